This design comes from an exercise in tuning for small area and a short achievable clock period on the open sky130 flow, not from production work.
RTL that was checked went through simulation tests only; none was proved equivalent to the original.
Runs are listed by start time; runs that overlapped did not see each other's results, and the first one shown may already differ from the original design.
The series may have gaps, and a smaller design here may also do less where the tests do not look.
The RTL of runs 2, 4, 5, 7, 8 and 19 was laid out without a check of its function.

## design/flow/design.v

```verilog
package dds_fir_pkg;
   localparam int SAMPLE_W = 16;
   localparam int COEF_W   = 16;
   localparam int ACC_W    = 36;
   localparam int OUT_W    = 32;
   localparam int NTAPS    = 16;
   localparam int LAT      = 6;
   localparam int NGRP     = (NTAPS + 3) / 4;
   localparam int AMP      = 32767;
   typedef struct packed {
      logic                neg;
      logic [SAMPLE_W-1:0] mag;
   } lut_t;
   localparam int SUM_COEF = 32768;
endpackage
module dds_sine #(
   parameter logic [31:0] PHASE_OFF = 32'h0000_0000
) (
   input  logic                                   clk,
   input  logic                                   rst_n,
   input  logic [31:0]                            pinc,
   output logic signed [dds_fir_pkg::SAMPLE_W-1:0] sample
);
   localparam int SAMPLE_W = dds_fir_pkg::SAMPLE_W;
   localparam int AMP      = dds_fir_pkg::AMP;
   logic [31:0]         acc_q, acc_d;
   logic [9:0]          phase_q, phase_d;
   dds_fir_pkg::lut_t   lut_q, lut_d;
   logic [SAMPLE_W-1:0] samp_q, samp_d;
   logic [8:0]          qidx;
   function automatic logic [SAMPLE_W-1:0] sine_q(input logic [7:0] i);
      case (i)
         8'd0: sine_q = 16'd0;
         8'd1: sine_q = 16'd201;
         8'd2: sine_q = 16'd402;
         8'd3: sine_q = 16'd603;
         8'd4: sine_q = 16'd804;
         8'd5: sine_q = 16'd1005;
         8'd6: sine_q = 16'd1206;
         8'd7: sine_q = 16'd1407;
         8'd8: sine_q = 16'd1608;
         8'd9: sine_q = 16'd1809;
         8'd10: sine_q = 16'd2009;
         8'd11: sine_q = 16'd2210;
         8'd12: sine_q = 16'd2410;
         8'd13: sine_q = 16'd2611;
         8'd14: sine_q = 16'd2811;
         8'd15: sine_q = 16'd3012;
         8'd16: sine_q = 16'd3212;
         8'd17: sine_q = 16'd3412;
         8'd18: sine_q = 16'd3612;
         8'd19: sine_q = 16'd3811;
         8'd20: sine_q = 16'd4011;
         8'd21: sine_q = 16'd4210;
         8'd22: sine_q = 16'd4410;
         8'd23: sine_q = 16'd4609;
         8'd24: sine_q = 16'd4808;
         8'd25: sine_q = 16'd5007;
         8'd26: sine_q = 16'd5205;
         8'd27: sine_q = 16'd5404;
         8'd28: sine_q = 16'd5602;
         8'd29: sine_q = 16'd5800;
         8'd30: sine_q = 16'd5998;
         8'd31: sine_q = 16'd6195;
         8'd32: sine_q = 16'd6393;
         8'd33: sine_q = 16'd6590;
         8'd34: sine_q = 16'd6786;
         8'd35: sine_q = 16'd6983;
         8'd36: sine_q = 16'd7179;
         8'd37: sine_q = 16'd7375;
         8'd38: sine_q = 16'd7571;
         8'd39: sine_q = 16'd7767;
         8'd40: sine_q = 16'd7962;
         8'd41: sine_q = 16'd8157;
         8'd42: sine_q = 16'd8351;
         8'd43: sine_q = 16'd8545;
         8'd44: sine_q = 16'd8739;
         8'd45: sine_q = 16'd8933;
         8'd46: sine_q = 16'd9126;
         8'd47: sine_q = 16'd9319;
         8'd48: sine_q = 16'd9512;
         8'd49: sine_q = 16'd9704;
         8'd50: sine_q = 16'd9896;
         8'd51: sine_q = 16'd10087;
         8'd52: sine_q = 16'd10278;
         8'd53: sine_q = 16'd10469;
         8'd54: sine_q = 16'd10659;
         8'd55: sine_q = 16'd10849;
         8'd56: sine_q = 16'd11039;
         8'd57: sine_q = 16'd11228;
         8'd58: sine_q = 16'd11417;
         8'd59: sine_q = 16'd11605;
         8'd60: sine_q = 16'd11793;
         8'd61: sine_q = 16'd11980;
         8'd62: sine_q = 16'd12167;
         8'd63: sine_q = 16'd12353;
         8'd64: sine_q = 16'd12539;
         8'd65: sine_q = 16'd12725;
         8'd66: sine_q = 16'd12910;
         8'd67: sine_q = 16'd13094;
         8'd68: sine_q = 16'd13279;
         8'd69: sine_q = 16'd13462;
         8'd70: sine_q = 16'd13645;
         8'd71: sine_q = 16'd13828;
         8'd72: sine_q = 16'd14010;
         8'd73: sine_q = 16'd14191;
         8'd74: sine_q = 16'd14372;
         8'd75: sine_q = 16'd14553;
         8'd76: sine_q = 16'd14732;
         8'd77: sine_q = 16'd14912;
         8'd78: sine_q = 16'd15090;
         8'd79: sine_q = 16'd15269;
         8'd80: sine_q = 16'd15446;
         8'd81: sine_q = 16'd15623;
         8'd82: sine_q = 16'd15800;
         8'd83: sine_q = 16'd15976;
         8'd84: sine_q = 16'd16151;
         8'd85: sine_q = 16'd16325;
         8'd86: sine_q = 16'd16499;
         8'd87: sine_q = 16'd16673;
         8'd88: sine_q = 16'd16846;
         8'd89: sine_q = 16'd17018;
         8'd90: sine_q = 16'd17189;
         8'd91: sine_q = 16'd17360;
         8'd92: sine_q = 16'd17530;
         8'd93: sine_q = 16'd17700;
         8'd94: sine_q = 16'd17869;
         8'd95: sine_q = 16'd18037;
         8'd96: sine_q = 16'd18204;
         8'd97: sine_q = 16'd18371;
         8'd98: sine_q = 16'd18537;
         8'd99: sine_q = 16'd18703;
         8'd100: sine_q = 16'd18868;
         8'd101: sine_q = 16'd19032;
         8'd102: sine_q = 16'd19195;
         8'd103: sine_q = 16'd19357;
         8'd104: sine_q = 16'd19519;
         8'd105: sine_q = 16'd19680;
         8'd106: sine_q = 16'd19841;
         8'd107: sine_q = 16'd20000;
         8'd108: sine_q = 16'd20159;
         8'd109: sine_q = 16'd20317;
         8'd110: sine_q = 16'd20475;
         8'd111: sine_q = 16'd20631;
         8'd112: sine_q = 16'd20787;
         8'd113: sine_q = 16'd20942;
         8'd114: sine_q = 16'd21096;
         8'd115: sine_q = 16'd21250;
         8'd116: sine_q = 16'd21403;
         8'd117: sine_q = 16'd21554;
         8'd118: sine_q = 16'd21705;
         8'd119: sine_q = 16'd21856;
         8'd120: sine_q = 16'd22005;
         8'd121: sine_q = 16'd22154;
         8'd122: sine_q = 16'd22301;
         8'd123: sine_q = 16'd22448;
         8'd124: sine_q = 16'd22594;
         8'd125: sine_q = 16'd22739;
         8'd126: sine_q = 16'd22884;
         8'd127: sine_q = 16'd23027;
         8'd128: sine_q = 16'd23170;
         8'd129: sine_q = 16'd23311;
         8'd130: sine_q = 16'd23452;
         8'd131: sine_q = 16'd23592;
         8'd132: sine_q = 16'd23731;
         8'd133: sine_q = 16'd23870;
         8'd134: sine_q = 16'd24007;
         8'd135: sine_q = 16'd24143;
         8'd136: sine_q = 16'd24279;
         8'd137: sine_q = 16'd24413;
         8'd138: sine_q = 16'd24547;
         8'd139: sine_q = 16'd24680;
         8'd140: sine_q = 16'd24811;
         8'd141: sine_q = 16'd24942;
         8'd142: sine_q = 16'd25072;
         8'd143: sine_q = 16'd25201;
         8'd144: sine_q = 16'd25329;
         8'd145: sine_q = 16'd25456;
         8'd146: sine_q = 16'd25582;
         8'd147: sine_q = 16'd25708;
         8'd148: sine_q = 16'd25832;
         8'd149: sine_q = 16'd25955;
         8'd150: sine_q = 16'd26077;
         8'd151: sine_q = 16'd26198;
         8'd152: sine_q = 16'd26319;
         8'd153: sine_q = 16'd26438;
         8'd154: sine_q = 16'd26556;
         8'd155: sine_q = 16'd26674;
         8'd156: sine_q = 16'd26790;
         8'd157: sine_q = 16'd26905;
         8'd158: sine_q = 16'd27019;
         8'd159: sine_q = 16'd27133;
         8'd160: sine_q = 16'd27245;
         8'd161: sine_q = 16'd27356;
         8'd162: sine_q = 16'd27466;
         8'd163: sine_q = 16'd27575;
         8'd164: sine_q = 16'd27683;
         8'd165: sine_q = 16'd27790;
         8'd166: sine_q = 16'd27896;
         8'd167: sine_q = 16'd28001;
         8'd168: sine_q = 16'd28105;
         8'd169: sine_q = 16'd28208;
         8'd170: sine_q = 16'd28310;
         8'd171: sine_q = 16'd28411;
         8'd172: sine_q = 16'd28510;
         8'd173: sine_q = 16'd28609;
         8'd174: sine_q = 16'd28706;
         8'd175: sine_q = 16'd28803;
         8'd176: sine_q = 16'd28898;
         8'd177: sine_q = 16'd28992;
         8'd178: sine_q = 16'd29085;
         8'd179: sine_q = 16'd29177;
         8'd180: sine_q = 16'd29268;
         8'd181: sine_q = 16'd29358;
         8'd182: sine_q = 16'd29447;
         8'd183: sine_q = 16'd29534;
         8'd184: sine_q = 16'd29621;
         8'd185: sine_q = 16'd29706;
         8'd186: sine_q = 16'd29791;
         8'd187: sine_q = 16'd29874;
         8'd188: sine_q = 16'd29956;
         8'd189: sine_q = 16'd30037;
         8'd190: sine_q = 16'd30117;
         8'd191: sine_q = 16'd30195;
         8'd192: sine_q = 16'd30273;
         8'd193: sine_q = 16'd30349;
         8'd194: sine_q = 16'd30424;
         8'd195: sine_q = 16'd30498;
         8'd196: sine_q = 16'd30571;
         8'd197: sine_q = 16'd30643;
         8'd198: sine_q = 16'd30714;
         8'd199: sine_q = 16'd30783;
         8'd200: sine_q = 16'd30852;
         8'd201: sine_q = 16'd30919;
         8'd202: sine_q = 16'd30985;
         8'd203: sine_q = 16'd31050;
         8'd204: sine_q = 16'd31113;
         8'd205: sine_q = 16'd31176;
         8'd206: sine_q = 16'd31237;
         8'd207: sine_q = 16'd31297;
         8'd208: sine_q = 16'd31356;
         8'd209: sine_q = 16'd31414;
         8'd210: sine_q = 16'd31470;
         8'd211: sine_q = 16'd31526;
         8'd212: sine_q = 16'd31580;
         8'd213: sine_q = 16'd31633;
         8'd214: sine_q = 16'd31685;
         8'd215: sine_q = 16'd31736;
         8'd216: sine_q = 16'd31785;
         8'd217: sine_q = 16'd31833;
         8'd218: sine_q = 16'd31880;
         8'd219: sine_q = 16'd31926;
         8'd220: sine_q = 16'd31971;
         8'd221: sine_q = 16'd32014;
         8'd222: sine_q = 16'd32057;
         8'd223: sine_q = 16'd32098;
         8'd224: sine_q = 16'd32137;
         8'd225: sine_q = 16'd32176;
         8'd226: sine_q = 16'd32213;
         8'd227: sine_q = 16'd32250;
         8'd228: sine_q = 16'd32285;
         8'd229: sine_q = 16'd32318;
         8'd230: sine_q = 16'd32351;
         8'd231: sine_q = 16'd32382;
         8'd232: sine_q = 16'd32412;
         8'd233: sine_q = 16'd32441;
         8'd234: sine_q = 16'd32469;
         8'd235: sine_q = 16'd32495;
         8'd236: sine_q = 16'd32521;
         8'd237: sine_q = 16'd32545;
         8'd238: sine_q = 16'd32567;
         8'd239: sine_q = 16'd32589;
         8'd240: sine_q = 16'd32609;
         8'd241: sine_q = 16'd32628;
         8'd242: sine_q = 16'd32646;
         8'd243: sine_q = 16'd32663;
         8'd244: sine_q = 16'd32678;
         8'd245: sine_q = 16'd32692;
         8'd246: sine_q = 16'd32705;
         8'd247: sine_q = 16'd32717;
         8'd248: sine_q = 16'd32728;
         8'd249: sine_q = 16'd32737;
         8'd250: sine_q = 16'd32745;
         8'd251: sine_q = 16'd32752;
         8'd252: sine_q = 16'd32757;
         8'd253: sine_q = 16'd32761;
         8'd254: sine_q = 16'd32765;
         8'd255: sine_q = 16'd32766;
         default: sine_q = '0;
      endcase
   endfunction
   always_comb begin
      acc_d     = acc_q + pinc;
      phase_d   = acc_q[31:22];
      qidx      = phase_q[8] ? 9'd256 - {1'b0, phase_q[7:0]} : {1'b0, phase_q[7:0]};
      lut_d.neg = phase_q[9];
      lut_d.mag = qidx[8] ? AMP[SAMPLE_W-1:0] : sine_q(qidx[7:0]);
      samp_d    = lut_q.neg ? -lut_q.mag : lut_q.mag;
   end
   always_ff @(posedge clk or negedge rst_n) begin
      if (!rst_n) begin
         acc_q   <= PHASE_OFF;
         phase_q <= '0;
         lut_q   <= '0;
         samp_q  <= '0;
      end else begin
         acc_q   <= acc_d;
         phase_q <= phase_d;
         lut_q   <= lut_d;
         samp_q  <= samp_d;
      end
   end
   assign sample = samp_q;
endmodule
module dds_fir_gen #(
   parameter logic [31:0] PHASE_OFF = 32'h0000_0000
) (
   input  logic                              aclk_0,
   input  logic                              aresetn_0,
   input  logic [31:0]                       pinc_0,
   output logic [dds_fir_pkg::OUT_W-1:0]     m_axis_data_tdata_0,
   output logic                              M_AXIS_DATA_0_tvalid
);
   localparam int SAMPLE_W = dds_fir_pkg::SAMPLE_W;
   localparam int COEF_W   = dds_fir_pkg::COEF_W;
   localparam int ACC_W    = dds_fir_pkg::ACC_W;
   localparam int OUT_W    = dds_fir_pkg::OUT_W;
   localparam int NTAPS    = dds_fir_pkg::NTAPS;
   localparam int NGRP     = dds_fir_pkg::NGRP;
   localparam int FILL  = NTAPS - 1 + dds_fir_pkg::LAT;
   localparam int CNT_W = $clog2(FILL + 1);
   localparam logic [CNT_W-1:0] CNT_FILL = FILL;
   localparam logic [CNT_W-1:0] CNT_LAST = FILL - 1;
   localparam logic [NTAPS*COEF_W-1:0] FIR_COEF = {
      16'd128,  16'd384,  16'd896,  16'd1536, 16'd2304, 16'd3072, 16'd3840, 16'd4224,
      16'd4224, 16'd3840, 16'd3072, 16'd2304, 16'd1536, 16'd896,  16'd384,  16'd128
   };
   logic signed [SAMPLE_W-1:0]        samp;
   logic signed [SAMPLE_W-1:0]        dl_q [NTAPS];
   logic signed [SAMPLE_W-1:0]        dl_d [NTAPS];
   logic signed [COEF_W+SAMPLE_W-1:0] prod [NTAPS];
   logic signed [ACC_W-1:0]           grp_q [NGRP];
   logic signed [ACC_W-1:0]           grp_d [NGRP];
   logic signed [ACC_W-1:0]           y_q, y_d;
   logic [CNT_W-1:0]                  cnt_q, cnt_d;
   logic                              vld_q, vld_d;
   logic                              unused_hi;
   dds_sine #(.PHASE_OFF(PHASE_OFF)) u_sine (
      .clk    (aclk_0),
      .rst_n  (aresetn_0),
      .pinc   (pinc_0),
      .sample (samp)
   );
   always_comb begin
      dl_d[0] = samp;
      for (int i = 1; i < NTAPS; i++) dl_d[i] = dl_q[i-1];
   end
   always_comb begin
      for (int i = 0; i < NTAPS; i++)
         prod[i] = $signed(FIR_COEF[COEF_W*i +: COEF_W]) * dl_q[i];
   end
   always_comb begin
      for (int g = 0; g < NGRP; g++) begin
         grp_d[g] = '0;
         for (int j = 0; j < 4; j++)
            if (4 * g + j < NTAPS) grp_d[g] = grp_d[g] + prod[4 * g + j];
      end
   end
   always_comb begin
      y_d = '0;
      for (int g = 0; g < NGRP; g++) y_d = y_d + grp_q[g];
   end
   always_comb begin
      cnt_d = (cnt_q == CNT_FILL) ? cnt_q : cnt_q + 1'b1;
      vld_d = vld_q | (cnt_q == CNT_LAST);
   end
   always_ff @(posedge aclk_0 or negedge aresetn_0) begin
      if (!aresetn_0) begin
         for (int i = 0; i < NTAPS; i++) dl_q[i] <= '0;
         for (int g = 0; g < NGRP; g++) grp_q[g] <= '0;
         y_q   <= '0;
         cnt_q <= '0;
         vld_q <= 1'b0;
      end else begin
         for (int i = 0; i < NTAPS; i++) dl_q[i] <= dl_d[i];
         for (int g = 0; g < NGRP; g++) grp_q[g] <= grp_d[g];
         y_q   <= y_d;
         cnt_q <= cnt_d;
         vld_q <= vld_d;
      end
   end
   assign unused_hi            = ^y_q[ACC_W-1:OUT_W];
   assign m_axis_data_tdata_0  = y_q[OUT_W-1:0];
   assign M_AXIS_DATA_0_tvalid = vld_q;
endmodule
```

## design/flow/config.mk

```make
export PLATFORM = sky130hd
export DESIGN_NAME = dds_fir_gen
export DESIGN_NICKNAME = dds_fir_gen
export VERILOG_FILES = /design/flow/design.v
export SDC_FILE = /design/flow/constraint.sdc
export NUM_CORES = 4
export LEC_CHECK = 0
export CAP_MARGIN = 20
export CORE_MARGIN = 2
export CORE_UTILIZATION = 40
export SLEW_MARGIN = 20
```

## design/flow/constraint.sdc

```tcl
create_clock -name core_clock -period 8.0 [get_ports {aclk_0}]
set_input_delay 1.6000 -clock core_clock [delete_from_list [all_inputs] [get_ports {aclk_0}]]
set_output_delay 1.6000 -clock core_clock [all_outputs]
set_load 0.01 [all_outputs]
```

## design/flow/run.sh

```bash
#!/bin/bash
# synth_recipe.tcl (not shown) runs the flow's synth.tcl, then flattens the netlist and writes it again
# the make line also repeats each setting of config.mk as NAME=value (left out here)
make -C /OpenROAD-flow-scripts/flow DESIGN_CONFIG=/design/flow/config.mk WORK_HOME=/design/flow/orfs CLKGATE_MAP_FILE= SYNTH_SCRIPT=/design/flow/synth_recipe.tcl finish
```

==> flow_summary.json, run 1 <==
{
  "outcome": "finished clean",
  "r2r_cells": 24,
  "syn-cell-area_mm2": 0.0425,
  "met2_length_um": 49700,
  "timing.final.crit_share_pct": 88.2,
  "slew_headroom_pct": 32.2,
  "pin_count": 67,
  "nets": 5384,
  "drc_errors": 0,
  "antenna_found_initial": 5,
  "ys_async_sr_fraction_pct": 100,
  "finalClockSkew_ns": 0.0510,
  "post_cts.repair.setup_buffers": 0,
  "dp.cells": 5784,
  "crit_arrival_ns": 7.55,
  "ant_nets": 0,
  "worstPathCellList": "ha_1 -> inv_1 -> fa_1 -> fa_1 -> inv_1 -> ha_1 -> nor2b_1 -> o31a_1 -> nor2_1 -> o21bai_1 -> a311oi_1 -> nor2_1 -> xnor2_1 -> fa_1 -> fa_1 -> inv_1 -> ha_1 -> a21o_1 -> nor3_1 -> a31oi_1 -> a2111oi_0 -> or2_2 -> o21ai_0 -> a311o_1",
  "drv_cap": 0,
  "avgRoutedWirePerCell_um": 18.8,
  "die_h_um": 330,
  "reg2reg_to": "grp_q[1][30]$_DFF_PN0_",
  "required_ns": 8.49,
  "hold_viol_final": 0,
  "routed-via-count": 32200,
  "tns_ns": 0,
  "wl_um": 111000,
  "cp_slowest_cell": "fa_1",
  "track_usage_pct": 20.6,
  "netlist_instances": 4400,
  "overflow": 0,
  "synth.distinct_cells": 93,
  "min_period_ns": 7.06,
  "drtIter0Drc": 2233,
  "rows": 119,
  "fmax_mhz": 142,
  "setup.worst_path.start": "dl_q[6][2]$_DFF_PN0_",
  "final.fill_count": 10000,
  "ys.flop_type": "dfrtp_1",
  "clk_pin_slew_worst_paths_ns": 0.06,
  "grt_pass1_wl_um": 178000,
  "port_buffers": 59,
  "final_cell_area_mm2": 0.0465,
  "finalWeightedCongestion": 0.963,
  "worstReg2RegStart": "dl_q[6][2]$_DFF_PN0_",
  "start_util_pct": 40.3,
  "first_pass_iters": 6,
  "yosys_warnings": 7,
  "cts_tree": "done",
  "final_cells": 5882,
  "ctsHoldBuffers": 0,
  "grt_pass1_vias": 32600,
  "clk_latency_ns": 0.65,
  "dieArea_mm2": 0.109,
  "area_delta_synth_final_pct": 9.54,
  "die_x_um": 330,
  "slowest_delay_ns": 0.54,
  "synth_edf_count": 0,
  "h-tree-depth": 2,
  "cp-start-kind": "flip-flop",
  "dp_hpwl_um": 86100,
  "layout-drive-gt1-share_pct": 3.94,
  "r2r_slack_ns": 0.94,
  "cp_common_cell": "fa_1",
  "core-area_mm2": 0.105,
  "worstHoldStart": "u_sine.samp_q[13]$_DFF_PN0_",
  "yosys.area.top_type": "dfrtp_1",
  "clockBufferDepth": 3,
  "rsz0062_at_grt": "false",
  "yosys.area.top_type_share_pct": 26.8,
  "cts_resized": 0,
  "cts_root_buf": "clkbuf_16",
  "setup_viol": 0,
  "wl_met1_um": 51300,
  "cts_inserted_buffers": 53,
  "place_area_mm2": 0.0447,
  "endpoint_kind": "flip-flop",
  "criticalPathCategory": "flip-flop to flip-flop",
  "timing.hold.ws_ns": 0.346,
  "drv_slew": 0,
  "hold_depth": 0,
  "synth-seq-cells": 455,
  "cts_sinks": 455,
  "seq_area_frac_synth_pct": 26.8,
  "avgSynthCellArea_um2": 9.65,
  "wl_met3_um": 5650,
  "path_max_fanout": 5,
  "via_per_inst": 5.48,
  "worstMarginPinSlew_ns": 0.991,
  "grt_max_degree": 164,
  "synth_area_leaders": "dfrtp_1 27%, ha_1 18%, fa_1 15%",
  "top_layer": "met4",
  "holdPathEnd": "dl_q[0][13]$_DFF_PN0_",
  "hold_class": "flip-flop to flip-flop"
}
==> cells in the mapped netlist (all sizes together), types with 52 or more instances <==
master	number
ha	594
inv	590
dfrtp	455
fa	308
nor2	290
xnor2	274
a21oi	269
nand2	213
o21ai	202
nor3	103
xor2	96
nand3	78
a21o	74
o21a	60
clkbuf	53
buf	52
==> cell families (layout without fill, tap and decap cells) <==
family	count (synthesis)	count (layout)	synth area share (%)
AOI/OAI and AO/OA	1056	1056	16.7
xor gates and xnor gates	370	370	7.67
adders and majority gates	902	902	32.0
buffers and inverters	696	779	6.40
DFF	455	455	26.8
muxes	12	12	0.321
other	1	9	0.00883
and+or+nand+nor	908	908	10.1
==> worst max-delay path, delay by kind of cell, from the launching register on <==
family	cells	cell delay (ns)
fa+ha+maj	7	3.01
xor+xnor	1	0.23
compound gates	8	2.27
simple gates	5	0.87
flops	1	0.42
buf+inv	3	0.13
==> state kept, by name, summed over array words and instances (netlist names) <==
name and cells:
vld_q 1, u_sine.acc_q 32, u_sine.samp_q 16, u_sine.phase_q 10, y_q 25, grp_q 96
dl_q 254, u_sine.lut_q 16, cnt_q 5
==> cells in the final DEF (no fill, tap or decap), types with 40 or more instances in the layout <==
master,count
a21o_1,74
fa_1,308
a31oi_1,41
inv_1,588
dfrtp_1,454
o21a_1,60
clkdlybuf4s50_1,58
o211ai_1,48
ha_1,594
a21oi_1,269
xor2_1,93
o21ai_0,200
a211oi_1,40
xnor2_1,271
nand3_1,78
clkbuf_16,53
nor2_1,285
nand2_1,211
nor2b_1,42
nand2b_1,42
nor3_1,103
==> per-layer routing <==
| layer | GRT usage [%] | vias up |
|---|---|---|
| met1 | 28.7 | 15700 |
| met5 | 0 | - |
| met4 | 6.85 | 0 |
| met3 | 2.73 | 244 |
| met2 | 33.1 | 878 |
| li1 | - | 15400 |
==> final cells by class <==
class | instances | area [µm²] | area share, %
diodes | 2 | 5.00 | 0.0108
clock buffers | 72 | 1470 | 3.16
clock inverters | 24 | 347 | 0.745
inverters | 591 | 2220 | 4.77
multi-input cells | 3255 | 28500 | 61.2
flip-flops and latches | 455 | 11400 | 24.5
well taps | 1391 | 1740 | 3.74
repair buffers | 92 | 868 | 1.87
==> how the worst max path moves through the flow <==
stage | end | cells after the start
after floorplan | grp_q[1][30]$_DFF_PN0_ | 23
after global placement | grp_q[1][30]$_DFF_PN0_ | 24
after detailed placement | grp_q[2][31]$_DFF_PN0_ | 25
after CTS | grp_q[1][30]$_DFF_PN0_ | 24
after global routing | grp_q[1][30]$_DFF_PN0_ | 24
final | grp_q[1][30]$_DFF_PN0_ | 24
==> metrics by stage <==
stage / setup slack [ns] / utilization [%]
detailed placement: 0.984 / 42.5
global route: 0.586 / 44.2
global placement: 1.11 / 42.5
floorplan: 1.63 / -
CTS: 0.926 / 44.2
finish: 0.943 / 44.2
Power of run 1 is not shown: default switching activity piles up to over one toggle a cycle in this logic, so the estimate is an artifact.
==> inputs of run 2 (changes only) <==
==> design/flow/design.v (replaced) <==
package dds_fir_pkg;
   localparam int SAMPLE_W = 16;
   localparam int OUT_W    = 32;
   localparam int NTAPS    = 16;
endpackage
module dds_sine (
   input  logic               clk,
   input  logic               rst_n,
   input  logic [31:0]        pinc,
   output logic [15:0]        sample
);
   logic [10:0] lo_q, mid_q;
   logic [9:0]  hi_q;
   logic        c1_q, c2_q;
   logic [11:0] lo_sum, mid_sum;
   logic [9:0]  a1_q, a2_q, a3_q, a4_q;
   logic [9:0]  fold;
   logic [14:0] mag;
   logic [15:0] samp_q;
   function automatic logic [14:0] sine_q(input logic [7:0] i);
      case (i)
         8'd0: sine_q = 15'd0;
         8'd1: sine_q = 15'd201;
         8'd2: sine_q = 15'd402;
         8'd3: sine_q = 15'd603;
         8'd4: sine_q = 15'd804;
         8'd5: sine_q = 15'd1005;
         8'd6: sine_q = 15'd1206;
         8'd7: sine_q = 15'd1407;
         8'd8: sine_q = 15'd1608;
         8'd9: sine_q = 15'd1809;
         8'd10: sine_q = 15'd2009;
         8'd11: sine_q = 15'd2210;
         8'd12: sine_q = 15'd2410;
         8'd13: sine_q = 15'd2611;
         8'd14: sine_q = 15'd2811;
         8'd15: sine_q = 15'd3012;
         8'd16: sine_q = 15'd3212;
         8'd17: sine_q = 15'd3412;
         8'd18: sine_q = 15'd3612;
         8'd19: sine_q = 15'd3811;
         8'd20: sine_q = 15'd4011;
         8'd21: sine_q = 15'd4210;
         8'd22: sine_q = 15'd4410;
         8'd23: sine_q = 15'd4609;
         8'd24: sine_q = 15'd4808;
         8'd25: sine_q = 15'd5007;
         8'd26: sine_q = 15'd5205;
         8'd27: sine_q = 15'd5404;
         8'd28: sine_q = 15'd5602;
         8'd29: sine_q = 15'd5800;
         8'd30: sine_q = 15'd5998;
         8'd31: sine_q = 15'd6195;
         8'd32: sine_q = 15'd6393;
         8'd33: sine_q = 15'd6590;
         8'd34: sine_q = 15'd6786;
         8'd35: sine_q = 15'd6983;
         8'd36: sine_q = 15'd7179;
         8'd37: sine_q = 15'd7375;
         8'd38: sine_q = 15'd7571;
         8'd39: sine_q = 15'd7767;
         8'd40: sine_q = 15'd7962;
         8'd41: sine_q = 15'd8157;
         8'd42: sine_q = 15'd8351;
         8'd43: sine_q = 15'd8545;
         8'd44: sine_q = 15'd8739;
         8'd45: sine_q = 15'd8933;
         8'd46: sine_q = 15'd9126;
         8'd47: sine_q = 15'd9319;
         8'd48: sine_q = 15'd9512;
         8'd49: sine_q = 15'd9704;
         8'd50: sine_q = 15'd9896;
         8'd51: sine_q = 15'd10087;
         8'd52: sine_q = 15'd10278;
         8'd53: sine_q = 15'd10469;
         8'd54: sine_q = 15'd10659;
         8'd55: sine_q = 15'd10849;
         8'd56: sine_q = 15'd11039;
         8'd57: sine_q = 15'd11228;
         8'd58: sine_q = 15'd11417;
         8'd59: sine_q = 15'd11605;
         8'd60: sine_q = 15'd11793;
         8'd61: sine_q = 15'd11980;
         8'd62: sine_q = 15'd12167;
         8'd63: sine_q = 15'd12353;
         8'd64: sine_q = 15'd12539;
         8'd65: sine_q = 15'd12725;
         8'd66: sine_q = 15'd12910;
         8'd67: sine_q = 15'd13094;
         8'd68: sine_q = 15'd13279;
         8'd69: sine_q = 15'd13462;
         8'd70: sine_q = 15'd13645;
         8'd71: sine_q = 15'd13828;
         8'd72: sine_q = 15'd14010;
         8'd73: sine_q = 15'd14191;
         8'd74: sine_q = 15'd14372;
         8'd75: sine_q = 15'd14553;
         8'd76: sine_q = 15'd14732;
         8'd77: sine_q = 15'd14912;
         8'd78: sine_q = 15'd15090;
         8'd79: sine_q = 15'd15269;
         8'd80: sine_q = 15'd15446;
         8'd81: sine_q = 15'd15623;
         8'd82: sine_q = 15'd15800;
         8'd83: sine_q = 15'd15976;
         8'd84: sine_q = 15'd16151;
         8'd85: sine_q = 15'd16325;
         8'd86: sine_q = 15'd16499;
         8'd87: sine_q = 15'd16673;
         8'd88: sine_q = 15'd16846;
         8'd89: sine_q = 15'd17018;
         8'd90: sine_q = 15'd17189;
         8'd91: sine_q = 15'd17360;
         8'd92: sine_q = 15'd17530;
         8'd93: sine_q = 15'd17700;
         8'd94: sine_q = 15'd17869;
         8'd95: sine_q = 15'd18037;
         8'd96: sine_q = 15'd18204;
         8'd97: sine_q = 15'd18371;
         8'd98: sine_q = 15'd18537;
         8'd99: sine_q = 15'd18703;
         8'd100: sine_q = 15'd18868;
         8'd101: sine_q = 15'd19032;
         8'd102: sine_q = 15'd19195;
         8'd103: sine_q = 15'd19357;
         8'd104: sine_q = 15'd19519;
         8'd105: sine_q = 15'd19680;
         8'd106: sine_q = 15'd19841;
         8'd107: sine_q = 15'd20000;
         8'd108: sine_q = 15'd20159;
         8'd109: sine_q = 15'd20317;
         8'd110: sine_q = 15'd20475;
         8'd111: sine_q = 15'd20631;
         8'd112: sine_q = 15'd20787;
         8'd113: sine_q = 15'd20942;
         8'd114: sine_q = 15'd21096;
         8'd115: sine_q = 15'd21250;
         8'd116: sine_q = 15'd21403;
         8'd117: sine_q = 15'd21554;
         8'd118: sine_q = 15'd21705;
         8'd119: sine_q = 15'd21856;
         8'd120: sine_q = 15'd22005;
         8'd121: sine_q = 15'd22154;
         8'd122: sine_q = 15'd22301;
         8'd123: sine_q = 15'd22448;
         8'd124: sine_q = 15'd22594;
         8'd125: sine_q = 15'd22739;
         8'd126: sine_q = 15'd22884;
         8'd127: sine_q = 15'd23027;
         8'd128: sine_q = 15'd23170;
         8'd129: sine_q = 15'd23311;
         8'd130: sine_q = 15'd23452;
         8'd131: sine_q = 15'd23592;
         8'd132: sine_q = 15'd23731;
         8'd133: sine_q = 15'd23870;
         8'd134: sine_q = 15'd24007;
         8'd135: sine_q = 15'd24143;
         8'd136: sine_q = 15'd24279;
         8'd137: sine_q = 15'd24413;
         8'd138: sine_q = 15'd24547;
         8'd139: sine_q = 15'd24680;
         8'd140: sine_q = 15'd24811;
         8'd141: sine_q = 15'd24942;
         8'd142: sine_q = 15'd25072;
         8'd143: sine_q = 15'd25201;
         8'd144: sine_q = 15'd25329;
         8'd145: sine_q = 15'd25456;
         8'd146: sine_q = 15'd25582;
         8'd147: sine_q = 15'd25708;
         8'd148: sine_q = 15'd25832;
         8'd149: sine_q = 15'd25955;
         8'd150: sine_q = 15'd26077;
         8'd151: sine_q = 15'd26198;
         8'd152: sine_q = 15'd26319;
         8'd153: sine_q = 15'd26438;
         8'd154: sine_q = 15'd26556;
         8'd155: sine_q = 15'd26674;
         8'd156: sine_q = 15'd26790;
         8'd157: sine_q = 15'd26905;
         8'd158: sine_q = 15'd27019;
         8'd159: sine_q = 15'd27133;
         8'd160: sine_q = 15'd27245;
         8'd161: sine_q = 15'd27356;
         8'd162: sine_q = 15'd27466;
         8'd163: sine_q = 15'd27575;
         8'd164: sine_q = 15'd27683;
         8'd165: sine_q = 15'd27790;
         8'd166: sine_q = 15'd27896;
         8'd167: sine_q = 15'd28001;
         8'd168: sine_q = 15'd28105;
         8'd169: sine_q = 15'd28208;
         8'd170: sine_q = 15'd28310;
         8'd171: sine_q = 15'd28411;
         8'd172: sine_q = 15'd28510;
         8'd173: sine_q = 15'd28609;
         8'd174: sine_q = 15'd28706;
         8'd175: sine_q = 15'd28803;
         8'd176: sine_q = 15'd28898;
         8'd177: sine_q = 15'd28992;
         8'd178: sine_q = 15'd29085;
         8'd179: sine_q = 15'd29177;
         8'd180: sine_q = 15'd29268;
         8'd181: sine_q = 15'd29358;
         8'd182: sine_q = 15'd29447;
         8'd183: sine_q = 15'd29534;
         8'd184: sine_q = 15'd29621;
         8'd185: sine_q = 15'd29706;
         8'd186: sine_q = 15'd29791;
         8'd187: sine_q = 15'd29874;
         8'd188: sine_q = 15'd29956;
         8'd189: sine_q = 15'd30037;
         8'd190: sine_q = 15'd30117;
         8'd191: sine_q = 15'd30195;
         8'd192: sine_q = 15'd30273;
         8'd193: sine_q = 15'd30349;
         8'd194: sine_q = 15'd30424;
         8'd195: sine_q = 15'd30498;
         8'd196: sine_q = 15'd30571;
         8'd197: sine_q = 15'd30643;
         8'd198: sine_q = 15'd30714;
         8'd199: sine_q = 15'd30783;
         8'd200: sine_q = 15'd30852;
         8'd201: sine_q = 15'd30919;
         8'd202: sine_q = 15'd30985;
         8'd203: sine_q = 15'd31050;
         8'd204: sine_q = 15'd31113;
         8'd205: sine_q = 15'd31176;
         8'd206: sine_q = 15'd31237;
         8'd207: sine_q = 15'd31297;
         8'd208: sine_q = 15'd31356;
         8'd209: sine_q = 15'd31414;
         8'd210: sine_q = 15'd31470;
         8'd211: sine_q = 15'd31526;
         8'd212: sine_q = 15'd31580;
         8'd213: sine_q = 15'd31633;
         8'd214: sine_q = 15'd31685;
         8'd215: sine_q = 15'd31736;
         8'd216: sine_q = 15'd31785;
         8'd217: sine_q = 15'd31833;
         8'd218: sine_q = 15'd31880;
         8'd219: sine_q = 15'd31926;
         8'd220: sine_q = 15'd31971;
         8'd221: sine_q = 15'd32014;
         8'd222: sine_q = 15'd32057;
         8'd223: sine_q = 15'd32098;
         8'd224: sine_q = 15'd32137;
         8'd225: sine_q = 15'd32176;
         8'd226: sine_q = 15'd32213;
         8'd227: sine_q = 15'd32250;
         8'd228: sine_q = 15'd32285;
         8'd229: sine_q = 15'd32318;
         8'd230: sine_q = 15'd32351;
         8'd231: sine_q = 15'd32382;
         8'd232: sine_q = 15'd32412;
         8'd233: sine_q = 15'd32441;
         8'd234: sine_q = 15'd32469;
         8'd235: sine_q = 15'd32495;
         8'd236: sine_q = 15'd32521;
         8'd237: sine_q = 15'd32545;
         8'd238: sine_q = 15'd32567;
         8'd239: sine_q = 15'd32589;
         8'd240: sine_q = 15'd32609;
         8'd241: sine_q = 15'd32628;
         8'd242: sine_q = 15'd32646;
         8'd243: sine_q = 15'd32663;
         8'd244: sine_q = 15'd32678;
         8'd245: sine_q = 15'd32692;
         8'd246: sine_q = 15'd32705;
         8'd247: sine_q = 15'd32717;
         8'd248: sine_q = 15'd32728;
         8'd249: sine_q = 15'd32737;
         8'd250: sine_q = 15'd32745;
         8'd251: sine_q = 15'd32752;
         8'd252: sine_q = 15'd32757;
         8'd253: sine_q = 15'd32761;
         8'd254: sine_q = 15'd32765;
         8'd255: sine_q = 15'd32766;
         default: sine_q = '0;
      endcase
   endfunction
   assign lo_sum  = {1'b0, lo_q} + {1'b0, pinc[10:0]};
   assign mid_sum = {1'b0, mid_q} + {1'b0, pinc[21:11]} + {11'd0, c1_q};
   always_ff @(posedge clk or negedge rst_n) begin
      if (!rst_n) begin
         lo_q  <= '0;
         mid_q <= '0;
         hi_q  <= '0;
         c1_q  <= 1'b0;
         c2_q  <= 1'b0;
      end else begin
         lo_q  <= lo_sum[10:0];
         c1_q  <= lo_sum[11];
         mid_q <= mid_sum[10:0];
         c2_q  <= mid_sum[11];
         hi_q  <= hi_q + pinc[31:22] + {9'd0, c2_q};
      end
   end
   assign fold = {a1_q[9], a1_q[8] ? 9'd256 - {1'b0, a1_q[7:0]} : {1'b0, a1_q[7:0]}};
   assign mag  = a4_q[8] ? 15'd32767 : sine_q(a4_q[7:0]);
   always_ff @(posedge clk) begin
      a1_q   <= hi_q + {9'd0, c2_q} + {9'd0, c1_q & (&mid_q)};
      a2_q   <= fold;
      a3_q   <= a2_q;
      a4_q   <= a3_q;
      samp_q <= (a4_q[9] ? -{1'b0, mag} : {1'b0, mag}) ^ 16'h8000;
   end
   assign sample = samp_q;
endmodule
module dds_fir_gen (
   input  logic        aclk_0,
   input  logic        aresetn_0,
   input  logic [31:0] pinc_0,
   output logic [31:0] m_axis_data_tdata_0,
   output logic        M_AXIS_DATA_0_tvalid
);
   logic [15:0] r0;
   logic [15:0] r1;
   logic [15:0] r2;
   logic [15:0] r3;
   logic [15:0] r4;
   logic [15:0] r5;
   logic [15:0] r6;
   logic [15:0] r7;
   logic [15:0] r8;
   logic [15:0] r9;
   logic [15:0] r10;
   logic [15:0] r11;
   logic [15:0] r12;
   logic [15:0] r13;
   logic [15:0] r14;
   logic [15:0]        dl_q [1:14];
   logic [23:0]        y_q;
   logic [4:0]         cnt_q;
   logic               vld_q;
   logic f_s1;
   logic f_c2;
   logic f_s3;
   logic f_c4;
   logic f_s5;
   logic f_c6;
   logic f_s7;
   logic f_c8;
   logic f_s9;
   logic f_c10;
   logic f_s11;
   logic f_c12;
   logic f_s13;
   logic f_c14;
   logic f_s15;
   logic f_c16;
   logic f_s17;
   logic f_c18;
   logic f_s19;
   logic f_c20;
   logic f_s21;
   logic f_c22;
   logic f_s23;
   logic f_c24;
   logic f_s25;
   logic f_c26;
   logic f_s27;
   logic f_c28;
   logic f_s29;
   logic f_c30;
   logic f_s31;
   logic f_c32;
   logic f_s33;
   logic f_c34;
   logic f_s35;
   logic f_c36;
   logic f_s37;
   logic f_c38;
   logic f_s39;
   logic f_c40;
   logic f_s41;
   logic f_c42;
   logic f_s43;
   logic f_c44;
   logic f_s45;
   logic f_c46;
   logic f_s47;
   logic f_c48;
   logic f_s49;
   logic f_c50;
   logic f_s51;
   logic f_c52;
   logic f_s53;
   logic f_c54;
   logic f_s55;
   logic f_c56;
   logic f_s57;
   logic f_c58;
   logic f_s59;
   logic f_c60;
   logic f_s61;
   logic f_c62;
   logic f_s63;
   logic f_c64;
   logic f_s65;
   logic f_c66;
   logic f_s67;
   logic f_c68;
   logic f_s69;
   logic f_c70;
   logic f_s71;
   logic f_c72;
   logic f_s73;
   logic f_c74;
   logic f_s75;
   logic f_c76;
   logic f_s77;
   logic f_c78;
   logic f_s79;
   logic f_c80;
   logic f_s81;
   logic f_c82;
   logic f_s83;
   logic f_c84;
   logic f_s85;
   logic f_c86;
   logic f_s87;
   logic f_c88;
   logic f_s89;
   logic f_c90;
   logic f_s91;
   logic f_c92;
   logic f_s93;
   logic f_c94;
   logic f_s95;
   logic f_c96;
   logic f_s97;
   logic f_c98;
   logic f_s99;
   logic f_c100;
   logic f_s101;
   logic f_c102;
   logic f_s103;
   logic f_c104;
   logic f_s105;
   logic f_c106;
   logic f_s107;
   logic f_c108;
   logic f_s109;
   logic f_c110;
   logic f_s111;
   logic f_c112;
   logic f_s113;
   logic f_c114;
   logic f_s115;
   logic f_c116;
   logic f_s117;
   logic f_c118;
   logic f_s119;
   logic f_c120;
   logic f_s121;
   logic f_c122;
   logic f_s123;
   logic f_c124;
   logic f_s125;
   logic f_c126;
   logic f_s127;
   logic f_c128;
   logic f_s129;
   logic f_c130;
   logic f_s131;
   logic f_c132;
   logic f_s133;
   logic f_c134;
   logic f_s135;
   logic f_c136;
   logic f_s137;
   logic f_c138;
   logic f_s139;
   logic f_c140;
   logic f_s141;
   logic f_c142;
   logic f_s143;
   logic f_c144;
   logic f_s145;
   logic f_c146;
   logic f_s147;
   logic f_c148;
   logic f_s149;
   logic f_c150;
   logic f_s151;
   logic f_c152;
   logic f_s153;
   logic f_c154;
   logic f_s155;
   logic f_c156;
   logic f_s157;
   logic f_c158;
   logic f_s159;
   logic f_c160;
   logic f_s161;
   logic f_c162;
   logic f_s163;
   logic f_c164;
   logic f_s165;
   logic f_c166;
   logic f_s167;
   logic f_c168;
   logic f_s169;
   logic f_c170;
   logic f_s171;
   logic f_c172;
   logic f_s173;
   logic f_c174;
   logic f_s175;
   logic f_c176;
   logic f_s177;
   logic f_c178;
   logic f_s179;
   logic f_c180;
   logic f_s181;
   logic f_c182;
   logic f_s183;
   logic f_c184;
   logic f_s185;
   logic f_c186;
   logic f_s187;
   logic f_c188;
   logic f_s189;
   logic f_c190;
   logic f_s191;
   logic f_c192;
   logic f_s193;
   logic f_c194;
   logic f_s195;
   logic f_c196;
   logic f_s197;
   logic f_c198;
   logic f_s199;
   logic f_c200;
   logic f_s201;
   logic f_c202;
   logic f_s203;
   logic f_c204;
   logic f_s205;
   logic f_c206;
   logic f_s207;
   logic f_c208;
   logic f_s209;
   logic f_c210;
   logic f_s211;
   logic f_c212;
   logic f_s213;
   logic f_c214;
   logic f_s215;
   logic f_c216;
   logic f_s217;
   logic f_c218;
   logic f_s219;
   logic f_c220;
   logic f_s221;
   logic f_c222;
   logic f_s223;
   logic f_c224;
   logic f_s225;
   logic f_c226;
   logic f_s227;
   logic f_c228;
   logic f_s229;
   logic f_c230;
   logic f_s231;
   logic f_c232;
   logic f_s233;
   logic f_c234;
   logic f_s235;
   logic f_c236;
   logic f_s237;
   logic f_c238;
   logic f_s239;
   logic f_c240;
   logic f_s241;
   logic f_c242;
   logic f_s243;
   logic f_c244;
   logic f_s245;
   logic f_c246;
   logic f_s247;
   logic f_c248;
   logic f_s249;
   logic f_c250;
   logic f_s251;
   logic f_c252;
   logic f_s253;
   logic f_c254;
   logic f_s255;
   logic f_c256;
   logic f_s257;
   logic f_c258;
   logic f_s259;
   logic f_c260;
   logic f_s261;
   logic f_c262;
   logic f_s263;
   logic f_c264;
   logic f_s265;
   logic f_c266;
   logic f_s267;
   logic f_c268;
   logic f_s269;
   logic f_c270;
   logic f_s271;
   logic f_c272;
   logic f_s273;
   logic f_c274;
   logic f_s275;
   logic f_c276;
   logic f_s277;
   logic f_c278;
   logic f_s279;
   logic f_c280;
   logic f_s281;
   logic f_c282;
   logic f_s283;
   logic f_c284;
   logic f_s285;
   logic f_c286;
   logic f_s287;
   logic f_c288;
   logic f_s289;
   logic f_c290;
   logic f_s291;
   logic f_c292;
   logic f_s293;
   logic f_c294;
   logic f_s295;
   logic f_c296;
   logic f_s297;
   logic f_c298;
   logic f_s299;
   logic f_c300;
   logic f_s301;
   logic f_c302;
   logic f_s303;
   logic f_c304;
   logic f_s305;
   logic f_c306;
   logic f_s307;
   logic f_c308;
   logic f_s309;
   logic f_c310;
   logic f_s311;
   logic f_c312;
   logic f_s313;
   logic f_c314;
   logic f_s315;
   logic f_c316;
   logic f_s317;
   logic f_c318;
   logic f_s319;
   logic f_c320;
   logic f_s321;
   logic f_c322;
   logic f_s323;
   logic f_c324;
   logic f_s325;
   logic f_c326;
   logic f_s327;
   logic f_c328;
   logic f_s329;
   logic f_c330;
   logic f_s331;
   logic f_c332;
   logic f_s333;
   logic f_c334;
   logic f_s335;
   logic f_c336;
   logic f_s337;
   logic f_c338;
   logic f_s339;
   logic f_c340;
   logic f_s341;
   logic f_c342;
   logic f_s343;
   logic f_c344;
   logic f_s345;
   logic f_c346;
   logic f_s347;
   logic f_c348;
   logic f_s349;
   logic f_c350;
   logic f_s351;
   logic f_c352;
   logic f_s353;
   logic f_c354;
   logic f_s355;
   logic f_c356;
   logic f_s357;
   logic f_c358;
   logic f_s359;
   logic f_c360;
   logic f_s361;
   logic f_c362;
   logic f_s363;
   logic f_c364;
   logic f_s365;
   logic f_c366;
   logic f_s367;
   logic f_c368;
   logic f_s369;
   logic f_c370;
   logic f_s371;
   logic f_c372;
   logic f_s373;
   logic f_c374;
   logic f_s375;
   logic f_c376;
   logic f_s377;
   logic f_c378;
   logic f_s379;
   logic f_c380;
   logic f_s381;
   logic f_c382;
   logic f_s383;
   logic f_c384;
   logic f_s385;
   logic f_c386;
   logic f_s387;
   logic f_c388;
   logic f_s389;
   logic f_c390;
   logic f_s391;
   logic f_c392;
   logic f_s393;
   logic f_c394;
   logic f_s395;
   logic f_c396;
   logic f_s397;
   logic f_c398;
   logic f_s399;
   logic f_c400;
   logic f_s401;
   logic f_c402;
   logic f_s403;
   logic f_c404;
   logic f_s405;
   logic f_c406;
   logic f_s407;
   logic f_c408;
   logic f_s409;
   logic f_c410;
   logic f_s411;
   logic f_c412;
   logic f_s413;
   logic f_c414;
   logic f_s415;
   logic f_c416;
   logic f_s417;
   logic f_c418;
   logic [46:0] cs1_d, cs1_q;
   logic f_s419;
   logic f_c420;
   logic f_s421;
   logic f_c422;
   logic f_s423;
   logic f_c424;
   logic f_s425;
   logic f_c426;
   logic f_s427;
   logic f_c428;
   logic f_s429;
   logic f_c430;
   logic f_s431;
   logic f_c432;
   logic f_s433;
   logic f_c434;
   logic f_s435;
   logic f_c436;
   logic f_s437;
   logic f_c438;
   logic f_s439;
   logic f_c440;
   logic f_s441;
   logic f_c442;
   logic f_s443;
   logic f_c444;
   logic f_s445;
   logic f_c446;
   logic f_s447;
   logic f_c448;
   logic f_s449;
   logic f_c450;
   logic f_s451;
   logic f_c452;
   logic f_s453;
   logic f_c454;
   logic f_s455;
   logic f_c456;
   logic f_s457;
   logic f_c458;
   logic f_s459;
   logic f_c460;
   logic f_s461;
   logic f_c462;
   logic f_s463;
   logic f_c464;
   logic f_s465;
   logic f_c466;
   logic f_s467;
   logic f_c468;
   logic f_s469;
   logic f_c470;
   logic f_s471;
   logic f_c472;
   logic f_s473;
   logic f_c474;
   logic f_s475;
   logic f_c476;
   logic f_s477;
   logic f_c478;
   logic f_s479;
   logic f_c480;
   logic f_s481;
   logic f_c482;
   logic f_s483;
   logic f_c484;
   logic f_s485;
   logic f_c486;
   logic f_s487;
   logic f_c488;
   logic f_s489;
   logic f_c490;
   logic f_s491;
   logic f_c492;
   logic f_s493;
   logic f_c494;
   logic f_s495;
   logic f_c496;
   logic f_s497;
   logic f_c498;
   logic f_s499;
   logic f_c500;
   logic f_s501;
   logic f_c502;
   logic f_s503;
   logic f_c504;
   logic f_s505;
   logic f_c506;
   logic f_s507;
   logic f_c508;
   logic f_s509;
   logic f_c510;
   logic f_s511;
   logic f_c512;
   logic f_s513;
   logic f_c514;
   logic f_s515;
   logic f_c516;
   logic f_s517;
   logic f_c518;
   logic f_s519;
   logic f_c520;
   logic f_s521;
   logic f_c522;
   logic f_s523;
   logic f_c524;
   logic f_s525;
   logic f_c526;
   logic f_s527;
   logic f_c528;
   logic f_s529;
   logic f_c530;
   logic f_s531;
   logic f_c532;
   logic f_s533;
   logic f_c534;
   logic f_s535;
   logic f_c536;
   logic f_s537;
   logic f_c538;
   logic f_s539;
   logic f_c540;
   logic f_s541;
   logic f_c542;
   logic f_s543;
   logic f_c544;
   logic f_s545;
   logic f_c546;
   logic f_s547;
   logic f_c548;
   logic f_s549;
   logic f_c550;
   logic f_s551;
   logic f_c552;
   logic f_s553;
   logic f_c554;
   logic f_s555;
   logic f_c556;
   logic f_s557;
   logic f_c558;
   logic f_s559;
   logic f_c560;
   logic f_s561;
   logic f_c562;
   logic f_s563;
   logic f_c564;
   logic f_s565;
   logic f_c566;
   logic f_s567;
   logic f_c568;
   logic f_s569;
   logic f_c570;
   logic f_s571;
   logic f_c572;
   logic f_s573;
   logic f_c574;
   logic f_s575;
   logic f_c576;
   logic f_s577;
   logic f_c578;
   logic f_s579;
   logic f_c580;
   logic f_s581;
   logic f_c582;
   logic f_s583;
   logic f_c584;
   logic f_s585;
   logic f_c586;
   logic f_s587;
   logic f_c588;
   logic f_s589;
   logic f_c590;
   logic f_s591;
   logic f_c592;
   logic f_s593;
   logic f_c594;
   logic f_s595;
   logic f_c596;
   logic f_s597;
   logic f_c598;
   logic f_s599;
   logic f_c600;
   logic f_s601;
   logic f_c602;
   logic f_s603;
   logic f_c604;
   logic f_s605;
   logic f_c606;
   logic f_s607;
   logic f_c608;
   logic f_s609;
   logic f_c610;
   logic f_s611;
   logic f_c612;
   logic f_s613;
   logic f_c614;
   logic f_s615;
   logic f_c616;
   logic f_s617;
   logic f_c618;
   logic f_s619;
   logic f_c620;
   logic f_s621;
   logic f_c622;
   logic f_s623;
   logic f_c624;
   logic f_s625;
   logic f_c626;
   logic f_s627;
   logic f_c628;
   logic f_s629;
   logic f_c630;
   logic f_s631;
   logic f_c632;
   logic f_s633;
   logic f_c634;
   logic f_s635;
   logic f_c636;
   logic f_s637;
   logic f_c638;
   logic f_s639;
   logic f_c640;
   logic f_s641;
   logic f_c642;
   logic f_s643;
   logic f_c644;
   logic f_s645;
   logic f_c646;
   logic f_s647;
   logic f_c648;
   logic f_s649;
   logic f_c650;
   logic f_s651;
   logic f_c652;
   logic f_s653;
   logic f_c654;
   logic f_s655;
   logic f_c656;
   logic f_s657;
   logic f_c658;
   logic f_s659;
   logic f_c660;
   logic f_s661;
   logic f_c662;
   logic f_s663;
   logic f_c664;
   logic f_s665;
   logic f_c666;
   logic f_s667;
   logic f_c668;
   logic f_s669;
   logic f_c670;
   logic f_s671;
   logic f_c672;
   logic f_s673;
   logic f_c674;
   logic f_s675;
   logic f_c676;
   logic f_s677;
   logic f_c678;
   logic f_s679;
   logic f_c680;
   logic f_s681;
   logic f_c682;
   logic f_s683;
   logic f_c684;
   logic f_s685;
   logic f_c686;
   logic f_s687;
   logic f_c688;
   logic f_s689;
   logic f_c690;
   logic f_s691;
   logic f_c692;
   logic f_s693;
   logic f_c694;
   logic f_s695;
   logic f_c696;
   logic f_s697;
   logic f_c698;
   logic f_s699;
   logic f_c700;
   logic f_s701;
   logic f_c702;
   logic f_s703;
   logic f_c704;
   logic f_s705;
   logic f_c706;
   logic f_s707;
   logic f_c708;
   logic f_s709;
   logic f_c710;
   logic f_s711;
   logic f_c712;
   logic f_s713;
   logic f_c714;
   logic f_s715;
   logic f_c716;
   logic f_s717;
   logic f_c718;
   logic f_s719;
   logic f_c720;
   logic f_s721;
   logic f_c722;
   logic f_s723;
   logic f_c724;
   logic f_s725;
   logic f_c726;
   logic f_s727;
   logic f_c728;
   logic f_s729;
   logic f_c730;
   logic f_s731;
   logic f_c732;
   logic f_s733;
   logic f_c734;
   logic f_s735;
   logic f_c736;
   logic f_s737;
   logic f_c738;
   logic f_s739;
   logic f_c740;
   logic f_s741;
   logic f_c742;
   logic f_s743;
   logic f_c744;
   logic f_s745;
   logic f_c746;
   logic f_s747;
   logic f_c748;
   logic f_s749;
   logic f_c750;
   logic f_s751;
   logic f_c752;
   logic f_s753;
   logic f_c754;
   logic f_s755;
   logic f_c756;
   logic f_s757;
   logic f_c758;
   logic f_s759;
   logic f_c760;
   logic f_s761;
   logic f_c762;
   logic f_s763;
   logic f_c764;
   logic f_s765;
   logic f_c766;
   logic f_s767;
   logic f_c768;
   logic f_s769;
   logic f_c770;
   logic f_s771;
   logic f_c772;
   logic f_s773;
   logic f_c774;
   logic f_s775;
   logic f_c776;
   logic f_s777;
   logic f_c778;
   logic f_s779;
   logic f_c780;
   logic f_s781;
   logic f_c782;
   logic f_s783;
   logic f_c784;
   logic f_s785;
   logic f_c786;
   logic f_s787;
   logic f_c788;
   logic f_s789;
   logic f_c790;
   logic f_s791;
   logic f_c792;
   logic f_s793;
   logic f_c794;
   logic f_s795;
   logic f_c796;
   logic f_s797;
   logic f_c798;
   logic f_s799;
   logic f_c800;
   logic f_s801;
   logic f_c802;
   logic f_s803;
   logic f_c804;
   logic f_s805;
   logic f_c806;
   logic f_s807;
   logic f_c808;
   logic f_s809;
   logic f_c810;
   logic f_s811;
   logic f_c812;
   logic f_s813;
   logic f_c814;
   logic f_s815;
   logic f_c816;
   logic f_s817;
   logic f_c818;
   logic f_s819;
   logic f_c820;
   logic f_s821;
   logic f_c822;
   logic f_s823;
   logic f_c824;
   logic f_s825;
   logic f_c826;
   logic f_s827;
   logic f_c828;
   logic [47:0] cs2_d, cs2_q;
   logic f_s829;
   logic f_c830;
   logic f_s831;
   logic f_c832;
   logic f_s833;
   logic f_c834;
   logic f_s835;
   logic f_c836;
   logic f_s837;
   logic f_c838;
   logic f_s839;
   logic f_c840;
   logic f_s841;
   logic f_c842;
   logic f_s843;
   logic f_c844;
   logic f_s845;
   logic f_c846;
   logic f_s847;
   logic f_c848;
   logic f_s849;
   logic f_c850;
   logic f_s851;
   logic f_c852;
   logic f_s853;
   logic f_c854;
   logic f_s855;
   logic f_c856;
   logic f_s857;
   logic f_c858;
   logic f_s859;
   logic f_c860;
   logic f_s861;
   logic f_c862;
   logic f_s863;
   logic f_c864;
   logic f_s865;
   logic f_c866;
   logic f_s867;
   logic f_c868;
   logic f_s869;
   logic f_c870;
   logic f_s871;
   logic f_c872;
   logic f_s873;
   logic f_c874;
   logic f_s875;
   logic f_c876;
   logic f_s877;
   logic f_c878;
   logic f_s879;
   logic f_c880;
   logic f_s881;
   logic f_c882;
   logic f_s883;
   logic f_c884;
   logic f_s885;
   logic f_c886;
   logic f_s887;
   logic f_c888;
   logic f_s889;
   logic f_c890;
   logic f_s891;
   logic f_c892;
   logic f_s893;
   logic f_c894;
   logic f_s895;
   logic f_c896;
   logic f_s897;
   logic f_c898;
   logic f_s899;
   logic f_c900;
   logic f_s901;
   logic f_c902;
   logic f_s903;
   logic f_c904;
   logic f_s905;
   logic f_c906;
   logic f_s907;
   logic f_c908;
   logic f_s909;
   logic f_c910;
   logic f_s911;
   logic f_c912;
   logic f_s913;
   logic f_c914;
   logic f_s915;
   logic f_c916;
   logic f_s917;
   logic f_c918;
   logic f_s919;
   logic f_c920;
   logic f_s921;
   logic f_c922;
   logic f_s923;
   logic f_c924;
   logic f_s925;
   logic f_c926;
   logic f_s927;
   logic f_c928;
   logic f_s929;
   logic f_c930;
   logic f_s931;
   logic f_c932;
   logic f_s933;
   logic f_c934;
   logic f_s935;
   logic f_c936;
   logic f_s937;
   logic f_c938;
   logic f_s939;
   logic f_c940;
   logic [23:0] y_a, y_b, y_d;
   dds_sine u_sine (
      .clk    (aclk_0),
      .rst_n  (aresetn_0),
      .pinc   (pinc_0),
      .sample (r0)
   );
   always_ff @(posedge aclk_0) begin
      dl_q[1] <= r0;
      for (int j = 2; j < 15; j++) dl_q[j] <= dl_q[j-1];
   end
   assign r1 = dl_q[1];
   assign r2 = dl_q[2];
   assign r3 = dl_q[3];
   assign r4 = dl_q[4];
   assign r5 = dl_q[5];
   assign r6 = dl_q[6];
   assign r7 = dl_q[7];
   assign r8 = dl_q[8];
   assign r9 = dl_q[9];
   assign r10 = dl_q[10];
   assign r11 = dl_q[11];
   assign r12 = dl_q[12];
   assign r13 = dl_q[13];
   assign r14 = dl_q[14];
   dds_fa u_f_s1 (.a(r6[0]), .b(r12[0]), .c(r13[0]), .s(f_s1), .co(f_c2));
   dds_ha u_f_s3 (.a(~r0[0]), .b(~r11[0]), .s(f_s3), .co(f_c4));
   dds_fa u_f_s5 (.a(r6[1]), .b(r12[0]), .c(r12[1]), .s(f_s5), .co(f_c6));
   dds_fa u_f_s7 (.a(r13[1]), .b(~r0[1]), .c(~r7[0]), .s(f_s7), .co(f_c8));
   dds_fa u_f_s9 (.a(~r11[1]), .b(f_c4), .c(f_c2), .s(f_s9), .co(f_c10));
   dds_ha u_f_s11 (.a(f_s5), .b(f_s7), .s(f_s11), .co(f_c12));
   assign f_s13 = ~(r6[2] ^ r10[0]);
   assign f_c14 = r6[2] | r10[0];
   dds_fa u_f_s15 (.a(r12[1]), .b(r12[2]), .c(r13[2]), .s(f_s15), .co(f_c16));
   dds_fa u_f_s17 (.a(~r0[2]), .b(~r7[1]), .c(~r11[2]), .s(f_s17), .co(f_c18));
   dds_fa u_f_s19 (.a(f_s13), .b(f_c6), .c(f_c8), .s(f_s19), .co(f_c20));
   dds_fa u_f_s21 (.a(f_s15), .b(f_s17), .c(f_c12), .s(f_s21), .co(f_c22));
   dds_ha u_f_s23 (.a(f_c10), .b(f_s19), .s(f_s23), .co(f_c24));
   dds_fa u_f_s25 (.a(r0[0]), .b(r6[3]), .c(r8[0]), .s(f_s25), .co(f_c26));
   dds_fa u_f_s27 (.a(r10[0]), .b(r10[1]), .c(r11[0]), .s(f_s27), .co(f_c28));
   dds_fa u_f_s29 (.a(r12[2]), .b(r12[3]), .c(r13[3]), .s(f_s29), .co(f_c30));
   dds_fa u_f_s31 (.a(~r0[3]), .b(~r7[2]), .c(~r11[3]), .s(f_s31), .co(f_c32));
   dds_fa u_f_s33 (.a(f_c14), .b(f_c16), .c(f_c18), .s(f_s33), .co(f_c34));
   dds_fa u_f_s35 (.a(f_s25), .b(f_s27), .c(f_s29), .s(f_s35), .co(f_c36));
   dds_fa u_f_s37 (.a(f_s31), .b(f_c20), .c(f_s33), .s(f_s37), .co(f_c38));
   dds_fa u_f_s39 (.a(f_s35), .b(f_c22), .c(f_c24), .s(f_s39), .co(f_c40));
   dds_fa u_f_s41 (.a(r0[1]), .b(r6[4]), .c(r8[0]), .s(f_s41), .co(f_c42));
   dds_fa u_f_s43 (.a(r8[1]), .b(r10[1]), .c(r10[2]), .s(f_s43), .co(f_c44));
   dds_fa u_f_s45 (.a(r11[1]), .b(r12[3]), .c(r12[4]), .s(f_s45), .co(f_c46));
   dds_fa u_f_s47 (.a(r13[4]), .b(~r0[4]), .c(~r7[3]), .s(f_s47), .co(f_c48));
   dds_fa u_f_s49 (.a(~r11[4]), .b(f_c26), .c(f_c28), .s(f_s49), .co(f_c50));
   dds_fa u_f_s51 (.a(f_c30), .b(f_c32), .c(f_s41), .s(f_s51), .co(f_c52));
   dds_fa u_f_s53 (.a(f_s43), .b(f_s45), .c(f_s47), .s(f_s53), .co(f_c54));
   dds_fa u_f_s55 (.a(f_c34), .b(f_c36), .c(f_s49), .s(f_s55), .co(f_c56));
   dds_fa u_f_s57 (.a(f_s51), .b(f_s53), .c(f_c38), .s(f_s57), .co(f_c58));
   dds_ha u_f_s59 (.a(f_s55), .b(f_c40), .s(f_s59), .co(f_c60));
   dds_fa u_f_s61 (.a(r0[2]), .b(r6[0]), .c(r6[5]), .s(f_s61), .co(f_c62));
   dds_fa u_f_s63 (.a(r7[0]), .b(r8[1]), .c(r8[2]), .s(f_s63), .co(f_c64));
   dds_fa u_f_s65 (.a(r10[2]), .b(r10[3]), .c(r11[2]), .s(f_s65), .co(f_c66));
   dds_fa u_f_s67 (.a(r12[4]), .b(r12[5]), .c(r13[5]), .s(f_s67), .co(f_c68));
   dds_fa u_f_s69 (.a(~r0[5]), .b(~r7[4]), .c(~r11[5]), .s(f_s69), .co(f_c70));
   dds_fa u_f_s71 (.a(f_c42), .b(f_c44), .c(f_c46), .s(f_s71), .co(f_c72));
   dds_fa u_f_s73 (.a(f_c48), .b(f_s61), .c(f_s63), .s(f_s73), .co(f_c74));
   dds_fa u_f_s75 (.a(f_s65), .b(f_s67), .c(f_s69), .s(f_s75), .co(f_c76));
   dds_fa u_f_s77 (.a(f_c50), .b(f_c52), .c(f_s71), .s(f_s77), .co(f_c78));
   dds_fa u_f_s79 (.a(f_c54), .b(f_s73), .c(f_s75), .s(f_s79), .co(f_c80));
   dds_fa u_f_s81 (.a(f_c56), .b(f_s77), .c(f_s79), .s(f_s81), .co(f_c82));
   dds_ha u_f_s83 (.a(f_c58), .b(f_c60), .s(f_s83), .co(f_c84));
   dds_fa u_f_s85 (.a(r0[3]), .b(r6[1]), .c(r6[6]), .s(f_s85), .co(f_c86));
   dds_fa u_f_s87 (.a(r7[1]), .b(r8[2]), .c(r8[3]), .s(f_s87), .co(f_c88));
   dds_fa u_f_s89 (.a(r10[3]), .b(r10[4]), .c(r11[3]), .s(f_s89), .co(f_c90));
   dds_fa u_f_s91 (.a(r12[5]), .b(r12[6]), .c(r13[6]), .s(f_s91), .co(f_c92));
   dds_fa u_f_s93 (.a(~r0[6]), .b(~r7[5]), .c(~r11[6]), .s(f_s93), .co(f_c94));
   dds_fa u_f_s95 (.a(f_c62), .b(f_c64), .c(f_c66), .s(f_s95), .co(f_c96));
   dds_fa u_f_s97 (.a(f_c68), .b(f_c70), .c(f_s85), .s(f_s97), .co(f_c98));
   dds_fa u_f_s99 (.a(f_s87), .b(f_s89), .c(f_s91), .s(f_s99), .co(f_c100));
   dds_fa u_f_s101 (.a(f_s93), .b(f_c72), .c(f_c74), .s(f_s101), .co(f_c102));
   dds_fa u_f_s103 (.a(f_s95), .b(f_c76), .c(f_s97), .s(f_s103), .co(f_c104));
   dds_fa u_f_s105 (.a(f_s99), .b(f_c78), .c(f_s101), .s(f_s105), .co(f_c106));
   dds_fa u_f_s107 (.a(f_c80), .b(f_s103), .c(f_s105), .s(f_s107), .co(f_c108));
   dds_ha u_f_s109 (.a(f_c82), .b(f_c84), .s(f_s109), .co(f_c110));
   dds_fa u_f_s111 (.a(r0[4]), .b(r6[2]), .c(r6[7]), .s(f_s111), .co(f_c112));
   dds_fa u_f_s113 (.a(r7[2]), .b(r8[3]), .c(r8[4]), .s(f_s113), .co(f_c114));
   dds_fa u_f_s115 (.a(r10[4]), .b(r10[5]), .c(r11[4]), .s(f_s115), .co(f_c116));
   dds_fa u_f_s117 (.a(r12[6]), .b(r12[7]), .c(r13[7]), .s(f_s117), .co(f_c118));
   dds_fa u_f_s119 (.a(~r0[7]), .b(~r7[6]), .c(~r11[7]), .s(f_s119), .co(f_c120));
   dds_fa u_f_s121 (.a(f_c86), .b(f_c88), .c(f_c90), .s(f_s121), .co(f_c122));
   dds_fa u_f_s123 (.a(f_c92), .b(f_c94), .c(f_s111), .s(f_s123), .co(f_c124));
   dds_fa u_f_s125 (.a(f_s113), .b(f_s115), .c(f_s117), .s(f_s125), .co(f_c126));
   dds_fa u_f_s127 (.a(f_s119), .b(f_c96), .c(f_c98), .s(f_s127), .co(f_c128));
   dds_fa u_f_s129 (.a(f_c100), .b(f_s121), .c(f_s123), .s(f_s129), .co(f_c130));
   dds_fa u_f_s131 (.a(f_s125), .b(f_c102), .c(f_c104), .s(f_s131), .co(f_c132));
   dds_fa u_f_s133 (.a(f_s127), .b(f_s129), .c(f_c106), .s(f_s133), .co(f_c134));
   dds_fa u_f_s135 (.a(f_s131), .b(f_c108), .c(f_s133), .s(f_s135), .co(f_c136));
   dds_fa u_f_s137 (.a(r0[5]), .b(r6[3]), .c(r6[8]), .s(f_s137), .co(f_c138));
   dds_fa u_f_s139 (.a(r7[3]), .b(r8[4]), .c(r8[5]), .s(f_s139), .co(f_c140));
   dds_fa u_f_s141 (.a(r10[5]), .b(r10[6]), .c(r11[5]), .s(f_s141), .co(f_c142));
   dds_fa u_f_s143 (.a(r12[7]), .b(r12[8]), .c(r13[8]), .s(f_s143), .co(f_c144));
   dds_fa u_f_s145 (.a(~r0[8]), .b(~r7[7]), .c(~r11[8]), .s(f_s145), .co(f_c146));
   dds_fa u_f_s147 (.a(f_c112), .b(f_c114), .c(f_c116), .s(f_s147), .co(f_c148));
   dds_fa u_f_s149 (.a(f_c118), .b(f_c120), .c(f_s137), .s(f_s149), .co(f_c150));
   dds_fa u_f_s151 (.a(f_s139), .b(f_s141), .c(f_s143), .s(f_s151), .co(f_c152));
   dds_fa u_f_s153 (.a(f_s145), .b(f_c122), .c(f_c124), .s(f_s153), .co(f_c154));
   dds_fa u_f_s155 (.a(f_c126), .b(f_s147), .c(f_s149), .s(f_s155), .co(f_c156));
   dds_fa u_f_s157 (.a(f_s151), .b(f_c128), .c(f_c130), .s(f_s157), .co(f_c158));
   dds_fa u_f_s159 (.a(f_s153), .b(f_s155), .c(f_c132), .s(f_s159), .co(f_c160));
   dds_fa u_f_s161 (.a(f_s157), .b(f_c134), .c(f_s159), .s(f_s161), .co(f_c162));
   dds_fa u_f_s163 (.a(r0[6]), .b(r6[4]), .c(r6[9]), .s(f_s163), .co(f_c164));
   dds_fa u_f_s165 (.a(r7[4]), .b(r8[5]), .c(r8[6]), .s(f_s165), .co(f_c166));
   dds_fa u_f_s167 (.a(r10[6]), .b(r10[7]), .c(r11[6]), .s(f_s167), .co(f_c168));
   dds_fa u_f_s169 (.a(r12[8]), .b(r12[9]), .c(r13[9]), .s(f_s169), .co(f_c170));
   dds_fa u_f_s171 (.a(~r0[9]), .b(~r7[8]), .c(~r11[9]), .s(f_s171), .co(f_c172));
   dds_fa u_f_s173 (.a(f_c138), .b(f_c140), .c(f_c142), .s(f_s173), .co(f_c174));
   dds_fa u_f_s175 (.a(f_c144), .b(f_c146), .c(f_s163), .s(f_s175), .co(f_c176));
   dds_fa u_f_s177 (.a(f_s165), .b(f_s167), .c(f_s169), .s(f_s177), .co(f_c178));
   dds_fa u_f_s179 (.a(f_s171), .b(f_c148), .c(f_c150), .s(f_s179), .co(f_c180));
   dds_fa u_f_s181 (.a(f_c152), .b(f_s173), .c(f_s175), .s(f_s181), .co(f_c182));
   dds_fa u_f_s183 (.a(f_s177), .b(f_c154), .c(f_c156), .s(f_s183), .co(f_c184));
   dds_fa u_f_s185 (.a(f_s179), .b(f_s181), .c(f_c158), .s(f_s185), .co(f_c186));
   dds_fa u_f_s187 (.a(f_s183), .b(f_c160), .c(f_s185), .s(f_s187), .co(f_c188));
   dds_fa u_f_s189 (.a(r0[7]), .b(r6[5]), .c(r6[10]), .s(f_s189), .co(f_c190));
   dds_fa u_f_s191 (.a(r7[5]), .b(r8[6]), .c(r8[7]), .s(f_s191), .co(f_c192));
   dds_fa u_f_s193 (.a(r10[7]), .b(r10[8]), .c(r11[7]), .s(f_s193), .co(f_c194));
   dds_fa u_f_s195 (.a(r12[9]), .b(r12[10]), .c(r13[10]), .s(f_s195), .co(f_c196));
   dds_fa u_f_s197 (.a(~r0[10]), .b(~r7[9]), .c(~r11[10]), .s(f_s197), .co(f_c198));
   dds_fa u_f_s199 (.a(f_c164), .b(f_c166), .c(f_c168), .s(f_s199), .co(f_c200));
   dds_fa u_f_s201 (.a(f_c170), .b(f_c172), .c(f_s189), .s(f_s201), .co(f_c202));
   dds_fa u_f_s203 (.a(f_s191), .b(f_s193), .c(f_s195), .s(f_s203), .co(f_c204));
   dds_fa u_f_s205 (.a(f_s197), .b(f_c174), .c(f_c176), .s(f_s205), .co(f_c206));
   dds_fa u_f_s207 (.a(f_c178), .b(f_s199), .c(f_s201), .s(f_s207), .co(f_c208));
   dds_fa u_f_s209 (.a(f_s203), .b(f_c180), .c(f_c182), .s(f_s209), .co(f_c210));
   dds_fa u_f_s211 (.a(f_s205), .b(f_s207), .c(f_c184), .s(f_s211), .co(f_c212));
   dds_fa u_f_s213 (.a(f_s209), .b(f_c186), .c(f_s211), .s(f_s213), .co(f_c214));
   dds_fa u_f_s215 (.a(r0[8]), .b(r6[6]), .c(r6[11]), .s(f_s215), .co(f_c216));
   dds_fa u_f_s217 (.a(r7[6]), .b(r8[7]), .c(r8[8]), .s(f_s217), .co(f_c218));
   dds_fa u_f_s219 (.a(r10[8]), .b(r10[9]), .c(r11[8]), .s(f_s219), .co(f_c220));
   dds_fa u_f_s221 (.a(r12[10]), .b(r12[11]), .c(r13[11]), .s(f_s221), .co(f_c222));
   dds_fa u_f_s223 (.a(~r0[11]), .b(~r7[10]), .c(~r11[11]), .s(f_s223), .co(f_c224));
   dds_fa u_f_s225 (.a(f_c190), .b(f_c192), .c(f_c194), .s(f_s225), .co(f_c226));
   dds_fa u_f_s227 (.a(f_c196), .b(f_c198), .c(f_s215), .s(f_s227), .co(f_c228));
   dds_fa u_f_s229 (.a(f_s217), .b(f_s219), .c(f_s221), .s(f_s229), .co(f_c230));
   dds_fa u_f_s231 (.a(f_s223), .b(f_c200), .c(f_c202), .s(f_s231), .co(f_c232));
   dds_fa u_f_s233 (.a(f_c204), .b(f_s225), .c(f_s227), .s(f_s233), .co(f_c234));
   dds_fa u_f_s235 (.a(f_s229), .b(f_c206), .c(f_c208), .s(f_s235), .co(f_c236));
   dds_fa u_f_s237 (.a(f_s231), .b(f_s233), .c(f_c210), .s(f_s237), .co(f_c238));
   dds_fa u_f_s239 (.a(f_s235), .b(f_c212), .c(f_s237), .s(f_s239), .co(f_c240));
   dds_fa u_f_s241 (.a(r0[9]), .b(r6[7]), .c(r6[12]), .s(f_s241), .co(f_c242));
   dds_fa u_f_s243 (.a(r7[7]), .b(r8[8]), .c(r8[9]), .s(f_s243), .co(f_c244));
   dds_fa u_f_s245 (.a(r10[9]), .b(r10[10]), .c(r11[9]), .s(f_s245), .co(f_c246));
   dds_fa u_f_s247 (.a(r12[11]), .b(r12[12]), .c(r13[12]), .s(f_s247), .co(f_c248));
   dds_fa u_f_s249 (.a(~r0[12]), .b(~r7[11]), .c(~r11[12]), .s(f_s249), .co(f_c250));
   dds_fa u_f_s251 (.a(f_c216), .b(f_c218), .c(f_c220), .s(f_s251), .co(f_c252));
   dds_fa u_f_s253 (.a(f_c222), .b(f_c224), .c(f_s241), .s(f_s253), .co(f_c254));
   dds_fa u_f_s255 (.a(f_s243), .b(f_s245), .c(f_s247), .s(f_s255), .co(f_c256));
   dds_fa u_f_s257 (.a(f_s249), .b(f_c226), .c(f_c228), .s(f_s257), .co(f_c258));
   dds_fa u_f_s259 (.a(f_c230), .b(f_s251), .c(f_s253), .s(f_s259), .co(f_c260));
   dds_fa u_f_s261 (.a(f_s255), .b(f_c232), .c(f_c234), .s(f_s261), .co(f_c262));
   dds_fa u_f_s263 (.a(f_s257), .b(f_s259), .c(f_c236), .s(f_s263), .co(f_c264));
   dds_fa u_f_s265 (.a(f_s261), .b(f_c238), .c(f_s263), .s(f_s265), .co(f_c266));
   dds_fa u_f_s267 (.a(r0[10]), .b(r6[8]), .c(r6[13]), .s(f_s267), .co(f_c268));
   dds_fa u_f_s269 (.a(r7[8]), .b(r8[9]), .c(r8[10]), .s(f_s269), .co(f_c270));
   dds_fa u_f_s271 (.a(r10[10]), .b(r10[11]), .c(r11[10]), .s(f_s271), .co(f_c272));
   dds_fa u_f_s273 (.a(r12[12]), .b(r12[13]), .c(r13[13]), .s(f_s273), .co(f_c274));
   dds_fa u_f_s275 (.a(~r0[13]), .b(~r7[12]), .c(~r11[13]), .s(f_s275), .co(f_c276));
   dds_fa u_f_s277 (.a(f_c242), .b(f_c244), .c(f_c246), .s(f_s277), .co(f_c278));
   dds_fa u_f_s279 (.a(f_c248), .b(f_c250), .c(f_s267), .s(f_s279), .co(f_c280));
   dds_fa u_f_s281 (.a(f_s269), .b(f_s271), .c(f_s273), .s(f_s281), .co(f_c282));
   dds_fa u_f_s283 (.a(f_s275), .b(f_c252), .c(f_c254), .s(f_s283), .co(f_c284));
   dds_fa u_f_s285 (.a(f_c256), .b(f_s277), .c(f_s279), .s(f_s285), .co(f_c286));
   dds_fa u_f_s287 (.a(f_s281), .b(f_c258), .c(f_c260), .s(f_s287), .co(f_c288));
   dds_fa u_f_s289 (.a(f_s283), .b(f_s285), .c(f_c262), .s(f_s289), .co(f_c290));
   dds_fa u_f_s291 (.a(f_s287), .b(f_c264), .c(f_s289), .s(f_s291), .co(f_c292));
   dds_fa u_f_s293 (.a(r0[11]), .b(r6[9]), .c(r6[14]), .s(f_s293), .co(f_c294));
   dds_fa u_f_s295 (.a(r7[9]), .b(r8[10]), .c(r8[11]), .s(f_s295), .co(f_c296));
   dds_fa u_f_s297 (.a(r10[11]), .b(r10[12]), .c(r11[11]), .s(f_s297), .co(f_c298));
   dds_fa u_f_s299 (.a(r12[13]), .b(r12[14]), .c(r13[14]), .s(f_s299), .co(f_c300));
   dds_fa u_f_s301 (.a(~r0[14]), .b(~r7[13]), .c(~r11[14]), .s(f_s301), .co(f_c302));
   dds_fa u_f_s303 (.a(f_c268), .b(f_c270), .c(f_c272), .s(f_s303), .co(f_c304));
   dds_fa u_f_s305 (.a(f_c274), .b(f_c276), .c(f_s293), .s(f_s305), .co(f_c306));
   dds_fa u_f_s307 (.a(f_s295), .b(f_s297), .c(f_s299), .s(f_s307), .co(f_c308));
   dds_fa u_f_s309 (.a(f_s301), .b(f_c278), .c(f_c280), .s(f_s309), .co(f_c310));
   dds_fa u_f_s311 (.a(f_c282), .b(f_s303), .c(f_s305), .s(f_s311), .co(f_c312));
   dds_fa u_f_s313 (.a(f_s307), .b(f_c284), .c(f_c286), .s(f_s313), .co(f_c314));
   dds_fa u_f_s315 (.a(f_s309), .b(f_s311), .c(f_c288), .s(f_s315), .co(f_c316));
   dds_fa u_f_s317 (.a(f_s313), .b(f_c290), .c(f_s315), .s(f_s317), .co(f_c318));
   dds_fa u_f_s319 (.a(r0[12]), .b(r6[10]), .c(r6[15]), .s(f_s319), .co(f_c320));
   dds_fa u_f_s321 (.a(r7[10]), .b(r8[11]), .c(r8[12]), .s(f_s321), .co(f_c322));
   dds_fa u_f_s323 (.a(r10[12]), .b(r10[13]), .c(r11[12]), .s(f_s323), .co(f_c324));
   dds_fa u_f_s325 (.a(r12[14]), .b(r12[15]), .c(r13[15]), .s(f_s325), .co(f_c326));
   dds_fa u_f_s327 (.a(~r0[15]), .b(~r7[14]), .c(~r11[15]), .s(f_s327), .co(f_c328));
   dds_fa u_f_s329 (.a(f_c294), .b(f_c296), .c(f_c298), .s(f_s329), .co(f_c330));
   dds_fa u_f_s331 (.a(f_c300), .b(f_c302), .c(f_s319), .s(f_s331), .co(f_c332));
   dds_fa u_f_s333 (.a(f_s321), .b(f_s323), .c(f_s325), .s(f_s333), .co(f_c334));
   dds_fa u_f_s335 (.a(f_s327), .b(f_c304), .c(f_c306), .s(f_s335), .co(f_c336));
   dds_fa u_f_s337 (.a(f_c308), .b(f_s329), .c(f_s331), .s(f_s337), .co(f_c338));
   dds_fa u_f_s339 (.a(f_s333), .b(f_c310), .c(f_c312), .s(f_s339), .co(f_c340));
   dds_fa u_f_s341 (.a(f_s335), .b(f_s337), .c(f_c314), .s(f_s341), .co(f_c342));
   dds_fa u_f_s343 (.a(f_s339), .b(f_c316), .c(f_s341), .s(f_s343), .co(f_c344));
   dds_fa u_f_s345 (.a(r0[13]), .b(r6[11]), .c(r7[11]), .s(f_s345), .co(f_c346));
   dds_fa u_f_s347 (.a(r8[12]), .b(r8[13]), .c(r10[13]), .s(f_s347), .co(f_c348));
   dds_fa u_f_s349 (.a(r10[14]), .b(r11[13]), .c(r12[15]), .s(f_s349), .co(f_c350));
   dds_fa u_f_s351 (.a(~r7[15]), .b(f_c320), .c(f_c322), .s(f_s351), .co(f_c352));
   dds_fa u_f_s353 (.a(f_c324), .b(f_c326), .c(f_c328), .s(f_s353), .co(f_c354));
   dds_fa u_f_s355 (.a(f_s345), .b(f_s347), .c(f_s349), .s(f_s355), .co(f_c356));
   dds_fa u_f_s357 (.a(f_c330), .b(f_c332), .c(f_c334), .s(f_s357), .co(f_c358));
   dds_fa u_f_s359 (.a(f_s351), .b(f_s353), .c(f_s355), .s(f_s359), .co(f_c360));
   dds_fa u_f_s361 (.a(f_c336), .b(f_c338), .c(f_s357), .s(f_s361), .co(f_c362));
   dds_fa u_f_s363 (.a(f_s359), .b(f_c340), .c(f_s361), .s(f_s363), .co(f_c364));
   dds_ha u_f_s365 (.a(f_c342), .b(f_s363), .s(f_s365), .co(f_c366));
   dds_fa u_f_s367 (.a(r0[14]), .b(r6[12]), .c(r7[12]), .s(f_s367), .co(f_c368));
   dds_fa u_f_s369 (.a(r8[13]), .b(r8[14]), .c(r10[14]), .s(f_s369), .co(f_c370));
   dds_fa u_f_s371 (.a(r10[15]), .b(r11[14]), .c(f_c346), .s(f_s371), .co(f_c372));
   dds_fa u_f_s373 (.a(f_c348), .b(f_c350), .c(f_s367), .s(f_s373), .co(f_c374));
   dds_fa u_f_s375 (.a(f_s369), .b(f_c352), .c(f_c354), .s(f_s375), .co(f_c376));
   dds_fa u_f_s377 (.a(f_c356), .b(f_s371), .c(f_s373), .s(f_s377), .co(f_c378));
   dds_fa u_f_s379 (.a(f_c358), .b(f_c360), .c(f_s375), .s(f_s379), .co(f_c380));
   dds_fa u_f_s381 (.a(f_s377), .b(f_c362), .c(f_s379), .s(f_s381), .co(f_c382));
   dds_ha u_f_s383 (.a(f_c364), .b(f_s381), .s(f_s383), .co(f_c384));
   assign f_s385 = ~(r0[15] ^ r6[13]);
   assign f_c386 = r0[15] | r6[13];
   dds_fa u_f_s387 (.a(r7[13]), .b(r8[14]), .c(r8[15]), .s(f_s387), .co(f_c388));
   dds_fa u_f_s389 (.a(r10[15]), .b(r11[15]), .c(f_s385), .s(f_s389), .co(f_c390));
   dds_fa u_f_s391 (.a(f_c368), .b(f_c370), .c(f_s387), .s(f_s391), .co(f_c392));
   dds_fa u_f_s393 (.a(f_s389), .b(f_c372), .c(f_c374), .s(f_s393), .co(f_c394));
   dds_fa u_f_s395 (.a(f_s391), .b(f_c376), .c(f_c378), .s(f_s395), .co(f_c396));
   dds_fa u_f_s397 (.a(f_s393), .b(f_c380), .c(f_s395), .s(f_s397), .co(f_c398));
   dds_ha u_f_s399 (.a(f_c382), .b(f_s397), .s(f_s399), .co(f_c400));
   assign f_s401 = ~(r6[14] ^ r7[14]);
   assign f_c402 = r6[14] | r7[14];
   dds_fa u_f_s403 (.a(r8[15]), .b(f_c386), .c(f_s401), .s(f_s403), .co(f_c404));
   dds_fa u_f_s405 (.a(f_c388), .b(f_c390), .c(f_s403), .s(f_s405), .co(f_c406));
   dds_fa u_f_s407 (.a(f_c392), .b(f_s405), .c(f_c394), .s(f_s407), .co(f_c408));
   dds_fa u_f_s409 (.a(f_c396), .b(f_s407), .c(f_c398), .s(f_s409), .co(f_c410));
   assign f_s411 = ~(r6[15] ^ r7[15]);
   assign f_c412 = r6[15] | r7[15];
   dds_fa u_f_s413 (.a(f_c402), .b(f_s411), .c(f_c404), .s(f_s413), .co(f_c414));
   dds_fa u_f_s415 (.a(f_c406), .b(f_s413), .c(f_c408), .s(f_s415), .co(f_c416));
   assign f_s417 = ~(f_c412 ^ f_c414);
   assign f_c418 = f_c412 | f_c414;
   assign cs1_d[0] = f_s1;
   assign cs1_d[1] = f_s3;
   assign cs1_d[2] = f_s9;
   assign cs1_d[3] = f_s11;
   assign cs1_d[4] = f_s21;
   assign cs1_d[5] = f_s23;
   assign cs1_d[6] = f_s37;
   assign cs1_d[7] = f_s39;
   assign cs1_d[8] = f_s57;
   assign cs1_d[9] = f_s59;
   assign cs1_d[10] = f_s81;
   assign cs1_d[11] = f_s83;
   assign cs1_d[12] = f_s107;
   assign cs1_d[13] = f_s109;
   assign cs1_d[14] = f_c110;
   assign cs1_d[15] = f_s135;
   assign cs1_d[16] = f_c136;
   assign cs1_d[17] = f_s161;
   assign cs1_d[18] = f_c162;
   assign cs1_d[19] = f_s187;
   assign cs1_d[20] = f_c188;
   assign cs1_d[21] = f_s213;
   assign cs1_d[22] = f_c214;
   assign cs1_d[23] = f_s239;
   assign cs1_d[24] = f_c240;
   assign cs1_d[25] = f_s265;
   assign cs1_d[26] = f_c266;
   assign cs1_d[27] = f_s291;
   assign cs1_d[28] = f_c292;
   assign cs1_d[29] = f_s317;
   assign cs1_d[30] = f_c318;
   assign cs1_d[31] = f_s343;
   assign cs1_d[32] = f_c344;
   assign cs1_d[33] = f_s365;
   assign cs1_d[34] = f_c366;
   assign cs1_d[35] = f_s383;
   assign cs1_d[36] = f_c384;
   assign cs1_d[37] = f_s399;
   assign cs1_d[38] = f_c400;
   assign cs1_d[39] = f_s409;
   assign cs1_d[40] = f_c410;
   assign cs1_d[41] = f_s415;
   assign cs1_d[42] = f_c416;
   assign cs1_d[43] = f_s417;
   assign cs1_d[44] = f_c418;
   assign cs1_d[45] = 1'b1;
   assign cs1_d[46] = 1'b1;
   dds_fa u_f_s419 (.a(r0[0]), .b(r6[0]), .c(cs1_q[0]), .s(f_s419), .co(f_c420));
   assign f_s421 = ~(r0[0] ^ r0[1]);
   assign f_c422 = r0[0] | r0[1];
   dds_fa u_f_s423 (.a(r3[0]), .b(r6[1]), .c(cs1_q[2]), .s(f_s423), .co(f_c424));
   dds_fa u_f_s425 (.a(cs1_q[3]), .b(~r5[0]), .c(f_s421), .s(f_s425), .co(f_c426));
   dds_ha u_f_s427 (.a(f_c420), .b(f_s423), .s(f_s427), .co(f_c428));
   dds_fa u_f_s429 (.a(r0[1]), .b(r0[2]), .c(r2[0]), .s(f_s429), .co(f_c430));
   dds_fa u_f_s431 (.a(r3[1]), .b(r6[2]), .c(cs1_q[4]), .s(f_s431), .co(f_c432));
   dds_fa u_f_s433 (.a(cs1_q[5]), .b(~r5[1]), .c(f_c422), .s(f_s433), .co(f_c434));
   dds_fa u_f_s435 (.a(f_c424), .b(f_s429), .c(f_s431), .s(f_s435), .co(f_c436));
   dds_fa u_f_s437 (.a(f_c426), .b(f_c428), .c(f_s433), .s(f_s437), .co(f_c438));
   dds_fa u_f_s439 (.a(r0[2]), .b(r0[3]), .c(r2[0]), .s(f_s439), .co(f_c440));
   dds_fa u_f_s441 (.a(r2[1]), .b(r3[2]), .c(r4[0]), .s(f_s441), .co(f_c442));
   dds_fa u_f_s443 (.a(r6[3]), .b(cs1_q[6]), .c(cs1_q[7]), .s(f_s443), .co(f_c444));
   dds_fa u_f_s445 (.a(~r5[2]), .b(f_c430), .c(f_c432), .s(f_s445), .co(f_c446));
   dds_fa u_f_s447 (.a(f_s439), .b(f_s441), .c(f_s443), .s(f_s447), .co(f_c448));
   dds_fa u_f_s449 (.a(f_c434), .b(f_c436), .c(f_s445), .s(f_s449), .co(f_c450));
   dds_ha u_f_s451 (.a(f_s447), .b(f_c438), .s(f_s451), .co(f_c452));
   dds_fa u_f_s453 (.a(r0[3]), .b(r0[4]), .c(r2[1]), .s(f_s453), .co(f_c454));
   dds_fa u_f_s455 (.a(r2[2]), .b(r3[0]), .c(r3[3]), .s(f_s455), .co(f_c456));
   dds_fa u_f_s457 (.a(r4[0]), .b(r4[1]), .c(r6[4]), .s(f_s457), .co(f_c458));
   dds_fa u_f_s459 (.a(cs1_q[8]), .b(cs1_q[9]), .c(~r5[3]), .s(f_s459), .co(f_c460));
   dds_fa u_f_s461 (.a(f_c440), .b(f_c442), .c(f_c444), .s(f_s461), .co(f_c462));
   dds_fa u_f_s463 (.a(f_s453), .b(f_s455), .c(f_s457), .s(f_s463), .co(f_c464));
   dds_fa u_f_s465 (.a(f_s459), .b(f_c446), .c(f_c448), .s(f_s465), .co(f_c466));
   dds_fa u_f_s467 (.a(f_s461), .b(f_s463), .c(f_c450), .s(f_s467), .co(f_c468));
   dds_ha u_f_s469 (.a(f_c452), .b(f_s465), .s(f_s469), .co(f_c470));
   dds_fa u_f_s471 (.a(r0[4]), .b(r0[5]), .c(r2[2]), .s(f_s471), .co(f_c472));
   dds_fa u_f_s473 (.a(r2[3]), .b(r3[1]), .c(r3[4]), .s(f_s473), .co(f_c474));
   dds_fa u_f_s475 (.a(r4[1]), .b(r4[2]), .c(r5[0]), .s(f_s475), .co(f_c476));
   dds_fa u_f_s477 (.a(r6[0]), .b(r6[5]), .c(cs1_q[10]), .s(f_s477), .co(f_c478));
   dds_fa u_f_s479 (.a(cs1_q[11]), .b(~r5[4]), .c(f_c454), .s(f_s479), .co(f_c480));
   dds_fa u_f_s481 (.a(f_c456), .b(f_c458), .c(f_c460), .s(f_s481), .co(f_c482));
   dds_fa u_f_s483 (.a(f_s471), .b(f_s473), .c(f_s475), .s(f_s483), .co(f_c484));
   dds_fa u_f_s485 (.a(f_s477), .b(f_c462), .c(f_c464), .s(f_s485), .co(f_c486));
   dds_fa u_f_s487 (.a(f_s479), .b(f_s481), .c(f_s483), .s(f_s487), .co(f_c488));
   dds_fa u_f_s489 (.a(f_c466), .b(f_s485), .c(f_s487), .s(f_s489), .co(f_c490));
   dds_ha u_f_s491 (.a(f_c470), .b(f_c468), .s(f_s491), .co(f_c492));
   dds_fa u_f_s493 (.a(r0[5]), .b(r0[6]), .c(r2[3]), .s(f_s493), .co(f_c494));
   dds_fa u_f_s495 (.a(r2[4]), .b(r3[2]), .c(r3[5]), .s(f_s495), .co(f_c496));
   dds_fa u_f_s497 (.a(r4[2]), .b(r4[3]), .c(r5[1]), .s(f_s497), .co(f_c498));
   dds_fa u_f_s499 (.a(r6[1]), .b(r6[6]), .c(cs1_q[12]), .s(f_s499), .co(f_c500));
   dds_fa u_f_s501 (.a(cs1_q[13]), .b(~r5[5]), .c(f_c472), .s(f_s501), .co(f_c502));
   dds_fa u_f_s503 (.a(f_c474), .b(f_c476), .c(f_c478), .s(f_s503), .co(f_c504));
   dds_fa u_f_s505 (.a(f_s493), .b(f_s495), .c(f_s497), .s(f_s505), .co(f_c506));
   dds_fa u_f_s507 (.a(f_s499), .b(f_c480), .c(f_c482), .s(f_s507), .co(f_c508));
   dds_fa u_f_s509 (.a(f_c484), .b(f_s501), .c(f_s503), .s(f_s509), .co(f_c510));
   dds_fa u_f_s511 (.a(f_s505), .b(f_c486), .c(f_c488), .s(f_s511), .co(f_c512));
   dds_fa u_f_s513 (.a(f_s507), .b(f_s509), .c(f_c490), .s(f_s513), .co(f_c514));
   dds_ha u_f_s515 (.a(f_s511), .b(f_c492), .s(f_s515), .co(f_c516));
   dds_fa u_f_s517 (.a(r0[6]), .b(r0[7]), .c(r2[4]), .s(f_s517), .co(f_c518));
   dds_fa u_f_s519 (.a(r2[5]), .b(r3[3]), .c(r3[6]), .s(f_s519), .co(f_c520));
   dds_fa u_f_s521 (.a(r4[3]), .b(r4[4]), .c(r5[2]), .s(f_s521), .co(f_c522));
   dds_fa u_f_s523 (.a(r6[2]), .b(r6[7]), .c(cs1_q[14]), .s(f_s523), .co(f_c524));
   dds_fa u_f_s525 (.a(cs1_q[15]), .b(~r5[6]), .c(f_c494), .s(f_s525), .co(f_c526));
   dds_fa u_f_s527 (.a(f_c496), .b(f_c498), .c(f_c500), .s(f_s527), .co(f_c528));
   dds_fa u_f_s529 (.a(f_s517), .b(f_s519), .c(f_s521), .s(f_s529), .co(f_c530));
   dds_fa u_f_s531 (.a(f_s523), .b(f_c502), .c(f_c504), .s(f_s531), .co(f_c532));
   dds_fa u_f_s533 (.a(f_c506), .b(f_s525), .c(f_s527), .s(f_s533), .co(f_c534));
   dds_fa u_f_s535 (.a(f_s529), .b(f_c508), .c(f_c510), .s(f_s535), .co(f_c536));
   dds_fa u_f_s537 (.a(f_s531), .b(f_s533), .c(f_c512), .s(f_s537), .co(f_c538));
   dds_fa u_f_s539 (.a(f_s535), .b(f_c516), .c(f_c514), .s(f_s539), .co(f_c540));
   dds_fa u_f_s541 (.a(r0[7]), .b(r0[8]), .c(r2[5]), .s(f_s541), .co(f_c542));
   dds_fa u_f_s543 (.a(r2[6]), .b(r3[4]), .c(r3[7]), .s(f_s543), .co(f_c544));
   dds_fa u_f_s545 (.a(r4[4]), .b(r4[5]), .c(r5[3]), .s(f_s545), .co(f_c546));
   dds_fa u_f_s547 (.a(r6[3]), .b(r6[8]), .c(cs1_q[16]), .s(f_s547), .co(f_c548));
   dds_fa u_f_s549 (.a(cs1_q[17]), .b(~r5[7]), .c(f_c518), .s(f_s549), .co(f_c550));
   dds_fa u_f_s551 (.a(f_c520), .b(f_c522), .c(f_c524), .s(f_s551), .co(f_c552));
   dds_fa u_f_s553 (.a(f_s541), .b(f_s543), .c(f_s545), .s(f_s553), .co(f_c554));
   dds_fa u_f_s555 (.a(f_s547), .b(f_c526), .c(f_c528), .s(f_s555), .co(f_c556));
   dds_fa u_f_s557 (.a(f_c530), .b(f_s549), .c(f_s551), .s(f_s557), .co(f_c558));
   dds_fa u_f_s559 (.a(f_s553), .b(f_c532), .c(f_c534), .s(f_s559), .co(f_c560));
   dds_fa u_f_s561 (.a(f_s555), .b(f_s557), .c(f_c536), .s(f_s561), .co(f_c562));
   dds_fa u_f_s563 (.a(f_s559), .b(f_s561), .c(f_c538), .s(f_s563), .co(f_c564));
   dds_fa u_f_s565 (.a(r0[8]), .b(r0[9]), .c(r2[6]), .s(f_s565), .co(f_c566));
   dds_fa u_f_s567 (.a(r2[7]), .b(r3[5]), .c(r3[8]), .s(f_s567), .co(f_c568));
   dds_fa u_f_s569 (.a(r4[5]), .b(r4[6]), .c(r5[4]), .s(f_s569), .co(f_c570));
   dds_fa u_f_s571 (.a(r6[4]), .b(r6[9]), .c(cs1_q[18]), .s(f_s571), .co(f_c572));
   dds_fa u_f_s573 (.a(cs1_q[19]), .b(~r5[8]), .c(f_c542), .s(f_s573), .co(f_c574));
   dds_fa u_f_s575 (.a(f_c544), .b(f_c546), .c(f_c548), .s(f_s575), .co(f_c576));
   dds_fa u_f_s577 (.a(f_s565), .b(f_s567), .c(f_s569), .s(f_s577), .co(f_c578));
   dds_fa u_f_s579 (.a(f_s571), .b(f_c550), .c(f_c552), .s(f_s579), .co(f_c580));
   dds_fa u_f_s581 (.a(f_c554), .b(f_s573), .c(f_s575), .s(f_s581), .co(f_c582));
   dds_fa u_f_s583 (.a(f_s577), .b(f_c556), .c(f_c558), .s(f_s583), .co(f_c584));
   dds_fa u_f_s585 (.a(f_s579), .b(f_s581), .c(f_c560), .s(f_s585), .co(f_c586));
   dds_fa u_f_s587 (.a(f_s583), .b(f_c562), .c(f_s585), .s(f_s587), .co(f_c588));
   dds_fa u_f_s589 (.a(r0[9]), .b(r0[10]), .c(r2[7]), .s(f_s589), .co(f_c590));
   dds_fa u_f_s591 (.a(r2[8]), .b(r3[6]), .c(r3[9]), .s(f_s591), .co(f_c592));
   dds_fa u_f_s593 (.a(r4[6]), .b(r4[7]), .c(r5[5]), .s(f_s593), .co(f_c594));
   dds_fa u_f_s595 (.a(r6[5]), .b(r6[10]), .c(cs1_q[20]), .s(f_s595), .co(f_c596));
   dds_fa u_f_s597 (.a(cs1_q[21]), .b(~r5[9]), .c(f_c566), .s(f_s597), .co(f_c598));
   dds_fa u_f_s599 (.a(f_c568), .b(f_c570), .c(f_c572), .s(f_s599), .co(f_c600));
   dds_fa u_f_s601 (.a(f_s589), .b(f_s591), .c(f_s593), .s(f_s601), .co(f_c602));
   dds_fa u_f_s603 (.a(f_s595), .b(f_c574), .c(f_c576), .s(f_s603), .co(f_c604));
   dds_fa u_f_s605 (.a(f_c578), .b(f_s597), .c(f_s599), .s(f_s605), .co(f_c606));
   dds_fa u_f_s607 (.a(f_s601), .b(f_c580), .c(f_c582), .s(f_s607), .co(f_c608));
   dds_fa u_f_s609 (.a(f_s603), .b(f_s605), .c(f_c584), .s(f_s609), .co(f_c610));
   dds_fa u_f_s611 (.a(f_s607), .b(f_c586), .c(f_s609), .s(f_s611), .co(f_c612));
   dds_fa u_f_s613 (.a(r0[10]), .b(r0[11]), .c(r2[8]), .s(f_s613), .co(f_c614));
   dds_fa u_f_s615 (.a(r2[9]), .b(r3[7]), .c(r3[10]), .s(f_s615), .co(f_c616));
   dds_fa u_f_s617 (.a(r4[7]), .b(r4[8]), .c(r5[6]), .s(f_s617), .co(f_c618));
   dds_fa u_f_s619 (.a(r6[6]), .b(r6[11]), .c(cs1_q[22]), .s(f_s619), .co(f_c620));
   dds_fa u_f_s621 (.a(cs1_q[23]), .b(~r5[10]), .c(f_c590), .s(f_s621), .co(f_c622));
   dds_fa u_f_s623 (.a(f_c592), .b(f_c594), .c(f_c596), .s(f_s623), .co(f_c624));
   dds_fa u_f_s625 (.a(f_s613), .b(f_s615), .c(f_s617), .s(f_s625), .co(f_c626));
   dds_fa u_f_s627 (.a(f_s619), .b(f_c598), .c(f_c600), .s(f_s627), .co(f_c628));
   dds_fa u_f_s629 (.a(f_c602), .b(f_s621), .c(f_s623), .s(f_s629), .co(f_c630));
   dds_fa u_f_s631 (.a(f_s625), .b(f_c604), .c(f_c606), .s(f_s631), .co(f_c632));
   dds_fa u_f_s633 (.a(f_s627), .b(f_s629), .c(f_c608), .s(f_s633), .co(f_c634));
   dds_fa u_f_s635 (.a(f_s631), .b(f_c610), .c(f_s633), .s(f_s635), .co(f_c636));
   dds_fa u_f_s637 (.a(r0[11]), .b(r0[12]), .c(r2[9]), .s(f_s637), .co(f_c638));
   dds_fa u_f_s639 (.a(r2[10]), .b(r3[8]), .c(r3[11]), .s(f_s639), .co(f_c640));
   dds_fa u_f_s641 (.a(r4[8]), .b(r4[9]), .c(r5[7]), .s(f_s641), .co(f_c642));
   dds_fa u_f_s643 (.a(r6[7]), .b(r6[12]), .c(cs1_q[24]), .s(f_s643), .co(f_c644));
   dds_fa u_f_s645 (.a(cs1_q[25]), .b(~r5[11]), .c(f_c614), .s(f_s645), .co(f_c646));
   dds_fa u_f_s647 (.a(f_c616), .b(f_c618), .c(f_c620), .s(f_s647), .co(f_c648));
   dds_fa u_f_s649 (.a(f_s637), .b(f_s639), .c(f_s641), .s(f_s649), .co(f_c650));
   dds_fa u_f_s651 (.a(f_s643), .b(f_c622), .c(f_c624), .s(f_s651), .co(f_c652));
   dds_fa u_f_s653 (.a(f_c626), .b(f_s645), .c(f_s647), .s(f_s653), .co(f_c654));
   dds_fa u_f_s655 (.a(f_s649), .b(f_c628), .c(f_c630), .s(f_s655), .co(f_c656));
   dds_fa u_f_s657 (.a(f_s651), .b(f_s653), .c(f_c632), .s(f_s657), .co(f_c658));
   dds_fa u_f_s659 (.a(f_s655), .b(f_c634), .c(f_s657), .s(f_s659), .co(f_c660));
   dds_fa u_f_s661 (.a(r0[12]), .b(r0[13]), .c(r2[10]), .s(f_s661), .co(f_c662));
   dds_fa u_f_s663 (.a(r2[11]), .b(r3[9]), .c(r3[12]), .s(f_s663), .co(f_c664));
   dds_fa u_f_s665 (.a(r4[9]), .b(r4[10]), .c(r5[8]), .s(f_s665), .co(f_c666));
   dds_fa u_f_s667 (.a(r6[8]), .b(r6[13]), .c(cs1_q[26]), .s(f_s667), .co(f_c668));
   dds_fa u_f_s669 (.a(cs1_q[27]), .b(~r5[12]), .c(f_c638), .s(f_s669), .co(f_c670));
   dds_fa u_f_s671 (.a(f_c640), .b(f_c642), .c(f_c644), .s(f_s671), .co(f_c672));
   dds_fa u_f_s673 (.a(f_s661), .b(f_s663), .c(f_s665), .s(f_s673), .co(f_c674));
   dds_fa u_f_s675 (.a(f_s667), .b(f_c646), .c(f_c648), .s(f_s675), .co(f_c676));
   dds_fa u_f_s677 (.a(f_c650), .b(f_s669), .c(f_s671), .s(f_s677), .co(f_c678));
   dds_fa u_f_s679 (.a(f_s673), .b(f_c652), .c(f_c654), .s(f_s679), .co(f_c680));
   dds_fa u_f_s681 (.a(f_s675), .b(f_s677), .c(f_c656), .s(f_s681), .co(f_c682));
   dds_fa u_f_s683 (.a(f_s679), .b(f_c658), .c(f_s681), .s(f_s683), .co(f_c684));
   dds_fa u_f_s685 (.a(r0[13]), .b(r0[14]), .c(r2[11]), .s(f_s685), .co(f_c686));
   dds_fa u_f_s687 (.a(r2[12]), .b(r3[10]), .c(r3[13]), .s(f_s687), .co(f_c688));
   dds_fa u_f_s689 (.a(r4[10]), .b(r4[11]), .c(r5[9]), .s(f_s689), .co(f_c690));
   dds_fa u_f_s691 (.a(r6[9]), .b(r6[14]), .c(cs1_q[28]), .s(f_s691), .co(f_c692));
   dds_fa u_f_s693 (.a(cs1_q[29]), .b(~r5[13]), .c(f_c662), .s(f_s693), .co(f_c694));
   dds_fa u_f_s695 (.a(f_c664), .b(f_c666), .c(f_c668), .s(f_s695), .co(f_c696));
   dds_fa u_f_s697 (.a(f_s685), .b(f_s687), .c(f_s689), .s(f_s697), .co(f_c698));
   dds_fa u_f_s699 (.a(f_s691), .b(f_c670), .c(f_c672), .s(f_s699), .co(f_c700));
   dds_fa u_f_s701 (.a(f_c674), .b(f_s693), .c(f_s695), .s(f_s701), .co(f_c702));
   dds_fa u_f_s703 (.a(f_s697), .b(f_c676), .c(f_c678), .s(f_s703), .co(f_c704));
   dds_fa u_f_s705 (.a(f_s699), .b(f_s701), .c(f_c680), .s(f_s705), .co(f_c706));
   dds_fa u_f_s707 (.a(f_s703), .b(f_c682), .c(f_s705), .s(f_s707), .co(f_c708));
   dds_fa u_f_s709 (.a(r0[14]), .b(r0[15]), .c(r2[12]), .s(f_s709), .co(f_c710));
   dds_fa u_f_s711 (.a(r2[13]), .b(r3[11]), .c(r3[14]), .s(f_s711), .co(f_c712));
   dds_fa u_f_s713 (.a(r4[11]), .b(r4[12]), .c(r5[10]), .s(f_s713), .co(f_c714));
   dds_fa u_f_s715 (.a(r6[10]), .b(r6[15]), .c(cs1_q[30]), .s(f_s715), .co(f_c716));
   dds_fa u_f_s717 (.a(cs1_q[31]), .b(~r5[14]), .c(f_c686), .s(f_s717), .co(f_c718));
   dds_fa u_f_s719 (.a(f_c688), .b(f_c690), .c(f_c692), .s(f_s719), .co(f_c720));
   dds_fa u_f_s721 (.a(f_s709), .b(f_s711), .c(f_s713), .s(f_s721), .co(f_c722));
   dds_fa u_f_s723 (.a(f_s715), .b(f_c694), .c(f_c696), .s(f_s723), .co(f_c724));
   dds_fa u_f_s725 (.a(f_c698), .b(f_s717), .c(f_s719), .s(f_s725), .co(f_c726));
   dds_fa u_f_s727 (.a(f_s721), .b(f_c700), .c(f_c702), .s(f_s727), .co(f_c728));
   dds_fa u_f_s729 (.a(f_s723), .b(f_s725), .c(f_c704), .s(f_s729), .co(f_c730));
   dds_fa u_f_s731 (.a(f_s727), .b(f_c706), .c(f_s729), .s(f_s731), .co(f_c732));
   dds_fa u_f_s733 (.a(r0[15]), .b(r2[13]), .c(r2[14]), .s(f_s733), .co(f_c734));
   dds_fa u_f_s735 (.a(r3[12]), .b(r3[15]), .c(r4[12]), .s(f_s735), .co(f_c736));
   dds_fa u_f_s737 (.a(r4[13]), .b(r5[11]), .c(r6[11]), .s(f_s737), .co(f_c738));
   dds_fa u_f_s739 (.a(cs1_q[32]), .b(cs1_q[33]), .c(~r5[15]), .s(f_s739), .co(f_c740));
   dds_fa u_f_s741 (.a(f_c710), .b(f_c712), .c(f_c714), .s(f_s741), .co(f_c742));
   dds_fa u_f_s743 (.a(f_c716), .b(f_s733), .c(f_s735), .s(f_s743), .co(f_c744));
   dds_fa u_f_s745 (.a(f_s737), .b(f_s739), .c(f_c718), .s(f_s745), .co(f_c746));
   dds_fa u_f_s747 (.a(f_c720), .b(f_c722), .c(f_s741), .s(f_s747), .co(f_c748));
   dds_fa u_f_s749 (.a(f_s743), .b(f_c724), .c(f_c726), .s(f_s749), .co(f_c750));
   dds_fa u_f_s751 (.a(f_s745), .b(f_s747), .c(f_c728), .s(f_s751), .co(f_c752));
   dds_fa u_f_s753 (.a(f_s749), .b(f_c730), .c(f_s751), .s(f_s753), .co(f_c754));
   assign f_s755 = ~(r2[14] ^ r2[15]);
   assign f_c756 = r2[14] | r2[15];
   dds_fa u_f_s757 (.a(r3[13]), .b(r4[13]), .c(r4[14]), .s(f_s757), .co(f_c758));
   dds_fa u_f_s759 (.a(r5[12]), .b(r6[12]), .c(cs1_q[34]), .s(f_s759), .co(f_c760));
   dds_fa u_f_s761 (.a(cs1_q[35]), .b(f_s755), .c(f_c734), .s(f_s761), .co(f_c762));
   dds_fa u_f_s763 (.a(f_c736), .b(f_c738), .c(f_c740), .s(f_s763), .co(f_c764));
   dds_fa u_f_s765 (.a(f_s757), .b(f_s759), .c(f_c742), .s(f_s765), .co(f_c766));
   dds_fa u_f_s767 (.a(f_c744), .b(f_s761), .c(f_s763), .s(f_s767), .co(f_c768));
   dds_fa u_f_s769 (.a(f_c746), .b(f_c748), .c(f_s765), .s(f_s769), .co(f_c770));
   dds_fa u_f_s771 (.a(f_s767), .b(f_c750), .c(f_s769), .s(f_s771), .co(f_c772));
   dds_ha u_f_s773 (.a(f_c752), .b(f_s771), .s(f_s773), .co(f_c774));
   assign f_s775 = ~(r2[15] ^ r3[14]);
   assign f_c776 = r2[15] | r3[14];
   dds_fa u_f_s777 (.a(r4[14]), .b(r4[15]), .c(r5[13]), .s(f_s777), .co(f_c778));
   dds_fa u_f_s779 (.a(r6[13]), .b(cs1_q[36]), .c(cs1_q[37]), .s(f_s779), .co(f_c780));
   dds_fa u_f_s781 (.a(f_c756), .b(f_s775), .c(f_c758), .s(f_s781), .co(f_c782));
   dds_fa u_f_s783 (.a(f_c760), .b(f_s777), .c(f_s779), .s(f_s783), .co(f_c784));
   dds_fa u_f_s785 (.a(f_c762), .b(f_c764), .c(f_s781), .s(f_s785), .co(f_c786));
   dds_fa u_f_s787 (.a(f_s783), .b(f_c766), .c(f_c768), .s(f_s787), .co(f_c788));
   dds_fa u_f_s789 (.a(f_s785), .b(f_c770), .c(f_s787), .s(f_s789), .co(f_c790));
   dds_ha u_f_s791 (.a(f_c772), .b(f_s789), .s(f_s791), .co(f_c792));
   assign f_s793 = ~(r3[15] ^ r4[15]);
   assign f_c794 = r3[15] | r4[15];
   dds_fa u_f_s795 (.a(r5[14]), .b(r6[14]), .c(cs1_q[38]), .s(f_s795), .co(f_c796));
   dds_fa u_f_s797 (.a(cs1_q[39]), .b(f_c776), .c(f_s793), .s(f_s797), .co(f_c798));
   dds_fa u_f_s799 (.a(f_c778), .b(f_c780), .c(f_s795), .s(f_s799), .co(f_c800));
   dds_fa u_f_s801 (.a(f_s797), .b(f_c782), .c(f_c784), .s(f_s801), .co(f_c802));
   dds_fa u_f_s803 (.a(f_s799), .b(f_c786), .c(f_s801), .s(f_s803), .co(f_c804));
   dds_fa u_f_s805 (.a(f_c788), .b(f_s803), .c(f_c790), .s(f_s805), .co(f_c806));
   assign f_s807 = ~(r5[15] ^ r6[15]);
   assign f_c808 = r5[15] | r6[15];
   dds_fa u_f_s809 (.a(cs1_q[40]), .b(cs1_q[41]), .c(f_c794), .s(f_s809), .co(f_c810));
   dds_fa u_f_s811 (.a(f_s807), .b(f_c796), .c(f_c798), .s(f_s811), .co(f_c812));
   dds_fa u_f_s813 (.a(f_s809), .b(f_c800), .c(f_s811), .s(f_s813), .co(f_c814));
   dds_fa u_f_s815 (.a(f_c802), .b(f_s813), .c(f_c804), .s(f_s815), .co(f_c816));
   assign f_s817 = ~(cs1_q[42] ^ cs1_q[43]);
   assign f_c818 = cs1_q[42] | cs1_q[43];
   dds_fa u_f_s819 (.a(f_c808), .b(f_s817), .c(f_c810), .s(f_s819), .co(f_c820));
   dds_fa u_f_s821 (.a(f_c812), .b(f_s819), .c(f_c814), .s(f_s821), .co(f_c822));
   assign f_s823 = ~(cs1_q[44] ^ cs1_q[45]);
   assign f_c824 = cs1_q[44] | cs1_q[45];
   dds_fa u_f_s825 (.a(f_c818), .b(f_s823), .c(f_c820), .s(f_s825), .co(f_c826));
   assign f_s827 = ~(cs1_q[46] ^ f_c824);
   assign f_c828 = cs1_q[46] | f_c824;
   assign cs2_d[0] = cs1_q[1];
   assign cs2_d[1] = f_s419;
   assign cs2_d[2] = f_s425;
   assign cs2_d[3] = f_s427;
   assign cs2_d[4] = f_s435;
   assign cs2_d[5] = f_s437;
   assign cs2_d[6] = f_s449;
   assign cs2_d[7] = f_s451;
   assign cs2_d[8] = f_s467;
   assign cs2_d[9] = f_s469;
   assign cs2_d[10] = f_s489;
   assign cs2_d[11] = f_s491;
   assign cs2_d[12] = f_s513;
   assign cs2_d[13] = f_s515;
   assign cs2_d[14] = f_s537;
   assign cs2_d[15] = f_s539;
   assign cs2_d[16] = f_c540;
   assign cs2_d[17] = f_s563;
   assign cs2_d[18] = f_c564;
   assign cs2_d[19] = f_s587;
   assign cs2_d[20] = f_c588;
   assign cs2_d[21] = f_s611;
   assign cs2_d[22] = f_c612;
   assign cs2_d[23] = f_s635;
   assign cs2_d[24] = f_c636;
   assign cs2_d[25] = f_s659;
   assign cs2_d[26] = f_c660;
   assign cs2_d[27] = f_s683;
   assign cs2_d[28] = f_c684;
   assign cs2_d[29] = f_s707;
   assign cs2_d[30] = f_c708;
   assign cs2_d[31] = f_s731;
   assign cs2_d[32] = f_c732;
   assign cs2_d[33] = f_s753;
   assign cs2_d[34] = f_c754;
   assign cs2_d[35] = f_s773;
   assign cs2_d[36] = f_c774;
   assign cs2_d[37] = f_s791;
   assign cs2_d[38] = f_c792;
   assign cs2_d[39] = f_s805;
   assign cs2_d[40] = f_c806;
   assign cs2_d[41] = f_s815;
   assign cs2_d[42] = f_c816;
   assign cs2_d[43] = f_s821;
   assign cs2_d[44] = f_c822;
   assign cs2_d[45] = f_s825;
   assign cs2_d[46] = f_c826;
   assign cs2_d[47] = f_s827;
   dds_ha u_f_s829 (.a(r0[0]), .b(cs2_q[0]), .s(f_s829), .co(f_c830));
   dds_fa u_f_s831 (.a(r0[1]), .b(r11[0]), .c(cs2_q[2]), .s(f_s831), .co(f_c832));
   dds_ha u_f_s833 (.a(cs2_q[3]), .b(f_c830), .s(f_s833), .co(f_c834));
   dds_fa u_f_s835 (.a(r0[2]), .b(r11[1]), .c(cs2_q[4]), .s(f_s835), .co(f_c836));
   dds_fa u_f_s837 (.a(cs2_q[5]), .b(f_c832), .c(f_c834), .s(f_s837), .co(f_c838));
   dds_fa u_f_s839 (.a(r0[3]), .b(r11[2]), .c(cs2_q[6]), .s(f_s839), .co(f_c840));
   dds_fa u_f_s841 (.a(cs2_q[7]), .b(f_c836), .c(f_s839), .s(f_s841), .co(f_c842));
   dds_fa u_f_s843 (.a(r0[4]), .b(r11[0]), .c(r11[3]), .s(f_s843), .co(f_c844));
   dds_fa u_f_s845 (.a(cs2_q[8]), .b(cs2_q[9]), .c(f_c840), .s(f_s845), .co(f_c846));
   dds_ha u_f_s847 (.a(f_s843), .b(f_c842), .s(f_s847), .co(f_c848));
   dds_fa u_f_s849 (.a(r0[5]), .b(r11[1]), .c(r11[4]), .s(f_s849), .co(f_c850));
   dds_fa u_f_s851 (.a(cs2_q[10]), .b(cs2_q[11]), .c(f_c844), .s(f_s851), .co(f_c852));
   dds_fa u_f_s853 (.a(f_s849), .b(f_c846), .c(f_s851), .s(f_s853), .co(f_c854));
   dds_fa u_f_s855 (.a(r0[6]), .b(r11[2]), .c(r11[5]), .s(f_s855), .co(f_c856));
   dds_fa u_f_s857 (.a(cs2_q[12]), .b(cs2_q[13]), .c(f_c850), .s(f_s857), .co(f_c858));
   dds_fa u_f_s859 (.a(f_s855), .b(f_c852), .c(f_s857), .s(f_s859), .co(f_c860));
   dds_fa u_f_s861 (.a(r0[7]), .b(r11[3]), .c(r11[6]), .s(f_s861), .co(f_c862));
   dds_fa u_f_s863 (.a(cs2_q[14]), .b(cs2_q[15]), .c(f_c856), .s(f_s863), .co(f_c864));
   dds_fa u_f_s865 (.a(f_s861), .b(f_c858), .c(f_s863), .s(f_s865), .co(f_c866));
   dds_fa u_f_s867 (.a(r0[8]), .b(r11[4]), .c(r11[7]), .s(f_s867), .co(f_c868));
   dds_fa u_f_s869 (.a(cs2_q[16]), .b(cs2_q[17]), .c(f_c862), .s(f_s869), .co(f_c870));
   dds_fa u_f_s871 (.a(f_s867), .b(f_c864), .c(f_s869), .s(f_s871), .co(f_c872));
   dds_fa u_f_s873 (.a(r0[9]), .b(r11[5]), .c(r11[8]), .s(f_s873), .co(f_c874));
   dds_fa u_f_s875 (.a(cs2_q[18]), .b(cs2_q[19]), .c(f_c868), .s(f_s875), .co(f_c876));
   dds_fa u_f_s877 (.a(f_s873), .b(f_c870), .c(f_s875), .s(f_s877), .co(f_c878));
   dds_fa u_f_s879 (.a(r0[10]), .b(r11[6]), .c(r11[9]), .s(f_s879), .co(f_c880));
   dds_fa u_f_s881 (.a(cs2_q[20]), .b(cs2_q[21]), .c(f_c874), .s(f_s881), .co(f_c882));
   dds_fa u_f_s883 (.a(f_s879), .b(f_c876), .c(f_s881), .s(f_s883), .co(f_c884));
   dds_fa u_f_s885 (.a(r0[11]), .b(r11[7]), .c(r11[10]), .s(f_s885), .co(f_c886));
   dds_fa u_f_s887 (.a(cs2_q[22]), .b(cs2_q[23]), .c(f_c880), .s(f_s887), .co(f_c888));
   dds_fa u_f_s889 (.a(f_s885), .b(f_c882), .c(f_s887), .s(f_s889), .co(f_c890));
   dds_fa u_f_s891 (.a(r0[12]), .b(r11[8]), .c(r11[11]), .s(f_s891), .co(f_c892));
   dds_fa u_f_s893 (.a(cs2_q[24]), .b(cs2_q[25]), .c(f_c886), .s(f_s893), .co(f_c894));
   dds_fa u_f_s895 (.a(f_s891), .b(f_c888), .c(f_s893), .s(f_s895), .co(f_c896));
   dds_fa u_f_s897 (.a(r0[13]), .b(r11[9]), .c(r11[12]), .s(f_s897), .co(f_c898));
   dds_fa u_f_s899 (.a(cs2_q[26]), .b(cs2_q[27]), .c(f_c892), .s(f_s899), .co(f_c900));
   dds_fa u_f_s901 (.a(f_s897), .b(f_c894), .c(f_s899), .s(f_s901), .co(f_c902));
   dds_fa u_f_s903 (.a(r0[14]), .b(r11[10]), .c(r11[13]), .s(f_s903), .co(f_c904));
   dds_fa u_f_s905 (.a(cs2_q[28]), .b(cs2_q[29]), .c(f_c898), .s(f_s905), .co(f_c906));
   dds_fa u_f_s907 (.a(f_s903), .b(f_c900), .c(f_s905), .s(f_s907), .co(f_c908));
   dds_fa u_f_s909 (.a(r0[15]), .b(r11[11]), .c(r11[14]), .s(f_s909), .co(f_c910));
   dds_fa u_f_s911 (.a(cs2_q[30]), .b(cs2_q[31]), .c(f_c904), .s(f_s911), .co(f_c912));
   dds_fa u_f_s913 (.a(f_s909), .b(f_c906), .c(f_s911), .s(f_s913), .co(f_c914));
   dds_fa u_f_s915 (.a(r11[12]), .b(r11[15]), .c(cs2_q[32]), .s(f_s915), .co(f_c916));
   dds_fa u_f_s917 (.a(cs2_q[33]), .b(f_c910), .c(f_s915), .s(f_s917), .co(f_c918));
   dds_ha u_f_s919 (.a(f_c912), .b(f_s917), .s(f_s919), .co(f_c920));
   dds_fa u_f_s921 (.a(r11[13]), .b(cs2_q[34]), .c(cs2_q[35]), .s(f_s921), .co(f_c922));
   dds_fa u_f_s923 (.a(f_c916), .b(f_s921), .c(f_c918), .s(f_s923), .co(f_c924));
   dds_fa u_f_s925 (.a(r11[14]), .b(cs2_q[36]), .c(cs2_q[37]), .s(f_s925), .co(f_c926));
   dds_ha u_f_s927 (.a(f_c922), .b(f_s925), .s(f_s927), .co(f_c928));
   dds_fa u_f_s929 (.a(r11[15]), .b(cs2_q[38]), .c(cs2_q[39]), .s(f_s929), .co(f_c930));
   dds_ha u_f_s931 (.a(f_c926), .b(f_s929), .s(f_s931), .co(f_c932));
   dds_fa u_f_s933 (.a(cs2_q[40]), .b(cs2_q[41]), .c(f_c930), .s(f_s933), .co(f_c934));
   dds_ha u_f_s935 (.a(cs2_q[42]), .b(cs2_q[43]), .s(f_s935), .co(f_c936));
   dds_ha u_f_s937 (.a(cs2_q[44]), .b(cs2_q[45]), .s(f_s937), .co(f_c938));
   assign f_s939 = ~(cs2_q[46] ^ cs2_q[47]);
   assign f_c940 = cs2_q[46] | cs2_q[47];
   assign y_a[0] = cs2_q[1];
   assign y_b[0] = f_s829;
   assign y_a[1] = f_s831;
   assign y_b[1] = f_s833;
   assign y_a[2] = f_s835;
   assign y_b[2] = f_s837;
   assign y_a[3] = f_c838;
   assign y_b[3] = f_s841;
   assign y_a[4] = f_s845;
   assign y_b[4] = f_s847;
   assign y_a[5] = f_c848;
   assign y_b[5] = f_s853;
   assign y_a[6] = f_c854;
   assign y_b[6] = f_s859;
   assign y_a[7] = f_c860;
   assign y_b[7] = f_s865;
   assign y_a[8] = f_c866;
   assign y_b[8] = f_s871;
   assign y_a[9] = f_c872;
   assign y_b[9] = f_s877;
   assign y_a[10] = f_c878;
   assign y_b[10] = f_s883;
   assign y_a[11] = f_c884;
   assign y_b[11] = f_s889;
   assign y_a[12] = f_c890;
   assign y_b[12] = f_s895;
   assign y_a[13] = f_c896;
   assign y_b[13] = f_s901;
   assign y_a[14] = f_c902;
   assign y_b[14] = f_s907;
   assign y_a[15] = f_c908;
   assign y_b[15] = f_s913;
   assign y_a[16] = f_c914;
   assign y_b[16] = f_s919;
   assign y_a[17] = f_c920;
   assign y_b[17] = f_s923;
   assign y_a[18] = f_c924;
   assign y_b[18] = f_s927;
   assign y_a[19] = f_c928;
   assign y_b[19] = f_s931;
   assign y_a[20] = f_c932;
   assign y_b[20] = f_s933;
   assign y_a[21] = f_c934;
   assign y_b[21] = f_s935;
   assign y_a[22] = f_c936;
   assign y_b[22] = f_s937;
   assign y_a[23] = f_c938;
   assign y_b[23] = f_s939;
   assign y_d = y_a + y_b;
   always_ff @(posedge aclk_0) begin
      cs1_q <= cs1_d;
      cs2_q <= cs2_d;
   end
   always_ff @(posedge aclk_0 or negedge aresetn_0) begin
      if (!aresetn_0) begin
         y_q   <= '0;
         cnt_q <= '0;
         vld_q <= 1'b0;
      end else begin
         y_q   <= y_d;
         cnt_q <= (cnt_q == 5'd21) ? cnt_q : cnt_q + 5'd1;
         vld_q <= vld_q | (cnt_q == 5'd20);
      end
   end
   assign m_axis_data_tdata_0  = {y_q[23], y_q, 7'd0};
   assign M_AXIS_DATA_0_tvalid = vld_q;
endmodule
module dds_fa (input logic a, input logic b, input logic c, output logic s, output logic co);
   assign s  = a ^ b ^ c;
   assign co = (a & b) | (a & c) | (b & c);
endmodule
module dds_ha (input logic a, input logic b, output logic s, output logic co);
   assign s  = a ^ b;
   assign co = a & b;
endmodule
--- a/design/flow/config.mk
+++ b/design/flow/config.mk
@@ -8,4 +8,6 @@
 export CAP_MARGIN = 20
 export CORE_MARGIN = 2
 export CORE_UTILIZATION = 40
+export SETUP_SLACK_MARGIN = 5.0
 export SLEW_MARGIN = 20
+export SYNTH_HIERARCHICAL = 1
==> run 2 against run 1 <==
- still clean
- clock skew shrank 0.025 ns
- hold slack lost 0.031 ns
- sequential share of layout area grew 4.5 points
- clock-buffer cell count shrank 12
- worst setup slack gained 3.4 ns
- wire length shrank 32%
- global-route usage grew 2.3 points
- synthesized cell count shrank 50%
- sequential cell count shrank 28
==> flow_summary.json, run 2 <==
{
  "worstMarginPinSlew_ns": 0.864,
  "die_h_um": 259,
  "finalClockSkew_ns": 0.0261,
  "drv_slew": 0,
  "endpoint_kind": "flip-flop",
  "grt_pass1_vias": 19000,
  "die_x_um": 259,
  "met3_usage_pct": 3.98,
  "grt_max_degree": 75,
  "min_period_ns": 3.61,
  "rsz0062_at_grt": "true",
  "netlist_instances": 2180,
  "core-area_mm2": 0.0643,
  "clk_latency_ns": 0.59,
  "overflow": 0,
  "grt_pass1_wl_um": 116000,
  "port_buffers": 59,
  "hold_viol_final": 0,
  "cts_tree": "done",
  "use_met2_pct": 37.1,
  "criticalPathCategory": "flip-flop to flip-flop",
  "cts_sinks": 427,
  "outcome": "finished clean",
  "rows": 93,
  "clockBufferDepth": 3,
  "yosys.area.top_type": "fa_1",
  "top_regs": "dl_q x208, cs2_q x47, cs1_q x45",
  "mostFrequentLayoutCell": "dfxtp_1",
  "slew_headroom_pct": 42.2,
  "final_cell_mix": "303 x dfxtp_1, 237 x fa_1, 202 x fa_2",
  "path_max_fanout": 4,
  "fin_ws_ns": 4.39,
  "dp_hpwl_um": 55200,
  "avgSynthCellArea_um2": 11.9,
  "cts_root_buf": "clkbuf_16",
  "track_usage_pct": 22.9,
  "layout-drive-gt1-share_pct": 25.1,
  "ys_async_sr_fraction_pct": 15.0,
  "avgRoutedWirePerCell_um": 23.8,
  "synth.most_common_cell": "fa_1",
  "syn-cell-area_mm2": 0.0260,
  "dieArea_mm2": 0.0670,
  "r2r_slack_ns": 4.39,
  "area_delta_synth_final_pct": 20.0,
  "grt.met1_usage_pct": 30.9,
  "first_pass_iters": 5,
  "via_per_inst": 5.55,
  "largest_register": "dl_q",
  "h-tree-depth": 2,
  "cts_inserted_buffers": 46,
  "timing.final.crit_share_pct": 45.1,
  "yosys_warnings": 9,
  "hold_class": "flip-flop to flip-flop",
  "synth_common_cells": "439 x fa_1, 363 x dfxtp_1, 139 x inv_1",
  "finalWeightedCongestion": 0.956,
  "busiest_layer": "met2",
  "pin_count": 67,
  "crit_arrival_ns": 4.08,
  "synth.distinct_cells": 88,
  "nets": 2879,
  "ant_nets": 0,
  "synth_area_leaders": "fa_1 34%, dfxtp_1 28%, dfrtp_1 6.2%",
  "drv_cap": 0,
  "ys.flop_type": "dfxtp_1",
  "clk_pin_slew_worst_paths_ns": 0.06,
  "routed-via-count": 17700,
  "seq_area_frac_synth_pct": 34.1,
  "pre_cts_slack_ns": 3.66,
  "tns_ns": 0,
  "drc_errors": 0,
  "cp-start-kind": "flip-flop",
  "setup_viol": 0,
  "required_ns": 8.47,
  "largest_reg_flops": 208,
  "fmax_mhz": 277,
  "antenna_found_initial": 0,
  "drtIter0Drc": 1435,
  "final.fill_count": 5633,
  "synth_edf_count": 0,
  "start_util_pct": 40.4,
  "wl_um": 75700,
  "yosys.area.top_type_share_pct": 33.8,
  "synth-seq-cells": 427
}
run 2: changes by cell type after synthesis, moves of 50 or more:
cell | previous run | this run
xor2_1 | 95 | 19
dfxtp_1 | 0 | 363
nand2_1 | 211 | 107
ha_1 | 594 | 113
xnor2_1 | 273 | 45
nor2_1 | 285 | 97
a21o_1 | 74 | 17
inv_1 | 588 | 139
fa_1 | 308 | 439
nor3_1 | 103 | 34
o21ai_0 | 200 | 83
o21a_1 | 60 | 10
a21oi_1 | 269 | 124
dfrtp_1 | 455 | 64
run 2: cell families after synthesis:
family                     Yosys count  share of synthesized area (%)
adders and majority gates          552                           39.2
and+or+nand+nor                    404                           7.56
muxes                                7                          0.371
xor gates and xnor gates            64                           2.16
buffers and inverters              250                           4.22
DFF                                427                           34.1
AOI/OAI and AO/OA                  475                           12.3
other                                1                         0.0144
run 2: path summary, 6_finish.rpt:
kind,from,endpoint,cells after the start
max,u_sine.samp_q[7]$_DFF_P_,y_q[20]$_DFF_PN0_,11
min,dl_q[1][0]$_DFF_P_,dl_q[2][0]$_DFF_P_,0
max reg2reg,u_sine.samp_q[7]$_DFF_P_,y_q[20]$_DFF_PN0_,11
min reg2reg,dl_q[1][0]$_DFF_P_,dl_q[2][0]$_DFF_P_,0
max in group asynchronous,aresetn_0,y_q[23]$_DFF_PN0_,2
min in group asynchronous,aresetn_0,y_q[0]$_DFF_PN0_,1
run 2: worst max-delay path: stages (launching register included):
cell	delay [ns]
dfxtp_4	0.38
fa_2	0.40
fa_1	0.50
fa_1	0.46
ha_4	0.31
and3_4	0.20
buf_6	0.09
o211ai_1	0.10
o21ba_4	0.28
a211o_1	0.33
and3_4	0.18
a311oi_2	0.28
run 2: what timing repair did:
item	4_1_cts	5_1_grt
setup buffers	40	50
hold buffers	0	0
pin swaps	59	83
setup endpoints to repair	115	89
resized for setup	204	118
endpoints found under the hold margin	0	0
run 2: layout make-up:
type                       instances  area, µm²  area share [%]
antenna                            1       2.50         0.00802
tap                              855       1070            3.43
clock inverter                    25        310           0.995
multi-input combinational       1509      17300            55.4
clock buffer                      60       1340            4.29
timing repair buffer             168       1590            5.11
inverter                         141        562            1.80
sequential                       427       9050            29.0
run 2: modules after synthesis, one instance, submodules excluded:
module / cells / cell area (µm²) / flip-flops and latches
dds_fa: 1 / 20.0 / 0
dds_fir_gen: 633 / 8670 / 330
dds_ha: 1 / 12.5 / 0
dds_sine: 1091 / 8380 / 97
run 2: layer usage:
metal	routed length, µm	share of wire, %	vias to the layer above
li1	-	-	7705
met1	30900	41	9118
met2	36900	49	697
met3	5040	6.7	176
met4	2820	3.7	0
met5	0	0	-
run 2: per-stage QoR:
stage / util, % / instance area (µm²) / cells / hold slack [ns]
2_1_floorplan: - / 26600 / 2186 / 0.310
3_3_place_gp: 43.3 / 27800 / 3010 / 0.310
3_5_place_dp: 43.3 / 27800 / 3010 / 0.312
4_1_cts: 47.2 / 30400 / 3135 / 0.314
5_1_grt: 48.5 / 31200 / 3185 / 0.315
6_report: 48.5 / 31200 / 3186 / 0.315
Power of run 2 is left out for the same reason.
==> inputs of run 3 (changes only) <==
--- a/design/flow/design.v
+++ b/design/flow/design.v
@@ -17,267 +17,6 @@
    logic [9:0]  fold;
    logic [14:0] mag;
    logic [15:0] samp_q;
-   function automatic logic [14:0] sine_q(input logic [7:0] i);
-      case (i)
-         8'd0: sine_q = 15'd0;
-         8'd1: sine_q = 15'd201;
-         8'd2: sine_q = 15'd402;
-         8'd3: sine_q = 15'd603;
-         8'd4: sine_q = 15'd804;
-         8'd5: sine_q = 15'd1005;
-         8'd6: sine_q = 15'd1206;
-         8'd7: sine_q = 15'd1407;
-         8'd8: sine_q = 15'd1608;
-         8'd9: sine_q = 15'd1809;
-         8'd10: sine_q = 15'd2009;
-         8'd11: sine_q = 15'd2210;
-         8'd12: sine_q = 15'd2410;
-         8'd13: sine_q = 15'd2611;
-         8'd14: sine_q = 15'd2811;
-         8'd15: sine_q = 15'd3012;
-         8'd16: sine_q = 15'd3212;
-         8'd17: sine_q = 15'd3412;
-         8'd18: sine_q = 15'd3612;
-         8'd19: sine_q = 15'd3811;
-         8'd20: sine_q = 15'd4011;
-         8'd21: sine_q = 15'd4210;
-         8'd22: sine_q = 15'd4410;
-         8'd23: sine_q = 15'd4609;
-         8'd24: sine_q = 15'd4808;
-         8'd25: sine_q = 15'd5007;
-         8'd26: sine_q = 15'd5205;
-         8'd27: sine_q = 15'd5404;
-         8'd28: sine_q = 15'd5602;
-         8'd29: sine_q = 15'd5800;
-         8'd30: sine_q = 15'd5998;
-         8'd31: sine_q = 15'd6195;
-         8'd32: sine_q = 15'd6393;
-         8'd33: sine_q = 15'd6590;
-         8'd34: sine_q = 15'd6786;
-         8'd35: sine_q = 15'd6983;
-         8'd36: sine_q = 15'd7179;
-         8'd37: sine_q = 15'd7375;
-         8'd38: sine_q = 15'd7571;
-         8'd39: sine_q = 15'd7767;
-         8'd40: sine_q = 15'd7962;
-         8'd41: sine_q = 15'd8157;
-         8'd42: sine_q = 15'd8351;
-         8'd43: sine_q = 15'd8545;
-         8'd44: sine_q = 15'd8739;
-         8'd45: sine_q = 15'd8933;
-         8'd46: sine_q = 15'd9126;
-         8'd47: sine_q = 15'd9319;
-         8'd48: sine_q = 15'd9512;
-         8'd49: sine_q = 15'd9704;
-         8'd50: sine_q = 15'd9896;
-         8'd51: sine_q = 15'd10087;
-         8'd52: sine_q = 15'd10278;
-         8'd53: sine_q = 15'd10469;
-         8'd54: sine_q = 15'd10659;
-         8'd55: sine_q = 15'd10849;
-         8'd56: sine_q = 15'd11039;
-         8'd57: sine_q = 15'd11228;
-         8'd58: sine_q = 15'd11417;
-         8'd59: sine_q = 15'd11605;
-         8'd60: sine_q = 15'd11793;
-         8'd61: sine_q = 15'd11980;
-         8'd62: sine_q = 15'd12167;
-         8'd63: sine_q = 15'd12353;
-         8'd64: sine_q = 15'd12539;
-         8'd65: sine_q = 15'd12725;
-         8'd66: sine_q = 15'd12910;
-         8'd67: sine_q = 15'd13094;
-         8'd68: sine_q = 15'd13279;
-         8'd69: sine_q = 15'd13462;
-         8'd70: sine_q = 15'd13645;
-         8'd71: sine_q = 15'd13828;
-         8'd72: sine_q = 15'd14010;
-         8'd73: sine_q = 15'd14191;
-         8'd74: sine_q = 15'd14372;
-         8'd75: sine_q = 15'd14553;
-         8'd76: sine_q = 15'd14732;
-         8'd77: sine_q = 15'd14912;
-         8'd78: sine_q = 15'd15090;
-         8'd79: sine_q = 15'd15269;
-         8'd80: sine_q = 15'd15446;
-         8'd81: sine_q = 15'd15623;
-         8'd82: sine_q = 15'd15800;
-         8'd83: sine_q = 15'd15976;
-         8'd84: sine_q = 15'd16151;
-         8'd85: sine_q = 15'd16325;
-         8'd86: sine_q = 15'd16499;
-         8'd87: sine_q = 15'd16673;
-         8'd88: sine_q = 15'd16846;
-         8'd89: sine_q = 15'd17018;
-         8'd90: sine_q = 15'd17189;
-         8'd91: sine_q = 15'd17360;
-         8'd92: sine_q = 15'd17530;
-         8'd93: sine_q = 15'd17700;
-         8'd94: sine_q = 15'd17869;
-         8'd95: sine_q = 15'd18037;
-         8'd96: sine_q = 15'd18204;
-         8'd97: sine_q = 15'd18371;
-         8'd98: sine_q = 15'd18537;
-         8'd99: sine_q = 15'd18703;
-         8'd100: sine_q = 15'd18868;
-         8'd101: sine_q = 15'd19032;
-         8'd102: sine_q = 15'd19195;
-         8'd103: sine_q = 15'd19357;
-         8'd104: sine_q = 15'd19519;
-         8'd105: sine_q = 15'd19680;
-         8'd106: sine_q = 15'd19841;
-         8'd107: sine_q = 15'd20000;
-         8'd108: sine_q = 15'd20159;
-         8'd109: sine_q = 15'd20317;
-         8'd110: sine_q = 15'd20475;
-         8'd111: sine_q = 15'd20631;
-         8'd112: sine_q = 15'd20787;
-         8'd113: sine_q = 15'd20942;
-         8'd114: sine_q = 15'd21096;
-         8'd115: sine_q = 15'd21250;
-         8'd116: sine_q = 15'd21403;
-         8'd117: sine_q = 15'd21554;
-         8'd118: sine_q = 15'd21705;
-         8'd119: sine_q = 15'd21856;
-         8'd120: sine_q = 15'd22005;
-         8'd121: sine_q = 15'd22154;
-         8'd122: sine_q = 15'd22301;
-         8'd123: sine_q = 15'd22448;
-         8'd124: sine_q = 15'd22594;
-         8'd125: sine_q = 15'd22739;
-         8'd126: sine_q = 15'd22884;
-         8'd127: sine_q = 15'd23027;
-         8'd128: sine_q = 15'd23170;
-         8'd129: sine_q = 15'd23311;
-         8'd130: sine_q = 15'd23452;
-         8'd131: sine_q = 15'd23592;
-         8'd132: sine_q = 15'd23731;
-         8'd133: sine_q = 15'd23870;
-         8'd134: sine_q = 15'd24007;
-         8'd135: sine_q = 15'd24143;
-         8'd136: sine_q = 15'd24279;
-         8'd137: sine_q = 15'd24413;
-         8'd138: sine_q = 15'd24547;
-         8'd139: sine_q = 15'd24680;
-         8'd140: sine_q = 15'd24811;
-         8'd141: sine_q = 15'd24942;
-         8'd142: sine_q = 15'd25072;
-         8'd143: sine_q = 15'd25201;
-         8'd144: sine_q = 15'd25329;
-         8'd145: sine_q = 15'd25456;
-         8'd146: sine_q = 15'd25582;
-         8'd147: sine_q = 15'd25708;
-         8'd148: sine_q = 15'd25832;
-         8'd149: sine_q = 15'd25955;
-         8'd150: sine_q = 15'd26077;
-         8'd151: sine_q = 15'd26198;
-         8'd152: sine_q = 15'd26319;
-         8'd153: sine_q = 15'd26438;
-         8'd154: sine_q = 15'd26556;
-         8'd155: sine_q = 15'd26674;
-         8'd156: sine_q = 15'd26790;
-         8'd157: sine_q = 15'd26905;
-         8'd158: sine_q = 15'd27019;
-         8'd159: sine_q = 15'd27133;
-         8'd160: sine_q = 15'd27245;
-         8'd161: sine_q = 15'd27356;
-         8'd162: sine_q = 15'd27466;
-         8'd163: sine_q = 15'd27575;
-         8'd164: sine_q = 15'd27683;
-         8'd165: sine_q = 15'd27790;
-         8'd166: sine_q = 15'd27896;
-         8'd167: sine_q = 15'd28001;
-         8'd168: sine_q = 15'd28105;
-         8'd169: sine_q = 15'd28208;
-         8'd170: sine_q = 15'd28310;
-         8'd171: sine_q = 15'd28411;
-         8'd172: sine_q = 15'd28510;
-         8'd173: sine_q = 15'd28609;
-         8'd174: sine_q = 15'd28706;
-         8'd175: sine_q = 15'd28803;
-         8'd176: sine_q = 15'd28898;
-         8'd177: sine_q = 15'd28992;
-         8'd178: sine_q = 15'd29085;
-         8'd179: sine_q = 15'd29177;
-         8'd180: sine_q = 15'd29268;
-         8'd181: sine_q = 15'd29358;
-         8'd182: sine_q = 15'd29447;
-         8'd183: sine_q = 15'd29534;
-         8'd184: sine_q = 15'd29621;
-         8'd185: sine_q = 15'd29706;
-         8'd186: sine_q = 15'd29791;
-         8'd187: sine_q = 15'd29874;
-         8'd188: sine_q = 15'd29956;
-         8'd189: sine_q = 15'd30037;
-         8'd190: sine_q = 15'd30117;
-         8'd191: sine_q = 15'd30195;
-         8'd192: sine_q = 15'd30273;
-         8'd193: sine_q = 15'd30349;
-         8'd194: sine_q = 15'd30424;
-         8'd195: sine_q = 15'd30498;
-         8'd196: sine_q = 15'd30571;
-         8'd197: sine_q = 15'd30643;
-         8'd198: sine_q = 15'd30714;
-         8'd199: sine_q = 15'd30783;
-         8'd200: sine_q = 15'd30852;
-         8'd201: sine_q = 15'd30919;
-         8'd202: sine_q = 15'd30985;
-         8'd203: sine_q = 15'd31050;
-         8'd204: sine_q = 15'd31113;
-         8'd205: sine_q = 15'd31176;
-         8'd206: sine_q = 15'd31237;
-         8'd207: sine_q = 15'd31297;
-         8'd208: sine_q = 15'd31356;
-         8'd209: sine_q = 15'd31414;
-         8'd210: sine_q = 15'd31470;
-         8'd211: sine_q = 15'd31526;
-         8'd212: sine_q = 15'd31580;
-         8'd213: sine_q = 15'd31633;
-         8'd214: sine_q = 15'd31685;
-         8'd215: sine_q = 15'd31736;
-         8'd216: sine_q = 15'd31785;
-         8'd217: sine_q = 15'd31833;
-         8'd218: sine_q = 15'd31880;
-         8'd219: sine_q = 15'd31926;
-         8'd220: sine_q = 15'd31971;
-         8'd221: sine_q = 15'd32014;
-         8'd222: sine_q = 15'd32057;
-         8'd223: sine_q = 15'd32098;
-         8'd224: sine_q = 15'd32137;
-         8'd225: sine_q = 15'd32176;
-         8'd226: sine_q = 15'd32213;
-         8'd227: sine_q = 15'd32250;
-         8'd228: sine_q = 15'd32285;
-         8'd229: sine_q = 15'd32318;
-         8'd230: sine_q = 15'd32351;
-         8'd231: sine_q = 15'd32382;
-         8'd232: sine_q = 15'd32412;
-         8'd233: sine_q = 15'd32441;
-         8'd234: sine_q = 15'd32469;
-         8'd235: sine_q = 15'd32495;
-         8'd236: sine_q = 15'd32521;
-         8'd237: sine_q = 15'd32545;
-         8'd238: sine_q = 15'd32567;
-         8'd239: sine_q = 15'd32589;
-         8'd240: sine_q = 15'd32609;
-         8'd241: sine_q = 15'd32628;
-         8'd242: sine_q = 15'd32646;
-         8'd243: sine_q = 15'd32663;
-         8'd244: sine_q = 15'd32678;
-         8'd245: sine_q = 15'd32692;
-         8'd246: sine_q = 15'd32705;
-         8'd247: sine_q = 15'd32717;
-         8'd248: sine_q = 15'd32728;
-         8'd249: sine_q = 15'd32737;
-         8'd250: sine_q = 15'd32745;
-         8'd251: sine_q = 15'd32752;
-         8'd252: sine_q = 15'd32757;
-         8'd253: sine_q = 15'd32761;
-         8'd254: sine_q = 15'd32765;
-         8'd255: sine_q = 15'd32766;
-         default: sine_q = '0;
-      endcase
-   endfunction
    assign lo_sum  = {1'b0, lo_q} + {1'b0, pinc[10:0]};
    assign mid_sum = {1'b0, mid_q} + {1'b0, pinc[21:11]} + {11'd0, c1_q};
    always_ff @(posedge clk or negedge rst_n) begin
@@ -296,7 +35,7 @@
       end
    end
    assign fold = {a1_q[9], a1_q[8] ? 9'd256 - {1'b0, a1_q[7:0]} : {1'b0, a1_q[7:0]}};
-   assign mag  = a4_q[8] ? 15'd32767 : sine_q(a4_q[7:0]);
+   dds_sine_rom u_rom (.a(a4_q[8:0]), .mag(mag));
    always_ff @(posedge clk) begin
       a1_q   <= hi_q + {9'd0, c2_q} + {9'd0, c1_q & (&mid_q)};
       a2_q   <= fold;
@@ -306,6 +45,1742 @@
    end
    assign sample = samp_q;
 endmodule
+module dds_sine_rom (
+   input logic [8:0] a,
+   output logic [14:0] mag
+);
+   logic _0000_;
+   logic _0001_;
+   logic _0002_;
+   logic _0003_;
+   logic _0004_;
+   logic _0005_;
+   logic _0006_;
+   logic _0007_;
+   logic _0008_;
+   logic _0009_;
+   logic _0010_;
+   logic _0011_;
+   logic _0012_;
+   logic _0013_;
+   logic _0014_;
+   logic _0015_;
+   logic _0016_;
+   logic _0017_;
+   logic _0018_;
+   logic _0019_;
+   logic _0020_;
+   logic _0021_;
+   logic _0022_;
+   logic _0023_;
+   logic _0024_;
+   logic _0025_;
+   logic _0026_;
+   logic _0027_;
+   logic _0028_;
+   logic _0029_;
+   logic _0030_;
+   logic _0031_;
+   logic _0032_;
+   logic _0033_;
+   logic _0034_;
+   logic _0035_;
+   logic _0036_;
+   logic _0037_;
+   logic _0038_;
+   logic _0039_;
+   logic _0040_;
+   logic _0041_;
+   logic _0042_;
+   logic _0043_;
+   logic _0044_;
+   logic _0045_;
+   logic _0046_;
+   logic _0047_;
+   logic _0048_;
+   logic _0049_;
+   logic _0050_;
+   logic _0051_;
+   logic _0052_;
+   logic _0053_;
+   logic _0054_;
+   logic _0055_;
+   logic _0056_;
+   logic _0057_;
+   logic _0058_;
+   logic _0059_;
+   logic _0060_;
+   logic _0061_;
+   logic _0062_;
+   logic _0063_;
+   logic _0064_;
+   logic _0065_;
+   logic _0066_;
+   logic _0067_;
+   logic _0068_;
+   logic _0069_;
+   logic _0070_;
+   logic _0071_;
+   logic _0072_;
+   logic _0073_;
+   logic _0074_;
+   logic _0075_;
+   logic _0076_;
+   logic _0077_;
+   logic _0078_;
+   logic _0079_;
+   logic _0080_;
+   logic _0081_;
+   logic _0082_;
+   logic _0083_;
+   logic _0084_;
+   logic _0085_;
+   logic _0086_;
+   logic _0087_;
+   logic _0088_;
+   logic _0089_;
+   logic _0090_;
+   logic _0091_;
+   logic _0092_;
+   logic _0093_;
+   logic _0094_;
+   logic _0095_;
+   logic _0096_;
+   logic _0097_;
+   logic _0098_;
+   logic _0099_;
+   logic _0100_;
+   logic _0101_;
+   logic _0102_;
+   logic _0103_;
+   logic _0104_;
+   logic _0105_;
+   logic _0106_;
+   logic _0107_;
+   logic _0108_;
+   logic _0109_;
+   logic _0110_;
+   logic _0111_;
+   logic _0112_;
+   logic _0113_;
+   logic _0114_;
+   logic _0115_;
+   logic _0116_;
+   logic _0117_;
+   logic _0118_;
+   logic _0119_;
+   logic _0120_;
+   logic _0121_;
+   logic _0122_;
+   logic _0123_;
+   logic _0124_;
+   logic _0125_;
+   logic _0126_;
+   logic _0127_;
+   logic _0128_;
+   logic _0129_;
+   logic _0130_;
+   logic _0131_;
+   logic _0132_;
+   logic _0133_;
+   logic _0134_;
+   logic _0135_;
+   logic _0136_;
+   logic _0137_;
+   logic _0138_;
+   logic _0139_;
+   logic _0140_;
+   logic _0141_;
+   logic _0142_;
+   logic _0143_;
+   logic _0144_;
+   logic _0145_;
+   logic _0146_;
+   logic _0147_;
+   logic _0148_;
+   logic _0149_;
+   logic _0150_;
+   logic _0151_;
+   logic _0152_;
+   logic _0153_;
+   logic _0154_;
+   logic _0155_;
+   logic _0156_;
+   logic _0157_;
+   logic _0158_;
+   logic _0159_;
+   logic _0160_;
+   logic _0161_;
+   logic _0162_;
+   logic _0163_;
+   logic _0164_;
+   logic _0165_;
+   logic _0166_;
+   logic _0167_;
+   logic _0168_;
+   logic _0169_;
+   logic _0170_;
+   logic _0171_;
+   logic _0172_;
+   logic _0173_;
+   logic _0174_;
+   logic _0175_;
+   logic _0176_;
+   logic _0177_;
+   logic _0178_;
+   logic _0179_;
+   logic _0180_;
+   logic _0181_;
+   logic _0182_;
+   logic _0183_;
+   logic _0184_;
+   logic _0185_;
+   logic _0186_;
+   logic _0187_;
+   logic _0188_;
+   logic _0189_;
+   logic _0190_;
+   logic _0191_;
+   logic _0192_;
+   logic _0193_;
+   logic _0194_;
+   logic _0195_;
+   logic _0196_;
+   logic _0197_;
+   logic _0198_;
+   logic _0199_;
+   logic _0200_;
+   logic _0201_;
+   logic _0202_;
+   logic _0203_;
+   logic _0204_;
+   logic _0205_;
+   logic _0206_;
+   logic _0207_;
+   logic _0208_;
+   logic _0209_;
+   logic _0210_;
+   logic _0211_;
+   logic _0212_;
+   logic _0213_;
+   logic _0214_;
+   logic _0215_;
+   logic _0216_;
+   logic _0217_;
+   logic _0218_;
+   logic _0219_;
+   logic _0220_;
+   logic _0221_;
+   logic _0222_;
+   logic _0223_;
+   logic _0224_;
+   logic _0225_;
+   logic _0226_;
+   logic _0227_;
+   logic _0228_;
+   logic _0229_;
+   logic _0230_;
+   logic _0231_;
+   logic _0232_;
+   logic _0233_;
+   logic _0234_;
+   logic _0235_;
+   logic _0236_;
+   logic _0237_;
+   logic _0238_;
+   logic _0239_;
+   logic _0240_;
+   logic _0241_;
+   logic _0242_;
+   logic _0243_;
+   logic _0244_;
+   logic _0245_;
+   logic _0246_;
+   logic _0247_;
+   logic _0248_;
+   logic _0249_;
+   logic _0250_;
+   logic _0251_;
+   logic _0252_;
+   logic _0253_;
+   logic _0254_;
+   logic _0255_;
+   logic _0256_;
+   logic _0257_;
+   logic _0258_;
+   logic _0259_;
+   logic _0260_;
+   logic _0261_;
+   logic _0262_;
+   logic _0263_;
+   logic _0264_;
+   logic _0265_;
+   logic _0266_;
+   logic _0267_;
+   logic _0268_;
+   logic _0269_;
+   logic _0270_;
+   logic _0271_;
+   logic _0272_;
+   logic _0273_;
+   logic _0274_;
+   logic _0275_;
+   logic _0276_;
+   logic _0277_;
+   logic _0278_;
+   logic _0279_;
+   logic _0280_;
+   logic _0281_;
+   logic _0282_;
+   logic _0283_;
+   logic _0284_;
+   logic _0285_;
+   logic _0286_;
+   logic _0287_;
+   logic _0288_;
+   logic _0289_;
+   logic _0290_;
+   logic _0291_;
+   logic _0292_;
+   logic _0293_;
+   logic _0294_;
+   logic _0295_;
+   logic _0296_;
+   logic _0297_;
+   logic _0298_;
+   logic _0299_;
+   logic _0300_;
+   logic _0301_;
+   logic _0302_;
+   logic _0303_;
+   logic _0304_;
+   logic _0305_;
+   logic _0306_;
+   logic _0307_;
+   logic _0308_;
+   logic _0309_;
+   logic _0310_;
+   logic _0311_;
+   logic _0312_;
+   logic _0313_;
+   logic _0314_;
+   logic _0315_;
+   logic _0316_;
+   logic _0317_;
+   logic _0318_;
+   logic _0319_;
+   logic _0320_;
+   logic _0321_;
+   logic _0322_;
+   logic _0323_;
+   logic _0324_;
+   logic _0325_;
+   logic _0326_;
+   logic _0327_;
+   logic _0328_;
+   logic _0329_;
+   logic _0330_;
+   logic _0331_;
+   logic _0332_;
+   logic _0333_;
+   logic _0334_;
+   logic _0335_;
+   logic _0336_;
+   logic _0337_;
+   logic _0338_;
+   logic _0339_;
+   logic _0340_;
+   logic _0341_;
+   logic _0342_;
+   logic _0343_;
+   logic _0344_;
+   logic _0345_;
+   logic _0346_;
+   logic _0347_;
+   logic _0348_;
+   logic _0349_;
+   logic _0350_;
+   logic _0351_;
+   logic _0352_;
+   logic _0353_;
+   logic _0354_;
+   logic _0355_;
+   logic _0356_;
+   logic _0357_;
+   logic _0358_;
+   logic _0359_;
+   logic _0360_;
+   logic _0361_;
+   logic _0362_;
+   logic _0363_;
+   logic _0364_;
+   logic _0365_;
+   logic _0366_;
+   logic _0367_;
+   logic _0368_;
+   logic _0369_;
+   logic _0370_;
+   logic _0371_;
+   logic _0372_;
+   logic _0373_;
+   logic _0374_;
+   logic _0375_;
+   logic _0376_;
+   logic _0377_;
+   logic _0378_;
+   logic _0379_;
+   logic _0380_;
+   logic _0381_;
+   logic _0382_;
+   logic _0383_;
+   logic _0384_;
+   logic _0385_;
+   logic _0386_;
+   logic _0387_;
+   logic _0388_;
+   logic _0389_;
+   logic _0390_;
+   logic _0391_;
+   logic _0392_;
+   logic _0393_;
+   logic _0394_;
+   logic _0395_;
+   logic _0396_;
+   logic _0397_;
+   logic _0398_;
+   logic _0399_;
+   logic _0400_;
+   logic _0401_;
+   logic _0402_;
+   logic _0403_;
+   logic _0404_;
+   logic _0405_;
+   logic _0406_;
+   logic _0407_;
+   logic _0408_;
+   logic _0409_;
+   logic _0410_;
+   logic _0411_;
+   logic _0412_;
+   logic _0413_;
+   logic _0414_;
+   logic _0415_;
+   logic _0416_;
+   logic _0417_;
+   logic _0418_;
+   logic _0419_;
+   logic _0420_;
+   logic _0421_;
+   logic _0422_;
+   logic _0423_;
+   logic _0424_;
+   logic _0425_;
+   logic _0426_;
+   logic _0427_;
+   logic _0428_;
+   logic _0429_;
+   logic _0430_;
+   logic _0431_;
+   logic _0432_;
+   logic _0433_;
+   logic _0434_;
+   logic _0435_;
+   logic _0436_;
+   logic _0437_;
+   logic _0438_;
+   logic _0439_;
+   logic _0440_;
+   logic _0441_;
+   logic _0442_;
+   logic _0443_;
+   logic _0444_;
+   logic _0445_;
+   logic _0446_;
+   logic _0447_;
+   logic _0448_;
+   logic _0449_;
+   logic _0450_;
+   logic _0451_;
+   logic _0452_;
+   logic _0453_;
+   logic _0454_;
+   logic _0455_;
+   logic _0456_;
+   logic _0457_;
+   logic _0458_;
+   logic _0459_;
+   logic _0460_;
+   logic _0461_;
+   logic _0462_;
+   logic _0463_;
+   logic _0464_;
+   logic _0465_;
+   logic _0466_;
+   logic _0467_;
+   logic _0468_;
+   logic _0469_;
+   logic _0470_;
+   logic _0471_;
+   logic _0472_;
+   logic _0473_;
+   logic _0474_;
+   logic _0475_;
+   logic _0476_;
+   logic _0477_;
+   logic _0478_;
+   logic _0479_;
+   logic _0480_;
+   logic _0481_;
+   logic _0482_;
+   logic _0483_;
+   logic _0484_;
+   logic _0485_;
+   logic _0486_;
+   logic _0487_;
+   logic _0488_;
+   logic _0489_;
+   logic _0490_;
+   logic _0491_;
+   logic _0492_;
+   logic _0493_;
+   logic _0494_;
+   logic _0495_;
+   logic _0496_;
+   logic _0497_;
+   logic _0498_;
+   logic _0499_;
+   logic _0500_;
+   logic _0501_;
+   logic _0502_;
+   logic _0503_;
+   logic _0504_;
+   logic _0505_;
+   logic _0506_;
+   logic _0507_;
+   logic _0508_;
+   logic _0509_;
+   logic _0510_;
+   logic _0511_;
+   logic _0512_;
+   logic _0513_;
+   logic _0514_;
+   logic _0515_;
+   logic _0516_;
+   logic _0517_;
+   logic _0518_;
+   logic _0519_;
+   logic _0520_;
+   logic _0521_;
+   logic _0522_;
+   logic _0523_;
+   logic _0524_;
+   logic _0525_;
+   logic _0526_;
+   logic _0527_;
+   logic _0528_;
+   logic _0529_;
+   logic _0530_;
+   logic _0531_;
+   logic _0532_;
+   logic _0533_;
+   logic _0534_;
+   logic _0535_;
+   logic _0536_;
+   logic _0537_;
+   logic _0538_;
+   logic _0539_;
+   logic _0540_;
+   logic _0541_;
+   logic _0542_;
+   logic _0543_;
+   logic _0544_;
+   logic _0545_;
+   logic _0546_;
+   logic _0547_;
+   logic _0548_;
+   logic _0549_;
+   logic _0550_;
+   logic _0551_;
+   logic _0552_;
+   logic _0553_;
+   logic _0554_;
+   logic _0555_;
+   logic _0556_;
+   logic _0557_;
+   logic _0558_;
+   logic _0559_;
+   logic _0560_;
+   logic _0561_;
+   logic _0562_;
+   logic _0563_;
+   logic _0564_;
+   logic _0565_;
+   logic _0566_;
+   logic _0567_;
+   logic _0568_;
+   logic _0569_;
+   logic _0570_;
+   logic _0571_;
+   logic _0572_;
+   logic _0573_;
+   logic _0574_;
+   logic _0575_;
+   logic _0576_;
+   logic _0577_;
+   logic _0578_;
+   logic _0579_;
+   logic _0580_;
+   logic _0581_;
+   logic _0582_;
+   logic _0583_;
+   logic _0584_;
+   logic _0585_;
+   logic _0586_;
+   logic _0587_;
+   logic _0588_;
+   logic _0589_;
+   logic _0590_;
+   logic _0591_;
+   logic _0592_;
+   logic _0593_;
+   logic _0594_;
+   logic _0595_;
+   logic _0596_;
+   logic _0597_;
+   logic _0598_;
+   logic _0599_;
+   logic _0600_;
+   logic _0601_;
+   logic _0602_;
+   logic _0603_;
+   logic _0604_;
+   logic _0605_;
+   logic _0606_;
+   logic _0607_;
+   logic _0608_;
+   logic _0609_;
+   logic _0610_;
+   logic _0611_;
+   logic _0612_;
+   logic _0613_;
+   logic _0614_;
+   logic _0615_;
+   logic _0616_;
+   logic _0617_;
+   logic _0618_;
+   logic _0619_;
+   logic _0620_;
+   logic _0621_;
+   logic _0622_;
+   logic _0623_;
+   logic _0624_;
+   logic _0625_;
+   logic _0626_;
+   logic _0627_;
+   logic _0628_;
+   logic _0629_;
+   logic _0630_;
+   logic _0631_;
+   logic _0632_;
+   logic _0633_;
+   logic _0634_;
+   logic _0635_;
+   logic _0636_;
+   logic _0637_;
+   logic _0638_;
+   logic _0639_;
+   logic _0640_;
+   logic _0641_;
+   logic _0642_;
+   logic _0643_;
+   logic _0644_;
+   logic _0645_;
+   logic _0646_;
+   logic _0647_;
+   logic _0648_;
+   logic _0649_;
+   logic _0650_;
+   logic _0651_;
+   logic _0652_;
+   logic _0653_;
+   logic _0654_;
+   logic _0655_;
+   logic _0656_;
+   logic _0657_;
+   logic _0658_;
+   logic _0659_;
+   logic _0660_;
+   logic _0661_;
+   logic _0662_;
+   logic _0663_;
+   logic _0664_;
+   logic _0665_;
+   logic _0666_;
+   logic _0667_;
+   logic _0668_;
+   logic _0669_;
+   logic _0670_;
+   logic _0671_;
+   logic _0672_;
+   logic _0673_;
+   logic _0674_;
+   logic _0675_;
+   logic _0676_;
+   logic _0677_;
+   logic _0678_;
+   logic _0679_;
+   logic _0680_;
+   logic _0681_;
+   logic _0682_;
+   logic _0683_;
+   logic _0684_;
+   logic _0685_;
+   logic _0686_;
+   logic _0687_;
+   logic _0688_;
+   logic _0689_;
+   logic _0690_;
+   logic _0691_;
+   logic _0692_;
+   logic _0693_;
+   logic _0694_;
+   logic _0695_;
+   logic _0696_;
+   logic _0697_;
+   logic _0698_;
+   logic _0699_;
+   logic _0700_;
+   logic _0701_;
+   logic _0702_;
+   logic _0703_;
+   logic _0704_;
+   logic _0705_;
+   logic _0706_;
+   logic _0707_;
+   logic _0708_;
+   logic _0709_;
+   logic _0710_;
+   logic _0711_;
+   logic _0712_;
+   logic _0713_;
+   logic _0714_;
+   logic _0715_;
+   logic _0716_;
+   logic _0717_;
+   logic _0718_;
+   logic _0719_;
+   logic _0720_;
+   logic _0721_;
+   logic _0722_;
+   logic _0723_;
+   logic _0724_;
+   logic _0725_;
+   logic _0726_;
+   logic _0727_;
+   logic _0728_;
+   logic _0729_;
+   logic _0730_;
+   logic _0731_;
+   logic _0732_;
+   logic _0733_;
+   logic _0734_;
+   logic _0735_;
+   logic _0736_;
+   logic _0737_;
+   logic _0738_;
+   logic _0739_;
+   logic _0740_;
+   logic _0741_;
+   logic _0742_;
+   logic _0743_;
+   logic _0744_;
+   logic _0745_;
+   logic _0746_;
+   logic _0747_;
+   logic _0748_;
+   logic _0749_;
+   logic _0750_;
+   logic _0751_;
+   logic _0752_;
+   logic _0753_;
+   logic _0754_;
+   logic _0755_;
+   logic _0756_;
+   logic _0757_;
+   logic _0758_;
+   logic _0759_;
+   logic _0760_;
+   logic _0761_;
+   logic _0762_;
+   logic _0763_;
+   logic _0764_;
+   logic _0765_;
+   logic _0766_;
+   logic _0767_;
+   logic _0768_;
+   logic _0769_;
+   logic _0770_;
+   logic _0771_;
+   logic _0772_;
+   logic _0773_;
+   logic _0774_;
+   logic _0775_;
+   logic _0776_;
+   logic _0777_;
+   logic _0778_;
+   logic _0779_;
+   logic _0780_;
+   logic _0781_;
+   logic _0782_;
+   logic _0783_;
+   logic _0784_;
+   logic _0785_;
+   logic _0786_;
+   logic _0787_;
+   logic _0788_;
+   logic _0789_;
+   logic _0790_;
+   logic _0791_;
+   logic _0792_;
+   logic _0793_;
+   logic _0794_;
+   logic _0795_;
+   logic _0796_;
+   logic _0797_;
+   logic _0798_;
+   logic _0799_;
+   logic _0800_;
+   logic _0801_;
+   logic _0802_;
+   logic _0803_;
+   logic _0804_;
+   logic _0805_;
+   logic _0806_;
+   logic _0807_;
+   logic _0808_;
+   logic _0809_;
+   logic _0810_;
+   logic _0811_;
+   logic _0812_;
+   logic _0813_;
+   logic _0814_;
+   logic _0815_;
+   logic _0816_;
+   logic _0817_;
+   logic _0818_;
+   logic _0819_;
+   logic _0820_;
+   logic _0821_;
+   logic _0822_;
+   logic _0823_;
+   logic _0824_;
+   logic _0825_;
+   logic _0826_;
+   logic _0827_;
+   logic _0828_;
+   logic _0829_;
+   logic _0830_;
+   logic _0831_;
+   logic _0832_;
+   logic _0833_;
+   logic _0834_;
+   logic _0835_;
+   logic _0836_;
+   logic _0837_;
+   logic _0838_;
+   logic _0839_;
+   logic _0840_;
+   logic _0841_;
+   logic _0842_;
+   logic _0843_;
+   logic _0844_;
+   logic _0845_;
+   logic _0846_;
+   logic _0847_;
+   logic _0848_;
+   logic _0849_;
+   logic _0850_;
+   logic _0851_;
+   logic _0852_;
+   logic _0853_;
+   logic _0854_;
+   logic _0855_;
+   logic _0856_;
+   logic _0857_;
+   logic _0858_;
+   logic _0859_;
+   logic _0860_;
+   logic _0861_;
+   logic _0862_;
+   logic _0863_;
+   logic _0864_;
+   logic _0865_;
+   logic _0866_;
+   logic _0867_;
+   logic _0868_;
+   logic _0869_;
+   logic _0870_;
+   logic _0871_;
+   logic _0872_;
+   logic _0873_;
+   logic _0874_;
+   logic _0875_;
+   logic _0876_;
+   logic _0877_;
+   logic _0878_;
+   logic _0879_;
+   logic _0880_;
+   logic _0881_;
+   logic _0882_;
+   logic _0883_;
+   logic _0884_;
+   logic _0885_;
+   logic _0886_;
+   logic _0887_;
+   logic _0888_;
+   logic _0889_;
+   logic _0890_;
+   logic _0891_;
+   logic _0892_;
+   logic _0893_;
+   logic _0894_;
+   logic _0895_;
+   logic _0896_;
+   logic _0897_;
+   logic _0898_;
+   logic _0899_;
+   logic _0900_;
+   logic _0901_;
+   logic _0902_;
+   logic _0903_;
+   logic _0904_;
+   logic _0905_;
+   logic _0906_;
+   logic _0907_;
+   logic _0908_;
+   logic _0909_;
+   logic _0910_;
+   logic _0911_;
+   logic _0912_;
+   logic _0913_;
+   logic _0914_;
+   logic _0915_;
+   logic _0916_;
+   logic _0917_;
+   logic _0918_;
+   logic _0919_;
+   logic _0920_;
+   logic _0921_;
+   logic _0922_;
+   logic _0923_;
+   logic _0924_;
+   logic _0925_;
+   logic _0926_;
+   logic _0927_;
+   logic _0928_;
+   logic _0929_;
+   logic _0930_;
+   logic _0931_;
+   logic _0932_;
+   logic _0933_;
+   logic _0934_;
+   logic _0935_;
+   logic _0936_;
+   logic _0937_;
+   logic _0938_;
+   logic _0939_;
+   logic _0940_;
+   logic _0941_;
+   logic _0942_;
+   logic _0943_;
+   logic _0944_;
+   logic _0945_;
+   logic _0946_;
+   logic _0947_;
+   logic _0948_;
+   logic _0949_;
+   logic _0950_;
+   logic _0951_;
+   logic _0952_;
+   logic _0953_;
+   logic _0954_;
+   logic _0955_;
+   logic _0956_;
+   logic _0957_;
+   logic _0958_;
+   logic _0959_;
+   logic _0960_;
+   logic _0961_;
+   logic _0962_;
+   logic _0963_;
+   logic _0964_;
+   logic _0965_;
+   logic _0966_;
+   logic _0967_;
+   logic _0968_;
+   logic _0969_;
+   logic _0970_;
+   logic _0971_;
+   logic _0972_;
+   logic _0973_;
+   logic _0974_;
+   logic _0975_;
+   logic _0976_;
+   logic _0977_;
+   logic _0978_;
+   logic _0979_;
+   logic _0980_;
+   logic _0981_;
+   logic _0982_;
+   logic _0983_;
+   logic _0984_;
+   logic _0985_;
+   logic _0986_;
+   logic _0987_;
+   logic _0988_;
+   logic _0989_;
+   logic _0990_;
+   logic _0991_;
+   logic _0992_;
+   logic _0993_;
+   logic _0994_;
+   logic _0995_;
+   logic _0996_;
+   logic _0997_;
+   logic _0998_;
+   logic _0999_;
+   logic _1000_;
+   logic _1001_;
+   logic _1002_;
+   logic _1003_;
+   logic _1004_;
+   logic _1005_;
+   logic _1006_;
+   logic _1007_;
+   logic _1008_;
+   logic _1009_;
+   logic _1010_;
+   logic _1011_;
+   logic _1012_;
+   logic _1013_;
+   logic _1014_;
+   logic _1015_;
+   logic _1016_;
+   logic _1017_;
+   logic _1018_;
+   logic _1019_;
+   logic _1020_;
+   logic _1021_;
+   logic _1022_;
+   logic _1023_;
+   logic _1024_;
+   logic _1025_;
+   logic _1026_;
+   logic _1027_;
+   logic _1028_;
+   logic _1029_;
+   logic _1030_;
+   logic _1031_;
+   logic _1032_;
+   logic _1033_;
+   logic _1034_;
+   logic _1035_;
+   logic _1036_;
+   logic _1037_;
+   logic _1038_;
+   logic _1039_;
+   logic _1040_;
+   logic _1041_;
+   logic _1042_;
+   logic _1043_;
+   logic _1044_;
+   logic _1045_;
+   logic _1046_;
+   logic _1047_;
+   logic _1048_;
+   logic _1049_;
+   logic _1050_;
+   logic _1051_;
+   logic _1052_;
+   logic _1053_;
+   logic _1054_;
+   logic _1055_;
+   logic _1056_;
+   logic _1057_;
+   logic _1058_;
+   logic _1059_;
+   logic _1060_;
+   logic _1061_;
+   logic _1062_;
+   logic _1063_;
+   logic _1064_;
+   logic _1065_;
+   logic _1066_;
+   logic _1067_;
+   logic _1068_;
+   logic _1069_;
+   logic _1070_;
+   logic _1071_;
+   logic _1072_;
+   logic _1073_;
+   logic _1074_;
+   logic _1075_;
+   logic _1076_;
+   logic _1077_;
+   logic _1078_;
+   logic _1079_;
+   logic _1080_;
+   logic _1081_;
+   logic _1082_;
+   logic _1083_;
+   logic _1084_;
+   logic _1085_;
+   logic _1086_;
+   logic _1087_;
+   logic _1088_;
+   logic _1089_;
+   logic _1090_;
+   logic _1091_;
+   logic _1092_;
+   logic _1093_;
+   logic _1094_;
+   logic _1095_;
+   logic _1096_;
+   logic _1097_;
+   logic _1098_;
+   logic _1099_;
+   logic _1100_;
+   logic _1101_;
+   logic _1102_;
+   dds_g_clkinv_1 u_1103_ (.a(_0573_), .y(_0739_));
+   dds_g_nor2_1 u_1104_ (.a(_0570_), .b(_0569_), .y(_0749_));
+   dds_g_clkinv_1 u_1105_ (.a(_0749_), .y(_0760_));
+   dds_g_nand2_1 u_1106_ (.a(_0760_), .b(_0571_), .y(_0771_));
+   dds_g_clkinv_1 u_1107_ (.a(_0771_), .y(_0782_));
+   dds_g_nor2_1 u_1108_ (.a(_0572_), .b(_0782_), .y(_0793_));
+   dds_g_nor2_1 u_1109_ (.a(_0739_), .b(_0793_), .y(_0803_));
+   dds_g_clkinv_1 u_1110_ (.a(_0570_), .y(_0814_));
+   dds_g_clkinv_1 u_1111_ (.a(_0569_), .y(_0825_));
+   dds_g_nor2_1 u_1112_ (.a(_0814_), .b(_0825_), .y(_0836_));
+   dds_g_nor2_1 u_1113_ (.a(_0571_), .b(_0836_), .y(_0846_));
+   dds_g_clkinv_1 u_1114_ (.a(_0846_), .y(_0857_));
+   dds_g_nand2_1 u_1115_ (.a(_0857_), .b(_0572_), .y(_0868_));
+   dds_g_nand2_1 u_1116_ (.a(_0868_), .b(_0739_), .y(_0878_));
+   dds_g_a21oi_1 u_1117_ (.a1(_0878_), .a2(_0574_), .b1(_0575_), .y(_0889_));
+   dds_g_o21ai_0 u_1118_ (.a1(_0574_), .a2(_0803_), .b1(_0889_), .y(_0900_));
+   dds_g_nor2_1 u_1119_ (.a(_0573_), .b(_0572_), .y(_0911_));
+   dds_g_clkinv_1 u_1120_ (.a(_0911_), .y(_0921_));
+   dds_g_nor2_1 u_1121_ (.a(_0570_), .b(_0568_), .y(_0932_));
+   dds_g_nor2_1 u_1122_ (.a(_0932_), .b(_0771_), .y(_0943_));
+   dds_g_nor2_1 u_1123_ (.a(_0921_), .b(_0943_), .y(_0954_));
+   dds_g_clkinv_1 u_1124_ (.a(_0574_), .y(_0964_));
+   dds_g_nand2_1 u_1125_ (.a(_0954_), .b(_0964_), .y(_0975_));
+   dds_g_a21oi_1 u_1126_ (.a1(_0975_), .a2(_0575_), .b1(_0576_), .y(_0986_));
+   dds_g_nand2_1 u_1127_ (.a(_0900_), .b(_0986_), .y(_0581_));
+   dds_g_clkinv_1 u_1128_ (.a(_0575_), .y(_1006_));
+   dds_g_nor2_1 u_1129_ (.a(_0571_), .b(_0572_), .y(_1017_));
+   dds_g_nor2_1 u_1130_ (.a(_0572_), .b(_0836_), .y(_1028_));
+   dds_g_nor2_1 u_1131_ (.a(_1017_), .b(_1028_), .y(_1038_));
+   dds_g_clkinv_1 u_1132_ (.a(_1038_), .y(_1049_));
+   dds_g_nor2_1 u_1133_ (.a(_0739_), .b(_1049_), .y(_1059_));
+   dds_g_nor3_1 u_1134_ (.a(_0574_), .b(_0954_), .c(_1059_), .y(_1060_));
+   dds_g_clkinv_1 u_1135_ (.a(_0576_), .y(_1061_));
+   dds_g_clkinv_1 u_1136_ (.a(_0572_), .y(_1062_));
+   dds_g_nor2_1 u_1137_ (.a(_0573_), .b(_1062_), .y(_1063_));
+   dds_g_clkinv_1 u_1138_ (.a(_1063_), .y(_1064_));
+   dds_g_clkinv_1 u_1139_ (.a(_0568_), .y(_1065_));
+   dds_g_nor2_1 u_1140_ (.a(_0814_), .b(_1065_), .y(_1066_));
+   dds_g_clkinv_1 u_1141_ (.a(_1066_), .y(_1067_));
+   dds_g_clkinv_1 u_1142_ (.a(_0571_), .y(_1068_));
+   dds_g_nand2_1 u_1143_ (.a(_1067_), .b(_1068_), .y(_1069_));
+   dds_g_nor2_1 u_1144_ (.a(_0836_), .b(_1069_), .y(_1070_));
+   dds_g_nor2_1 u_1145_ (.a(_1064_), .b(_1070_), .y(_1071_));
+   dds_g_nor2_1 u_1146_ (.a(_0825_), .b(_1065_), .y(_1072_));
+   dds_g_clkinv_1 u_1147_ (.a(_1072_), .y(_1073_));
+   dds_g_nor2_1 u_1148_ (.a(_0814_), .b(_1073_), .y(_1074_));
+   dds_g_nor2_1 u_1149_ (.a(_1068_), .b(_1062_), .y(_1075_));
+   dds_g_a21oi_1 u_1150_ (.a1(_1074_), .a2(_1075_), .b1(_0793_), .y(_1076_));
+   dds_g_nor2_1 u_1151_ (.a(_0739_), .b(_1076_), .y(_1077_));
+   dds_g_nor2_1 u_1152_ (.a(_0814_), .b(_1068_), .y(_1078_));
+   dds_g_clkinv_1 u_1153_ (.a(_1078_), .y(_1079_));
+   dds_g_nor2_1 u_1154_ (.a(_1079_), .b(_1073_), .y(_1080_));
+   dds_g_clkinv_1 u_1155_ (.a(_1080_), .y(_1081_));
+   dds_g_a21oi_1 u_1156_ (.a1(_1081_), .a2(_1062_), .b1(_0739_), .y(_1082_));
+   dds_g_o32ai_1 u_1157_ (.a1(_0574_), .a2(_1071_), .a3(_1077_), .b1(_0889_), .b2(_1082_), .y(_1083_));
+   dds_g_o211ai_1 u_1158_ (.a1(_1006_), .a2(_1060_), .b1(_1061_), .c1(_1083_), .y(_0580_));
+   dds_g_nor2_1 u_1159_ (.a(_0570_), .b(_0571_), .y(_1084_));
+   dds_g_nor2_1 u_1160_ (.a(_1062_), .b(_1080_), .y(_1085_));
+   dds_g_clkinv_1 u_1161_ (.a(_1085_), .y(_1086_));
+   dds_g_o21ai_0 u_1162_ (.a1(_1084_), .a2(_1086_), .b1(_0803_), .y(_1087_));
+   dds_g_nor2_1 u_1163_ (.a(_0574_), .b(_0954_), .y(_1088_));
+   dds_g_nand2_1 u_1164_ (.a(_1071_), .b(_1081_), .y(_1089_));
+   dds_g_clkinv_1 u_1165_ (.a(_1074_), .y(_1090_));
+   dds_g_nor2_1 u_1166_ (.a(_0569_), .b(_0571_), .y(_1091_));
+   dds_g_nor2_1 u_1167_ (.a(_0572_), .b(_1091_), .y(_1092_));
+   dds_g_nor2_1 u_1168_ (.a(_1017_), .b(_1075_), .y(_1093_));
+   dds_g_nor2_1 u_1169_ (.a(_0814_), .b(_1093_), .y(_1094_));
+   dds_g_a21oi_1 u_1170_ (.a1(_1090_), .a2(_1092_), .b1(_1094_), .y(_1095_));
+   dds_g_o22ai_1 u_1171_ (.a1(_0878_), .a2(_0793_), .b1(_0739_), .b2(_1095_), .y(_1096_));
+   dds_g_a32oi_1 u_1172_ (.a1(_1087_), .a2(_1088_), .a3(_1089_), .b1(_0574_), .b2(_1096_), .y(_1097_));
+   dds_g_clkinv_1 u_1173_ (.a(_0932_), .y(_1098_));
+   dds_g_nand2_1 u_1174_ (.a(_0760_), .b(_1098_), .y(_1099_));
+   dds_g_clkinv_1 u_1175_ (.a(_1099_), .y(_1100_));
+   dds_g_a21oi_1 u_1176_ (.a1(_1100_), .a2(_1075_), .b1(_0573_), .y(_1101_));
+   dds_g_o21ai_0 u_1177_ (.a1(_1101_), .a2(_1059_), .b1(_1088_), .y(_1102_));
+   dds_g_clkinv_1 u_1178_ (.a(_1017_), .y(_0592_));
+   dds_g_nor2_1 u_1179_ (.a(_0592_), .b(_1074_), .y(_0593_));
+   dds_g_nor2_1 u_1180_ (.a(_0573_), .b(_1075_), .y(_0594_));
+   dds_g_a31oi_1 u_1181_ (.a1(_0593_), .a2(_0574_), .a3(_0594_), .b1(_1006_), .y(_0595_));
+   dds_g_a21oi_1 u_1182_ (.a1(_1102_), .a2(_0595_), .b1(_0576_), .y(_0596_));
+   dds_g_o21ai_0 u_1183_ (.a1(_0575_), .a2(_1097_), .b1(_0596_), .y(_0579_));
+   dds_g_nor2_1 u_1184_ (.a(_0571_), .b(_1062_), .y(_0597_));
+   dds_g_clkinv_1 u_1185_ (.a(_0597_), .y(_0598_));
+   dds_g_nor2_1 u_1186_ (.a(_0836_), .b(_0598_), .y(_0599_));
+   dds_g_clkinv_1 u_1187_ (.a(_1075_), .y(_0600_));
+   dds_g_o21ai_0 u_1188_ (.a1(_0814_), .a2(_0600_), .b1(_0739_), .y(_0601_));
+   dds_g_clkinv_1 u_1189_ (.a(_0793_), .y(_0602_));
+   dds_g_nor2_1 u_1190_ (.a(_1070_), .b(_0602_), .y(_0603_));
+   dds_g_nor3_1 u_1191_ (.a(_0599_), .b(_0601_), .c(_0603_), .y(_0604_));
+   dds_g_nor2_1 u_1192_ (.a(_0771_), .b(_1074_), .y(_0605_));
+   dds_g_clkinv_1 u_1193_ (.a(_0605_), .y(_0606_));
+   dds_g_nand3_1 u_1194_ (.a(_0606_), .b(_1062_), .c(_0760_), .y(_0607_));
+   dds_g_o21ai_0 u_1195_ (.a1(_1078_), .a2(_1070_), .b1(_0572_), .y(_0608_));
+   dds_g_a21oi_1 u_1196_ (.a1(_0607_), .a2(_0608_), .b1(_0739_), .y(_0609_));
+   dds_g_o21ai_0 u_1197_ (.a1(_0604_), .a2(_0609_), .b1(_0574_), .y(_0610_));
+   dds_g_nor3_1 u_1198_ (.a(_1062_), .b(_1084_), .c(_0605_), .y(_0611_));
+   dds_g_clkinv_1 u_1199_ (.a(_1084_), .y(_0612_));
+   dds_g_a21oi_1 u_1200_ (.a1(_0606_), .a2(_0612_), .b1(_0572_), .y(_0613_));
+   dds_g_o21ai_0 u_1201_ (.a1(_1070_), .a2(_0605_), .b1(_1063_), .y(_0614_));
+   dds_g_a21oi_1 u_1202_ (.a1(_0954_), .a2(_0857_), .b1(_0574_), .y(_0615_));
+   dds_g_o311ai_0 u_1203_ (.a1(_0739_), .a2(_0611_), .a3(_0613_), .b1(_0614_), .c1(_0615_), .y(_0616_));
+   dds_g_nand3_1 u_1204_ (.a(_0610_), .b(_0616_), .c(_1006_), .y(_0617_));
+   dds_g_clkinv_1 u_1205_ (.a(_0593_), .y(_0618_));
+   dds_g_a31oi_1 u_1206_ (.a1(_0618_), .a2(_0574_), .a3(_0594_), .b1(_1006_), .y(_0619_));
+   dds_g_nor2_1 u_1207_ (.a(_0571_), .b(_1099_), .y(_0620_));
+   dds_g_nor2_1 u_1208_ (.a(_0568_), .b(_1068_), .y(_0621_));
+   dds_g_nor2_1 u_1209_ (.a(_0569_), .b(_1068_), .y(_0622_));
+   dds_g_nor2_1 u_1210_ (.a(_0621_), .b(_0622_), .y(_0623_));
+   dds_g_nor2_1 u_1211_ (.a(_0570_), .b(_0623_), .y(_0624_));
+   dds_g_nor2_1 u_1212_ (.a(_0568_), .b(_0760_), .y(_0625_));
+   dds_g_o21ai_0 u_1213_ (.a1(_0600_), .a2(_0625_), .b1(_0573_), .y(_0626_));
+   dds_g_nor2_1 u_1214_ (.a(_1084_), .b(_1038_), .y(_0627_));
+   dds_g_o32ai_1 u_1215_ (.a1(_0573_), .a2(_0620_), .a3(_0624_), .b1(_0626_), .b2(_0627_), .y(_0628_));
+   dds_g_nand2_1 u_1216_ (.a(_0628_), .b(_0964_), .y(_0629_));
+   dds_g_a21oi_1 u_1217_ (.a1(_0619_), .a2(_0629_), .b1(_0576_), .y(_0630_));
+   dds_g_nand2_1 u_1218_ (.a(_0617_), .b(_0630_), .y(_0578_));
+   dds_g_nor2_1 u_1219_ (.a(_0572_), .b(_0612_), .y(_0631_));
+   dds_g_clkinv_1 u_1220_ (.a(_0631_), .y(_0632_));
+   dds_g_nand2_1 u_1221_ (.a(_0618_), .b(_0627_), .y(_0633_));
+   dds_g_a221oi_1 u_1222_ (.a1(_0573_), .a2(_0632_), .b1(_0633_), .b2(_0594_), .c1(_0964_), .y(_0634_));
+   dds_g_nor2_1 u_1223_ (.a(_1099_), .b(_1074_), .y(_0635_));
+   dds_g_nor2_1 u_1224_ (.a(_0570_), .b(_1065_), .y(_0636_));
+   dds_g_nor2_1 u_1225_ (.a(_1084_), .b(_0636_), .y(_0637_));
+   dds_g_a21oi_1 u_1226_ (.a1(_0637_), .a2(_0771_), .b1(_1028_), .y(_0638_));
+   dds_g_nand2_1 u_1227_ (.a(_0793_), .b(_0637_), .y(_0639_));
+   dds_g_nand2_1 u_1228_ (.a(_0639_), .b(_0573_), .y(_0640_));
+   dds_g_o221ai_1 u_1229_ (.a1(_0601_), .a2(_0635_), .b1(_0638_), .b2(_0640_), .c1(_0964_), .y(_0641_));
+   dds_g_nand2_1 u_1230_ (.a(_0641_), .b(_0575_), .y(_0642_));
+   dds_g_nor2_1 u_1231_ (.a(_1099_), .b(_0857_), .y(_0643_));
+   dds_g_nor2_1 u_1232_ (.a(_0569_), .b(_0568_), .y(_0644_));
+   dds_g_nor2_1 u_1233_ (.a(_0570_), .b(_0644_), .y(_0645_));
+   dds_g_clkinv_1 u_1234_ (.a(_0645_), .y(_0646_));
+   dds_g_nor2_1 u_1235_ (.a(_1068_), .b(_0646_), .y(_0647_));
+   dds_g_nor3_1 u_1236_ (.a(_0643_), .b(_0647_), .c(_1086_), .y(_0648_));
+   dds_g_nor2_1 u_1237_ (.a(_0749_), .b(_0836_), .y(_0649_));
+   dds_g_nor2_1 u_1238_ (.a(_1068_), .b(_0649_), .y(_0650_));
+   dds_g_nor2_1 u_1239_ (.a(_0568_), .b(_0814_), .y(_0651_));
+   dds_g_nor2_1 u_1240_ (.a(_0825_), .b(_0651_), .y(_0652_));
+   dds_g_nor2_1 u_1241_ (.a(_0571_), .b(_0652_), .y(_0653_));
+   dds_g_clkinv_1 u_1242_ (.a(_0651_), .y(_0654_));
+   dds_g_nor2_1 u_1243_ (.a(_0569_), .b(_0654_), .y(_0655_));
+   dds_g_clkinv_1 u_1244_ (.a(_0655_), .y(_0656_));
+   dds_g_nor2_1 u_1245_ (.a(_0652_), .b(_0655_), .y(_0657_));
+   dds_g_nor2_1 u_1246_ (.a(_1068_), .b(_0657_), .y(_0658_));
+   dds_g_a21oi_1 u_1247_ (.a1(_0653_), .a2(_0656_), .b1(_0658_), .y(_0659_));
+   dds_g_nor3_1 u_1248_ (.a(_0572_), .b(_0650_), .c(_0659_), .y(_0660_));
+   dds_g_nand2_1 u_1249_ (.a(_0649_), .b(_1068_), .y(_0661_));
+   dds_g_nor2_1 u_1250_ (.a(_1066_), .b(_0661_), .y(_0662_));
+   dds_g_nor2_1 u_1251_ (.a(_1062_), .b(_0647_), .y(_0663_));
+   dds_g_clkinv_1 u_1252_ (.a(_0663_), .y(_0664_));
+   dds_g_nor2_1 u_1253_ (.a(_1068_), .b(_0635_), .y(_0665_));
+   dds_g_o21ai_0 u_1254_ (.a1(_0662_), .a2(_0665_), .b1(_1062_), .y(_0666_));
+   dds_g_o211ai_1 u_1255_ (.a1(_0662_), .a2(_0664_), .b1(_0573_), .c1(_0666_), .y(_0667_));
+   dds_g_o311ai_0 u_1256_ (.a1(_0573_), .a2(_0648_), .a3(_0660_), .b1(_0574_), .c1(_0667_), .y(_0668_));
+   dds_g_nor2_1 u_1257_ (.a(_0644_), .b(_1079_), .y(_0669_));
+   dds_g_nor4_1 u_1258_ (.a(_0572_), .b(_0624_), .c(_0669_), .d(_0643_), .y(_0670_));
+   dds_g_nor2_1 u_1259_ (.a(_1062_), .b(_0659_), .y(_0671_));
+   dds_g_nor2_1 u_1260_ (.a(_0825_), .b(_1068_), .y(_0672_));
+   dds_g_clkinv_1 u_1261_ (.a(_0672_), .y(_0673_));
+   dds_g_nor2_1 u_1262_ (.a(_0651_), .b(_0673_), .y(_0674_));
+   dds_g_nor2_1 u_1263_ (.a(_0653_), .b(_0674_), .y(_0675_));
+   dds_g_a21oi_1 u_1264_ (.a1(_0675_), .a2(_0573_), .b1(_0574_), .y(_0676_));
+   dds_g_o31ai_1 u_1265_ (.a1(_0573_), .a2(_0670_), .a3(_0671_), .b1(_0676_), .y(_0677_));
+   dds_g_nand3_1 u_1266_ (.a(_0668_), .b(_1006_), .c(_0677_), .y(_0678_));
+   dds_g_o211ai_1 u_1267_ (.a1(_0634_), .a2(_0642_), .b1(_1061_), .c1(_0678_), .y(_0591_));
+   dds_g_nor2_1 u_1268_ (.a(_0572_), .b(_0650_), .y(_0679_));
+   dds_g_o21ai_0 u_1269_ (.a1(_0571_), .a2(_0635_), .b1(_0679_), .y(_0680_));
+   dds_g_o21ai_0 u_1270_ (.a1(_0669_), .a2(_0620_), .b1(_0572_), .y(_0681_));
+   dds_g_nand3_1 u_1271_ (.a(_0680_), .b(_0739_), .c(_0681_), .y(_0682_));
+   dds_g_nor2_1 u_1272_ (.a(_0572_), .b(_0739_), .y(_0683_));
+   dds_g_a31oi_1 u_1273_ (.a1(_1079_), .a2(_0612_), .a3(_0683_), .b1(_0964_), .y(_0684_));
+   dds_g_nor2_1 u_1274_ (.a(_0569_), .b(_1065_), .y(_0685_));
+   dds_g_nor2_1 u_1275_ (.a(_0568_), .b(_0825_), .y(_0686_));
+   dds_g_nor2_1 u_1276_ (.a(_0685_), .b(_0686_), .y(_0687_));
+   dds_g_a21oi_1 u_1277_ (.a1(_0836_), .a2(_1075_), .b1(_0573_), .y(_0688_));
+   dds_g_clkinv_1 u_1278_ (.a(_0636_), .y(_0689_));
+   dds_g_nand2_1 u_1279_ (.a(_0689_), .b(_1091_), .y(_0690_));
+   dds_g_a21oi_1 u_1280_ (.a1(_0663_), .a2(_0690_), .b1(_0739_), .y(_0691_));
+   dds_g_nor2_1 u_1281_ (.a(_0825_), .b(_0636_), .y(_0692_));
+   dds_g_nor2_1 u_1282_ (.a(_0685_), .b(_0692_), .y(_0693_));
+   dds_g_nor2_1 u_1283_ (.a(_0569_), .b(_0814_), .y(_0694_));
+   dds_g_clkinv_1 u_1284_ (.a(_0694_), .y(_0695_));
+   dds_g_nand2_1 u_1285_ (.a(_0695_), .b(_0571_), .y(_0696_));
+   dds_g_o21ai_0 u_1286_ (.a1(_0693_), .a2(_0696_), .b1(_0675_), .y(_0697_));
+   dds_g_a22oi_1 u_1287_ (.a1(_0687_), .a2(_0688_), .b1(_0691_), .b2(_0697_), .y(_0698_));
+   dds_g_a221oi_1 u_1288_ (.a1(_0682_), .a2(_0684_), .b1(_0698_), .b2(_0964_), .c1(_1006_), .y(_0699_));
+   dds_g_nand2_1 u_1289_ (.a(_0687_), .b(_0571_), .y(_0700_));
+   dds_g_nand2_1 u_1290_ (.a(_0636_), .b(_0571_), .y(_0701_));
+   dds_g_nand2_1 u_1291_ (.a(_0700_), .b(_0701_), .y(_0702_));
+   dds_g_nor2_1 u_1292_ (.a(_1075_), .b(_0702_), .y(_0703_));
+   dds_g_clkinv_1 u_1293_ (.a(_0687_), .y(_0704_));
+   dds_g_nor2_1 u_1294_ (.a(_0571_), .b(_0636_), .y(_0705_));
+   dds_g_nand2_1 u_1295_ (.a(_0704_), .b(_0705_), .y(_0706_));
+   dds_g_nand2_1 u_1296_ (.a(_0932_), .b(_0571_), .y(_0707_));
+   dds_g_a31oi_1 u_1297_ (.a1(_0673_), .a2(_0573_), .a3(_0707_), .b1(_0683_), .y(_0708_));
+   dds_g_a21oi_1 u_1298_ (.a1(_0703_), .a2(_0706_), .b1(_0708_), .y(_0709_));
+   dds_g_clkinv_1 u_1299_ (.a(_0705_), .y(_0710_));
+   dds_g_nor2_1 u_1300_ (.a(_0651_), .b(_0710_), .y(_0711_));
+   dds_g_nor2_1 u_1301_ (.a(_0814_), .b(_0704_), .y(_0712_));
+   dds_g_clkinv_1 u_1302_ (.a(_0712_), .y(_0713_));
+   dds_g_clkinv_1 u_1303_ (.a(_0621_), .y(_0714_));
+   dds_g_nand2_1 u_1304_ (.a(_0771_), .b(_0714_), .y(_0715_));
+   dds_g_nand2_1 u_1305_ (.a(_0713_), .b(_0715_), .y(_0716_));
+   dds_g_clkinv_1 u_1306_ (.a(_0716_), .y(_0717_));
+   dds_g_nor2_1 u_1307_ (.a(_0711_), .b(_0717_), .y(_0718_));
+   dds_g_nor2_1 u_1308_ (.a(_0921_), .b(_0718_), .y(_0719_));
+   dds_g_nor2_1 u_1309_ (.a(_0687_), .b(_0857_), .y(_0720_));
+   dds_g_clkinv_1 u_1310_ (.a(_0657_), .y(_0721_));
+   dds_g_a21oi_1 u_1311_ (.a1(_0721_), .a2(_0689_), .b1(_1066_), .y(_0722_));
+   dds_g_nor2_1 u_1312_ (.a(_0571_), .b(_0722_), .y(_0723_));
+   dds_g_nor4_1 u_1313_ (.a(_1064_), .b(_0720_), .c(_0717_), .d(_0723_), .y(_0724_));
+   dds_g_o31ai_1 u_1314_ (.a1(_0709_), .a2(_0719_), .a3(_0724_), .b1(_0574_), .y(_0725_));
+   dds_g_clkinv_1 u_1315_ (.a(_0722_), .y(_0726_));
+   dds_g_o21ai_0 u_1316_ (.a1(_1098_), .a2(_0592_), .b1(_0573_), .y(_0727_));
+   dds_g_nor2_1 u_1317_ (.a(_0651_), .b(_0636_), .y(_0728_));
+   dds_g_clkinv_1 u_1318_ (.a(_0728_), .y(_0729_));
+   dds_g_nand2_1 u_1319_ (.a(_1084_), .b(_0569_), .y(_0730_));
+   dds_g_nand3_1 u_1320_ (.a(_0729_), .b(_1063_), .c(_0730_), .y(_0731_));
+   dds_g_nor2_1 u_1321_ (.a(_0570_), .b(_0687_), .y(_0732_));
+   dds_g_clkinv_1 u_1322_ (.a(_0732_), .y(_0733_));
+   dds_g_nand2_1 u_1323_ (.a(_0713_), .b(_0733_), .y(_0734_));
+   dds_g_nand2_1 u_1324_ (.a(_0734_), .b(_0571_), .y(_0735_));
+   dds_g_clkinv_1 u_1325_ (.a(_0735_), .y(_0736_));
+   dds_g_o21ai_0 u_1326_ (.a1(_0723_), .a2(_0736_), .b1(_0911_), .y(_0737_));
+   dds_g_o2111ai_1 u_1327_ (.a1(_0726_), .a2(_0727_), .b1(_0964_), .c1(_0731_), .d1(_0737_), .y(_0738_));
+   dds_g_a21oi_1 u_1328_ (.a1(_0725_), .a2(_0738_), .b1(_0575_), .y(_0740_));
+   dds_g_o21ai_0 u_1329_ (.a1(_0699_), .a2(_0740_), .b1(_1061_), .y(_0590_));
+   dds_g_nor2_1 u_1330_ (.a(_0572_), .b(_0814_), .y(_0741_));
+   dds_g_a211oi_1 u_1331_ (.a1(_0597_), .a2(_0749_), .b1(_0739_), .c1(_0741_), .y(_0742_));
+   dds_g_nor2_1 u_1332_ (.a(_0571_), .b(_0704_), .y(_0743_));
+   dds_g_nor3_1 u_1333_ (.a(_0672_), .b(_0921_), .c(_0743_), .y(_0744_));
+   dds_g_nor2_1 u_1334_ (.a(_0621_), .b(_0672_), .y(_0745_));
+   dds_g_clkinv_1 u_1335_ (.a(_0745_), .y(_0746_));
+   dds_g_nor2_1 u_1336_ (.a(_0571_), .b(_0693_), .y(_0747_));
+   dds_g_a21oi_1 u_1337_ (.a1(_0649_), .a2(_0746_), .b1(_0747_), .y(_0748_));
+   dds_g_nor2_1 u_1338_ (.a(_1064_), .b(_0748_), .y(_0750_));
+   dds_g_nor4_1 u_1339_ (.a(_0964_), .b(_0742_), .c(_0744_), .d(_0750_), .y(_0751_));
+   dds_g_nor2_1 u_1340_ (.a(_1068_), .b(_0732_), .y(_0752_));
+   dds_g_clkinv_1 u_1341_ (.a(_0752_), .y(_0753_));
+   dds_g_o21ai_0 u_1342_ (.a1(_0694_), .a2(_0753_), .b1(_0572_), .y(_0754_));
+   dds_g_nor2_1 u_1343_ (.a(_0686_), .b(_0734_), .y(_0755_));
+   dds_g_nor2_1 u_1344_ (.a(_0932_), .b(_0755_), .y(_0756_));
+   dds_g_nor2_1 u_1345_ (.a(_0571_), .b(_0756_), .y(_0757_));
+   dds_g_nor2_1 u_1346_ (.a(_0754_), .b(_0757_), .y(_0758_));
+   dds_g_a22oi_1 u_1347_ (.a1(_0568_), .a2(_0688_), .b1(_0758_), .b2(_0573_), .y(_0759_));
+   dds_g_nor2_1 u_1348_ (.a(_0571_), .b(_0932_), .y(_0761_));
+   dds_g_nand2_1 u_1349_ (.a(_0713_), .b(_0761_), .y(_0762_));
+   dds_g_nand2_1 u_1350_ (.a(_0715_), .b(_0654_), .y(_0763_));
+   dds_g_nand3_1 u_1351_ (.a(_0762_), .b(_0683_), .c(_0763_), .y(_0764_));
+   dds_g_a21oi_1 u_1352_ (.a1(_0759_), .a2(_0764_), .b1(_0574_), .y(_0765_));
+   dds_g_a21oi_1 u_1353_ (.a1(_0756_), .a2(_1068_), .b1(_0572_), .y(_0766_));
+   dds_g_clkinv_1 u_1354_ (.a(_0755_), .y(_0767_));
+   dds_g_nand2_1 u_1355_ (.a(_0767_), .b(_0571_), .y(_0768_));
+   dds_g_clkinv_1 u_1356_ (.a(_0622_), .y(_0769_));
+   dds_g_nor2_1 u_1357_ (.a(_1098_), .b(_0769_), .y(_0770_));
+   dds_g_nor2_1 u_1358_ (.a(_0571_), .b(_1065_), .y(_0772_));
+   dds_g_nor2_1 u_1359_ (.a(_0621_), .b(_0772_), .y(_0773_));
+   dds_g_clkinv_1 u_1360_ (.a(_0773_), .y(_0774_));
+   dds_g_a21oi_1 u_1361_ (.a1(_0774_), .a2(_0760_), .b1(_0932_), .y(_0775_));
+   dds_g_o31ai_1 u_1362_ (.a1(_1062_), .a2(_0770_), .a3(_0775_), .b1(_0573_), .y(_0776_));
+   dds_g_a21oi_1 u_1363_ (.a1(_0766_), .a2(_0768_), .b1(_0776_), .y(_0777_));
+   dds_g_nor2_1 u_1364_ (.a(_0745_), .b(_0726_), .y(_0778_));
+   dds_g_clkinv_1 u_1365_ (.a(_0778_), .y(_0779_));
+   dds_g_a21oi_1 u_1366_ (.a1(_0711_), .a2(_0649_), .b1(_1062_), .y(_0780_));
+   dds_g_nand2_1 u_1367_ (.a(_0649_), .b(_0728_), .y(_0781_));
+   dds_g_clkinv_1 u_1368_ (.a(_1092_), .y(_0783_));
+   dds_g_a21oi_1 u_1369_ (.a1(_0781_), .a2(_0746_), .b1(_0783_), .y(_0784_));
+   dds_g_a211oi_1 u_1370_ (.a1(_0779_), .a2(_0780_), .b1(_0573_), .c1(_0784_), .y(_0785_));
+   dds_g_a211oi_1 u_1371_ (.a1(_0749_), .a2(_1017_), .b1(_0739_), .c1(_0704_), .y(_0786_));
+   dds_g_nor2_1 u_1372_ (.a(_0571_), .b(_0825_), .y(_0787_));
+   dds_g_a211oi_1 u_1373_ (.a1(_0787_), .a2(_0568_), .b1(_0622_), .c1(_0644_), .y(_0788_));
+   dds_g_nor3_1 u_1374_ (.a(_1062_), .b(_0836_), .c(_0788_), .y(_0789_));
+   dds_g_a211oi_1 u_1375_ (.a1(_1062_), .a2(_0788_), .b1(_0573_), .c1(_0789_), .y(_0790_));
+   dds_g_o21ai_0 u_1376_ (.a1(_0786_), .a2(_0790_), .b1(_0964_), .y(_0791_));
+   dds_g_o311ai_0 u_1377_ (.a1(_0964_), .a2(_0777_), .a3(_0785_), .b1(_1006_), .c1(_0791_), .y(_0792_));
+   dds_g_o311ai_0 u_1378_ (.a1(_1006_), .a2(_0751_), .a3(_0765_), .b1(_1061_), .c1(_0792_), .y(_0589_));
+   dds_g_a21oi_1 u_1379_ (.a1(_0632_), .a2(_0568_), .b1(_0739_), .y(_0794_));
+   dds_g_o21ai_0 u_1380_ (.a1(_0632_), .a2(_0704_), .b1(_0794_), .y(_0795_));
+   dds_g_nor2_1 u_1381_ (.a(_1074_), .b(_0774_), .y(_0796_));
+   dds_g_nor2_1 u_1382_ (.a(_1062_), .b(_1090_), .y(_0797_));
+   dds_g_o21ai_0 u_1383_ (.a1(_0796_), .a2(_0797_), .b1(_0739_), .y(_0798_));
+   dds_g_nand2_1 u_1384_ (.a(_0606_), .b(_0857_), .y(_0799_));
+   dds_g_clkinv_1 u_1385_ (.a(_1093_), .y(_0800_));
+   dds_g_a31oi_1 u_1386_ (.a1(_0799_), .a2(_0739_), .a3(_0800_), .b1(_1006_), .y(_0801_));
+   dds_g_nor2_1 u_1387_ (.a(_0696_), .b(_0693_), .y(_0802_));
+   dds_g_nor2_1 u_1388_ (.a(_0692_), .b(_0745_), .y(_0804_));
+   dds_g_nor2_1 u_1389_ (.a(_0623_), .b(_0649_), .y(_0805_));
+   dds_g_nor2_1 u_1390_ (.a(_0804_), .b(_0805_), .y(_0806_));
+   dds_g_nand3_1 u_1391_ (.a(_0806_), .b(_0572_), .c(_0706_), .y(_0807_));
+   dds_g_o311ai_0 u_1392_ (.a1(_0572_), .a2(_0802_), .a3(_0643_), .b1(_0573_), .c1(_0807_), .y(_0808_));
+   dds_g_a32oi_1 u_1393_ (.a1(_1006_), .a2(_0795_), .a3(_0798_), .b1(_0801_), .b2(_0808_), .y(_0809_));
+   dds_g_nor2_1 u_1394_ (.a(_0572_), .b(_0772_), .y(_0810_));
+   dds_g_nand2_1 u_1395_ (.a(_0704_), .b(_0570_), .y(_0811_));
+   dds_g_nor2_1 u_1396_ (.a(_1068_), .b(_0636_), .y(_0812_));
+   dds_g_nand2_1 u_1397_ (.a(_0811_), .b(_0812_), .y(_0813_));
+   dds_g_nor2_1 u_1398_ (.a(_1068_), .b(_1065_), .y(_0815_));
+   dds_g_nor2_1 u_1399_ (.a(_0622_), .b(_0815_), .y(_0816_));
+   dds_g_nor2_1 u_1400_ (.a(_0636_), .b(_0816_), .y(_0817_));
+   dds_g_clkinv_1 u_1401_ (.a(_0817_), .y(_0818_));
+   dds_g_o21ai_0 u_1402_ (.a1(_0571_), .a2(_0704_), .b1(_0818_), .y(_0819_));
+   dds_g_nand2_1 u_1403_ (.a(_0782_), .b(_0687_), .y(_0820_));
+   dds_g_nand3_1 u_1404_ (.a(_0819_), .b(_0570_), .c(_0820_), .y(_0821_));
+   dds_g_clkinv_1 u_1405_ (.a(_0644_), .y(_0822_));
+   dds_g_a31oi_1 u_1406_ (.a1(_1099_), .a2(_0769_), .a3(_0822_), .b1(_1062_), .y(_0823_));
+   dds_g_a221oi_1 u_1407_ (.a1(_0810_), .a2(_0813_), .b1(_0821_), .b2(_0823_), .c1(_0573_), .y(_0824_));
+   dds_g_a21oi_1 u_1408_ (.a1(_0846_), .a2(_0733_), .b1(_0664_), .y(_0826_));
+   dds_g_a311oi_1 u_1409_ (.a1(_1062_), .a2(_0704_), .a3(_0707_), .b1(_0739_), .c1(_0826_), .y(_0827_));
+   dds_g_nor3_1 u_1410_ (.a(_0575_), .b(_0824_), .c(_0827_), .y(_0828_));
+   dds_g_nand2_1 u_1411_ (.a(_0649_), .b(_0597_), .y(_0829_));
+   dds_g_nor2_1 u_1412_ (.a(_0572_), .b(_0787_), .y(_0830_));
+   dds_g_o21ai_0 u_1413_ (.a1(_0651_), .a2(_0673_), .b1(_0830_), .y(_0831_));
+   dds_g_nor2_1 u_1414_ (.a(_1062_), .b(_0772_), .y(_0832_));
+   dds_g_clkinv_1 u_1415_ (.a(_0832_), .y(_0833_));
+   dds_g_nand2_1 u_1416_ (.a(_0868_), .b(_0833_), .y(_0834_));
+   dds_g_clkinv_1 u_1417_ (.a(_0810_), .y(_0835_));
+   dds_g_nor2_1 u_1418_ (.a(_0621_), .b(_0835_), .y(_0837_));
+   dds_g_a21oi_1 u_1419_ (.a1(_0716_), .a2(_0834_), .b1(_0837_), .y(_0838_));
+   dds_g_nor2_1 u_1420_ (.a(_0573_), .b(_0838_), .y(_0839_));
+   dds_g_a31oi_1 u_1421_ (.a1(_0573_), .a2(_0829_), .a3(_0831_), .b1(_0839_), .y(_0840_));
+   dds_g_nor2_1 u_1422_ (.a(_1006_), .b(_0840_), .y(_0841_));
+   dds_g_o21ai_0 u_1423_ (.a1(_0828_), .a2(_0841_), .b1(_0574_), .y(_0842_));
+   dds_g_o211ai_1 u_1424_ (.a1(_0574_), .a2(_0809_), .b1(_1061_), .c1(_0842_), .y(_0588_));
+   dds_g_nor2_1 u_1425_ (.a(_0741_), .b(_1072_), .y(_0843_));
+   dds_g_a21oi_1 u_1426_ (.a1(_0781_), .a2(_0746_), .b1(_1084_), .y(_0844_));
+   dds_g_o221ai_1 u_1427_ (.a1(_0571_), .a2(_0843_), .b1(_1062_), .b2(_0844_), .c1(_0739_), .y(_0845_));
+   dds_g_a21oi_1 u_1428_ (.a1(_1068_), .a2(_1065_), .b1(_0572_), .y(_0847_));
+   dds_g_nor2_1 u_1429_ (.a(_0569_), .b(_0598_), .y(_0848_));
+   dds_g_a211oi_1 u_1430_ (.a1(_0813_), .a2(_0847_), .b1(_0626_), .c1(_0848_), .y(_0849_));
+   dds_g_nor2_1 u_1431_ (.a(_0964_), .b(_0849_), .y(_0850_));
+   dds_g_nand2_1 u_1432_ (.a(_0818_), .b(_0707_), .y(_0851_));
+   dds_g_nor2_1 u_1433_ (.a(_0720_), .b(_0851_), .y(_0852_));
+   dds_g_xnor2_1 u_1434_ (.a(_0611_), .b(_0852_), .y(_0853_));
+   dds_g_nand2_1 u_1435_ (.a(_0853_), .b(_0573_), .y(_0854_));
+   dds_g_o22ai_1 u_1436_ (.a1(_0643_), .a2(_0602_), .b1(_0868_), .b2(_0658_), .y(_0855_));
+   dds_g_a21oi_1 u_1437_ (.a1(_0855_), .a2(_0739_), .b1(_0574_), .y(_0856_));
+   dds_g_a22oi_1 u_1438_ (.a1(_0845_), .a2(_0850_), .b1(_0854_), .b2(_0856_), .y(_0858_));
+   dds_g_nor3_1 u_1439_ (.a(_1084_), .b(_0843_), .c(_1038_), .y(_0859_));
+   dds_g_nor2_1 u_1440_ (.a(_1062_), .b(_0779_), .y(_0860_));
+   dds_g_clkinv_1 u_1441_ (.a(_0806_), .y(_0861_));
+   dds_g_a21oi_1 u_1442_ (.a1(_0749_), .a2(_1017_), .b1(_0847_), .y(_0862_));
+   dds_g_o221ai_1 u_1443_ (.a1(_0861_), .a2(_0862_), .b1(_0711_), .b2(_0754_), .c1(_0573_), .y(_0863_));
+   dds_g_o41ai_1 u_1444_ (.a1(_0573_), .a2(_0848_), .a3(_0859_), .a4(_0860_), .b1(_0863_), .y(_0864_));
+   dds_g_nor3_1 u_1445_ (.a(_1099_), .b(_1074_), .c(_0800_), .y(_0865_));
+   dds_g_o21ai_0 u_1446_ (.a1(_1094_), .a2(_0865_), .b1(_0739_), .y(_0866_));
+   dds_g_o22ai_1 u_1447_ (.a1(_1092_), .a2(_0741_), .b1(_0932_), .b2(_0771_), .y(_0867_));
+   dds_g_a31oi_1 u_1448_ (.a1(_0867_), .a2(_0573_), .a3(_0600_), .b1(_0574_), .y(_0869_));
+   dds_g_a21oi_1 u_1449_ (.a1(_0866_), .a2(_0869_), .b1(_0575_), .y(_0870_));
+   dds_g_o21ai_0 u_1450_ (.a1(_0964_), .a2(_0864_), .b1(_0870_), .y(_0871_));
+   dds_g_o211ai_1 u_1451_ (.a1(_1006_), .a2(_0858_), .b1(_1061_), .c1(_0871_), .y(_0587_));
+   dds_g_clkinv_1 u_1452_ (.a(_0815_), .y(_0872_));
+   dds_g_nor2_1 u_1453_ (.a(_0694_), .b(_0872_), .y(_0873_));
+   dds_g_o21ai_0 u_1454_ (.a1(_0571_), .a2(_0568_), .b1(_0572_), .y(_0874_));
+   dds_g_o32ai_1 u_1455_ (.a1(_0655_), .a2(_0873_), .a3(_0874_), .b1(_0783_), .b2(_0778_), .y(_0875_));
+   dds_g_nand2_1 u_1456_ (.a(_0875_), .b(_1006_), .y(_0876_));
+   dds_g_a21oi_1 u_1457_ (.a1(_1090_), .a2(_0787_), .b1(_1062_), .y(_0877_));
+   dds_g_nand3_1 u_1458_ (.a(_0877_), .b(_0707_), .c(_0818_), .y(_0879_));
+   dds_g_a31oi_1 u_1459_ (.a1(_0689_), .a2(_1017_), .a3(_0822_), .b1(_1006_), .y(_0880_));
+   dds_g_a21oi_1 u_1460_ (.a1(_0879_), .a2(_0880_), .b1(_0964_), .y(_0881_));
+   dds_g_clkinv_1 u_1461_ (.a(_0623_), .y(_0882_));
+   dds_g_nand2_1 u_1462_ (.a(_0781_), .b(_0882_), .y(_0883_));
+   dds_g_nand3_1 u_1463_ (.a(_0883_), .b(_0572_), .c(_0661_), .y(_0884_));
+   dds_g_a21oi_1 u_1464_ (.a1(_0710_), .a2(_0649_), .b1(_0572_), .y(_0885_));
+   dds_g_o21ai_0 u_1465_ (.a1(_0571_), .a2(_0649_), .b1(_0885_), .y(_0886_));
+   dds_g_nand2_1 u_1466_ (.a(_0704_), .b(_0592_), .y(_0887_));
+   dds_g_nor2_1 u_1467_ (.a(_0571_), .b(_0687_), .y(_0888_));
+   dds_g_nor3_1 u_1468_ (.a(_1062_), .b(_0674_), .c(_0888_), .y(_0890_));
+   dds_g_a21oi_1 u_1469_ (.a1(_0830_), .a2(_0887_), .b1(_0890_), .y(_0891_));
+   dds_g_o21ai_0 u_1470_ (.a1(_0575_), .a2(_0891_), .b1(_0964_), .y(_0892_));
+   dds_g_a31oi_1 u_1471_ (.a1(_0575_), .a2(_0884_), .a3(_0886_), .b1(_0892_), .y(_0893_));
+   dds_g_a21oi_1 u_1472_ (.a1(_0876_), .a2(_0881_), .b1(_0893_), .y(_0894_));
+   dds_g_nand3_1 u_1473_ (.a(_0763_), .b(_0572_), .c(_0690_), .y(_0895_));
+   dds_g_a21oi_1 u_1474_ (.a1(_0645_), .a2(_1062_), .b1(_0964_), .y(_0896_));
+   dds_g_nor2_1 u_1475_ (.a(_0572_), .b(_0943_), .y(_0897_));
+   dds_g_nand2_1 u_1476_ (.a(_0897_), .b(_0661_), .y(_0898_));
+   dds_g_o21ai_0 u_1477_ (.a1(_0600_), .a2(_0669_), .b1(_0898_), .y(_0899_));
+   dds_g_a221oi_1 u_1478_ (.a1(_0895_), .a2(_0896_), .b1(_0899_), .b2(_0964_), .c1(_0575_), .y(_0901_));
+   dds_g_a21oi_1 u_1479_ (.a1(_0868_), .a2(_0833_), .b1(_0752_), .y(_0902_));
+   dds_g_nor2_1 u_1480_ (.a(_0749_), .b(_0710_), .y(_0903_));
+   dds_g_nor2_1 u_1481_ (.a(_0835_), .b(_0903_), .y(_0904_));
+   dds_g_clkinv_1 u_1482_ (.a(_0904_), .y(_0905_));
+   dds_g_a21oi_1 u_1483_ (.a1(_0882_), .a2(_0695_), .b1(_0905_), .y(_0906_));
+   dds_g_o31ai_1 u_1484_ (.a1(_0625_), .a2(_0669_), .a3(_0723_), .b1(_1062_), .y(_0907_));
+   dds_g_o21ai_0 u_1485_ (.a1(_1075_), .a2(_0671_), .b1(_0763_), .y(_0908_));
+   dds_g_nand3_1 u_1486_ (.a(_0907_), .b(_0964_), .c(_0908_), .y(_0909_));
+   dds_g_o311ai_0 u_1487_ (.a1(_0964_), .a2(_0902_), .a3(_0906_), .b1(_0575_), .c1(_0909_), .y(_0910_));
+   dds_g_nand2_1 u_1488_ (.a(_0910_), .b(_0573_), .y(_0912_));
+   dds_g_o221ai_1 u_1489_ (.a1(_0573_), .a2(_0894_), .b1(_0901_), .b2(_0912_), .c1(_1061_), .y(_0586_));
+   dds_g_nand2_1 u_1490_ (.a(_0656_), .b(_0812_), .y(_0913_));
+   dds_g_nand2_1 u_1491_ (.a(_0913_), .b(_0572_), .y(_0914_));
+   dds_g_nor2_1 u_1492_ (.a(_1074_), .b(_0914_), .y(_0915_));
+   dds_g_nor2_1 u_1493_ (.a(_0572_), .b(_0743_), .y(_0916_));
+   dds_g_nand2_1 u_1494_ (.a(_0888_), .b(_0570_), .y(_0917_));
+   dds_g_nand2_1 u_1495_ (.a(_0916_), .b(_0917_), .y(_0918_));
+   dds_g_nor2_1 u_1496_ (.a(_0702_), .b(_0918_), .y(_0919_));
+   dds_g_nor3_1 u_1497_ (.a(_0739_), .b(_0915_), .c(_0919_), .y(_0920_));
+   dds_g_o21ai_0 u_1498_ (.a1(_0571_), .a2(_0767_), .b1(_0679_), .y(_0922_));
+   dds_g_nand3_1 u_1499_ (.a(_0762_), .b(_0572_), .c(_0820_), .y(_0923_));
+   dds_g_a21oi_1 u_1500_ (.a1(_0922_), .a2(_0923_), .b1(_0573_), .y(_0924_));
+   dds_g_nand2_1 u_1501_ (.a(_0730_), .b(_0572_), .y(_0925_));
+   dds_g_a21oi_1 u_1502_ (.a1(_0781_), .a2(_0882_), .b1(_0925_), .y(_0926_));
+   dds_g_clkinv_1 u_1503_ (.a(_0816_), .y(_0927_));
+   dds_g_clkinv_1 u_1504_ (.a(_0847_), .y(_0928_));
+   dds_g_a21oi_1 u_1505_ (.a1(_0927_), .a2(_1067_), .b1(_0928_), .y(_0929_));
+   dds_g_nor2_1 u_1506_ (.a(_0621_), .b(_0713_), .y(_0930_));
+   dds_g_o21ai_0 u_1507_ (.a1(_0645_), .a2(_0930_), .b1(_0830_), .y(_0931_));
+   dds_g_clkinv_1 u_1508_ (.a(_0903_), .y(_0933_));
+   dds_g_o211ai_1 u_1509_ (.a1(_1069_), .a2(_0933_), .b1(_0572_), .c1(_0733_), .y(_0934_));
+   dds_g_nand3_1 u_1510_ (.a(_0931_), .b(_0573_), .c(_0934_), .y(_0935_));
+   dds_g_o311ai_0 u_1511_ (.a1(_0573_), .a2(_0926_), .a3(_0929_), .b1(_1006_), .c1(_0935_), .y(_0936_));
+   dds_g_o311ai_0 u_1512_ (.a1(_1006_), .a2(_0920_), .a3(_0924_), .b1(_0574_), .c1(_0936_), .y(_0937_));
+   dds_g_a21oi_1 u_1513_ (.a1(_0687_), .a2(_0761_), .b1(_1038_), .y(_0938_));
+   dds_g_nor2_1 u_1514_ (.a(_0652_), .b(_1069_), .y(_0939_));
+   dds_g_nor3_1 u_1515_ (.a(_1062_), .b(_0939_), .c(_0752_), .y(_0940_));
+   dds_g_a211oi_1 u_1516_ (.a1(_0887_), .a2(_0938_), .b1(_0739_), .c1(_0940_), .y(_0941_));
+   dds_g_o22ai_1 u_1517_ (.a1(_1084_), .a2(_0874_), .b1(_0760_), .b2(_0598_), .y(_0942_));
+   dds_g_nand2_1 u_1518_ (.a(_0689_), .b(_0730_), .y(_0944_));
+   dds_g_nand2_1 u_1519_ (.a(_0694_), .b(_0571_), .y(_0945_));
+   dds_g_nand2_1 u_1520_ (.a(_0810_), .b(_0945_), .y(_0946_));
+   dds_g_nor2_1 u_1521_ (.a(_0944_), .b(_0946_), .y(_0947_));
+   dds_g_a21oi_1 u_1522_ (.a1(_0913_), .a2(_0942_), .b1(_0947_), .y(_0948_));
+   dds_g_o21ai_0 u_1523_ (.a1(_0573_), .a2(_0948_), .b1(_0575_), .y(_0949_));
+   dds_g_nand2_1 u_1524_ (.a(_0654_), .b(_0622_), .y(_0950_));
+   dds_g_a21oi_1 u_1525_ (.a1(_1100_), .a2(_0950_), .b1(_1062_), .y(_0951_));
+   dds_g_nor3_1 u_1526_ (.a(_0572_), .b(_0787_), .c(_0943_), .y(_0952_));
+   dds_g_nor3_1 u_1527_ (.a(_1062_), .b(_0805_), .c(_0796_), .y(_0953_));
+   dds_g_o21ai_0 u_1528_ (.a1(_0837_), .a2(_0953_), .b1(_0739_), .y(_0955_));
+   dds_g_o311ai_0 u_1529_ (.a1(_0739_), .a2(_0951_), .a3(_0952_), .b1(_1006_), .c1(_0955_), .y(_0956_));
+   dds_g_o21ai_0 u_1530_ (.a1(_0941_), .a2(_0949_), .b1(_0956_), .y(_0957_));
+   dds_g_a21oi_1 u_1531_ (.a1(_0957_), .a2(_0964_), .b1(_0576_), .y(_0958_));
+   dds_g_nand2_1 u_1532_ (.a(_0937_), .b(_0958_), .y(_0585_));
+   dds_g_o221ai_1 u_1533_ (.a1(_1091_), .a2(_0914_), .b1(_0905_), .b2(_0736_), .c1(_0739_), .y(_0959_));
+   dds_g_nor4_1 u_1534_ (.a(_0739_), .b(_1072_), .c(_0694_), .d(_0773_), .y(_0960_));
+   dds_g_o22ai_1 u_1535_ (.a1(_0683_), .a2(_0960_), .b1(_0572_), .b2(_0819_), .y(_0961_));
+   dds_g_nand3_1 u_1536_ (.a(_0959_), .b(_1006_), .c(_0961_), .y(_0962_));
+   dds_g_a31oi_1 u_1537_ (.a1(_1090_), .a2(_1062_), .a3(_0760_), .b1(_0810_), .y(_0963_));
+   dds_g_clkinv_1 u_1538_ (.a(_0649_), .y(_0965_));
+   dds_g_o211ai_1 u_1539_ (.a1(_0872_), .a2(_0965_), .b1(_0572_), .c1(_1069_), .y(_0966_));
+   dds_g_o211ai_1 u_1540_ (.a1(_0805_), .a2(_0963_), .b1(_0739_), .c1(_0966_), .y(_0967_));
+   dds_g_nand3_1 u_1541_ (.a(_0673_), .b(_1062_), .c(_0707_), .y(_0968_));
+   dds_g_o21ai_0 u_1542_ (.a1(_1084_), .a2(_1078_), .b1(_0569_), .y(_0969_));
+   dds_g_a31oi_1 u_1543_ (.a1(_0656_), .a2(_0832_), .a3(_0969_), .b1(_0739_), .y(_0970_));
+   dds_g_o21ai_0 u_1544_ (.a1(_0903_), .a2(_0968_), .b1(_0970_), .y(_0971_));
+   dds_g_nand3_1 u_1545_ (.a(_0967_), .b(_0575_), .c(_0971_), .y(_0972_));
+   dds_g_nand3_1 u_1546_ (.a(_0962_), .b(_0574_), .c(_0972_), .y(_0973_));
+   dds_g_clkinv_1 u_1547_ (.a(_0620_), .y(_0974_));
+   dds_g_a32oi_1 u_1548_ (.a1(_0818_), .a2(_0974_), .a3(_0572_), .b1(_0623_), .b2(_0741_), .y(_0976_));
+   dds_g_o21ai_0 u_1549_ (.a1(_0575_), .a2(_0976_), .b1(_0739_), .y(_0977_));
+   dds_g_clkinv_1 u_1550_ (.a(_0624_), .y(_0978_));
+   dds_g_clkinv_1 u_1551_ (.a(_0787_), .y(_0979_));
+   dds_g_nand2_1 u_1552_ (.a(_0950_), .b(_1062_), .y(_0980_));
+   dds_g_o21ai_0 u_1553_ (.a1(_0980_), .a2(_0747_), .b1(_0575_), .y(_0981_));
+   dds_g_a41oi_1 u_1554_ (.a1(_0735_), .a2(_0572_), .a3(_0978_), .a4(_0979_), .b1(_0981_), .y(_0982_));
+   dds_g_nand2_1 u_1555_ (.a(_0721_), .b(_0689_), .y(_0983_));
+   dds_g_o22ai_1 u_1556_ (.a1(_0932_), .a2(_0829_), .b1(_0928_), .b2(_0804_), .y(_0984_));
+   dds_g_a21oi_1 u_1557_ (.a1(_0983_), .a2(_1075_), .b1(_0984_), .y(_0985_));
+   dds_g_nand4_1 u_1558_ (.a(_0933_), .b(_0572_), .c(_0714_), .d(_0945_), .y(_0987_));
+   dds_g_o22ai_1 u_1559_ (.a1(_1092_), .a2(_0741_), .b1(_0773_), .b2(_0965_), .y(_0988_));
+   dds_g_a31oi_1 u_1560_ (.a1(_0987_), .a2(_0575_), .a3(_0988_), .b1(_0739_), .y(_0989_));
+   dds_g_o21ai_0 u_1561_ (.a1(_0575_), .a2(_0985_), .b1(_0989_), .y(_0990_));
+   dds_g_o211ai_1 u_1562_ (.a1(_0977_), .a2(_0982_), .b1(_0964_), .c1(_0990_), .y(_0991_));
+   dds_g_nand3_1 u_1563_ (.a(_0973_), .b(_1061_), .c(_0991_), .y(_0584_));
+   dds_g_nor3_1 u_1564_ (.a(_0672_), .b(_1066_), .c(_0925_), .y(_0992_));
+   dds_g_a21oi_1 u_1565_ (.a1(_0568_), .a2(_1091_), .b1(_0602_), .y(_0993_));
+   dds_g_o21ai_0 u_1566_ (.a1(_0787_), .a2(_0927_), .b1(_0570_), .y(_0994_));
+   dds_g_o21a_1 u_1567_ (.a1(_0741_), .a2(_0993_), .b1(_0994_), .x(_0995_));
+   dds_g_nor3_1 u_1568_ (.a(_0964_), .b(_0992_), .c(_0995_), .y(_0996_));
+   dds_g_o21ai_0 u_1569_ (.a1(_0783_), .a2(_0665_), .b1(_0964_), .y(_0997_));
+   dds_g_a221oi_1 u_1570_ (.a1(_0597_), .a2(_0635_), .b1(_0756_), .b2(_1075_), .c1(_0997_), .y(_0998_));
+   dds_g_o21ai_0 u_1571_ (.a1(_0996_), .a2(_0998_), .b1(_0739_), .y(_0999_));
+   dds_g_o21ai_0 u_1572_ (.a1(_1068_), .a2(_0657_), .b1(_0872_), .y(_1000_));
+   dds_g_nor3_1 u_1573_ (.a(_0685_), .b(_0711_), .c(_1000_), .y(_1001_));
+   dds_g_a21oi_1 u_1574_ (.a1(_0933_), .a2(_0796_), .b1(_0574_), .y(_1002_));
+   dds_g_o21ai_0 u_1575_ (.a1(_1062_), .a2(_1001_), .b1(_1002_), .y(_1003_));
+   dds_g_a221oi_1 u_1576_ (.a1(_0872_), .a2(_0692_), .b1(_0746_), .b2(_1079_), .c1(_1062_), .y(_1004_));
+   dds_g_a21oi_1 u_1577_ (.a1(_0636_), .a2(_0571_), .b1(_0572_), .y(_1005_));
+   dds_g_nand2_1 u_1578_ (.a(_0690_), .b(_1005_), .y(_1007_));
+   dds_g_nor2_1 u_1579_ (.a(_0729_), .b(_0650_), .y(_1008_));
+   dds_g_nor2_1 u_1580_ (.a(_1007_), .b(_1008_), .y(_1009_));
+   dds_g_o21ai_0 u_1581_ (.a1(_1004_), .a2(_1009_), .b1(_0574_), .y(_1010_));
+   dds_g_nand3_1 u_1582_ (.a(_1003_), .b(_0573_), .c(_1010_), .y(_1011_));
+   dds_g_nand3_1 u_1583_ (.a(_0999_), .b(_1006_), .c(_1011_), .y(_1012_));
+   dds_g_a21oi_1 u_1584_ (.a1(_0819_), .a2(_0979_), .b1(_1099_), .y(_1013_));
+   dds_g_o22ai_1 u_1585_ (.a1(_1086_), .a2(_0662_), .b1(_0572_), .b2(_1013_), .y(_1014_));
+   dds_g_a21oi_1 u_1586_ (.a1(_0646_), .a2(_0816_), .b1(_0624_), .y(_1015_));
+   dds_g_nand3_1 u_1587_ (.a(_0974_), .b(_1005_), .c(_0739_), .y(_1016_));
+   dds_g_o211ai_1 u_1588_ (.a1(_1064_), .a2(_1015_), .b1(_0574_), .c1(_1016_), .y(_1018_));
+   dds_g_a21oi_1 u_1589_ (.a1(_1014_), .a2(_0573_), .b1(_1018_), .y(_1019_));
+   dds_g_o21ai_0 u_1590_ (.a1(_0568_), .a2(_0760_), .b1(_1070_), .y(_1020_));
+   dds_g_o21ai_0 u_1591_ (.a1(_0825_), .a2(_0651_), .b1(_0812_), .y(_1021_));
+   dds_g_a21oi_1 u_1592_ (.a1(_1068_), .a2(_0965_), .b1(_0980_), .y(_1022_));
+   dds_g_a311oi_1 u_1593_ (.a1(_1020_), .a2(_0572_), .a3(_1021_), .b1(_0739_), .c1(_1022_), .y(_1023_));
+   dds_g_o21ai_0 u_1594_ (.a1(_0651_), .a2(_0933_), .b1(_0806_), .y(_1024_));
+   dds_g_a221oi_1 u_1595_ (.a1(_0969_), .a2(_1005_), .b1(_1024_), .b2(_0572_), .c1(_0573_), .y(_1025_));
+   dds_g_nor3_1 u_1596_ (.a(_0574_), .b(_1023_), .c(_1025_), .y(_1026_));
+   dds_g_o21ai_0 u_1597_ (.a1(_1019_), .a2(_1026_), .b1(_0575_), .y(_1027_));
+   dds_g_nand3_1 u_1598_ (.a(_1012_), .b(_1061_), .c(_1027_), .y(_0583_));
+   dds_g_nand3_1 u_1599_ (.a(_0768_), .b(_1092_), .c(_0713_), .y(_1029_));
+   dds_g_nand3_1 u_1600_ (.a(_0917_), .b(_0883_), .c(_0572_), .y(_1030_));
+   dds_g_nand3_1 u_1601_ (.a(_1029_), .b(_0739_), .c(_1030_), .y(_1031_));
+   dds_g_a21oi_1 u_1602_ (.a1(_0835_), .a2(_0623_), .b1(_0770_), .y(_1032_));
+   dds_g_nor3_1 u_1603_ (.a(_0598_), .b(_0694_), .c(_0732_), .y(_1033_));
+   dds_g_o21ai_0 u_1604_ (.a1(_1032_), .a2(_1033_), .b1(_0573_), .y(_1034_));
+   dds_g_a21oi_1 u_1605_ (.a1(_1031_), .a2(_1034_), .b1(_1006_), .y(_1035_));
+   dds_g_o21ai_0 u_1606_ (.a1(_0685_), .a2(_0637_), .b1(_0769_), .y(_1036_));
+   dds_g_a21oi_1 u_1607_ (.a1(_1036_), .a2(_1063_), .b1(_0575_), .y(_1037_));
+   dds_g_o21ai_0 u_1608_ (.a1(_0814_), .a2(_0714_), .b1(_0832_), .y(_1039_));
+   dds_g_o211ai_1 u_1609_ (.a1(_0944_), .a2(_1039_), .b1(_0573_), .c1(_1007_), .y(_1040_));
+   dds_g_o311ai_0 u_1610_ (.a1(_0921_), .a2(_0873_), .a3(_0939_), .b1(_1037_), .c1(_1040_), .y(_1041_));
+   dds_g_nand2_1 u_1611_ (.a(_1041_), .b(_0574_), .y(_1042_));
+   dds_g_a211oi_1 u_1612_ (.a1(_0656_), .a2(_0620_), .b1(_1062_), .c1(_0746_), .y(_1043_));
+   dds_g_nor2_1 u_1613_ (.a(_1000_), .b(_0918_), .y(_1044_));
+   dds_g_nor3_1 u_1614_ (.a(_0739_), .b(_1043_), .c(_1044_), .y(_1045_));
+   dds_g_a31oi_1 u_1615_ (.a1(_0739_), .a2(_0700_), .a3(_0847_), .b1(_1045_), .y(_1046_));
+   dds_g_o22ai_1 u_1616_ (.a1(_1065_), .a2(_0979_), .b1(_0623_), .b2(_0646_), .y(_1047_));
+   dds_g_o21ai_0 u_1617_ (.a1(_1047_), .a2(_0930_), .b1(_1063_), .y(_1048_));
+   dds_g_nand2_1 u_1618_ (.a(_0811_), .b(_0572_), .y(_1050_));
+   dds_g_nand3_1 u_1619_ (.a(_0766_), .b(_0978_), .c(_0735_), .y(_1051_));
+   dds_g_o311ai_0 u_1620_ (.a1(_0625_), .a2(_0669_), .a3(_1050_), .b1(_0739_), .c1(_1051_), .y(_1052_));
+   dds_g_nand2_1 u_1621_ (.a(_0819_), .b(_0820_), .y(_1053_));
+   dds_g_nor2_1 u_1622_ (.a(_0572_), .b(_1072_), .y(_1054_));
+   dds_g_a221oi_1 u_1623_ (.a1(_0877_), .a2(_0913_), .b1(_1053_), .b2(_1054_), .c1(_0739_), .y(_1055_));
+   dds_g_nor2_1 u_1624_ (.a(_1006_), .b(_1055_), .y(_1056_));
+   dds_g_a32oi_1 u_1625_ (.a1(_1046_), .a2(_1006_), .a3(_1048_), .b1(_1052_), .b2(_1056_), .y(_1057_));
+   dds_g_o22ai_1 u_1626_ (.a1(_1035_), .a2(_1042_), .b1(_0574_), .b2(_1057_), .y(_1058_));
+   dds_g_nand2_1 u_1627_ (.a(_1058_), .b(_1061_), .y(_0577_));
+   dds_g_nand2_1 u_1628_ (.a(_0889_), .b(_1061_), .y(_0582_));
+   assign _0570_ = a[2];
+   assign _0569_ = a[1];
+   assign _0573_ = a[5];
+   assign _0571_ = a[3];
+   assign _0574_ = a[6];
+   assign _0568_ = a[0];
+   assign _0572_ = a[4];
+   assign _0575_ = a[7];
+   assign _0576_ = a[8];
+   assign mag[13] = _0581_;
+   assign mag[12] = _0580_;
+   assign mag[11] = _0579_;
+   assign mag[10] = _0578_;
+   assign mag[9] = _0591_;
+   assign mag[8] = _0590_;
+   assign mag[7] = _0589_;
+   assign mag[6] = _0588_;
+   assign mag[5] = _0587_;
+   assign mag[4] = _0586_;
+   assign mag[3] = _0585_;
+   assign mag[2] = _0584_;
+   assign mag[1] = _0583_;
+   assign mag[0] = _0577_;
+   assign mag[14] = _0582_;
+endmodule
+module dds_g_a211oi_1 (input logic a1, input logic a2, input logic b1, input logic c1, output logic y);
+   assign y = (~a1&~b1&~c1) | (~a2&~b1&~c1);
+endmodule
+module dds_g_a21oi_1 (input logic a1, input logic a2, input logic b1, output logic y);
+   assign y = (~a1&~b1) | (~a2&~b1);
+endmodule
+module dds_g_a221oi_1 (input logic a1, input logic a2, input logic b1, input logic b2, input logic c1, output logic y);
+   assign y = (~a1&~b1&~c1) | (~a1&~b2&~c1) | (~a2&~b1&~c1) | (~a2&~b2&~c1);
+endmodule
+module dds_g_a22oi_1 (input logic a1, input logic a2, input logic b1, input logic b2, output logic y);
+   assign y = (~a1&~b1) | (~a1&~b2) | (~a2&~b1) | (~a2&~b2);
+endmodule
+module dds_g_a311oi_1 (input logic a1, input logic a2, input logic a3, input logic b1, input logic c1, output logic y);
+   assign y = (~a1&~b1&~c1) | (~a2&~b1&~c1) | (~a3&~b1&~c1);
+endmodule
+module dds_g_a31oi_1 (input logic a1, input logic a2, input logic a3, input logic b1, output logic y);
+   assign y = (~a1&~b1) | (~a2&~b1) | (~a3&~b1);
+endmodule
+module dds_g_a32oi_1 (input logic a1, input logic a2, input logic a3, input logic b1, input logic b2, output logic y);
+   assign y = (~a1&~b1) | (~a1&~b2) | (~a2&~b1) | (~a3&~b1) | (~a2&~b2) | (~a3&~b2);
+endmodule
+module dds_g_a41oi_1 (input logic a1, input logic a2, input logic a3, input logic a4, input logic b1, output logic y);
+   assign y = (~a1&~b1) | (~a2&~b1) | (~a3&~b1) | (~a4&~b1);
+endmodule
+module dds_g_clkinv_1 (input logic a, output logic y);
+   assign y = (~a);
+endmodule
+module dds_g_nand2_1 (input logic a, input logic b, output logic y);
+   assign y = (~a) | (~b);
+endmodule
+module dds_g_nand3_1 (input logic a, input logic b, input logic c, output logic y);
+   assign y = (~a) | (~b) | (~c);
+endmodule
+module dds_g_nand4_1 (input logic a, input logic b, input logic c, input logic d, output logic y);
+   assign y = (~a) | (~b) | (~c) | (~d);
+endmodule
+module dds_g_nor2_1 (input logic a, input logic b, output logic y);
+   assign y = (~a&~b);
+endmodule
+module dds_g_nor3_1 (input logic a, input logic b, input logic c, output logic y);
+   assign y = (~a&~b&~c);
+endmodule
+module dds_g_nor4_1 (input logic a, input logic b, input logic c, input logic d, output logic y);
+   assign y = (~a&~b&~c&~d);
+endmodule
+module dds_g_o2111ai_1 (input logic a1, input logic a2, input logic b1, input logic c1, input logic d1, output logic y);
+   assign y = (~a1&~a2) | (~b1) | (~c1) | (~d1);
+endmodule
+module dds_g_o211ai_1 (input logic a1, input logic a2, input logic b1, input logic c1, output logic y);
+   assign y = (~a1&~a2) | (~b1) | (~c1);
+endmodule
+module dds_g_o21a_1 (input logic a1, input logic a2, input logic b1, output logic x);
+   assign x = (a1&b1) | (a2&b1);
+endmodule
+module dds_g_o21ai_0 (input logic a1, input logic a2, input logic b1, output logic y);
+   assign y = (~a1&~a2) | (~b1);
+endmodule
+module dds_g_o221ai_1 (input logic a1, input logic a2, input logic b1, input logic b2, input logic c1, output logic y);
+   assign y = (~b1&~b2) | (~a1&~a2) | (~c1);
+endmodule
+module dds_g_o22ai_1 (input logic a1, input logic a2, input logic b1, input logic b2, output logic y);
+   assign y = (~b1&~b2) | (~a1&~a2);
+endmodule
+module dds_g_o311ai_0 (input logic a1, input logic a2, input logic a3, input logic b1, input logic c1, output logic y);
+   assign y = (~a1&~a2&~a3) | (~b1) | (~c1);
+endmodule
+module dds_g_o31ai_1 (input logic a1, input logic a2, input logic a3, input logic b1, output logic y);
+   assign y = (~a1&~a2&~a3) | (~b1);
+endmodule
+module dds_g_o32ai_1 (input logic a1, input logic a2, input logic a3, input logic b1, input logic b2, output logic y);
+   assign y = (~a1&~a2&~a3) | (~b1&~b2);
+endmodule
+module dds_g_o41ai_1 (input logic a1, input logic a2, input logic a3, input logic a4, input logic b1, output logic y);
+   assign y = (~a1&~a2&~a3&~a4) | (~b1);
+endmodule
+module dds_g_xnor2_1 (input logic a, input logic b, output logic y);
+   assign y = (~a&~b) | (a&b);
+endmodule
 module dds_fir_gen (
    input  logic        aclk_0,
    input  logic        aresetn_0,
--- a/design/flow/config.mk
+++ b/design/flow/config.mk
@@ -8,6 +8,6 @@
 export CAP_MARGIN = 20
 export CORE_MARGIN = 2
 export CORE_UTILIZATION = 40
-export SETUP_SLACK_MARGIN = 5.0
+export SETUP_SLACK_MARGIN = 4.7
 export SLEW_MARGIN = 20
 export SYNTH_HIERARCHICAL = 1
==> run 3 against run 2 <==
- global-route usage fell by 0.53 points
- synthesized area fell by 4.3%
- critical path depth rose by 1
- core utilization rose by 2.1 points
- die area fell by 4.2%
- wire length fell by 8.0%
- sequential cell count fell by 7
- clock-buffer cell count rose by 6
- non-clock buffer count rose by 60
- critical endpoint is now y_q[23]$_DFF_PN0_
- largest cell class unchanged
==> flow_summary.json, run 3 <==
{
  "outcome": "finished clean",
  "timing.final.crit_share_pct": 44.5,
  "final_util_pct": 50.5,
  "antenna_cells": 0,
  "reg2reg_to": "y_q[23]$_DFF_PN0_",
  "slowest_delay_ns": 0.59,
  "first_pass_iters": 5,
  "synth-compound-area-share_pct": 11.0,
  "largest_reg_flops": 208,
  "cts_root_buf": "clkbuf_16",
  "synth-adder-area-share_pct": 40.0,
  "grt_pass1_wl_um": 107000,
  "fin_ws_ns": 4.44,
  "synth_xor_xnor_area_share_pct": 2.64,
  "worstMarginPinSlew_ns": 0.928,
  "die_h_um": 253,
  "ys.flop_type": "dfxtp_1",
  "path_max_fanout": 3,
  "synth_common_cells": "439 x fa_1, 356 x dfxtp_1, 200 x inv_1",
  "dieArea_mm2": 0.0642,
  "avgRoutedWirePerCell_um": 22.3,
  "yosys.area.top_type_share_pct": 35.3,
  "setup_viol": 0,
  "cts_sinks": 420,
  "h-tree-depth": 2,
  "drc_errors": 0,
  "clk_latency_ns": 0.58,
  "rows": 91,
  "synthSimpleGateAreaFrac_pct": 7.28,
  "ys_async_sr_fraction_pct": 15.2,
  "drtIter0Drc": 1105,
  "via_per_inst": 5.17,
  "area_delta_synth_final_pct": 25.1,
  "cp_slowest_cell": "fa_2",
  "tns_ns": 0,
  "routed-via-count": 16100,
  "grt_pass1_vias": 17900,
  "cts_inserted_buffers": 46,
  "layout-drive-gt1-share_pct": 33.0,
  "wl_um": 69600,
  "yosys_warnings": 9,
  "nets": 2811,
  "dp_hpwl_um": 52000,
  "port_buffers": 59,
  "syn-cell-area_mm2": 0.0249,
  "setup.worst_path.start": "dl_q[11][3]$_DFF_P_",
  "pre_cts_slack_ns": 3.18,
  "finalWeightedCongestion": 0.995,
  "synth.distinct_cells": 72,
  "mostFrequentLayoutCell": "fa_1",
  "overflow": 0,
  "timing.hold.ws_ns": 0.311,
  "core-area_mm2": 0.0616,
  "avgSynthCellArea_um2": 12.5,
  "seq_area_frac_synth_pct": 35.1,
  "synth_comb_area_leader": "adder cells",
  "pin_count": 67,
  "synth-seq-cells": 420,
  "netlist_instances": 1995,
  "largest_register": "dl_q",
  "drv_slew": 0,
  "synth.area.mux_share_pct": 0.0402,
  "cp-start-kind": "flip-flop",
  "required_ns": 8.49,
  "r2r_cells": 12,
  "criticalPathCategory": "flip-flop to flip-flop",
  "top_regs": "dl_q x208, cs2_q x47, cs1_q x45",
  "yosys.area.top_type": "fa_1",
  "synth_area_leaders": "fa_1 35%, dfxtp_1 29%, dfrtp_1 6.4%",
  "start_util_pct": 40.4,
  "antenna_found_initial": 0,
  "hold_viol_final": 0,
  "worstReg2RegStart": "dl_q[11][3]$_DFF_P_",
  "die_x_um": 253,
  "r2r_slack_ns": 4.44,
  "ctsHoldBuffers": 0,
  "clockBufferDepth": 3,
  "drv_cap": 0,
  "crit_arrival_ns": 4.05,
  "track_usage_pct": 22.4,
  "min_period_ns": 3.56,
  "clk_pin_slew_worst_paths_ns": 0.08,
  "endpoint_kind": "flip-flop",
  "fmax_mhz": 281,
  "grt_max_degree": 65,
  "final_cell_mix": "322 x fa_1, 300 x dfxtp_1, 172 x inv_1",
  "worstPathCellList": "fa_2 -> fa_1 -> fa_2 -> ha_4 -> buf_6 -> a21oi_4 -> o21ai_2 -> a32oi_4 -> buf_6 -> nand2_4 -> a221oi_4 -> xnor2_1",
  "synth_edf_count": 0,
  "finalClockSkew_ns": 0.0232,
  "hold_class": "flip-flop to flip-flop",
  "rsz0062_at_grt": "true",
  "crit_end": "y_q[23]$_DFF_PN0_",
  "slew_headroom_pct": 38.1,
  "synth.most_common_cell": "fa_1",
  "ant_nets": 0,
  "cts_tree": "done"
}
## run 3: changes by cell type after synthesis, moves of 31 or more
cell      previous run  this run
clkbuf_1            42         5
nor3_1              34         3
o21ai_0             83        23
nor2_1              97       168
a21oi_2              0        60
inv_1              139       200
o21ai_1              1        55
buf_2               46         0
a21oi_1            124        49
## run 3: worst min-delay path by stage
stage | startpoint | end | slack, ns | depth (start not counted)
2_1_floorplan | u_sine.a3_q[0]$_DFF_P_ | u_sine.a4_q[0]$_DFF_P_ | 0.31 | 0
3_3_place_gp | u_sine.a3_q[4]$_DFF_P_ | u_sine.a4_q[4]$_DFF_P_ | 0.31 | 0
3_5_place_dp | dl_q[9][7]$_DFF_P_ | dl_q[10][7]$_DFF_P_ | 0.31 | 0
4_1_cts | u_sine.a3_q[1]$_DFF_P_ | u_sine.a4_q[1]$_DFF_P_ | 0.31 | 0
5_1_grt | dl_q[1][2]$_DFF_P_ | dl_q[2][2]$_DFF_P_ | 0.32 | 0
6_report | u_sine.a3_q[1]$_DFF_P_ | u_sine.a4_q[1]$_DFF_P_ | 0.31 | 0
## run 3: stage by stage
| stage | instances | cell area (µm²) |
|---|---|---|
| 2_1_floorplan | 2001 | 25000 |
| 6_report | 3120 | 31100 |
| 3_3_place_gp | 2877 | 26500 |
| 3_5_place_dp | 2877 | 26500 |
| 5_1_grt | 3120 | 31100 |
| 4_1_cts | 3072 | 30100 |
## run 3: logic make-up after synthesis
family                     after synthesis
AOI/OAI and AO/OA                      350
xor gates and xnor gates                75
adders and majority gates              532
buffers and inverters                  232
DFF                                    420
muxes                                    1
other                                    1
and+or+nand+nor                        384
## run 3: worst max-delay path, delay by kind of cell (launching register included)
family / cells / cell delay, ns
and+or+nand+nor: 1 / 0.08
buffers and inverters: 2 / 0.29
DFF: 1 / 0.37
xor gates and xnor gates: 1 / 0.16
AOI/OAI and AO/OA: 4 / 0.93
adders and majority gates: 4 / 1.64
## run 3: metal layers
metal / routed length [µm] / up-vias / global-route usage [%]
li1: - / 7105 / -
met4: 3170 / 0 / 9.84
met2: 33200 / 535 / 36.1
met1: 29000 / 8301 / 29.7
met5: 0 / - / 0
met3: 4240 / 191 / 3.89
## run 3: cell type report
| cell class | instances | area, µm² |
|---|---|---|
| clock inverters | 20 | 251 |
| repair buffers | 228 | 2120 |
| inverters | 200 | 792 |
| fillers | 5316 | 30500 |
| multi-input cells | 1349 | 16700 |
| well taps | 837 | 1050 |
| clock buffers | 66 | 1340 |
| flip-flops and latches | 420 | 8890 |
## run 3: per-module statistics from Yosys, one instance, submodules excluded, excerpt
module / flops+latches / cell area [µm²]
dds_g_clkinv_1: 0 / 3.75
dds_ha: 0 / 12.5
dds_g_a31oi_1: 0 / 6.26
dds_sine_rom: 0 / 113
dds_sine: 90 / 4000
dds_g_nand2_1: 0 / 3.75
## run 3: timing repair
item                       in CTS  in global routing
gates cloned                    0                  0
setup endpoints to repair      84                 55
gates resized for setup       331                167
pin swaps                      80                102
setup buffers                 109                 48
Power of run 3 is left out for the same reason.
## Run 4: large edit since run 3, in outline
design/flow/design.v: 3430 -> 3433 lines; modules unchanged: 30
  dds_fir_gen: edited, 1639 -> 1642 lines, shown in part
==> module dds_fir_gen as of run 4, first 99 of 1642 lines <==
module dds_fir_gen (
   input  logic        aclk_0,
   input  logic        aresetn_0,
   input  logic [31:0] pinc_0,
   output logic [31:0] m_axis_data_tdata_0,
   output logic        M_AXIS_DATA_0_tvalid
);
   logic [15:0] r0;
   logic [15:0] r1;
   logic [15:0] r2;
   logic [15:0] r3;
   logic [15:0] r4;
   logic [15:0] r5;
   logic [15:0] r6;
   logic [15:0] r7;
   logic [15:0] r8;
   logic [15:0] r9;
   logic [15:0] r10;
   logic [15:0] r11;
   logic [15:0] r12;
   logic [15:0] r13;
   logic [15:0] r14;
   logic [15:0]        dl_q [1:14];
   logic [23:0]        y_q;
   logic [4:0]         cnt_q;
   logic               vld_q;
   logic f_i1;
   logic f_s2;
   logic f_c3;
   logic f_s4;
   logic f_c5;
   logic f_s6;
   logic f_c7;
   logic f_s8;
   logic f_c9;
   logic f_s10;
   logic f_c11;
   logic f_s12;
   logic f_c13;
   logic f_s14;
   logic f_c15;
   logic f_s16;
   logic f_c17;
   logic f_s18;
   logic f_c19;
   logic f_s20;
   logic f_c21;
   logic f_s22;
   logic f_c23;
   logic f_s24;
   logic f_c25;
   logic f_s26;
   logic f_c27;
   logic f_s28;
   logic f_c29;
   logic f_s30;
   logic f_c31;
   logic f_s32;
   logic f_c33;
   logic f_s34;
   logic f_c35;
   logic f_s36;
   logic f_c37;
   logic f_s38;
   logic f_c39;
   logic f_s40;
   logic f_c41;
   logic f_s42;
   logic f_c43;
   logic f_s44;
   logic f_c45;
   logic f_s46;
   logic f_c47;
   logic f_s48;
   logic f_c49;
   logic f_s50;
   logic f_c51;
   logic f_s52;
   logic f_c53;
   logic f_s54;
   logic f_c55;
   logic f_s56;
   logic f_c57;
   logic f_s58;
   logic f_c59;
   logic f_s60;
   logic f_c61;
   logic f_s62;
   logic f_c63;
   logic f_s64;
   logic f_c65;
   logic f_s66;
   logic f_c67;
   logic f_s68;
   logic f_c69;
   logic f_s70;
   logic f_c71;
   logic f_s72;
   logic f_c73;
==> run 4 against run 3 <==
- still clean on timing, DRC and antenna
- global-route usage increased by 1.3 points
- clock skew increased by 0.0086 ns
- hold slack worse by 0.0047 ns
- worst setup slack better by 0.056 ns
- sequential cell count increased by 15
- wire length up 5.8%
- via count increased by 1.7%
- clock-buffer cell count unchanged
- critical path depth up 5
- sequential share of layout area grew 0.77 points
- register-to-register slack improved by 0.06 ns
==> flow_summary.json, run 4 <==
{
  "cp-start-kind": "flip-flop",
  "setup_viol": 0,
  "finalWeightedCongestion": 1.04,
  "seq_area_frac_synth_pct": 35.9,
  "yosys.area.top_type": "fa_1",
  "die_h_um": 255,
  "drv_slew": 0,
  "track_usage_pct": 23.7,
  "cts_root_buf": "clkbuf_16",
  "clk_pin_slew_worst_paths_ns": 0.07,
  "clk_latency_ns": 0.59,
  "path_max_fanout": 5,
  "drtIter0Drc": 1040,
  "top_regs": "dl_q x224, cs2_q x48, cs1_q x43",
  "via_per_inst": 5.18,
  "start_util_pct": 40.6,
  "endpoint_kind": "flip-flop",
  "core-area_mm2": 0.0619,
  "reg2reg_to": "u_sine.samp_q[13]$_DFF_P_",
  "synth_area_leaders": "fa_1 35%, dfxtp_1 30%, dfrtp_1 6.4%",
  "die_x_um": 255,
  "layout-drive-gt1-share_pct": 37.2,
  "antenna_found_initial": 0,
  "crit_end": "u_sine.samp_q[13]$_DFF_P_",
  "wl_met1_um": 31500,
  "ant_nets": 0,
  "cts_tree": "done",
  "synth.distinct_cells": 74,
  "synth.most_common_cell": "fa_1",
  "cts_inserted_buffers": 48,
  "crit_arrival_ns": 4.00,
  "final_cell_area_mm2": 0.0319,
  "grt_pass1_vias": 18400,
  "yosys_warnings": 9,
  "avgSynthCellArea_um2": 12.6,
  "syn-cell-area_mm2": 0.0251,
  "antenna_cells": 0,
  "grt_pass1_wl_um": 114000,
  "final_cell_mix": "314 x fa_1, 263 x dfxtp_1, 192 x buf_4",
  "drc_errors": 0,
  "worstMarginPinSlew_ns": 0.962,
  "synth-seq-cells": 435,
  "rows": 91,
  "first_pass_iters": 5,
  "hold_class": "flip-flop to flip-flop",
  "fmax_mhz": 286,
  "largest_reg_flops": 224,
  "rsz0062_at_grt": "true",
  "wl_um": 73600,
  "tns_ns": 0,
  "timing.final.crit_share_pct": 43.8,
  "netlist_instances": 1993,
  "synth_edf_count": 0,
  "largest_register": "dl_q",
  "top_layer": "met4",
  "r2r_cells": 17,
  "mostFrequentLayoutCell": "fa_1",
  "final.fill_count": 5389,
  "yosys.area.top_type_share_pct": 35.0,
  "ys.flop_type": "dfxtp_1",
  "timing.hold.ws_ns": 0.307,
  "r2r_slack_ns": 4.50,
  "place_area_mm2": 0.0268,
  "met2_length_um": 35900,
  "grt_max_degree": 65,
  "wl_met3_um": 4080,
  "finalClockSkew_ns": 0.0318,
  "area_delta_synth_final_pct": 27.0,
  "dp_hpwl_um": 54200,
  "ys_async_sr_fraction_pct": 14.7,
  "overflow": 0,
  "worstReg2RegStart": "u_sine.a4_q[0]$_DFF_P_",
  "port_buffers": 59,
  "required_ns": 8.50,
  "routed-via-count": 16400,
  "cts_sinks": 435,
  "drv_cap": 0,
  "pin_count": 67,
  "hold_viol_final": 0,
  "avgRoutedWirePerCell_um": 23.3,
  "worstHoldStart": "u_sine.a3_q[8]$_DFF_P_",
  "min_period_ns": 3.50,
  "clockBufferDepth": 3,
  "setup.worst_path.start": "u_sine.a4_q[0]$_DFF_P_",
  "h-tree-depth": 2,
  "criticalPathCategory": "flip-flop to flip-flop",
  "nets": 2858,
  "slew_headroom_pct": 35.9,
  "final_cells": 3164,
  "outcome": "finished clean",
  "dieArea_mm2": 0.0648,
  "dp.cells": 2876,
  "synth_common_cells": "439 x fa_1, 371 x dfxtp_1, 190 x inv_1",
  "ctsHoldBuffers": 0
}
==> run 4: cell families (layout without fill, tap and decap cells) <==
kind of cell	Yosys count	in the layout	synth area share, %
AOI/OAI and AO/OA	345	345	10.8
xor gates and xnor gates	78	78	2.72
adders and majority gates	533	533	39.7
buffers and inverters	221	549	3.67
DFF	435	435	35.9
other	2	8	0.0299
and+or+nand+nor	379	379	7.18
==> run 4: critical path, cell delays in order (launching register included) <==
cell and delay (ns):
dfxtp_4 0.41, clkinvlp_4 0.20, buf_6 0.17, nor2_4 0.14, inv_2 0.07, nor2_4 0.16
nor2_4 0.08, nor3_2 0.18, o21ai_2 0.11, o311ai_2 0.13, o21ai_2 0.12, a21oi_2 0.21
nand2_2 0.10, or3_4 0.42, nor4_4 0.35, nand2_2 0.13, o41ai_2 0.24, xnor2_1 0.17
==> run 4: cell type report <==
type,instances,area [µm²],share of cell area (%)
Multi-Input combinational cell,1343,16700,52.4
Sequential cell,435,9360,29.3
Timing Repair Buffer,272,2350,7.38
Clock buffer,66,1370,4.30
Tap cell,837,1050,3.28
Inverter,191,757,2.37
Clock inverter,20,287,0.898
==> run 4: metrics by stage <==
stage	setup slack (ns)	utilization, %
after floorplan	4.61	-
after global placement	3.23	43.3
after detailed placement	3.29	43.3
after CTS	4.51	50.5
after global routing	4.39	51.5
final	4.50	51.5
==> run 4: worst min path at each step <==
stage | endpoint | slack, ns | cells past startpoint
after global routing | u_sine.a4_q[4]$_DFF_P_ | 0.32 | 0
after floorplan | u_sine.a4_q[0]$_DFF_P_ | 0.31 | 0
final | u_sine.a4_q[8]$_DFF_P_ | 0.31 | 0
after detailed placement | dl_q[10][2]$_DFF_P_ | 0.31 | 0
after global placement | dl_q[8][10]$_DFF_P_ | 0.31 | 0
after CTS | u_sine.a4_q[8]$_DFF_P_ | 0.32 | 0
==> run 4: what timing repair did <==
| action | 4_1_cts | 5_1_grt |
|---|---|---|
| setup endpoints to repair | 62 | 54 |
| gates resized for setup | 439 | 85 |
| setup buffers | 166 | 35 |
| pin swaps | 117 | 83 |
| cloned | 1 | 0 |
==> run 4: per-layer routing <==
metal / vias to the layer above / GRT usage [%]
met4: 0 / 7.07
met3: 150 / 3.81
met2: 511 / 39.2
met1: 8545 / 32.3
met5: - / 0
li1: 7195 / -
==> run 4: per-module statistics from Yosys (local to each module, per instance), excerpt <==
module | cells inside | area (µm²)
dds_g_nand3_1 | 1 | 5.00
dds_g_o41ai_1 | 1 | 16.3
dds_g_a31oi_1 | 1 | 6.26
dds_sine | 365 | 4000
dds_sine_rom | 15 | 113
dds_g_a311oi_1 | 1 | 8.76
dds_g_o2111ai_1 | 1 | 15.0
dds_ha | 1 | 12.5
dds_g_a211oi_1 | 1 | 12.5
dds_g_o311ai_0 | 1 | 8.76
dds_g_xnor2_1 | 1 | 8.76
dds_g_nor4_1 | 1 | 12.5
dds_g_o21a_1 | 1 | 7.51
Power of run 4 is left out for the same reason.
--- run 5: outline of the changes from run 4 ---
design/flow/design.v: 3433 -> 3431 lines; modules unchanged: 29
  dds_sine: edited, 42 -> 43 lines
  dds_fir_gen: edited, 1642 -> 1639 lines, shown in part
==> module dds_sine, changes in run 5 <==
@@ -8,7 +8,8 @@
    logic [9:0]  hi_q;
    logic        c1_q, c2_q;
    logic [11:0] lo_sum, mid_sum;
-   logic [9:0]  a1_q, a2_q, a3_q, a4_q;
+   logic [9:0]  a1_q, a2_q, a3_q;
+   logic [15:0] m4_q;
    logic [9:0]  fold;
    logic [14:0] mag;
    logic [15:0] samp_q;
@@ -30,13 +31,13 @@
       end
    end
    assign fold = {a1_q[9], a1_q[8] ? 9'd256 - {1'b0, a1_q[7:0]} : {1'b0, a1_q[7:0]}};
-   dds_sine_rom u_rom (.a(a4_q[8:0]), .mag(mag));
+   dds_sine_rom u_rom (.a(a3_q[8:0]), .mag(mag));
    always_ff @(posedge clk) begin
       a1_q   <= hi_q + {9'd0, c2_q} + {9'd0, c1_q & (&mid_q)};
       a2_q   <= fold;
       a3_q   <= a2_q;
-      a4_q   <= a3_q;
-      samp_q <= (a4_q[9] ? -{1'b0, mag} : {1'b0, mag}) ^ 16'h8000;
+      m4_q   <= {a3_q[9], mag};
+      samp_q <= (m4_q[15] ? -{1'b0, m4_q[14:0]} : {1'b0, m4_q[14:0]}) ^ 16'h8000;
    end
    assign sample = samp_q;
 endmodule
==> module dds_fir_gen as of run 5, first 99 of 1639 lines <==
module dds_fir_gen (
   input  logic        aclk_0,
   input  logic        aresetn_0,
   input  logic [31:0] pinc_0,
   output logic [31:0] m_axis_data_tdata_0,
   output logic        M_AXIS_DATA_0_tvalid
);
   logic [15:0] r0;
   logic [15:0] r1;
   logic [15:0] r2;
   logic [15:0] r3;
   logic [15:0] r4;
   logic [15:0] r5;
   logic [15:0] r6;
   logic [15:0] r7;
   logic [15:0] r8;
   logic [15:0] r9;
   logic [15:0] r10;
   logic [15:0] r11;
   logic [15:0] r12;
   logic [15:0] r13;
   logic [15:0] r14;
   logic [15:0]        dl_q [1:14];
   logic [23:0]        y_q;
   logic [4:0]         cnt_q;
   logic               vld_q;
   logic f_s1;
   logic f_c2;
   logic f_s3;
   logic f_c4;
   logic f_s5;
   logic f_c6;
   logic f_s7;
   logic f_c8;
   logic f_s9;
   logic f_c10;
   logic f_s11;
   logic f_c12;
   logic f_s13;
   logic f_c14;
   logic f_s15;
   logic f_c16;
   logic f_s17;
   logic f_c18;
   logic f_s19;
   logic f_c20;
   logic f_s21;
   logic f_c22;
   logic f_s23;
   logic f_c24;
   logic f_s25;
   logic f_c26;
   logic f_s27;
   logic f_c28;
   logic f_s29;
   logic f_c30;
   logic f_s31;
   logic f_c32;
   logic f_s33;
   logic f_c34;
   logic f_s35;
   logic f_c36;
   logic f_s37;
   logic f_c38;
   logic f_s39;
   logic f_c40;
   logic f_s41;
   logic f_c42;
   logic f_s43;
   logic f_c44;
   logic f_s45;
   logic f_c46;
   logic f_s47;
   logic f_c48;
   logic f_s49;
   logic f_c50;
   logic f_s51;
   logic f_c52;
   logic f_s53;
   logic f_c54;
   logic f_s55;
   logic f_c56;
   logic f_s57;
   logic f_c58;
   logic f_s59;
   logic f_c60;
   logic f_s61;
   logic f_c62;
   logic f_s63;
   logic f_c64;
   logic f_s65;
   logic f_c66;
   logic f_s67;
   logic f_c68;
   logic f_s69;
   logic f_c70;
   logic f_s71;
   logic f_c72;
   logic f_s73;
--- a/design/flow/config.mk
+++ b/design/flow/config.mk
@@ -8,6 +8,6 @@
 export CAP_MARGIN = 20
 export CORE_MARGIN = 2
 export CORE_UTILIZATION = 40
-export SETUP_SLACK_MARGIN = 4.7
+export SETUP_SLACK_MARGIN = 4.5
 export SLEW_MARGIN = 20
 export SYNTH_HIERARCHICAL = 1
==> run 5 against run 4 <==
- sequential share of layout area increased by 1.9 points
- critical path depth down 7
- non-clock buffer count is 174 lower
- cell count decreased by 5.4%
- fmax about the same
- clock skew down 0.0088 ns
- synthesized cell count up 0.40%
- via count fell by 5.0%
- register-to-register slack barely moved
- first-iteration DRC count fell by 6.3%
- core utilization fell by 5.0 points
- cell area down 10%
- highest routed layer is now met5
==> flow_summary.json, run 5 <==
{
  "cp-start-kind": "flip-flop",
  "timing.final.crit_share_pct": 43.8,
  "synth_comb_area_leader": "adder cells",
  "cp_slowest_cell": "fa_1",
  "synth-seq-cells": 426,
  "nets": 2687,
  "worstMarginPinSlew_ns": 1.03,
  "ys.flop_type": "dfxtp_1",
  "track_usage_pct": 22.5,
  "port_buffers": 59,
  "fmax_mhz": 285,
  "synth_xor_xnor_area_share_pct": 2.63,
  "grt_pass1_vias": 17400,
  "final_cell_mix": "433 x fa_1, 317 x dfxtp_1, 198 x inv_1",
  "yosys_warnings": 9,
  "ant_nets": 0,
  "die_x_um": 254,
  "dp_hpwl_um": 54900,
  "wl_met1_um": 29800,
  "first_pass_iters": 5,
  "setup_viol": 0,
  "rsz0062_at_grt": "true",
  "pin_count": 67,
  "clk_latency_ns": 0.59,
  "yosys.area.top_type_share_pct": 35.2,
  "slew_headroom_pct": 31.4,
  "final_cell_area_mm2": 0.0287,
  "mostFrequentLayoutCell": "fa_1",
  "start_util_pct": 40.5,
  "drc_errors": 0,
  "met2_length_um": 32600,
  "syn-cell-area_mm2": 0.0250,
  "synthSimpleGateAreaFrac_pct": 7.25,
  "ctsHoldBuffers": 0,
  "outcome": "finished clean",
  "grt_max_degree": 65,
  "place_area_mm2": 0.0266,
  "rows": 91,
  "core-area_mm2": 0.0617,
  "grt_pass1_wl_um": 108000,
  "area_delta_synth_final_pct": 14.8,
  "cp_common_cell": "fa_1",
  "top_layer": "met5",
  "top_regs": "dl_q x208, cs2_q x47, cs1_q x45",
  "seq_area_frac_synth_pct": 35.4,
  "clk_pin_slew_worst_paths_ns": 0.06,
  "yosys.area.top_type": "fa_1",
  "drv_cap": 0,
  "path_max_fanout": 5,
  "hold_viol_final": 0,
  "slowest_delay_ns": 0.54,
  "netlist_instances": 2001,
  "synth.distinct_cells": 72,
  "via_per_inst": 5.20,
  "synth_common_cells": "439 x fa_1, 362 x dfxtp_1, 200 x inv_1",
  "largest_register": "dl_q",
  "die_h_um": 254,
  "routed-via-count": 15600,
  "crit_arrival_ns": 4.00,
  "wl_met3_um": 3770,
  "dieArea_mm2": 0.0645,
  "finalClockSkew_ns": 0.0230,
  "synth-compound-area-share_pct": 10.9,
  "worstPathCellList": "fa_2 -> fa_1 -> fa_1 -> ha_4 -> and3_4 -> and4_4 -> a32oi_4 -> o311a_1 -> o41ai_4 -> xnor2_1",
  "synth_area_leaders": "fa_1 35%, dfxtp_1 29%, dfrtp_1 6.4%",
  "synth.most_common_cell": "fa_1",
  "largest_reg_flops": 208,
  "h-tree-depth": 2,
  "final.fill_count": 5578,
  "drv_slew": 0,
  "finalWeightedCongestion": 1.01,
  "avgRoutedWirePerCell_um": 23.0,
  "synth-adder-area-share_pct": 39.8,
  "cts_tree": "done",
  "avgSynthCellArea_um2": 12.5,
  "synth.area.mux_share_pct": 0.0400,
  "cts_inserted_buffers": 46,
  "clockBufferDepth": 3,
  "timing.hold.ws_ns": 0.322,
  "ys_async_sr_fraction_pct": 15.0,
  "min_period_ns": 3.50,
  "overflow": 0,
  "criticalPathCategory": "flip-flop to flip-flop",
  "antenna_found_initial": 2,
  "tns_ns": 0,
  "cts_sinks": 426,
  "drtIter0Drc": 975,
  "layout-drive-gt1-share_pct": 16.2,
  "wl_um": 68800,
  "antenna_cells": 0,
  "hold_class": "flip-flop to flip-flop",
  "synth_edf_count": 0,
  "endpoint_kind": "flip-flop",
  "required_ns": 8.50,
  "cts_root_buf": "clkbuf_16"
}
==> run 5: Yosys stat by module, one instance, submodules excluded, excerpt <==
module           times used  area (µm²)  flip-flops and latches
dds_g_a221oi_1            8        15.0                       0
dds_ha                   24        12.5                       0
dds_g_o211ai_1           11        12.5                       0
dds_g_a41oi_1             1        16.3                       0
dds_g_nor3_1             21        10.0                       0
dds_g_o21a_1              1        7.51                       0
dds_g_nand2_1            62        3.75                       0
dds_fir_gen               1        8670                     330
dds_fa                  432        20.0                       0
dds_g_clkinv_1           71        3.75                       0
dds_g_o41ai_1             1        16.3                       0
dds_g_a31oi_1            14        6.26                       0
dds_g_a32oi_1             4        8.76                       0
dds_sine_rom              1         113                       0
dds_g_o2111ai_1           1        15.0                       0
dds_g_a21oi_1            60        8.76                       0
==> run 5: cells by family (layout without fill, tap and decap cells) <==
family                     Yosys count  in the layout
adders and majority gates          532            532
DFF                                426            426
and+or+nand+nor                    384            384
AOI/OAI and AO/OA                  350            350
buffers and inverters              232            382
xor gates and xnor gates            75             75
other                                1              7
muxes                                1              1
==> run 5: through the flow <==
step	utilization [%]	setup slack, ns	instances
after floorplan	-	4.59	2007
after global placement	43.1	4.07	2891
after detailed placement	43.1	4.09	2891
after CTS	46.0	4.40	2985
after global routing	46.5	4.38	2994
final	46.5	4.50	2994
==> run 5: cell type report <==
class	count	area (µm²)	share of cell area, %
Multi-Input combinational cell	1349	15500	53.9
Sequential cell	426	8950	31.2
Clock buffer	57	1260	4.40
Tap cell	837	1050	3.65
Timing Repair Buffer	98	893	3.11
Inverter	200	751	2.62
Clock inverter	27	327	1.14
==> run 5: what timing repair did <==
action / 4_1_cts / 5_1_grt
setup endpoints to repair: 55 / 23
pin swaps: 12 / 12
setup buffers: 10 / 9
resized for setup: 64 / 52
==> run 5: worst max-delay path, delay by kind of cell, from the launching register on <==
| family | cells | cell delay (ns) |
|---|---|---|
| AOI/OAI and AO/OA | 3 | 0.79 |
| and+or+nand+nor | 2 | 0.41 |
| DFF | 1 | 0.38 |
| adders and majority gates | 4 | 1.69 |
| xor gates and xnor gates | 1 | 0.16 |
==> run 5: path summary, 6_finish.rpt <==
path / start / end / slack [ns] / cells past startpoint
max in group asynchronous: aresetn_0 / y_q[13]$_DFF_PN0_ / 6.27 / 1
worst max-delay path: dl_q[11][2]$_DFF_P_ / y_q[21]$_DFF_PN0_ / 4.50 / 10
worst max register to register: dl_q[11][2]$_DFF_P_ / y_q[21]$_DFF_PN0_ / 4.50 / 10
worst min-delay path: dl_q[9][10]$_DFF_P_ / dl_q[10][10]$_DFF_P_ / 0.32 / 0
worst min register to register: dl_q[9][10]$_DFF_P_ / dl_q[10][10]$_DFF_P_ / 0.32 / 0
min in group asynchronous: aresetn_0 / u_sine.lo_q[1]$_DFF_PN0_ / 1.14 / 1
==> run 5: routing by layer <==
| metal | up-vias | global-route usage (%) |
|---|---|---|
| li1 | 6878 | - |
| met1 | 8131 | 31.1 |
| met2 | 445 | 35.9 |
| met3 | 127 | 3.97 |
| met4 | 2 | 7.93 |
| met5 | - | 0 |
Power of run 5 is left out for the same reason.
==> inputs of run 6 (changes only) <==
--- a/design/flow/design.v
+++ b/design/flow/design.v
@@ -13,8 +13,7 @@
    logic [9:0]  hi_q;
    logic        c1_q, c2_q;
    logic [11:0] lo_sum, mid_sum;
-   logic [9:0]  a1_q, a2_q, a3_q;
-   logic [15:0] m4_q;
+   logic [9:0]  a1_q, a2_q, a3_q, a4_q;
    logic [9:0]  fold;
    logic [14:0] mag;
    logic [15:0] samp_q;
@@ -36,13 +35,13 @@
       end
    end
    assign fold = {a1_q[9], a1_q[8] ? 9'd256 - {1'b0, a1_q[7:0]} : {1'b0, a1_q[7:0]}};
-   dds_sine_rom u_rom (.a(a3_q[8:0]), .mag(mag));
+   dds_sine_rom u_rom (.a(a4_q[8:0]), .mag(mag));
    always_ff @(posedge clk) begin
       a1_q   <= hi_q + {9'd0, c2_q} + {9'd0, c1_q & (&mid_q)};
       a2_q   <= fold;
       a3_q   <= a2_q;
-      m4_q   <= {a3_q[9], mag};
-      samp_q <= (m4_q[15] ? -{1'b0, m4_q[14:0]} : {1'b0, m4_q[14:0]}) ^ 16'h8000;
+      a4_q   <= a3_q;
+      samp_q <= (a4_q[9] ? -{1'b0, mag} : {1'b0, mag}) ^ 16'h8000;
    end
    assign sample = samp_q;
 endmodule
--- a/design/flow/config.mk
+++ b/design/flow/config.mk
@@ -8,6 +8,5 @@
 export CAP_MARGIN = 20
 export CORE_MARGIN = 2
 export CORE_UTILIZATION = 40
-export SETUP_SLACK_MARGIN = 4.5
 export SLEW_MARGIN = 20
 export SYNTH_HIERARCHICAL = 1
==> run 6 against run 5 <==
- still clean on timing, DRC and antenna
- worst setup slack lost 1.7 ns
- global-route usage increased by 0.37 points
- synthesized cell count fell by 0.30%
- synthesized area shrank 0.48%
==> flow_summary.json, run 6 <==
{
  "syn-cell-area_mm2": 0.0249,
  "fin_ws_ns": 2.76,
  "worstMarginPinSlew_ns": 0.943,
  "pin_count": 67,
  "slowest_delay_ns": 0.45,
  "crit_arrival_ns": 5.75,
  "worstPathCellList": "buf_4 -> inv_1 -> nor2_1 -> nor2_1 -> inv_1 -> nor2_1 -> inv_1 -> nand2_1 -> nor2_1 -> nor2_1 -> a21oi_2 -> nand3_1 -> o311ai_1 -> a32oi_1 -> o22ai_1 -> nand2_1 -> inv_1 -> ha_1 -> nand2b_1 -> o21ai_2 -> o21ai_0 -> a21oi_1 -> xnor2_1",
  "mostFrequentLayoutCell": "fa_1",
  "h-tree-depth": 2,
  "layout-drive-gt1-share_pct": 11.2,
  "area_delta_synth_final_pct": 12.8,
  "die_h_um": 253,
  "drtIter0Drc": 924,
  "seq_area_frac_synth_pct": 35.1,
  "setup_viol": 0,
  "timing.final.crit_share_pct": 65.5,
  "dieArea_mm2": 0.0642,
  "rows": 91,
  "endpoint_kind": "flip-flop",
  "port_buffers": 59,
  "required_ns": 8.51,
  "ys.flop_type": "dfxtp_1",
  "largest_register": "dl_q",
  "clockBufferDepth": 3,
  "top_regs": "dl_q x208, cs2_q x47, cs1_q x45",
  "grt_max_degree": 65,
  "finalClockSkew_ns": 0.0210,
  "synth.distinct_cells": 72,
  "yosys.area.top_type_share_pct": 35.3,
  "avgRoutedWirePerCell_um": 23.4,
  "hold_viol_final": 0,
  "pre_cts_slack_ns": 2.81,
  "core-area_mm2": 0.0616,
  "final.fill_count": 5690,
  "synth_area_leaders": "fa_1 35%, dfxtp_1 29%, dfrtp_1 6.4%",
  "cts_inserted_buffers": 47,
  "wl_um": 69500,
  "antenna_found_initial": 1,
  "start_util_pct": 40.4,
  "criticalPathCategory": "flip-flop to flip-flop",
  "ctsHoldBuffers": 0,
  "cts_tree": "done",
  "grt_pass1_wl_um": 109000,
  "drc_errors": 0,
  "hold_class": "flip-flop to flip-flop",
  "clk_latency_ns": 0.59,
  "fmax_mhz": 191,
  "clk_pin_slew_worst_paths_ns": 0.07,
  "netlist_instances": 1995,
  "largest_reg_flops": 208,
  "outcome": "finished clean",
  "cts_root_buf": "clkbuf_16",
  "ant_nets": 0,
  "cts_sinks": 420,
  "first_pass_iters": 5,
  "slew_headroom_pct": 36.9,
  "avgSynthCellArea_um2": 12.5,
  "track_usage_pct": 22.9,
  "antenna_cells": 0,
  "synth-seq-cells": 420,
  "cp_slowest_cell": "nor2_1",
  "final_cell_mix": "439 x fa_1, 356 x dfxtp_1, 198 x inv_1",
  "overflow": 0,
  "grt_pass1_vias": 17400,
  "tns_ns": 0,
  "yosys.area.top_type": "fa_1",
  "cp_common_cell": "nor2_1",
  "final_util_pct": 45.5,
  "cts_resized": 0,
  "drv_cap": 0,
  "nets": 2663,
  "synth_common_cells": "439 x fa_1, 356 x dfxtp_1, 200 x inv_1",
  "dp_hpwl_um": 55200,
  "yosys_warnings": 9,
  "finalWeightedCongestion": 0.992,
  "drv_slew": 0,
  "ys_async_sr_fraction_pct": 15.2,
  "routed-via-count": 15400,
  "rsz0062_at_grt": "false",
  "synth_edf_count": 0,
  "min_period_ns": 5.24,
  "post_cts.repair.setup_buffers": 0,
  "cp-start-kind": "flip-flop",
  "die_x_um": 253,
  "path_max_fanout": 13,
  "path_delay_family": "simple AND/OR/NAND/NOR gates",
  "worst-path-buf-inv": 5,
  "via_per_inst": 5.19,
  "synth.most_common_cell": "fa_1"
}
## run 6: cell types whose count changed after synthesis, sizes merged
cell | before | now
dfxtp | 362 | 356
## run 6: layout make-up
| class | count | area (µm²) | share of cell area [%] |
|---|---|---|---|
| Clock buffer | 68 | 1340 | 4.76 |
| Clock inverter | 18 | 268 | 0.954 |
| Inverter | 200 | 751 | 2.68 |
| Multi-Input combinational cell | 1349 | 15200 | 54.1 |
| Sequential cell | 420 | 8730 | 31.1 |
| Tap cell | 837 | 1050 | 3.73 |
| Timing Repair Buffer | 79 | 738 | 2.63 |
## run 6: worst paths after layout
path | startpoint | to | slack [ns] | depth (start not counted)
worst max-delay path | u_sine.a4_q[0]$_DFF_P_ | u_sine.samp_q[14]$_DFF_P_ | 2.76 | 23
worst min-delay path | u_sine.a3_q[8]$_DFF_P_ | u_sine.a4_q[8]$_DFF_P_ | 0.31 | 0
worst max register to register | u_sine.a4_q[0]$_DFF_P_ | u_sine.samp_q[14]$_DFF_P_ | 2.76 | 23
worst min register to register | u_sine.a3_q[8]$_DFF_P_ | u_sine.a4_q[8]$_DFF_P_ | 0.31 | 0
max in group asynchronous | aresetn_0 | y_q[15]$_DFF_PN0_ | 6.22 | 1
min in group asynchronous | aresetn_0 | y_q[8]$_DFF_PN0_ | 1.13 | 1
## run 6: per-module statistics from Yosys, one instance, submodules excluded, a selection
module	copies in the design	flops+latches	cells	cell area (µm²)
dds_g_a211oi_1	8	0	1	12.5
dds_g_a21oi_1	60	0	1	8.76
dds_g_a221oi_1	8	0	1	15.0
dds_g_a22oi_1	3	0	1	12.5
dds_g_a311oi_1	2	0	1	8.76
dds_g_a31oi_1	14	0	1	6.26
dds_g_nand4_1	1	0	1	6.26
dds_g_nor2_1	138	0	1	3.75
dds_g_o2111ai_1	1	0	1	15.0
dds_g_o211ai_1	11	0	1	12.5
dds_g_o311ai_0	11	0	1	8.76
dds_g_xnor2_1	1	0	1	8.76
dds_ha	24	0	1	12.5
dds_sine_rom	1	0	15	113
## run 6: logic make-up (layout without fill, tap and decap cells)
family | after synthesis | count (layout) | synth area share [%]
AOI/OAI and AO/OA | 350 | 350 | 11.0
xor gates and xnor gates | 75 | 75 | 2.64
adders and majority gates | 532 | 532 | 40.0
buffers and inverters | 232 | 365 | 3.95
DFF | 420 | 420 | 35.1
muxes | 1 | 1 | 0.0402
other | 1 | 7 | 0.0151
and+or+nand+nor | 384 | 384 | 7.28
## run 6: routing by layer
layer | share of wire, % | routed length, µm | GRT usage [%] | up-vias
li1 | - | - | - | 6805
met1 | 44 | 30700 | 32.1 | 8060
met2 | 47 | 32900 | 36.6 | 429
met3 | 5.3 | 3650 | 3.33 | 132
met4 | 3.3 | 2260 | 7.59 | 0
met5 | 0 | 0 | 0 | -
## run 6: per-stage QoR
stage / cell area [µm²] / cells / hold slack [ns]
6_report: 28100 / 2971 / 0.312
5_1_grt: 28100 / 2971 / 0.315
4_1_cts: 28100 / 2971 / 0.305
3_5_place_dp: 26500 / 2885 / 0.312
3_3_place_gp: 26500 / 2885 / 0.310
2_1_floorplan: 24900 / 2001 / 0.310
Power of run 6 is left out for the same reason.
==> run 7: too many edits to list; what changed since run 6 <==
design/flow/design.v: 3430 -> 4008 lines; modules unchanged: 23
  dds_sine: edited, 42 -> 43 lines
  dds_sine_rom: edited, 1658 -> 2187 lines, shown in part
  dds_g_a221oi_2: new, 3 lines
  dds_g_a31o_1: new, 3 lines
  dds_g_buf_2: new, 3 lines
  dds_g_buf_6: new, 3 lines
  dds_g_clkbuf_1: new, 3 lines
  dds_g_inv_1: new, 3 lines
  dds_g_inv_2: new, 3 lines
  dds_g_inv_4: new, 3 lines
  dds_g_inv_6: new, 3 lines
  dds_g_inv_8: new, 3 lines
  dds_g_lpflow_clkbufkapwr_1: new, 3 lines
  dds_g_lpflow_clkinvkapwr_1: new, 3 lines
  dds_g_nand2_2: new, 3 lines
  dds_g_nand2_4: new, 3 lines
  dds_g_nand3b_1: new, 3 lines
  dds_g_nor2_2: new, 3 lines
  dds_g_nor2_4: new, 3 lines
  dds_g_o211ai_2: new, 3 lines
  dds_g_o21ai_1: new, 3 lines
  dds_g_o21ai_2: new, 3 lines
  dds_g_o311ai_1: new, 3 lines
  dds_g_xnor2_2: new, 3 lines
  removed: dds_g_a311oi_1, dds_g_a41oi_1, dds_g_clkinv_1, dds_g_nor4_1, dds_g_o41ai_1, dds_g_xnor2_1
==> module dds_sine, changes in run 7 <==
@@ -8,7 +8,8 @@
    logic [9:0]  hi_q;
    logic        c1_q, c2_q;
    logic [11:0] lo_sum, mid_sum;
-   logic [9:0]  a1_q, a2_q, a3_q, a4_q;
+   logic [9:0]  a1_q, a2_q, a3_q;
+   logic [15:0] m4_q;
    logic [9:0]  fold;
    logic [14:0] mag;
    logic [15:0] samp_q;
@@ -30,13 +31,13 @@
       end
    end
    assign fold = {a1_q[9], a1_q[8] ? 9'd256 - {1'b0, a1_q[7:0]} : {1'b0, a1_q[7:0]}};
-   dds_sine_rom u_rom (.a(a4_q[8:0]), .mag(mag));
+   dds_sine_rom u_rom (.a(a3_q[8:0]), .mag(mag));
    always_ff @(posedge clk) begin
       a1_q   <= hi_q + {9'd0, c2_q} + {9'd0, c1_q & (&mid_q)};
       a2_q   <= fold;
       a3_q   <= a2_q;
-      a4_q   <= a3_q;
-      samp_q <= (a4_q[9] ? -{1'b0, mag} : {1'b0, mag}) ^ 16'h8000;
+      m4_q   <= {a3_q[9], mag};
+      samp_q <= (m4_q[15] ? -{1'b0, m4_q[14:0]} : {1'b0, m4_q[14:0]}) ^ 16'h8000;
    end
    assign sample = samp_q;
 endmodule
==> module dds_sine_rom, changes in run 7, first 99 of 2453 lines <==
@@ -2,6 +2,875 @@
    input logic [8:0] a,
    output logic [14:0] mag
 );
+   logic _0786_;
+   logic _0787_;
+   logic _0788_;
+   logic _0789_;
+   logic _0790_;
+   logic _0791_;
+   logic _0792_;
+   logic _0793_;
+   logic _0794_;
+   logic _0795_;
+   logic _0796_;
+   logic _0797_;
+   logic _0798_;
+   logic _0799_;
+   logic _0800_;
+   logic _0801_;
+   logic _0802_;
+   logic _0803_;
+   logic _0804_;
+   logic _0805_;
+   logic _0806_;
+   logic _0807_;
+   logic _0808_;
+   logic _0809_;
+   logic _0810_;
+   logic _0811_;
+   logic _0812_;
+   logic _0813_;
+   logic _0814_;
+   logic _0815_;
+   logic _0816_;
+   logic _0817_;
+   logic _0818_;
+   logic _0819_;
+   logic _0820_;
+   logic _0821_;
+   logic _0822_;
+   logic _0823_;
+   logic _0824_;
+   logic _0825_;
+   logic _0826_;
+   logic _0827_;
+   logic _0828_;
+   logic _0829_;
+   logic _0830_;
+   logic _0831_;
+   logic _0832_;
+   logic _0833_;
+   logic _0834_;
+   logic _0835_;
+   logic _0836_;
+   logic _0837_;
+   logic _0838_;
+   logic _0839_;
+   logic _0840_;
+   logic _0841_;
+   logic _0842_;
+   logic _0843_;
+   logic _0844_;
+   logic _0845_;
+   logic _0846_;
+   logic _0847_;
+   logic _0848_;
+   logic _0849_;
+   logic _0850_;
+   logic _0851_;
+   logic _0852_;
+   logic _0853_;
+   logic _0854_;
+   logic _0855_;
+   logic _0856_;
+   logic _0857_;
+   logic _0858_;
+   logic _0859_;
+   logic _0860_;
+   logic _0861_;
+   logic _0862_;
+   logic _0863_;
+   logic _0864_;
+   logic _0865_;
+   logic _0866_;
+   logic _0867_;
+   logic _0868_;
+   logic _0869_;
+   logic _0870_;
+   logic _0871_;
+   logic _0872_;
+   logic _0873_;
+   logic _0874_;
+   logic _0875_;
+   logic _0876_;
+   logic _0877_;
+   logic _0878_;
+   logic _0879_;
+   logic _0880_;
==> module dds_g_a221oi_2 as of run 7 <==
module dds_g_a221oi_2 (input logic a1, input logic a2, input logic b1, input logic b2, input logic c1, output logic y);
   assign y = (~a1&~b1&~c1) | (~a1&~b2&~c1) | (~a2&~b1&~c1) | (~a2&~b2&~c1);
endmodule
==> module dds_g_a31o_1 as of run 7 <==
module dds_g_a31o_1 (input logic a1, input logic a2, input logic a3, input logic b1, output logic x);
   assign x = (a1&a2&a3) | (b1);
endmodule
==> module dds_g_buf_2 as of run 7 <==
module dds_g_buf_2 (input logic a, output logic x);
   assign x = (a);
endmodule
==> module dds_g_buf_6 as of run 7 <==
module dds_g_buf_6 (input logic a, output logic x);
   assign x = (a);
endmodule
==> module dds_g_clkbuf_1 as of run 7 <==
module dds_g_clkbuf_1 (input logic a, output logic x);
   assign x = (a);
endmodule
==> module dds_g_inv_1 as of run 7 <==
module dds_g_inv_1 (input logic a, output logic y);
   assign y = (~a);
endmodule
==> module dds_g_inv_2 as of run 7 <==
module dds_g_inv_2 (input logic a, output logic y);
   assign y = (~a);
endmodule
==> module dds_g_inv_4 as of run 7 <==
module dds_g_inv_4 (input logic a, output logic y);
   assign y = (~a);
endmodule
==> module dds_g_inv_6 as of run 7 <==
module dds_g_inv_6 (input logic a, output logic y);
   assign y = (~a);
endmodule
==> module dds_g_inv_8 as of run 7 <==
module dds_g_inv_8 (input logic a, output logic y);
   assign y = (~a);
endmodule
==> module dds_g_lpflow_clkbufkapwr_1 as of run 7 <==
module dds_g_lpflow_clkbufkapwr_1 (input logic a, output logic x);
   assign x = (a);
endmodule
==> module dds_g_lpflow_clkinvkapwr_1 as of run 7 <==
module dds_g_lpflow_clkinvkapwr_1 (input logic a, output logic y);
   assign y = (~a);
endmodule
==> module dds_g_nand2_2 as of run 7 <==
module dds_g_nand2_2 (input logic a, input logic b, output logic y);
   assign y = (~a) | (~b);
endmodule
==> module dds_g_nand2_4 as of run 7 <==
module dds_g_nand2_4 (input logic a, input logic b, output logic y);
   assign y = (~a) | (~b);
endmodule
==> module dds_g_nand3b_1 as of run 7 <==
module dds_g_nand3b_1 (input logic a_n, input logic b, input logic c, output logic y);
   assign y = (a_n) | (~b) | (~c);
endmodule
==> module dds_g_nor2_2 as of run 7 <==
module dds_g_nor2_2 (input logic a, input logic b, output logic y);
   assign y = (~a&~b);
endmodule
==> module dds_g_nor2_4 as of run 7 <==
module dds_g_nor2_4 (input logic a, input logic b, output logic y);
   assign y = (~a&~b);
endmodule
==> module dds_g_o211ai_2 as of run 7 <==
module dds_g_o211ai_2 (input logic a1, input logic a2, input logic b1, input logic c1, output logic y);
   assign y = (~a1&~a2) | (~b1) | (~c1);
endmodule
==> module dds_g_o21ai_1 as of run 7 <==
module dds_g_o21ai_1 (input logic a1, input logic a2, input logic b1, output logic y);
   assign y = (~a1&~a2) | (~b1);
endmodule
==> module dds_g_o21ai_2 as of run 7 <==
module dds_g_o21ai_2 (input logic a1, input logic a2, input logic b1, output logic y);
   assign y = (~a1&~a2) | (~b1);
endmodule
==> module dds_g_o311ai_1 as of run 7 <==
module dds_g_o311ai_1 (input logic a1, input logic a2, input logic a3, input logic b1, input logic c1, output logic y);
   assign y = (~a1&~a2&~a3) | (~b1) | (~c1);
endmodule
==> module dds_g_xnor2_2 as of run 7 <==
module dds_g_xnor2_2 (input logic a, input logic b, output logic y);
   assign y = (~a&~b) | (a&b);
endmodule
--- a/design/flow/config.mk
+++ b/design/flow/config.mk
@@ -8,5 +8,6 @@
 export CAP_MARGIN = 20
 export CORE_MARGIN = 2
 export CORE_UTILIZATION = 40
+export SETUP_SLACK_MARGIN = 4.5
 export SLEW_MARGIN = 20
 export SYNTH_HIERARCHICAL = 1
==> run 7 against run 6 <==
- die area rose by 0.66%
- fmax up 45%
- cell count is 0.34% higher
- worst setup slack better by 1.6 ns
- sequential cell count rose by 6
- cell area is 2.6% higher
- non-clock buffer count grew 15
- sequential share of layout area about the same
- clock-buffer cell count is 4 lower
- wire length is 5.9% lower
- critical path type unchanged
==> flow_summary.json, run 7 <==
{
  "grt_max_degree": 65,
  "avgRoutedWirePerCell_um": 22.0,
  "ant_nets": 0,
  "die_h_um": 254,
  "timing.hold.ws_ns": 0.324,
  "antenna_found_initial": 1,
  "synth.most_common_cell": "fa_1",
  "grt_pass1_wl_um": 103000,
  "cts_root_buf": "clkbuf_16",
  "outcome": "finished clean",
  "synth-seq-cells": 426,
  "crit_arrival_ns": 4.08,
  "h-tree-depth": 2,
  "avgSynthCellArea_um2": 12.5,
  "rows": 91,
  "fmax_mhz": 277,
  "finalWeightedCongestion": 0.951,
  "clk_latency_ns": 0.60,
  "path_max_fanout": 5,
  "endpoint_kind": "flip-flop",
  "yosys.area.top_type_share_pct": 35.1,
  "yosys_warnings": 9,
  "rsz0062_at_grt": "true",
  "clk_pin_slew_worst_paths_ns": 0.06,
  "mostFrequentLayoutCell": "fa_1",
  "final_cell_mix": "428 x fa_1, 318 x dfxtp_1, 174 x inv_1",
  "port_buffers": 59,
  "syn-cell-area_mm2": 0.0250,
  "layout-drive-gt1-share_pct": 16.2,
  "fin_ws_ns": 4.40,
  "hold_class": "flip-flop to flip-flop",
  "pre_cts_slack_ns": 4.11,
  "timing.final.crit_share_pct": 45.1,
  "area_delta_synth_final_pct": 15.0,
  "wl_um": 65400,
  "routed-via-count": 15500,
  "synth_common_cells": "439 x fa_1, 362 x dfxtp_1, 176 x inv_1",
  "final_cells": 2981,
  "finalClockSkew_ns": 0.0299,
  "drc_errors": 0,
  "yosys.area.top_type": "fa_1",
  "cts_tree": "done",
  "hold_viol_final": 0,
  "register_area_mm2": 0.00895,
  "track_usage_pct": 21.2,
  "overflow": 0,
  "use_met2_pct": 33.3,
  "dieArea_mm2": 0.0646,
  "multi_input_area_mm2": 0.0155,
  "clockBufferDepth": 3,
  "ys_async_sr_fraction_pct": 15.0,
  "final.fill_count": 5541,
  "synth_area_leaders": "fa_1 35%, dfxtp_1 29%, dfrtp_1 6.4%",
  "pin_count": 67,
  "netlist_instances": 1999,
  "ctsHoldBuffers": 0,
  "dp_hpwl_um": 50900,
  "ys.flop_type": "dfxtp_1",
  "cp-start-kind": "flip-flop",
  "nets": 2669,
  "largest_reg_flops": 208,
  "grt_pass1_vias": 17000,
  "seq_area_frac_synth_pct": 35.3,
  "synth.distinct_cells": 71,
  "first_pass_iters": 7,
  "largest_register": "dl_q",
  "drtIter0Drc": 1073,
  "top_regs": "dl_q x208, cs2_q x47, cs1_q x45",
  "drv_cap": 0,
  "via_per_inst": 5.19,
  "required_ns": 8.47,
  "start_util_pct": 40.5,
  "tns_ns": 0,
  "synth_edf_count": 0,
  "busiest_layer": "met2",
  "die_x_um": 254,
  "drv_slew": 0,
  "setup_viol": 0,
  "met3_usage_pct": 3.98,
  "worstMarginPinSlew_ns": 1.02,
  "cts_inserted_buffers": 48,
  "grt.met1_usage_pct": 29.8,
  "dp.cells": 2869,
  "cts_sinks": 426,
  "core-area_mm2": 0.0618,
  "min_period_ns": 3.60,
  "slew_headroom_pct": 31.9,
  "criticalPathCategory": "flip-flop to flip-flop"
}
[run 7: cell count changes in the layout (fill, tap and decap cells not counted), moves of 17 or more]
cell     before  now
o21ai_1      55   72
nand2_1      97  152
dfxtp_2       0   24
inv_1       198  174
nor2_1      168  100
dfxtp_4       0   20
dfxtp_1     356  318
[run 7: Yosys stat by module, one instance, submodules excluded, excerpt]
module / flip-flops and latches / area, µm² / times used / cells inside
dds_g_inv_2: 0 / 3.75 / 3 / 1
dds_g_clkbuf_1: 0 / 7.51 / 2 / 1
dds_g_nand2_2: 0 / 3.75 / 6 / 1
dds_fir_gen: 330 / 8670 / 1 / 633
dds_g_o21ai_1: 0 / 5.00 / 1 / 1
dds_g_a221oi_1: 0 / 15.0 / 4 / 1
dds_g_o211ai_1: 0 / 12.5 / 24 / 1
dds_g_o311ai_0: 0 / 8.76 / 4 / 1
dds_g_nor2_4: 0 / 3.75 / 4 / 1
dds_g_nand3b_1: 0 / 7.51 / 1 / 1
dds_g_a211oi_1: 0 / 12.5 / 6 / 1
dds_g_inv_6: 0 / 3.75 / 1 / 1
[run 7: cell type report]
class | count | share of cell area, %
multi-input cells | 1357 | 54.0
flip-flops and latches | 426 | 31.1
clock buffers | 64 | 4.95
well taps | 837 | 3.64
repair buffers | 94 | 2.98
inverters | 176 | 2.29
clock inverters | 26 | 1.05
diodes | 1 | 0.00869
[run 7: routing by layer]
metal | wire (µm) | part of all wire (%)
met1 | 28900 | 44
met2 | 30700 | 47
met3 | 3970 | 6.1
met4 | 1880 | 2.9
met5 | 0 | 0
[run 7: cell families (layout without fill, tap and decap cells)]
group / count (synthesis) / after routing / share of synthesized area (%)
XOR/XNOR: 75 / 75 / 2.62
adder cells (fa/ha/maj): 532 / 532 / 39.7
AND/OR/NAND/NOR: 376 / 376 / 6.74
other: 1 / 8 / 0.0150
multiplexers: 1 / 1 / 0.0400
buffers and inverters: 222 / 360 / 3.99
flip-flops: 426 / 426 / 35.3
AO/OA/AOI/OAI: 366 / 366 / 11.5
[run 7: worst max-delay path: stages, from the launching register on]
cell and delay, ns:
dfxtp_4 0.37, fa_2 0.36, fa_1 0.53, fa_1 0.46, ha_4 0.32, and3_4 0.21, buf_4 0.10, o211ai_1 0.10
o21ba_4 0.29, a211o_1 0.32, and3_1 0.18, a311oi_2 0.24
[run 7: stage by stage]
stage	util, %	area (µm²)
after floorplan	-	25100
after global placement	42.8	26500
after detailed placement	42.8	26500
after CTS	46.2	28500
after global routing	46.6	28800
final	46.6	28800
[run 7: worst paths after layout]
path / cells after the start / from / slack (ns) / to
worst max-delay path: 11 / dl_q[11][3]$_DFF_P_ / 4.40 / y_q[20]$_DFF_PN0_
min in group asynchronous: 1 / aresetn_0 / 1.12 / u_sine.hi_q[4]$_DFF_PN0_
max in group asynchronous: 1 / aresetn_0 / 6.20 / y_q[8]$_DFF_PN0_
worst min-delay path: 0 / dl_q[9][0]$_DFF_P_ / 0.32 / dl_q[10][0]$_DFF_P_
worst max register to register: 11 / dl_q[11][3]$_DFF_P_ / 4.40 / y_q[20]$_DFF_PN0_
worst min register to register: 0 / dl_q[9][0]$_DFF_P_ / 0.32 / dl_q[10][0]$_DFF_P_
[run 7: timing repair]
action,4_1_cts,5_1_grt
setup endpoints to repair,51,25
pin swaps,11,16
setup buffers,11,10
resized for setup,79,50
Power of run 7 is left out for the same reason.
==> inputs of run 8 (changes only) <==
--- a/design/flow/config.mk
+++ b/design/flow/config.mk
@@ -7,7 +7,9 @@
 export LEC_CHECK = 0
 export CAP_MARGIN = 20
 export CORE_MARGIN = 2
-export CORE_UTILIZATION = 40
+export CORE_UTILIZATION = 55
+export CTS_BUF_LIST = sky130_fd_sc_hd__clkbuf_4 sky130_fd_sc_hd__clkbuf_8
+export CTS_CLUSTER_SIZE = 30
 export SETUP_SLACK_MARGIN = 4.5
 export SLEW_MARGIN = 20
 export SYNTH_HIERARCHICAL = 1
==> run 8 against run 7 <==
- non-clock buffer count decreased by 5
- fmax is 3.4% higher
- worst setup slack improved by 0.12 ns
- sequential share of layout area grew 0.46 points
- wire length is 0.62% lower
- core utilization up 16 points
- clock-buffer cell count is 36 higher
- first-iteration DRC count is 25% higher
- cell area decreased by 1.6%
- hold slack got worse by 0.018 ns
- cell count decreased by 6.9%
- critical path type unchanged
==> flow_summary.json, run 8 <==
{
  "drv_slew": 0,
  "netlist_instances": 1999,
  "drtIter0Drc": 1344,
  "crit_arrival_ns": 4.05,
  "required_ns": 8.57,
  "yosys.area.top_type": "fa_1",
  "fmax_mhz": 287,
  "synth-seq-cells": 426,
  "nets": 2687,
  "hold_class": "flip-flop to flip-flop",
  "cts_tree": "done",
  "wl_um": 65000,
  "synth_common_cells": "439 x fa_1, 362 x dfxtp_1, 176 x inv_1",
  "path_max_fanout": 5,
  "seq_area_frac_synth_pct": 35.3,
  "clockBufferDepth": 3,
  "grt_pass1_vias": 17400,
  "ant_nets": 0,
  "synth_edf_count": 0,
  "drv_cap": 0,
  "worstHoldStart": "dl_q[9][3]$_DFF_P_",
  "cp-start-kind": "flip-flop",
  "min_period_ns": 3.48,
  "avgRoutedWirePerCell_um": 23.4,
  "setup.worst_path.start": "dl_q[11][2]$_DFF_P_",
  "cp_slowest_cell": "fa_1",
  "routed-via-count": 15700,
  "clk_pin_slew_worst_paths_ns": 0.06,
  "largest_reg_flops": 208,
  "port_buffers": 59,
  "setup_viol": 0,
  "pin_count": 67,
  "synth.most_common_cell": "fa_1",
  "hold_viol_final": 0,
  "cts_root_buf": "clkbuf_8",
  "ys.flop_type": "dfxtp_1",
  "yosys_warnings": 9,
  "finalWeightedCongestion": 0.989,
  "rows": 78,
  "antenna_cells": 0,
  "yosys.area.top_type_share_pct": 35.1,
  "synth.distinct_cells": 71,
  "area_delta_synth_final_pct": 13.2,
  "worstReg2RegStart": "dl_q[11][2]$_DFF_P_",
  "slew_headroom_pct": 30.4,
  "avgSynthCellArea_um2": 12.5,
  "ctsHoldBuffers": 0,
  "mostFrequentLayoutCell": "fa_1",
  "cts_sinks": 426,
  "layout-drive-gt1-share_pct": 16.8,
  "r2r_slack_ns": 4.52,
  "finalClockSkew_ns": 0.0295,
  "dp.cells": 2634,
  "grt_pass1_wl_um": 103000,
  "worstMarginPinSlew_ns": 1.04,
  "syn-cell-area_mm2": 0.0250,
  "criticalPathCategory": "flip-flop to flip-flop",
  "drc_errors": 0,
  "grt_max_degree": 65,
  "worstPathCellList": "fa_2 -> fa_1 -> fa_1 -> ha_4 -> and3_4 -> and4_4 -> a32oi_4 -> o311a_1 -> o41ai_2 -> xnor2_1",
  "timing.final.crit_share_pct": 43.6,
  "die_x_um": 217,
  "top_regs": "dl_q x208, cs2_q x47, cs1_q x45",
  "tns_ns": 0,
  "synth_area_leaders": "fa_1 35%, dfxtp_1 29%, dfrtp_1 6.4%",
  "largest_register": "dl_q",
  "rsz0062_at_grt": "true",
  "ys_async_sr_fraction_pct": 15.0,
  "slowest_delay_ns": 0.50,
  "start_util_pct": 55.4,
  "die_h_um": 217,
  "hold_depth": 0,
  "cp_common_cell": "fa_1",
  "final_cell_mix": "433 x fa_1, 322 x dfxtp_1, 174 x inv_1",
  "antenna_found_initial": 0,
  "dieArea_mm2": 0.0473,
  "dp_hpwl_um": 50400,
  "r2r_cells": 10,
  "h-tree-depth": 3,
  "outcome": "finished clean",
  "final_cells": 2775,
  "clk_latency_ns": 0.66,
  "core-area_mm2": 0.0452,
  "overflow": 0,
  "first_pass_iters": 6,
  "endpoint_kind": "flip-flop",
  "cts_inserted_buffers": 71,
  "via_per_inst": 5.66,
  "track_usage_pct": 29.3
}
[run 8: repair_timing]
item	in CTS	in global routing
setup endpoints to repair	57	25
pin swaps	16	13
setup buffers	12	2
resized for setup	69	33
[run 8: area by class of cell]
type                    instances  area (µm²)
clock buffers                 100        1310
flip-flops and latches        426        8940
inverters                     176         661
well taps                     600         751
multi-input cells            1357       15500
repair buffers                 89         815
clock inverters                27         395
fillers                      3489       16800
[run 8: critical path, delay by kind of cell (launching register included)]
kind	cells	cell delay [ns]
adder cells (fa/ha/maj)	4	1.63
AO/OA/AOI/OAI	3	0.80
AND/OR/NAND/NOR	2	0.40
flip-flops	1	0.38
XOR/XNOR	1	0.16
[run 8: final timing paths]
| kind | to |
|---|---|
| setup / recovery | y_q[21]$_DFF_PN0_ |
| hold / removal | dl_q[10][3]$_DFF_P_ |
| setup reg to reg | y_q[21]$_DFF_PN0_ |
| hold reg to reg | dl_q[10][3]$_DFF_P_ |
| max in group asynchronous | y_q[19]$_DFF_PN0_ |
| min in group asynchronous | y_q[14]$_DFF_PN0_ |
[run 8: cell families after synthesis]
| logic type | after synthesis | share of synthesized area (%) |
|---|---|---|
| compound gates | 366 | 11.5 |
| mux | 1 | 0.0400 |
| simple gates | 376 | 6.74 |
| other cells | 1 | 0.0150 |
| flops | 426 | 35.3 |
| fa+ha+maj | 532 | 39.7 |
| xor+xnor | 75 | 2.62 |
| buf+inv | 222 | 3.99 |
[run 8: stage by stage]
stage          utilization [%]  worst slack, ns  hold slack (ns)  area, µm²
4_1_cts                   62.4             4.38            0.306      28200
3_5_place_dp              58.0             4.02            0.312      26200
2_1_floorplan                -             4.59            0.310      25100
3_3_place_gp              58.0             4.13            0.310      26200
6_report                  62.7             4.52            0.306      28300
5_1_grt                   62.7             4.40            0.315      28300
[run 8: Yosys stat by module (local to each module, per instance), excerpt]
module           area (µm²)  flip-flops and latches
dds_g_o2111ai_1        15.0                       0
dds_g_inv_1            3.75                       0
dds_g_a221oi_1         15.0                       0
dds_g_o21ai_1          5.00                       0
dds_g_buf_2            7.51                       0
dds_g_o32ai_1          16.3                       0
dds_g_a22oi_1          12.5                       0
dds_g_inv_4            3.75                       0
dds_g_nor2_1           3.75                       0
dds_g_a31oi_1          6.26                       0
dds_fa                 20.0                       0
dds_g_o31ai_1          12.5                       0
dds_g_a211oi_1         12.5                       0
[run 8: routing by layer]
layer / global-route usage [%] / routed length [µm]
met2: 44.5 / 29800
met1: 40.6 / 27600
met4: 12.2 / 2770
met5: 0 / 0
met3: 7.21 / 4880
Power of run 8 is left out for the same reason.
--- run 9: outline of the changes from run 8 ---
design/flow/design.v: 4008 -> 3980 lines; modules unchanged: 46
  dds_fir_gen: edited, 1639 -> 1611 lines, shown in part
==> module dds_fir_gen, changes in run 9, first 96 of 1386 lines <==
@@ -434,6 +434,7 @@
    logic f_c408;
    logic f_s409;
    logic f_c410;
+   logic [43:0] cs1_d, cs1_q;
    logic f_s411;
    logic f_c412;
    logic f_s413;
@@ -442,7 +443,6 @@
    logic f_c416;
    logic f_s417;
    logic f_c418;
-   logic [46:0] cs1_d, cs1_q;
    logic f_s419;
    logic f_c420;
    logic f_s421;
@@ -853,7 +853,6 @@
    logic f_c826;
    logic f_s827;
    logic f_c828;
-   logic [47:0] cs2_d, cs2_q;
    logic f_s829;
    logic f_c830;
    logic f_s831;
@@ -904,68 +903,56 @@
    logic f_c876;
    logic f_s877;
    logic f_c878;
-   logic f_s879;
-   logic f_c880;
-   logic f_s881;
-   logic f_c882;
-   logic f_s883;
-   logic f_c884;
-   logic f_s885;
-   logic f_c886;
-   logic f_s887;
-   logic f_c888;
-   logic f_s889;
-   logic f_c890;
-   logic f_s891;
-   logic f_c892;
-   logic f_s893;
-   logic f_c894;
-   logic f_s895;
-   logic f_c896;
-   logic f_s897;
-   logic f_c898;
-   logic f_s899;
-   logic f_c900;
-   logic f_s901;
-   logic f_c902;
-   logic f_s903;
-   logic f_c904;
-   logic f_s905;
-   logic f_c906;
-   logic f_s907;
-   logic f_c908;
-   logic f_s909;
-   logic f_c910;
-   logic f_s911;
-   logic f_c912;
-   logic f_s913;
-   logic f_c914;
-   logic f_s915;
-   logic f_c916;
-   logic f_s917;
-   logic f_c918;
-   logic f_s919;
-   logic f_c920;
-   logic f_s921;
-   logic f_c922;
-   logic f_s923;
-   logic f_c924;
-   logic f_s925;
-   logic f_c926;
-   logic f_s927;
-   logic f_c928;
-   logic f_s929;
-   logic f_c930;
-   logic f_s931;
-   logic f_c932;
-   logic f_s933;
-   logic f_c934;
-   logic f_s935;
-   logic f_c936;
-   logic f_s937;
-   logic f_c938;
-   logic f_s939;
-   logic f_c940;
+   logic f_i879;
+   logic [47:0] cs2_d, cs2_q;
+   logic f_s880;
+   logic f_c881;
+   logic f_s882;
+   logic f_c883;
==> run 9 against run 8 <==
- via count increased by 0.71%
- worst setup slack improved by 0.073 ns
- critical path depth decreased by 3
- global-route usage increased by 0.94 points
- critical endpoint is now cs2_q[21]$_DFF_P_
- highest routed layer unchanged
==> flow_summary.json, run 9 <==
{
  "outcome": "finished clean",
  "worstMarginPinSlew_ns": 1.06,
  "post_cts.repair.setup_buffers": 0,
  "syn-cell-area_mm2": 0.0250,
  "yosys.area.top_type": "fa_1",
  "drtIter0Drc": 1465,
  "synth.distinct_cells": 72,
  "setup_viol": 0,
  "avgSynthCellArea_um2": 12.6,
  "setup.worst_path.start": "dl_q[5][6]$_DFF_P_",
  "start_util_pct": 55.4,
  "drv_slew": 0,
  "cts_inserted_buffers": 75,
  "grt_max_degree": 65,
  "core-area_mm2": 0.0451,
  "antenna_cells": 0,
  "crit_end": "cs2_q[21]$_DFF_P_",
  "top_regs": "dl_q x208, cs2_q x48, cs1_q x44",
  "die_h_um": 217,
  "mostFrequentLayoutCell": "fa_1",
  "pin_count": 67,
  "synth_edf_count": 0,
  "ctsHoldBuffers": 0,
  "clk_pin_slew_worst_paths_ns": 0.06,
  "top_layer": "met4",
  "synth-seq-cells": 426,
  "cts_sinks": 426,
  "final_cell_mix": "437 x fa_1, 306 x dfxtp_1, 161 x inv_1",
  "met2_length_um": 30600,
  "layout-drive-gt1-share_pct": 16.1,
  "ys.flop_type": "dfxtp_1",
  "overflow": 0,
  "timing.final.crit_share_pct": 42.6,
  "finalWeightedCongestion": 0.990,
  "yosys.area.top_type_share_pct": 35.1,
  "dieArea_mm2": 0.0471,
  "min_period_ns": 3.41,
  "drc_errors": 0,
  "antenna_found_initial": 0,
  "largest_register": "dl_q",
  "endpoint_kind": "flip-flop",
  "cp-start-kind": "flip-flop",
  "slew_headroom_pct": 29.5,
  "synth_area_leaders": "fa_1 35%, dfxtp_1 29%, dfrtp_1 6.4%",
  "rsz0062_at_grt": "false",
  "synth_common_cells": "438 x fa_1, 362 x dfxtp_1, 162 x inv_1",
  "first_pass_iters": 6,
  "wl_met3_um": 4790,
  "cts_root_buf": "clkbuf_8",
  "port_buffers": 59,
  "crit_arrival_ns": 3.93,
  "hold_class": "flip-flop to flip-flop",
  "die_x_um": 217,
  "grt_pass1_vias": 17100,
  "rows": 78,
  "required_ns": 8.52,
  "yosys_warnings": 9,
  "netlist_instances": 1988,
  "nets": 2655,
  "grt_pass1_wl_um": 105000,
  "area_delta_synth_final_pct": 11.5,
  "cts_tree": "done",
  "reg2reg_to": "cs2_q[21]$_DFF_P_",
  "synth.most_common_cell": "fa_1",
  "r2r_slack_ns": 4.59,
  "wl_met1_um": 29300,
  "criticalPathCategory": "flip-flop to flip-flop",
  "routed-via-count": 15800,
  "dp_hpwl_um": 53100,
  "finalClockSkew_ns": 0.0343,
  "r2r_cells": 7,
  "ys_async_sr_fraction_pct": 15.0,
  "seq_area_frac_synth_pct": 35.4,
  "worstReg2RegStart": "dl_q[5][6]$_DFF_P_",
  "tns_ns": 0,
  "largest_reg_flops": 208,
  "hold_viol_final": 0,
  "wl_um": 67500,
  "ant_nets": 0,
  "path_max_fanout": 3,
  "clk_latency_ns": 0.67,
  "fmax_mhz": 293,
  "h-tree-depth": 3,
  "track_usage_pct": 30.2,
  "drv_cap": 0,
  "clockBufferDepth": 3,
  "avgRoutedWirePerCell_um": 24.5,
  "via_per_inst": 5.74
}
## run 9: cell types whose count changed in the layout (fill, tap and decap cells not counted), moves of 8 or more
cell	change
dfxtp_1	-16
clkinv_2	-8
inv_1	-13
dfxtp_2	+31
bufinv_16	-9
ha_1	+9
dfxtp_4	-15
ha_4	-11
buf_4	-16
clkbuf_4	+20
## run 9: critical path, cell delays in order, from the launching register on
cell	delay, ns
dfxtp_1	0.46
inv_1	0.10
fa_1	0.46
fa_1	0.43
fa_1	0.51
fa_1	0.40
fa_1	0.51
fa_1	0.42
## run 9: area by class of cell
type | instances | area (µm²)
clock inverter | 13 | 119
multi-input combinational | 1357 | 15200
clock buffer | 127 | 1560
timing repair buffer | 72 | 683
inverter | 162 | 608
tap | 600 | 751
sequential | 426 | 8930
fill | 3582 | 17200
## run 9: logic make-up (layout without fill, tap and decap cells)
logic type               Yosys count  in the layout  synth area share (%)
adder cells (fa/ha/maj)          527            527                  39.6
flip-flops                       426            426                  35.4
AND/OR/NAND/NOR                  385            385                  6.97
AO/OA/AOI/OAI                    362            362                  11.5
buffers and inverters            211            374                  3.79
XOR/XNOR                          75             75                  2.63
other                              1              7                0.0150
multiplexers                       1              1                0.0401
## run 9: worst min-delay path by stage
stage	start	endpoint	slack [ns]	cells past startpoint
floorplan	dl_q[13][0]$_DFF_P_	cs1_q[0]$_DFF_P_	0.31	0
global placement	dl_q[11][2]$_DFF_P_	dl_q[12][2]$_DFF_P_	0.31	0
detailed placement	dl_q[11][11]$_DFF_P_	dl_q[12][11]$_DFF_P_	0.31	0
CTS	dl_q[7][5]$_DFF_P_	dl_q[8][5]$_DFF_P_	0.30	0
global route	dl_q[7][5]$_DFF_P_	dl_q[8][5]$_DFF_P_	0.31	0
finish	dl_q[7][5]$_DFF_P_	dl_q[8][5]$_DFF_P_	0.31	0
## run 9: Yosys stat by module (local to each module, per instance), excerpt
module	flops+latches	area [µm²]	times used
dds_g_a211oi_1	0	12.5	6
dds_g_a32oi_1	0	8.76	5
dds_g_inv_1	0	3.75	38
dds_g_inv_8	0	3.75	1
dds_g_nand2_1	0	3.75	109
dds_g_nand2_2	0	3.75	6
dds_g_nor2_1	0	3.75	63
dds_g_o2111ai_1	0	15.0	4
dds_g_o211ai_1	0	12.5	24
dds_g_o32ai_1	0	16.3	1
dds_ha	0	12.5	24
dds_sine	96	4120	1
## run 9: per-stage QoR
stage	instances	hold slack, ns	worst slack (ns)	utilization, %	instance area [µm²]
5_1_grt	2757	0.307	4.50	61.8	27900
2_1_floorplan	1994	0.310	4.72	-	25000
4_1_cts	2757	0.299	4.50	61.6	27800
3_5_place_dp	2617	0.312	4.11	57.9	26100
3_3_place_gp	2617	0.310	4.13	57.9	26100
6_report	2757	0.311	4.59	61.8	27900
## run 9: per-layer routing
layer,vias to the layer above,GRT usage (%)
li1,6874,-
met1,8193,42.2
met2,606,45.5
met3,153,7.44
met4,0,12.8
met5,-,0
## run 9: timing repair
item | CTS | global route
setup endpoints to repair | 17 | 24
gates resized for setup | 21 | 39
hold endpoints to repair | 0 | 0
Power of run 9 is left out for the same reason.
==> inputs of run 10 (changes only) <==
--- a/design/flow/config.mk
+++ b/design/flow/config.mk
@@ -10,6 +10,6 @@
 export CORE_UTILIZATION = 55
 export CTS_BUF_LIST = sky130_fd_sc_hd__clkbuf_4 sky130_fd_sc_hd__clkbuf_8
 export CTS_CLUSTER_SIZE = 30
-export SETUP_SLACK_MARGIN = 4.5
+export SETUP_SLACK_MARGIN = 4.8
 export SLEW_MARGIN = 20
 export SYNTH_HIERARCHICAL = 1
==> run 10 against run 9 <==
- cell count rose by 0.44%
- first-iteration DRC count fell by 14%
- core utilization rose by 1.8 points
- sequential share of layout area fell by 0.15 points
- hold slack improved by 0.0076 ns
- clock skew fell by 0.0019 ns
- critical path depth fell by 1
- sequential cell count did not move
- critical path type unchanged
- critical endpoint is now cs1_q[19]$_DFF_P_
- largest cell class unchanged
==> flow_summary.json, run 10 <==
{
  "h-tree-depth": 3,
  "routed-via-count": 15900,
  "layout-drive-gt1-share_pct": 26.9,
  "drc_errors": 0,
  "dieArea_mm2": 0.0471,
  "slew_headroom_pct": 31.7,
  "avgRoutedWirePerCell_um": 25.2,
  "timing.final.crit_share_pct": 40.9,
  "synth-seq-cells": 426,
  "worstMarginPinSlew_ns": 1.02,
  "finalClockSkew_ns": 0.0324,
  "pin_count": 67,
  "start_util_pct": 55.4,
  "clk_latency_ns": 0.66,
  "core-area_mm2": 0.0451,
  "hold_class": "flip-flop to flip-flop",
  "setup_viol": 0,
  "outcome": "finished clean",
  "endpoint_kind": "flip-flop",
  "cts_inserted_buffers": 76,
  "top_regs": "dl_q x208, cs2_q x48, cs1_q x44",
  "yosys.area.top_type": "fa_1",
  "avgSynthCellArea_um2": 12.6,
  "dp_hpwl_um": 53700,
  "multi_input_area_mm2": 0.0156,
  "clk_pin_slew_worst_paths_ns": 0.06,
  "synth_common_cells": "438 x fa_1, 362 x dfxtp_1, 162 x inv_1",
  "track_usage_pct": 31.3,
  "ctsHoldBuffers": 0,
  "rsz0062_at_grt": "true",
  "drtIter0Drc": 1255,
  "ys.flop_type": "dfxtp_1",
  "final_util_pct": 63.6,
  "drv_cap": 0,
  "via_per_inst": 5.74,
  "antenna_found_initial": 1,
  "path_max_fanout": 5,
  "rows": 78,
  "synth.most_common_cell": "fa_1",
  "die_h_um": 217,
  "area_delta_synth_final_pct": 14.8,
  "drv_slew": 0,
  "final.fill_count": 3462,
  "clockBufferDepth": 3,
  "largest_register": "dl_q",
  "grt_pass1_wl_um": 108000,
  "grt_pass1_vias": 17500,
  "min_period_ns": 3.27,
  "synth_edf_count": 0,
  "mostFrequentLayoutCell": "fa_1",
  "wl_um": 69900,
  "cts_tree": "done",
  "hold_viol_final": 0,
  "overflow": 0,
  "ant_nets": 0,
  "finalWeightedCongestion": 1.02,
  "crit_arrival_ns": 3.80,
  "first_pass_iters": 6,
  "fmax_mhz": 306,
  "register_area_mm2": 0.00914,
  "required_ns": 8.53,
  "cts_sinks": 426,
  "yosys_warnings": 9,
  "syn-cell-area_mm2": 0.0250,
  "nets": 2668,
  "tns_ns": 0,
  "ys_async_sr_fraction_pct": 15.0,
  "grt_max_degree": 65,
  "criticalPathCategory": "flip-flop to flip-flop",
  "final_cell_mix": "282 x fa_1, 246 x dfxtp_1, 160 x inv_1",
  "synth_area_leaders": "fa_1 35%, dfxtp_1 29%, dfrtp_1 6.4%",
  "cts_root_buf": "clkbuf_8",
  "largest_reg_flops": 208,
  "port_buffers": 59,
  "yosys.area.top_type_share_pct": 35.1,
  "die_x_um": 217,
  "cp-start-kind": "flip-flop",
  "netlist_instances": 1988,
  "synth.distinct_cells": 72,
  "seq_area_frac_synth_pct": 35.4
}
[run 10: cell count changes in the layout (fill, tap and decap cells not counted), sizes merged, moves of 7 or more]
cell           change
dlygate4sd2       +19
clkdlybuf4s50     -24
buf               +12
clkbuf            -15
clkinv             +7
[run 10: area by class of cell]
class | instances | area share (%)
well taps | 600 | 2.62
multi-input cells | 1357 | 54.5
flip-flops and latches | 426 | 31.9
clock inverters | 27 | 1.13
diodes | 1 | 0.00873
clock buffers | 112 | 4.99
repair buffers | 84 | 2.67
inverters | 162 | 2.14
[run 10: metrics by stage]
stage / worst slack [ns] / hold slack (ns) / area, µm² / std cells
finish: 4.73 / 0.319 / 28700 / 2769
floorplan: 4.80 / 0.310 / 25000 / 1994
detailed placement: 4.17 / 0.312 / 26100 / 2619
global placement: 4.20 / 0.310 / 26100 / 2619
global route: 4.72 / 0.326 / 28700 / 2768
CTS: 4.75 / 0.316 / 28400 / 2765
[run 10: final timing paths]
check                                    from                  endpoint  slack (ns)  cells after the start
setup / recovery           dl_q[1][4]$_DFF_P_         cs1_q[19]$_DFF_P_        4.73                      6
hold / removal             dl_q[4][7]$_DFF_P_        dl_q[5][7]$_DFF_P_        0.32                      0
setup reg to reg           dl_q[1][4]$_DFF_P_         cs1_q[19]$_DFF_P_        4.73                      6
hold reg to reg            dl_q[4][7]$_DFF_P_        dl_q[5][7]$_DFF_P_        0.32                      0
max in group asynchronous           aresetn_0         y_q[13]$_DFF_PN0_        6.23                      2
min in group asynchronous           aresetn_0  u_sine.hi_q[3]$_DFF_PN0_        1.11                      2
[run 10: per-module statistics from Yosys (local to each module, per instance), excerpt]
module / cells / flip-flops and latches
dds_fir_gen: 623 / 330
dds_g_a22oi_1: 1 / 0
dds_g_a31o_1: 1 / 0
dds_g_a31oi_1: 1 / 0
dds_g_a32oi_1: 1 / 0
dds_g_inv_2: 1 / 0
dds_g_inv_4: 1 / 0
dds_g_inv_6: 1 / 0
dds_g_inv_8: 1 / 0
dds_g_nand4_1: 1 / 0
dds_g_nor2_2: 1 / 0
dds_g_o21a_1: 1 / 0
dds_g_o21ai_1: 1 / 0
dds_g_o311ai_1: 1 / 0
dds_sine_rom: 15 / 0
[run 10: cell families after synthesis]
logic type               Yosys count  synth area share [%]
AND/OR/NAND/NOR                  385                  6.97
XOR/XNOR                          75                  2.63
buffers and inverters            211                  3.79
adder cells (fa/ha/maj)          527                  39.6
multiplexers                       1                0.0401
flip-flops                       426                  35.4
other                              1                0.0150
AO/OA/AOI/OAI                    362                  11.5
[run 10: repair_timing]
item | CTS | global route
pin swaps | 27 | 27
setup buffers | 7 | 3
setup endpoints to repair | 74 | 48
resized for setup | 238 | 96
[run 10: critical path, stage by stage, from the launching register on]
cell and delay, ns:
dfxtp_4 0.38, fa_2 0.60, fa_1 0.45, fa_2 0.38
fa_2 0.37, fa_2 0.54, fa_1 0.43
[run 10: metal layers]
metal | GRT usage, % | vias to the layer above | routed length (µm)
met5 | 0 | - | 0
met3 | 6.86 | 204 | 4270
li1 | - | 6894 | -
met1 | 42.8 | 8226 | 29700
met2 | 48.6 | 577 | 32700
met4 | 13.2 | 0 | 3280
Power of run 10 is left out for the same reason.
==> inputs of run 11 (changes only) <==
--- a/design/flow/config.mk
+++ b/design/flow/config.mk
@@ -10,6 +10,6 @@
 export CORE_UTILIZATION = 55
 export CTS_BUF_LIST = sky130_fd_sc_hd__clkbuf_4 sky130_fd_sc_hd__clkbuf_8
 export CTS_CLUSTER_SIZE = 30
-export SETUP_SLACK_MARGIN = 4.8
+export SETUP_SLACK_MARGIN = 5.0
 export SLEW_MARGIN = 20
 export SYNTH_HIERARCHICAL = 1
==> run 11 against run 10 <==
- synthesized area is the same
- worst setup slack gained 0.064 ns
- wire length shrank 8.5%
- clock skew grew 0.0035 ns
- sequential cell count is the same
- synthesized cell count is the same
- first-iteration DRC count grew 3.1%
- via count shrank 0.92%
- global-route usage shrank 2.5 points
- hold slack gained 0.0047 ns
- critical path type unchanged
- highest routed layer unchanged
==> flow_summary.json, run 11 <==
{
  "wl_um": 63900,
  "largest_reg_flops": 208,
  "yosys.area.top_type_share_pct": 35.1,
  "core-area_mm2": 0.0451,
  "cts_sinks": 426,
  "cp-start-kind": "flip-flop",
  "antenna_cells": 0,
  "synth_common_cells": "438 x fa_1, 362 x dfxtp_1, 162 x inv_1",
  "path_max_fanout": 5,
  "cp_common_cell": "fa_2",
  "r2r_cells": 6,
  "cp_slowest_cell": "fa_2",
  "cts_tree": "done",
  "area_delta_synth_final_pct": 16.2,
  "criticalPathCategory": "flip-flop to flip-flop",
  "netlist_instances": 1988,
  "path_delay_family": "adder cells",
  "final_util_pct": 64.3,
  "reg2reg_to": "cs2_q[23]$_DFF_P_",
  "die_x_um": 217,
  "slowest_delay_ns": 0.55,
  "tns_ns": 0,
  "fmax_mhz": 312,
  "final_cell_mix": "241 x dfxtp_1, 221 x fa_1, 217 x fa_2",
  "dieArea_mm2": 0.0471,
  "outcome": "finished clean",
  "worstHoldStart": "dl_q[7][2]$_DFF_P_",
  "yosys_warnings": 9,
  "start_util_pct": 55.4,
  "port_buffers": 59,
  "antenna_found_initial": 0,
  "drc_errors": 0,
  "required_ns": 8.52,
  "timing.hold.ws_ns": 0.323,
  "worstMarginPinSlew_ns": 0.954,
  "hold_viol_final": 0,
  "drv_slew": 0,
  "dp_hpwl_um": 49700,
  "nets": 2681,
  "largest_register": "dl_q",
  "crit_arrival_ns": 3.72,
  "top_regs": "dl_q x208, cs2_q x48, cs1_q x44",
  "synth-seq-cells": 426,
  "die_h_um": 217,
  "worstPathCellList": "fa_2 -> fa_2 -> fa_2 -> fa_2 -> fa_2 -> fa_1",
  "min_period_ns": 3.21,
  "synth.most_common_cell": "fa_1",
  "yosys.area.top_type": "fa_1",
  "layout-drive-gt1-share_pct": 31.7,
  "worst-path-buf-inv": 0,
  "setup_viol": 0,
  "mostFrequentLayoutCell": "dfxtp_1",
  "rsz0062_at_grt": "true",
  "r2r_slack_ns": 4.79,
  "synth_area_leaders": "fa_1 35%, dfxtp_1 29%, dfrtp_1 6.4%",
  "track_usage_pct": 28.8,
  "pin_count": 67,
  "clk_latency_ns": 0.65,
  "ys.flop_type": "dfxtp_1",
  "drv_cap": 0,
  "holdPathEnd": "dl_q[8][2]$_DFF_P_",
  "drtIter0Drc": 1294,
  "cts_root_buf": "clkbuf_8",
  "grt_max_degree": 65,
  "ctsHoldBuffers": 0,
  "endpoint_kind": "flip-flop",
  "clockBufferDepth": 3,
  "hold_depth": 0,
  "hold_class": "flip-flop to flip-flop",
  "ant_nets": 0,
  "grt_pass1_wl_um": 101000,
  "h-tree-depth": 3,
  "timing.final.crit_share_pct": 40.1,
  "rows": 78,
  "routed-via-count": 15800,
  "grt_pass1_vias": 17600,
  "clk_pin_slew_worst_paths_ns": 0.07,
  "overflow": 0,
  "cts_inserted_buffers": 72,
  "synth.distinct_cells": 72,
  "seq_area_frac_synth_pct": 35.4,
  "dp.cells": 2614,
  "first_pass_iters": 6,
  "ys_async_sr_fraction_pct": 15.0,
  "avgRoutedWirePerCell_um": 23.0,
  "avgSynthCellArea_um2": 12.6,
  "slew_headroom_pct": 36.3,
  "worstReg2RegStart": "dl_q[6][4]$_DFF_P_",
  "synth_edf_count": 0,
  "via_per_inst": 5.67,
  "syn-cell-area_mm2": 0.0250,
  "finalWeightedCongestion": 1.02,
  "final_cells": 2778,
  "finalClockSkew_ns": 0.0359
}
-- run 11: changes by cell type in the layout (fill, tap and decap cells not counted), sizes merged, moves of 3 or more --
cell,previous run,this run
buf,26,43
clkdlybuf4s15,0,4
clkdlybuf4s50,34,29
clkinv,14,11
dlygate4sd2,19,23
dlymetal6s2s,5,2
inv,164,161
-- run 11: cell type report --
| cell class | instances | area, µm² |
|---|---|---|
| Clock buffer | 113 | 1390 |
| Clock inverter | 19 | 245 |
| Fill cell | 3502 | 16100 |
| Inverter | 162 | 624 |
| Multi-Input combinational cell | 1357 | 15900 |
| Sequential cell | 426 | 9160 |
| Tap cell | 600 | 751 |
| Timing Repair Buffer | 101 | 896 |
-- run 11: worst reg2reg max path, delay by kind of cell, from the launching register on --
kind	cells	cell delay, ns
fa+ha+maj	6	2.69
flops	1	0.40
-- run 11: through the flow --
stage               worst slack [ns]  area, µm²
finish                          4.79      29000
detailed placement              4.13      26600
floorplan                       4.88      25500
global route                    4.73      29000
global placement                4.16      26600
CTS                             4.78      28700
-- run 11: what timing repair did --
action / CTS / global route
endpoints found under the hold margin: 0 / 0
pin swaps: 56 / 61
gates resized for setup: 178 / 87
setup endpoints to repair: 90 / 76
setup buffers: 19 / 13
-- run 11: worst max-delay path by stage --
stage / from / end / slack (ns) / cells past startpoint
after floorplan: dl_q[6][5]$_DFF_P_ / cs2_q[17]$_DFF_P_ / 4.88 / 6
after global placement: pinc_0[11] / u_sine.mid_q[10]$_DFF_PN0_ / 4.16 / 10
after detailed placement: pinc_0[11] / u_sine.mid_q[8]$_DFF_PN0_ / 4.13 / 10
after CTS: dl_q[6][9]$_DFF_P_ / cs2_q[33]$_DFF_P_ / 4.78 / 6
after global routing: dl_q[9][11]$_DFF_P_ / cs2_q[35]$_DFF_P_ / 4.73 / 6
final: dl_q[6][4]$_DFF_P_ / cs2_q[23]$_DFF_P_ / 4.79 / 6
-- run 11: layer usage --
layer  wire length (µm)  vias up  global-route usage (%)
li1                   -     6919                       -
met4               2210        0                    11.1
met5                  0        -                       0
met1              26400     8094                    38.5
met3               4280      150                    6.26
met2              31000      591                    46.3
-- run 11: logic make-up (layout without fill, tap and decap cells) --
logic type	Yosys count	in the layout	synth area share, %
AOI/OAI and AO/OA	362	362	11.5
and+or+nand+nor	385	385	6.97
buffers and inverters	211	395	3.79
xor gates and xnor gates	75	75	2.63
muxes	1	1	0.0401
other	1	7	0.0150
adders and majority gates	527	527	39.6
DFF	426	426	35.4
-- run 11: modules after synthesis (local to each module, per instance), excerpt --
module / flip-flops and latches / copies in the design
dds_g_a221oi_2: 0 / 1
dds_g_clkbuf_1: 0 / 2
dds_g_a31oi_1: 0 / 16
dds_g_o2111ai_1: 0 / 4
dds_g_o31ai_1: 0 / 3
dds_fa: 0 / 431
dds_g_o221ai_1: 0 / 13
Power of run 11 is left out for the same reason.
## Run 12: large edit since run 11, in outline
design/flow/design.v: 3980 -> 3613 lines; modules unchanged: 45
  dds_sine: edited, 43 -> 42 lines
  dds_fir_gen: edited, 1611 -> 1245 lines, shown in part
==> module dds_sine, changes in run 12 <==
@@ -8,8 +8,8 @@
    logic [9:0]  hi_q;
    logic        c1_q, c2_q;
    logic [11:0] lo_sum, mid_sum;
-   logic [9:0]  a1_q, a2_q, a3_q;
-   logic [15:0] m4_q;
+   logic [9:0]  a1_q, a2_q;
+   logic [15:0] m3_q;
    logic [9:0]  fold;
    logic [14:0] mag;
    logic [15:0] samp_q;
@@ -31,13 +31,12 @@
       end
    end
    assign fold = {a1_q[9], a1_q[8] ? 9'd256 - {1'b0, a1_q[7:0]} : {1'b0, a1_q[7:0]}};
-   dds_sine_rom u_rom (.a(a3_q[8:0]), .mag(mag));
+   dds_sine_rom u_rom (.a(a2_q[8:0]), .mag(mag));
    always_ff @(posedge clk) begin
       a1_q   <= hi_q + {9'd0, c2_q} + {9'd0, c1_q & (&mid_q)};
       a2_q   <= fold;
-      a3_q   <= a2_q;
-      m4_q   <= {a3_q[9], mag};
-      samp_q <= (m4_q[15] ? -{1'b0, m4_q[14:0]} : {1'b0, m4_q[14:0]}) ^ 16'h8000;
+      m3_q   <= {a2_q[9], mag};
+      samp_q <= (m3_q[15] ? -{1'b0, m3_q[14:0]} : {1'b0, m3_q[14:0]}) ^ 16'h8000;
    end
    assign sample = samp_q;
 endmodule
==> module dds_fir_gen, changes in run 12, first 89 of 1723 lines <==
@@ -5,25 +5,87 @@
    output logic [31:0] m_axis_data_tdata_0,
    output logic        M_AXIS_DATA_0_tvalid
 );
-   logic [15:0] r0;
-   logic [15:0] r1;
-   logic [15:0] r2;
-   logic [15:0] r3;
-   logic [15:0] r4;
-   logic [15:0] r5;
-   logic [15:0] r6;
-   logic [15:0] r7;
-   logic [15:0] r8;
-   logic [15:0] r9;
-   logic [15:0] r10;
-   logic [15:0] r11;
-   logic [15:0] r12;
-   logic [15:0] r13;
-   logic [15:0] r14;
-   logic [15:0]        dl_q [1:14];
+   logic [15:0]        sd0;
+   logic [15:0]        sd_q [1:3];
+   logic [15:0]        sd1, sd2, sd3;
+   logic [17:0]        vl_q [0:10];
+   logic [17:0] v0;
+   logic [17:0] v1;
+   logic [17:0] v2;
+   logic [17:0] v3;
+   logic [17:0] v4;
+   logic [17:0] v5;
+   logic [17:0] v6;
+   logic [17:0] v7;
+   logic [17:0] v8;
+   logic [17:0] v9;
+   logic [17:0] v10;
    logic [23:0]        y_q;
    logic [4:0]         cnt_q;
    logic               vld_q;
+   logic b_s1;
+   logic b_c2;
+   logic b_s3;
+   logic b_c4;
+   logic b_s5;
+   logic b_c6;
+   logic b_s7;
+   logic b_c8;
+   logic b_s9;
+   logic b_c10;
+   logic b_s11;
+   logic b_c12;
+   logic b_s13;
+   logic b_c14;
+   logic b_s15;
+   logic b_c16;
+   logic b_s17;
+   logic b_c18;
+   logic b_s19;
+   logic b_c20;
+   logic b_s21;
+   logic b_c22;
+   logic b_s23;
+   logic b_c24;
+   logic b_s25;
+   logic b_c26;
+   logic b_s27;
+   logic b_c28;
+   logic b_s29;
+   logic b_c30;
+   logic b_s31;
+   logic b_c32;
+   logic b_s33;
+   logic b_c34;
+   logic b_s35;
+   logic b_c36;
+   logic b_s37;
+   logic b_c38;
+   logic b_s39;
+   logic b_c40;
+   logic b_s41;
+   logic b_c42;
+   logic b_s43;
+   logic b_c44;
+   logic b_s45;
+   logic b_c46;
+   logic b_s47;
+   logic b_c48;
+   logic b_s49;
+   logic b_c50;
+   logic b_s51;
--- a/design/flow/config.mk
+++ b/design/flow/config.mk
@@ -10,6 +10,6 @@
 export CORE_UTILIZATION = 55
 export CTS_BUF_LIST = sky130_fd_sc_hd__clkbuf_4 sky130_fd_sc_hd__clkbuf_8
 export CTS_CLUSTER_SIZE = 30
-export SETUP_SLACK_MARGIN = 5.0
+export SETUP_SLACK_MARGIN = 4.9
 export SLEW_MARGIN = 20
 export SYNTH_HIERARCHICAL = 1
==> run 12 against run 11 <==
- still clean
- global-route usage is 1.3 points lower
- highest routed layer unchanged
- largest cell class unchanged
- sequential share of layout area is 4.1 points higher
- hold slack worse by 0.015 ns
- critical path type is now input pin to flip-flop
==> flow_summary.json, run 12 <==
{
  "outcome": "finished clean",
  "cp-start-kind": "input pin",
  "fin_ws_ns": 4.98,
  "drc_errors": 0,
  "ctsHoldBuffers": 0,
  "rows": 75,
  "largest_register": "vl_q",
  "hold_class": "flip-flop to flip-flop",
  "pre_cts_slack_ns": 4.29,
  "overflow": 0,
  "yosys_warnings": 10,
  "dieArea_mm2": 0.0443,
  "clk_pin_slew_worst_paths_ns": 0.06,
  "timing.hold.ws_ns": 0.309,
  "clk_latency_ns": 0.67,
  "avgSynthCellArea_um2": 12.1,
  "worst-path-buf-inv": 1,
  "tns_ns": 0,
  "criticalPathCategory": "input pin to flip-flop",
  "top_regs": "vl_q x198, cs2_q x48, sd_q x48",
  "slew_headroom_pct": 33.3,
  "drtIter0Drc": 1038,
  "area_delta_synth_final_pct": 12.3,
  "track_usage_pct": 27.5,
  "syn-cell-area_mm2": 0.0235,
  "die_x_um": 210,
  "dp_hpwl_um": 44100,
  "synth_edf_count": 0,
  "synth.most_common_cell": "dfxtp_1",
  "drv_slew": 0,
  "synth_area_leaders": "dfxtp_1 33%, fa_1 27%, dfrtp_1 6.8%",
  "avgRoutedWirePerCell_um": 21.7,
  "cp_slowest_cell": "clkdlybuf4s50_1",
  "path_delay_family": "compound AO/OA/AOI/OAI gates",
  "mostFrequentLayoutCell": "dfxtp_1",
  "worstMarginPinSlew_ns": 0.996,
  "grt_pass1_wl_um": 92000,
  "cts_tree": "done",
  "synth_common_cells": "388 x dfxtp_1, 313 x fa_1, 153 x nand2_1",
  "yosys.area.top_type": "dfxtp_1",
  "fmax_mhz": 331,
  "cts_sinks": 452,
  "grt_max_degree": 65,
  "wl_um": 57500,
  "port_buffers": 59,
  "setup_viol": 0,
  "crit_arrival_ns": 3.58,
  "ys.flop_type": "dfxtp_1",
  "drv_cap": 0,
  "die_h_um": 210,
  "via_per_inst": 5.66,
  "antenna_found_initial": 0,
  "worstPathCellList": "clkdlybuf4s50_1 -> ha_1 -> fa_2 -> a21o_1 -> a221oi_2 -> o21ai_1 -> a21oi_1 -> xnor2_1",
  "first_pass_iters": 5,
  "slowest_delay_ns": 0.40,
  "required_ns": 8.56,
  "cts_root_buf": "clkbuf_8",
  "final_util_pct": 62.7,
  "nets": 2496,
  "final_cell_mix": "370 x dfxtp_1, 311 x fa_1, 151 x nand2_1",
  "routed-via-count": 15000,
  "clockBufferDepth": 3,
  "yosys.area.top_type_share_pct": 33.1,
  "cts_inserted_buffers": 74,
  "layout-drive-gt1-share_pct": 16.0,
  "min_period_ns": 3.02,
  "path_max_fanout": 3,
  "hold_viol_final": 0,
  "grt_pass1_vias": 16300,
  "synth-seq-cells": 452,
  "antenna_cells": 0,
  "synth.distinct_cells": 74,
  "timing.final.crit_share_pct": 37.7,
  "pin_count": 67,
  "finalWeightedCongestion": 1.01,
  "finalClockSkew_ns": 0.0346,
  "netlist_instances": 1938,
  "largest_reg_flops": 198,
  "rsz0062_at_grt": "true",
  "ant_nets": 0,
  "core-area_mm2": 0.0420,
  "ys_async_sr_fraction_pct": 14.2,
  "endpoint_kind": "flip-flop",
  "seq_area_frac_synth_pct": 40.0,
  "h-tree-depth": 3,
  "start_util_pct": 55.8
}
-- run 12: cell count changes in the layout (fill, tap and decap cells not counted), moves of 14 or more --
| cell | previous run | this run |
|---|---|---|
| fa_2 | 217 | 2 |
| ha_1 | 77 | 94 |
| a21oi_1 | 39 | 53 |
| dfxtp_4 | 63 | 0 |
| fa_1 | 221 | 311 |
| buf_4 | 39 | 18 |
| inv_1 | 155 | 131 |
| dfxtp_2 | 58 | 18 |
| dfxtp_1 | 241 | 370 |
-- run 12: repair_timing --
action / in CTS / in global routing
setup buffers: 1 / 4
hold endpoints to repair: 0 / 0
resized for setup: 44 / 36
pin swaps: 1 / 14
setup endpoints to repair: 40 / 32
gates cloned: 0 / 0
-- run 12: area by class of cell --
cell class                      instances  area [µm²]
Multi-Input combinational cell       1312       13500
Inverter                              133         499
Clock inverter                         25         209
Sequential cell                       452        9390
Clock buffer                          110        1410
Tap cell                              539         674
Fill cell                            3355       15700
Timing Repair Buffer                   78         699
-- run 12: path summary, 6_finish.rpt --
kind	from	to	slack [ns]	cells past startpoint
worst max-delay path	pinc_0[0]	u_sine.lo_q[10]$_DFF_PN0_	4.98	8
worst min-delay path	vl_q[1][11]$_DFF_P_	vl_q[2][11]$_DFF_P_	0.31	0
worst max register to register	vl_q[0][12]$_DFF_P_	cs2_q[29]$_DFF_P_	5.00	5
worst min register to register	vl_q[1][11]$_DFF_P_	vl_q[2][11]$_DFF_P_	0.31	0
max in group asynchronous	aresetn_0	y_q[20]$_DFF_PN0_	6.24	2
min in group asynchronous	aresetn_0	u_sine.hi_q[0]$_DFF_PN0_	1.16	2
-- run 12: logic make-up (layout without fill, tap and decap cells) --
logic type,Yosys count,after routing,share of synthesized area [%]
and+or+nand+nor,398,398,7.82
xor gates and xnor gates,93,93,3.47
muxes,2,2,0.0854
adders and majority gates,411,411,31.9
buffers and inverters,180,346,3.47
AOI/OAI and AO/OA,401,401,13.2
other,1,7,0.0160
DFF,452,452,40.0
-- run 12: worst reg2reg max path, cell delays in order (launching register included) --
cell and delay [ns]:
dfxtp_1 0.56, fa_1 0.49, fa_1 0.40, fa_1 0.49
fa_1 0.53, fa_1 0.40
-- run 12: per-layer routing --
metal	part of all wire, %	wire length [µm]	track usage, %	vias to the layer above
li1	-	-	-	6812
met1	42	24200	36.4	7550
met2	47	27200	43.9	494
met3	6.4	3680	6.20	139
met4	4.1	2360	12.0	0
met5	0	0	0	-
-- run 12: per-module statistics from Yosys (local to each module, per instance), excerpt --
module / copies in the design / cells inside / cell area [µm²] / flip-flops and latches
dds_fa: 305 / 1 / 20.0 / 0
dds_g_a221oi_2: 1 / 1 / 15.0 / 0
dds_g_clkbuf_1: 2 / 1 / 7.51 / 0
dds_g_inv_1: 38 / 1 / 3.75 / 0
dds_g_inv_4: 1 / 1 / 3.75 / 0
dds_g_lpflow_clkinvkapwr_1: 3 / 1 / 3.75 / 0
dds_g_nand2_1: 109 / 1 / 3.75 / 0
dds_g_nand3_1: 45 / 1 / 5.00 / 0
dds_g_nand3b_1: 1 / 1 / 7.51 / 0
dds_g_nand4_1: 5 / 1 / 6.26 / 0
dds_g_nor2_4: 4 / 1 / 3.75 / 0
dds_g_o2111ai_1: 4 / 1 / 15.0 / 0
dds_g_o211ai_2: 1 / 1 / 12.5 / 0
dds_g_o21a_1: 1 / 1 / 7.51 / 0
dds_g_o31ai_1: 3 / 1 / 12.5 / 0
dds_sine: 1 / 361 / 3920 / 86
-- run 12: metrics by stage --
step / std cells / instance area (µm²)
3_5_place_dp: 2509 / 24500
4_1_cts: 2645 / 26200
2_1_floorplan: 1944 / 23500
6_report: 2649 / 26300
5_1_grt: 2649 / 26300
3_3_place_gp: 2509 / 24500
Power of run 12 is left out for the same reason.
==> inputs of run 13 (changes only) <==
--- a/design/flow/config.mk
+++ b/design/flow/config.mk
@@ -10,6 +10,6 @@
 export CORE_UTILIZATION = 55
 export CTS_BUF_LIST = sky130_fd_sc_hd__clkbuf_4 sky130_fd_sc_hd__clkbuf_8
 export CTS_CLUSTER_SIZE = 30
-export SETUP_SLACK_MARGIN = 4.9
+export SETUP_SLACK_MARGIN = 5.0
 export SLEW_MARGIN = 20
 export SYNTH_HIERARCHICAL = 1
==> run 13 against run 12 <==
- still clean on timing, DRC and antenna
- clock-buffer cell count fell by 1
- via count rose by 1.2%
- synthesized area did not move
- critical path depth did not move
- synthesized cell count did not move
- sequential cell count did not move
- critical endpoint unchanged
==> flow_summary.json, run 13 <==
{
  "synth_area_leaders": "dfxtp_1 33%, fa_1 27%, dfrtp_1 6.8%",
  "ctsHoldBuffers": 0,
  "ys.flop_type": "dfxtp_1",
  "finalWeightedCongestion": 1.00,
  "finalClockSkew_ns": 0.0453,
  "final_cell_area_mm2": 0.0266,
  "criticalPathCategory": "input pin to flip-flop",
  "clk_latency_ns": 0.65,
  "wl_um": 59500,
  "avgSynthCellArea_um2": 12.1,
  "cts_sinks": 452,
  "die_x_um": 210,
  "grt_max_degree": 65,
  "rsz0062_at_grt": "true",
  "netlist_instances": 1938,
  "syn-cell-area_mm2": 0.0235,
  "ys_async_sr_fraction_pct": 14.2,
  "outcome": "finished clean",
  "synth.distinct_cells": 74,
  "largest_register": "vl_q",
  "antenna_found_initial": 0,
  "grt_pass1_vias": 16400,
  "fmax_mhz": 335,
  "endpoint_kind": "flip-flop",
  "clk_pin_slew_worst_paths_ns": 0.06,
  "track_usage_pct": 28.2,
  "drc_errors": 0,
  "dieArea_mm2": 0.0443,
  "core-area_mm2": 0.0420,
  "overflow": 0,
  "cts_tree": "done",
  "clockBufferDepth": 3,
  "required_ns": 8.55,
  "drtIter0Drc": 1137,
  "drv_cap": 0,
  "seq_area_frac_synth_pct": 40.0,
  "area_delta_synth_final_pct": 13.5,
  "top_regs": "vl_q x198, cs2_q x48, sd_q x48",
  "ant_nets": 0,
  "die_h_um": 210,
  "worstMarginPinSlew_ns": 1.03,
  "synth_edf_count": 0,
  "h-tree-depth": 3,
  "rows": 75,
  "min_period_ns": 2.99,
  "synth_common_cells": "388 x dfxtp_1, 313 x fa_1, 153 x nand2_1",
  "start_util_pct": 55.8,
  "avgRoutedWirePerCell_um": 22.4,
  "cts_inserted_buffers": 73,
  "slew_headroom_pct": 31.3,
  "tns_ns": 0,
  "timing.final.crit_share_pct": 37.4,
  "final_cell_mix": "332 x dfxtp_1, 307 x fa_1, 147 x nand2_1",
  "final_cells": 2653,
  "timing.hold.ws_ns": 0.295,
  "drv_slew": 0,
  "pin_count": 67,
  "first_pass_iters": 6,
  "cp-start-kind": "input pin",
  "yosys.area.top_type_share_pct": 33.1,
  "port_buffers": 59,
  "layout-drive-gt1-share_pct": 19.6,
  "largest_reg_flops": 198,
  "synth.most_common_cell": "dfxtp_1",
  "synth-seq-cells": 452,
  "hold_viol_final": 0,
  "yosys_warnings": 10,
  "dp_hpwl_um": 45300,
  "yosys.area.top_type": "dfxtp_1",
  "via_per_inst": 5.72,
  "mostFrequentLayoutCell": "dfxtp_1",
  "nets": 2505,
  "place_area_mm2": 0.0246,
  "hold_class": "flip-flop to flip-flop",
  "routed-via-count": 15200,
  "dp.cells": 2511,
  "cts_root_buf": "clkbuf_8",
  "path_max_fanout": 3,
  "antenna_cells": 0,
  "crit_arrival_ns": 3.54,
  "setup_viol": 0,
  "grt_pass1_wl_um": 93600
}
-- run 13: cell count changes in the layout (fill, tap and decap cells not counted), moves of 5 or more --
cell	change
dfxtp_1	-38
clkbuf_8	-5
ha_4	+7
buf_4	+10
dfxtp_4	+9
ha_1	-8
inv_1	-5
a21oi_1	-5
dfxtp_2	+29
-- run 13: path summary, 6_finish.rpt --
check	slack, ns	endpoint	cells after the start	startpoint
worst max-delay path	5.01	u_sine.lo_q[10]$_DFF_PN0_	8	pinc_0[0]
worst min-delay path	0.30	vl_q[2][11]$_DFF_P_	0	vl_q[1][11]$_DFF_P_
worst max register to register	5.02	u_sine.m3_q[7]$_DFF_P_	11	u_sine.a2_q[3]$_DFF_P_
worst min register to register	0.30	vl_q[2][11]$_DFF_P_	0	vl_q[1][11]$_DFF_P_
max in group asynchronous	6.21	y_q[18]$_DFF_PN0_	2	aresetn_0
min in group asynchronous	1.18	u_sine.lo_q[0]$_DFF_PN0_	2	aresetn_0
-- run 13: worst max-delay path, cell delays in order --
cell and delay [ns]:
clkdlybuf4s50_1 0.45, ha_4 0.19, fa_2 0.39, a21o_1 0.22
a221oi_4 0.27, o21ai_1 0.09, a21oi_1 0.18, xnor2_1 0.14
-- run 13: per-module statistics from Yosys (local to each module, per instance), a selection --
module | cells inside | flip-flops and latches
dds_g_a221oi_1 | 1 | 0
dds_g_a211oi_1 | 1 | 0
dds_fir_gen | 716 | 366
dds_g_nor2_4 | 1 | 0
dds_g_a221oi_2 | 1 | 0
dds_sine_rom | 15 | 0
dds_g_a21oi_1 | 1 | 0
dds_g_o21ai_1 | 1 | 0
-- run 13: per-stage QoR --
step	worst slack, ns	utilization (%)
floorplan	4.90	-
global placement	4.16	58.5
detailed placement	4.16	58.5
CTS	4.95	62.4
global route	4.95	63.3
finish	5.01	63.3
-- run 13: final cells by class --
| class | instances | area, µm² |
|---|---|---|
| well taps | 539 | 674 |
| clock buffers | 109 | 1370 |
| flip-flops and latches | 452 | 9460 |
| clock inverters | 20 | 179 |
| inverters | 133 | 522 |
| fillers | 3297 | 15400 |
| repair buffers | 88 | 776 |
| multi-input cells | 1312 | 13600 |
-- run 13: cell families after synthesis --
group | count (synthesis) | synth area share (%)
DFF | 452 | 40.0
adders and majority gates | 411 | 31.9
AOI/OAI and AO/OA | 401 | 13.2
and+or+nand+nor | 398 | 7.82
buffers and inverters | 180 | 3.47
xor gates and xnor gates | 93 | 3.47
muxes | 2 | 0.0854
other | 1 | 0.0160
-- run 13: repair_timing --
item,in CTS,in global routing
setup buffers,0,13
gates resized for setup,69,96
endpoints found under the setup margin,59,43
cloned,0,0
pin swaps,2,17
-- run 13: routing by layer --
metal	global-route usage, %	routed length, µm	vias to the layer above	share of wire [%]
li1	-	-	6835	-
met1	38.4	25800	7702	43
met2	45.5	28300	513	48
met3	4.96	3310	132	5.6
met4	10.7	2100	0	3.5
met5	0	0	-	0
Power of run 13 is left out for the same reason.
==> inputs of run 14 (changes only) <==
--- a/design/flow/config.mk
+++ b/design/flow/config.mk
@@ -8,8 +8,9 @@
 export CAP_MARGIN = 20
 export CORE_MARGIN = 2
 export CORE_UTILIZATION = 55
-export CTS_BUF_LIST = sky130_fd_sc_hd__clkbuf_4 sky130_fd_sc_hd__clkbuf_8
-export CTS_CLUSTER_SIZE = 30
-export SETUP_SLACK_MARGIN = 5.0
+export CTS_BUF_LIST = sky130_fd_sc_hd__clkbuf_8 sky130_fd_sc_hd__clkbuf_16
+export CTS_CLUSTER_DIAMETER = 50
+export CTS_CLUSTER_SIZE = 20
+export SETUP_SLACK_MARGIN = 4.9
 export SLEW_MARGIN = 20
 export SYNTH_HIERARCHICAL = 1
==> run 14 against run 13 <==
- still clean
- cell area down 1.6%
- first-iteration DRC count down 11%
- fmax down 1.7%
- cell count down 2.5%
- clock skew down 0.032 ns
- via count down 2.3%
- highest routed layer unchanged
==> flow_summary.json, run 14 <==
{
  "r2r_slack_ns": 5.01,
  "criticalPathCategory": "flip-flop to primary output",
  "wl_um": 57000,
  "reg2reg_to": "y_q[19]$_DFF_PN0_",
  "die_x_um": 210,
  "routed-via-count": 14800,
  "dp_hpwl_um": 44100,
  "synth_xor_xnor_area_share_pct": 3.47,
  "dp.cells": 2509,
  "dieArea_mm2": 0.0443,
  "cts_sinks": 452,
  "synth_edf_count": 0,
  "port_buffers": 59,
  "synth.distinct_cells": 74,
  "worstHoldStart": "vl_q[5][12]$_DFF_P_",
  "overflow": 0,
  "rsz0062_at_grt": "true",
  "synth_area_leaders": "dfxtp_1 33%, fa_1 27%, dfrtp_1 6.8%",
  "yosys.area.top_type": "dfxtp_1",
  "track_usage_pct": 27.2,
  "cts_tree": "done",
  "timing.final.crit_share_pct": 38.0,
  "crit_arrival_ns": 1.44,
  "first_pass_iters": 5,
  "synthSimpleGateAreaFrac_pct": 7.82,
  "final_cells": 2588,
  "yosys.area.top_type_share_pct": 33.1,
  "slowest_delay_ns": 0.54,
  "path_max_fanout": 1,
  "drv_slew": 0,
  "required_ns": 6.40,
  "top_regs": "vl_q x198, cs2_q x48, sd_q x48",
  "fin_ws_ns": 4.96,
  "largest_reg_flops": 198,
  "h-tree-depth": 2,
  "grt_pass1_vias": 16100,
  "worstPathCellList": "clkdlybuf4s50_1",
  "drtIter0Drc": 1012,
  "mostFrequentLayoutCell": "dfxtp_1",
  "clockBufferDepth": 3,
  "timing.hold.ws_ns": 0.318,
  "area_delta_synth_final_pct": 11.7,
  "ys.flop_type": "dfxtp_1",
  "synth.most_common_cell": "dfxtp_1",
  "worstReg2RegStart": "vl_q[0][4]$_DFF_P_",
  "synth_comb_area_leader": "adder cells",
  "grt_max_degree": 65,
  "grt_pass1_wl_um": 91500,
  "synth-adder-area-share_pct": 31.9,
  "drv_cap": 0,
  "avgRoutedWirePerCell_um": 22.0,
  "ant_nets": 0,
  "start_util_pct": 55.8,
  "antenna_found_initial": 0,
  "worstMarginPinSlew_ns": 0.994,
  "hold_viol_final": 0,
  "core-area_mm2": 0.0420,
  "synth-seq-cells": 452,
  "finalClockSkew_ns": 0.0136,
  "cp-start-kind": "flip-flop",
  "nets": 2464,
  "cts_inserted_buffers": 41,
  "path_delay_family": "buffers and inverters",
  "drc_errors": 0,
  "largest_register": "vl_q",
  "antenna_cells": 0,
  "yosys_warnings": 10,
  "clk_pin_slew_worst_paths_ns": 0.08,
  "holdPathEnd": "vl_q[6][12]$_DFF_P_",
  "via_per_inst": 5.73,
  "tns_ns": 0,
  "seq_area_frac_synth_pct": 40.0,
  "synth.area.mux_share_pct": 0.0854,
  "slew_headroom_pct": 33.6,
  "hold_class": "flip-flop to flip-flop",
  "synth_common_cells": "388 x dfxtp_1, 313 x fa_1, 153 x nand2_1",
  "synth-compound-area-share_pct": 13.2,
  "syn-cell-area_mm2": 0.0235,
  "avgSynthCellArea_um2": 12.1,
  "pre_cts_slack_ns": 4.29,
  "final_cell_mix": "371 x dfxtp_1, 308 x fa_1, 151 x nand2_1",
  "cts_root_buf": "clkbuf_16",
  "min_period_ns": 3.04,
  "rows": 75,
  "hold_depth": 0,
  "outcome": "finished clean",
  "layout-drive-gt1-share_pct": 13.9,
  "netlist_instances": 1938,
  "endpoint_kind": "primary output",
  "cp_slowest_cell": "clkdlybuf4s50_1",
  "finalWeightedCongestion": 1.01,
  "r2r_cells": 9,
  "setup_viol": 0,
  "pin_count": 67,
  "fmax_mhz": 329,
  "die_h_um": 210,
  "clk_latency_ns": 0.57,
  "ys_async_sr_fraction_pct": 14.2,
  "worst-path-buf-inv": 1
}
run 14: cell counts after synthesis:
Identical to the previous run, type by type.
run 14: kinds of logic (layout without fill, tap and decap cells):
logic type / Yosys count / in the layout
multiplexers: 2 / 2
buffers and inverters: 180 / 285
adder cells (fa/ha/maj): 411 / 411
other: 1 / 7
XOR/XNOR: 93 / 93
AO/OA/AOI/OAI: 401 / 401
AND/OR/NAND/NOR: 398 / 398
flip-flops: 452 / 452
run 14: how the worst max path moves through the flow:
stage                                   from                    endpoint  slack, ns  cells after the start
after floorplan                   pinc_0[11]   u_sine.mid_q[8]$_DFF_PN0_       4.87                      9
after global placement            pinc_0[11]  u_sine.mid_q[10]$_DFF_PN0_       4.30                     10
after detailed placement          pinc_0[11]   u_sine.mid_q[8]$_DFF_PN0_       4.29                     10
after CTS                 vl_q[0][4]$_DFF_P_           y_q[19]$_DFF_PN0_       4.87                      9
after global routing      vl_q[0][3]$_DFF_P_           y_q[23]$_DFF_PN0_       4.85                      9
final                       y_q[8]$_DFF_PN0_     m_axis_data_tdata_0[15]       4.96                      1
run 14: routing by layer:
metal / vias up / GRT usage [%] / wire [µm]
li1: 6732 / - / -
met1: 7461 / 36.9 / 24100
met2: 480 / 43.5 / 26800
met3: 163 / 5.08 / 3630
met4: 0 / 11.2 / 2520
met5: - / 0 / 0
run 14: final cells by class:
cell class | count | area [µm²]
inverters | 133 | 499
clock buffers | 42 | 1050
well taps | 539 | 674
fillers | 3352 | 15800
multi-input cells | 1312 | 13500
clock inverters | 31 | 367
flip-flops and latches | 452 | 9400
repair buffers | 79 | 732
run 14: per-stage QoR:
stage	utilization [%]	instance area (µm²)
after floorplan	-	23500
after global placement	58.3	24500
after detailed placement	58.3	24500
after CTS	61.9	26000
after global routing	62.3	26200
final	62.3	26200
run 14: per-module statistics from Yosys (local to each module, per instance), excerpt:
module          cells  copies in the design  flip-flops and latches  cell area, µm²
dds_g_nor2_4        1                     4                       0            3.75
dds_g_inv_2         1                     3                       0            3.75
dds_g_clkbuf_1      1                     2                       0            7.51
dds_g_o221ai_1      1                    13                       0            15.0
dds_g_inv_8         1                     1                       0            3.75
dds_g_inv_4         1                     1                       0            3.75
dds_g_a221oi_2      1                     1                       0            15.0
dds_g_nand2_2       1                     6                       0            3.75
run 14: timing repair:
item / CTS / global route
pin swaps: 1 / 19
hold buffers: 0 / 0
setup endpoints to repair: 31 / 38
setup buffers: 1 / 5
gates resized for setup: 33 / 46
endpoints found under the hold margin: 0 / 0
Power of run 14 is left out for the same reason.
==> inputs of run 15 (changes only) <==
--- a/design/flow/config.mk
+++ b/design/flow/config.mk
@@ -7,7 +7,7 @@
 export LEC_CHECK = 0
 export CAP_MARGIN = 20
 export CORE_MARGIN = 2
-export CORE_UTILIZATION = 55
+export CORE_UTILIZATION = 65
 export CTS_BUF_LIST = sky130_fd_sc_hd__clkbuf_8 sky130_fd_sc_hd__clkbuf_16
 export CTS_CLUSTER_DIAMETER = 50
 export CTS_CLUSTER_SIZE = 20
==> run 15 against run 14 <==
- still clean
- worst setup slack worse by 0.13 ns
- core utilization increased by 12 points
- synthesized cell count stayed put
- hold slack gained 0.0067 ns
- wire length increased by 26%
- synthesized area unchanged
- cell count is 2.9% lower
- sequential cell count unchanged
- register-to-register slack worse by 0.18 ns
- cell area increased by 0.40%
- first-iteration DRC count up 59%
- clock skew grew 0.015 ns
- critical endpoint is now y_q[12]$_DFF_PN0_
==> flow_summary.json, run 15 <==
{
  "final_cell_mix": "344 x dfxtp_1, 303 x fa_1, 151 x nand2_1",
  "drtIter0Drc": 1614,
  "grt_pass1_wl_um": 106000,
  "synth.most_common_cell": "dfxtp_1",
  "path_delay_family": "compound AO/OA/AOI/OAI gates",
  "ys_async_sr_fraction_pct": 14.2,
  "core-area_mm2": 0.0356,
  "hold_class": "flip-flop to flip-flop",
  "routed-via-count": 16300,
  "seq_area_frac_synth_pct": 40.0,
  "h-tree-depth": 2,
  "worst-path-buf-inv": 0,
  "crit_arrival_ns": 3.65,
  "netlist_instances": 1938,
  "die_h_um": 194,
  "clockBufferDepth": 3,
  "start_util_pct": 65.9,
  "worstMarginPinSlew_ns": 0.948,
  "overflow": 0,
  "avgRoutedWirePerCell_um": 28.5,
  "final.fill_count": 2167,
  "yosys_warnings": 10,
  "min_period_ns": 3.17,
  "nets": 2467,
  "track_usage_pct": 37.5,
  "endpoint_kind": "flip-flop",
  "layout-drive-gt1-share_pct": 16.2,
  "slowest_delay_ns": 0.47,
  "hold_viol_final": 0,
  "yosys.area.top_type_share_pct": 33.1,
  "synth-seq-cells": 452,
  "wl_um": 71700,
  "setup_viol": 0,
  "criticalPathCategory": "flip-flop to flip-flop",
  "grt_max_degree": 65,
  "syn-cell-area_mm2": 0.0235,
  "worstPathCellList": "fa_1 -> ha_1 -> o21a_1 -> o21ai_0 -> nand2b_1 -> o21ai_1 -> o21ai_0 -> a21oi_1 -> xnor2_1",
  "ctsHoldBuffers": 0,
  "tns_ns": 0,
  "synth_common_cells": "388 x dfxtp_1, 313 x fa_1, 153 x nand2_1",
  "finalClockSkew_ns": 0.0284,
  "dieArea_mm2": 0.0376,
  "drc_errors": 0,
  "antenna_cells": 0,
  "slew_headroom_pct": 36.7,
  "first_pass_iters": 6,
  "drv_cap": 0,
  "pin_count": 67,
  "area_delta_synth_final_pct": 12.2,
  "antenna_found_initial": 2,
  "ys.flop_type": "dfxtp_1",
  "dp_hpwl_um": 48100,
  "ant_nets": 0,
  "rows": 69,
  "drv_slew": 0,
  "clk_latency_ns": 0.59,
  "cts_inserted_buffers": 40,
  "cts_sinks": 452,
  "outcome": "finished clean",
  "avgSynthCellArea_um2": 12.1,
  "cp-start-kind": "flip-flop",
  "rsz0062_at_grt": "true",
  "synth.distinct_cells": 74,
  "cts_root_buf": "clkbuf_16",
  "path_max_fanout": 5,
  "cp_slowest_cell": "dfxtp_2",
  "required_ns": 8.48,
  "via_per_inst": 6.47,
  "cp_common_cell": "o21ai_0",
  "port_buffers": 59,
  "largest_reg_flops": 198,
  "top_regs": "vl_q x198, cs2_q x48, sd_q x48",
  "synth_edf_count": 0,
  "die_x_um": 194,
  "cts_tree": "done",
  "clk_pin_slew_worst_paths_ns": 0.09,
  "synth_area_leaders": "dfxtp_1 33%, fa_1 27%, dfrtp_1 6.8%",
  "grt_pass1_vias": 17800,
  "finalWeightedCongestion": 1.01,
  "timing.final.crit_share_pct": 39.6,
  "fmax_mhz": 316,
  "largest_register": "vl_q",
  "yosys.area.top_type": "dfxtp_1",
  "mostFrequentLayoutCell": "dfxtp_1"
}
-- run 15: cell type report --
cell class	instances	area (µm²)	area share (%)
inverter	133	499	1.90
clock buffer	43	1040	3.96
timing repair buffer	83	757	2.88
multi-input combinational	1312	13600	51.9
clock inverter	30	340	1.29
sequential	452	9450	35.9
tap	461	577	2.19
-- run 15: final timing paths --
| check | from | endpoint | slack [ns] | cells after the start |
|---|---|---|---|---|
| worst min register to register | vl_q[1][8]$_DFF_P_ | vl_q[2][8]$_DFF_P_ | 0.32 | 0 |
| worst min-delay path | vl_q[1][8]$_DFF_P_ | vl_q[2][8]$_DFF_P_ | 0.32 | 0 |
| max in group asynchronous | aresetn_0 | y_q[22]$_DFF_PN0_ | 6.19 | 2 |
| min in group asynchronous | aresetn_0 | u_sine.mid_q[0]$_DFF_PN0_ | 1.23 | 2 |
| worst max-delay path | vl_q[0][5]$_DFF_P_ | y_q[12]$_DFF_PN0_ | 4.83 | 9 |
| worst max register to register | vl_q[0][5]$_DFF_P_ | y_q[12]$_DFF_PN0_ | 4.83 | 9 |
-- run 15: Yosys stat by module (local to each module, per instance), excerpt --
module          area, µm²  cells  copies in the design  flip-flops and latches
dds_g_inv_2          3.75      1                     3                       0
dds_g_a22oi_1        12.5      1                     6                       0
dds_g_o21a_1         7.51      1                     1                       0
dds_g_o21ai_1        5.00      1                     1                       0
dds_g_o211ai_1       12.5      1                    24                       0
dds_g_nand2_4        3.75      1                     2                       0
-- run 15: per-layer routing --
metal  share of wire [%]  GRT usage [%]  vias to the layer above
li1                    -              -                     6743
met1                  35           45.6                     8131
met2                  49           62.2                     1015
met3                 8.5           8.38                      386
met4                 7.7           21.5                        0
met5                   0              0                        -
-- run 15: stage by stage --
stage	cells	worst slack (ns)	instance area, µm²	util, %	hold WS (ns)
2_1_floorplan	1944	4.87	23500	-	0.310
3_3_place_gp	2430	4.34	24400	68.7	0.310
3_5_place_dp	2430	4.27	24400	68.7	0.312
4_1_cts	2503	4.83	25900	72.8	0.330
5_1_grt	2514	4.77	26300	74.0	0.310
6_report	2514	4.83	26300	74.0	0.325
-- run 15: cells by family (layout without fill, tap and decap cells) --
kind of cell / after synthesis / after routing / synth area share [%]
other cells: 1 / 7 / 0.0160
flops: 452 / 452 / 40.0
simple gates: 398 / 398 / 7.82
fa+ha+maj: 411 / 411 / 31.9
buf+inv: 180 / 289 / 3.47
compound gates: 401 / 401 / 13.2
xor+xnor: 93 / 93 / 3.47
mux: 2 / 2 / 0.0854
-- run 15: timing repair --
item | in CTS | in global routing
setup buffers | 0 | 11
gates resized for setup | 47 | 92
endpoints found under the hold margin | 0 | 0
endpoints found under the setup margin | 43 | 41
pin swaps | 2 | 23
-- run 15: worst reg2reg max path, stage by stage, from the launching register on --
cell,delay [ns]
dfxtp_2,0.47
fa_1,0.47
ha_1,0.41
o21a_1,0.23
o21ai_0,0.47
nand2b_1,0.10
o21ai_1,0.19
o21ai_0,0.22
a21oi_1,0.28
xnor2_1,0.22
Power of run 15 is left out for the same reason.
==> inputs of run 16 (changes only) <==
==> design/flow/flow/run.sh (new file) <==
#!/bin/bash
set -o pipefail
export CTS_ARGS="-sink_clustering_enable -repair_clock_nets -sink_clustering_size 25 -sink_clustering_max_diameter 70 -buf_list sky130_fd_sc_hd__clkbuf_16 -dont_use_dummy_load"
cp standard.sh standard_sh_copy.txt 2>/dev/null
bash standard.sh > standard.log 2>&1
==> design/flow/standard.sh (new file) <==
#!/bin/bash
# synth_recipe.tcl (not shown) runs the flow's synth.tcl, then flattens the netlist and writes it again
# the make line also repeats each setting of config.mk as NAME=value (left out here)
make -C /OpenROAD-flow-scripts/flow DESIGN_CONFIG=/design/flow/config.mk WORK_HOME=/design/flow/orfs CLKGATE_MAP_FILE= SYNTH_SCRIPT=/design/flow/synth_recipe.tcl "${@:-finish}"
==> design/flow/config.mk (replaced) <==
export PLATFORM = sky130hd
export DESIGN_NAME = dds_fir_gen
export DESIGN_NICKNAME = dds_fir_gen
export VERILOG_FILES = /design/flow/design.v
export SDC_FILE = /design/flow/constraint.sdc
export NUM_CORES = 4
export LEC_CHECK = 0
export CAP_MARGIN = 20
export CORE_MARGIN = 2
export CORE_UTILIZATION = 55
export CTS_BUF_LIST = sky130_fd_sc_hd__clkbuf_16
export CTS_CLUSTER_DIAMETER = 70
export CTS_CLUSTER_SIZE = 25
export SETUP_SLACK_MARGIN = 4.9
export SLEW_MARGIN = 20
export SYNTH_HIERARCHICAL = 1
removed: design/flow/run.sh
==> run 16 against run 15 <==
- still clean on timing, DRC and antenna
- clock-buffer cell count is 16 lower
- sequential share of layout area is 0.93 points higher
- cell count is 1.3% higher
- cell area is 3.0% lower
- synthesized cell count stayed put
- global-route usage is 11 points lower
==> flow_summary.json, run 16 <==
{
  "die_h_um": 210,
  "final_cell_mix": "368 x dfxtp_1, 308 x fa_1, 151 x nand2_1",
  "antenna_cells": 0,
  "wl_um": 56400,
  "synth_edf_count": 0,
  "setup_viol": 0,
  "synth.most_common_cell": "dfxtp_1",
  "final.fill_count": 3415,
  "layout-drive-gt1-share_pct": 12.2,
  "cts_inserted_buffers": 27,
  "outcome": "finished clean",
  "dieArea_mm2": 0.0443,
  "ys.flop_type": "dfxtp_1",
  "first_pass_iters": 5,
  "rows": 75,
  "timing.hold.ws_ns": 0.284,
  "yosys_warnings": 10,
  "yosys.area.top_type_share_pct": 33.1,
  "via_per_inst": 5.78,
  "endpoint_kind": "flip-flop",
  "ys_async_sr_fraction_pct": 14.2,
  "drv_cap": 0,
  "netlist_instances": 1938,
  "synth-seq-cells": 452,
  "drtIter0Drc": 1075,
  "final_util_pct": 60.7,
  "min_period_ns": 3.10,
  "overflow": 0,
  "routed-via-count": 14700,
  "top_regs": "vl_q x198, cs2_q x48, sd_q x48",
  "dp_hpwl_um": 44100,
  "antenna_found_initial": 0,
  "fin_ws_ns": 4.90,
  "cts_root_buf": "clkbuf_16",
  "nets": 2454,
  "seq_area_frac_synth_pct": 40.0,
  "synth_area_leaders": "dfxtp_1 33%, fa_1 27%, dfrtp_1 6.8%",
  "avgRoutedWirePerCell_um": 22.1,
  "slew_headroom_pct": 32.0,
  "finalWeightedCongestion": 1.01,
  "ctsHoldBuffers": 0,
  "tns_ns": 0,
  "worstMarginPinSlew_ns": 1.02,
  "drc_errors": 0,
  "clk_pin_slew_worst_paths_ns": 0.09,
  "port_buffers": 59,
  "timing.final.crit_share_pct": 38.7,
  "largest_reg_flops": 198,
  "ant_nets": 0,
  "clk_latency_ns": 0.60,
  "avgSynthCellArea_um2": 12.1,
  "required_ns": 8.44,
  "path_max_fanout": 3,
  "syn-cell-area_mm2": 0.0235,
  "grt_max_degree": 65,
  "hold_viol_final": 0,
  "cp-start-kind": "flip-flop",
  "cts_sinks": 452,
  "synth.distinct_cells": 74,
  "pre_cts_slack_ns": 4.29,
  "mostFrequentLayoutCell": "dfxtp_1",
  "area_delta_synth_final_pct": 8.82,
  "pin_count": 67,
  "hold_class": "flip-flop to flip-flop",
  "h-tree-depth": 1,
  "crit_arrival_ns": 3.54,
  "finalClockSkew_ns": 0.0959,
  "yosys.area.top_type": "dfxtp_1",
  "grt_pass1_vias": 15800,
  "die_x_um": 210,
  "drv_slew": 0,
  "fmax_mhz": 323,
  "core-area_mm2": 0.0420,
  "cts_tree": "done",
  "criticalPathCategory": "flip-flop to flip-flop",
  "clockBufferDepth": 3,
  "synth_common_cells": "388 x dfxtp_1, 313 x fa_1, 153 x nand2_1",
  "rsz0062_at_grt": "true",
  "start_util_pct": 55.8,
  "grt_pass1_wl_um": 89900,
  "track_usage_pct": 26.6,
  "largest_register": "vl_q"
}
## run 16: cell counts after synthesis
Identical to the previous run, type by type.
## run 16: logic make-up after synthesis
family	after synthesis	share of synthesized area (%)
AOI/OAI and AO/OA	401	13.2
and+or+nand+nor	398	7.82
adders and majority gates	411	31.9
buffers and inverters	180	3.47
xor gates and xnor gates	93	3.47
other	1	0.0160
muxes	2	0.0854
DFF	452	40.0
## run 16: path summary, 6_finish.rpt
path                                     startpoint                          to  slack [ns]  cells after the start
setup / recovery                 sd_q[2][2]$_DFF_P_         vl_q[0][14]$_DFF_P_        4.90                     10
hold / removal             u_sine.samp_q[9]$_DFF_P_          sd_q[1][9]$_DFF_P_        0.28                      0
setup reg to reg                 sd_q[2][2]$_DFF_P_         vl_q[0][14]$_DFF_P_        4.90                     10
hold reg to reg            u_sine.samp_q[9]$_DFF_P_          sd_q[1][9]$_DFF_P_        0.28                      0
max in group asynchronous                 aresetn_0           y_q[20]$_DFF_PN0_        6.17                      2
min in group asynchronous                 aresetn_0  u_sine.mid_q[10]$_DFF_PN0_        1.20                      2
## run 16: Yosys stat by module, one instance, submodules excluded, a selection
module          cell area, µm²  cells  times used
dds_g_a221oi_1            15.0      1           4
dds_g_a22oi_1             12.5      1           6
dds_g_o211ai_1            12.5      1          24
dds_g_o21ai_2             5.00      1           1
dds_g_nor2_2              3.75      1           3
dds_g_o32ai_1             16.3      1           1
## run 16: per-layer routing
metal  vias up  GRT usage [%]  wire (µm)
li1       6670              -          -
met1      7431           36.3      23900
met2       470           43.3      26900
met3       138           4.42       3340
met4         0           9.45       2220
met5         -              0          0
## run 16: worst max-delay path, cell delays in order (launching register included)
cell and delay, ns:
dfxtp_2 0.34, fa_1 0.49, fa_1 0.58, ha_4 0.22, nor2b_4 0.12, o211ai_1 0.25
a21o_1 0.26, nand4b_1 0.18, a31oi_2 0.25, o21bai_1 0.11, xor2_1 0.14
## run 16: final cells by class
class	instances	area, µm²	area share, %
clock buffer	27	676	2.65
inverter	133	499	1.96
multi-input combinational	1312	13500	52.9
sequential	452	9400	36.8
tap	539	674	2.64
timing repair buffer	83	768	3.01
## run 16: metrics by stage
| stage | area [µm²] | cells |
|---|---|---|
| after floorplan | 23500 | 1944 |
| after global placement | 24500 | 2509 |
| after detailed placement | 24500 | 2509 |
| after CTS | 25300 | 2536 |
| after global routing | 25500 | 2546 |
| final | 25500 | 2546 |
## run 16: repair_timing
item,CTS,global route
endpoints found under the hold margin,0,0
setup endpoints to repair,32,38
pin swaps,3,25
gates resized for setup,38,51
setup buffers,0,10
Power of run 16 is left out for the same reason.
==> inputs of run 17 (changes only) <==
==> design/flow/run.sh (new file) <==
#!/bin/bash
# synth_recipe.tcl (not shown) runs the flow's synth.tcl, then flattens the netlist and writes it again
# the make line also repeats each setting of config.mk as NAME=value (left out here)
make -C /OpenROAD-flow-scripts/flow DESIGN_CONFIG=/design/flow/config.mk WORK_HOME=/design/flow/orfs CLKGATE_MAP_FILE= SYNTH_SCRIPT=/design/flow/synth_recipe.tcl finish
removed: design/flow/flow/run.sh
removed: design/flow/standard.sh
==> run 17 against run 16 <==
- critical endpoint is now y_q[19]$_DFF_PN0_
- die area is the same
- wire length fell by 0.15%
- first-iteration DRC count decreased by 1.2%
- cell count up 0.59%
- via count is essentially flat
- highest routed layer unchanged
- critical path depth is 1 lower
- global-route usage rose by 0.094 points
==> flow_summary.json, run 17 <==
{
  "outcome": "finished clean",
  "first_pass_iters": 6,
  "pin_count": 67,
  "grt_pass1_wl_um": 90300,
  "top_regs": "vl_q x198, cs2_q x48, sd_q x48",
  "fmax_mhz": 327,
  "ys_async_sr_fraction_pct": 14.2,
  "largest_reg_flops": 198,
  "timing.hold.ws_ns": 0.328,
  "tns_ns": 0,
  "r2r_cells": 9,
  "routed-via-count": 14700,
  "finalWeightedCongestion": 1.01,
  "finalClockSkew_ns": 0.0243,
  "min_period_ns": 3.06,
  "hold_depth": 0,
  "cp_slowest_cell": "fa_1",
  "required_ns": 8.47,
  "core-area_mm2": 0.0420,
  "cts_tree": "done",
  "final_cells": 2561,
  "largest_register": "vl_q",
  "cp-start-kind": "flip-flop",
  "worstReg2RegStart": "vl_q[0][4]$_DFF_P_",
  "overflow": 0,
  "criticalPathCategory": "flip-flop to flip-flop",
  "netlist_instances": 1938,
  "synth-seq-cells": 452,
  "layout-drive-gt1-share_pct": 12.4,
  "yosys.area.top_type_share_pct": 33.1,
  "drtIter0Drc": 1062,
  "drv_slew": 0,
  "dp_hpwl_um": 44100,
  "ys.flop_type": "dfxtp_1",
  "worstMarginPinSlew_ns": 1.01,
  "reg2reg_to": "y_q[19]$_DFF_PN0_",
  "nets": 2451,
  "track_usage_pct": 26.7,
  "grt_max_degree": 65,
  "mostFrequentLayoutCell": "dfxtp_1",
  "path_delay_family": "adder cells",
  "wl_um": 56300,
  "drc_errors": 0,
  "cts_inserted_buffers": 27,
  "path_max_fanout": 4,
  "syn-cell-area_mm2": 0.0235,
  "synth.distinct_cells": 74,
  "slowest_delay_ns": 0.48,
  "hold_viol_final": 0,
  "start_util_pct": 55.8,
  "seq_area_frac_synth_pct": 40.0,
  "avgRoutedWirePerCell_um": 22.0,
  "clk_latency_ns": 0.60,
  "crit_end": "y_q[19]$_DFF_PN0_",
  "synth_edf_count": 0,
  "setup_viol": 0,
  "yosys_warnings": 10,
  "drv_cap": 0,
  "clockBufferDepth": 3,
  "cts_root_buf": "clkbuf_16",
  "worstPathCellList": "fa_1 -> ha_1 -> and2_1 -> a311oi_2 -> a2111oi_2 -> nor2_2 -> nand2_1 -> a31oi_2 -> xnor2_1",
  "dieArea_mm2": 0.0443,
  "synth_common_cells": "388 x dfxtp_1, 313 x fa_1, 153 x nand2_1",
  "final_cell_mix": "369 x dfxtp_1, 309 x fa_1, 152 x nand2_1",
  "grt_pass1_vias": 15900,
  "yosys.area.top_type": "dfxtp_1",
  "slew_headroom_pct": 32.5,
  "final_util_pct": 61.2,
  "die_h_um": 210,
  "crit_arrival_ns": 3.53,
  "avgSynthCellArea_um2": 12.1,
  "endpoint_kind": "flip-flop",
  "rows": 75,
  "setup.worst_path.start": "vl_q[0][4]$_DFF_P_",
  "antenna_cells": 0,
  "worst-path-buf-inv": 0,
  "synth.most_common_cell": "dfxtp_1",
  "area_delta_synth_final_pct": 9.65,
  "synth_area_leaders": "dfxtp_1 33%, fa_1 27%, dfrtp_1 6.8%",
  "clk_pin_slew_worst_paths_ns": 0.10,
  "worstHoldStart": "vl_q[1][15]$_DFF_P_",
  "rsz0062_at_grt": "true",
  "die_x_um": 210,
  "antenna_found_initial": 0,
  "timing.final.crit_share_pct": 38.2,
  "cts_sinks": 452,
  "h-tree-depth": 1,
  "port_buffers": 59,
  "r2r_slack_ns": 4.94,
  "path_depth": 9,
  "dp.cells": 2509,
  "ant_nets": 0,
  "hold_class": "flip-flop to flip-flop",
  "ctsHoldBuffers": 0,
  "via_per_inst": 5.74
}
## run 17: cell families after synthesis
family,after synthesis,share of synthesized area [%]
mux,2,0.0854
buf+inv,180,3.47
simple gates,398,7.82
compound gates,401,13.2
xor+xnor,93,3.47
other cells,1,0.0160
flops,452,40.0
fa+ha+maj,411,31.9
## run 17: metal layers
layer	wire length [µm]	vias up	global-route usage, %
met3	3400	130	4.40
met1	23900	7443	36.3
met5	0	-	0
met4	2240	0	9.15
met2	26700	451	43.7
li1	-	6680	-
## run 17: metrics by stage
stage | instance area [µm²] | worst slack, ns
global route | 25700 | 4.83
detailed placement | 24500 | 4.29
finish | 25700 | 4.94
CTS | 25500 | 4.86
floorplan | 23500 | 4.87
global placement | 24500 | 4.30
## run 17: timing repair
action,4_1_cts,5_1_grt
hold endpoints to repair,0,0
cloned,0,0
gates resized for setup,38,49
pin swaps,0,24
setup buffers,0,7
setup endpoints to repair,32,39
## run 17: modules after synthesis, one instance, submodules excluded, excerpt
module	cells	copies in the design	flops+latches
dds_g_o221ai_1	1	13	0
dds_g_nor3_1	1	6	0
dds_g_nor2_1	1	63	0
dds_sine_rom	15	1	0
dds_g_inv_8	1	1	0
dds_fir_gen	716	1	366
dds_g_inv_2	1	3	0
dds_g_xnor2_2	1	1	0
dds_g_o311ai_0	1	4	0
dds_g_a221oi_2	1	1	0
dds_g_nand2_4	1	2	0
dds_g_nand4_1	1	5	0
dds_g_clkbuf_1	1	2	0
## run 17: worst min-delay path by stage
stage	end	slack [ns]
floorplan	cs1_q[0]$_DFF_P_	0.31
global placement	vl_q[6][3]$_DFF_P_	0.31
detailed placement	vl_q[6][10]$_DFF_P_	0.31
CTS	vl_q[2][3]$_DFF_P_	0.33
global route	vl_q[6][14]$_DFF_P_	0.34
finish	vl_q[2][15]$_DFF_P_	0.33
## run 17: cell type report
| class | instances | area [µm²] |
|---|---|---|
| repair buffers | 80 | 743 |
| clock inverters | 18 | 240 |
| multi-input cells | 1312 | 13500 |
| inverters | 133 | 499 |
| fillers | 3400 | 16300 |
| clock buffers | 27 | 676 |
| flip-flops and latches | 452 | 9400 |
| well taps | 539 | 674 |
Power of run 17 is left out for the same reason.
==> inputs of run 18 (changes only) <==
==> design/flow/flow/run.sh (new file) <==
#!/bin/bash
set -o pipefail
export BUFFER_PORTS_ARGS="-buffer_cell sky130_fd_sc_hd__buf_2"
export CTS_ARGS="-sink_clustering_enable -repair_clock_nets -sink_clustering_size 25 -sink_clustering_max_diameter 70 -buf_list sky130_fd_sc_hd__clkbuf_16 -dont_use_dummy_load"
bash standard.sh > standard.log 2>&1
==> design/flow/standard.sh (new file) <==
#!/bin/bash
# synth_recipe.tcl (not shown) runs the flow's synth.tcl, then flattens the netlist and writes it again
# the make line also repeats each setting of config.mk as NAME=value (left out here)
make -C /OpenROAD-flow-scripts/flow DESIGN_CONFIG=/design/flow/config.mk WORK_HOME=/design/flow/orfs CLKGATE_MAP_FILE= SYNTH_SCRIPT=/design/flow/synth_recipe.tcl "${@:-finish}"
--- a/design/flow/config.mk
+++ b/design/flow/config.mk
@@ -11,6 +11,6 @@
 export CTS_BUF_LIST = sky130_fd_sc_hd__clkbuf_16
 export CTS_CLUSTER_DIAMETER = 70
 export CTS_CLUSTER_SIZE = 25
-export SETUP_SLACK_MARGIN = 4.9
+export SETUP_SLACK_MARGIN = 5.0
 export SLEW_MARGIN = 20
 export SYNTH_HIERARCHICAL = 1
removed: design/flow/run.sh
==> run 18 against run 17 <==
- still clean
- clock skew is 0.061 ns higher
- synthesized cell count did not move
- synthesized area stayed put
- global-route usage is 0.71 points higher
- clock-buffer cell count is 4 higher
- via count grew 0.89%
- worst setup slack improved by 0.027 ns
- hold slack worse by 0.021 ns
- critical endpoint is now u_sine.m3_q[7]$_DFF_P_
- core utilization is 0.60 points lower
- wire length is 3.0% higher
==> flow_summary.json, run 18 <==
{
  "reg2reg_to": "u_sine.m3_q[7]$_DFF_P_",
  "seq_area_frac_synth_pct": 40.0,
  "routed-via-count": 14800,
  "synth_xor_xnor_area_share_pct": 3.47,
  "area_delta_synth_final_pct": 8.57,
  "largest_register": "vl_q",
  "first_pass_iters": 8,
  "cp-start-kind": "flip-flop",
  "r2r_slack_ns": 4.97,
  "rows": 75,
  "fmax_mhz": 330,
  "cts_root_buf": "clkbuf_16",
  "synth_comb_area_leader": "adder cells",
  "final_cell_mix": "325 x dfxtp_1, 306 x fa_1, 150 x nand2_1",
  "antenna_found_initial": 0,
  "final_cells": 2541,
  "via_per_inst": 5.84,
  "synth_edf_count": 0,
  "avgRoutedWirePerCell_um": 22.8,
  "timing.hold.ws_ns": 0.307,
  "h-tree-depth": 1,
  "die_h_um": 210,
  "required_ns": 8.36,
  "synth-seq-cells": 452,
  "met2_length_um": 27300,
  "synth-adder-area-share_pct": 31.9,
  "worstHoldStart": "vl_q[5][1]$_DFF_P_",
  "grt_pass1_wl_um": 92400,
  "yosys_warnings": 10,
  "endpoint_kind": "flip-flop",
  "die_x_um": 210,
  "finalClockSkew_ns": 0.0849,
  "criticalPathCategory": "flip-flop to flip-flop",
  "synth-compound-area-share_pct": 13.2,
  "crit_arrival_ns": 3.39,
  "r2r_cells": 11,
  "hold_class": "flip-flop to flip-flop",
  "cts_sinks": 452,
  "grt_pass1_vias": 15900,
  "clk_latency_ns": 0.61,
  "cts_inserted_buffers": 31,
  "core-area_mm2": 0.0420,
  "synth.area.mux_share_pct": 0.0854,
  "ant_nets": 0,
  "track_usage_pct": 27.4,
  "synth.most_common_cell": "dfxtp_1",
  "largest_reg_flops": 198,
  "dp_hpwl_um": 45000,
  "wl_met3_um": 3370,
  "path_max_fanout": 15,
  "synth.distinct_cells": 74,
  "min_period_ns": 3.03,
  "port_buffers": 59,
  "cts_tree": "done",
  "dp.cells": 2507,
  "setup.worst_path.start": "u_sine.a2_q[0]$_DFF_P_",
  "avgSynthCellArea_um2": 12.1,
  "dieArea_mm2": 0.0443,
  "yosys.area.top_type_share_pct": 33.1,
  "drv_cap": 0,
  "start_util_pct": 55.8,
  "drv_slew": 0,
  "finalWeightedCongestion": 1.01,
  "overflow": 0,
  "antenna_cells": 0,
  "outcome": "finished clean",
  "setup_viol": 0,
  "tns_ns": 0,
  "drc_errors": 0,
  "nets": 2449,
  "top_regs": "vl_q x198, cs2_q x48, sd_q x48",
  "clk_pin_slew_worst_paths_ns": 0.09,
  "worstReg2RegStart": "u_sine.a2_q[0]$_DFF_P_",
  "ctsHoldBuffers": 0,
  "mostFrequentLayoutCell": "dfxtp_1",
  "ys_async_sr_fraction_pct": 14.2,
  "hold_viol_final": 0,
  "layout-drive-gt1-share_pct": 17.8,
  "slew_headroom_pct": 31.7,
  "wl_met1_um": 24900,
  "top_layer": "met4",
  "syn-cell-area_mm2": 0.0235,
  "pin_count": 67,
  "drtIter0Drc": 1139,
  "rsz0062_at_grt": "true",
  "ys.flop_type": "dfxtp_1",
  "wl_um": 58000,
  "netlist_instances": 1938,
  "crit_end": "u_sine.m3_q[7]$_DFF_P_",
  "synth_common_cells": "388 x dfxtp_1, 313 x fa_1, 153 x nand2_1",
  "synthSimpleGateAreaFrac_pct": 7.82,
  "synth_area_leaders": "dfxtp_1 33%, fa_1 27%, dfrtp_1 6.8%",
  "grt_max_degree": 65,
  "clockBufferDepth": 3,
  "worstMarginPinSlew_ns": 1.02,
  "yosys.area.top_type": "dfxtp_1",
  "timing.final.crit_share_pct": 37.9
}
## run 18: Yosys stat by module (local to each module, per instance), a selection
module	flops+latches	cells
dds_fir_gen	366	716
dds_g_o211ai_1	0	1
dds_g_o211ai_2	0	1
dds_g_o21ai_1	0	1
dds_g_nand3_1	0	1
dds_g_o21ai_2	0	1
dds_g_nor2_1	0	1
## run 18: layout make-up
cell class | count | area [µm²]
clock buffers | 31 | 776
multi-input cells | 1312 | 13600
well taps | 539 | 674
flip-flops and latches | 452 | 9470
inverters | 133 | 512
fillers | 3345 | 16600
repair buffers | 74 | 415
## run 18: stage by stage
step                util, %  setup WS [ns]  instance area, µm²
finish                 60.6           4.97               25500
global route           60.6           4.84               25500
CTS                    59.9           4.92               25200
detailed placement     57.7           4.58               24300
global placement       57.7           4.61               24300
floorplan                 -           4.90               23500
## run 18: per-layer routing
metal	GRT usage, %	vias to the layer above
li1	-	6694
met1	38.1	7478
met2	44.0	511
met3	4.05	152
met4	10.1	0
met5	0	-
## run 18: how the worst min path moves through the flow
stage               depth (start not counted)                   to  slack (ns)
global route                                0   vl_q[6][7]$_DFF_P_        0.31
finish                                      0   vl_q[6][1]$_DFF_P_        0.31
CTS                                         0   vl_q[6][1]$_DFF_P_        0.30
floorplan                                   0     cs1_q[0]$_DFF_P_        0.31
global placement                            0   vl_q[6][3]$_DFF_P_        0.31
detailed placement                          0  vl_q[6][12]$_DFF_P_        0.31
## run 18: worst max-delay path, cell delays in order, from the launching register on
cell,delay [ns]
dfxtp_1,0.31
buf_4,0.23
nand2_1,0.30
nand2_1,0.45
nor2_1,0.10
buf_4,0.20
inv_1,0.18
nand3_1,0.22
nand3_1,0.22
a31oi_1,0.17
o221ai_2,0.23
nand3_1,0.24
## run 18: what timing repair did
item	4_1_cts	5_1_grt
setup buffers	1	2
hold endpoints to repair	0	0
pin swaps	3	18
resized for setup	40	96
setup endpoints to repair	30	38
## run 18: cell families after synthesis
logic type / after synthesis
adder cells (fa/ha/maj): 411
flip-flops: 452
other: 1
AND/OR/NAND/NOR: 398
multiplexers: 2
AO/OA/AOI/OAI: 401
XOR/XNOR: 93
buffers and inverters: 180
Power of run 18 is left out for the same reason.
==> inputs of run 19 (changes only) <==
--- a/design/flow/design.v
+++ b/design/flow/design.v
@@ -41,7 +41,7 @@
       a1_q   <= hi_q + {9'd0, c2_q} + {9'd0, c1_q & (&mid_q)};
       a2_q   <= fold;
       m3_q   <= {a2_q[9], mag};
-      samp_q <= (m3_q[15] ? -{1'b0, m3_q[14:0]} : {1'b0, m3_q[14:0]}) ^ 16'h8000;
+      samp_q <= {~m3_q[15], m3_q[14:0] ^ {15{m3_q[15]}}};
    end
    assign sample = samp_q;
 endmodule
@@ -2445,6 +2445,42 @@
    logic b_c60;
    logic b_s61;
    logic b_c62;
+   logic b_s63;
+   logic b_c64;
+   logic b_s65;
+   logic b_c66;
+   logic b_s67;
+   logic b_c68;
+   logic b_s69;
+   logic b_c70;
+   logic b_s71;
+   logic b_c72;
+   logic b_s73;
+   logic b_c74;
+   logic b_s75;
+   logic b_c76;
+   logic b_s77;
+   logic b_c78;
+   logic b_s79;
+   logic b_c80;
+   logic b_s81;
+   logic b_c82;
+   logic b_s83;
+   logic b_c84;
+   logic b_s85;
+   logic b_c86;
+   logic b_s87;
+   logic b_c88;
+   logic b_s89;
+   logic b_c90;
+   logic b_s91;
+   logic b_c92;
+   logic b_s93;
+   logic b_c94;
+   logic b_s95;
+   logic b_c96;
+   logic b_s97;
+   logic b_c98;
    logic [17:0] v_d, v_d_a, v_d_b;
    logic f_s1;
    logic f_c2;
@@ -3074,71 +3110,89 @@
    assign v9 = vl_q[9];
    assign v10 = vl_q[10];
    dds_fa u_b_s1 (.a(sd0[0]), .b(sd1[0]), .c(sd2[0]), .s(b_s1), .co(b_c2));
-   dds_fa u_b_s3 (.a(sd0[1]), .b(sd1[1]), .c(sd2[1]), .s(b_s3), .co(b_c4));
-   dds_ha u_b_s5 (.a(sd3[1]), .b(b_c2), .s(b_s5), .co(b_c6));
-   dds_fa u_b_s7 (.a(sd0[2]), .b(sd1[2]), .c(sd2[2]), .s(b_s7), .co(b_c8));
-   dds_fa u_b_s9 (.a(sd3[2]), .b(b_c4), .c(b_s7), .s(b_s9), .co(b_c10));
-   dds_fa u_b_s11 (.a(sd0[3]), .b(sd1[3]), .c(sd2[3]), .s(b_s11), .co(b_c12));
-   dds_fa u_b_s13 (.a(sd3[3]), .b(b_c8), .c(b_s11), .s(b_s13), .co(b_c14));
-   dds_fa u_b_s15 (.a(sd0[4]), .b(sd1[4]), .c(sd2[4]), .s(b_s15), .co(b_c16));
-   dds_fa u_b_s17 (.a(sd3[4]), .b(b_c12), .c(b_s15), .s(b_s17), .co(b_c18));
-   dds_fa u_b_s19 (.a(sd0[5]), .b(sd1[5]), .c(sd2[5]), .s(b_s19), .co(b_c20));
-   dds_fa u_b_s21 (.a(sd3[5]), .b(b_c16), .c(b_s19), .s(b_s21), .co(b_c22));
-   dds_fa u_b_s23 (.a(sd0[6]), .b(sd1[6]), .c(sd2[6]), .s(b_s23), .co(b_c24));
-   dds_fa u_b_s25 (.a(sd3[6]), .b(b_c20), .c(b_s23), .s(b_s25), .co(b_c26));
-   dds_fa u_b_s27 (.a(sd0[7]), .b(sd1[7]), .c(sd2[7]), .s(b_s27), .co(b_c28));
-   dds_fa u_b_s29 (.a(sd3[7]), .b(b_c24), .c(b_s27), .s(b_s29), .co(b_c30));
-   dds_fa u_b_s31 (.a(sd0[8]), .b(sd1[8]), .c(sd2[8]), .s(b_s31), .co(b_c32));
-   dds_fa u_b_s33 (.a(sd3[8]), .b(b_c28), .c(b_s31), .s(b_s33), .co(b_c34));
-   dds_fa u_b_s35 (.a(sd0[9]), .b(sd1[9]), .c(sd2[9]), .s(b_s35), .co(b_c36));
-   dds_fa u_b_s37 (.a(sd3[9]), .b(b_c32), .c(b_s35), .s(b_s37), .co(b_c38));
-   dds_fa u_b_s39 (.a(sd0[10]), .b(sd1[10]), .c(sd2[10]), .s(b_s39), .co(b_c40));
-   dds_fa u_b_s41 (.a(sd3[10]), .b(b_c36), .c(b_s39), .s(b_s41), .co(b_c42));
-   dds_fa u_b_s43 (.a(sd0[11]), .b(sd1[11]), .c(sd2[11]), .s(b_s43), .co(b_c44));
-   dds_fa u_b_s45 (.a(sd3[11]), .b(b_c40), .c(b_s43), .s(b_s45), .co(b_c46));
-   dds_fa u_b_s47 (.a(sd0[12]), .b(sd1[12]), .c(sd2[12]), .s(b_s47), .co(b_c48));
-   dds_fa u_b_s49 (.a(sd3[12]), .b(b_c44), .c(b_s47), .s(b_s49), .co(b_c50));
-   dds_fa u_b_s51 (.a(sd0[13]), .b(sd1[13]), .c(sd2[13]), .s(b_s51), .co(b_c52));
-   dds_fa u_b_s53 (.a(sd3[13]), .b(b_c48), .c(b_s51), .s(b_s53), .co(b_c54));
-   dds_fa u_b_s55 (.a(sd0[14]), .b(sd1[14]), .c(sd2[14]), .s(b_s55), .co(b_c56));
-   dds_fa u_b_s57 (.a(sd3[14]), .b(b_c52), .c(b_s55), .s(b_s57), .co(b_c58));
-   dds_fa u_b_s59 (.a(sd0[15]), .b(sd1[15]), .c(sd2[15]), .s(b_s59), .co(b_c60));
-   dds_fa u_b_s61 (.a(sd3[15]), .b(b_c56), .c(b_s59), .s(b_s61), .co(b_c62));
-   assign v_d_a[0] = sd3[0];
-   assign v_d_b[0] = b_s1;
-   assign v_d_a[1] = b_s3;
-   assign v_d_b[1] = b_s5;
-   assign v_d_a[2] = b_c6;
-   assign v_d_b[2] = b_s9;
-   assign v_d_a[3] = b_c10;
-   assign v_d_b[3] = b_s13;
-   assign v_d_a[4] = b_c14;
-   assign v_d_b[4] = b_s17;
-   assign v_d_a[5] = b_c18;
-   assign v_d_b[5] = b_s21;
-   assign v_d_a[6] = b_c22;
-   assign v_d_b[6] = b_s25;
-   assign v_d_a[7] = b_c26;
-   assign v_d_b[7] = b_s29;
-   assign v_d_a[8] = b_c30;
-   assign v_d_b[8] = b_s33;
-   assign v_d_a[9] = b_c34;
-   assign v_d_b[9] = b_s37;
-   assign v_d_a[10] = b_c38;
-   assign v_d_b[10] = b_s41;
-   assign v_d_a[11] = b_c42;
-   assign v_d_b[11] = b_s45;
-   assign v_d_a[12] = b_c46;
-   assign v_d_b[12] = b_s49;
-   assign v_d_a[13] = b_c50;
-   assign v_d_b[13] = b_s53;
-   assign v_d_a[14] = b_c54;
-   assign v_d_b[14] = b_s57;
-   assign v_d_a[15] = b_c58;
-   assign v_d_b[15] = b_s61;
-   assign v_d_a[16] = b_c60;
-   assign v_d_b[16] = b_c62;
-   assign v_d_a[17] = 1'b0;
+   dds_fa u_b_s3 (.a(sd3[0]), .b(~sd0[15]), .c(~sd1[15]), .s(b_s3), .co(b_c4));
+   dds_fa u_b_s5 (.a(~sd2[15]), .b(~sd3[15]), .c(b_s1), .s(b_s5), .co(b_c6));
+   dds_fa u_b_s7 (.a(sd0[1]), .b(sd1[1]), .c(sd2[1]), .s(b_s7), .co(b_c8));
+   dds_fa u_b_s9 (.a(sd3[1]), .b(b_c2), .c(b_c4), .s(b_s9), .co(b_c10));
+   dds_ha u_b_s11 (.a(b_s7), .b(b_c6), .s(b_s11), .co(b_c12));
+   dds_fa u_b_s13 (.a(sd0[2]), .b(sd1[2]), .c(sd2[2]), .s(b_s13), .co(b_c14));
+   dds_fa u_b_s15 (.a(sd3[2]), .b(b_c8), .c(b_s13), .s(b_s15), .co(b_c16));
+   dds_ha u_b_s17 (.a(b_c10), .b(b_s15), .s(b_s17), .co(b_c18));
+   dds_fa u_b_s19 (.a(sd0[3]), .b(sd1[3]), .c(sd2[3]), .s(b_s19), .co(b_c20));
+   dds_fa u_b_s21 (.a(sd3[3]), .b(b_c14), .c(b_s19), .s(b_s21), .co(b_c22));
+   dds_ha u_b_s23 (.a(b_c16), .b(b_s21), .s(b_s23), .co(b_c24));
+   dds_fa u_b_s25 (.a(sd0[4]), .b(sd1[4]), .c(sd2[4]), .s(b_s25), .co(b_c26));
+   dds_fa u_b_s27 (.a(sd3[4]), .b(b_c20), .c(b_s25), .s(b_s27), .co(b_c28));
+   dds_ha u_b_s29 (.a(b_c22), .b(b_s27), .s(b_s29), .co(b_c30));
+   dds_fa u_b_s31 (.a(sd0[5]), .b(sd1[5]), .c(sd2[5]), .s(b_s31), .co(b_c32));
+   dds_fa u_b_s33 (.a(sd3[5]), .b(b_c26), .c(b_s31), .s(b_s33), .co(b_c34));
+   dds_ha u_b_s35 (.a(b_c28), .b(b_s33), .s(b_s35), .co(b_c36));
+   dds_fa u_b_s37 (.a(sd0[6]), .b(sd1[6]), .c(sd2[6]), .s(b_s37), .co(b_c38));
+   dds_fa u_b_s39 (.a(sd3[6]), .b(b_c32), .c(b_s37), .s(b_s39), .co(b_c40));
+   dds_ha u_b_s41 (.a(b_c34), .b(b_s39), .s(b_s41), .co(b_c42));
+   dds_fa u_b_s43 (.a(sd0[7]), .b(sd1[7]), .c(sd2[7]), .s(b_s43), .co(b_c44));
+   dds_fa u_b_s45 (.a(sd3[7]), .b(b_c38), .c(b_s43), .s(b_s45), .co(b_c46));
+   dds_ha u_b_s47 (.a(b_c40), .b(b_s45), .s(b_s47), .co(b_c48));
+   dds_fa u_b_s49 (.a(sd0[8]), .b(sd1[8]), .c(sd2[8]), .s(b_s49), .co(b_c50));
+   dds_fa u_b_s51 (.a(sd3[8]), .b(b_c44), .c(b_s49), .s(b_s51), .co(b_c52));
+   dds_ha u_b_s53 (.a(b_c46), .b(b_s51), .s(b_s53), .co(b_c54));
+   dds_fa u_b_s55 (.a(sd0[9]), .b(sd1[9]), .c(sd2[9]), .s(b_s55), .co(b_c56));
+   dds_fa u_b_s57 (.a(sd3[9]), .b(b_c50), .c(b_s55), .s(b_s57), .co(b_c58));
+   dds_ha u_b_s59 (.a(b_c52), .b(b_s57), .s(b_s59), .co(b_c60));
+   dds_fa u_b_s61 (.a(sd0[10]), .b(sd1[10]), .c(sd2[10]), .s(b_s61), .co(b_c62));
+   dds_fa u_b_s63 (.a(sd3[10]), .b(b_c56), .c(b_s61), .s(b_s63), .co(b_c64));
+   dds_ha u_b_s65 (.a(b_c58), .b(b_s63), .s(b_s65), .co(b_c66));
+   dds_fa u_b_s67 (.a(sd0[11]), .b(sd1[11]), .c(sd2[11]), .s(b_s67), .co(b_c68));
+   dds_fa u_b_s69 (.a(sd3[11]), .b(b_c62), .c(b_s67), .s(b_s69), .co(b_c70));
+   dds_ha u_b_s71 (.a(b_c64), .b(b_s69), .s(b_s71), .co(b_c72));
+   dds_fa u_b_s73 (.a(sd0[12]), .b(sd1[12]), .c(sd2[12]), .s(b_s73), .co(b_c74));
+   dds_fa u_b_s75 (.a(sd3[12]), .b(b_c68), .c(b_s73), .s(b_s75), .co(b_c76));
+   dds_ha u_b_s77 (.a(b_c70), .b(b_s75), .s(b_s77), .co(b_c78));
+   dds_fa u_b_s79 (.a(sd0[13]), .b(sd1[13]), .c(sd2[13]), .s(b_s79), .co(b_c80));
+   dds_fa u_b_s81 (.a(sd3[13]), .b(b_c74), .c(b_s79), .s(b_s81), .co(b_c82));
+   dds_ha u_b_s83 (.a(b_c76), .b(b_s81), .s(b_s83), .co(b_c84));
+   dds_fa u_b_s85 (.a(sd0[14]), .b(sd1[14]), .c(sd2[14]), .s(b_s85), .co(b_c86));
+   dds_fa u_b_s87 (.a(sd3[14]), .b(b_c80), .c(b_s85), .s(b_s87), .co(b_c88));
+   dds_ha u_b_s89 (.a(b_c82), .b(b_s87), .s(b_s89), .co(b_c90));
+   dds_fa u_b_s91 (.a(sd0[15]), .b(sd1[15]), .c(sd2[15]), .s(b_s91), .co(b_c92));
+   dds_fa u_b_s93 (.a(sd3[15]), .b(b_c86), .c(b_s91), .s(b_s93), .co(b_c94));
+   dds_ha u_b_s95 (.a(b_c88), .b(b_s93), .s(b_s95), .co(b_c96));
+   dds_ha u_b_s97 (.a(b_c92), .b(b_c94), .s(b_s97), .co(b_c98));
+   assign v_d_a[0] = b_s3;
+   assign v_d_b[0] = b_s5;
+   assign v_d_a[1] = b_s9;
+   assign v_d_b[1] = b_s11;
+   assign v_d_a[2] = b_c12;
+   assign v_d_b[2] = b_s17;
+   assign v_d_a[3] = b_c18;
+   assign v_d_b[3] = b_s23;
+   assign v_d_a[4] = b_c24;
+   assign v_d_b[4] = b_s29;
+   assign v_d_a[5] = b_c30;
+   assign v_d_b[5] = b_s35;
+   assign v_d_a[6] = b_c36;
+   assign v_d_b[6] = b_s41;
+   assign v_d_a[7] = b_c42;
+   assign v_d_b[7] = b_s47;
+   assign v_d_a[8] = b_c48;
+   assign v_d_b[8] = b_s53;
+   assign v_d_a[9] = b_c54;
+   assign v_d_b[9] = b_s59;
+   assign v_d_a[10] = b_c60;
+   assign v_d_b[10] = b_s65;
+   assign v_d_a[11] = b_c66;
+   assign v_d_b[11] = b_s71;
+   assign v_d_a[12] = b_c72;
+   assign v_d_b[12] = b_s77;
+   assign v_d_a[13] = b_c78;
+   assign v_d_b[13] = b_s83;
+   assign v_d_a[14] = b_c84;
+   assign v_d_b[14] = b_s89;
+   assign v_d_a[15] = b_c90;
+   assign v_d_b[15] = b_s95;
+   assign v_d_a[16] = b_c96;
+   assign v_d_b[16] = b_s97;
+   assign v_d_a[17] = b_c98;
    assign v_d_b[17] = 1'b0;
    assign v_d = v_d_a + v_d_b;
    dds_ha u_f_s1 (.a(v4[0]), .b(v9[0]), .s(f_s1), .co(f_c2));
==> design/flow/run.sh (new file) <==
#!/bin/bash
# synth_recipe.tcl (not shown) runs the flow's synth.tcl, then flattens the netlist and writes it again
# the make line also repeats each setting of config.mk as NAME=value (left out here)
make -C /OpenROAD-flow-scripts/flow DESIGN_CONFIG=/design/flow/config.mk WORK_HOME=/design/flow/orfs CLKGATE_MAP_FILE= SYNTH_SCRIPT=/design/flow/synth_recipe.tcl finish
--- a/design/flow/config.mk
+++ b/design/flow/config.mk
@@ -11,6 +11,6 @@
 export CTS_BUF_LIST = sky130_fd_sc_hd__clkbuf_16
 export CTS_CLUSTER_DIAMETER = 70
 export CTS_CLUSTER_SIZE = 25
-export SETUP_SLACK_MARGIN = 5.0
+export SETUP_SLACK_MARGIN = 4.9
 export SLEW_MARGIN = 20
 export SYNTH_HIERARCHICAL = 1
removed: design/flow/flow/run.sh
removed: design/flow/standard.sh
==> run 19 against run 18 <==
- still clean on timing, DRC and antenna
- global-route usage grew 0.22 points
- highest routed layer unchanged
- wire length up 1.8%
- critical path depth unchanged
- synthesized cell count fell by 0.10%
==> flow_summary.json, run 19 <==
{
  "worstPathCellList": "fa_1 -> fa_1 -> ha_4 -> ha_4 -> a21oi_4 -> o211ai_1 -> a211oi_2 -> buf_4 -> o31ai_2 -> a21oi_1 -> xnor2_1",
  "die_h_um": 211,
  "cp-start-kind": "flip-flop",
  "wl_um": 59000,
  "pin_count": 67,
  "clockBufferDepth": 3,
  "top_regs": "vl_q x198, cs2_q x48, sd_q x48",
  "endpoint_kind": "flip-flop",
  "timing.hold.ws_ns": 0.323,
  "min_period_ns": 3.22,
  "hold_viol_final": 0,
  "r2r_slack_ns": 4.78,
  "antenna_cells": 0,
  "crit_arrival_ns": 3.76,
  "routed-via-count": 15000,
  "largest_register": "vl_q",
  "synth_edf_count": 0,
  "finalWeightedCongestion": 1.03,
  "final_cell_area_mm2": 0.0263,
  "core-area_mm2": 0.0421,
  "cp_slowest_cell": "fa_1",
  "synth.most_common_cell": "dfxtp_1",
  "start_util_pct": 56.0,
  "synth_common_cells": "388 x dfxtp_1, 316 x fa_1, 155 x nand2_1",
  "cts_root_buf": "clkbuf_16",
  "setup_viol": 0,
  "path_max_fanout": 6,
  "rows": 75,
  "synth-seq-cells": 452,
  "avgRoutedWirePerCell_um": 22.9,
  "ys.flop_type": "dfxtp_1",
  "track_usage_pct": 27.6,
  "final_cell_mix": "368 x dfxtp_1, 309 x fa_1, 153 x nand2_1",
  "drv_slew": 0,
  "yosys_warnings": 10,
  "hold_class": "flip-flop to flip-flop",
  "die_x_um": 211,
  "nets": 2476,
  "ys_async_sr_fraction_pct": 14.2,
  "slowest_delay_ns": 0.58,
  "clk_latency_ns": 0.63,
  "netlist_instances": 1936,
  "largest_reg_flops": 198,
  "outcome": "finished clean",
  "antenna_found_initial": 0,
  "dp_hpwl_um": 45100,
  "clk_pin_slew_worst_paths_ns": 0.10,
  "cts_sinks": 452,
  "register_area_mm2": 0.00939,
  "place_area_mm2": 0.0247,
  "layout-drive-gt1-share_pct": 14.5,
  "via_per_inst": 5.82,
  "grt_max_degree": 59,
  "required_ns": 8.54,
  "seq_area_frac_synth_pct": 39.7,
  "multi_input_area_mm2": 0.0138,
  "tns_ns": 0,
  "ctsHoldBuffers": 0,
  "final.fill_count": 3269,
  "finalClockSkew_ns": 0.0179,
  "avgSynthCellArea_um2": 12.2,
  "criticalPathCategory": "flip-flop to flip-flop",
  "drc_errors": 0,
  "grt_pass1_vias": 15800,
  "first_pass_iters": 5,
  "port_buffers": 59,
  "h-tree-depth": 1,
  "cts_tree": "done",
  "syn-cell-area_mm2": 0.0236,
  "slew_headroom_pct": 30.8,
  "overflow": 0,
  "synth.distinct_cells": 70,
  "rsz0062_at_grt": "true",
  "yosys.area.top_type_share_pct": 32.9,
  "timing.final.crit_share_pct": 40.3,
  "grt_pass1_wl_um": 93100,
  "drv_cap": 0,
  "drtIter0Drc": 1089,
  "cts_inserted_buffers": 31,
  "ant_nets": 0,
  "area_delta_synth_final_pct": 11.4,
  "fmax_mhz": 310,
  "synth_area_leaders": "dfxtp_1 33%, fa_1 27%, dfrtp_1 6.8%",
  "yosys.area.top_type": "dfxtp_1",
  "worstMarginPinSlew_ns": 1.04,
  "dieArea_mm2": 0.0446,
  "mostFrequentLayoutCell": "dfxtp_1"
}
[run 19: cell count changes in the layout (fill, tap and decap cells not counted), moves of 15 or more]
cell / delta
clkdlybuf4s50_1: +30
buf_2: -58
dfxtp_2: -34
dlygate4sd2_1: +25
ha_4: +15
dfxtp_1: +43
[run 19: path summary, 6_finish.rpt]
check,from,end,depth (start not counted)
worst max-delay path,u_sine.samp_q[6]$_DFF_P_,vl_q[0][15]$_DFF_P_,11
worst min-delay path,vl_q[1][15]$_DFF_P_,vl_q[2][15]$_DFF_P_,0
worst max register to register,u_sine.samp_q[6]$_DFF_P_,vl_q[0][15]$_DFF_P_,11
worst min register to register,vl_q[1][15]$_DFF_P_,vl_q[2][15]$_DFF_P_,0
max in group asynchronous,aresetn_0,y_q[22]$_DFF_PN0_,2
min in group asynchronous,aresetn_0,u_sine.hi_q[8]$_DFF_PN0_,1
[run 19: cells by family after synthesis]
family,synth area share (%)
DFF,39.7
other,0.0159
AOI/OAI and AO/OA,13.3
adders and majority gates,32.7
buffers and inverters,3.45
and+or+nand+nor,7.42
xor gates and xnor gates,3.41
[run 19: area by class of cell]
cell class	instances	area share (%)
sequential	452	35.7
multi-input combinational	1315	52.6
clock buffer	31	2.95
tap	539	2.56
inverter	128	1.85
clock inverter	26	1.44
timing repair buffer	86	2.91
[run 19: repair_timing]
| action | 4_1_cts | 5_1_grt |
|---|---|---|
| setup endpoints to repair | 51 | 36 |
| setup buffers | 6 | 9 |
| hold endpoints to repair | 0 | 0 |
| pin swaps | 9 | 20 |
| resized for setup | 69 | 42 |
[run 19: stage by stage]
stage	setup WS (ns)	std cells	utilization, %
after global placement	4.27	2505	58.5
final	4.78	2577	62.4
after CTS	4.77	2568	61.9
after global routing	4.65	2577	62.4
after detailed placement	4.27	2505	58.5
after floorplan	4.83	1942	-
[run 19: layer usage]
| layer | track usage, % | part of all wire, % | vias to the layer above |
|---|---|---|---|
| li1 | - | - | 6741 |
| met1 | 38.0 | 43 | 7562 |
| met5 | 0 | 0 | - |
| met2 | 44.7 | 47 | 550 |
| met4 | 9.54 | 3.9 | 0 |
| met3 | 4.37 | 6.3 | 150 |
[run 19: critical path: cells and delay by family, from the launching register on]
family                   cells  cell delay (ns)
buffers and inverters        1             0.17
adder cells (fa/ha/maj)      4             1.56
flip-flops                   1             0.33
AO/OA/AOI/OAI                5             0.96
XOR/XNOR                     1             0.14
[run 19: modules after synthesis (local to each module, per instance), a selection]
module / flip-flops and latches / copies in the design / cells inside
dds_g_inv_4: 0 / 1 / 1
dds_g_clkbuf_1: 0 / 2 / 1
dds_g_nand4_1: 0 / 5 / 1
dds_g_lpflow_clkinvkapwr_1: 0 / 3 / 1
dds_g_inv_2: 0 / 3 / 1
dds_g_a221oi_1: 0 / 4 / 1
dds_sine_rom: 0 / 1 / 15
dds_g_a31oi_1: 0 / 16 / 1
dds_g_xnor2_2: 0 / 1 / 1
dds_g_o311ai_1: 0 / 1 / 1
dds_g_a22oi_1: 0 / 6 / 1
dds_g_a32oi_1: 0 / 5 / 1
dds_ha: 0 / 33 / 1
dds_g_a31o_1: 0 / 1 / 1
Power of run 19 is left out for the same reason.
==> inputs of run 20 (changes only) <==
==> design/flow/design.v: back to that of run 12 <==
--- a/design/flow/config.mk
+++ b/design/flow/config.mk
@@ -7,7 +7,7 @@
 export LEC_CHECK = 0
 export CAP_MARGIN = 20
 export CORE_MARGIN = 2
-export CORE_UTILIZATION = 55
+export CORE_UTILIZATION = 48
 export CTS_BUF_LIST = sky130_fd_sc_hd__clkbuf_16
 export CTS_CLUSTER_DIAMETER = 70
 export CTS_CLUSTER_SIZE = 25
==> run 20 against run 19 <==
- highest routed layer unchanged
- clock skew up 0.0072 ns
- clock-buffer cell count unchanged
- sequential cell count unchanged
- worst setup slack gained 0.14 ns
- synthesized area fell by 0.66%
- register-to-register slack improved by 0.14 ns
- via count is 1.5% lower
- wire length decreased by 0.46%
- die area up 14%
- hold slack better by 0.0086 ns
- cell area fell by 1.2%
- still clean
- critical path depth down 1
==> flow_summary.json, run 20 <==
{
  "drv_cap": 0,
  "clockBufferDepth": 3,
  "mostFrequentLayoutCell": "dfxtp_1",
  "rows": 80,
  "grt_max_degree": 65,
  "cts_tree": "done",
  "outcome": "finished clean",
  "drv_slew": 0,
  "yosys.area.top_type": "dfxtp_1",
  "top_regs": "vl_q x198, cs2_q x48, sd_q x48",
  "dieArea_mm2": 0.0506,
  "final_cell_mix": "366 x dfxtp_1, 305 x fa_1, 151 x nand2_1",
  "met2_length_um": 27600,
  "die_x_um": 225,
  "grt_pass1_wl_um": 93700,
  "min_period_ns": 3.08,
  "worstReg2RegStart": "u_sine.a2_q[2]$_DFF_P_",
  "slew_headroom_pct": 29.3,
  "holdPathEnd": "u_sine.m3_q[15]$_DFF_P_",
  "reg2reg_to": "u_sine.m3_q[7]$_DFF_P_",
  "synth_edf_count": 0,
  "worstMarginPinSlew_ns": 1.06,
  "antenna_found_initial": 0,
  "overflow": 0,
  "dp_hpwl_um": 45100,
  "hold_viol_final": 0,
  "start_util_pct": 48.9,
  "seq_area_frac_synth_pct": 40.0,
  "hold_depth": 0,
  "via_per_inst": 5.58,
  "die_h_um": 225,
  "register_area_mm2": 0.00941,
  "slowest_delay_ns": 0.48,
  "h-tree-depth": 1,
  "rsz0062_at_grt": "true",
  "r2r_slack_ns": 4.92,
  "grt_pass1_vias": 15800,
  "syn-cell-area_mm2": 0.0235,
  "layout-drive-gt1-share_pct": 13.6,
  "port_buffers": 59,
  "synth_area_leaders": "dfxtp_1 33%, fa_1 27%, dfrtp_1 6.8%",
  "ctsHoldBuffers": 0,
  "worstPathCellList": "buf_4 -> inv_1 -> nand2_1 -> nor2_2 -> inv_1 -> nand3_1 -> nand3_1 -> a31oi_1 -> o221ai_2 -> nand3_1",
  "finalWeightedCongestion": 0.991,
  "avgRoutedWirePerCell_um": 22.2,
  "antenna_cells": 0,
  "cts_sinks": 452,
  "area_delta_synth_final_pct": 10.8,
  "synth.most_common_cell": "dfxtp_1",
  "synth_common_cells": "388 x dfxtp_1, 313 x fa_1, 153 x nand2_1",
  "finalClockSkew_ns": 0.0251,
  "track_usage_pct": 24.4,
  "core-area_mm2": 0.0479,
  "path_max_fanout": 14,
  "criticalPathCategory": "flip-flop to flip-flop",
  "required_ns": 8.51,
  "cp-start-kind": "flip-flop",
  "tns_ns": 0,
  "r2r_cells": 10,
  "largest_reg_flops": 198,
  "drc_errors": 0,
  "endpoint_kind": "flip-flop",
  "wl_um": 58800,
  "drtIter0Drc": 1046,
  "cp_common_cell": "nand3_1",
  "path_delay_family": "simple AND/OR/NAND/NOR gates",
  "largest_register": "vl_q",
  "cp_slowest_cell": "nor2_2",
  "wl_met1_um": 25900,
  "avgSynthCellArea_um2": 12.1,
  "clk_latency_ns": 0.62,
  "top_layer": "met4",
  "fmax_mhz": 325,
  "crit_arrival_ns": 3.60,
  "synth-seq-cells": 452,
  "netlist_instances": 1938,
  "pin_count": 67,
  "worst-path-buf-inv": 3,
  "cts_inserted_buffers": 29,
  "ant_nets": 0,
  "yosys_warnings": 10,
  "pre_cts_slack_ns": 4.29,
  "synth.distinct_cells": 74,
  "final.fill_count": 4098,
  "worstHoldStart": "u_sine.a2_q[9]$_DFF_P_",
  "timing.final.crit_share_pct": 38.5,
  "nets": 2454,
  "wl_met3_um": 2940,
  "routed-via-count": 14800,
  "ys_async_sr_fraction_pct": 14.2,
  "multi_input_area_mm2": 0.0135,
  "clk_pin_slew_worst_paths_ns": 0.09,
  "yosys.area.top_type_share_pct": 33.1,
  "cts_root_buf": "clkbuf_16",
  "hold_class": "flip-flop to flip-flop",
  "setup_viol": 0,
  "first_pass_iters": 5,
  "fin_ws_ns": 4.92,
  "ys.flop_type": "dfxtp_1",
  "timing.hold.ws_ns": 0.332
}
## run 20: final cells by class
type	instances	area share, %
clock inverter	23	1.15
tap	615	2.96
inverter	133	1.92
clock buffer	31	2.99
sequential	452	36.2
timing repair buffer	81	2.81
multi-input combinational	1312	52.0
## run 20: what timing repair did
item,in CTS,in global routing
endpoints found under the setup margin,38,33
gates resized for setup,54,50
setup buffers,0,7
pin swaps,2,18
## run 20: worst max path at each step
stage                     slack, ns                          to                    from  cells after the start
final                          4.92      u_sine.m3_q[7]$_DFF_P_  u_sine.a2_q[2]$_DFF_P_                     10
after global routing           4.77           y_q[23]$_DFF_PN0_      vl_q[0][3]$_DFF_P_                      9
after CTS                      4.78           y_q[21]$_DFF_PN0_      vl_q[0][4]$_DFF_P_                      9
after detailed placement       4.29  u_sine.mid_q[10]$_DFF_PN0_              pinc_0[11]                     10
after global placement         4.32   u_sine.mid_q[8]$_DFF_PN0_              pinc_0[11]                     10
after floorplan                4.87   u_sine.mid_q[8]$_DFF_PN0_              pinc_0[11]                      9
## run 20: logic make-up after synthesis
family / after synthesis / synth area share (%)
other: 1 / 0.0160
adders and majority gates: 411 / 31.9
DFF: 452 / 40.0
xor gates and xnor gates: 93 / 3.47
muxes: 2 / 0.0854
AOI/OAI and AO/OA: 401 / 13.2
and+or+nand+nor: 398 / 7.82
buffers and inverters: 180 / 3.47
## run 20: stage by stage
step | cells | util [%] | area (µm²)
floorplan | 1944 | - | 23500
global placement | 2586 | 51.4 | 24600
detailed placement | 2586 | 51.4 | 24600
CTS | 2640 | 53.8 | 25800
global route | 2647 | 54.2 | 26000
finish | 2647 | 54.2 | 26000
## run 20: metal layers
| layer | global-route usage, % | vias up |
|---|---|---|
| met5 | 0 | - |
| met4 | 8.84 | 0 |
| met3 | 3.42 | 124 |
| met2 | 39.4 | 442 |
| met1 | 33.8 | 7498 |
| li1 | - | 6714 |
## run 20: per-module statistics from Yosys, one instance, submodules excluded, a selection
module / cell area [µm²] / cells
dds_g_a22oi_1: 12.5 / 1
dds_g_o211ai_2: 12.5 / 1
dds_g_a211oi_1: 12.5 / 1
dds_fir_gen: 9900 / 716
dds_ha: 12.5 / 1
dds_g_nand4_1: 6.26 / 1
dds_g_nor2_4: 3.75 / 1
dds_g_o32ai_1: 16.3 / 1
dds_g_o221ai_1: 15.0 / 1
dds_g_o2111ai_1: 15.0 / 1
dds_sine: 3920 / 361
Power of run 20 is left out for the same reason.
==> inputs of run 21 (changes only) <==
--- a/design/flow/config.mk
+++ b/design/flow/config.mk
@@ -7,10 +7,11 @@
 export LEC_CHECK = 0
 export CAP_MARGIN = 20
 export CORE_MARGIN = 2
-export CORE_UTILIZATION = 48
+export CORE_UTILIZATION = 55
 export CTS_BUF_LIST = sky130_fd_sc_hd__clkbuf_16
 export CTS_CLUSTER_DIAMETER = 70
 export CTS_CLUSTER_SIZE = 25
+export PLACE_DENSITY = 0.72
 export SETUP_SLACK_MARGIN = 4.9
 export SLEW_MARGIN = 20
 export SYNTH_HIERARCHICAL = 1
==> run 21 against run 20 <==
- global-route usage is 3.9 points higher
- hold slack worse by 0.0029 ns
- register-to-register slack hardly changed
- fmax hardly changed
- sequential cell count stayed put
- cell count is 2.9% lower
- cell area is 0.38% lower
- non-clock buffer count is 2 higher
- via count is 1.8% higher
- clock-buffer cell count is 2 lower
- clock skew is 0.017 ns higher
- synthesized area stayed put
- largest cell class unchanged
==> flow_summary.json, run 21 <==
{
  "avgSynthCellArea_um2": 12.1,
  "antenna_found_initial": 1,
  "via_per_inst": 5.85,
  "worstHoldStart": "vl_q[1][6]$_DFF_P_",
  "first_pass_iters": 5,
  "netlist_instances": 1938,
  "slowest_delay_ns": 0.48,
  "nets": 2455,
  "setup.worst_path.start": "vl_q[0][10]$_DFF_P_",
  "outcome": "finished clean",
  "drtIter0Drc": 1240,
  "start_util_pct": 55.8,
  "drc_errors": 0,
  "syn-cell-area_mm2": 0.0235,
  "rows": 75,
  "pin_count": 67,
  "finalWeightedCongestion": 1.00,
  "die_x_um": 210,
  "largest_reg_flops": 198,
  "seq_area_frac_synth_pct": 40.0,
  "dp_hpwl_um": 46200,
  "crit_arrival_ns": 3.59,
  "tns_ns": 0,
  "r2r_slack_ns": 4.92,
  "cp_slowest_cell": "dfxtp_1",
  "synth_area_leaders": "dfxtp_1 33%, fa_1 27%, dfrtp_1 6.8%",
  "cp-start-kind": "flip-flop",
  "routed-via-count": 15000,
  "synth_edf_count": 0,
  "criticalPathCategory": "flip-flop to flip-flop",
  "ctsHoldBuffers": 0,
  "timing.final.crit_share_pct": 38.5,
  "h-tree-depth": 1,
  "wl_um": 60000,
  "drv_slew": 0,
  "clk_pin_slew_worst_paths_ns": 0.10,
  "dieArea_mm2": 0.0443,
  "synth.most_common_cell": "dfxtp_1",
  "drv_cap": 0,
  "grt_pass1_wl_um": 95000,
  "path_max_fanout": 6,
  "die_h_um": 210,
  "largest_register": "vl_q",
  "final_cell_mix": "362 x dfxtp_1, 308 x fa_1, 151 x nand2_1",
  "mostFrequentLayoutCell": "dfxtp_1",
  "layout-drive-gt1-share_pct": 13.7,
  "core-area_mm2": 0.0420,
  "setup_viol": 0,
  "clockBufferDepth": 3,
  "worstReg2RegStart": "vl_q[0][10]$_DFF_P_",
  "yosys_warnings": 10,
  "synth.distinct_cells": 74,
  "yosys.area.top_type_share_pct": 33.1,
  "cts_tree": "done",
  "grt_pass1_vias": 16200,
  "avgRoutedWirePerCell_um": 23.3,
  "required_ns": 8.51,
  "ys_async_sr_fraction_pct": 14.2,
  "track_usage_pct": 28.3,
  "rsz0062_at_grt": "true",
  "grt_max_degree": 65,
  "port_buffers": 59,
  "ant_nets": 0,
  "min_period_ns": 3.08,
  "yosys.area.top_type": "dfxtp_1",
  "cts_sinks": 452,
  "hold_class": "flip-flop to flip-flop",
  "clk_latency_ns": 0.61,
  "finalClockSkew_ns": 0.0417,
  "overflow": 0,
  "synth_common_cells": "388 x dfxtp_1, 313 x fa_1, 153 x nand2_1",
  "worstMarginPinSlew_ns": 0.971,
  "worstPathCellList": "fa_1 -> ha_1 -> nand2_1 -> or3b_2 -> o21ai_0 -> nor2_4 -> a2111oi_4 -> mux2i_1 -> nor2_1",
  "cts_inserted_buffers": 28,
  "ys.flop_type": "dfxtp_1",
  "endpoint_kind": "flip-flop",
  "fmax_mhz": 324,
  "hold_viol_final": 0,
  "top_regs": "vl_q x198, cs2_q x48, sd_q x48",
  "synth-seq-cells": 452,
  "cts_root_buf": "clkbuf_16",
  "area_delta_synth_final_pct": 10.4,
  "slew_headroom_pct": 35.0
}
==> run 21: changes by cell type in the layout (fill, tap and decap cells not counted), sizes merged <==
cell,before,now
inv,147,141
dlygate4sd2,24,21
buf,23,25
clkbuf,31,29
clkdlybuf4s50,31,33
clkinv,7,9
clkinvlp,1,3
diode,0,2
dlymetal6s2s,3,4
==> run 21: cells by family after synthesis <==
logic type | count (synthesis) | share of synthesized area, %
flip-flops | 452 | 40.0
multiplexers | 2 | 0.0854
XOR/XNOR | 93 | 3.47
AO/OA/AOI/OAI | 401 | 13.2
other | 1 | 0.0160
adder cells (fa/ha/maj) | 411 | 31.9
AND/OR/NAND/NOR | 398 | 7.82
buffers and inverters | 180 | 3.47
==> run 21: stage by stage <==
stage	util (%)	std cells	cell area (µm²)	hold WS [ns]	setup slack [ns]
finish	61.6	2571	25900	0.329	4.92
global route	61.5	2569	25900	0.336	4.79
CTS	60.8	2559	25600	0.332	4.78
detailed placement	58.4	2509	24500	0.312	4.29
global placement	58.4	2509	24500	0.310	4.34
floorplan	-	1944	23500	0.310	4.87
==> run 21: worst paths after layout <==
kind                            depth (start not counted)                  endpoint
max in group asynchronous                               1         y_q[22]$_DFF_PN0_
worst min-delay path                                    0        vl_q[2][6]$_DFF_P_
worst max register to register                          9         y_q[23]$_DFF_PN0_
worst max-delay path                                    9         y_q[23]$_DFF_PN0_
min in group asynchronous                               1  u_sine.lo_q[0]$_DFF_PN0_
worst min register to register                          0        vl_q[2][6]$_DFF_P_
==> run 21: layout make-up <==
| cell class | instances | area [µm²] |
|---|---|---|
| Tap cell | 539 | 674 |
| Inverter | 133 | 503 |
| Clock buffer | 29 | 726 |
| Fill cell | 3335 | 16200 |
| Clock inverter | 21 | 280 |
| Antenna cell | 2 | 5.00 |
| Multi-Input combinational cell | 1312 | 13500 |
| Sequential cell | 452 | 9410 |
| Timing Repair Buffer | 83 | 756 |
==> run 21: routing by layer <==
| metal | vias to the layer above | track usage [%] | share of wire [%] |
|---|---|---|---|
| li1 | 6711 | - | - |
| met1 | 7606 | 39.0 | 42 |
| met2 | 575 | 45.8 | 47 |
| met3 | 148 | 4.54 | 6.6 |
| met4 | 0 | 10.2 | 3.9 |
| met5 | - | 0 | 0 |
==> run 21: what timing repair did <==
item,CTS,global route
pin swaps,2,23
endpoints found under the setup margin,39,40
gates cloned,0,0
resized for setup,40,70
setup buffers,0,10
==> run 21: worst max-delay path: cells and delay by family, from the launching register on <==
family          cells  cell delay (ns)
simple gates        4             0.80
flops               1             0.48
compound gates      2             0.58
fa+ha+maj           2             0.87
mux                 1             0.22
==> run 21: modules after synthesis (local to each module, per instance), excerpt <==
module          flops+latches  times used
dds_sine                   86           1
dds_g_o221ai_1              0          13
dds_g_o211ai_1              0          24
dds_g_o31ai_1               0           3
dds_g_nor3_1                0           6
dds_g_o311ai_1              0           1
dds_g_o21ai_2               0           1
dds_g_o21ai_0               0          68
dds_g_nor2_2                0           3
dds_g_nor2_1                0          63
Power of run 21 is left out for the same reason.
==> inputs of run 22 (changes only) <==
==> design/flow/flow/run.sh (new file) <==
#!/bin/bash
set -o pipefail
export BUFFER_PORTS_ARGS="-buffer_cell sky130_fd_sc_hd__buf_2"
bash standard.sh > standard.log 2>&1
==> design/flow/standard.sh (new file) <==
#!/bin/bash
# synth_recipe.tcl (not shown) runs the flow's synth.tcl, then flattens the netlist and writes it again
# the make line also repeats each setting of config.mk as NAME=value (left out here)
make -C /OpenROAD-flow-scripts/flow DESIGN_CONFIG=/design/flow/config.mk WORK_HOME=/design/flow/orfs CLKGATE_MAP_FILE= SYNTH_SCRIPT=/design/flow/synth_recipe.tcl "${@:-finish}"
--- a/design/flow/config.mk
+++ b/design/flow/config.mk
@@ -11,7 +11,6 @@
 export CTS_BUF_LIST = sky130_fd_sc_hd__clkbuf_16
 export CTS_CLUSTER_DIAMETER = 70
 export CTS_CLUSTER_SIZE = 25
-export PLACE_DENSITY = 0.72
-export SETUP_SLACK_MARGIN = 4.9
+export SETUP_SLACK_MARGIN = 5.0
 export SLEW_MARGIN = 20
 export SYNTH_HIERARCHICAL = 1
removed: design/flow/run.sh
==> run 22 against run 21 <==
- global-route usage fell by 0.90 points
- die area did not move
- clock skew fell by 0.027 ns
- synthesized cell count did not move
- wire length fell by 3.3%
- worst setup slack improved by 0.096 ns
- critical path depth rose by 1
- first-iteration DRC count fell by 14%
- register-to-register slack improved by 0.096 ns
- core utilization fell by 0.20 points
- sequential share of layout area rose by 0.33 points
- sequential cell count did not move
- critical path type unchanged
==> flow_summary.json, run 22 <==
{
  "synth.distinct_cells": 74,
  "track_usage_pct": 27.4,
  "rows": 75,
  "dieArea_mm2": 0.0443,
  "area_delta_synth_final_pct": 9.99,
  "hold_viol_final": 0,
  "grt_max_degree": 65,
  "fmax_mhz": 335,
  "hold_class": "flip-flop to flip-flop",
  "grt_pass1_vias": 16000,
  "yosys_warnings": 10,
  "worstHoldStart": "vl_q[5][13]$_DFF_P_",
  "synth.area.mux_share_pct": 0.0854,
  "worstMarginPinSlew_ns": 1.04,
  "r2r_cells": 10,
  "ys_async_sr_fraction_pct": 14.2,
  "synthSimpleGateAreaFrac_pct": 7.82,
  "reg2reg_to": "vl_q[0][14]$_DFF_P_",
  "outcome": "finished clean",
  "wl_met1_um": 25100,
  "top_regs": "vl_q x198, cs2_q x48, sd_q x48",
  "synth.most_common_cell": "dfxtp_1",
  "dp_hpwl_um": 45000,
  "drv_cap": 0,
  "endpoint_kind": "flip-flop",
  "die_x_um": 210,
  "cts_root_buf": "clkbuf_16",
  "start_util_pct": 55.8,
  "antenna_cells": 0,
  "holdPathEnd": "vl_q[6][13]$_DFF_P_",
  "seq_area_frac_synth_pct": 40.0,
  "setup_viol": 0,
  "cp-start-kind": "flip-flop",
  "avgSynthCellArea_um2": 12.1,
  "final.fill_count": 3323,
  "worstReg2RegStart": "sd_q[2][2]$_DFF_P_",
  "multi_input_area_mm2": 0.0136,
  "hold_depth": 0,
  "rsz0062_at_grt": "true",
  "first_pass_iters": 5,
  "slew_headroom_pct": 30.5,
  "grt_pass1_wl_um": 92600,
  "final_cell_mix": "334 x dfxtp_1, 306 x fa_1, 150 x nand2_1",
  "path_max_fanout": 3,
  "top_layer": "met4",
  "synth-seq-cells": 452,
  "synth_xor_xnor_area_share_pct": 3.47,
  "largest_reg_flops": 198,
  "port_buffers": 59,
  "min_period_ns": 2.99,
  "overflow": 0,
  "synth_edf_count": 0,
  "largest_register": "vl_q",
  "path_delay_family": "adder cells",
  "cts_inserted_buffers": 31,
  "synth-adder-area-share_pct": 31.9,
  "tns_ns": 0,
  "routed-via-count": 14900,
  "yosys.area.top_type_share_pct": 33.1,
  "clk_pin_slew_worst_paths_ns": 0.09,
  "synth-compound-area-share_pct": 13.2,
  "wl_um": 58000,
  "drtIter0Drc": 1061,
  "ys.flop_type": "dfxtp_1",
  "yosys.area.top_type": "dfxtp_1",
  "avgRoutedWirePerCell_um": 22.6,
  "register_area_mm2": 0.00946,
  "r2r_slack_ns": 5.01,
  "antenna_found_initial": 0,
  "synth_common_cells": "388 x dfxtp_1, 313 x fa_1, 153 x nand2_1",
  "crit_arrival_ns": 3.48,
  "netlist_instances": 1938,
  "finalClockSkew_ns": 0.0150,
  "synth_area_leaders": "dfxtp_1 33%, fa_1 27%, dfrtp_1 6.8%",
  "criticalPathCategory": "flip-flop to flip-flop",
  "worst-path-buf-inv": 0,
  "finalWeightedCongestion": 1.01,
  "worstPathCellList": "fa_1 -> fa_1 -> ha_4 -> nor2b_4 -> o211ai_1 -> a21o_1 -> nand4b_1 -> a31oi_2 -> o21bai_1 -> xor2_1",
  "pin_count": 67,
  "synth_comb_area_leader": "adder cells",
  "final_util_pct": 61.4,
  "core-area_mm2": 0.0420,
  "ant_nets": 0,
  "clk_latency_ns": 0.61,
  "clockBufferDepth": 3,
  "die_h_um": 210,
  "via_per_inst": 5.82,
  "layout-drive-gt1-share_pct": 18.0,
  "cts_sinks": 452,
  "nets": 2448,
  "cp_slowest_cell": "fa_1",
  "cp_common_cell": "fa_1",
  "wl_met3_um": 3040,
  "cts_tree": "done",
  "timing.final.crit_share_pct": 37.3,
  "required_ns": 8.50,
  "met2_length_um": 27500,
  "drc_errors": 0,
  "slowest_delay_ns": 0.57,
  "drv_slew": 0,
  "syn-cell-area_mm2": 0.0235,
  "h-tree-depth": 1,
  "mostFrequentLayoutCell": "dfxtp_1"
}
-- run 22: cells by family after synthesis --
group,Yosys count
buffers and inverters,180
other,1
flip-flops,452
adder cells (fa/ha/maj),411
AO/OA/AOI/OAI,401
AND/OR/NAND/NOR,398
multiplexers,2
XOR/XNOR,93
-- run 22: worst max-delay path by stage --
stage	start	to	slack, ns	depth (start not counted)
floorplan	pinc_0[11]	u_sine.mid_q[8]$_DFF_PN0_	4.90	9
global placement	pinc_0[11]	u_sine.mid_q[8]$_DFF_PN0_	4.61	10
detailed placement	pinc_0[11]	u_sine.mid_q[10]$_DFF_PN0_	4.58	10
CTS	u_sine.samp_q[2]$_DFF_P_	vl_q[0][16]$_DFF_P_	4.92	10
global route	sd_q[2][2]$_DFF_P_	vl_q[0][14]$_DFF_P_	4.87	10
finish	sd_q[2][2]$_DFF_P_	vl_q[0][14]$_DFF_P_	5.01	10
-- run 22: modules after synthesis, one instance, submodules excluded, excerpt --
module / cells inside / copies in the design
dds_g_a21oi_1: 1 / 49
dds_g_a31o_1: 1 / 1
dds_g_clkbuf_1: 1 / 2
dds_g_inv_1: 1 / 38
dds_g_nand3_1: 1 / 45
dds_g_nor2_1: 1 / 63
dds_g_nor3_1: 1 / 6
dds_g_o21ai_2: 1 / 1
dds_g_o311ai_0: 1 / 4
dds_g_o32ai_1: 1 / 1
dds_g_xnor2_2: 1 / 1
dds_ha: 1 / 18
-- run 22: layout make-up --
type | count | area share (%)
multi-input cells | 1312 | 52.8
flip-flops and latches | 452 | 36.7
clock buffers | 32 | 3.10
well taps | 539 | 2.61
inverters | 133 | 1.98
repair buffers | 73 | 1.57
clock inverters | 23 | 1.26
-- run 22: stage by stage --
stage	hold slack [ns]	setup WS [ns]	cells	area, µm²
after global placement	0.310	4.61	2507	24300
after CTS	0.328	4.92	2562	25500
after floorplan	0.310	4.90	1944	23500
after global routing	0.338	4.87	2564	25800
final	0.331	5.01	2564	25800
after detailed placement	0.312	4.58	2507	24300
-- run 22: metal layers --
layer / vias to the layer above / track usage (%)
li1: 6712 / -
met1: 7560 / 38.3
met2: 503 / 44.2
met3: 155 / 3.71
met4: 0 / 10.0
met5: - / 0
-- run 22: repair_timing --
action / CTS / global route
gates resized for setup: 35 / 86
hold buffers: 0 / 0
gates cloned: 0 / 0
pin swaps: 1 / 20
setup endpoints to repair: 30 / 40
setup buffers: 0 / 2
Power of run 22 is left out for the same reason.
==> inputs of run 23 (changes only) <==
==> design/flow/run.sh (new file) <==
#!/bin/bash
# synth_recipe.tcl (not shown) runs the flow's synth.tcl, then flattens the netlist and writes it again
# the make line also repeats each setting of config.mk as NAME=value (left out here)
make -C /OpenROAD-flow-scripts/flow DESIGN_CONFIG=/design/flow/config.mk WORK_HOME=/design/flow/orfs CLKGATE_MAP_FILE= SYNTH_SCRIPT=/design/flow/synth_recipe.tcl finish
==> design/flow/config.mk (replaced) <==
export PLATFORM = sky130hd
export DESIGN_NAME = dds_fir_gen
export DESIGN_NICKNAME = dds_fir_gen
export VERILOG_FILES = /design/flow/design.v
export SDC_FILE = /design/flow/constraint.sdc
export NUM_CORES = 4
export LEC_CHECK = 0
export CAP_MARGIN = 5
export CORE_MARGIN = 2
export CORE_UTILIZATION = 55
export CTS_BUF_LIST = sky130_fd_sc_hd__clkbuf_16
export CTS_CLUSTER_DIAMETER = 70
export CTS_CLUSTER_SIZE = 25
export SETUP_SLACK_MARGIN = 4.9
export SLEW_MARGIN = 5
export SYNTH_HIERARCHICAL = 1
removed: design/flow/flow/run.sh
removed: design/flow/standard.sh
==> run 23 against run 22 <==
- via count fell by 1.5%
- synthesized area did not move
- synthesized cell count did not move
- global-route usage fell by 0.75 points
- sequential cell count did not move
- hold slack got worse by 0.0034 ns
- fmax fell by 2.3%
- critical path depth fell by 1
- core utilization fell by 0.19 points
- critical path type unchanged
- critical endpoint is now y_q[19]$_DFF_PN0_
- largest cell class unchanged
==> flow_summary.json, run 23 <==
{
  "start_util_pct": 55.8,
  "largest_reg_flops": 198,
  "dp_hpwl_um": 44100,
  "die_h_um": 210,
  "hold_class": "flip-flop to flip-flop",
  "synth-adder-area-share_pct": 31.9,
  "syn-cell-area_mm2": 0.0235,
  "wl_um": 56300,
  "antenna_cells": 0,
  "routed-via-count": 14700,
  "drv_slew": 0,
  "clk_latency_ns": 0.60,
  "clockBufferDepth": 3,
  "ctsHoldBuffers": 0,
  "cts_tree": "done",
  "synth_area_leaders": "dfxtp_1 33%, fa_1 27%, dfrtp_1 6.8%",
  "finalWeightedCongestion": 1.01,
  "top_regs": "vl_q x198, cs2_q x48, sd_q x48",
  "synth.most_common_cell": "dfxtp_1",
  "ys_async_sr_fraction_pct": 14.2,
  "finalClockSkew_ns": 0.0243,
  "grt_max_degree": 65,
  "drv_cap": 0,
  "netlist_instances": 1938,
  "synth_xor_xnor_area_share_pct": 3.47,
  "rows": 75,
  "hold_viol_final": 0,
  "worst-path-buf-inv": 0,
  "final_cell_mix": "369 x dfxtp_1, 309 x fa_1, 152 x nand2_1",
  "yosys.area.top_type": "dfxtp_1",
  "path_delay_family": "adder cells",
  "first_pass_iters": 6,
  "synth_comb_area_leader": "adder cells",
  "synth-compound-area-share_pct": 13.2,
  "wl_met1_um": 23900,
  "slew_headroom_pct": 32.5,
  "drc_errors": 0,
  "port_buffers": 59,
  "endpoint_kind": "flip-flop",
  "worstMarginPinSlew_ns": 1.01,
  "yosys_warnings": 10,
  "layout-drive-gt1-share_pct": 12.4,
  "setup_viol": 0,
  "seq_area_frac_synth_pct": 40.0,
  "grt_pass1_vias": 15900,
  "wl_met3_um": 3400,
  "required_ns": 8.47,
  "h-tree-depth": 1,
  "fmax_mhz": 327,
  "synth_edf_count": 0,
  "met2_length_um": 26700,
  "ys.flop_type": "dfxtp_1",
  "cts_inserted_buffers": 27,
  "largest_register": "vl_q",
  "tns_ns": 0,
  "criticalPathCategory": "flip-flop to flip-flop",
  "slowest_delay_ns": 0.48,
  "pin_count": 67,
  "overflow": 0,
  "avgRoutedWirePerCell_um": 22.0,
  "synthSimpleGateAreaFrac_pct": 7.82,
  "worstPathCellList": "fa_1 -> ha_1 -> and2_1 -> a311oi_2 -> a2111oi_2 -> nor2_2 -> nand2_1 -> a31oi_2 -> xnor2_1",
  "synth_common_cells": "388 x dfxtp_1, 313 x fa_1, 153 x nand2_1",
  "min_period_ns": 3.06,
  "avgSynthCellArea_um2": 12.1,
  "cts_root_buf": "clkbuf_16",
  "cp_slowest_cell": "fa_1",
  "grt_pass1_wl_um": 90300,
  "antenna_found_initial": 0,
  "core-area_mm2": 0.0420,
  "outcome": "finished clean",
  "nets": 2451,
  "track_usage_pct": 26.7,
  "die_x_um": 210,
  "top_layer": "met4",
  "drtIter0Drc": 1062,
  "cts_sinks": 452,
  "synth.area.mux_share_pct": 0.0854,
  "yosys.area.top_type_share_pct": 33.1,
  "area_delta_synth_final_pct": 9.65,
  "crit_arrival_ns": 3.53,
  "synth.distinct_cells": 74,
  "ant_nets": 0,
  "timing.final.crit_share_pct": 38.2,
  "cp-start-kind": "flip-flop",
  "via_per_inst": 5.74,
  "clk_pin_slew_worst_paths_ns": 0.10,
  "synth-seq-cells": 452,
  "rsz0062_at_grt": "true",
  "mostFrequentLayoutCell": "dfxtp_1",
  "dieArea_mm2": 0.0443,
  "path_max_fanout": 4
}
run 23: cell types whose count changed in the layout (fill, tap and decap cells not counted), sizes merged, moves of 5 or more:
cell	change
buf	-51
clkdlybuf4s50	+34
dlygate4sd2	+17
clkinv	-7
dlymetal6s2s	+7
clkbuf	-5
run 23: cell families (layout without fill, tap and decap cells):
logic type | after synthesis | count (layout)
DFF | 452 | 452
xor gates and xnor gates | 93 | 93
other | 1 | 7
muxes | 2 | 2
buffers and inverters | 180 | 258
adders and majority gates | 411 | 411
AOI/OAI and AO/OA | 401 | 401
and+or+nand+nor | 398 | 398
run 23: timing repair:
action                                  4_1_cts  5_1_grt
setup buffers                                 0        7
pin swaps                                     0       24
gates resized for setup                      38       49
gates cloned                                  0        0
endpoints found under the setup margin       32       39
run 23: metal layers:
metal / global-route usage (%) / up-vias
met5: 0 / -
met4: 9.15 / 0
met3: 4.40 / 130
met2: 43.7 / 451
met1: 36.3 / 7443
li1: - / 6680
run 23: worst paths after layout:
check / start / end / slack (ns) / depth (start not counted)
max: vl_q[0][4]$_DFF_P_ / y_q[19]$_DFF_PN0_ / 4.94 / 9
min: vl_q[1][15]$_DFF_P_ / vl_q[2][15]$_DFF_P_ / 0.33 / 0
max reg2reg: vl_q[0][4]$_DFF_P_ / y_q[19]$_DFF_PN0_ / 4.94 / 9
min reg2reg: vl_q[1][15]$_DFF_P_ / vl_q[2][15]$_DFF_P_ / 0.33 / 0
max in group asynchronous: aresetn_0 / y_q[20]$_DFF_PN0_ / 6.21 / 2
min in group asynchronous: aresetn_0 / u_sine.lo_q[3]$_DFF_PN0_ / 1.19 / 2
run 23: area by class of cell:
class                      instances  area (µm²)
clock buffer                      27         676
clock inverter                    18         240
fill                            3400       16300
inverter                         133         499
multi-input combinational       1312       13500
sequential                       452        9400
tap                              539         674
timing repair buffer              80         743
run 23: per-stage QoR:
step	area (µm²)	setup WS, ns	hold WS [ns]	instances	util [%]
CTS	25500	4.86	0.333	2554	60.7
global route	25700	4.83	0.336	2561	61.2
detailed placement	24500	4.29	0.312	2509	58.3
floorplan	23500	4.87	0.310	1944	-
global placement	24500	4.30	0.310	2509	58.3
finish	25700	4.94	0.328	2561	61.2
run 23: Yosys stat by module (local to each module, per instance), excerpt:
module | flops+latches | times used | cell area [µm²] | cells
dds_fa | 0 | 305 | 20.0 | 1
dds_g_a221oi_2 | 0 | 1 | 15.0 | 1
dds_g_inv_1 | 0 | 38 | 3.75 | 1
dds_g_inv_6 | 0 | 1 | 3.75 | 1
dds_g_nand2_1 | 0 | 109 | 3.75 | 1
dds_g_nand2_2 | 0 | 6 | 3.75 | 1
dds_g_nand2_4 | 0 | 2 | 3.75 | 1
dds_g_o211ai_1 | 0 | 24 | 12.5 | 1
dds_g_o211ai_2 | 0 | 1 | 12.5 | 1
Power of run 23 is left out for the same reason.

re-timing with driven ports:
How much do the figures lean on ideal ports? The routed layouts below were timed once more, with nothing changed but the port constraints.
Step 1, drivers: a clkbuf_16 drives aclk_0 and a buf_2 each remaining input, both assumed.
Step 2 times the ports against the registers' clock, not the clock port: input delays grow and output delays shrink by t, the midpoint of the rising clock arrivals with the driver on.
Slacks: ideal ports / drivers / drivers and shift; pairs: ideal ports / drivers.
run | t, ns | setup WS [ns] | worst setup path after step 2
run 1 | 0.690 | 0.943 / 0.943 / 0.943 | register to register
run 2 | 0.639 | 4.388 / 4.388 / 4.008 | input to register
run 3 | 0.626 | 4.444 / 4.444 / 4.165 | input to register
run 4 | 0.639 | 4.500 / 4.500 / 4.189 | input to register
run 5 | 0.643 | 4.497 / 4.497 / 4.151 | input to register
run 6 | 0.639 | 2.757 / 2.757 / 2.757 | register to register
run 7 | 0.646 | 4.396 / 4.396 / 4.094 | input to register
run 8 | 0.704 | 4.515 / 4.515 / 4.139 | input to register
run 9 | 0.703 | 4.588 / 4.588 / 4.085 | input to register
run 10 | 0.698 | 4.729 / 4.729 / 4.213 | input to register
run 11 | 0.689 | 4.793 / 4.793 / 4.438 | input to register
run 12 | 0.701 | 4.981 / 4.960 / 4.299 | input to register
run 13 | 0.674 | 5.011 / 5.020 / 4.355 | input to register
run 14 | 0.618 | 4.957 / 4.903 / 4.409 | input to register
run 15 | 0.635 | 4.831 / 4.831 / 4.388 | input to register
run 16 | 0.613 | 4.903 / 4.882 / 4.389 | input to register
run 17 | 0.647 | 4.944 / 4.891 / 4.344 | input to register
run 18 | 0.620 | 4.971 / 4.971 / 4.596 | input to register
run 19 | 0.675 | 4.777 / 4.777 / 4.349 | input to register
run 20 | 0.657 | 4.919 / 4.919 / 4.343 | input to register
run 21 | 0.657 | 4.917 / 4.874 / 4.373 | input to register
run 22 | 0.662 | 5.014 / 5.014 / 4.572 | input to register
run 23 | 0.647 | 4.944 / 4.891 / 4.344 | input to register
After both steps setup and hold are still met in every run listed. For run 12, which loses most, drivers alone change the setup slack by -0.021 ns; drivers and shift together by -0.682 ns.
